What follows belongs to an exercise in optimizing a design on an open flow for small area, a short achievable clock period and few clock cycles; a production flow would make more cautious choices.
Where RTL was checked, it was by simulation tests only, not by an equivalence proof against the original.
The runs stand in the order in which they began. Some may have run side by side, so a run need not build on the results above it, and the first need not be the original design.
Some runs may be left out. An edit can pass the tests and still lose a function that they never use.
No functional check of the RTL was part of runs 3, 4, 6, 9, 10, 12, 13, 15, 18, 19, 21 and 25.
No driver is modelled on the clock port, so clocking that relies on it looks cheaper here than on a real chip.

### design/flow/design.v
package mem_pkg;
  typedef struct packed {
    logic                   read;
    logic [32-1:0] address;
  } mem_req_t;
  typedef struct packed {
    logic [64-1:0] readdata;
    logic                   readdatavalid;
    logic                   waitrequest;
  } mem_rsp_t;
endpackage
package mvm_pkg;
  localparam int TGT_W = $clog2(8 + 1);
  typedef enum logic [2:0] {
    S_IDLE,
    S_REQ,
    S_WAIT,
    S_PUSH,
    S_CLEAR,
    S_RUN,
    S_DONE
  } load_state_t;
  typedef logic [8-1:0] byte_t;
  typedef logic [24-1:0]  acc_t;
  typedef struct packed {
    logic             valid;
    logic [TGT_W-1:0] target;
    byte_t            data;
  } push_t;
  typedef struct packed {
    logic pop;
    logic clr;
  } lane_ctrl_t;
  typedef logic [6:0] seg_t;
endpackage
`timescale 1ns/1ps
module byte_fifo #(
  parameter int DEPTH = 8
) (
  input  logic           CLOCK_50,
  input  logic           KEY,
  input  logic           wr,
  input  logic           rd,
  input  mvm_pkg::byte_t din,
  output mvm_pkg::byte_t dout,
  output logic           full,
  output logic           empty
);
  localparam int PTR_W = $clog2(DEPTH);
  mvm_pkg::byte_t mem [DEPTH];
  logic [PTR_W:0] wr_ptr;
  logic [PTR_W:0] rd_ptr;
  logic           do_wr;
  logic           do_rd;
  assign empty = (wr_ptr == rd_ptr);
  assign full  = (wr_ptr[PTR_W] != rd_ptr[PTR_W]) &&
                 (wr_ptr[PTR_W-1:0] == rd_ptr[PTR_W-1:0]);
  assign do_wr = wr && !full;
  assign do_rd = rd && !empty;
  always_ff @(posedge CLOCK_50 or negedge KEY) begin
    if (!KEY) begin
      wr_ptr <= '0;
      rd_ptr <= '0;
    end else begin
      if (do_wr) wr_ptr <= wr_ptr + 1'b1;
      if (do_rd) rd_ptr <= rd_ptr + 1'b1;
    end
  end
  always_ff @(posedge CLOCK_50) begin
    if (do_wr) mem[wr_ptr[PTR_W-1:0]] <= din;
    if (do_rd) dout <= mem[rd_ptr[PTR_W-1:0]];
  end
endmodule
`timescale 1ns/1ps
module matrix_loader (
  input  logic                CLOCK_50,
  input  logic                KEY,
  output mem_pkg::mem_req_t   mem_req,
  input  mem_pkg::mem_rsp_t   mem_rsp,
  output mvm_pkg::push_t      push,
  output mvm_pkg::lane_ctrl_t lane_ctrl,
  output logic                done
);
  localparam int CNT_W = $clog2(8);
  localparam logic [mvm_pkg::TGT_W-1:0] LAST_WORD = mvm_pkg::TGT_W'(8);
  localparam logic [CNT_W-1:0]          LAST_BYTE = CNT_W'(8 - 1);
  mvm_pkg::load_state_t          state;
  logic [mvm_pkg::TGT_W-1:0]     word_cnt;
  logic [CNT_W-1:0]              byte_cnt;
  logic [64-1:0]        word_q;
  always_ff @(posedge CLOCK_50 or negedge KEY) begin
    if (!KEY) begin
      state    <= mvm_pkg::S_IDLE;
      word_cnt <= '0;
      byte_cnt <= '0;
      done     <= 1'b0;
    end else begin
      done <= (state == mvm_pkg::S_DONE);
      case (state)
        mvm_pkg::S_IDLE: begin
          state <= mvm_pkg::S_REQ;
        end
        mvm_pkg::S_REQ: begin
          if (!mem_rsp.waitrequest) state <= mvm_pkg::S_WAIT;
        end
        mvm_pkg::S_WAIT: begin
          if (mem_rsp.readdatavalid) begin
            byte_cnt <= '0;
            state    <= mvm_pkg::S_PUSH;
          end
        end
        mvm_pkg::S_PUSH: begin
          byte_cnt <= byte_cnt + 1'b1;
          if (byte_cnt == LAST_BYTE) begin
            if (word_cnt == LAST_WORD) begin
              state <= mvm_pkg::S_CLEAR;
            end else begin
              word_cnt <= word_cnt + 1'b1;
              state    <= mvm_pkg::S_REQ;
            end
          end
        end
        mvm_pkg::S_CLEAR: begin
          byte_cnt <= '0;
          state    <= mvm_pkg::S_RUN;
        end
        mvm_pkg::S_RUN: begin
          byte_cnt <= byte_cnt + 1'b1;
          if (byte_cnt == LAST_BYTE) state <= mvm_pkg::S_DONE;
        end
        mvm_pkg::S_DONE: begin
          state <= mvm_pkg::S_DONE;
        end
        default: begin
          state <= mvm_pkg::S_IDLE;
        end
      endcase
    end
  end
  always_ff @(posedge CLOCK_50) begin
    if (state == mvm_pkg::S_WAIT && mem_rsp.readdatavalid) begin
      word_q <= mem_rsp.readdata;
    end
  end
  assign mem_req.read    = (state == mvm_pkg::S_REQ);
  assign mem_req.address = 32'(word_cnt);
  assign push.valid  = (state == mvm_pkg::S_PUSH);
  assign push.target = word_cnt;
  assign push.data   = word_q[64-1 - byte_cnt*8 -: 8];
  assign lane_ctrl.clr = (state == mvm_pkg::S_CLEAR);
  assign lane_ctrl.pop = (state == mvm_pkg::S_RUN);
endmodule
`timescale 1ns/1ps
module mac_array (
  input  logic                CLOCK_50,
  input  logic                KEY,
  input  mvm_pkg::push_t      push,
  input  mvm_pkg::lane_ctrl_t lane_ctrl,
  output mvm_pkg::acc_t [8-1:0] results
);
  localparam int NFIFO = 8 + 1;
  logic [NFIFO-1:0]    wr;
  logic [NFIFO-1:0]    empty;
  mvm_pkg::byte_t      fifo_out [NFIFO];
  logic [8-1:0] lane_en;
  always_comb begin
    for (int j = 0; j < NFIFO; j++) begin
      wr[j] = push.valid && (push.target == mvm_pkg::TGT_W'(j));
    end
  end
  for (genvar j = 0; j < NFIFO; j++) begin : g_fifo
    byte_fifo u_fifo (
      .CLOCK_50 (CLOCK_50),
      .KEY      (KEY),
      .wr       (wr[j]),
      .rd       (lane_ctrl.pop),
      .din      (push.data),
      .dout     (fifo_out[j]),
      .full     (),
      .empty    (empty[j])
    );
  end
  always_ff @(posedge CLOCK_50 or negedge KEY) begin
    if (!KEY) begin
      lane_en <= '0;
    end else begin
      for (int i = 0; i < 8; i++) begin
        lane_en[i] <= lane_ctrl.pop && !empty[0] && !empty[i+1];
      end
    end
  end
  for (genvar i = 0; i < 8; i++) begin : g_lane
    logic [2*8-1:0] prod;
    mvm_pkg::acc_t            acc_q;
    assign prod = fifo_out[i+1] * fifo_out[0];
    always_ff @(posedge CLOCK_50 or negedge KEY) begin
      if (!KEY) begin
        acc_q <= '0;
      end else if (lane_ctrl.clr) begin
        acc_q <= '0;
      end else if (lane_en[i]) begin
        acc_q <= acc_q + prod;
      end
    end
    assign results[i] = acc_q;
  end
endmodule
`timescale 1ns/1ps
module hex_display (
  input  mvm_pkg::acc_t [8-1:0] results,
  input  logic          done,
  input  logic [9:0]    SW,
  output mvm_pkg::seg_t HEX0,
  output mvm_pkg::seg_t HEX1,
  output mvm_pkg::seg_t HEX2,
  output mvm_pkg::seg_t HEX3,
  output mvm_pkg::seg_t HEX4,
  output mvm_pkg::seg_t HEX5
);
  localparam int NDIG = 24 / 4;
  function automatic mvm_pkg::seg_t seg_of(input logic [3:0] nib);
    case (nib)
      4'h0:    seg_of = 7'b1000000;
      4'h1:    seg_of = 7'b1111001;
      4'h2:    seg_of = 7'b0100100;
      4'h3:    seg_of = 7'b0110000;
      4'h4:    seg_of = 7'b0011001;
      4'h5:    seg_of = 7'b0010010;
      4'h6:    seg_of = 7'b0000010;
      4'h7:    seg_of = 7'b1111000;
      4'h8:    seg_of = 7'b0000000;
      4'h9:    seg_of = 7'b0011000;
      4'ha:    seg_of = 7'b0001000;
      4'hb:    seg_of = 7'b0000011;
      4'hc:    seg_of = 7'b1000110;
      4'hd:    seg_of = 7'b0100001;
      4'he:    seg_of = 7'b0000110;
      default: seg_of = 7'b0001110;
    endcase
  endfunction
  mvm_pkg::acc_t sel_res;
  logic          show;
  mvm_pkg::seg_t digit [NDIG];
  assign sel_res = results[SW[3:1]];
  assign show    = done && SW[0];
  always_comb begin
    for (int d = 0; d < NDIG; d++) begin
      digit[d] = show ? seg_of(sel_res[4*d +: 4]) : 7'b1111111;
    end
  end
  assign HEX0 = digit[0];
  assign HEX1 = digit[1];
  assign HEX2 = digit[2];
  assign HEX3 = digit[3];
  assign HEX4 = digit[4];
  assign HEX5 = digit[5];
endmodule
`timescale 1ns/1ps
module minilab_top (
  input  logic                   CLOCK_50,
  input  logic                   KEY,
  input  logic [9:0]             SW,
  output logic                   LEDR,
  output mvm_pkg::seg_t          HEX0,
  output mvm_pkg::seg_t          HEX1,
  output mvm_pkg::seg_t          HEX2,
  output mvm_pkg::seg_t          HEX3,
  output mvm_pkg::seg_t          HEX4,
  output mvm_pkg::seg_t          HEX5,
  output logic                   mem_read,
  output logic [32-1:0] mem_address,
  input  logic [64-1:0] mem_readdata,
  input  logic                   mem_readdatavalid,
  input  logic                   mem_waitrequest
);
  mem_pkg::mem_req_t   mem_req;
  mem_pkg::mem_rsp_t   mem_rsp;
  mvm_pkg::push_t      push;
  mvm_pkg::lane_ctrl_t lane_ctrl;
  mvm_pkg::acc_t [8-1:0] results;
  logic                done;
  assign mem_read    = mem_req.read;
  assign mem_address = mem_req.address;
  assign mem_rsp.readdata      = mem_readdata;
  assign mem_rsp.readdatavalid = mem_readdatavalid;
  assign mem_rsp.waitrequest   = mem_waitrequest;
  assign LEDR = done;
  matrix_loader u_loader (
    .CLOCK_50  (CLOCK_50),
    .KEY       (KEY),
    .mem_req   (mem_req),
    .mem_rsp   (mem_rsp),
    .push      (push),
    .lane_ctrl (lane_ctrl),
    .done      (done)
  );
  mac_array u_array (
    .CLOCK_50  (CLOCK_50),
    .KEY       (KEY),
    .push      (push),
    .lane_ctrl (lane_ctrl),
    .results   (results)
  );
  hex_display u_display (
    .results (results),
    .done    (done),
    .SW      (SW),
    .HEX0    (HEX0),
    .HEX1    (HEX1),
    .HEX2    (HEX2),
    .HEX3    (HEX3),
    .HEX4    (HEX4),
    .HEX5    (HEX5)
  );
endmodule
### design/flow/run.sh
#!/bin/bash
# synth_recipe.tcl (not shown) runs the flow's synth.tcl, then flattens the netlist and writes it again
# the make line also repeats each setting of config.mk as NAME=value (left out here)
make -C /OpenROAD-flow-scripts/flow DESIGN_CONFIG=/design/flow/config.mk WORK_HOME=/design/flow/orfs CLKGATE_MAP_FILE= SYNTH_SCRIPT=/design/flow/synth_recipe.tcl finish
### design/flow/config.mk
export PLATFORM = sky130hd
export DESIGN_NAME = minilab_top
export DESIGN_NICKNAME = minilab_top
export VERILOG_FILES = /design/flow/design.v
export SDC_FILE = /design/flow/constraint.sdc
export NUM_CORES = 4
export LEC_CHECK = 0
export CAP_MARGIN = 20
export CORE_MARGIN = 2
export CORE_UTILIZATION = 40
export SLEW_MARGIN = 20
### design/flow/constraint.sdc
create_clock -name core_clock -period 8.0 [get_ports {CLOCK_50}]
set_input_delay 1.6000 -clock core_clock [delete_from_list [all_inputs] [get_ports {CLOCK_50}]]
set_output_delay 1.6000 -clock core_clock [all_outputs]
set_load 0.01 [all_outputs]
==> results of run 1 <==
[critical path, delay by kind of cell]
kind | cells | cell delay [ps]
muxes | 3 | 1700
adders and majority gates | 1 | 290
AOI/OAI and AO/OA | 1 | 300
buffers and inverters | 4 | 1400
[cell families (layout without fill, tap and decap cells)]
kind of cell / Yosys count / after routing
AOI/OAI and AO/OA: 531 / 531
and+or+nand+nor: 1246 / 1246
adders and majority gates: 787 / 787
xor gates and xnor gates: 180 / 180
buffers and inverters: 1051 / 1226
other: 1 / 29
DFF: 995 / 995
muxes: 441 / 441
[layer usage]
metal / vias up / wire (µm)
li1: 18100 / -
met1: 19800 / 67300
met2: 927 / 68600
met3: 188 / 8390
met4: 0 / 4130
met5: - / 0
[per-stage QoR]
step	setup slack [ps]	hold slack, ps	std cells	area [µm²]	utilization [%]
2_1_floorplan	2500	460	5259	64100	-
3_3_place_gp	1250	473	7300	67400	42.5
3_5_place_dp	1170	476	7304	67500	42.6
4_1_cts	1190	486	7506	71100	44.9
5_1_grt	899	492	7506	71100	44.9
6_report	1070	484	7507	71100	44.9
[flip-flops by register name (all words and copies together) (netlist names)]
register and cells:
u_array.g_fifo.u_fifo.dout 72, u_array.g_fifo.u_fifo.mem 576, u_array.g_fifo.u_fifo.rd_ptr 36, u_array.g_fifo.u_fifo.wr_ptr 36, u_array.g_lane.acc_q 192, u_array.lane_en 8, u_loader.byte_cnt 3, u_loader.done 1
u_loader.state 3, u_loader.word_cnt 4, u_loader.word_q 64
[layout by cell type, fill, tap and decap left out, drive strengths merged, types with 93 or more instances in the layout]
cell type / instances
nand2: 396
ha: 387
buf: 94
clkbuf: 151
mux2i: 111
fa: 400
nor2: 242
mux4: 208
mux2: 122
dfrtp: 283
edfxtp: 712
clkdlybuf4s50: 115
a21oi: 156
o21ai: 109
inv: 819
xor2: 93
and2: 288
[final timing paths]
check | startpoint | end | slack, ps
setup / recovery | SW[1] | HEX0[6] | 1070
hold / removal | u_array.g_fifo[6].u_fifo.wr_ptr[3]$_DFFE_PN0P_ | u_array.g_fifo[6].u_fifo.wr_ptr[3]$_DFFE_PN0P_ | 480
setup reg to reg | u_array.g_fifo[0].u_fifo.dout[2]$_DFFE_PP_ | u_array.g_lane[7].acc_q[20]$_DFFE_PN0P_ | 2470
hold reg to reg | u_array.g_fifo[6].u_fifo.wr_ptr[3]$_DFFE_PN0P_ | u_array.g_fifo[6].u_fifo.wr_ptr[3]$_DFFE_PN0P_ | 480
max in group asynchronous | KEY | u_array.g_lane[5].acc_q[2]$_DFFE_PN0P_ | 5950
min in group asynchronous | KEY | u_array.g_lane[1].acc_q[9]$_DFFE_PN0P_ | 810
[layout make-up]
class / instances / area [µm²]
Clock inverter: 51 / 661
Tap cell: 2072 / 2590
Sequential cell: 995 / 28500
Antenna cell: 1 / 2.50
Multi-Input combinational cell: 3213 / 31400
Fill cell: 14400 / 87400
Inverter: 815 / 3060
Clock buffer: 151 / 2960
Timing Repair Buffer: 209 / 1990
==> impl_metrics.json, run 1 <==
{
  "biggest_area_contributors_in_the_synthesized_netlist": "edfxtp_1 (33%), fa_1 (13%), dfrtp_1 (11%), ha_1 (7.6%), mux4_2 (6.6%)",
  "slew-limit-headroom_pct": 29.5,
  "antenna_violating_nets_post_route": 0,
  "placement_rows": 146,
  "count_of_buffers_added_by_post_cts_timing_repair_for_setup": 0,
  "clkSlewWorstSetupHoldPaths_ps": 50,
  "cts-htree-levels": 3,
  "synth_seq_area_share_pct": 44.5,
  "globalplace.congestion": 0.876,
  "yosysTopAreaCellShare_pct": 33.4,
  "max-cap-violations": 0,
  "timing.final.crit_period_ps": 6930,
  "cts_repair_resize_count": 0,
  "fin_skew_ps": 73.4,
  "cts_tree": "built",
  "synth-edff-count": 712,
  "crit_end_element": "primary output",
  "worstPathCellList": "buf_2, buf_4, mux4_2, mux2i_1, inv_1, ha_1, mux2_2, a221o_1, clkdlybuf4s50_1",
  "compound_gate_fraction_of_synth_area_pct": 5.36,
  "post_synth_fa_ha_maj_area_fraction_pct": 20.1,
  "routed_wirelength_mm": 148,
  "hold_fails_final_rpt": 0,
  "layout-area-overhead-vs-synth_pct": 11.1,
  "synthArstFlopShare_pct": 28.4,
  "final_max_slew_viol_count": 0,
  "port-buffer-count": 119,
  "cells_after_synthesis": 5232,
  "max_slew.worst_pin.slew_ps": 1050,
  "main_combinational_cell_family_by_area_after_synthesis": "adder cells",
  "post_synth_num_cell_types": 82,
  "critical_path_required_time_ps": 6400,
  "hold_class": "register to register",
  "synthXorXnorAreaFrac_pct": 2.46,
  "effective_utilization_at_floorplan_pct": 40.4,
  "worstPathArrival_ps": 5330,
  "clk-insertion-delay-late_ps": 750,
  "worst_r2r_path_depth": 17,
  "use_met1_pct": 25.9,
  "nature_of_the_critical_path_startpoint": "primary input",
  "chipHeight_um": 404,
  "grt_max_degree": 161,
  "die_area_um2": 163000,
  "synth.cells.most_frequent": "inv_1 (814), edfxtp_1 (712), fa_1 (400)",
  "synthesis.area_um2": 64000,
  "avgRoutedWirePerCell_um": 19.8,
  "synth.mux.area_fraction_pct": 11.4,
  "setup-tns-final_ps": 0,
  "layout-drive-gt1-share_pct": 10.9,
  "ctsLongestPathBuffers": 3,
  "use_met2_pct": 29.4,
  "via_count": 39000,
  "grt.met3_usage_pct": 3.13,
  "synth_area_leader_cell": "edfxtp_1",
  "global_route.usage.total_pct": 18.5,
  "initial_drt_markers": 2681,
  "critical_path.slowest_cell": "mux2i_1",
  "dieWidth_um": 404,
  "gr-total-overflow": 0,
  "ys_dominant_reg_cell": "edfxtp_1",
  "synth.avg_cell_area_um2": 12.2,
  "core_area_um2": 159000,
  "io_pins": 154,
  "status": "finished clean",
  "route.detailed.drc": 0,
  "timing.final.crit_share_pct": 86.6,
  "yosysMostFrequentCell": "inv_1",
  "cts_inserted_buffers": 106,
  "worstHoldPathCells": 1,
  "cts_sinks": 995,
  "routed_via_density": 5.20,
  "grt_setup_unrepaired": "no",
  "worstPathMaxFanout": 16,
  "antenna_found_initial": 7,
  "synth-simple-area-share_pct": 9.56,
  "first_pass_grt_wire_length_mm": 234,
  "crit_type": "primary input to primary output",
  "dr.pass1.iters": 7,
  "yosys_register_bits": 995,
  "final_nets": 6205,
  "busiest_layer": "met2",
  "cts_hold_buffers": 0,
  "timing.critical_path.slowest_cell_delay_ps": 800,
  "half_perimeter_wire_length_after_detailed_placement_mm": 105,
  "report.final.setup_viol": 0,
  "yosysWarningCount": 6,
  "clk_root_buffer_cell": "clkbuf_16",
  "fmax_ghz": 0.144,
  "grt_pass1_vias": 40500
}
Testbench counts, summed over its fixed seeds: cycles 15,475.
Power of run 1 is not shown: the default activity estimate is doubtful for this run.
==> inputs of run 2 (changes only) <==
==> design/flow/design.v (replaced) <==
`timescale 1ns/1ps
module dot8 (
  input  logic        clk,
  input  logic [63:0] a,
  input  logic [63:0] b,
  output logic [18:0] y
);
  logic pn [8][8][8];
  always_comb begin
    for (int k = 0; k < 8; k++)
      for (int i = 0; i < 8; i++)
        for (int j = 0; j < 8; j++)
          pn[k][i][j] = ~(a[63-8*k+i-7] & b[63-8*k+j-7]);
  end
  logic s1;
  logic c2;
  logic s3;
  logic c4;
  logic s5;
  logic c6;
  logic s7;
  logic c8;
  logic s9;
  logic c10;
  logic s11;
  logic c12;
  logic s13;
  logic c14;
  logic s15;
  logic c16;
  logic s17;
  logic c18;
  logic s19;
  logic c20;
  logic s21;
  logic c22;
  logic s23;
  logic c24;
  logic s25;
  logic c26;
  logic s27;
  logic c28;
  logic s29;
  logic c30;
  logic s31;
  logic c32;
  logic s33;
  logic c34;
  logic s35;
  logic c36;
  logic s37;
  logic c38;
  logic s39;
  logic c40;
  logic s41;
  logic c42;
  logic s43;
  logic c44;
  logic s45;
  logic c46;
  logic s47;
  logic c48;
  logic s49;
  logic c50;
  logic s51;
  logic c52;
  logic s53;
  logic c54;
  logic s55;
  logic c56;
  logic s57;
  logic c58;
  logic s59;
  logic c60;
  logic s61;
  logic c62;
  logic s63;
  logic c64;
  logic s65;
  logic c66;
  logic s67;
  logic c68;
  logic s69;
  logic c70;
  logic s71;
  logic c72;
  logic s73;
  logic c74;
  logic s75;
  logic c76;
  logic s77;
  logic c78;
  logic s79;
  logic c80;
  logic s81;
  logic c82;
  logic s83;
  logic c84;
  logic s85;
  logic c86;
  logic s87;
  logic c88;
  logic s89;
  logic c90;
  logic s91;
  logic c92;
  logic s93;
  logic c94;
  logic s95;
  logic c96;
  logic s97;
  logic c98;
  logic s99;
  logic c100;
  logic s101;
  logic c102;
  logic s103;
  logic c104;
  logic s105;
  logic c106;
  logic s107;
  logic c108;
  logic s109;
  logic c110;
  logic s111;
  logic c112;
  logic s113;
  logic c114;
  logic s115;
  logic c116;
  logic s117;
  logic c118;
  logic s119;
  logic c120;
  logic s121;
  logic c122;
  logic s123;
  logic c124;
  logic s125;
  logic c126;
  logic s127;
  logic c128;
  logic s129;
  logic c130;
  logic s131;
  logic c132;
  logic s133;
  logic c134;
  logic s135;
  logic c136;
  logic s137;
  logic c138;
  logic s139;
  logic c140;
  logic s141;
  logic c142;
  logic s143;
  logic c144;
  logic s145;
  logic c146;
  logic s147;
  logic c148;
  logic s149;
  logic c150;
  logic s151;
  logic c152;
  logic s153;
  logic c154;
  logic s155;
  logic c156;
  logic s157;
  logic c158;
  logic s159;
  logic c160;
  logic s161;
  logic c162;
  logic s163;
  logic c164;
  logic s165;
  logic c166;
  logic s167;
  logic c168;
  logic s169;
  logic c170;
  logic s171;
  logic c172;
  logic s173;
  logic c174;
  logic s175;
  logic c176;
  logic s177;
  logic c178;
  logic s179;
  logic c180;
  logic s181;
  logic c182;
  logic s183;
  logic c184;
  logic s185;
  logic c186;
  logic s187;
  logic c188;
  logic s189;
  logic c190;
  logic s191;
  logic c192;
  logic s193;
  logic c194;
  logic s195;
  logic c196;
  logic s197;
  logic c198;
  logic s199;
  logic c200;
  logic s201;
  logic c202;
  logic s203;
  logic c204;
  logic s205;
  logic c206;
  logic s207;
  logic c208;
  logic s209;
  logic c210;
  logic s211;
  logic c212;
  logic s213;
  logic c214;
  logic s215;
  logic c216;
  logic s217;
  logic c218;
  logic s219;
  logic c220;
  logic s221;
  logic c222;
  logic s223;
  logic c224;
  logic s225;
  logic c226;
  logic s227;
  logic c228;
  logic s229;
  logic c230;
  logic s231;
  logic c232;
  logic s233;
  logic c234;
  logic s235;
  logic c236;
  logic s237;
  logic c238;
  logic s239;
  logic c240;
  logic s241;
  logic c242;
  logic s243;
  logic c244;
  logic s245;
  logic c246;
  logic s247;
  logic c248;
  logic s249;
  logic c250;
  logic s251;
  logic c252;
  logic s253;
  logic c254;
  logic s255;
  logic c256;
  logic s257;
  logic c258;
  logic s259;
  logic c260;
  logic s261;
  logic c262;
  logic s263;
  logic c264;
  logic s265;
  logic c266;
  logic s267;
  logic c268;
  logic s269;
  logic c270;
  logic s271;
  logic c272;
  logic s273;
  logic c274;
  logic s275;
  logic c276;
  logic s277;
  logic c278;
  logic s279;
  logic c280;
  logic s281;
  logic c282;
  logic s283;
  logic c284;
  logic s285;
  logic c286;
  logic s287;
  logic c288;
  logic s289;
  logic c290;
  logic s291;
  logic c292;
  logic s293;
  logic c294;
  logic s295;
  logic c296;
  logic s297;
  logic c298;
  logic s299;
  logic c300;
  logic s301;
  logic c302;
  logic s303;
  logic c304;
  logic s305;
  logic c306;
  logic s307;
  logic c308;
  logic s309;
  logic c310;
  logic s311;
  logic c312;
  logic s313;
  logic c314;
  logic s315;
  logic c316;
  logic s317;
  logic c318;
  logic s319;
  logic c320;
  logic s321;
  logic c322;
  logic s323;
  logic c324;
  logic s325;
  logic c326;
  logic s327;
  logic c328;
  logic s329;
  logic c330;
  logic s331;
  logic c332;
  logic s333;
  logic c334;
  logic s335;
  logic c336;
  logic s337;
  logic c338;
  logic s339;
  logic c340;
  logic s341;
  logic c342;
  logic s343;
  logic c344;
  logic s345;
  logic c346;
  logic s347;
  logic c348;
  logic s349;
  logic c350;
  logic s351;
  logic c352;
  logic s353;
  logic c354;
  logic s355;
  logic c356;
  logic s357;
  logic c358;
  logic s359;
  logic c360;
  logic s361;
  logic c362;
  logic s363;
  logic c364;
  logic s365;
  logic c366;
  logic s367;
  logic c368;
  logic s369;
  logic c370;
  logic s371;
  logic c372;
  logic s373;
  logic c374;
  logic s375;
  logic c376;
  logic s377;
  logic c378;
  logic s379;
  logic c380;
  logic s381;
  logic c382;
  logic s383;
  logic c384;
  logic s385;
  logic c386;
  logic s387;
  logic c388;
  logic s389;
  logic c390;
  logic s391;
  logic c392;
  logic s393;
  logic c394;
  logic s395;
  logic c396;
  logic s397;
  logic c398;
  logic s399;
  logic c400;
  logic s401;
  logic c402;
  logic s403;
  logic c404;
  logic s405;
  logic c406;
  logic s407;
  logic c408;
  logic s409;
  logic c410;
  logic s411;
  logic c412;
  logic s413;
  logic c414;
  logic s415;
  logic c416;
  logic s417;
  logic c418;
  logic s419;
  logic c420;
  logic s421;
  logic c422;
  logic s423;
  logic c424;
  logic s425;
  logic c426;
  logic s427;
  logic c428;
  logic s429;
  logic c430;
  logic s431;
  logic c432;
  logic s433;
  logic c434;
  logic s435;
  logic c436;
  logic s437;
  logic c438;
  logic s439;
  logic c440;
  logic s441;
  logic c442;
  logic s443;
  logic c444;
  logic s445;
  logic c446;
  logic s447;
  logic c448;
  logic s449;
  logic c450;
  logic s451;
  logic c452;
  logic s453;
  logic c454;
  logic s455;
  logic c456;
  logic s457;
  logic c458;
  logic s459;
  logic c460;
  logic s461;
  logic c462;
  logic s463;
  logic c464;
  logic s465;
  logic c466;
  logic s467;
  logic c468;
  logic s469;
  logic c470;
  logic s471;
  logic c472;
  logic s473;
  logic c474;
  logic s475;
  logic c476;
  logic s477;
  logic c478;
  logic s479;
  logic c480;
  logic s481;
  logic c482;
  logic s483;
  logic c484;
  logic s485;
  logic c486;
  logic s487;
  logic c488;
  logic s489;
  logic c490;
  logic s491;
  logic c492;
  logic s493;
  logic c494;
  logic s495;
  logic c496;
  logic s497;
  logic c498;
  logic s499;
  logic c500;
  logic s501;
  logic c502;
  logic s503;
  logic c504;
  logic s505;
  logic c506;
  logic s507;
  logic c508;
  logic s509;
  logic c510;
  logic s511;
  logic c512;
  logic s513;
  logic c514;
  logic s515;
  logic c516;
  logic s517;
  logic c518;
  logic s519;
  logic c520;
  logic s521;
  logic c522;
  logic s523;
  logic c524;
  logic s525;
  logic c526;
  logic s527;
  logic c528;
  logic s529;
  logic c530;
  logic s531;
  logic c532;
  logic s533;
  logic c534;
  logic s535;
  logic c536;
  logic s537;
  logic c538;
  logic s539;
  logic c540;
  logic s541;
  logic c542;
  logic s543;
  logic c544;
  logic s545;
  logic c546;
  logic s547;
  logic c548;
  logic s549;
  logic c550;
  logic s551;
  logic c552;
  logic s553;
  logic c554;
  logic s555;
  logic c556;
  logic s557;
  logic c558;
  logic s559;
  logic c560;
  logic s561;
  logic c562;
  logic s563;
  logic c564;
  logic s565;
  logic c566;
  logic s567;
  logic c568;
  logic s569;
  logic c570;
  logic s571;
  logic c572;
  logic s573;
  logic c574;
  logic s575;
  logic c576;
  logic s577;
  logic c578;
  logic s579;
  logic c580;
  logic s581;
  logic c582;
  logic s583;
  logic c584;
  logic s585;
  logic c586;
  logic s587;
  logic c588;
  logic s589;
  logic c590;
  logic s591;
  logic c592;
  logic s593;
  logic c594;
  logic s595;
  logic c596;
  logic s597;
  logic c598;
  logic s599;
  logic c600;
  logic s601;
  logic c602;
  logic s603;
  logic c604;
  logic s605;
  logic c606;
  logic s607;
  logic c608;
  logic s609;
  logic c610;
  logic s611;
  logic c612;
  logic s613;
  logic c614;
  logic s615;
  logic c616;
  logic s617;
  logic c618;
  logic s619;
  logic c620;
  logic s621;
  logic c622;
  logic s623;
  logic c624;
  logic s625;
  logic c626;
  logic s627;
  logic c628;
  logic s629;
  logic c630;
  logic s631;
  logic c632;
  logic s633;
  logic c634;
  logic s635;
  logic c636;
  logic s637;
  logic c638;
  logic s639;
  logic c640;
  logic s641;
  logic c642;
  logic s643;
  logic c644;
  logic s645;
  logic c646;
  logic s647;
  logic c648;
  logic s649;
  logic c650;
  logic s651;
  logic c652;
  logic s653;
  logic c654;
  logic s655;
  logic c656;
  logic s657;
  logic c658;
  logic s659;
  logic c660;
  logic s661;
  logic c662;
  logic s663;
  logic c664;
  logic s665;
  logic c666;
  logic s667;
  logic c668;
  logic s669;
  logic c670;
  logic s671;
  logic c672;
  logic s673;
  logic c674;
  logic s675;
  logic c676;
  logic s677;
  logic c678;
  logic s679;
  logic c680;
  logic s681;
  logic c682;
  logic s683;
  logic c684;
  logic s685;
  logic c686;
  logic s687;
  logic c688;
  logic s689;
  logic c690;
  logic s691;
  logic c692;
  logic s693;
  logic c694;
  logic s695;
  logic c696;
  logic s697;
  logic c698;
  logic s699;
  logic c700;
  logic s701;
  logic c702;
  logic s703;
  logic c704;
  logic s705;
  logic c706;
  logic s707;
  logic c708;
  logic s709;
  logic c710;
  logic s711;
  logic c712;
  logic s713;
  logic c714;
  logic s715;
  logic c716;
  logic s717;
  logic c718;
  logic s719;
  logic c720;
  logic s721;
  logic c722;
  logic s723;
  logic c724;
  logic s725;
  logic c726;
  logic s727;
  logic c728;
  logic s729;
  logic c730;
  logic s731;
  logic c732;
  logic s733;
  logic c734;
  logic s735;
  logic c736;
  logic s737;
  logic c738;
  logic s739;
  logic c740;
  logic s741;
  logic c742;
  logic s743;
  logic c744;
  logic s745;
  logic c746;
  logic s747;
  logic c748;
  logic s749;
  logic c750;
  logic s751;
  logic c752;
  logic s753;
  logic c754;
  logic s755;
  logic c756;
  logic s757;
  logic c758;
  logic s759;
  logic c760;
  logic s761;
  logic c762;
  logic s763;
  logic c764;
  logic s765;
  logic c766;
  logic s767;
  logic c768;
  logic s769;
  logic c770;
  logic s771;
  logic c772;
  logic s773;
  logic c774;
  logic s775;
  logic c776;
  logic s777;
  logic c778;
  logic s779;
  logic c780;
  logic s781;
  logic c782;
  logic s783;
  logic c784;
  logic s785;
  logic c786;
  logic s787;
  logic c788;
  logic s789;
  logic c790;
  logic s791;
  logic c792;
  logic s793;
  logic c794;
  logic s795;
  logic c796;
  logic s797;
  logic c798;
  logic s799;
  logic c800;
  logic s801;
  logic c802;
  logic s803;
  logic c804;
  logic s805;
  logic c806;
  logic s807;
  logic c808;
  logic s809;
  logic c810;
  logic s811;
  logic c812;
  logic s813;
  logic c814;
  logic s815;
  logic c816;
  logic s817;
  logic c818;
  logic s819;
  logic c820;
  logic s821;
  logic c822;
  logic s823;
  logic c824;
  logic s825;
  logic c826;
  logic s827;
  logic c828;
  logic s829;
  logic c830;
  logic s831;
  logic c832;
  logic s833;
  logic c834;
  logic s835;
  logic c836;
  logic s837;
  logic c838;
  logic s839;
  logic c840;
  logic s841;
  logic c842;
  logic s843;
  logic c844;
  logic s845;
  logic c846;
  logic s847;
  logic c848;
  logic s849;
  logic c850;
  logic s851;
  logic c852;
  logic s853;
  logic c854;
  logic s855;
  logic c856;
  logic s857;
  logic c858;
  logic s859;
  logic c860;
  logic s861;
  logic c862;
  logic s863;
  logic c864;
  logic s865;
  logic c866;
  logic s867;
  logic c868;
  logic s869;
  logic c870;
  logic s871;
  logic c872;
  logic s873;
  logic c874;
  logic s875;
  logic c876;
  logic s877;
  logic c878;
  logic s879;
  logic c880;
  logic s881;
  logic c882;
  logic s883;
  logic c884;
  logic s885;
  logic c886;
  logic s887;
  logic c888;
  logic s889;
  logic c890;
  logic s891;
  logic c892;
  logic s959;
  logic c960;
  logic s961;
  logic c962;
  logic s963;
  logic c964;
  logic s965;
  logic c966;
  logic s967;
  logic c968;
  logic s969;
  logic c970;
  logic s971;
  logic c972;
  logic s973;
  logic c974;
  logic s975;
  logic c976;
  logic s977;
  logic c978;
  logic s979;
  logic c980;
  logic s981;
  logic c982;
  logic s983;
  logic c984;
  logic s985;
  logic c986;
  logic s987;
  logic c988;
  logic s989;
  logic c990;
  logic s991;
  logic c992;
  logic s993;
  logic c994;
  logic s995;
  logic c996;
  logic s997;
  logic c998;
  logic s999;
  logic c1000;
  logic s1001;
  logic c1002;
  logic s1003;
  logic c1004;
  logic s1005;
  logic c1006;
  logic s1007;
  logic c1008;
  logic s1009;
  logic c1010;
  logic s1011;
  logic c1012;
  logic s1013;
  logic c1014;
  logic s1015;
  logic c1016;
  logic s1017;
  logic c1018;
  logic s1019;
  logic c1020;
  logic s1021;
  logic c1022;
  logic s1023;
  logic c1024;
  logic s1025;
  logic c1026;
  logic s1027;
  logic c1028;
  logic s1029;
  logic c1030;
  logic s1031;
  logic c1032;
  logic s1033;
  logic c1034;
  logic s1035;
  logic c1036;
  logic s1037;
  logic c1038;
  logic r893;
  logic r894;
  logic r895;
  logic r896;
  logic r897;
  logic r898;
  logic r899;
  logic r900;
  logic r901;
  logic r902;
  logic r903;
  logic r904;
  logic r905;
  logic r906;
  logic r907;
  logic r908;
  logic r909;
  logic r910;
  logic r911;
  logic r912;
  logic r913;
  logic r914;
  logic r915;
  logic r916;
  logic r917;
  logic r918;
  logic r919;
  logic r920;
  logic r921;
  logic r922;
  logic r923;
  logic r924;
  logic r925;
  logic r926;
  logic r927;
  logic r928;
  logic r929;
  logic r930;
  logic r931;
  logic r932;
  logic r933;
  logic r934;
  logic r935;
  logic r936;
  logic r937;
  logic r938;
  logic r939;
  logic r940;
  logic r941;
  logic r942;
  logic r943;
  logic r944;
  logic r945;
  logic r946;
  logic r947;
  logic r948;
  logic r949;
  logic r950;
  logic r951;
  logic r952;
  logic r953;
  logic r954;
  logic r955;
  logic r956;
  logic r957;
  logic r958;
  always_ff @(posedge clk) begin
    r893 <= s3;
    r894 <= s441;
    r895 <= s757;
    r896 <= s835;
    r897 <= c836;
    r898 <= s851;
    r899 <= s813;
    r900 <= c852;
    r901 <= s837;
    r902 <= s859;
    r903 <= s887;
    r904 <= c820;
    r905 <= s815;
    r906 <= s839;
    r907 <= c860;
    r908 <= s853;
    r909 <= c888;
    r910 <= c854;
    r911 <= s841;
    r912 <= s873;
    r913 <= s889;
    r914 <= s823;
    r915 <= s843;
    r916 <= c874;
    r917 <= s861;
    r918 <= c890;
    r919 <= s879;
    r920 <= c844;
    r921 <= s825;
    r922 <= s845;
    r923 <= c862;
    r924 <= s855;
    r925 <= c880;
    r926 <= s875;
    r927 <= s827;
    r928 <= c856;
    r929 <= s847;
    r930 <= c876;
    r931 <= s863;
    r932 <= s881;
    r933 <= s817;
    r934 <= s849;
    r935 <= c864;
    r936 <= s865;
    r937 <= c882;
    r938 <= s883;
    r939 <= s829;
    r940 <= c866;
    r941 <= s867;
    r942 <= c884;
    r943 <= s885;
    r944 <= c868;
    r945 <= s869;
    r946 <= c886;
    r947 <= s891;
    r948 <= c832;
    r949 <= s833;
    r950 <= c870;
    r951 <= s857;
    r952 <= c892;
    r953 <= s811;
    r954 <= c858;
    r955 <= s877;
    r956 <= s871;
    r957 <= c878;
    r958 <= c872;
  end
  fa1 u_s1 (.a(pn[0][0][0]), .b(pn[1][0][0]), .c(pn[2][0][0]), .s(s1), .co(c2));
  fa1 u_s3 (.a(pn[3][0][0]), .b(pn[4][0][0]), .c(pn[5][0][0]), .s(s3), .co(c4));
  fa1 u_s5 (.a(pn[0][0][1]), .b(pn[0][1][0]), .c(pn[1][0][1]), .s(s5), .co(c6));
  fa1 u_s7 (.a(pn[1][1][0]), .b(pn[2][0][1]), .c(pn[2][1][0]), .s(s7), .co(c8));
  fa1 u_s9 (.a(pn[3][0][1]), .b(pn[3][1][0]), .c(pn[4][0][1]), .s(s9), .co(c10));
  fa1 u_s11 (.a(pn[4][1][0]), .b(pn[5][0][1]), .c(pn[5][1][0]), .s(s11), .co(c12));
  fa1 u_s13 (.a(pn[6][0][1]), .b(pn[6][1][0]), .c(pn[7][0][1]), .s(s13), .co(c14));
  fa1 u_s15 (.a(pn[0][0][2]), .b(pn[0][1][1]), .c(pn[0][2][0]), .s(s15), .co(c16));
  fa1 u_s17 (.a(pn[1][0][2]), .b(pn[1][1][1]), .c(pn[1][2][0]), .s(s17), .co(c18));
  fa1 u_s19 (.a(pn[2][0][2]), .b(pn[2][1][1]), .c(pn[2][2][0]), .s(s19), .co(c20));
  fa1 u_s21 (.a(pn[3][0][2]), .b(pn[3][1][1]), .c(pn[3][2][0]), .s(s21), .co(c22));
  fa1 u_s23 (.a(pn[4][0][2]), .b(pn[4][1][1]), .c(pn[4][2][0]), .s(s23), .co(c24));
  fa1 u_s25 (.a(pn[5][0][2]), .b(pn[5][1][1]), .c(pn[5][2][0]), .s(s25), .co(c26));
  fa1 u_s27 (.a(pn[6][0][2]), .b(pn[6][1][1]), .c(pn[6][2][0]), .s(s27), .co(c28));
  fa1 u_s29 (.a(pn[7][0][2]), .b(pn[7][1][1]), .c(pn[7][2][0]), .s(s29), .co(c30));
  fa1 u_s31 (.a(pn[0][0][3]), .b(pn[0][1][2]), .c(pn[0][2][1]), .s(s31), .co(c32));
  fa1 u_s33 (.a(pn[0][3][0]), .b(pn[1][0][3]), .c(pn[1][1][2]), .s(s33), .co(c34));
  fa1 u_s35 (.a(pn[1][2][1]), .b(pn[1][3][0]), .c(pn[2][0][3]), .s(s35), .co(c36));
  fa1 u_s37 (.a(pn[2][1][2]), .b(pn[2][2][1]), .c(pn[2][3][0]), .s(s37), .co(c38));
  fa1 u_s39 (.a(pn[3][0][3]), .b(pn[3][1][2]), .c(pn[3][2][1]), .s(s39), .co(c40));
  fa1 u_s41 (.a(pn[3][3][0]), .b(pn[4][0][3]), .c(pn[4][1][2]), .s(s41), .co(c42));
  fa1 u_s43 (.a(pn[4][2][1]), .b(pn[4][3][0]), .c(pn[5][0][3]), .s(s43), .co(c44));
  fa1 u_s45 (.a(pn[5][1][2]), .b(pn[5][2][1]), .c(pn[5][3][0]), .s(s45), .co(c46));
  fa1 u_s47 (.a(pn[6][0][3]), .b(pn[6][1][2]), .c(pn[6][2][1]), .s(s47), .co(c48));
  fa1 u_s49 (.a(pn[6][3][0]), .b(pn[7][0][3]), .c(pn[7][1][2]), .s(s49), .co(c50));
  fa1 u_s51 (.a(pn[0][0][4]), .b(pn[0][1][3]), .c(pn[0][2][2]), .s(s51), .co(c52));
  fa1 u_s53 (.a(pn[0][3][1]), .b(pn[0][4][0]), .c(pn[1][0][4]), .s(s53), .co(c54));
  fa1 u_s55 (.a(pn[1][1][3]), .b(pn[1][2][2]), .c(pn[1][3][1]), .s(s55), .co(c56));
  fa1 u_s57 (.a(pn[1][4][0]), .b(pn[2][0][4]), .c(pn[2][1][3]), .s(s57), .co(c58));
  fa1 u_s59 (.a(pn[2][2][2]), .b(pn[2][3][1]), .c(pn[2][4][0]), .s(s59), .co(c60));
  fa1 u_s61 (.a(pn[3][0][4]), .b(pn[3][1][3]), .c(pn[3][2][2]), .s(s61), .co(c62));
  fa1 u_s63 (.a(pn[3][3][1]), .b(pn[3][4][0]), .c(pn[4][0][4]), .s(s63), .co(c64));
  fa1 u_s65 (.a(pn[4][1][3]), .b(pn[4][2][2]), .c(pn[4][3][1]), .s(s65), .co(c66));
  fa1 u_s67 (.a(pn[4][4][0]), .b(pn[5][0][4]), .c(pn[5][1][3]), .s(s67), .co(c68));
  fa1 u_s69 (.a(pn[5][2][2]), .b(pn[5][3][1]), .c(pn[5][4][0]), .s(s69), .co(c70));
  fa1 u_s71 (.a(pn[6][0][4]), .b(pn[6][1][3]), .c(pn[6][2][2]), .s(s71), .co(c72));
  fa1 u_s73 (.a(pn[6][3][1]), .b(pn[6][4][0]), .c(pn[7][0][4]), .s(s73), .co(c74));
  fa1 u_s75 (.a(pn[7][1][3]), .b(pn[7][2][2]), .c(pn[7][3][1]), .s(s75), .co(c76));
  fa1 u_s77 (.a(pn[0][0][5]), .b(pn[0][1][4]), .c(pn[0][2][3]), .s(s77), .co(c78));
  fa1 u_s79 (.a(pn[0][3][2]), .b(pn[0][4][1]), .c(pn[0][5][0]), .s(s79), .co(c80));
  fa1 u_s81 (.a(pn[1][0][5]), .b(pn[1][1][4]), .c(pn[1][2][3]), .s(s81), .co(c82));
  fa1 u_s83 (.a(pn[1][3][2]), .b(pn[1][4][1]), .c(pn[1][5][0]), .s(s83), .co(c84));
  fa1 u_s85 (.a(pn[2][0][5]), .b(pn[2][1][4]), .c(pn[2][2][3]), .s(s85), .co(c86));
  fa1 u_s87 (.a(pn[2][3][2]), .b(pn[2][4][1]), .c(pn[2][5][0]), .s(s87), .co(c88));
  fa1 u_s89 (.a(pn[3][0][5]), .b(pn[3][1][4]), .c(pn[3][2][3]), .s(s89), .co(c90));
  fa1 u_s91 (.a(pn[3][3][2]), .b(pn[3][4][1]), .c(pn[3][5][0]), .s(s91), .co(c92));
  fa1 u_s93 (.a(pn[4][0][5]), .b(pn[4][1][4]), .c(pn[4][2][3]), .s(s93), .co(c94));
  fa1 u_s95 (.a(pn[4][3][2]), .b(pn[4][4][1]), .c(pn[4][5][0]), .s(s95), .co(c96));
  fa1 u_s97 (.a(pn[5][0][5]), .b(pn[5][1][4]), .c(pn[5][2][3]), .s(s97), .co(c98));
  fa1 u_s99 (.a(pn[5][3][2]), .b(pn[5][4][1]), .c(pn[5][5][0]), .s(s99), .co(c100));
  fa1 u_s101 (.a(pn[6][0][5]), .b(pn[6][1][4]), .c(pn[6][2][3]), .s(s101), .co(c102));
  fa1 u_s103 (.a(pn[6][3][2]), .b(pn[6][4][1]), .c(pn[6][5][0]), .s(s103), .co(c104));
  fa1 u_s105 (.a(pn[7][0][5]), .b(pn[7][1][4]), .c(pn[7][2][3]), .s(s105), .co(c106));
  fa1 u_s107 (.a(pn[7][3][2]), .b(pn[7][4][1]), .c(pn[7][5][0]), .s(s107), .co(c108));
  fa1 u_s109 (.a(pn[0][0][6]), .b(pn[0][1][5]), .c(pn[0][2][4]), .s(s109), .co(c110));
  fa1 u_s111 (.a(pn[0][3][3]), .b(pn[0][4][2]), .c(pn[0][5][1]), .s(s111), .co(c112));
  fa1 u_s113 (.a(pn[0][6][0]), .b(pn[1][0][6]), .c(pn[1][1][5]), .s(s113), .co(c114));
  fa1 u_s115 (.a(pn[1][2][4]), .b(pn[1][3][3]), .c(pn[1][4][2]), .s(s115), .co(c116));
  fa1 u_s117 (.a(pn[1][5][1]), .b(pn[1][6][0]), .c(pn[2][0][6]), .s(s117), .co(c118));
  fa1 u_s119 (.a(pn[2][1][5]), .b(pn[2][2][4]), .c(pn[2][3][3]), .s(s119), .co(c120));
  fa1 u_s121 (.a(pn[2][4][2]), .b(pn[2][5][1]), .c(pn[2][6][0]), .s(s121), .co(c122));
  fa1 u_s123 (.a(pn[3][0][6]), .b(pn[3][1][5]), .c(pn[3][2][4]), .s(s123), .co(c124));
  fa1 u_s125 (.a(pn[3][3][3]), .b(pn[3][4][2]), .c(pn[3][5][1]), .s(s125), .co(c126));
  fa1 u_s127 (.a(pn[3][6][0]), .b(pn[4][0][6]), .c(pn[4][1][5]), .s(s127), .co(c128));
  fa1 u_s129 (.a(pn[4][2][4]), .b(pn[4][3][3]), .c(pn[4][4][2]), .s(s129), .co(c130));
  fa1 u_s131 (.a(pn[4][5][1]), .b(pn[4][6][0]), .c(pn[5][0][6]), .s(s131), .co(c132));
  fa1 u_s133 (.a(pn[5][1][5]), .b(pn[5][2][4]), .c(pn[5][3][3]), .s(s133), .co(c134));
  fa1 u_s135 (.a(pn[5][4][2]), .b(pn[5][5][1]), .c(pn[5][6][0]), .s(s135), .co(c136));
  fa1 u_s137 (.a(pn[6][0][6]), .b(pn[6][1][5]), .c(pn[6][2][4]), .s(s137), .co(c138));
  fa1 u_s139 (.a(pn[6][3][3]), .b(pn[6][4][2]), .c(pn[6][5][1]), .s(s139), .co(c140));
  fa1 u_s141 (.a(pn[6][6][0]), .b(pn[7][0][6]), .c(pn[7][1][5]), .s(s141), .co(c142));
  fa1 u_s143 (.a(pn[7][2][4]), .b(pn[7][3][3]), .c(pn[7][4][2]), .s(s143), .co(c144));
  fa1 u_s145 (.a(pn[0][0][7]), .b(pn[0][1][6]), .c(pn[0][2][5]), .s(s145), .co(c146));
  fa1 u_s147 (.a(pn[0][3][4]), .b(pn[0][4][3]), .c(pn[0][5][2]), .s(s147), .co(c148));
  fa1 u_s149 (.a(pn[0][6][1]), .b(pn[0][7][0]), .c(pn[1][0][7]), .s(s149), .co(c150));
  fa1 u_s151 (.a(pn[1][1][6]), .b(pn[1][2][5]), .c(pn[1][3][4]), .s(s151), .co(c152));
  fa1 u_s153 (.a(pn[1][4][3]), .b(pn[1][5][2]), .c(pn[1][6][1]), .s(s153), .co(c154));
  fa1 u_s155 (.a(pn[1][7][0]), .b(pn[2][0][7]), .c(pn[2][1][6]), .s(s155), .co(c156));
  fa1 u_s157 (.a(pn[2][2][5]), .b(pn[2][3][4]), .c(pn[2][4][3]), .s(s157), .co(c158));
  fa1 u_s159 (.a(pn[2][5][2]), .b(pn[2][6][1]), .c(pn[2][7][0]), .s(s159), .co(c160));
  fa1 u_s161 (.a(pn[3][0][7]), .b(pn[3][1][6]), .c(pn[3][2][5]), .s(s161), .co(c162));
  fa1 u_s163 (.a(pn[3][3][4]), .b(pn[3][4][3]), .c(pn[3][5][2]), .s(s163), .co(c164));
  fa1 u_s165 (.a(pn[3][6][1]), .b(pn[3][7][0]), .c(pn[4][0][7]), .s(s165), .co(c166));
  fa1 u_s167 (.a(pn[4][1][6]), .b(pn[4][2][5]), .c(pn[4][3][4]), .s(s167), .co(c168));
  fa1 u_s169 (.a(pn[4][4][3]), .b(pn[4][5][2]), .c(pn[4][6][1]), .s(s169), .co(c170));
  fa1 u_s171 (.a(pn[4][7][0]), .b(pn[5][0][7]), .c(pn[5][1][6]), .s(s171), .co(c172));
  fa1 u_s173 (.a(pn[5][2][5]), .b(pn[5][3][4]), .c(pn[5][4][3]), .s(s173), .co(c174));
  fa1 u_s175 (.a(pn[5][5][2]), .b(pn[5][6][1]), .c(pn[5][7][0]), .s(s175), .co(c176));
  fa1 u_s177 (.a(pn[6][0][7]), .b(pn[6][1][6]), .c(pn[6][2][5]), .s(s177), .co(c178));
  fa1 u_s179 (.a(pn[6][3][4]), .b(pn[6][4][3]), .c(pn[6][5][2]), .s(s179), .co(c180));
  fa1 u_s181 (.a(pn[6][6][1]), .b(pn[6][7][0]), .c(pn[7][0][7]), .s(s181), .co(c182));
  fa1 u_s183 (.a(pn[7][1][6]), .b(pn[7][2][5]), .c(pn[7][3][4]), .s(s183), .co(c184));
  fa1 u_s185 (.a(pn[7][4][3]), .b(pn[7][5][2]), .c(pn[7][6][1]), .s(s185), .co(c186));
  fa1 u_s187 (.a(pn[0][1][7]), .b(pn[0][2][6]), .c(pn[0][3][5]), .s(s187), .co(c188));
  fa1 u_s189 (.a(pn[0][4][4]), .b(pn[0][5][3]), .c(pn[0][6][2]), .s(s189), .co(c190));
  fa1 u_s191 (.a(pn[0][7][1]), .b(pn[1][1][7]), .c(pn[1][2][6]), .s(s191), .co(c192));
  fa1 u_s193 (.a(pn[1][3][5]), .b(pn[1][4][4]), .c(pn[1][5][3]), .s(s193), .co(c194));
  fa1 u_s195 (.a(pn[1][6][2]), .b(pn[1][7][1]), .c(pn[2][1][7]), .s(s195), .co(c196));
  fa1 u_s197 (.a(pn[2][2][6]), .b(pn[2][3][5]), .c(pn[2][4][4]), .s(s197), .co(c198));
  fa1 u_s199 (.a(pn[2][5][3]), .b(pn[2][6][2]), .c(pn[2][7][1]), .s(s199), .co(c200));
  fa1 u_s201 (.a(pn[3][1][7]), .b(pn[3][2][6]), .c(pn[3][3][5]), .s(s201), .co(c202));
  fa1 u_s203 (.a(pn[3][4][4]), .b(pn[3][5][3]), .c(pn[3][6][2]), .s(s203), .co(c204));
  fa1 u_s205 (.a(pn[3][7][1]), .b(pn[4][1][7]), .c(pn[4][2][6]), .s(s205), .co(c206));
  fa1 u_s207 (.a(pn[4][3][5]), .b(pn[4][4][4]), .c(pn[4][5][3]), .s(s207), .co(c208));
  fa1 u_s209 (.a(pn[4][6][2]), .b(pn[4][7][1]), .c(pn[5][1][7]), .s(s209), .co(c210));
  fa1 u_s211 (.a(pn[5][2][6]), .b(pn[5][3][5]), .c(pn[5][4][4]), .s(s211), .co(c212));
  fa1 u_s213 (.a(pn[5][5][3]), .b(pn[5][6][2]), .c(pn[5][7][1]), .s(s213), .co(c214));
  fa1 u_s215 (.a(pn[6][1][7]), .b(pn[6][2][6]), .c(pn[6][3][5]), .s(s215), .co(c216));
  fa1 u_s217 (.a(pn[6][4][4]), .b(pn[6][5][3]), .c(pn[6][6][2]), .s(s217), .co(c218));
  fa1 u_s219 (.a(pn[6][7][1]), .b(pn[7][1][7]), .c(pn[7][2][6]), .s(s219), .co(c220));
  fa1 u_s221 (.a(pn[7][3][5]), .b(pn[7][4][4]), .c(pn[7][5][3]), .s(s221), .co(c222));
  fa1 u_s223 (.a(pn[0][2][7]), .b(pn[0][3][6]), .c(pn[0][4][5]), .s(s223), .co(c224));
  fa1 u_s225 (.a(pn[0][5][4]), .b(pn[0][6][3]), .c(pn[0][7][2]), .s(s225), .co(c226));
  fa1 u_s227 (.a(pn[1][2][7]), .b(pn[1][3][6]), .c(pn[1][4][5]), .s(s227), .co(c228));
  fa1 u_s229 (.a(pn[1][5][4]), .b(pn[1][6][3]), .c(pn[1][7][2]), .s(s229), .co(c230));
  fa1 u_s231 (.a(pn[2][2][7]), .b(pn[2][3][6]), .c(pn[2][4][5]), .s(s231), .co(c232));
  fa1 u_s233 (.a(pn[2][5][4]), .b(pn[2][6][3]), .c(pn[2][7][2]), .s(s233), .co(c234));
  fa1 u_s235 (.a(pn[3][2][7]), .b(pn[3][3][6]), .c(pn[3][4][5]), .s(s235), .co(c236));
  fa1 u_s237 (.a(pn[3][5][4]), .b(pn[3][6][3]), .c(pn[3][7][2]), .s(s237), .co(c238));
  fa1 u_s239 (.a(pn[4][2][7]), .b(pn[4][3][6]), .c(pn[4][4][5]), .s(s239), .co(c240));
  fa1 u_s241 (.a(pn[4][5][4]), .b(pn[4][6][3]), .c(pn[4][7][2]), .s(s241), .co(c242));
  fa1 u_s243 (.a(pn[5][2][7]), .b(pn[5][3][6]), .c(pn[5][4][5]), .s(s243), .co(c244));
  fa1 u_s245 (.a(pn[5][5][4]), .b(pn[5][6][3]), .c(pn[5][7][2]), .s(s245), .co(c246));
  fa1 u_s247 (.a(pn[6][2][7]), .b(pn[6][3][6]), .c(pn[6][4][5]), .s(s247), .co(c248));
  fa1 u_s249 (.a(pn[6][5][4]), .b(pn[6][6][3]), .c(pn[6][7][2]), .s(s249), .co(c250));
  fa1 u_s251 (.a(pn[7][2][7]), .b(pn[7][3][6]), .c(pn[7][4][5]), .s(s251), .co(c252));
  fa1 u_s253 (.a(pn[7][5][4]), .b(pn[7][6][3]), .c(pn[7][7][2]), .s(s253), .co(c254));
  fa1 u_s255 (.a(pn[0][3][7]), .b(pn[0][4][6]), .c(pn[0][5][5]), .s(s255), .co(c256));
  fa1 u_s257 (.a(pn[0][6][4]), .b(pn[0][7][3]), .c(pn[1][3][7]), .s(s257), .co(c258));
  fa1 u_s259 (.a(pn[1][4][6]), .b(pn[1][5][5]), .c(pn[1][6][4]), .s(s259), .co(c260));
  fa1 u_s261 (.a(pn[1][7][3]), .b(pn[2][3][7]), .c(pn[2][4][6]), .s(s261), .co(c262));
  fa1 u_s263 (.a(pn[2][5][5]), .b(pn[2][6][4]), .c(pn[2][7][3]), .s(s263), .co(c264));
  fa1 u_s265 (.a(pn[3][3][7]), .b(pn[3][4][6]), .c(pn[3][5][5]), .s(s265), .co(c266));
  fa1 u_s267 (.a(pn[3][6][4]), .b(pn[3][7][3]), .c(pn[4][3][7]), .s(s267), .co(c268));
  fa1 u_s269 (.a(pn[4][4][6]), .b(pn[4][5][5]), .c(pn[4][6][4]), .s(s269), .co(c270));
  fa1 u_s271 (.a(pn[4][7][3]), .b(pn[5][3][7]), .c(pn[5][4][6]), .s(s271), .co(c272));
  fa1 u_s273 (.a(pn[5][5][5]), .b(pn[5][6][4]), .c(pn[5][7][3]), .s(s273), .co(c274));
  fa1 u_s275 (.a(pn[6][3][7]), .b(pn[6][4][6]), .c(pn[6][5][5]), .s(s275), .co(c276));
  fa1 u_s277 (.a(pn[6][6][4]), .b(pn[6][7][3]), .c(pn[7][3][7]), .s(s277), .co(c278));
  fa1 u_s279 (.a(pn[7][4][6]), .b(pn[7][5][5]), .c(pn[7][6][4]), .s(s279), .co(c280));
  fa1 u_s281 (.a(pn[0][4][7]), .b(pn[0][5][6]), .c(pn[0][6][5]), .s(s281), .co(c282));
  fa1 u_s283 (.a(pn[0][7][4]), .b(pn[1][4][7]), .c(pn[1][5][6]), .s(s283), .co(c284));
  fa1 u_s285 (.a(pn[1][6][5]), .b(pn[1][7][4]), .c(pn[2][4][7]), .s(s285), .co(c286));
  fa1 u_s287 (.a(pn[2][5][6]), .b(pn[2][6][5]), .c(pn[2][7][4]), .s(s287), .co(c288));
  fa1 u_s289 (.a(pn[3][4][7]), .b(pn[3][5][6]), .c(pn[3][6][5]), .s(s289), .co(c290));
  fa1 u_s291 (.a(pn[3][7][4]), .b(pn[4][4][7]), .c(pn[4][5][6]), .s(s291), .co(c292));
  fa1 u_s293 (.a(pn[4][6][5]), .b(pn[4][7][4]), .c(pn[5][4][7]), .s(s293), .co(c294));
  fa1 u_s295 (.a(pn[5][5][6]), .b(pn[5][6][5]), .c(pn[5][7][4]), .s(s295), .co(c296));
  fa1 u_s297 (.a(pn[6][4][7]), .b(pn[6][5][6]), .c(pn[6][6][5]), .s(s297), .co(c298));
  fa1 u_s299 (.a(pn[6][7][4]), .b(pn[7][4][7]), .c(pn[7][5][6]), .s(s299), .co(c300));
  fa1 u_s301 (.a(pn[0][5][7]), .b(pn[0][6][6]), .c(pn[0][7][5]), .s(s301), .co(c302));
  fa1 u_s303 (.a(pn[1][5][7]), .b(pn[1][6][6]), .c(pn[1][7][5]), .s(s303), .co(c304));
  fa1 u_s305 (.a(pn[2][5][7]), .b(pn[2][6][6]), .c(pn[2][7][5]), .s(s305), .co(c306));
  fa1 u_s307 (.a(pn[3][5][7]), .b(pn[3][6][6]), .c(pn[3][7][5]), .s(s307), .co(c308));
  fa1 u_s309 (.a(pn[4][5][7]), .b(pn[4][6][6]), .c(pn[4][7][5]), .s(s309), .co(c310));
  fa1 u_s311 (.a(pn[5][5][7]), .b(pn[5][6][6]), .c(pn[5][7][5]), .s(s311), .co(c312));
  fa1 u_s313 (.a(pn[6][5][7]), .b(pn[6][6][6]), .c(pn[6][7][5]), .s(s313), .co(c314));
  fa1 u_s315 (.a(pn[7][5][7]), .b(pn[7][6][6]), .c(pn[7][7][5]), .s(s315), .co(c316));
  fa1 u_s317 (.a(pn[0][6][7]), .b(pn[0][7][6]), .c(pn[1][6][7]), .s(s317), .co(c318));
  fa1 u_s319 (.a(pn[1][7][6]), .b(pn[2][6][7]), .c(pn[2][7][6]), .s(s319), .co(c320));
  fa1 u_s321 (.a(pn[3][6][7]), .b(pn[3][7][6]), .c(pn[4][6][7]), .s(s321), .co(c322));
  fa1 u_s323 (.a(pn[4][7][6]), .b(pn[5][6][7]), .c(pn[5][7][6]), .s(s323), .co(c324));
  fa1 u_s325 (.a(pn[6][6][7]), .b(pn[6][7][6]), .c(pn[7][6][7]), .s(s325), .co(c326));
  fa1 u_s327 (.a(pn[0][7][7]), .b(pn[1][7][7]), .c(pn[2][7][7]), .s(s327), .co(c328));
  fa1 u_s329 (.a(pn[3][7][7]), .b(pn[4][7][7]), .c(pn[5][7][7]), .s(s329), .co(c330));
  fa1 u_s331 (.a(pn[7][1][0]), .b(c2), .c(c4), .s(s331), .co(c332));
  fa1 u_s333 (.a(c10), .b(c12), .c(c14), .s(s333), .co(c334));
  fa1 u_s335 (.a(pn[7][2][1]), .b(pn[7][3][0]), .c(c16), .s(s335), .co(c336));
  fa1 u_s337 (.a(c18), .b(c20), .c(c22), .s(s337), .co(c338));
  fa1 u_s339 (.a(c24), .b(c26), .c(c28), .s(s339), .co(c340));
  fa1 u_s341 (.a(pn[7][4][0]), .b(c32), .c(c34), .s(s341), .co(c342));
  fa1 u_s343 (.a(c36), .b(c38), .c(c40), .s(s343), .co(c344));
  fa1 u_s345 (.a(c42), .b(c44), .c(c46), .s(s345), .co(c346));
  fa1 u_s347 (.a(c52), .b(c54), .c(c56), .s(s347), .co(c348));
  fa1 u_s349 (.a(c58), .b(c60), .c(c62), .s(s349), .co(c350));
  fa1 u_s351 (.a(c64), .b(c66), .c(c68), .s(s351), .co(c352));
  fa1 u_s353 (.a(c70), .b(c72), .c(c74), .s(s353), .co(c354));
  fa1 u_s355 (.a(pn[7][5][1]), .b(pn[7][6][0]), .c(c100), .s(s355), .co(c356));
  fa1 u_s357 (.a(c102), .b(c104), .c(c106), .s(s357), .co(c358));
  fa1 u_s359 (.a(c108), .b(c78), .c(c80), .s(s359), .co(c360));
  fa1 u_s361 (.a(c82), .b(c84), .c(c86), .s(s361), .co(c362));
  fa1 u_s363 (.a(c88), .b(c90), .c(c92), .s(s363), .co(c364));
  fa1 u_s365 (.a(c94), .b(c96), .c(c98), .s(s365), .co(c366));
  fa1 u_s367 (.a(pn[7][7][0]), .b(c110), .c(c112), .s(s367), .co(c368));
  fa1 u_s369 (.a(c114), .b(c116), .c(c118), .s(s369), .co(c370));
  fa1 u_s371 (.a(c120), .b(c122), .c(c124), .s(s371), .co(c372));
  fa1 u_s373 (.a(c126), .b(c128), .c(c130), .s(s373), .co(c374));
  fa1 u_s375 (.a(c132), .b(c134), .c(c136), .s(s375), .co(c376));
  fa1 u_s377 (.a(c138), .b(c140), .c(c142), .s(s377), .co(c378));
  fa1 u_s379 (.a(pn[7][6][2]), .b(pn[7][7][1]), .c(c146), .s(s379), .co(c380));
  fa1 u_s381 (.a(c148), .b(c150), .c(c152), .s(s381), .co(c382));
  fa1 u_s383 (.a(c154), .b(c156), .c(c158), .s(s383), .co(c384));
  fa1 u_s385 (.a(c160), .b(c162), .c(c164), .s(s385), .co(c386));
  fa1 u_s387 (.a(c166), .b(c168), .c(c170), .s(s387), .co(c388));
  fa1 u_s389 (.a(c172), .b(c174), .c(c176), .s(s389), .co(c390));
  fa1 u_s391 (.a(c178), .b(c180), .c(c182), .s(s391), .co(c392));
  fa1 u_s393 (.a(c188), .b(c190), .c(c192), .s(s393), .co(c394));
  fa1 u_s395 (.a(c194), .b(c196), .c(c198), .s(s395), .co(c396));
  fa1 u_s397 (.a(c200), .b(c202), .c(c204), .s(s397), .co(c398));
  fa1 u_s399 (.a(c206), .b(c208), .c(c210), .s(s399), .co(c400));
  fa1 u_s401 (.a(c212), .b(c214), .c(c216), .s(s401), .co(c402));
  fa1 u_s403 (.a(c218), .b(c220), .c(c222), .s(s403), .co(c404));
  fa1 u_s405 (.a(pn[7][7][3]), .b(c224), .c(c226), .s(s405), .co(c406));
  fa1 u_s407 (.a(c228), .b(c230), .c(c232), .s(s407), .co(c408));
  fa1 u_s409 (.a(c234), .b(c236), .c(c238), .s(s409), .co(c410));
  fa1 u_s411 (.a(c240), .b(c242), .c(c244), .s(s411), .co(c412));
  fa1 u_s413 (.a(c246), .b(c248), .c(c250), .s(s413), .co(c414));
  fa1 u_s415 (.a(pn[7][6][5]), .b(pn[7][7][4]), .c(c256), .s(s415), .co(c416));
  fa1 u_s417 (.a(c258), .b(c260), .c(c262), .s(s417), .co(c418));
  fa1 u_s419 (.a(c264), .b(c266), .c(c268), .s(s419), .co(c420));
  fa1 u_s421 (.a(c270), .b(c272), .c(c274), .s(s421), .co(c422));
  fa1 u_s423 (.a(c276), .b(c278), .c(c280), .s(s423), .co(c424));
  fa1 u_s425 (.a(c282), .b(c284), .c(c286), .s(s425), .co(c426));
  fa1 u_s427 (.a(c288), .b(c290), .c(c292), .s(s427), .co(c428));
  fa1 u_s429 (.a(c294), .b(c296), .c(c298), .s(s429), .co(c430));
  fa1 u_s431 (.a(pn[7][7][6]), .b(c302), .c(c304), .s(s431), .co(c432));
  fa1 u_s433 (.a(c306), .b(c308), .c(c310), .s(s433), .co(c434));
  fa1 u_s435 (.a(c312), .b(c314), .c(c316), .s(s435), .co(c436));
  fa1 u_s437 (.a(pn[6][7][7]), .b(pn[7][7][7]), .c(c318), .s(s437), .co(c438));
  fa1 u_s439 (.a(c320), .b(c322), .c(c324), .s(s439), .co(c440));
  fa1 u_s441 (.a(pn[6][0][0]), .b(pn[7][0][0]), .c(s1), .s(s441), .co(c442));
  fa1 u_s443 (.a(s11), .b(s13), .c(s5), .s(s443), .co(c444));
  fa1 u_s445 (.a(c6), .b(c8), .c(s15), .s(s445), .co(c446));
  fa1 u_s447 (.a(s17), .b(s19), .c(s21), .s(s447), .co(c448));
  fa1 u_s449 (.a(s23), .b(s25), .c(s27), .s(s449), .co(c450));
  fa1 u_s451 (.a(c30), .b(s31), .c(s33), .s(s451), .co(c452));
  fa1 u_s453 (.a(s35), .b(s37), .c(s39), .s(s453), .co(c454));
  fa1 u_s455 (.a(s41), .b(s43), .c(s45), .s(s455), .co(c456));
  fa1 u_s457 (.a(c48), .b(c50), .c(s51), .s(s457), .co(c458));
  fa1 u_s459 (.a(s53), .b(s55), .c(s57), .s(s459), .co(c460));
  fa1 u_s461 (.a(s59), .b(s61), .c(s63), .s(s461), .co(c462));
  fa1 u_s463 (.a(s65), .b(s67), .c(s69), .s(s463), .co(c464));
  fa1 u_s465 (.a(s71), .b(s73), .c(s75), .s(s465), .co(c466));
  fa1 u_s467 (.a(c76), .b(s101), .c(s103), .s(s467), .co(c468));
  fa1 u_s469 (.a(s105), .b(s107), .c(s77), .s(s469), .co(c470));
  fa1 u_s471 (.a(s79), .b(s81), .c(s83), .s(s471), .co(c472));
  fa1 u_s473 (.a(s85), .b(s87), .c(s89), .s(s473), .co(c474));
  fa1 u_s475 (.a(s91), .b(s93), .c(s95), .s(s475), .co(c476));
  fa1 u_s477 (.a(s109), .b(s111), .c(s113), .s(s477), .co(c478));
  fa1 u_s479 (.a(s115), .b(s117), .c(s119), .s(s479), .co(c480));
  fa1 u_s481 (.a(s121), .b(s123), .c(s125), .s(s481), .co(c482));
  fa1 u_s483 (.a(s127), .b(s129), .c(s131), .s(s483), .co(c484));
  fa1 u_s485 (.a(s133), .b(s135), .c(s137), .s(s485), .co(c486));
  fa1 u_s487 (.a(s139), .b(s141), .c(s143), .s(s487), .co(c488));
  fa1 u_s489 (.a(c144), .b(s145), .c(s147), .s(s489), .co(c490));
  fa1 u_s491 (.a(s149), .b(s151), .c(s153), .s(s491), .co(c492));
  fa1 u_s493 (.a(s155), .b(s157), .c(s159), .s(s493), .co(c494));
  fa1 u_s495 (.a(s161), .b(s163), .c(s165), .s(s495), .co(c496));
  fa1 u_s497 (.a(s167), .b(s169), .c(s171), .s(s497), .co(c498));
  fa1 u_s499 (.a(s173), .b(s175), .c(s177), .s(s499), .co(c500));
  fa1 u_s501 (.a(s179), .b(s181), .c(s183), .s(s501), .co(c502));
  fa1 u_s503 (.a(c184), .b(c186), .c(s187), .s(s503), .co(c504));
  fa1 u_s505 (.a(s189), .b(s191), .c(s193), .s(s505), .co(c506));
  fa1 u_s507 (.a(s195), .b(s197), .c(s199), .s(s507), .co(c508));
  fa1 u_s509 (.a(s201), .b(s203), .c(s205), .s(s509), .co(c510));
  fa1 u_s511 (.a(s207), .b(s209), .c(s211), .s(s511), .co(c512));
  fa1 u_s513 (.a(s213), .b(s215), .c(s217), .s(s513), .co(c514));
  fa1 u_s515 (.a(s223), .b(s225), .c(s227), .s(s515), .co(c516));
  fa1 u_s517 (.a(s229), .b(s231), .c(s233), .s(s517), .co(c518));
  fa1 u_s519 (.a(s235), .b(s237), .c(s239), .s(s519), .co(c520));
  fa1 u_s521 (.a(s241), .b(s243), .c(s245), .s(s521), .co(c522));
  fa1 u_s523 (.a(s247), .b(s249), .c(s251), .s(s523), .co(c524));
  fa1 u_s525 (.a(c252), .b(c254), .c(s255), .s(s525), .co(c526));
  fa1 u_s527 (.a(s257), .b(s259), .c(s261), .s(s527), .co(c528));
  fa1 u_s529 (.a(s263), .b(s265), .c(s267), .s(s529), .co(c530));
  fa1 u_s531 (.a(s269), .b(s271), .c(s273), .s(s531), .co(c532));
  fa1 u_s533 (.a(s275), .b(s277), .c(s279), .s(s533), .co(c534));
  fa1 u_s535 (.a(s281), .b(s283), .c(s285), .s(s535), .co(c536));
  fa1 u_s537 (.a(s287), .b(s289), .c(s291), .s(s537), .co(c538));
  fa1 u_s539 (.a(s293), .b(s295), .c(s297), .s(s539), .co(c540));
  fa1 u_s541 (.a(c300), .b(s301), .c(s303), .s(s541), .co(c542));
  fa1 u_s543 (.a(s305), .b(s307), .c(s309), .s(s543), .co(c544));
  fa1 u_s545 (.a(s311), .b(s313), .c(s315), .s(s545), .co(c546));
  fa1 u_s547 (.a(s317), .b(s319), .c(s321), .s(s547), .co(c548));
  fa1 u_s549 (.a(c326), .b(s327), .c(s329), .s(s549), .co(c550));
  fa1 u_s551 (.a(s47), .b(s49), .c(c334), .s(s551), .co(c552));
  fa1 u_s553 (.a(c336), .b(c338), .c(c340), .s(s553), .co(c554));
  fa1 u_s555 (.a(s97), .b(s99), .c(c342), .s(s555), .co(c556));
  fa1 u_s557 (.a(c348), .b(c350), .c(c352), .s(s557), .co(c558));
  fa1 u_s559 (.a(s185), .b(c356), .c(c358), .s(s559), .co(c560));
  fa1 u_s561 (.a(c360), .b(c362), .c(c364), .s(s561), .co(c562));
  fa1 u_s563 (.a(s219), .b(s221), .c(c368), .s(s563), .co(c564));
  fa1 u_s565 (.a(c370), .b(c372), .c(c374), .s(s565), .co(c566));
  fa1 u_s567 (.a(s253), .b(c380), .c(c382), .s(s567), .co(c568));
  fa1 u_s569 (.a(c384), .b(c386), .c(c388), .s(s569), .co(c570));
  fa1 u_s571 (.a(c394), .b(c396), .c(c398), .s(s571), .co(c572));
  fa1 u_s573 (.a(c400), .b(c402), .c(c404), .s(s573), .co(c574));
  fa1 u_s575 (.a(s299), .b(c406), .c(c408), .s(s575), .co(c576));
  fa1 u_s577 (.a(c410), .b(c412), .c(c414), .s(s577), .co(c578));
  fa1 u_s579 (.a(c416), .b(c418), .c(c420), .s(s579), .co(c580));
  fa1 u_s581 (.a(s323), .b(s325), .c(c426), .s(s581), .co(c582));
  fa1 u_s583 (.a(c432), .b(c434), .c(c436), .s(s583), .co(c584));
  fa1 u_s585 (.a(c328), .b(c330), .c(c438), .s(s585), .co(c586));
  fa1 u_s587 (.a(s7), .b(s9), .c(c442), .s(s587), .co(c588));
  fa1 u_s589 (.a(s29), .b(c332), .c(c444), .s(s589), .co(c590));
  fa1 u_s591 (.a(c446), .b(c448), .c(c450), .s(s591), .co(c592));
  fa1 u_s593 (.a(s335), .b(s337), .c(s339), .s(s593), .co(c594));
  fa1 u_s595 (.a(c452), .b(c454), .c(c456), .s(s595), .co(c596));
  fa1 u_s597 (.a(s341), .b(s343), .c(s345), .s(s597), .co(c598));
  fa1 u_s599 (.a(c344), .b(c346), .c(c458), .s(s599), .co(c600));
  fa1 u_s601 (.a(c460), .b(c462), .c(c464), .s(s601), .co(c602));
  fa1 u_s603 (.a(c466), .b(s347), .c(s349), .s(s603), .co(c604));
  fa1 u_s605 (.a(c354), .b(c468), .c(c470), .s(s605), .co(c606));
  fa1 u_s607 (.a(c472), .b(c474), .c(c476), .s(s607), .co(c608));
  fa1 u_s609 (.a(s355), .b(s357), .c(s359), .s(s609), .co(c610));
  fa1 u_s611 (.a(s361), .b(s363), .c(s365), .s(s611), .co(c612));
  fa1 u_s613 (.a(c366), .b(c478), .c(c480), .s(s613), .co(c614));
  fa1 u_s615 (.a(c482), .b(c484), .c(c486), .s(s615), .co(c616));
  fa1 u_s617 (.a(c488), .b(s367), .c(s369), .s(s617), .co(c618));
  fa1 u_s619 (.a(s371), .b(s373), .c(s375), .s(s619), .co(c620));
  fa1 u_s621 (.a(c376), .b(c378), .c(c490), .s(s621), .co(c622));
  fa1 u_s623 (.a(c492), .b(c494), .c(c496), .s(s623), .co(c624));
  fa1 u_s625 (.a(c498), .b(c500), .c(c502), .s(s625), .co(c626));
  fa1 u_s627 (.a(s379), .b(s381), .c(s383), .s(s627), .co(c628));
  fa1 u_s629 (.a(s385), .b(s387), .c(s389), .s(s629), .co(c630));
  fa1 u_s631 (.a(c390), .b(c392), .c(c504), .s(s631), .co(c632));
  fa1 u_s633 (.a(c506), .b(c508), .c(c510), .s(s633), .co(c634));
  fa1 u_s635 (.a(c512), .b(c514), .c(s393), .s(s635), .co(c636));
  fa1 u_s637 (.a(s395), .b(s397), .c(s399), .s(s637), .co(c638));
  fa1 u_s639 (.a(c516), .b(c518), .c(c520), .s(s639), .co(c640));
  fa1 u_s641 (.a(c522), .b(c524), .c(s405), .s(s641), .co(c642));
  fa1 u_s643 (.a(s407), .b(s409), .c(s411), .s(s643), .co(c644));
  fa1 u_s645 (.a(c526), .b(c528), .c(c530), .s(s645), .co(c646));
  fa1 u_s647 (.a(c532), .b(c534), .c(s415), .s(s647), .co(c648));
  fa1 u_s649 (.a(s417), .b(s419), .c(s421), .s(s649), .co(c650));
  fa1 u_s651 (.a(c422), .b(c424), .c(c536), .s(s651), .co(c652));
  fa1 u_s653 (.a(c538), .b(c540), .c(s425), .s(s653), .co(c654));
  fa1 u_s655 (.a(c428), .b(c430), .c(c542), .s(s655), .co(c656));
  fa1 u_s657 (.a(c544), .b(c546), .c(s431), .s(s657), .co(c658));
  fa1 u_s659 (.a(c548), .b(s437), .c(s439), .s(s659), .co(c660));
  fa1 u_s661 (.a(s333), .b(s445), .c(s447), .s(s661), .co(c662));
  fa1 u_s663 (.a(s451), .b(s453), .c(s455), .s(s663), .co(c664));
  fa1 u_s665 (.a(s457), .b(s459), .c(s461), .s(s665), .co(c666));
  fa1 u_s667 (.a(s351), .b(s353), .c(s467), .s(s667), .co(c668));
  fa1 u_s669 (.a(s469), .b(s471), .c(s473), .s(s669), .co(c670));
  fa1 u_s671 (.a(s477), .b(s479), .c(s481), .s(s671), .co(c672));
  fa1 u_s673 (.a(s483), .b(s485), .c(s487), .s(s673), .co(c674));
  fa1 u_s675 (.a(s377), .b(s489), .c(s491), .s(s675), .co(c676));
  fa1 u_s677 (.a(s493), .b(s495), .c(s497), .s(s677), .co(c678));
  fa1 u_s679 (.a(s391), .b(s503), .c(s505), .s(s679), .co(c680));
  fa1 u_s681 (.a(s507), .b(s509), .c(s511), .s(s681), .co(c682));
  fa1 u_s683 (.a(s401), .b(s403), .c(s515), .s(s683), .co(c684));
  fa1 u_s685 (.a(s517), .b(s519), .c(s521), .s(s685), .co(c686));
  fa1 u_s687 (.a(s413), .b(s525), .c(s527), .s(s687), .co(c688));
  fa1 u_s689 (.a(s529), .b(s531), .c(s533), .s(s689), .co(c690));
  fa1 u_s691 (.a(s423), .b(s535), .c(s537), .s(s691), .co(c692));
  fa1 u_s693 (.a(s427), .b(s429), .c(s541), .s(s693), .co(c694));
  fa1 u_s695 (.a(s433), .b(s435), .c(s547), .s(s695), .co(c696));
  fa1 u_s697 (.a(s463), .b(s465), .c(c552), .s(s697), .co(c698));
  fa1 u_s699 (.a(s499), .b(s501), .c(c558), .s(s699), .co(c700));
  fa1 u_s701 (.a(s513), .b(c560), .c(c562), .s(s701), .co(c702));
  fa1 u_s703 (.a(s523), .b(c564), .c(c566), .s(s703), .co(c704));
  fa1 u_s705 (.a(s539), .b(c572), .c(c574), .s(s705), .co(c706));
  fa1 u_s707 (.a(s543), .b(s545), .c(c576), .s(s707), .co(c708));
  fa1 u_s709 (.a(c440), .b(c550), .c(c584), .s(s709), .co(c710));
  fa1 u_s711 (.a(c592), .b(c594), .c(s553), .s(s711), .co(c712));
  fa1 u_s713 (.a(s475), .b(c554), .c(c596), .s(s713), .co(c714));
  fa1 u_s715 (.a(c556), .b(c600), .c(c602), .s(s715), .co(c716));
  fa1 u_s717 (.a(c606), .b(c608), .c(c610), .s(s717), .co(c718));
  fa1 u_s719 (.a(c612), .b(s559), .c(s561), .s(s719), .co(c720));
  fa1 u_s721 (.a(c614), .b(c616), .c(c618), .s(s721), .co(c722));
  fa1 u_s723 (.a(c620), .b(s563), .c(s565), .s(s723), .co(c724));
  fa1 u_s725 (.a(c622), .b(c624), .c(c626), .s(s725), .co(c726));
  fa1 u_s727 (.a(c628), .b(c630), .c(s567), .s(s727), .co(c728));
  fa1 u_s729 (.a(c568), .b(c570), .c(c632), .s(s729), .co(c730));
  fa1 u_s731 (.a(c634), .b(c636), .c(c638), .s(s731), .co(c732));
  fa1 u_s733 (.a(c640), .b(c642), .c(c644), .s(s733), .co(c734));
  fa1 u_s735 (.a(c578), .b(c646), .c(c648), .s(s735), .co(c736));
  fa1 u_s737 (.a(c580), .b(c652), .c(c654), .s(s737), .co(c738));
  fa1 u_s739 (.a(s549), .b(c582), .c(c656), .s(s739), .co(c740));
  fa1 u_s741 (.a(c590), .b(s551), .c(c662), .s(s741), .co(c742));
  fa1 u_s743 (.a(c598), .b(s555), .c(c666), .s(s743), .co(c744));
  fa1 u_s745 (.a(c604), .b(s557), .c(c668), .s(s745), .co(c746));
  fa1 u_s747 (.a(s569), .b(c680), .c(c682), .s(s747), .co(c748));
  fa1 u_s749 (.a(s571), .b(s573), .c(c684), .s(s749), .co(c750));
  fa1 u_s751 (.a(s575), .b(s577), .c(c688), .s(s751), .co(c752));
  fa1 u_s753 (.a(c650), .b(s579), .c(c692), .s(s753), .co(c754));
  fa1 u_s755 (.a(c658), .b(s583), .c(c696), .s(s755), .co(c756));
  fa1 u_s757 (.a(s331), .b(s443), .c(s587), .s(s757), .co(c758));
  fa1 u_s759 (.a(s449), .b(c588), .c(s589), .s(s759), .co(c760));
  fa1 u_s761 (.a(c664), .b(s595), .c(s597), .s(s761), .co(c762));
  fa1 u_s763 (.a(s599), .b(s601), .c(s603), .s(s763), .co(c764));
  fa1 u_s765 (.a(c670), .b(s605), .c(s607), .s(s765), .co(c766));
  fa1 u_s767 (.a(c672), .b(c674), .c(s613), .s(s767), .co(c768));
  fa1 u_s769 (.a(s615), .b(s617), .c(s619), .s(s769), .co(c770));
  fa1 u_s771 (.a(c676), .b(c678), .c(s621), .s(s771), .co(c772));
  fa1 u_s773 (.a(s623), .b(s625), .c(s627), .s(s773), .co(c774));
  fa1 u_s775 (.a(s631), .b(s633), .c(s635), .s(s775), .co(c776));
  fa1 u_s777 (.a(c686), .b(s639), .c(s641), .s(s777), .co(c778));
  fa1 u_s779 (.a(c690), .b(s645), .c(s647), .s(s779), .co(c780));
  fa1 u_s781 (.a(s581), .b(c694), .c(s655), .s(s781), .co(c782));
  fa1 u_s783 (.a(s591), .b(s593), .c(s663), .s(s783), .co(c784));
  fa1 u_s785 (.a(s609), .b(s611), .c(s671), .s(s785), .co(c786));
  fa1 u_s787 (.a(s629), .b(s679), .c(s681), .s(s787), .co(c788));
  fa1 u_s789 (.a(s637), .b(s683), .c(s685), .s(s789), .co(c790));
  fa1 u_s791 (.a(s643), .b(s687), .c(s689), .s(s791), .co(c792));
  fa1 u_s793 (.a(s651), .b(s653), .c(s693), .s(s793), .co(c794));
  fa1 u_s795 (.a(s667), .b(s669), .c(c698), .s(s795), .co(c796));
  fa1 u_s797 (.a(s657), .b(s695), .c(c708), .s(s797), .co(c798));
  fa1 u_s799 (.a(s675), .b(s677), .c(c716), .s(s799), .co(c800));
  fa1 u_s801 (.a(c700), .b(c718), .c(c720), .s(s801), .co(c802));
  fa1 u_s803 (.a(c702), .b(c722), .c(c724), .s(s803), .co(c804));
  fa1 u_s805 (.a(c704), .b(c726), .c(c728), .s(s805), .co(c806));
  fa1 u_s807 (.a(s649), .b(s691), .c(c730), .s(s807), .co(c808));
  fa1 u_s809 (.a(c706), .b(c734), .c(s707), .s(s809), .co(c810));
  fa1 u_s811 (.a(c660), .b(s585), .c(c740), .s(s811), .co(c812));
  fa1 u_s813 (.a(s665), .b(s697), .c(c742), .s(s813), .co(c814));
  fa1 u_s815 (.a(s673), .b(c714), .c(c744), .s(s815), .co(c816));
  fa1 u_s817 (.a(c732), .b(s705), .c(c750), .s(s817), .co(c818));
  fa1 u_s819 (.a(c712), .b(c762), .c(s713), .s(s819), .co(c820));
  fa1 u_s821 (.a(s699), .b(c746), .c(c766), .s(s821), .co(c822));
  fa1 u_s823 (.a(s701), .b(c768), .c(c770), .s(s823), .co(c824));
  fa1 u_s825 (.a(s703), .b(c772), .c(c774), .s(s825), .co(c826));
  fa1 u_s827 (.a(c748), .b(c776), .c(s729), .s(s827), .co(c828));
  fa1 u_s829 (.a(c752), .b(c780), .c(s735), .s(s829), .co(c830));
  fa1 u_s831 (.a(c736), .b(c754), .c(s737), .s(s831), .co(c832));
  fa1 u_s833 (.a(s659), .b(c738), .c(c782), .s(s833), .co(c834));
  fa1 u_s835 (.a(s661), .b(c758), .c(s759), .s(s835), .co(c836));
  fa1 u_s837 (.a(s711), .b(c784), .c(s761), .s(s837), .co(c838));
  fa1 u_s839 (.a(c764), .b(s715), .c(s745), .s(s839), .co(c840));
  fa1 u_s841 (.a(s717), .b(s719), .c(c786), .s(s841), .co(c842));
  fa1 u_s843 (.a(s721), .b(s723), .c(s771), .s(s843), .co(c844));
  fa1 u_s845 (.a(s725), .b(s727), .c(c788), .s(s845), .co(c846));
  fa1 u_s847 (.a(s731), .b(c790), .c(s749), .s(s847), .co(c848));
  fa1 u_s849 (.a(c778), .b(s733), .c(c792), .s(s849), .co(c850));
  fa1 u_s851 (.a(c760), .b(s741), .c(s783), .s(s851), .co(c852));
  fa1 u_s853 (.a(s765), .b(c796), .c(s785), .s(s853), .co(c854));
  fa1 u_s855 (.a(s747), .b(s775), .c(s789), .s(s855), .co(c856));
  fa1 u_s857 (.a(s739), .b(s755), .c(c798), .s(s857), .co(c858));
  fa1 u_s859 (.a(s743), .b(s763), .c(s795), .s(s859), .co(c860));
  fa1 u_s861 (.a(s773), .b(s787), .c(c800), .s(s861), .co(c862));
  fa1 u_s863 (.a(s777), .b(s791), .c(c804), .s(s863), .co(c864));
  fa1 u_s865 (.a(s751), .b(s779), .c(c806), .s(s865), .co(c866));
  fa1 u_s867 (.a(s753), .b(s793), .c(c808), .s(s867), .co(c868));
  fa1 u_s869 (.a(c794), .b(s781), .c(c810), .s(s869), .co(c870));
  fa1 u_s871 (.a(c586), .b(c710), .c(c812), .s(s871), .co(c872));
  fa1 u_s873 (.a(s767), .b(s769), .c(c816), .s(s873), .co(c874));
  fa1 u_s875 (.a(c802), .b(c824), .c(s803), .s(s875), .co(c876));
  fa1 u_s877 (.a(s709), .b(c756), .c(c834), .s(s877), .co(c878));
  fa1 u_s879 (.a(c822), .b(s801), .c(c842), .s(s879), .co(c880));
  fa1 u_s881 (.a(c826), .b(s805), .c(c846), .s(s881), .co(c882));
  fa1 u_s883 (.a(c828), .b(s807), .c(c848), .s(s883), .co(c884));
  fa1 u_s885 (.a(c818), .b(s809), .c(c850), .s(s885), .co(c886));
  fa1 u_s887 (.a(c814), .b(c838), .c(s819), .s(s887), .co(c888));
  fa1 u_s889 (.a(s799), .b(c840), .c(s821), .s(s889), .co(c890));
  fa1 u_s891 (.a(s797), .b(c830), .c(s831), .s(s891), .co(c892));
  fa1 u_s959 (.a(r899), .b(r900), .c(r901), .s(s959), .co(c960));
  fa1 u_s961 (.a(r904), .b(r905), .c(r906), .s(s961), .co(c962));
  fa1 u_s963 (.a(r907), .b(r908), .c(r909), .s(s963), .co(c964));
  fa1 u_s965 (.a(r910), .b(r911), .c(r912), .s(s965), .co(c966));
  fa1 u_s967 (.a(r914), .b(r915), .c(r916), .s(s967), .co(c968));
  fa1 u_s969 (.a(r917), .b(r918), .c(r919), .s(s969), .co(c970));
  fa1 u_s971 (.a(r920), .b(r921), .c(r922), .s(s971), .co(c972));
  fa1 u_s973 (.a(r923), .b(r924), .c(r925), .s(s973), .co(c974));
  fa1 u_s975 (.a(r927), .b(r928), .c(r929), .s(s975), .co(c976));
  fa1 u_s977 (.a(r930), .b(r931), .c(r932), .s(s977), .co(c978));
  fa1 u_s979 (.a(r933), .b(r934), .c(r935), .s(s979), .co(c980));
  fa1 u_s981 (.a(r936), .b(r937), .c(r938), .s(s981), .co(c982));
  fa1 u_s983 (.a(r939), .b(r940), .c(r941), .s(s983), .co(c984));
  fa1 u_s985 (.a(r944), .b(r945), .c(r946), .s(s985), .co(c986));
  fa1 u_s987 (.a(r948), .b(r949), .c(r950), .s(s987), .co(c988));
  fa1 u_s989 (.a(r953), .b(r954), .c(r955), .s(s989), .co(c990));
  fa1 u_s991 (.a(r902), .b(r903), .c(c960), .s(s991), .co(c992));
  fa1 u_s993 (.a(r913), .b(c962), .c(c964), .s(s993), .co(c994));
  fa1 u_s995 (.a(r926), .b(c968), .c(c970), .s(s995), .co(c996));
  fa1 u_s997 (.a(r942), .b(r943), .c(c980), .s(s997), .co(c998));
  fa1 u_s999 (.a(r951), .b(r952), .c(c986), .s(s999), .co(c1000));
  fa1 u_s1001 (.a(r956), .b(r957), .c(c990), .s(s1001), .co(c1002));
  fa1 u_s1003 (.a(c966), .b(s967), .c(s969), .s(s1003), .co(c1004));
  fa1 u_s1005 (.a(c972), .b(c974), .c(s975), .s(s1005), .co(c1006));
  fa1 u_s1007 (.a(c976), .b(c978), .c(s979), .s(s1007), .co(c1008));
  fa1 u_s1009 (.a(r947), .b(c984), .c(s985), .s(s1009), .co(c1010));
  fa1 u_s1011 (.a(s961), .b(s963), .c(c992), .s(s1011), .co(c1012));
  fa1 u_s1013 (.a(c988), .b(s989), .c(c1000), .s(s1013), .co(c1014));
  fa1 u_s1015 (.a(s971), .b(s973), .c(c1004), .s(s1015), .co(c1016));
  fa1 u_s1017 (.a(c982), .b(s983), .c(c1008), .s(s1017), .co(c1018));
  fa1 u_s1019 (.a(s987), .b(c1010), .c(s999), .s(s1019), .co(c1020));
  fa1 u_s1021 (.a(s977), .b(c996), .c(s1005), .s(s1021), .co(c1022));
  fa1 u_s1023 (.a(s981), .b(c1006), .c(s1007), .s(s1023), .co(c1024));
  fa1 u_s1025 (.a(s965), .b(s993), .c(c1012), .s(s1025), .co(c1026));
  fa1 u_s1027 (.a(c998), .b(s1009), .c(c1018), .s(s1027), .co(c1028));
  fa1 u_s1029 (.a(s997), .b(c1024), .c(s1017), .s(s1029), .co(c1030));
  fa1 u_s1031 (.a(c994), .b(s1003), .c(c1026), .s(s1031), .co(c1032));
  fa1 u_s1033 (.a(s995), .b(s1015), .c(c1032), .s(s1033), .co(c1034));
  fa1 u_s1035 (.a(c1016), .b(s1021), .c(c1034), .s(s1035), .co(c1036));
  fa1 u_s1037 (.a(c1022), .b(s1023), .c(c1036), .s(s1037), .co(c1038));
  logic [18:0] x, z;
  assign x = {1'b0, ~r958, ~s1001, ~s1013, ~s1019, ~s1027, ~s1029, ~s1037, ~s1035, ~s1033, ~s1031, ~s1025, ~s1011, ~s991, ~s959, ~r897, ~r896, ~r895, ~r893};
  assign z = {1'b0, ~c1002, ~c1014, ~c1020, ~c1028, ~c1030, ~c1038, 1'b0, 1'b0, 1'b0, 1'b0, 1'b0, 1'b0, 1'b0, 1'b0, ~r898, 1'b0, 1'b0, ~r894};
  assign y = x + z;
endmodule
module fa1 (
  input  logic a,
  input  logic b,
  input  logic c,
  output logic s,
  output logic co
);
  assign s  = a ^ b ^ c;
  assign co = (a & b) | (a & c) | (b & c);
endmodule
`timescale 1ns/1ps
module hex_seg (
  input  logic [3:0] nib,
  input  logic       show,
  output logic [6:0] seg
);
  logic [6:0] s;
  always_comb begin
    case (nib)
      4'h0:    s = 7'b1000000;
      4'h1:    s = 7'b1111001;
      4'h2:    s = 7'b0100100;
      4'h3:    s = 7'b0110000;
      4'h4:    s = 7'b0011001;
      4'h5:    s = 7'b0010010;
      4'h6:    s = 7'b0000010;
      4'h7:    s = 7'b1111000;
      4'h8:    s = 7'b0000000;
      4'h9:    s = 7'b0011000;
      4'ha:    s = 7'b0001000;
      4'hb:    s = 7'b0000011;
      4'hc:    s = 7'b1000110;
      4'hd:    s = 7'b0100001;
      4'he:    s = 7'b0000110;
      default: s = 7'b0001110;
    endcase
  end
  assign seg = show ? s : 7'b1111111;
endmodule
`timescale 1ns/1ps
module minilab_top (
  input  logic        CLOCK_50,
  input  logic        KEY,
  input  logic [9:0]  SW,
  output logic        LEDR,
  output logic [6:0]  HEX0,
  output logic [6:0]  HEX1,
  output logic [6:0]  HEX2,
  output logic [6:0]  HEX3,
  output logic [6:0]  HEX4,
  output logic [6:0]  HEX5,
  output logic        mem_read,
  output logic [31:0] mem_address,
  input  logic [63:0] mem_readdata,
  input  logic        mem_readdatavalid,
  input  logic        mem_waitrequest
);
  localparam int RW = 19;
  logic [3:0]  rd_cnt;     
  logic [3:0]  rsp_cnt;    
  logic        row_vld;    
  logic [2:0]  row_idx;
  logic [63:0] b_q;
  logic        done;
  logic [RW-1:0] res [8];
  assign mem_read    = (rd_cnt != 4'd9);
  assign mem_address = {28'd0, rd_cnt};
  always_ff @(posedge CLOCK_50 or negedge KEY) begin
    if (!KEY) begin
      rd_cnt  <= '0;
      rsp_cnt <= '0;
      row_vld <= 1'b0;
      row_idx <= '0;
      done    <= 1'b0;
    end else begin
      if (mem_read && !mem_waitrequest) rd_cnt <= rd_cnt + 4'd1;
      if (mem_readdatavalid) rsp_cnt <= rsp_cnt + 4'd1;
      row_vld <= mem_readdatavalid && (rsp_cnt != 4'd0);
      row_idx <= 3'(rsp_cnt - 4'd1);
      if (row_vld && row_idx == 3'd7) done <= 1'b1;
    end
  end
  always_ff @(posedge CLOCK_50) begin
    if (mem_readdatavalid && rsp_cnt == 4'd0) b_q <= mem_readdata;
  end
  logic [RW-1:0] dot;
  dot8 u_dot (.clk(CLOCK_50), .a(mem_readdata), .b(b_q), .y(dot));
  always_ff @(posedge CLOCK_50) begin
    for (int i = 0; i < 8; i++)
      if (row_vld && row_idx == 3'(i)) res[i] <= dot;
  end
  assign LEDR = done;
  logic [RW-1:0] sel;
  logic          show;
  assign sel  = res[SW[3:1]];
  assign show = done && SW[0];
  hex_seg u_h0 (.nib(sel[3:0]),          .show(show), .seg(HEX0));
  hex_seg u_h1 (.nib(sel[7:4]),          .show(show), .seg(HEX1));
  hex_seg u_h2 (.nib(sel[11:8]),         .show(show), .seg(HEX2));
  hex_seg u_h3 (.nib(sel[15:12]),        .show(show), .seg(HEX3));
  hex_seg u_h4 (.nib({1'b0, sel[18:16]}), .show(show), .seg(HEX4));
  hex_seg u_h5 (.nib(4'h0),              .show(show), .seg(HEX5));
endmodule
--- a/design/flow/config.mk
+++ b/design/flow/config.mk
@@ -9,3 +9,4 @@
 export CORE_MARGIN = 2
 export CORE_UTILIZATION = 40
 export SLEW_MARGIN = 20
+export SYNTH_HIERARCHICAL = 1
==> run 2 against run 1 <==
Critical endpoint is now HEX4[1]. Clock skew shrank 59 ps. Global-route usage is 2.9 points higher. Wire length decreased by 56%. Sequential share of layout area is 9.8 points lower. Final cell count decreased by 63%. Worst setup slack improved by 260 ps. Worst hold slack lost 5.3 ps. Largest cell class unchanged. Final area shrank 62%. First-iteration DRC count decreased by 64%. Sequential cell count down 700. Utilization down 0.053 points.
==> impl_metrics.json, run 2 <==
{
  "status": "finished clean",
  "biggest_area_contributors_in_the_synthesized_netlist": "fa_1 (40%), edfxtp_1 (27%), nand2_1 (8.2%), dfxtp_1 (5.4%), mux2i_1 (2.9%)",
  "avgRoutedWirePerCell_um": 23.6,
  "globalplace.congestion": 0.916,
  "synthesis.area_um2": 24300,
  "hold_fails_final_rpt": 0,
  "final_max_slew_viol_count": 0,
  "synth.avg_cell_area_um2": 12.6,
  "slew-limit-headroom_pct": 30.8,
  "max_slew.worst_pin.slew_ps": 1040,
  "worstPathArrival_ps": 5070,
  "global_route.usage.total_pct": 21.4,
  "timing.final.crit_share_pct": 83.4,
  "report.final.setup_viol": 0,
  "chipHeight_um": 250,
  "via_count": 14700,
  "clk_root_buffer_cell": "clkbuf_16",
  "half_perimeter_wire_length_after_detailed_placement_mm": 53.4,
  "yosysWarningCount": 12,
  "n_antenna_cell": 0,
  "layout_commonest_cell": "nand2_1",
  "postPlaceCellArea_um2": 25900,
  "worstPathMaxFanout": 19,
  "ys_dominant_reg_cell": "edfxtp_1",
  "worstPathCellList": "clkdlybuf4s50_1, or3_1, nor2_1, a21oi_1, inv_1, ha_1, nand2b_1, a21boi_0, o211ai_1, clkdlybuf4s50_1",
  "crit_type": "primary input to primary output",
  "clk-insertion-delay-late_ps": 550,
  "gr-total-overflow": 0,
  "largest_register_ffs": 152,
  "routed_wirelength_mm": 65.5,
  "layout-drive-gt1-share_pct": 6.01,
  "cts_sinks": 295,
  "critical_path.top_delay_family": "buffers and inverters",
  "synth-edff-count": 216,
  "yosysMostFrequentCell": "nand2_1",
  "critical_path_required_time_ps": 6400,
  "synth_seq_area_share_pct": 33.5,
  "synth.cells.most_frequent": "nand2_1 (533), fa_1 (486), edfxtp_1 (216)",
  "route.detailed.drc": 0,
  "max-cap-violations": 0,
  "post_synth_num_cell_types": 55,
  "timing.critical_path.buf_inv": 3,
  "cts_repair_resize_count": 0,
  "most-common-layout-cells": "nand2_1 (533), fa_1 (486), edfxtp_1 (216)",
  "cts_inserted_buffers": 34,
  "fmax_ghz": 0.150,
  "dr.pass1.iters": 5,
  "num-fill-cells": 5523,
  "timing.critical_path.slowest_cell_delay_ps": 770,
  "path_common_cell": "clkdlybuf4s50_1",
  "grt_max_degree": 65,
  "die_area_um2": 62600,
  "fin_worst_hold_slack_ps": 478,
  "cells_after_synthesis": 1928,
  "setup-tns-final_ps": 0,
  "timing.final.crit_period_ps": 6670,
  "io_pins": 154,
  "cts_tree": "built",
  "core_area_um2": 60100,
  "critical_path.slowest_cell": "or3_1",
  "final_nets": 2584,
  "initial_drt_markers": 977,
  "yosysTopAreaCellShare_pct": 40.1,
  "port-buffer-count": 118,
  "hold_class": "register to register",
  "fin_skew_ps": 14.2,
  "count_of_buffers_added_by_post_cts_timing_repair_for_setup": 0,
  "yosys_register_bits": 295,
  "crit_end_element": "primary output",
  "placement_rows": 90,
  "dieWidth_um": 250,
  "ctsLongestPathBuffers": 3,
  "cts-htree-levels": 2,
  "antenna_found_initial": 1,
  "first_pass_grt_wire_length_mm": 99.8,
  "routed_via_density": 5.30,
  "layout-area-overhead-vs-synth_pct": 11.0,
  "antenna_violating_nets_post_route": 0,
  "synth_area_leader_cell": "fa_1",
  "grt_setup_unrepaired": "no",
  "clkSlewWorstSetupHoldPaths_ps": 60,
  "grt_pass1_vias": 16500,
  "nature_of_the_critical_path_startpoint": "primary input",
  "effective_utilization_at_floorplan_pct": 40.4,
  "cts_hold_buffers": 0,
  "final_cell_area_um2": 26900,
  "synthArstFlopShare_pct": 4.41
}
run 2: final cells by class:
type                    count  area (µm²)  area share, %
clock buffers              45         945           3.51
clock inverters            16         138          0.511
inverters                  43         161          0.599
multi-input cells        1464       15300           56.8
flip-flops and latches    295        8130           30.2
well taps                 782         978           3.63
repair buffers            133        1290           4.79
run 2: final timing paths:
path / start / endpoint / slack, ps / cells after the start
max: SW[3] / HEX4[1] / 1330 / 10
min: rsp_cnt[3]$_DFFE_PN0P_ / rsp_cnt[3]$_DFFE_PN0P_ / 480 / 1
max reg2reg: u_dot.r899$_DFF_P_ / res[3][18]$_DFFE_PP_ / 2080 / 13
min reg2reg: rsp_cnt[3]$_DFFE_PN0P_ / rsp_cnt[3]$_DFFE_PN0P_ / 480 / 1
max in group asynchronous: KEY / row_idx[0]$_DFF_PN0_ / 6210 / 1
min in group asynchronous: KEY / rd_cnt[0]$_DFFE_PN0P_ / 1420 / 1
run 2: stage by stage:
stage          worst slack, ps  std cells  util [%]
2_1_floorplan             3000       1984         -
3_3_place_gp              1300       2717      43.0
3_5_place_dp              1330       2717      43.0
4_1_cts                   1280       2778      44.8
5_1_grt                   1160       2778      44.8
6_report                  1330       2778      44.8
run 2: kinds of logic after synthesis:
logic type               synth area share, %
AND/OR/NAND/NOR                         10.6
adder cells (fa/ha/maj)                 42.6
flip-flops                              33.5
buffers and inverters                   4.43
AO/OA/AOI/OAI                           4.72
multiplexers                            3.31
XOR/XNOR                               0.794
other                                 0.0155
run 2: modules after synthesis, one instance, submodules excluded:
module       flip-flops and latches  area, µm²  cells inside
fa1                               0       20.0             1
hex_seg                           0        278            33
dot8                             66       4240           781
minilab_top                     229       8630           463
run 2: metal layers:
layer / global-route usage, % / vias up / part of all wire, % / routed length, µm
met5: 0 / - / 0 / 0
met4: 5.83 / 0 / 2.2 / 1460
met3: 5.27 / 110 / 7.8 / 5110
met2: 37.7 / 551 / 51 / 33300
met1: 26.1 / 7775 / 39 / 25600
li1: - / 6286 / - / -
Testbench counts for the RTL of run 2, summed over its fixed seeds: cycles 2,661.
Power of run 2 is not shown: the default activity estimate is doubtful for this run.
==> inputs of run 3 (changes only) <==
--- a/design/flow/design.v
+++ b/design/flow/design.v
@@ -1620,35 +1620,6 @@
   assign co = (a & b) | (a & c) | (b & c);
 endmodule
 `timescale 1ns/1ps
-module hex_seg (
-  input  logic [3:0] nib,
-  input  logic       show,
-  output logic [6:0] seg
-);
-  logic [6:0] s;
-  always_comb begin
-    case (nib)
-      4'h0:    s = 7'b1000000;
-      4'h1:    s = 7'b1111001;
-      4'h2:    s = 7'b0100100;
-      4'h3:    s = 7'b0110000;
-      4'h4:    s = 7'b0011001;
-      4'h5:    s = 7'b0010010;
-      4'h6:    s = 7'b0000010;
-      4'h7:    s = 7'b1111000;
-      4'h8:    s = 7'b0000000;
-      4'h9:    s = 7'b0011000;
-      4'ha:    s = 7'b0001000;
-      4'hb:    s = 7'b0000011;
-      4'hc:    s = 7'b1000110;
-      4'hd:    s = 7'b0100001;
-      4'he:    s = 7'b0000110;
-      default: s = 7'b0001110;
-    endcase
-  end
-  assign seg = show ? s : 7'b1111111;
-endmodule
-`timescale 1ns/1ps
 module minilab_top (
   input  logic        CLOCK_50,
   input  logic        KEY,
@@ -1701,14 +1672,34 @@
       if (row_vld && row_idx == 3'(i)) res[i] <= dot;
   end
   assign LEDR = done;
+  function automatic logic [6:0] seg_of(input logic [3:0] nib);
+    case (nib)
+      4'h0:    seg_of = 7'b1000000;
+      4'h1:    seg_of = 7'b1111001;
+      4'h2:    seg_of = 7'b0100100;
+      4'h3:    seg_of = 7'b0110000;
+      4'h4:    seg_of = 7'b0011001;
+      4'h5:    seg_of = 7'b0010010;
+      4'h6:    seg_of = 7'b0000010;
+      4'h7:    seg_of = 7'b1111000;
+      4'h8:    seg_of = 7'b0000000;
+      4'h9:    seg_of = 7'b0011000;
+      4'ha:    seg_of = 7'b0001000;
+      4'hb:    seg_of = 7'b0000011;
+      4'hc:    seg_of = 7'b1000110;
+      4'hd:    seg_of = 7'b0100001;
+      4'he:    seg_of = 7'b0000110;
+      default: seg_of = 7'b0001110;
+    endcase
+  endfunction
   logic [RW-1:0] sel;
   logic          show;
   assign sel  = res[SW[3:1]];
   assign show = done && SW[0];
-  hex_seg u_h0 (.nib(sel[3:0]),          .show(show), .seg(HEX0));
-  hex_seg u_h1 (.nib(sel[7:4]),          .show(show), .seg(HEX1));
-  hex_seg u_h2 (.nib(sel[11:8]),         .show(show), .seg(HEX2));
-  hex_seg u_h3 (.nib(sel[15:12]),        .show(show), .seg(HEX3));
-  hex_seg u_h4 (.nib({1'b0, sel[18:16]}), .show(show), .seg(HEX4));
-  hex_seg u_h5 (.nib(4'h0),              .show(show), .seg(HEX5));
+  assign HEX0 = show ? seg_of(sel[3:0])          : 7'h7f;
+  assign HEX1 = show ? seg_of(sel[7:4])          : 7'h7f;
+  assign HEX2 = show ? seg_of(sel[11:8])         : 7'h7f;
+  assign HEX3 = show ? seg_of(sel[15:12])        : 7'h7f;
+  assign HEX4 = show ? seg_of({1'b0, sel[18:16]}) : 7'h7f;
+  assign HEX5 = show ? seg_of(4'h0)              : 7'h7f;
 endmodule
--- a/design/flow/config.mk
+++ b/design/flow/config.mk
@@ -5,8 +5,10 @@
 export SDC_FILE = /design/flow/constraint.sdc
 export NUM_CORES = 4
 export LEC_CHECK = 0
+export ABC_CLOCK_PERIOD_IN_PS = 4500
 export CAP_MARGIN = 20
 export CORE_MARGIN = 2
 export CORE_UTILIZATION = 40
+export SETUP_SLACK_MARGIN = 3.4
 export SLEW_MARGIN = 20
 export SYNTH_HIERARCHICAL = 1
==> run 3 against run 2 <==
Still clean on timing, DRC and antenna. Critical path depth increased by 2. Clock skew is 21 ps higher. Via count is 7.2% higher. Utilization grew 5.2 points. Sequential share of layout area shrank 2.7 points. Non-clock buffer count increased by 143. Wire length rose by 11%. Fmax rose by 26%. First-iteration DRC count increased by 26%. Worst setup slack gained 1400 ps. Global-route usage grew 2.3 points. Critical path type unchanged. Highest routed layer unchanged.
==> impl_metrics.json, run 3 <==
{
  "critical_path_required_time_ps": 6400,
  "die_area_um2": 62000,
  "biggest_area_contributors_in_the_synthesized_netlist": "fa_1 (41%), edfxtp_1 (27%), nand2_1 (8.6%), dfxtp_1 (5.5%), ha_1 (2.2%)",
  "cts_inserted_buffers": 36,
  "globalplace.congestion": 0.957,
  "postPlaceCellArea_um2": 26400,
  "port-buffer-count": 118,
  "hold_fails_final_rpt": 0,
  "antenna_violating_nets_post_route": 0,
  "min_delay_worst_endpoint": "rd_cnt[3]$_DFFE_PN0P_",
  "ff2ff_setup_slack_ps": 3200,
  "crit_end_element": "primary output",
  "yosysMostFrequentCell": "nand2_1",
  "synth-edff-count": 216,
  "critical_path.reg2reg.startpoint": "u_dot.r899$_DFF_P_",
  "first_pass_grt_wire_length_mm": 108,
  "placement_rows": 89,
  "critical_path.top_delay_family": "compound AO/OA/AOI/OAI gates",
  "grt_setup_unrepaired": "yes",
  "final_cell_area_um2": 29600,
  "worst_r2r_path_depth": 15,
  "post_synth_num_cell_types": 80,
  "chipHeight_um": 249,
  "timing.critical_path.slowest_cell_delay_ps": 300,
  "dieWidth_um": 249,
  "grt_pass1_vias": 17100,
  "synthArstFlopShare_pct": 4.41,
  "critical_path.reg2reg.endpoint": "res[5][17]$_DFFE_PP_",
  "synth_seq_area_share_pct": 33.9,
  "yosys_register_bits": 295,
  "timing.final.crit_period_ps": 5310,
  "crit_type": "primary input to primary output",
  "route.detailed.drc": 0,
  "report.final.setup_viol": 0,
  "most-common-layout-cells": "nand2_1 (535), fa_1 (337), edfxtp_1 (216)",
  "timing.final.crit_share_pct": 66.4,
  "hold_class": "register to register",
  "critical_path.startpoint": "SW[3]",
  "gr-total-overflow": 0,
  "clk_root_buffer_cell": "clkbuf_16",
  "layout_commonest_cell": "nand2_1",
  "path_common_cell": "buf_12",
  "layout-area-overhead-vs-synth_pct": 23.4,
  "status": "finished clean",
  "fin_skew_ps": 35.5,
  "cts_sinks": 295,
  "layout-drive-gt1-share_pct": 32.2,
  "global_route.usage.total_pct": 23.7,
  "half_perimeter_wire_length_after_detailed_placement_mm": 54.8,
  "clk-insertion-delay-late_ps": 580,
  "io_pins": 154,
  "avgRoutedWirePerCell_um": 25.3,
  "effective_utilization_at_floorplan_pct": 40.5,
  "worstPathMaxFanout": 5,
  "setup-tns-final_ps": 0,
  "cts-htree-levels": 2,
  "ys_dominant_reg_cell": "edfxtp_1",
  "yosysTopAreaCellShare_pct": 40.5,
  "finalCoreUtilization_pct": 50.0,
  "synthesis.area_um2": 24000,
  "largest_register_ffs": 152,
  "final_max_slew_viol_count": 0,
  "worstPathArrival_ps": 3710,
  "dr.pass1.iters": 5,
  "yosysWarningCount": 11,
  "stdcell_count": 2873,
  "synth.avg_cell_area_um2": 12.5,
  "ctsLongestPathBuffers": 3,
  "n_antenna_cell": 0,
  "initial_drt_markers": 1227,
  "worstHoldPathCells": 1,
  "routed_wirelength_mm": 72.7,
  "core_area_um2": 59200,
  "cts_tree": "built",
  "synth.cells.most_frequent": "nand2_1 (551), fa_1 (486), edfxtp_1 (216)",
  "slew-limit-headroom_pct": 35.1,
  "cts_hold_buffers": 0,
  "fmax_ghz": 0.188,
  "post_placement_cell_count": 2668,
  "final_nets": 2678,
  "worstHoldStart": "rd_cnt[3]$_DFFE_PN0P_",
  "nature_of_the_critical_path_startpoint": "primary input",
  "synth_area_leader_cell": "fa_1",
  "routed_via_density": 5.50,
  "critical_path.slowest_cell": "o22a_2",
  "antenna_found_initial": 0,
  "timing.critical_path.buf_inv": 4,
  "max-cap-violations": 0,
  "worstPathCellList": "buf_12, buf_12, and2b_2, a22oi_2, o22ai_1, o22a_2, buf_6, ha_4, nand2b_4, a21oi_2, o41ai_2, buf_2",
  "grt_max_degree": 65,
  "cells_after_synthesis": 1921,
  "via_count": 15800,
  "max_slew.worst_pin.slew_ps": 974,
  "clkSlewWorstSetupHoldPaths_ps": 50
}
-- run 3: changes by cell type in the layout (fill, tap and decap cells not counted), moves of 31 or more --
| cell | before | now |
|---|---|---|
| fa_1 | 486 | 337 |
| fa_2 | 0 | 149 |
| clkdlybuf4s50_1 | 117 | 10 |
| buf_4 | 16 | 101 |
| mux2i_1 | 70 | 29 |
| buf_6 | 0 | 39 |
| ha_1 | 49 | 15 |
| buf_2 | 0 | 33 |
| clkbuf_2 | 0 | 31 |
-- run 3: worst reg2reg max path, cell delays in order (launching register included) --
cell     delay [ps]
dfxtp_2         320
fa_2            400
fa_2            360
fa_2            390
fa_2            370
fa_2            350
fa_2            340
fa_2            340
fa_2            460
nor4_4          210
nand4_1         130
buf_4           190
o21ai_4         240
a31oi_4         140
xnor2_4         160
buf_12          140
-- run 3: cells by family (layout without fill, tap and decap cells) --
logic type	after synthesis	in the layout	synth area share, %
other cells	2	29	0.0313
flops	295	295	33.9
fa+ha+maj	528	528	42.7
compound gates	135	135	4.43
xor+xnor	24	24	0.875
buf+inv	234	386	4.58
mux	50	50	2.46
simple gates	653	653	11.1
-- run 3: metrics by stage --
step,worst slack [ps],hold slack (ps)
2_1_floorplan,2780,446
3_3_place_gp,1280,466
3_5_place_dp,1310,494
4_1_cts,2710,508
5_1_grt,2650,533
6_report,2690,505
-- run 3: worst max path at each step --
stage                    to  slack, ps  cells after the start
global placement    HEX1[3]       1280                      9
finish              HEX2[3]       2690                     12
floorplan           HEX1[3]       2780                     10
detailed placement  HEX1[3]       1310                      9
CTS                 HEX2[3]       2710                     12
global route        HEX0[3]       2650                     14
-- run 3: cell type report --
cell class	count	area (µm²)
clock buffers	48	997
clock inverters	18	204
fillers	4972	29600
inverters	44	206
multi-input cells	1419	16500
flip-flops and latches	295	8130
well taps	773	967
repair buffers	276	2610
-- run 3: what timing repair did --
item / CTS / global route
cloned: 7 / 0
setup buffers: 95 / 37
setup endpoints to repair: 145 / 108
pin swaps: 53 / 58
resized for setup: 456 / 125
-- run 3: metal layers --
layer	wire (µm)	GRT usage [%]	share of wire (%)	vias to the layer above
met5	0	0	0	-
met4	3460	10.7	4.8	0
met3	5410	3.62	7.4	177
met2	34600	38.3	48	816
met1	29200	31.9	40	8323
li1	-	-	-	6473
-- run 3: modules after synthesis, one instance, submodules excluded --
| module | area [µm²] | copies in the design | flip-flops and latches | cells |
|---|---|---|---|---|
| fa1 | 20.0 | 486 | 0 | 1 |
| minilab_top | 10000 | 1 | 229 | 654 |
| dot8 | 4240 | 1 | 66 | 781 |
Power of run 3 is not shown: the default activity estimate is doubtful for this run.
==> inputs of run 4 (changes only) <==
--- a/design/flow/config.mk
+++ b/design/flow/config.mk
@@ -8,7 +8,7 @@
 export ABC_CLOCK_PERIOD_IN_PS = 4500
 export CAP_MARGIN = 20
 export CORE_MARGIN = 2
-export CORE_UTILIZATION = 40
+export CORE_UTILIZATION = 65
 export SETUP_SLACK_MARGIN = 3.4
 export SLEW_MARGIN = 20
 export SYNTH_HIERARCHICAL = 1
==> run 4 against run 3 <==
Critical path type unchanged. Largest cell class unchanged. Fmax shrank 1.1%. Final cell count shrank 11%. Utilization grew 29 points.
==> impl_metrics.json, run 4 <==
{
  "status": "finished clean",
  "critical_path_required_time_ps": 6400,
  "layout-area-overhead-vs-synth_pct": 19.9,
  "ctsLongestPathBuffers": 3,
  "via_count": 15800,
  "ys_dominant_reg_cell": "edfxtp_1",
  "crit_end_element": "primary output",
  "die_area_um2": 38500,
  "placement_rows": 70,
  "cts_inserted_buffers": 31,
  "cts_sinks": 295,
  "initial_drt_markers": 1434,
  "cells_after_synthesis": 1921,
  "n_antenna_cell": 0,
  "layout-drive-gt1-share_pct": 30.8,
  "yosysWarningCount": 11,
  "post_synth_num_cell_types": 80,
  "yosysTopAreaCellShare_pct": 40.5,
  "worstHoldStart": "rsp_cnt[3]$_DFFE_PN0P_",
  "most-common-layout-cells": "nand2_1 (538), fa_1 (337), edfxtp_1 (216)",
  "clk-insertion-delay-late_ps": 580,
  "half_perimeter_wire_length_after_detailed_placement_mm": 52.4,
  "met1Wirelength_mm": 24.9,
  "globalplace.congestion": 1.02,
  "met3_length_mm": 5.01,
  "fin_skew_ps": 16.0,
  "port-buffer-count": 118,
  "critical_path.slowest_cell": "ha_4",
  "routed_via_density": 6.20,
  "dr.pass1.iters": 7,
  "io_pins": 154,
  "hold_class": "register to register",
  "clkSlewWorstSetupHoldPaths_ps": 60,
  "biggest_area_contributors_in_the_synthesized_netlist": "fa_1 (41%), edfxtp_1 (27%), nand2_1 (8.6%), dfxtp_1 (5.5%), ha_1 (2.2%)",
  "timing.final.crit_period_ps": 5370,
  "setup-tns-final_ps": 0,
  "worstPathArrival_ps": 3770,
  "largest_register_ffs": 152,
  "global_route.usage.total_pct": 36.9,
  "synth_seq_area_share_pct": 33.9,
  "layout_commonest_cell": "nand2_1",
  "timing.critical_path.buf_inv": 5,
  "critical_path.startpoint": "SW[1]",
  "first_pass_grt_wire_length_mm": 104,
  "antenna_violating_nets_post_route": 0,
  "nature_of_the_critical_path_startpoint": "primary input",
  "synth.cells.most_frequent": "nand2_1 (551), fa_1 (486), edfxtp_1 (216)",
  "report.final.setup_viol": 0,
  "slew-limit-headroom_pct": 35.0,
  "worstPathCellList": "buf_16, buf_12, and2_4, a32o_2, o32ai_4, inv_2, ha_4, buf_6, nor2_1, a211oi_2, o41ai_4, buf_2",
  "yosys_register_bits": 295,
  "synthArstFlopShare_pct": 4.41,
  "critical_path.top_delay_family": "compound AO/OA/AOI/OAI gates",
  "crit_type": "primary input to primary output",
  "timing.critical_path.slowest_cell_delay_ps": 320,
  "avgRoutedWirePerCell_um": 27.2,
  "synth_area_leader_cell": "fa_1",
  "clk_root_buffer_cell": "clkbuf_16",
  "core_area_um2": 36500,
  "antenna_found_initial": 1,
  "worstPathMaxFanout": 6,
  "synth-edff-count": 216,
  "cts_tree": "built",
  "grt_pass1_vias": 17400,
  "synthesis.area_um2": 24000,
  "effective_utilization_at_floorplan_pct": 65.8,
  "grt_setup_unrepaired": "yes",
  "chipHeight_um": 196,
  "max_slew.worst_pin.slew_ps": 975,
  "hold_fails_final_rpt": 0,
  "critical_path.reg2reg.startpoint": "u_dot.r899$_DFF_P_",
  "final_nets": 2663,
  "gr-total-overflow": 0,
  "max-cap-violations": 0,
  "dieWidth_um": 196,
  "topRoutingLayerUsed": "met5",
  "final_max_slew_viol_count": 0,
  "timing.final.crit_share_pct": 67.1,
  "cts-htree-levels": 1,
  "wl_met2_mm": 36.4,
  "route.detailed.drc": 0,
  "grt_max_degree": 65,
  "routed_wirelength_mm": 69.3,
  "fmax_ghz": 0.186,
  "yosysMostFrequentCell": "nand2_1",
  "synth.avg_cell_area_um2": 12.5
}
-- run 4: final cells by class --
type                       instances  area (µm²)
clock buffer                      38         822
clock inverter                    20         185
fill                            2160        7730
inverter                          44         204
multi-input combinational       1419       16400
sequential                       295        8130
tap                              468         586
timing repair buffer             266        2500
-- run 4: Yosys stat by module (local to each module, per instance) --
module | area, µm² | times used | flip-flops and latches
fa1 | 20.0 | 486 | 0
minilab_top | 10000 | 1 | 229
dot8 | 4240 | 1 | 66
-- run 4: kinds of logic (layout without fill, tap and decap cells) --
family          Yosys count  after routing  share of synthesized area (%)
simple gates            653            653                           11.1
fa+ha+maj               528            528                           42.7
compound gates          135            135                           4.43
flops                   295            295                           33.9
buf+inv                 234            368                           4.58
xor+xnor                 24             24                          0.875
mux                      50             50                           2.46
other cells               2             29                         0.0313
-- run 4: metrics by stage --
step	hold slack [ps]	instance area [µm²]	setup slack (ps)	std cells	utilization, %
floorplan	446	25400	2780	1948	-
global placement	462	26000	1210	2364	71.2
detailed placement	465	26000	1090	2364	71.2
CTS	480	28300	2670	2513	77.5
global route	487	28800	2570	2550	78.8
finish	476	28800	2630	2550	78.8
-- run 4: path summary, 6_finish.rpt --
check                      slack (ps)  cells after the start                      to
max in group asynchronous        6230                      1    row_idx[2]$_DFF_PN0_
min in group asynchronous        1390                      1  rsp_cnt[0]$_DFFE_PN0P_
max                              2630                     12                 HEX1[3]
min                               480                      1  rsp_cnt[3]$_DFFE_PN0P_
max reg2reg                      3180                     15    res[5][16]$_DFFE_PP_
min reg2reg                       480                      1  rsp_cnt[3]$_DFFE_PN0P_
-- run 4: timing repair --
item                       CTS  global route
resized for setup          376           160
hold buffers                 0             0
setup endpoints to repair  142           122
pin swaps                   53            49
cloned                       6             0
setup buffers               85            37
-- run 4: layer usage --
metal  up-vias  track usage [%]
li1       6442                -
met1      8240             45.3
met2       894             66.2
met3       233             6.15
met4         2             14.2
met5         -                0
Power of run 4 is not shown: the default activity estimate is doubtful for this run.
==> inputs of run 5 (changes only) <==
==> design/flow/design.v: back to that of run 2 <==
==> design/flow/config.mk (replaced) <==
export PLATFORM = sky130hd
export DESIGN_NAME = minilab_top
export DESIGN_NICKNAME = minilab_top
export VERILOG_FILES = /design/flow/design.v
export SDC_FILE = /design/flow/constraint.sdc
export NUM_CORES = 4
export LEC_CHECK = 0
export ABC_CLOCK_PERIOD_IN_PS = 4700
export CAP_MARGIN = 20
export CORE_MARGIN = 2
export CORE_UTILIZATION = 40
export SETUP_SLACK_MARGIN = 3.3
export SLEW_MARGIN = 20
export SYNTH_HIERARCHICAL = 1
==> run 5 against run 4 <==
Synthesized cell count is 0.36% higher. Die area rose by 63%. Worst hold slack gained 12 ps. First-iteration DRC count decreased by 22%. Via count is 1.4% lower. Clock skew is 16 ps higher. Global-route usage is 14 points lower. Wire length up 2.0%. Critical path depth grew 1. Non-clock buffer count is 25 lower. Final cell count increased by 13%. Count of clock-buffer cells in the layout grew 10. Highest routed layer is now met4.
==> impl_metrics.json, run 5 <==
{
  "status": "finished clean",
  "yosysMostFrequentCell": "nand2_1",
  "routed_wirelength_mm": 70.8,
  "synth.cells.most_frequent": "nand2_1 (533), fa_1 (486), edfxtp_1 (216)",
  "antenna_found_initial": 0,
  "place_worst_setup_slack_ps": 1400,
  "final_nets": 2698,
  "biggest_area_contributors_in_the_synthesized_netlist": "fa_1 (40%), edfxtp_1 (27%), nand2_1 (8.2%), dfxtp_1 (5.4%), mux2i_1 (2.9%)",
  "antenna_violating_nets_post_route": 0,
  "timing.critical_path.slowest_cell_delay_ps": 300,
  "critical_path.startpoint": "SW[1]",
  "setup-tns-final_ps": 0,
  "layout-drive-gt1-share_pct": 24.4,
  "max_slew.worst_pin.slew_ps": 999,
  "hold_fails_final_rpt": 0,
  "grt_pass1_vias": 17400,
  "routed_via_density": 5.39,
  "ctsLongestPathBuffers": 3,
  "synth.avg_cell_area_um2": 12.6,
  "chipHeight_um": 250,
  "dieWidth_um": 250,
  "max-cap-violations": 0,
  "synth-edff-count": 216,
  "critical_path.reg2reg.startpoint": "u_dot.r899$_DFF_P_",
  "crit_type": "primary input to primary output",
  "critical_path_required_time_ps": 6400,
  "yosysTopAreaCellShare_pct": 40.1,
  "critical_path.slowest_cell": "ha_4",
  "cts_tree": "built",
  "layout-area-overhead-vs-synth_pct": 20.1,
  "die_area_um2": 62600,
  "grt_max_degree": 65,
  "fin_ws_ps": 2870,
  "half_perimeter_wire_length_after_detailed_placement_mm": 53.1,
  "clk-insertion-delay-late_ps": 560,
  "synth_seq_area_share_pct": 33.5,
  "most-common-layout-cells": "nand2_1 (524), fa_1 (445), edfxtp_1 (216)",
  "initial_drt_markers": 1114,
  "io_pins": 154,
  "clkSlewWorstSetupHoldPaths_ps": 60,
  "synthesis.area_um2": 24300,
  "route.detailed.drc": 0,
  "cts_hold_buffers": 0,
  "yosys_register_bits": 295,
  "timing.critical_path.buf_inv": 6,
  "cells_after_synthesis": 1928,
  "worstHoldStart": "rsp_cnt[3]$_DFFE_PN0P_",
  "n_antenna_cell": 0,
  "ys_dominant_reg_cell": "edfxtp_1",
  "synthArstFlopShare_pct": 4.41,
  "fmax_ghz": 0.195,
  "via_count": 15600,
  "nature_of_the_critical_path_startpoint": "primary input",
  "largest_register_ffs": 152,
  "report.final.setup_viol": 0,
  "placement_rows": 90,
  "dr.pass1.iters": 6,
  "timing.final.crit_share_pct": 64.1,
  "clk_root_buffer_cell": "clkbuf_16",
  "cts_sinks": 295,
  "yosysWarningCount": 12,
  "globalplace.congestion": 0.921,
  "global_route.usage.total_pct": 22.9,
  "post_synth_num_cell_types": 55,
  "gr-total-overflow": 0,
  "layout_commonest_cell": "nand2_1",
  "hold_class": "register to register",
  "timing.final.crit_period_ps": 5130,
  "core_area_um2": 60100,
  "cts_inserted_buffers": 34,
  "crit_end_element": "primary output",
  "grt_setup_unrepaired": "yes",
  "critical_path.top_delay_family": "buffers and inverters",
  "synth_area_leader_cell": "fa_1",
  "fin_skew_ps": 32.3,
  "port-buffer-count": 118,
  "cts-htree-levels": 2,
  "effective_utilization_at_floorplan_pct": 40.4,
  "worstPathArrival_ps": 3530,
  "worstPathMaxFanout": 8,
  "first_pass_grt_wire_length_mm": 107,
  "worstPathCellList": "buf_8, buf_12, buf_4, nand2b_4, buf_12, o221ai_2, a21oi_4, inv_2, ha_4, nand2b_4, a21boi_2, o211ai_1, buf_2",
  "final_max_slew_viol_count": 0,
  "slew-limit-headroom_pct": 33.4,
  "fin_worst_hold_slack_ps": 488,
  "avgRoutedWirePerCell_um": 24.5
}
[run 5: cell count changes in the layout (fill, tap and decap cells not counted), sizes merged, moves of 15 or more]
| cell | before | now |
|---|---|---|
| conb | 29 | 57 |
| clkbuf | 74 | 102 |
| buf | 181 | 161 |
| o211ai | 4 | 24 |
| clkdlybuf4s15 | 23 | 8 |
| nand2 | 552 | 534 |
| nor2 | 32 | 16 |
| mux2i | 37 | 70 |
[run 5: final cells by class]
type | instances | area [µm²]
Fill cell | 5213 | 31000
Multi-Input combinational cell | 1470 | 16600
Sequential cell | 295 | 8130
Timing Repair Buffer | 241 | 2110
Clock buffer | 48 | 997
Tap cell | 782 | 978
Inverter | 43 | 219
Clock inverter | 13 | 126
[run 5: metrics by stage]
stage	cell area (µm²)	util [%]	std cells
3_3_place_gp	26200	43.5	2717
4_1_cts	28800	48.0	2870
6_report	29100	48.4	2892
3_5_place_dp	26200	43.5	2717
5_1_grt	29100	48.4	2892
2_1_floorplan	24900	-	1984
[run 5: modules after synthesis, one instance, submodules excluded]
| module | flops+latches | area (µm²) |
|---|---|---|
| dot8 | 66 | 4240 |
| fa1 | 0 | 20.0 |
| hex_seg | 0 | 278 |
| minilab_top | 229 | 8630 |
[run 5: kinds of logic after synthesis]
group	count (synthesis)	share of synthesized area, %
and+or+nand+nor	630	10.6
adders and majority gates	535	42.6
DFF	295	33.5
buffers and inverters	225	4.43
AOI/OAI and AO/OA	142	4.72
muxes	78	3.31
xor gates and xnor gates	22	0.794
other	1	0.0155
[run 5: path summary, 6_finish.rpt]
kind | end | slack, ps | depth (start not counted)
worst max-delay path | HEX4[1] | 2870 | 13
max in group asynchronous | row_vld$_DFF_PN0_ | 6170 | 1
worst max register to register | res[0][17]$_DFFE_PP_ | 3330 | 14
worst min-delay path | rsp_cnt[3]$_DFFE_PN0P_ | 490 | 1
min in group asynchronous | row_idx[0]$_DFF_PN0_ | 1440 | 1
worst min register to register | rsp_cnt[3]$_DFFE_PN0P_ | 490 | 1
[run 5: metal layers]
layer	track usage, %	vias up	routed length [µm]
met1	29.6	8257	28300
met4	6.76	0	2140
met3	3.81	141	4890
li1	-	6535	-
met5	0	-	0
met2	39.6	662	35400
[run 5: what timing repair did]
item / CTS / global route
pin swaps: 71 / 51
cloned: 13 / 1
setup buffers: 79 / 21
gates resized for setup: 448 / 163
endpoints found under the setup margin: 132 / 96
[run 5: worst register-to-register path, stage by stage, from the launching register on]
cell and delay [ps]:
dfxtp_2 320, fa_2 400, fa_2 360, fa_2 350, fa_2 360, fa_2 360
fa_2 360, fa_2 350, fa_2 460, nor4_4 190, nand4_1 200, o21ai_2 250
a31oi_2 140, xnor2_2 160, buf_6 140
Testbench counts for the RTL of run 5, summed over its fixed seeds: cycles 2,661.
Power of run 5 is not shown: the default activity estimate is doubtful for this run.
==> inputs of run 6 (changes only) <==
--- a/design/flow/design.v
+++ b/design/flow/design.v
@@ -904,10 +904,14 @@
   logic c890;
   logic s891;
   logic c892;
-  logic s959;
-  logic c960;
-  logic s961;
-  logic c962;
+  logic s893;
+  logic c894;
+  logic s895;
+  logic c896;
+  logic s897;
+  logic c898;
+  logic s899;
+  logic c900;
   logic s963;
   logic c964;
   logic s965;
@@ -980,18 +984,6 @@
   logic c1032;
   logic s1033;
   logic c1034;
-  logic s1035;
-  logic c1036;
-  logic s1037;
-  logic c1038;
-  logic r893;
-  logic r894;
-  logic r895;
-  logic r896;
-  logic r897;
-  logic r898;
-  logic r899;
-  logic r900;
   logic r901;
   logic r902;
   logic r903;
@@ -1050,73 +1042,73 @@
   logic r956;
   logic r957;
   logic r958;
+  logic r959;
+  logic r960;
+  logic r961;
+  logic r962;
   always_ff @(posedge clk) begin
-    r893 <= s3;
-    r894 <= s441;
-    r895 <= s757;
-    r896 <= s835;
-    r897 <= c836;
-    r898 <= s851;
-    r899 <= s813;
-    r900 <= c852;
-    r901 <= s837;
-    r902 <= s859;
-    r903 <= s887;
-    r904 <= c820;
-    r905 <= s815;
-    r906 <= s839;
-    r907 <= c860;
-    r908 <= s853;
-    r909 <= c888;
-    r910 <= c854;
-    r911 <= s841;
-    r912 <= s873;
-    r913 <= s889;
-    r914 <= s823;
-    r915 <= s843;
-    r916 <= c874;
-    r917 <= s861;
-    r918 <= c890;
-    r919 <= s879;
-    r920 <= c844;
-    r921 <= s825;
-    r922 <= s845;
-    r923 <= c862;
-    r924 <= s855;
-    r925 <= c880;
-    r926 <= s875;
-    r927 <= s827;
-    r928 <= c856;
-    r929 <= s847;
-    r930 <= c876;
-    r931 <= s863;
-    r932 <= s881;
-    r933 <= s817;
-    r934 <= s849;
-    r935 <= c864;
-    r936 <= s865;
-    r937 <= c882;
-    r938 <= s883;
-    r939 <= s829;
-    r940 <= c866;
-    r941 <= s867;
-    r942 <= c884;
-    r943 <= s885;
-    r944 <= c868;
-    r945 <= s869;
-    r946 <= c886;
-    r947 <= s891;
-    r948 <= c832;
-    r949 <= s833;
-    r950 <= c870;
-    r951 <= s857;
+    r901 <= s3;
+    r902 <= s331;
+    r903 <= s697;
+    r904 <= s795;
+    r905 <= c796;
+    r906 <= s797;
+    r907 <= s855;
+    r908 <= c856;
+    r909 <= s857;
+    r910 <= s859;
+    r911 <= c858;
+    r912 <= c860;
+    r913 <= s861;
+    r914 <= s863;
+    r915 <= c862;
+    r916 <= c864;
+    r917 <= s815;
+    r918 <= s865;
+    r919 <= s867;
+    r920 <= c866;
+    r921 <= c868;
+    r922 <= s819;
+    r923 <= s821;
+    r924 <= s869;
+    r925 <= s871;
+    r926 <= c870;
+    r927 <= c872;
+    r928 <= s829;
+    r929 <= s873;
+    r930 <= s875;
+    r931 <= c874;
+    r932 <= c876;
+    r933 <= s877;
+    r934 <= s879;
+    r935 <= s881;
+    r936 <= c878;
+    r937 <= c880;
+    r938 <= c882;
+    r939 <= s839;
+    r940 <= s841;
+    r941 <= s883;
+    r942 <= s885;
+    r943 <= c884;
+    r944 <= c886;
+    r945 <= s845;
+    r946 <= s887;
+    r947 <= s889;
+    r948 <= c888;
+    r949 <= c890;
+    r950 <= s891;
+    r951 <= s893;
     r952 <= c892;
-    r953 <= s811;
-    r954 <= c858;
-    r955 <= s877;
-    r956 <= s871;
-    r957 <= c878;
-    r958 <= c872;
+    r953 <= c894;
+    r954 <= c850;
+    r955 <= s851;
+    r956 <= s895;
+    r957 <= c896;
+    r958 <= s853;
+    r959 <= s897;
+    r960 <= c898;
+    r961 <= s899;
+    r962 <= c900;
   end
   fa1 u_s1 (.a(pn[0][0][0]), .b(pn[1][0][0]), .c(pn[2][0][0]), .s(s1), .co(c2));
   fa1 u_s3 (.a(pn[3][0][0]), .b(pn[4][0][0]), .c(pn[5][0][0]), .s(s3), .co(c4));
@@ -1283,330 +1275,337 @@
   fa1 u_s325 (.a(pn[6][6][7]), .b(pn[6][7][6]), .c(pn[7][6][7]), .s(s325), .co(c326));
   fa1 u_s327 (.a(pn[0][7][7]), .b(pn[1][7][7]), .c(pn[2][7][7]), .s(s327), .co(c328));
   fa1 u_s329 (.a(pn[3][7][7]), .b(pn[4][7][7]), .c(pn[5][7][7]), .s(s329), .co(c330));
-  fa1 u_s331 (.a(pn[7][1][0]), .b(c2), .c(c4), .s(s331), .co(c332));
-  fa1 u_s333 (.a(c10), .b(c12), .c(c14), .s(s333), .co(c334));
-  fa1 u_s335 (.a(pn[7][2][1]), .b(pn[7][3][0]), .c(c16), .s(s335), .co(c336));
-  fa1 u_s337 (.a(c18), .b(c20), .c(c22), .s(s337), .co(c338));
-  fa1 u_s339 (.a(c24), .b(c26), .c(c28), .s(s339), .co(c340));
-  fa1 u_s341 (.a(pn[7][4][0]), .b(c32), .c(c34), .s(s341), .co(c342));
-  fa1 u_s343 (.a(c36), .b(c38), .c(c40), .s(s343), .co(c344));
-  fa1 u_s345 (.a(c42), .b(c44), .c(c46), .s(s345), .co(c346));
-  fa1 u_s347 (.a(c52), .b(c54), .c(c56), .s(s347), .co(c348));
-  fa1 u_s349 (.a(c58), .b(c60), .c(c62), .s(s349), .co(c350));
-  fa1 u_s351 (.a(c64), .b(c66), .c(c68), .s(s351), .co(c352));
-  fa1 u_s353 (.a(c70), .b(c72), .c(c74), .s(s353), .co(c354));
-  fa1 u_s355 (.a(pn[7][5][1]), .b(pn[7][6][0]), .c(c100), .s(s355), .co(c356));
-  fa1 u_s357 (.a(c102), .b(c104), .c(c106), .s(s357), .co(c358));
-  fa1 u_s359 (.a(c108), .b(c78), .c(c80), .s(s359), .co(c360));
-  fa1 u_s361 (.a(c82), .b(c84), .c(c86), .s(s361), .co(c362));
-  fa1 u_s363 (.a(c88), .b(c90), .c(c92), .s(s363), .co(c364));
-  fa1 u_s365 (.a(c94), .b(c96), .c(c98), .s(s365), .co(c366));
-  fa1 u_s367 (.a(pn[7][7][0]), .b(c110), .c(c112), .s(s367), .co(c368));
-  fa1 u_s369 (.a(c114), .b(c116), .c(c118), .s(s369), .co(c370));
-  fa1 u_s371 (.a(c120), .b(c122), .c(c124), .s(s371), .co(c372));
-  fa1 u_s373 (.a(c126), .b(c128), .c(c130), .s(s373), .co(c374));
-  fa1 u_s375 (.a(c132), .b(c134), .c(c136), .s(s375), .co(c376));
-  fa1 u_s377 (.a(c138), .b(c140), .c(c142), .s(s377), .co(c378));
-  fa1 u_s379 (.a(pn[7][6][2]), .b(pn[7][7][1]), .c(c146), .s(s379), .co(c380));
-  fa1 u_s381 (.a(c148), .b(c150), .c(c152), .s(s381), .co(c382));
-  fa1 u_s383 (.a(c154), .b(c156), .c(c158), .s(s383), .co(c384));
-  fa1 u_s385 (.a(c160), .b(c162), .c(c164), .s(s385), .co(c386));
-  fa1 u_s387 (.a(c166), .b(c168), .c(c170), .s(s387), .co(c388));
-  fa1 u_s389 (.a(c172), .b(c174), .c(c176), .s(s389), .co(c390));
-  fa1 u_s391 (.a(c178), .b(c180), .c(c182), .s(s391), .co(c392));
-  fa1 u_s393 (.a(c188), .b(c190), .c(c192), .s(s393), .co(c394));
-  fa1 u_s395 (.a(c194), .b(c196), .c(c198), .s(s395), .co(c396));
-  fa1 u_s397 (.a(c200), .b(c202), .c(c204), .s(s397), .co(c398));
-  fa1 u_s399 (.a(c206), .b(c208), .c(c210), .s(s399), .co(c400));
-  fa1 u_s401 (.a(c212), .b(c214), .c(c216), .s(s401), .co(c402));
-  fa1 u_s403 (.a(c218), .b(c220), .c(c222), .s(s403), .co(c404));
-  fa1 u_s405 (.a(pn[7][7][3]), .b(c224), .c(c226), .s(s405), .co(c406));
-  fa1 u_s407 (.a(c228), .b(c230), .c(c232), .s(s407), .co(c408));
-  fa1 u_s409 (.a(c234), .b(c236), .c(c238), .s(s409), .co(c410));
-  fa1 u_s411 (.a(c240), .b(c242), .c(c244), .s(s411), .co(c412));
-  fa1 u_s413 (.a(c246), .b(c248), .c(c250), .s(s413), .co(c414));
-  fa1 u_s415 (.a(pn[7][6][5]), .b(pn[7][7][4]), .c(c256), .s(s415), .co(c416));
-  fa1 u_s417 (.a(c258), .b(c260), .c(c262), .s(s417), .co(c418));
-  fa1 u_s419 (.a(c264), .b(c266), .c(c268), .s(s419), .co(c420));
-  fa1 u_s421 (.a(c270), .b(c272), .c(c274), .s(s421), .co(c422));
-  fa1 u_s423 (.a(c276), .b(c278), .c(c280), .s(s423), .co(c424));
-  fa1 u_s425 (.a(c282), .b(c284), .c(c286), .s(s425), .co(c426));
-  fa1 u_s427 (.a(c288), .b(c290), .c(c292), .s(s427), .co(c428));
-  fa1 u_s429 (.a(c294), .b(c296), .c(c298), .s(s429), .co(c430));
-  fa1 u_s431 (.a(pn[7][7][6]), .b(c302), .c(c304), .s(s431), .co(c432));
-  fa1 u_s433 (.a(c306), .b(c308), .c(c310), .s(s433), .co(c434));
-  fa1 u_s435 (.a(c312), .b(c314), .c(c316), .s(s435), .co(c436));
-  fa1 u_s437 (.a(pn[6][7][7]), .b(pn[7][7][7]), .c(c318), .s(s437), .co(c438));
-  fa1 u_s439 (.a(c320), .b(c322), .c(c324), .s(s439), .co(c440));
-  fa1 u_s441 (.a(pn[6][0][0]), .b(pn[7][0][0]), .c(s1), .s(s441), .co(c442));
-  fa1 u_s443 (.a(s11), .b(s13), .c(s5), .s(s443), .co(c444));
-  fa1 u_s445 (.a(c6), .b(c8), .c(s15), .s(s445), .co(c446));
-  fa1 u_s447 (.a(s17), .b(s19), .c(s21), .s(s447), .co(c448));
-  fa1 u_s449 (.a(s23), .b(s25), .c(s27), .s(s449), .co(c450));
-  fa1 u_s451 (.a(c30), .b(s31), .c(s33), .s(s451), .co(c452));
-  fa1 u_s453 (.a(s35), .b(s37), .c(s39), .s(s453), .co(c454));
-  fa1 u_s455 (.a(s41), .b(s43), .c(s45), .s(s455), .co(c456));
-  fa1 u_s457 (.a(c48), .b(c50), .c(s51), .s(s457), .co(c458));
-  fa1 u_s459 (.a(s53), .b(s55), .c(s57), .s(s459), .co(c460));
-  fa1 u_s461 (.a(s59), .b(s61), .c(s63), .s(s461), .co(c462));
-  fa1 u_s463 (.a(s65), .b(s67), .c(s69), .s(s463), .co(c464));
-  fa1 u_s465 (.a(s71), .b(s73), .c(s75), .s(s465), .co(c466));
-  fa1 u_s467 (.a(c76), .b(s101), .c(s103), .s(s467), .co(c468));
-  fa1 u_s469 (.a(s105), .b(s107), .c(s77), .s(s469), .co(c470));
-  fa1 u_s471 (.a(s79), .b(s81), .c(s83), .s(s471), .co(c472));
-  fa1 u_s473 (.a(s85), .b(s87), .c(s89), .s(s473), .co(c474));
-  fa1 u_s475 (.a(s91), .b(s93), .c(s95), .s(s475), .co(c476));
-  fa1 u_s477 (.a(s109), .b(s111), .c(s113), .s(s477), .co(c478));
-  fa1 u_s479 (.a(s115), .b(s117), .c(s119), .s(s479), .co(c480));
-  fa1 u_s481 (.a(s121), .b(s123), .c(s125), .s(s481), .co(c482));
-  fa1 u_s483 (.a(s127), .b(s129), .c(s131), .s(s483), .co(c484));
-  fa1 u_s485 (.a(s133), .b(s135), .c(s137), .s(s485), .co(c486));
-  fa1 u_s487 (.a(s139), .b(s141), .c(s143), .s(s487), .co(c488));
-  fa1 u_s489 (.a(c144), .b(s145), .c(s147), .s(s489), .co(c490));
-  fa1 u_s491 (.a(s149), .b(s151), .c(s153), .s(s491), .co(c492));
-  fa1 u_s493 (.a(s155), .b(s157), .c(s159), .s(s493), .co(c494));
-  fa1 u_s495 (.a(s161), .b(s163), .c(s165), .s(s495), .co(c496));
-  fa1 u_s497 (.a(s167), .b(s169), .c(s171), .s(s497), .co(c498));
-  fa1 u_s499 (.a(s173), .b(s175), .c(s177), .s(s499), .co(c500));
-  fa1 u_s501 (.a(s179), .b(s181), .c(s183), .s(s501), .co(c502));
-  fa1 u_s503 (.a(c184), .b(c186), .c(s187), .s(s503), .co(c504));
-  fa1 u_s505 (.a(s189), .b(s191), .c(s193), .s(s505), .co(c506));
-  fa1 u_s507 (.a(s195), .b(s197), .c(s199), .s(s507), .co(c508));
-  fa1 u_s509 (.a(s201), .b(s203), .c(s205), .s(s509), .co(c510));
-  fa1 u_s511 (.a(s207), .b(s209), .c(s211), .s(s511), .co(c512));
-  fa1 u_s513 (.a(s213), .b(s215), .c(s217), .s(s513), .co(c514));
-  fa1 u_s515 (.a(s223), .b(s225), .c(s227), .s(s515), .co(c516));
-  fa1 u_s517 (.a(s229), .b(s231), .c(s233), .s(s517), .co(c518));
-  fa1 u_s519 (.a(s235), .b(s237), .c(s239), .s(s519), .co(c520));
-  fa1 u_s521 (.a(s241), .b(s243), .c(s245), .s(s521), .co(c522));
-  fa1 u_s523 (.a(s247), .b(s249), .c(s251), .s(s523), .co(c524));
-  fa1 u_s525 (.a(c252), .b(c254), .c(s255), .s(s525), .co(c526));
-  fa1 u_s527 (.a(s257), .b(s259), .c(s261), .s(s527), .co(c528));
-  fa1 u_s529 (.a(s263), .b(s265), .c(s267), .s(s529), .co(c530));
-  fa1 u_s531 (.a(s269), .b(s271), .c(s273), .s(s531), .co(c532));
-  fa1 u_s533 (.a(s275), .b(s277), .c(s279), .s(s533), .co(c534));
-  fa1 u_s535 (.a(s281), .b(s283), .c(s285), .s(s535), .co(c536));
-  fa1 u_s537 (.a(s287), .b(s289), .c(s291), .s(s537), .co(c538));
-  fa1 u_s539 (.a(s293), .b(s295), .c(s297), .s(s539), .co(c540));
-  fa1 u_s541 (.a(c300), .b(s301), .c(s303), .s(s541), .co(c542));
-  fa1 u_s543 (.a(s305), .b(s307), .c(s309), .s(s543), .co(c544));
-  fa1 u_s545 (.a(s311), .b(s313), .c(s315), .s(s545), .co(c546));
-  fa1 u_s547 (.a(s317), .b(s319), .c(s321), .s(s547), .co(c548));
+  fa1 u_s331 (.a(pn[6][0][0]), .b(pn[7][0][0]), .c(s1), .s(s331), .co(c332));
+  fa1 u_s333 (.a(pn[7][1][0]), .b(c2), .c(c4), .s(s333), .co(c334));
+  fa1 u_s335 (.a(s11), .b(s13), .c(s5), .s(s335), .co(c336));
+  fa1 u_s337 (.a(c10), .b(c12), .c(c14), .s(s337), .co(c338));
+  fa1 u_s339 (.a(c6), .b(c8), .c(s15), .s(s339), .co(c340));
+  fa1 u_s341 (.a(s17), .b(s19), .c(s21), .s(s341), .co(c342));
+  fa1 u_s343 (.a(s23), .b(s25), .c(s27), .s(s343), .co(c344));
+  fa1 u_s345 (.a(pn[7][2][1]), .b(pn[7][3][0]), .c(c16), .s(s345), .co(c346));
+  fa1 u_s347 (.a(c18), .b(c20), .c(c22), .s(s347), .co(c348));
+  fa1 u_s349 (.a(c24), .b(c26), .c(c28), .s(s349), .co(c350));
+  fa1 u_s351 (.a(c30), .b(s31), .c(s33), .s(s351), .co(c352));
+  fa1 u_s353 (.a(s35), .b(s37), .c(s39), .s(s353), .co(c354));
+  fa1 u_s355 (.a(s41), .b(s43), .c(s45), .s(s355), .co(c356));
+  fa1 u_s357 (.a(pn[7][4][0]), .b(c32), .c(c34), .s(s357), .co(c358));
+  fa1 u_s359 (.a(c36), .b(c38), .c(c40), .s(s359), .co(c360));
+  fa1 u_s361 (.a(c42), .b(c44), .c(c46), .s(s361), .co(c362));
+  fa1 u_s363 (.a(c48), .b(c50), .c(s51), .s(s363), .co(c364));
+  fa1 u_s365 (.a(s53), .b(s55), .c(s57), .s(s365), .co(c366));
+  fa1 u_s367 (.a(s59), .b(s61), .c(s63), .s(s367), .co(c368));
+  fa1 u_s369 (.a(s65), .b(s67), .c(s69), .s(s369), .co(c370));
+  fa1 u_s371 (.a(s71), .b(s73), .c(s75), .s(s371), .co(c372));
+  fa1 u_s373 (.a(c52), .b(c54), .c(c56), .s(s373), .co(c374));
+  fa1 u_s375 (.a(c58), .b(c60), .c(c62), .s(s375), .co(c376));
+  fa1 u_s377 (.a(c64), .b(c66), .c(c68), .s(s377), .co(c378));
+  fa1 u_s379 (.a(c70), .b(c72), .c(c74), .s(s379), .co(c380));
+  fa1 u_s381 (.a(c76), .b(s101), .c(s103), .s(s381), .co(c382));
+  fa1 u_s383 (.a(s105), .b(s107), .c(s77), .s(s383), .co(c384));
+  fa1 u_s385 (.a(s79), .b(s81), .c(s83), .s(s385), .co(c386));
+  fa1 u_s387 (.a(s85), .b(s87), .c(s89), .s(s387), .co(c388));
+  fa1 u_s389 (.a(s91), .b(s93), .c(s95), .s(s389), .co(c390));
+  fa1 u_s391 (.a(pn[7][5][1]), .b(pn[7][6][0]), .c(c100), .s(s391), .co(c392));
+  fa1 u_s393 (.a(c102), .b(c104), .c(c106), .s(s393), .co(c394));
+  fa1 u_s395 (.a(c108), .b(c78), .c(c80), .s(s395), .co(c396));
+  fa1 u_s397 (.a(c82), .b(c84), .c(c86), .s(s397), .co(c398));
+  fa1 u_s399 (.a(c88), .b(c90), .c(c92), .s(s399), .co(c400));
+  fa1 u_s401 (.a(c94), .b(c96), .c(c98), .s(s401), .co(c402));
+  fa1 u_s403 (.a(s109), .b(s111), .c(s113), .s(s403), .co(c404));
+  fa1 u_s405 (.a(s115), .b(s117), .c(s119), .s(s405), .co(c406));
+  fa1 u_s407 (.a(s121), .b(s123), .c(s125), .s(s407), .co(c408));
+  fa1 u_s409 (.a(s127), .b(s129), .c(s131), .s(s409), .co(c410));
+  fa1 u_s411 (.a(s133), .b(s135), .c(s137), .s(s411), .co(c412));
+  fa1 u_s413 (.a(s139), .b(s141), .c(s143), .s(s413), .co(c414));
+  fa1 u_s415 (.a(pn[7][7][0]), .b(c110), .c(c112), .s(s415), .co(c416));
+  fa1 u_s417 (.a(c114), .b(c116), .c(c118), .s(s417), .co(c418));
+  fa1 u_s419 (.a(c120), .b(c122), .c(c124), .s(s419), .co(c420));
+  fa1 u_s421 (.a(c126), .b(c128), .c(c130), .s(s421), .co(c422));
+  fa1 u_s423 (.a(c132), .b(c134), .c(c136), .s(s423), .co(c424));
+  fa1 u_s425 (.a(c138), .b(c140), .c(c142), .s(s425), .co(c426));
+  fa1 u_s427 (.a(c144), .b(s145), .c(s147), .s(s427), .co(c428));
+  fa1 u_s429 (.a(s149), .b(s151), .c(s153), .s(s429), .co(c430));
+  fa1 u_s431 (.a(s155), .b(s157), .c(s159), .s(s431), .co(c432));
+  fa1 u_s433 (.a(s161), .b(s163), .c(s165), .s(s433), .co(c434));
+  fa1 u_s435 (.a(s167), .b(s169), .c(s171), .s(s435), .co(c436));
+  fa1 u_s437 (.a(s173), .b(s175), .c(s177), .s(s437), .co(c438));
+  fa1 u_s439 (.a(s179), .b(s181), .c(s183), .s(s439), .co(c440));
+  fa1 u_s441 (.a(pn[7][6][2]), .b(pn[7][7][1]), .c(c146), .s(s441), .co(c442));
+  fa1 u_s443 (.a(c148), .b(c150), .c(c152), .s(s443), .co(c444));
+  fa1 u_s445 (.a(c154), .b(c156), .c(c158), .s(s445), .co(c446));
+  fa1 u_s447 (.a(c160), .b(c162), .c(c164), .s(s447), .co(c448));
+  fa1 u_s449 (.a(c166), .b(c168), .c(c170), .s(s449), .co(c450));
+  fa1 u_s451 (.a(c172), .b(c174), .c(c176), .s(s451), .co(c452));
+  fa1 u_s453 (.a(c178), .b(c180), .c(c182), .s(s453), .co(c454));
+  fa1 u_s455 (.a(c184), .b(c186), .c(s187), .s(s455), .co(c456));
+  fa1 u_s457 (.a(s189), .b(s191), .c(s193), .s(s457), .co(c458));
+  fa1 u_s459 (.a(s195), .b(s197), .c(s199), .s(s459), .co(c460));
+  fa1 u_s461 (.a(s201), .b(s203), .c(s205), .s(s461), .co(c462));
+  fa1 u_s463 (.a(s207), .b(s209), .c(s211), .s(s463), .co(c464));
+  fa1 u_s465 (.a(s213), .b(s215), .c(s217), .s(s465), .co(c466));
+  fa1 u_s467 (.a(c188), .b(c190), .c(c192), .s(s467), .co(c468));
+  fa1 u_s469 (.a(c194), .b(c196), .c(c198), .s(s469), .co(c470));
+  fa1 u_s471 (.a(c200), .b(c202), .c(c204), .s(s471), .co(c472));
+  fa1 u_s473 (.a(c206), .b(c208), .c(c210), .s(s473), .co(c474));
+  fa1 u_s475 (.a(c212), .b(c214), .c(c216), .s(s475), .co(c476));
+  fa1 u_s477 (.a(c218), .b(c220), .c(c222), .s(s477), .co(c478));
+  fa1 u_s479 (.a(s223), .b(s225), .c(s227), .s(s479), .co(c480));
+  fa1 u_s481 (.a(s229), .b(s231), .c(s233), .s(s481), .co(c482));
+  fa1 u_s483 (.a(s235), .b(s237), .c(s239), .s(s483), .co(c484));
+  fa1 u_s485 (.a(s241), .b(s243), .c(s245), .s(s485), .co(c486));
+  fa1 u_s487 (.a(s247), .b(s249), .c(s251), .s(s487), .co(c488));
+  fa1 u_s489 (.a(pn[7][7][3]), .b(c224), .c(c226), .s(s489), .co(c490));
+  fa1 u_s491 (.a(c228), .b(c230), .c(c232), .s(s491), .co(c492));
+  fa1 u_s493 (.a(c234), .b(c236), .c(c238), .s(s493), .co(c494));
+  fa1 u_s495 (.a(c240), .b(c242), .c(c244), .s(s495), .co(c496));
+  fa1 u_s497 (.a(c246), .b(c248), .c(c250), .s(s497), .co(c498));
+  fa1 u_s499 (.a(c252), .b(c254), .c(s255), .s(s499), .co(c500));
+  fa1 u_s501 (.a(s257), .b(s259), .c(s261), .s(s501), .co(c502));
+  fa1 u_s503 (.a(s263), .b(s265), .c(s267), .s(s503), .co(c504));
+  fa1 u_s505 (.a(s269), .b(s271), .c(s273), .s(s505), .co(c506));
+  fa1 u_s507 (.a(s275), .b(s277), .c(s279), .s(s507), .co(c508));
+  fa1 u_s509 (.a(pn[7][6][5]), .b(pn[7][7][4]), .c(c256), .s(s509), .co(c510));
+  fa1 u_s511 (.a(c258), .b(c260), .c(c262), .s(s511), .co(c512));
+  fa1 u_s513 (.a(c264), .b(c266), .c(c268), .s(s513), .co(c514));
+  fa1 u_s515 (.a(c270), .b(c272), .c(c274), .s(s515), .co(c516));
+  fa1 u_s517 (.a(c276), .b(c278), .c(c280), .s(s517), .co(c518));
+  fa1 u_s519 (.a(s281), .b(s283), .c(s285), .s(s519), .co(c520));
+  fa1 u_s521 (.a(s287), .b(s289), .c(s291), .s(s521), .co(c522));
+  fa1 u_s523 (.a(s293), .b(s295), .c(s297), .s(s523), .co(c524));
+  fa1 u_s525 (.a(c282), .b(c284), .c(c286), .s(s525), .co(c526));
+  fa1 u_s527 (.a(c288), .b(c290), .c(c292), .s(s527), .co(c528));
+  fa1 u_s529 (.a(c294), .b(c296), .c(c298), .s(s529), .co(c530));
+  fa1 u_s531 (.a(c300), .b(s301), .c(s303), .s(s531), .co(c532));
+  fa1 u_s533 (.a(s305), .b(s307), .c(s309), .s(s533), .co(c534));
+  fa1 u_s535 (.a(s311), .b(s313), .c(s315), .s(s535), .co(c536));
+  fa1 u_s537 (.a(pn[7][7][6]), .b(c302), .c(c304), .s(s537), .co(c538));
+  fa1 u_s539 (.a(c306), .b(c308), .c(c310), .s(s539), .co(c540));
+  fa1 u_s541 (.a(c312), .b(c314), .c(c316), .s(s541), .co(c542));
+  fa1 u_s543 (.a(s317), .b(s319), .c(s321), .s(s543), .co(c544));
+  fa1 u_s545 (.a(pn[6][7][7]), .b(pn[7][7][7]), .c(c318), .s(s545), .co(c546));
+  fa1 u_s547 (.a(c320), .b(c322), .c(c324), .s(s547), .co(c548));
   fa1 u_s549 (.a(c326), .b(s327), .c(s329), .s(s549), .co(c550));
-  fa1 u_s551 (.a(s47), .b(s49), .c(c334), .s(s551), .co(c552));
-  fa1 u_s553 (.a(c336), .b(c338), .c(c340), .s(s553), .co(c554));
-  fa1 u_s555 (.a(s97), .b(s99), .c(c342), .s(s555), .co(c556));
-  fa1 u_s557 (.a(c348), .b(c350), .c(c352), .s(s557), .co(c558));
-  fa1 u_s559 (.a(s185), .b(c356), .c(c358), .s(s559), .co(c560));
-  fa1 u_s561 (.a(c360), .b(c362), .c(c364), .s(s561), .co(c562));
-  fa1 u_s563 (.a(s219), .b(s221), .c(c368), .s(s563), .co(c564));
-  fa1 u_s565 (.a(c370), .b(c372), .c(c374), .s(s565), .co(c566));
-  fa1 u_s567 (.a(s253), .b(c380), .c(c382), .s(s567), .co(c568));
-  fa1 u_s569 (.a(c384), .b(c386), .c(c388), .s(s569), .co(c570));
-  fa1 u_s571 (.a(c394), .b(c396), .c(c398), .s(s571), .co(c572));
-  fa1 u_s573 (.a(c400), .b(c402), .c(c404), .s(s573), .co(c574));
-  fa1 u_s575 (.a(s299), .b(c406), .c(c408), .s(s575), .co(c576));
-  fa1 u_s577 (.a(c410), .b(c412), .c(c414), .s(s577), .co(c578));
-  fa1 u_s579 (.a(c416), .b(c418), .c(c420), .s(s579), .co(c580));
-  fa1 u_s581 (.a(s323), .b(s325), .c(c426), .s(s581), .co(c582));
-  fa1 u_s583 (.a(c432), .b(c434), .c(c436), .s(s583), .co(c584));
-  fa1 u_s585 (.a(c328), .b(c330), .c(c438), .s(s585), .co(c586));
-  fa1 u_s587 (.a(s7), .b(s9), .c(c442), .s(s587), .co(c588));
-  fa1 u_s589 (.a(s29), .b(c332), .c(c444), .s(s589), .co(c590));
-  fa1 u_s591 (.a(c446), .b(c448), .c(c450), .s(s591), .co(c592));
-  fa1 u_s593 (.a(s335), .b(s337), .c(s339), .s(s593), .co(c594));
-  fa1 u_s595 (.a(c452), .b(c454), .c(c456), .s(s595), .co(c596));
-  fa1 u_s597 (.a(s341), .b(s343), .c(s345), .s(s597), .co(c598));
-  fa1 u_s599 (.a(c344), .b(c346), .c(c458), .s(s599), .co(c600));
-  fa1 u_s601 (.a(c460), .b(c462), .c(c464), .s(s601), .co(c602));
-  fa1 u_s603 (.a(c466), .b(s347), .c(s349), .s(s603), .co(c604));
-  fa1 u_s605 (.a(c354), .b(c468), .c(c470), .s(s605), .co(c606));
-  fa1 u_s607 (.a(c472), .b(c474), .c(c476), .s(s607), .co(c608));
-  fa1 u_s609 (.a(s355), .b(s357), .c(s359), .s(s609), .co(c610));
-  fa1 u_s611 (.a(s361), .b(s363), .c(s365), .s(s611), .co(c612));
-  fa1 u_s613 (.a(c366), .b(c478), .c(c480), .s(s613), .co(c614));
-  fa1 u_s615 (.a(c482), .b(c484), .c(c486), .s(s615), .co(c616));
-  fa1 u_s617 (.a(c488), .b(s367), .c(s369), .s(s617), .co(c618));
-  fa1 u_s619 (.a(s371), .b(s373), .c(s375), .s(s619), .co(c620));
-  fa1 u_s621 (.a(c376), .b(c378), .c(c490), .s(s621), .co(c622));
-  fa1 u_s623 (.a(c492), .b(c494), .c(c496), .s(s623), .co(c624));
-  fa1 u_s625 (.a(c498), .b(c500), .c(c502), .s(s625), .co(c626));
-  fa1 u_s627 (.a(s379), .b(s381), .c(s383), .s(s627), .co(c628));
-  fa1 u_s629 (.a(s385), .b(s387), .c(s389), .s(s629), .co(c630));
-  fa1 u_s631 (.a(c390), .b(c392), .c(c504), .s(s631), .co(c632));
-  fa1 u_s633 (.a(c506), .b(c508), .c(c510), .s(s633), .co(c634));
-  fa1 u_s635 (.a(c512), .b(c514), .c(s393), .s(s635), .co(c636));
-  fa1 u_s637 (.a(s395), .b(s397), .c(s399), .s(s637), .co(c638));
-  fa1 u_s639 (.a(c516), .b(c518), .c(c520), .s(s639), .co(c640));
-  fa1 u_s641 (.a(c522), .b(c524), .c(s405), .s(s641), .co(c642));
-  fa1 u_s643 (.a(s407), .b(s409), .c(s411), .s(s643), .co(c644));
-  fa1 u_s645 (.a(c526), .b(c528), .c(c530), .s(s645), .co(c646));
-  fa1 u_s647 (.a(c532), .b(c534), .c(s415), .s(s647), .co(c648));
-  fa1 u_s649 (.a(s417), .b(s419), .c(s421), .s(s649), .co(c650));
-  fa1 u_s651 (.a(c422), .b(c424), .c(c536), .s(s651), .co(c652));
-  fa1 u_s653 (.a(c538), .b(c540), .c(s425), .s(s653), .co(c654));
-  fa1 u_s655 (.a(c428), .b(c430), .c(c542), .s(s655), .co(c656));
-  fa1 u_s657 (.a(c544), .b(c546), .c(s431), .s(s657), .co(c658));
-  fa1 u_s659 (.a(c548), .b(s437), .c(s439), .s(s659), .co(c660));
-  fa1 u_s661 (.a(s333), .b(s445), .c(s447), .s(s661), .co(c662));
-  fa1 u_s663 (.a(s451), .b(s453), .c(s455), .s(s663), .co(c664));
-  fa1 u_s665 (.a(s457), .b(s459), .c(s461), .s(s665), .co(c666));
-  fa1 u_s667 (.a(s351), .b(s353), .c(s467), .s(s667), .co(c668));
-  fa1 u_s669 (.a(s469), .b(s471), .c(s473), .s(s669), .co(c670));
-  fa1 u_s671 (.a(s477), .b(s479), .c(s481), .s(s671), .co(c672));
-  fa1 u_s673 (.a(s483), .b(s485), .c(s487), .s(s673), .co(c674));
-  fa1 u_s675 (.a(s377), .b(s489), .c(s491), .s(s675), .co(c676));
-  fa1 u_s677 (.a(s493), .b(s495), .c(s497), .s(s677), .co(c678));
-  fa1 u_s679 (.a(s391), .b(s503), .c(s505), .s(s679), .co(c680));
-  fa1 u_s681 (.a(s507), .b(s509), .c(s511), .s(s681), .co(c682));
-  fa1 u_s683 (.a(s401), .b(s403), .c(s515), .s(s683), .co(c684));
-  fa1 u_s685 (.a(s517), .b(s519), .c(s521), .s(s685), .co(c686));
-  fa1 u_s687 (.a(s413), .b(s525), .c(s527), .s(s687), .co(c688));
-  fa1 u_s689 (.a(s529), .b(s531), .c(s533), .s(s689), .co(c690));
-  fa1 u_s691 (.a(s423), .b(s535), .c(s537), .s(s691), .co(c692));
-  fa1 u_s693 (.a(s427), .b(s429), .c(s541), .s(s693), .co(c694));
-  fa1 u_s695 (.a(s433), .b(s435), .c(s547), .s(s695), .co(c696));
-  fa1 u_s697 (.a(s463), .b(s465), .c(c552), .s(s697), .co(c698));
-  fa1 u_s699 (.a(s499), .b(s501), .c(c558), .s(s699), .co(c700));
-  fa1 u_s701 (.a(s513), .b(c560), .c(c562), .s(s701), .co(c702));
-  fa1 u_s703 (.a(s523), .b(c564), .c(c566), .s(s703), .co(c704));
-  fa1 u_s705 (.a(s539), .b(c572), .c(c574), .s(s705), .co(c706));
-  fa1 u_s707 (.a(s543), .b(s545), .c(c576), .s(s707), .co(c708));
-  fa1 u_s709 (.a(c440), .b(c550), .c(c584), .s(s709), .co(c710));
-  fa1 u_s711 (.a(c592), .b(c594), .c(s553), .s(s711), .co(c712));
-  fa1 u_s713 (.a(s475), .b(c554), .c(c596), .s(s713), .co(c714));
-  fa1 u_s715 (.a(c556), .b(c600), .c(c602), .s(s715), .co(c716));
-  fa1 u_s717 (.a(c606), .b(c608), .c(c610), .s(s717), .co(c718));
-  fa1 u_s719 (.a(c612), .b(s559), .c(s561), .s(s719), .co(c720));
-  fa1 u_s721 (.a(c614), .b(c616), .c(c618), .s(s721), .co(c722));
-  fa1 u_s723 (.a(c620), .b(s563), .c(s565), .s(s723), .co(c724));
-  fa1 u_s725 (.a(c622), .b(c624), .c(c626), .s(s725), .co(c726));
-  fa1 u_s727 (.a(c628), .b(c630), .c(s567), .s(s727), .co(c728));
-  fa1 u_s729 (.a(c568), .b(c570), .c(c632), .s(s729), .co(c730));
-  fa1 u_s731 (.a(c634), .b(c636), .c(c638), .s(s731), .co(c732));
-  fa1 u_s733 (.a(c640), .b(c642), .c(c644), .s(s733), .co(c734));
-  fa1 u_s735 (.a(c578), .b(c646), .c(c648), .s(s735), .co(c736));
-  fa1 u_s737 (.a(c580), .b(c652), .c(c654), .s(s737), .co(c738));
-  fa1 u_s739 (.a(s549), .b(c582), .c(c656), .s(s739), .co(c740));
-  fa1 u_s741 (.a(c590), .b(s551), .c(c662), .s(s741), .co(c742));
-  fa1 u_s743 (.a(c598), .b(s555), .c(c666), .s(s743), .co(c744));
-  fa1 u_s745 (.a(c604), .b(s557), .c(c668), .s(s745), .co(c746));
-  fa1 u_s747 (.a(s569), .b(c680), .c(c682), .s(s747), .co(c748));
-  fa1 u_s749 (.a(s571), .b(s573), .c(c684), .s(s749), .co(c750));
-  fa1 u_s751 (.a(s575), .b(s577), .c(c688), .s(s751), .co(c752));
-  fa1 u_s753 (.a(c650), .b(s579), .c(c692), .s(s753), .co(c754));
-  fa1 u_s755 (.a(c658), .b(s583), .c(c696), .s(s755), .co(c756));
-  fa1 u_s757 (.a(s331), .b(s443), .c(s587), .s(s757), .co(c758));
-  fa1 u_s759 (.a(s449), .b(c588), .c(s589), .s(s759), .co(c760));
-  fa1 u_s761 (.a(c664), .b(s595), .c(s597), .s(s761), .co(c762));
-  fa1 u_s763 (.a(s599), .b(s601), .c(s603), .s(s763), .co(c764));
-  fa1 u_s765 (.a(c670), .b(s605), .c(s607), .s(s765), .co(c766));
-  fa1 u_s767 (.a(c672), .b(c674), .c(s613), .s(s767), .co(c768));
-  fa1 u_s769 (.a(s615), .b(s617), .c(s619), .s(s769), .co(c770));
-  fa1 u_s771 (.a(c676), .b(c678), .c(s621), .s(s771), .co(c772));
-  fa1 u_s773 (.a(s623), .b(s625), .c(s627), .s(s773), .co(c774));
-  fa1 u_s775 (.a(s631), .b(s633), .c(s635), .s(s775), .co(c776));
-  fa1 u_s777 (.a(c686), .b(s639), .c(s641), .s(s777), .co(c778));
-  fa1 u_s779 (.a(c690), .b(s645), .c(s647), .s(s779), .co(c780));
-  fa1 u_s781 (.a(s581), .b(c694), .c(s655), .s(s781), .co(c782));
-  fa1 u_s783 (.a(s591), .b(s593), .c(s663), .s(s783), .co(c784));
-  fa1 u_s785 (.a(s609), .b(s611), .c(s671), .s(s785), .co(c786));
-  fa1 u_s787 (.a(s629), .b(s679), .c(s681), .s(s787), .co(c788));
-  fa1 u_s789 (.a(s637), .b(s683), .c(s685), .s(s789), .co(c790));
-  fa1 u_s791 (.a(s643), .b(s687), .c(s689), .s(s791), .co(c792));
-  fa1 u_s793 (.a(s651), .b(s653), .c(s693), .s(s793), .co(c794));
-  fa1 u_s795 (.a(s667), .b(s669), .c(c698), .s(s795), .co(c796));
-  fa1 u_s797 (.a(s657), .b(s695), .c(c708), .s(s797), .co(c798));
-  fa1 u_s799 (.a(s675), .b(s677), .c(c716), .s(s799), .co(c800));
-  fa1 u_s801 (.a(c700), .b(c718), .c(c720), .s(s801), .co(c802));
-  fa1 u_s803 (.a(c702), .b(c722), .c(c724), .s(s803), .co(c804));
-  fa1 u_s805 (.a(c704), .b(c726), .c(c728), .s(s805), .co(c806));
-  fa1 u_s807 (.a(s649), .b(s691), .c(c730), .s(s807), .co(c808));
-  fa1 u_s809 (.a(c706), .b(c734), .c(s707), .s(s809), .co(c810));
-  fa1 u_s811 (.a(c660), .b(s585), .c(c740), .s(s811), .co(c812));
-  fa1 u_s813 (.a(s665), .b(s697), .c(c742), .s(s813), .co(c814));
-  fa1 u_s815 (.a(s673), .b(c714), .c(c744), .s(s815), .co(c816));
-  fa1 u_s817 (.a(c732), .b(s705), .c(c750), .s(s817), .co(c818));
-  fa1 u_s819 (.a(c712), .b(c762), .c(s713), .s(s819), .co(c820));
-  fa1 u_s821 (.a(s699), .b(c746), .c(c766), .s(s821), .co(c822));
-  fa1 u_s823 (.a(s701), .b(c768), .c(c770), .s(s823), .co(c824));
-  fa1 u_s825 (.a(s703), .b(c772), .c(c774), .s(s825), .co(c826));
-  fa1 u_s827 (.a(c748), .b(c776), .c(s729), .s(s827), .co(c828));
-  fa1 u_s829 (.a(c752), .b(c780), .c(s735), .s(s829), .co(c830));
-  fa1 u_s831 (.a(c736), .b(c754), .c(s737), .s(s831), .co(c832));
-  fa1 u_s833 (.a(s659), .b(c738), .c(c782), .s(s833), .co(c834));
-  fa1 u_s835 (.a(s661), .b(c758), .c(s759), .s(s835), .co(c836));
-  fa1 u_s837 (.a(s711), .b(c784), .c(s761), .s(s837), .co(c838));
-  fa1 u_s839 (.a(c764), .b(s715), .c(s745), .s(s839), .co(c840));
-  fa1 u_s841 (.a(s717), .b(s719), .c(c786), .s(s841), .co(c842));
-  fa1 u_s843 (.a(s721), .b(s723), .c(s771), .s(s843), .co(c844));
-  fa1 u_s845 (.a(s725), .b(s727), .c(c788), .s(s845), .co(c846));
-  fa1 u_s847 (.a(s731), .b(c790), .c(s749), .s(s847), .co(c848));
-  fa1 u_s849 (.a(c778), .b(s733), .c(c792), .s(s849), .co(c850));
-  fa1 u_s851 (.a(c760), .b(s741), .c(s783), .s(s851), .co(c852));
-  fa1 u_s853 (.a(s765), .b(c796), .c(s785), .s(s853), .co(c854));
-  fa1 u_s855 (.a(s747), .b(s775), .c(s789), .s(s855), .co(c856));
-  fa1 u_s857 (.a(s739), .b(s755), .c(c798), .s(s857), .co(c858));
-  fa1 u_s859 (.a(s743), .b(s763), .c(s795), .s(s859), .co(c860));
-  fa1 u_s861 (.a(s773), .b(s787), .c(c800), .s(s861), .co(c862));
-  fa1 u_s863 (.a(s777), .b(s791), .c(c804), .s(s863), .co(c864));
-  fa1 u_s865 (.a(s751), .b(s779), .c(c806), .s(s865), .co(c866));
-  fa1 u_s867 (.a(s753), .b(s793), .c(c808), .s(s867), .co(c868));
-  fa1 u_s869 (.a(c794), .b(s781), .c(c810), .s(s869), .co(c870));
-  fa1 u_s871 (.a(c586), .b(c710), .c(c812), .s(s871), .co(c872));
-  fa1 u_s873 (.a(s767), .b(s769), .c(c816), .s(s873), .co(c874));
-  fa1 u_s875 (.a(c802), .b(c824), .c(s803), .s(s875), .co(c876));
-  fa1 u_s877 (.a(s709), .b(c756), .c(c834), .s(s877), .co(c878));
-  fa1 u_s879 (.a(c822), .b(s801), .c(c842), .s(s879), .co(c880));
-  fa1 u_s881 (.a(c826), .b(s805), .c(c846), .s(s881), .co(c882));
-  fa1 u_s883 (.a(c828), .b(s807), .c(c848), .s(s883), .co(c884));
-  fa1 u_s885 (.a(c818), .b(s809), .c(c850), .s(s885), .co(c886));
-  fa1 u_s887 (.a(c814), .b(c838), .c(s819), .s(s887), .co(c888));
-  fa1 u_s889 (.a(s799), .b(c840), .c(s821), .s(s889), .co(c890));
-  fa1 u_s891 (.a(s797), .b(c830), .c(s831), .s(s891), .co(c892));
-  fa1 u_s959 (.a(r899), .b(r900), .c(r901), .s(s959), .co(c960));
-  fa1 u_s961 (.a(r904), .b(r905), .c(r906), .s(s961), .co(c962));
-  fa1 u_s963 (.a(r907), .b(r908), .c(r909), .s(s963), .co(c964));
-  fa1 u_s965 (.a(r910), .b(r911), .c(r912), .s(s965), .co(c966));
-  fa1 u_s967 (.a(r914), .b(r915), .c(r916), .s(s967), .co(c968));
-  fa1 u_s969 (.a(r917), .b(r918), .c(r919), .s(s969), .co(c970));
-  fa1 u_s971 (.a(r920), .b(r921), .c(r922), .s(s971), .co(c972));
-  fa1 u_s973 (.a(r923), .b(r924), .c(r925), .s(s973), .co(c974));
-  fa1 u_s975 (.a(r927), .b(r928), .c(r929), .s(s975), .co(c976));
-  fa1 u_s977 (.a(r930), .b(r931), .c(r932), .s(s977), .co(c978));
-  fa1 u_s979 (.a(r933), .b(r934), .c(r935), .s(s979), .co(c980));
-  fa1 u_s981 (.a(r936), .b(r937), .c(r938), .s(s981), .co(c982));
-  fa1 u_s983 (.a(r939), .b(r940), .c(r941), .s(s983), .co(c984));
-  fa1 u_s985 (.a(r944), .b(r945), .c(r946), .s(s985), .co(c986));
+  fa1 u_s551 (.a(s7), .b(s9), .c(c332), .s(s551), .co(c552));
+  fa1 u_s553 (.a(s29), .b(c334), .c(c336), .s(s553), .co(c554));
+  fa1 u_s555 (.a(s337), .b(s339), .c(s341), .s(s555), .co(c556));
+  fa1 u_s557 (.a(s47), .b(s49), .c(c338), .s(s557), .co(c558));
+  fa1 u_s559 (.a(c340), .b(c342), .c(c344), .s(s559), .co(c560));
+  fa1 u_s561 (.a(s345), .b(s347), .c(s349), .s(s561), .co(c562));
+  fa1 u_s563 (.a(s351), .b(s353), .c(s355), .s(s563), .co(c564));
+  fa1 u_s565 (.a(c346), .b(c348), .c(c350), .s(s565), .co(c566));
+  fa1 u_s567 (.a(c352), .b(c354), .c(c356), .s(s567), .co(c568));
+  fa1 u_s569 (.a(s357), .b(s359), .c(s361), .s(s569), .co(c570));
+  fa1 u_s571 (.a(s363), .b(s365), .c(s367), .s(s571), .co(c572));
+  fa1 u_s573 (.a(s97), .b(s99), .c(c358), .s(s573), .co(c574));
+  fa1 u_s575 (.a(c360), .b(c362), .c(c364), .s(s575), .co(c576));
+  fa1 u_s577 (.a(c366), .b(c368), .c(c370), .s(s577), .co(c578));
+  fa1 u_s579 (.a(c372), .b(s373), .c(s375), .s(s579), .co(c580));
+  fa1 u_s581 (.a(s377), .b(s379), .c(s381), .s(s581), .co(c582));
+  fa1 u_s583 (.a(s383), .b(s385), .c(s387), .s(s583), .co(c584));
+  fa1 u_s585 (.a(c374), .b(c376), .c(c378), .s(s585), .co(c586));
+  fa1 u_s587 (.a(c380), .b(c382), .c(c384), .s(s587), .co(c588));
+  fa1 u_s589 (.a(c386), .b(c388), .c(c390), .s(s589), .co(c590));
+  fa1 u_s591 (.a(s391), .b(s393), .c(s395), .s(s591), .co(c592));
+  fa1 u_s593 (.a(s397), .b(s399), .c(s401), .s(s593), .co(c594));
+  fa1 u_s595 (.a(s403), .b(s405), .c(s407), .s(s595), .co(c596));
+  fa1 u_s597 (.a(s409), .b(s411), .c(s413), .s(s597), .co(c598));
+  fa1 u_s599 (.a(s185), .b(c392), .c(c394), .s(s599), .co(c600));
+  fa1 u_s601 (.a(c396), .b(c398), .c(c400), .s(s601), .co(c602));
+  fa1 u_s603 (.a(c402), .b(c404), .c(c406), .s(s603), .co(c604));
+  fa1 u_s605 (.a(c408), .b(c410), .c(c412), .s(s605), .co(c606));
+  fa1 u_s607 (.a(c414), .b(s415), .c(s417), .s(s607), .co(c608));
+  fa1 u_s609 (.a(s419), .b(s421), .c(s423), .s(s609), .co(c610));
+  fa1 u_s611 (.a(s425), .b(s427), .c(s429), .s(s611), .co(c612));
+  fa1 u_s613 (.a(s431), .b(s433), .c(s435), .s(s613), .co(c614));
+  fa1 u_s615 (.a(s219), .b(s221), .c(c416), .s(s615), .co(c616));
+  fa1 u_s617 (.a(c418), .b(c420), .c(c422), .s(s617), .co(c618));
+  fa1 u_s619 (.a(c424), .b(c426), .c(c428), .s(s619), .co(c620));
+  fa1 u_s621 (.a(c430), .b(c432), .c(c434), .s(s621), .co(c622));
+  fa1 u_s623 (.a(c436), .b(c438), .c(c440), .s(s623), .co(c624));
+  fa1 u_s625 (.a(s441), .b(s443), .c(s445), .s(s625), .co(c626));
+  fa1 u_s627 (.a(s447), .b(s449), .c(s451), .s(s627), .co(c628));
+  fa1 u_s629 (.a(s453), .b(s455), .c(s457), .s(s629), .co(c630));
+  fa1 u_s631 (.a(s459), .b(s461), .c(s463), .s(s631), .co(c632));
+  fa1 u_s633 (.a(s253), .b(c442), .c(c444), .s(s633), .co(c634));
+  fa1 u_s635 (.a(c446), .b(c448), .c(c450), .s(s635), .co(c636));
+  fa1 u_s637 (.a(c452), .b(c454), .c(c456), .s(s637), .co(c638));
+  fa1 u_s639 (.a(c458), .b(c460), .c(c462), .s(s639), .co(c640));
+  fa1 u_s641 (.a(c464), .b(c466), .c(s467), .s(s641), .co(c642));
+  fa1 u_s643 (.a(s469), .b(s471), .c(s473), .s(s643), .co(c644));
+  fa1 u_s645 (.a(s475), .b(s477), .c(s479), .s(s645), .co(c646));
+  fa1 u_s647 (.a(s481), .b(s483), .c(s485), .s(s647), .co(c648));
+  fa1 u_s649 (.a(c468), .b(c470), .c(c472), .s(s649), .co(c650));
+  fa1 u_s651 (.a(c474), .b(c476), .c(c478), .s(s651), .co(c652));
+  fa1 u_s653 (.a(c480), .b(c482), .c(c484), .s(s653), .co(c654));
+  fa1 u_s655 (.a(c486), .b(c488), .c(s489), .s(s655), .co(c656));
+  fa1 u_s657 (.a(s491), .b(s493), .c(s495), .s(s657), .co(c658));
+  fa1 u_s659 (.a(s497), .b(s499), .c(s501), .s(s659), .co(c660));
+  fa1 u_s661 (.a(s503), .b(s505), .c(s507), .s(s661), .co(c662));
+  fa1 u_s663 (.a(s299), .b(c490), .c(c492), .s(s663), .co(c664));
+  fa1 u_s665 (.a(c494), .b(c496), .c(c498), .s(s665), .co(c666));
+  fa1 u_s667 (.a(c500), .b(c502), .c(c504), .s(s667), .co(c668));
+  fa1 u_s669 (.a(c506), .b(c508), .c(s509), .s(s669), .co(c670));
+  fa1 u_s671 (.a(s511), .b(s513), .c(s515), .s(s671), .co(c672));
+  fa1 u_s673 (.a(s517), .b(s519), .c(s521), .s(s673), .co(c674));
+  fa1 u_s675 (.a(c510), .b(c512), .c(c514), .s(s675), .co(c676));
+  fa1 u_s677 (.a(c516), .b(c518), .c(c520), .s(s677), .co(c678));
+  fa1 u_s679 (.a(c522), .b(c524), .c(s525), .s(s679), .co(c680));
+  fa1 u_s681 (.a(s527), .b(s529), .c(s531), .s(s681), .co(c682));
+  fa1 u_s683 (.a(s323), .b(s325), .c(c526), .s(s683), .co(c684));
+  fa1 u_s685 (.a(c528), .b(c530), .c(c532), .s(s685), .co(c686));
+  fa1 u_s687 (.a(c534), .b(c536), .c(s537), .s(s687), .co(c688));
+  fa1 u_s689 (.a(s539), .b(s541), .c(s543), .s(s689), .co(c690));
+  fa1 u_s691 (.a(c538), .b(c540), .c(c542), .s(s691), .co(c692));
+  fa1 u_s693 (.a(c544), .b(s545), .c(s547), .s(s693), .co(c694));
+  fa1 u_s695 (.a(c328), .b(c330), .c(c546), .s(s695), .co(c696));
+  fa1 u_s697 (.a(s333), .b(s335), .c(s551), .s(s697), .co(c698));
+  fa1 u_s699 (.a(s343), .b(c552), .c(s553), .s(s699), .co(c700));
+  fa1 u_s701 (.a(c554), .b(s557), .c(c556), .s(s701), .co(c702));
+  fa1 u_s703 (.a(s559), .b(s561), .c(s563), .s(s703), .co(c704));
+  fa1 u_s705 (.a(s369), .b(s371), .c(c558), .s(s705), .co(c706));
+  fa1 u_s707 (.a(c560), .b(c562), .c(s565), .s(s707), .co(c708));
+  fa1 u_s709 (.a(c564), .b(s567), .c(s569), .s(s709), .co(c710));
+  fa1 u_s711 (.a(s389), .b(c566), .c(c568), .s(s711), .co(c712));
+  fa1 u_s713 (.a(c570), .b(s573), .c(c572), .s(s713), .co(c714));
+  fa1 u_s715 (.a(s575), .b(s577), .c(s579), .s(s715), .co(c716));
+  fa1 u_s717 (.a(c574), .b(c576), .c(c578), .s(s717), .co(c718));
+  fa1 u_s719 (.a(c580), .b(s585), .c(c582), .s(s719), .co(c720));
+  fa1 u_s721 (.a(c584), .b(s587), .c(s589), .s(s721), .co(c722));
+  fa1 u_s723 (.a(s591), .b(s593), .c(s595), .s(s723), .co(c724));
+  fa1 u_s725 (.a(s437), .b(s439), .c(c586), .s(s725), .co(c726));
+  fa1 u_s727 (.a(c588), .b(c590), .c(c592), .s(s727), .co(c728));
+  fa1 u_s729 (.a(c594), .b(s599), .c(s601), .s(s729), .co(c730));
+  fa1 u_s731 (.a(c596), .b(c598), .c(s603), .s(s731), .co(c732));
+  fa1 u_s733 (.a(s605), .b(s607), .c(s609), .s(s733), .co(c734));
+  fa1 u_s735 (.a(s465), .b(c600), .c(c602), .s(s735), .co(c736));
+  fa1 u_s737 (.a(c604), .b(c606), .c(c608), .s(s737), .co(c738));
+  fa1 u_s739 (.a(c610), .b(s615), .c(s617), .s(s739), .co(c740));
+  fa1 u_s741 (.a(c612), .b(c614), .c(s619), .s(s741), .co(c742));
+  fa1 u_s743 (.a(s621), .b(s623), .c(s625), .s(s743), .co(c744));
+  fa1 u_s745 (.a(s627), .b(s629), .c(s631), .s(s745), .co(c746));
+  fa1 u_s747 (.a(s487), .b(c616), .c(c618), .s(s747), .co(c748));
+  fa1 u_s749 (.a(c620), .b(c622), .c(c624), .s(s749), .co(c750));
+  fa1 u_s751 (.a(c626), .b(c628), .c(s633), .s(s751), .co(c752));
+  fa1 u_s753 (.a(s635), .b(c630), .c(c632), .s(s753), .co(c754));
+  fa1 u_s755 (.a(s637), .b(s639), .c(s641), .s(s755), .co(c756));
+  fa1 u_s757 (.a(s643), .b(s645), .c(s647), .s(s757), .co(c758));
+  fa1 u_s759 (.a(c634), .b(c636), .c(c638), .s(s759), .co(c760));
+  fa1 u_s761 (.a(c640), .b(c642), .c(c644), .s(s761), .co(c762));
+  fa1 u_s763 (.a(s649), .b(s651), .c(c646), .s(s763), .co(c764));
+  fa1 u_s765 (.a(c648), .b(s653), .c(s655), .s(s765), .co(c766));
+  fa1 u_s767 (.a(s657), .b(s659), .c(s661), .s(s767), .co(c768));
+  fa1 u_s769 (.a(s523), .b(c650), .c(c652), .s(s769), .co(c770));
+  fa1 u_s771 (.a(c654), .b(c656), .c(c658), .s(s771), .co(c772));
+  fa1 u_s773 (.a(s663), .b(s665), .c(c660), .s(s773), .co(c774));
+  fa1 u_s775 (.a(c662), .b(s667), .c(s669), .s(s775), .co(c776));
+  fa1 u_s777 (.a(s533), .b(s535), .c(c664), .s(s777), .co(c778));
+  fa1 u_s779 (.a(c666), .b(c668), .c(c670), .s(s779), .co(c780));
+  fa1 u_s781 (.a(c672), .b(s675), .c(c674), .s(s781), .co(c782));
+  fa1 u_s783 (.a(s677), .b(s679), .c(s681), .s(s783), .co(c784));
+  fa1 u_s785 (.a(c676), .b(c678), .c(c680), .s(s785), .co(c786));
+  fa1 u_s787 (.a(s683), .b(c682), .c(s685), .s(s787), .co(c788));
+  fa1 u_s789 (.a(s549), .b(c684), .c(c686), .s(s789), .co(c790));
+  fa1 u_s791 (.a(c688), .b(s691), .c(c690), .s(s791), .co(c792));
+  fa1 u_s793 (.a(c548), .b(c550), .c(c692), .s(s793), .co(c794));
+  fa1 u_s795 (.a(s555), .b(c698), .c(s699), .s(s795), .co(c796));
+  fa1 u_s797 (.a(c700), .b(s701), .c(s703), .s(s797), .co(c798));
+  fa1 u_s799 (.a(s571), .b(s705), .c(c702), .s(s799), .co(c800));
+  fa1 u_s801 (.a(s707), .b(c704), .c(s709), .s(s801), .co(c802));
+  fa1 u_s803 (.a(s581), .b(s583), .c(c706), .s(s803), .co(c804));
+  fa1 u_s805 (.a(c708), .b(c710), .c(s711), .s(s805), .co(c806));
+  fa1 u_s807 (.a(s597), .b(c712), .c(c714), .s(s807), .co(c808));
+  fa1 u_s809 (.a(c716), .b(s717), .c(s719), .s(s809), .co(c810));
+  fa1 u_s811 (.a(s611), .b(s613), .c(c718), .s(s811), .co(c812));
+  fa1 u_s813 (.a(s725), .b(c720), .c(c722), .s(s813), .co(c814));
+  fa1 u_s815 (.a(s727), .b(s729), .c(c724), .s(s815), .co(c816));
+  fa1 u_s817 (.a(c726), .b(c728), .c(c730), .s(s817), .co(c818));
+  fa1 u_s819 (.a(s735), .b(c732), .c(c734), .s(s819), .co(c820));
+  fa1 u_s821 (.a(s737), .b(s739), .c(s741), .s(s821), .co(c822));
+  fa1 u_s823 (.a(c736), .b(c738), .c(c740), .s(s823), .co(c824));
+  fa1 u_s825 (.a(s747), .b(c742), .c(c744), .s(s825), .co(c826));
+  fa1 u_s827 (.a(s749), .b(s751), .c(c746), .s(s827), .co(c828));
+  fa1 u_s829 (.a(s753), .b(s755), .c(s757), .s(s829), .co(c830));
+  fa1 u_s831 (.a(c748), .b(c750), .c(c752), .s(s831), .co(c832));
+  fa1 u_s833 (.a(c754), .b(c756), .c(s759), .s(s833), .co(c834));
+  fa1 u_s835 (.a(s761), .b(c758), .c(s763), .s(s835), .co(c836));
+  fa1 u_s837 (.a(s671), .b(s673), .c(c760), .s(s837), .co(c838));
+  fa1 u_s839 (.a(c762), .b(s769), .c(c764), .s(s839), .co(c840));
+  fa1 u_s841 (.a(c766), .b(s771), .c(c768), .s(s841), .co(c842));
+  fa1 u_s843 (.a(c770), .b(c772), .c(s777), .s(s843), .co(c844));
+  fa1 u_s845 (.a(c774), .b(c776), .c(s779), .s(s845), .co(c846));
+  fa1 u_s847 (.a(s687), .b(s689), .c(c778), .s(s847), .co(c848));
+  fa1 u_s849 (.a(c780), .b(c782), .c(s785), .s(s849), .co(c850));
+  fa1 u_s851 (.a(s693), .b(c786), .c(c788), .s(s851), .co(c852));
+  fa1 u_s853 (.a(c694), .b(s695), .c(c790), .s(s853), .co(c854));
+  fa1 u_s855 (.a(s799), .b(c798), .c(s801), .s(s855), .co(c856));
+  fa1 u_s857 (.a(s713), .b(s715), .c(s803), .s(s857), .co(c858));
+  fa1 u_s859 (.a(c800), .b(c802), .c(s805), .s(s859), .co(c860));
+  fa1 u_s861 (.a(s721), .b(c804), .c(s723), .s(s861), .co(c862));
+  fa1 u_s863 (.a(c806), .b(s807), .c(s809), .s(s863), .co(c864));
+  fa1 u_s865 (.a(s731), .b(s733), .c(c808), .s(s865), .co(c866));
+  fa1 u_s867 (.a(s811), .b(c810), .c(s813), .s(s867), .co(c868));
+  fa1 u_s869 (.a(s743), .b(s745), .c(c812), .s(s869), .co(c870));
+  fa1 u_s871 (.a(c814), .b(s817), .c(c816), .s(s871), .co(c872));
+  fa1 u_s873 (.a(c818), .b(c820), .c(s823), .s(s873), .co(c874));
+  fa1 u_s875 (.a(c822), .b(s825), .c(s827), .s(s875), .co(c876));
+  fa1 u_s877 (.a(s765), .b(s767), .c(c824), .s(s877), .co(c878));
+  fa1 u_s879 (.a(c826), .b(s831), .c(c828), .s(s879), .co(c880));
+  fa1 u_s881 (.a(s833), .b(c830), .c(s835), .s(s881), .co(c882));
+  fa1 u_s883 (.a(s773), .b(s775), .c(c832), .s(s883), .co(c884));
+  fa1 u_s885 (.a(c834), .b(s837), .c(c836), .s(s885), .co(c886));
+  fa1 u_s887 (.a(s781), .b(s783), .c(c838), .s(s887), .co(c888));
+  fa1 u_s889 (.a(c840), .b(s843), .c(c842), .s(s889), .co(c890));
+  fa1 u_s891 (.a(c784), .b(s787), .c(c844), .s(s891), .co(c892));
+  fa1 u_s893 (.a(s847), .b(c846), .c(s849), .s(s893), .co(c894));
+  fa1 u_s895 (.a(s789), .b(s791), .c(c848), .s(s895), .co(c896));
+  fa1 u_s897 (.a(s793), .b(c792), .c(c852), .s(s897), .co(c898));
+  fa1 u_s899 (.a(c696), .b(c794), .c(c854), .s(s899), .co(c900));
+  assign s963 = ~(r936 ^ r937);
+  assign c964 = r936 | r937;
+  assign s965 = ~(r915 ^ r916);
+  assign c966 = r915 | r916;
+  fa1 u_s967 (.a(r920), .b(r921), .c(r922), .s(s967), .co(c968));
+  assign s969 = ~(r923 ^ r924);
+  assign c970 = r923 | r924;
+  fa1 u_s971 (.a(r926), .b(r927), .c(r928), .s(s971), .co(c972));
+  assign s973 = ~(r929 ^ r930);
+  assign c974 = r929 | r930;
+  fa1 u_s975 (.a(r931), .b(r932), .c(r933), .s(s975), .co(c976));
+  assign s977 = ~(r934 ^ r935);
+  assign c978 = r934 | r935;
+  fa1 u_s979 (.a(r938), .b(r939), .c(r940), .s(s979), .co(c980));
+  fa1 u_s981 (.a(r941), .b(r942), .c(s963), .s(s981), .co(c982));
+  fa1 u_s983 (.a(r943), .b(r944), .c(r945), .s(s983), .co(c984));
+  fa1 u_s985 (.a(r946), .b(r947), .c(c964), .s(s985), .co(c986));
   fa1 u_s987 (.a(r948), .b(r949), .c(r950), .s(s987), .co(c988));
-  fa1 u_s989 (.a(r953), .b(r954), .c(r955), .s(s989), .co(c990));
-  fa1 u_s991 (.a(r902), .b(r903), .c(c960), .s(s991), .co(c992));
-  fa1 u_s993 (.a(r913), .b(c962), .c(c964), .s(s993), .co(c994));
-  fa1 u_s995 (.a(r926), .b(c968), .c(c970), .s(s995), .co(c996));
-  fa1 u_s997 (.a(r942), .b(r943), .c(c980), .s(s997), .co(c998));
-  fa1 u_s999 (.a(r951), .b(r952), .c(c986), .s(s999), .co(c1000));
-  fa1 u_s1001 (.a(r956), .b(r957), .c(c990), .s(s1001), .co(c1002));
-  fa1 u_s1003 (.a(c966), .b(s967), .c(s969), .s(s1003), .co(c1004));
-  fa1 u_s1005 (.a(c972), .b(c974), .c(s975), .s(s1005), .co(c1006));
-  fa1 u_s1007 (.a(c976), .b(c978), .c(s979), .s(s1007), .co(c1008));
-  fa1 u_s1009 (.a(r947), .b(c984), .c(s985), .s(s1009), .co(c1010));
-  fa1 u_s1011 (.a(s961), .b(s963), .c(c992), .s(s1011), .co(c1012));
-  fa1 u_s1013 (.a(c988), .b(s989), .c(c1000), .s(s1013), .co(c1014));
-  fa1 u_s1015 (.a(s971), .b(s973), .c(c1004), .s(s1015), .co(c1016));
-  fa1 u_s1017 (.a(c982), .b(s983), .c(c1008), .s(s1017), .co(c1018));
-  fa1 u_s1019 (.a(s987), .b(c1010), .c(s999), .s(s1019), .co(c1020));
-  fa1 u_s1021 (.a(s977), .b(c996), .c(s1005), .s(s1021), .co(c1022));
-  fa1 u_s1023 (.a(s981), .b(c1006), .c(s1007), .s(s1023), .co(c1024));
-  fa1 u_s1025 (.a(s965), .b(s993), .c(c1012), .s(s1025), .co(c1026));
-  fa1 u_s1027 (.a(c998), .b(s1009), .c(c1018), .s(s1027), .co(c1028));
-  fa1 u_s1029 (.a(s997), .b(c1024), .c(s1017), .s(s1029), .co(c1030));
-  fa1 u_s1031 (.a(c994), .b(s1003), .c(c1026), .s(s1031), .co(c1032));
-  fa1 u_s1033 (.a(s995), .b(s1015), .c(c1032), .s(s1033), .co(c1034));
-  fa1 u_s1035 (.a(c1016), .b(s1021), .c(c1034), .s(s1035), .co(c1036));
-  fa1 u_s1037 (.a(c1022), .b(s1023), .c(c1036), .s(s1037), .co(c1038));
+  fa1 u_s989 (.a(r952), .b(r953), .c(r954), .s(s989), .co(c990));
+  assign s991 = ~(r911 ^ r912);
+  assign c992 = r911 | r912;
+  fa1 u_s993 (.a(r917), .b(r918), .c(r919), .s(s993), .co(c994));
+  fa1 u_s995 (.a(r925), .b(c966), .c(s969), .s(s995), .co(c996));
+  fa1 u_s997 (.a(c970), .b(s973), .c(c968), .s(s997), .co(c998));
+  fa1 u_s999 (.a(c974), .b(s977), .c(c972), .s(s999), .co(c1000));
+  fa1 u_s1001 (.a(c978), .b(c976), .c(s979), .s(s1001), .co(c1002));
+  fa1 u_s1003 (.a(c980), .b(s983), .c(c982), .s(s1003), .co(c1004));
+  fa1 u_s1005 (.a(r951), .b(c984), .c(s987), .s(s1005), .co(c1006));
+  fa1 u_s1007 (.a(r955), .b(r956), .c(c988), .s(s1007), .co(c1008));
+  fa1 u_s1009 (.a(r957), .b(r958), .c(r959), .s(s1009), .co(c1010));
+  assign s1011 = ~(r908 ^ r909);
+  assign c1012 = r908 | r909;
+  fa1 u_s1013 (.a(r913), .b(r914), .c(s991), .s(s1013), .co(c1014));
+  fa1 u_s1015 (.a(c992), .b(s965), .c(s993), .s(s1015), .co(c1016));
+  fa1 u_s1017 (.a(c994), .b(s967), .c(s995), .s(s1017), .co(c1018));
+  fa1 u_s1019 (.a(s971), .b(c996), .c(s997), .s(s1019), .co(c1020));
+  fa1 u_s1021 (.a(s975), .b(c998), .c(s999), .s(s1021), .co(c1022));
+  fa1 u_s1023 (.a(c1000), .b(s981), .c(s1001), .s(s1023), .co(c1024));
+  fa1 u_s1025 (.a(s985), .b(c1002), .c(s1003), .s(s1025), .co(c1026));
+  fa1 u_s1027 (.a(c986), .b(s1005), .c(c1004), .s(s1027), .co(c1028));
+  fa1 u_s1029 (.a(s989), .b(c1006), .c(s1007), .s(s1029), .co(c1030));
+  fa1 u_s1031 (.a(c990), .b(s1009), .c(c1008), .s(s1031), .co(c1032));
+  fa1 u_s1033 (.a(r960), .b(r961), .c(c1010), .s(s1033), .co(c1034));
   logic [18:0] x, z;
-  assign x = {1'b0, ~r958, ~s1001, ~s1013, ~s1019, ~s1027, ~s1029, ~s1037, ~s1035, ~s1033, ~s1031, ~s1025, ~s1011, ~s991, ~s959, ~r897, ~r896, ~r895, ~r893};
-  assign z = {1'b0, ~c1002, ~c1014, ~c1020, ~c1028, ~c1030, ~c1038, 1'b0, 1'b0, 1'b0, 1'b0, 1'b0, 1'b0, 1'b0, 1'b0, ~r898, 1'b0, 1'b0, ~r894};
+  assign x = {1'b0, ~c1034, ~c1032, ~c1030, ~c1028, ~c1026, ~c1024, ~c1022, ~c1020, ~c1018, ~c1016, ~c1014, ~c1012, ~r910, ~r907, ~r905, ~r904, ~r903, ~r901};
+  assign z = {1'b0, ~r962, ~s1033, ~s1031, ~s1029, ~s1027, ~s1025, ~s1023, ~s1021, ~s1019, ~s1017, ~s1015, ~s1013, ~s1011, 1'b0, ~r906, 1'b0, 1'b0, ~r902};
   assign y = x + z;
 endmodule
 module fa1 (
@@ -1620,12 +1619,15 @@
   assign co = (a & b) | (a & c) | (b & c);
 endmodule
 `timescale 1ns/1ps
-module hex_seg (
-  input  logic [3:0] nib,
-  input  logic       show,
-  output logic [6:0] seg
+module hex_digit (
+  input  logic [31:0] nibs,
+  input  logic [2:0]  row,
+  input  logic        show,
+  output logic [6:0]  seg
 );
+  logic [3:0] nib;
   logic [6:0] s;
+  assign nib = nibs[4*row +: 4];
   always_comb begin
     case (nib)
       4'h0:    s = 7'b1000000;
@@ -1701,14 +1703,18 @@
       if (row_vld && row_idx == 3'(i)) res[i] <= dot;
   end
   assign LEDR = done;
-  logic [RW-1:0] sel;
   logic          show;
-  assign sel  = res[SW[3:1]];
+  logic [31:0]   nib [5];
   assign show = done && SW[0];
-  hex_seg u_h0 (.nib(sel[3:0]),          .show(show), .seg(HEX0));
-  hex_seg u_h1 (.nib(sel[7:4]),          .show(show), .seg(HEX1));
-  hex_seg u_h2 (.nib(sel[11:8]),         .show(show), .seg(HEX2));
-  hex_seg u_h3 (.nib(sel[15:12]),        .show(show), .seg(HEX3));
-  hex_seg u_h4 (.nib({1'b0, sel[18:16]}), .show(show), .seg(HEX4));
-  hex_seg u_h5 (.nib(4'h0),              .show(show), .seg(HEX5));
+  always_comb begin
+    for (int d = 0; d < 5; d++)
+      for (int r = 0; r < 8; r++)
+        nib[d][4*r +: 4] = (d == 4) ? {1'b0, res[r][18:16]} : res[r][4*d +: 4];
+  end
+  hex_digit u_h0 (.nibs(nib[0]), .row(SW[3:1]), .show(show), .seg(HEX0));
+  hex_digit u_h1 (.nibs(nib[1]), .row(SW[3:1]), .show(show), .seg(HEX1));
+  hex_digit u_h2 (.nibs(nib[2]), .row(SW[3:1]), .show(show), .seg(HEX2));
+  hex_digit u_h3 (.nibs(nib[3]), .row(SW[3:1]), .show(show), .seg(HEX3));
+  hex_digit u_h4 (.nibs(nib[4]), .row(SW[3:1]), .show(show), .seg(HEX4));
+  assign HEX5 = show ? 7'b1000000 : 7'b1111111;
 endmodule
==> run 6 against run 5 <==
Still clean. Synthesized area up 1.2%. Sequential share of layout area down 0.063 points. Synthesized cell count up 0.47%. Die area up 1.2%. Register-to-register slack better by 660 ps. First-iteration DRC count up 2.6%. Worst setup slack worse by 140 ps. Sequential cell count down 4. Clock skew up 2.3 ps. Final cell count down 1.3%. Non-clock buffer count down 15. Worst hold slack better by 37 ps. Critical path type unchanged.
==> impl_metrics.json, run 6 <==
{
  "status": "finished clean",
  "gr-total-overflow": 0,
  "layout-area-overhead-vs-synth_pct": 17.7,
  "final_nets": 2659,
  "final_max_slew_viol_count": 0,
  "first_pass_grt_wire_length_mm": 104,
  "avgRoutedWirePerCell_um": 24.6,
  "grt_pass1_vias": 17100,
  "routed_via_density": 5.40,
  "cts-htree-levels": 1,
  "yosysTopAreaCellShare_pct": 39.0,
  "setup-tns-final_ps": 0,
  "yosysMostFrequentCell": "nand2_1",
  "io_pins": 154,
  "area_of_the_multi_input_gates_um2": 16400,
  "synth_seq_area_share_pct": 32.8,
  "num-fill-cells": 5309,
  "via_count": 15400,
  "chipHeight_um": 252,
  "critical_path.slowest_cell": "mux4_2",
  "antenna_found_initial": 0,
  "synthesis.area_um2": 24600,
  "worstPathArrival_ps": 3670,
  "core_area_um2": 60600,
  "clk_root_buffer_cell": "clkbuf_16",
  "n_antenna_cell": 0,
  "routed_wirelength_mm": 70.3,
  "worstPathMaxFanout": 4,
  "timing.final.crit_period_ps": 5270,
  "yosys_register_bits": 291,
  "timing.final.crit_share_pct": 65.9,
  "cts_inserted_buffers": 31,
  "synth.cells.most_frequent": "nand2_1 (546), fa_1 (479), edfxtp_1 (216)",
  "worstPathCellList": "bufbuf_16, mux4_2, mux2i_4, ha_4, nor2b_1, a22o_1, o41ai_4, buf_2",
  "crit_type": "primary input to primary output",
  "cts_sinks": 291,
  "synth-edff-count": 216,
  "critical_path.startpoint": "SW[1]",
  "fin_skew_ps": 34.5,
  "hold_class": "register to register",
  "critical_path.reg2reg.startpoint": "b_q[18]$_DFFE_PP_",
  "placement_rows": 90,
  "layout-drive-gt1-share_pct": 23.8,
  "largest_register_ffs": 152,
  "dieWidth_um": 252,
  "hold_fails_final_rpt": 0,
  "crit_end_element": "primary output",
  "cells_after_synthesis": 1937,
  "grt_max_degree": 65,
  "route.detailed.drc": 0,
  "nature_of_the_critical_path_startpoint": "primary input",
  "slew-limit-headroom_pct": 38.5,
  "clk-insertion-delay-late_ps": 610,
  "cts_tree": "built",
  "ctsLongestPathBuffers": 3,
  "grt_setup_unrepaired": "yes",
  "port-buffer-count": 118,
  "synth.avg_cell_area_um2": 12.7,
  "worstHoldStart": "done$_DFFE_PN0P_",
  "dr.pass1.iters": 7,
  "synthArstFlopShare_pct": 4.47,
  "fmax_ghz": 0.190,
  "yosysWarningCount": 15,
  "effective_utilization_at_floorplan_pct": 40.5,
  "synth_area_leader_cell": "fa_1",
  "post_synth_num_cell_types": 64,
  "max-cap-violations": 0,
  "antenna_violating_nets_post_route": 0,
  "report.final.setup_viol": 0,
  "clkSlewWorstSetupHoldPaths_ps": 60,
  "die_area_um2": 63400,
  "max_slew.worst_pin.slew_ps": 922,
  "ys_dominant_reg_cell": "edfxtp_1",
  "initial_drt_markers": 1143,
  "ff_latch_area_um2": 8050,
  "critical_path_required_time_ps": 6400,
  "timing.critical_path.slowest_cell_delay_ps": 540,
  "half_perimeter_wire_length_after_detailed_placement_mm": 53.9,
  "layout_commonest_cell": "nand2_1",
  "global_route.usage.total_pct": 22.3,
  "biggest_area_contributors_in_the_synthesized_netlist": "fa_1 (39%), edfxtp_1 (26%), nand2_1 (8.3%), dfxtp_1 (5.1%), mux4_2 (3.7%)",
  "most-common-layout-cells": "nand2_1 (537), fa_1 (404), edfxtp_1 (216)",
  "globalplace.congestion": 0.969
}
==> run 6: cell types whose count changed after synthesis, moves of 17 or more <==
cell      change
nor3b_1      -18
inv_1        +52
mux4_2       +39
mux2i_1      -44
nand2b_1     -19
a211oi_1     -17
==> run 6: metrics by stage <==
step                area (µm²)  instances  hold slack [ps]  utilization (%)  setup WS, ps
finish                   28900       2855              524             47.7          2730
global route             28900       2855              545             47.7          2660
CTS                      28500       2830              531             47.0          2650
detailed placement       26600       2704              521             43.9          1540
global placement         26600       2704              523             43.9          1610
floorplan                25500       1972              483                -          2940
==> run 6: repair_timing <==
item                       CTS  global route
gates cloned                 4             1
setup buffers               66            24
hold buffers                 0             0
gates resized for setup    350           111
setup endpoints to repair   79            54
pin swaps                   34            32
==> run 6: final timing paths <==
kind,end,slack (ps),cells past startpoint
max reg2reg,u_dot.r907$_DFF_P_,3990,7
min,done$_DFFE_PN0P_,520,1
min in group asynchronous,row_idx[0]$_DFF_PN0_,1380,1
min reg2reg,done$_DFFE_PN0P_,520,1
max in group asynchronous,done$_DFFE_PN0P_,6250,1
max,HEX3[3],2730,8
==> run 6: cell type report <==
class | count | share of cell area, %
clock buffer | 38 | 2.84
clock inverter | 18 | 0.654
inverter | 94 | 1.33
multi-input combinational | 1406 | 56.8
sequential | 291 | 27.9
tap | 782 | 3.38
timing repair buffer | 226 | 7.17
==> run 6: cells by family (layout without fill, tap and decap cells) <==
| group | Yosys count | count (layout) | share of synthesized area, % |
|---|---|---|---|
| DFF | 291 | 291 | 32.8 |
| other | 2 | 37 | 0.0306 |
| AOI/OAI and AO/OA | 97 | 97 | 3.10 |
| xor gates and xnor gates | 26 | 26 | 0.927 |
| buffers and inverters | 277 | 376 | 4.99 |
| muxes | 87 | 89 | 6.07 |
| adders and majority gates | 531 | 531 | 41.7 |
| and+or+nand+nor | 626 | 626 | 10.4 |
==> run 6: metal layers <==
metal	up-vias	track usage [%]	wire length, µm
met5	-	0	0
met2	660	39.4	36100
met1	8140	26.1	25800
met3	182	5.77	5490
li1	6446	-	-
met4	0	8.42	2910
==> run 6: worst max-delay path, delay by kind of cell <==
| family | cells | cell delay (ps) |
|---|---|---|
| muxes | 2 | 770 |
| AOI/OAI and AO/OA | 2 | 510 |
| buffers and inverters | 2 | 420 |
| adders and majority gates | 1 | 240 |
| and+or+nand+nor | 1 | 130 |
==> run 6: modules after synthesis (local to each module, per instance) <==
module / times used / flops+latches / cells
minilab_top: 1 / 229 / 315
hex_digit: 5 / 0 / 53
dot8: 1 / 62 / 878
fa1: 479 / 0 / 1
Power of run 6 is not shown: the default activity estimate is doubtful for this run.
## Run 7: large edit since run 6, in outline
design/flow/design.v: 1720 -> 1719 lines; modules unchanged: 1
  dot8: edited, 1609 -> 1610 lines, shown in part
  hex_seg: new, 28 lines
  minilab_top: edited, 67 -> 68 lines
  removed: hex_digit
==> module dot8, changes in run 7, first 102 of 835 lines <==
@@ -903,14 +903,10 @@
   logic c890;
   logic s891;
   logic c892;
-  logic s893;
-  logic c894;
-  logic s895;
-  logic c896;
-  logic s897;
-  logic c898;
-  logic s899;
-  logic c900;
+  logic s959;
+  logic c960;
+  logic s961;
+  logic c962;
   logic s963;
   logic c964;
   logic s965;
@@ -983,6 +979,18 @@
   logic c1032;
   logic s1033;
   logic c1034;
+  logic s1035;
+  logic c1036;
+  logic s1037;
+  logic c1038;
+  logic r893;
+  logic r894;
+  logic r895;
+  logic r896;
+  logic r897;
+  logic r898;
+  logic r899;
+  logic r900;
   logic r901;
   logic r902;
   logic r903;
@@ -1041,73 +1049,73 @@
   logic r956;
   logic r957;
   logic r958;
-  logic r959;
-  logic r960;
-  logic r961;
-  logic r962;
   always_ff @(posedge clk) begin
-    r901 <= s3;
-    r902 <= s331;
-    r903 <= s697;
-    r904 <= s795;
-    r905 <= c796;
-    r906 <= s797;
-    r907 <= s855;
-    r908 <= c856;
-    r909 <= s857;
-    r910 <= s859;
-    r911 <= c858;
-    r912 <= c860;
-    r913 <= s861;
-    r914 <= s863;
-    r915 <= c862;
-    r916 <= c864;
-    r917 <= s815;
-    r918 <= s865;
-    r919 <= s867;
-    r920 <= c866;
-    r921 <= c868;
-    r922 <= s819;
-    r923 <= s821;
-    r924 <= s869;
-    r925 <= s871;
-    r926 <= c870;
-    r927 <= c872;
-    r928 <= s829;
-    r929 <= s873;
-    r930 <= s875;
-    r931 <= c874;
-    r932 <= c876;
-    r933 <= s877;
-    r934 <= s879;
-    r935 <= s881;
-    r936 <= c878;
-    r937 <= c880;
-    r938 <= c882;
-    r939 <= s839;
-    r940 <= s841;
-    r941 <= s883;
-    r942 <= s885;
-    r943 <= c884;
-    r944 <= c886;
-    r945 <= s845;
-    r946 <= s887;
-    r947 <= s889;
-    r948 <= c888;
-    r949 <= c890;
-    r950 <= s891;
-    r951 <= s893;
+    r893 <= s3;
+    r894 <= s441;
+    r895 <= s757;
+    r896 <= s835;
==> module hex_seg as of run 7 <==
module hex_seg (
  input  logic [3:0] nib,
  input  logic       show,
  output logic [6:0] seg
);
  logic [6:0] s;
  always_comb begin
    case (nib)
      4'h0:    s = 7'b1000000;
      4'h1:    s = 7'b1111001;
      4'h2:    s = 7'b0100100;
      4'h3:    s = 7'b0110000;
      4'h4:    s = 7'b0011001;
      4'h5:    s = 7'b0010010;
      4'h6:    s = 7'b0000010;
      4'h7:    s = 7'b1111000;
      4'h8:    s = 7'b0000000;
      4'h9:    s = 7'b0011000;
      4'ha:    s = 7'b0001000;
      4'hb:    s = 7'b0000011;
      4'hc:    s = 7'b1000110;
      4'hd:    s = 7'b0100001;
      4'he:    s = 7'b0000110;
      default: s = 7'b0001110;
    endcase
  end
  assign seg = show ? s : 7'b1111111;
endmodule
==> module minilab_top, changes in run 7 <==
@@ -50,18 +50,19 @@
       if (row_vld && row_idx == 3'(i)) res[i] <= dot;
   end
   assign LEDR = done;
+  logic [7:0]    oh;
+  logic [RW-1:0] sel;
   logic          show;
-  logic [31:0]   nib [5];
+  always_comb begin
+    for (int r = 0; r < 8; r++) oh[r] = (SW[3:1] == 3'(r));
+    sel = '0;
+    for (int r = 0; r < 8; r++) sel = sel | (res[r] & {RW{oh[r]}});
+  end
   assign show = done && SW[0];
-  always_comb begin
-    for (int d = 0; d < 5; d++)
-      for (int r = 0; r < 8; r++)
-        nib[d][4*r +: 4] = (d == 4) ? {1'b0, res[r][18:16]} : res[r][4*d +: 4];
-  end
-  hex_digit u_h0 (.nibs(nib[0]), .row(SW[3:1]), .show(show), .seg(HEX0));
-  hex_digit u_h1 (.nibs(nib[1]), .row(SW[3:1]), .show(show), .seg(HEX1));
-  hex_digit u_h2 (.nibs(nib[2]), .row(SW[3:1]), .show(show), .seg(HEX2));
-  hex_digit u_h3 (.nibs(nib[3]), .row(SW[3:1]), .show(show), .seg(HEX3));
-  hex_digit u_h4 (.nibs(nib[4]), .row(SW[3:1]), .show(show), .seg(HEX4));
+  hex_seg u_h0 (.nib(sel[3:0]),           .show(show), .seg(HEX0));
+  hex_seg u_h1 (.nib(sel[7:4]),           .show(show), .seg(HEX1));
+  hex_seg u_h2 (.nib(sel[11:8]),          .show(show), .seg(HEX2));
+  hex_seg u_h3 (.nib(sel[15:12]),         .show(show), .seg(HEX3));
+  hex_seg u_h4 (.nib({1'b0, sel[18:16]}), .show(show), .seg(HEX4));
   assign HEX5 = show ? 7'b1000000 : 7'b1111111;
 endmodule
--- a/design/flow/config.mk
+++ b/design/flow/config.mk
@@ -5,7 +5,7 @@
 export SDC_FILE = /design/flow/constraint.sdc
 export NUM_CORES = 4
 export LEC_CHECK = 0
-export ABC_CLOCK_PERIOD_IN_PS = 4700
+export ABC_CLOCK_PERIOD_IN_PS = 1500
 export CAP_MARGIN = 20
 export CORE_MARGIN = 2
 export CORE_UTILIZATION = 40
==> run 7 against run 6 <==
Worst setup slack gained 200 ps. Synthesized area shrank 2.4%. Highest routed layer is now met5. Critical path type unchanged. Critical endpoint is now HEX3[1]. Utilization shrank 0.47 points. Non-clock buffer count shrank 19. Critical path depth grew 2. Still clean. Global-route usage is essentially flat.
==> impl_metrics.json, run 7 <==
{
  "final_max_slew_viol_count": 0,
  "max_slew.worst_pin.slew_ps": 925,
  "dr.pass1.iters": 5,
  "min_delay_worst_endpoint": "rsp_cnt[3]$_DFFE_PN0P_",
  "num-fill-cells": 5122,
  "hold_fails_final_rpt": 0,
  "cells_after_synthesis": 1808,
  "clkSlewWorstSetupHoldPaths_ps": 60,
  "biggest_area_contributors_in_the_synthesized_netlist": "fa_1 (41%), edfxtp_1 (27%), nand2_1 (8.3%), dfxtp_1 (5.5%), mux4_2 (2.5%)",
  "grt_max_degree": 65,
  "synth_seq_area_share_pct": 33.9,
  "worstPathMaxFanout": 6,
  "worst_r2r_path_depth": 14,
  "gr-total-overflow": 0,
  "cts_inserted_buffers": 34,
  "worstPathCellList": "buf_16, buf_6, mux4_2, mux2_4, inv_4, ha_4, nand2b_4, a21boi_2, o211ai_1, buf_2",
  "synth.cells.most_frequent": "nand2_1 (529), fa_1 (486), edfxtp_1 (216)",
  "global_route.usage.total_pct": 22.3,
  "port-buffer-count": 118,
  "antenna_found_initial": 1,
  "critical_path.reg2reg.endpoint": "res[4][17]$_DFFE_PP_",
  "setup-tns-final_ps": 0,
  "critical_path.reg2reg.startpoint": "u_dot.r899$_DFF_P_",
  "crit_type": "primary input to primary output",
  "cts_sinks": 295,
  "hold_class": "register to register",
  "antenna_violating_nets_post_route": 0,
  "grt_pass1_vias": 16300,
  "fmax_ghz": 0.197,
  "layout_commonest_cell": "nand2_1",
  "core_area_um2": 59100,
  "effective_utilization_at_floorplan_pct": 40.6,
  "initial_drt_markers": 972,
  "synth.avg_cell_area_um2": 13.3,
  "synthesis.area_um2": 24000,
  "most-common-layout-cells": "nand2_1 (522), fa_1 (446), edfxtp_1 (216)",
  "report.final.setup_viol": 0,
  "final_nets": 2515,
  "worstHoldPathCells": 1,
  "layout-drive-gt1-share_pct": 23.6,
  "yosysMostFrequentCell": "nand2_1",
  "grt_setup_unrepaired": "yes",
  "n_antenna_cell": 0,
  "timing.critical_path.buf_inv": 4,
  "half_perimeter_wire_length_after_detailed_placement_mm": 52.5,
  "layout-area-overhead-vs-synth_pct": 16.5,
  "cts_tree": "built",
  "placement_rows": 89,
  "routed_wirelength_mm": 68.2,
  "yosysTopAreaCellShare_pct": 40.6,
  "ys_dominant_reg_cell": "edfxtp_1",
  "worstHoldStart": "rsp_cnt[3]$_DFFE_PN0P_",
  "synth_area_leader_cell": "fa_1",
  "yosysWarningCount": 12,
  "timing.critical_path.slowest_cell_delay_ps": 480,
  "yosys_register_bits": 295,
  "crit_end_element": "primary output",
  "critical_path_required_time_ps": 6400,
  "ff2ff_setup_slack_ps": 3390,
  "critical_path.top_delay_family": "multiplexers",
  "avgRoutedWirePerCell_um": 25.2,
  "clk-insertion-delay-late_ps": 560,
  "chipHeight_um": 249,
  "timing.final.crit_share_pct": 63.4,
  "largest_register_ffs": 152,
  "post_synth_num_cell_types": 53,
  "final_cell_area_um2": 27900,
  "clk_root_buffer_cell": "clkbuf_16",
  "max-cap-violations": 0,
  "timing.final.crit_period_ps": 5070,
  "io_pins": 154,
  "status": "finished clean",
  "nature_of_the_critical_path_startpoint": "primary input",
  "routed_via_density": 5.41,
  "cts-htree-levels": 2,
  "die_area_um2": 61900,
  "critical_path.slowest_cell": "mux4_2",
  "postPlaceCellArea_um2": 25800,
  "cts_hold_buffers": 0,
  "via_count": 14600,
  "worstPathArrival_ps": 3470,
  "synth-edff-count": 216,
  "slew-limit-headroom_pct": 38.3,
  "dieWidth_um": 249,
  "fin_skew_ps": 22.3,
  "ctsLongestPathBuffers": 3,
  "route.detailed.drc": 0,
  "first_pass_grt_wire_length_mm": 102,
  "synthArstFlopShare_pct": 4.41,
  "globalplace.congestion": 0.930
}
[run 7: cell count changes in the layout (fill, tap and decap cells not counted), moves of 12 or more]
cell,change
inv_1,-58
mux2_4,+14
nand2_1,-15
mux2i_4,-13
fa_2,-35
buf_4,-13
fa_1,+42
o211ai_1,+12
[run 7: worst max-delay path by stage]
stage | cells after the start | slack [ps] | startpoint | endpoint
finish | 10 | 2930 | SW[1] | HEX3[1]
CTS | 10 | 2920 | SW[1] | HEX1[1]
global route | 10 | 2860 | SW[1] | HEX3[1]
floorplan | 9 | 3090 | SW[1] | HEX0[1]
detailed placement | 8 | 1740 | SW[1] | HEX0[2]
global placement | 10 | 1790 | SW[1] | HEX0[1]
[run 7: layer usage]
layer	routed length (µm)	global-route usage, %
met3	5670	5.27
met2	34400	38.9
met1	25700	27.2
met5	16	0
met4	2430	7.76
[run 7: worst register-to-register path, delay by kind of cell, from the launching register on]
family	cells	cell delay, ps
adder cells (fa/ha/maj)	8	2980
AND/OR/NAND/NOR	2	400
AO/OA/AOI/OAI	2	340
flip-flops	1	320
XOR/XNOR	1	170
buffers and inverters	1	130
[run 7: cells by family after synthesis]
family,share of synthesized area [%]
AND/OR/NAND/NOR,9.83
adder cells (fa/ha/maj),42.8
flip-flops,33.9
buffers and inverters,4.26
multiplexers,5.88
AO/OA/AOI/OAI,2.52
XOR/XNOR,0.767
other,0.0313
[run 7: final cells by class]
cell class	count	area [µm²]	area share [%]
Multi-Input combinational cell	1332	15700	56.1
Sequential cell	295	8130	29.1
Timing Repair Buffer	207	1890	6.75
Clock buffer	51	968	3.47
Tap cell	773	967	3.46
Inverter	38	196	0.703
Clock inverter	11	105	0.376
[run 7: Yosys stat by module, one instance, submodules excluded]
module / area, µm² / flops+latches
hex_seg: 278 / 0
minilab_top: 8620 / 229
dot8: 4240 / 66
fa1: 20.0 / 0
[run 7: what timing repair did]
| action | 4_1_cts | 5_1_grt |
|---|---|---|
| resized for setup | 385 | 82 |
| setup endpoints to repair | 131 | 93 |
| setup buffers | 51 | 20 |
| cloned | 6 | 0 |
| pin swaps | 28 | 19 |
[run 7: stage by stage]
step	setup WS [ps]	instances	hold WS, ps	utilization (%)
after floorplan	3090	1841	447	-
after global placement	1790	2568	464	43.7
after detailed placement	1740	2568	491	43.7
after CTS	2920	2687	500	47.0
after global routing	2860	2707	509	47.2
final	2930	2707	489	47.2
Testbench counts for the RTL of run 7, summed over its fixed seeds: cycles 2,661.
Power of run 7 is not shown: the default activity estimate is doubtful for this run.
==> inputs of run 8 (changes only) <==
--- a/design/flow/config.mk
+++ b/design/flow/config.mk
@@ -5,7 +5,7 @@
 export SDC_FILE = /design/flow/constraint.sdc
 export NUM_CORES = 4
 export LEC_CHECK = 0
-export ABC_CLOCK_PERIOD_IN_PS = 1500
+export ABC_CLOCK_PERIOD_IN_PS = 4700
 export CAP_MARGIN = 20
 export CORE_MARGIN = 2
 export CORE_UTILIZATION = 40
==> run 8 against run 7 <==
Global-route usage did not move. Register-to-register slack barely moved. Wire length did not move. Non-clock buffer count did not move. Count of clock-buffer cells in the layout did not move. Critical path depth did not move. Largest cell class unchanged. Highest routed layer unchanged.
==> impl_metrics.json, run 8 <==
{
  "antenna_violating_nets_post_route": 0,
  "synth.cells.most_frequent": "nand2_1 (529), fa_1 (486), edfxtp_1 (216)",
  "cts_inserted_buffers": 34,
  "synthXorXnorAreaFrac_pct": 0.767,
  "route.detailed.drc": 0,
  "grt_max_degree": 65,
  "most-common-layout-cells": "nand2_1 (522), fa_1 (446), edfxtp_1 (216)",
  "synth.avg_cell_area_um2": 13.3,
  "first_pass_grt_wire_length_mm": 102,
  "max-cap-violations": 0,
  "placement_rows": 89,
  "dr.pass1.iters": 5,
  "synthesis.area_um2": 24000,
  "grt_setup_unrepaired": "yes",
  "synth_seq_area_share_pct": 33.9,
  "yosysWarningCount": 12,
  "die_area_um2": 61900,
  "post_synth_num_cell_types": 53,
  "layout-area-overhead-vs-synth_pct": 16.5,
  "clk_root_buffer_cell": "clkbuf_16",
  "final_max_slew_viol_count": 0,
  "grt_pass1_vias": 16300,
  "fin_skew_ps": 22.3,
  "fin_ws_ps": 2930,
  "slew-limit-headroom_pct": 38.3,
  "place_worst_setup_slack_ps": 1740,
  "main_combinational_cell_family_by_area_after_synthesis": "adder cells",
  "layout-drive-gt1-share_pct": 23.6,
  "yosysTopAreaCellShare_pct": 40.6,
  "largest_register_ffs": 152,
  "post_placement_cell_count": 2568,
  "gr-total-overflow": 0,
  "via_count": 14600,
  "synth_area_leader_cell": "fa_1",
  "status": "finished clean",
  "port-buffer-count": 118,
  "initial_drt_markers": 972,
  "cts_tree": "built",
  "timing.final.crit_period_ps": 5070,
  "globalplace.congestion": 0.930,
  "compound_gate_fraction_of_synth_area_pct": 2.52,
  "synthArstFlopShare_pct": 4.41,
  "setup-tns-final_ps": 0,
  "routed_wirelength_mm": 68.2,
  "cells_after_synthesis": 1808,
  "synth-simple-area-share_pct": 9.83,
  "stdcell_count": 2707,
  "worstPathArrival_ps": 3470,
  "synth.mux.area_fraction_pct": 5.88,
  "effective_utilization_at_floorplan_pct": 40.6,
  "timing.final.crit_share_pct": 63.4,
  "clkSlewWorstSetupHoldPaths_ps": 60,
  "cts_sinks": 295,
  "dieWidth_um": 249,
  "synth-edff-count": 216,
  "critical_path_required_time_ps": 6400,
  "half_perimeter_wire_length_after_detailed_placement_mm": 52.5,
  "avgRoutedWirePerCell_um": 25.2,
  "final_nets": 2515,
  "n_antenna_cell": 0,
  "core_area_um2": 59100,
  "ys_dominant_reg_cell": "edfxtp_1",
  "worstPathMaxFanout": 6,
  "io_pins": 154,
  "nature_of_the_critical_path_startpoint": "primary input",
  "hold_class": "register to register",
  "report.final.setup_viol": 0,
  "crit_end_element": "primary output",
  "yosysMostFrequentCell": "nand2_1",
  "num-fill-cells": 5122,
  "yosys_register_bits": 295,
  "chipHeight_um": 249,
  "finalCoreUtilization_pct": 47.2,
  "global_route.usage.total_pct": 22.3,
  "routed_via_density": 5.41,
  "hold_fails_final_rpt": 0,
  "biggest_area_contributors_in_the_synthesized_netlist": "fa_1 (41%), edfxtp_1 (27%), nand2_1 (8.3%), dfxtp_1 (5.5%), mux4_2 (2.5%)",
  "clk-insertion-delay-late_ps": 560,
  "cts-htree-levels": 2,
  "post_synth_fa_ha_maj_area_fraction_pct": 42.8,
  "crit_type": "primary input to primary output",
  "layout_commonest_cell": "nand2_1",
  "max_slew.worst_pin.slew_ps": 925,
  "fmax_ghz": 0.197,
  "antenna_found_initial": 1,
  "ctsLongestPathBuffers": 3
}
## run 8: cell families after synthesis
family | Yosys count
compound gates | 72
xor+xnor | 21
fa+ha+maj | 529
buf+inv | 215
flops | 295
mux | 79
other cells | 2
simple gates | 595
## run 8: routing by layer
layer	global-route usage [%]	up-vias	part of all wire [%]	routed length, µm
li1	-	5998	-	-
met1	27.2	7781	38	25700
met2	38.9	685	50	34400
met3	5.27	167	8.3	5670
met4	7.76	2	3.6	2430
met5	0	-	0.023	16
## run 8: what timing repair did
action,in CTS,in global routing
resized for setup,385,82
setup buffers,51,20
hold buffers,0,0
pin swaps,28,19
gates cloned,6,0
setup endpoints to repair,131,93
## run 8: final timing paths
| kind | start | endpoint | slack, ps | cells past startpoint |
|---|---|---|---|---|
| setup reg to reg | u_dot.r899$_DFF_P_ | res[4][17]$_DFFE_PP_ | 3390 | 14 |
| hold reg to reg | rsp_cnt[3]$_DFFE_PN0P_ | rsp_cnt[3]$_DFFE_PN0P_ | 490 | 1 |
| min in group asynchronous | KEY | rsp_cnt[3]$_DFFE_PN0P_ | 1430 | 1 |
| setup / recovery | SW[1] | HEX3[1] | 2930 | 10 |
| hold / removal | rsp_cnt[3]$_DFFE_PN0P_ | rsp_cnt[3]$_DFFE_PN0P_ | 490 | 1 |
| max in group asynchronous | KEY | done$_DFFE_PN0P_ | 6180 | 1 |
## run 8: worst max-delay path, cell delays in order
cell	delay [ps]
buf_16	110
buf_6	110
mux4_2	480
mux2_4	360
inv_4	110
ha_4	210
nand2b_4	60
a21boi_2	140
o211ai_1	90
buf_2	180
## run 8: layout make-up
class	count	area, µm²	share of cell area, %
multi-input cells	1332	15700	56.1
repair buffers	207	1890	6.75
inverters	38	196	0.703
flip-flops and latches	295	8130	29.1
clock buffers	51	968	3.47
well taps	773	967	3.46
clock inverters	11	105	0.376
## run 8: through the flow
step	hold slack [ps]	instance area [µm²]
floorplan	447	24600
global placement	464	25800
detailed placement	491	25800
CTS	500	27800
global route	509	27900
finish	489	27900
## run 8: Yosys stat by module (local to each module, per instance)
| module | cell area [µm²] | flops+latches | cells |
|---|---|---|---|
| minilab_top | 8620 | 229 | 376 |
| hex_seg | 278 | 0 | 33 |
| fa1 | 20.0 | 0 | 1 |
| dot8 | 4240 | 66 | 781 |
Power of run 8 is not shown: the default activity estimate is doubtful for this run.
==> inputs of run 9 (changes only) <==
--- a/design/flow/design.v
+++ b/design/flow/design.v
@@ -1620,33 +1620,27 @@
   assign co = (a & b) | (a & c) | (b & c);
 endmodule
 `timescale 1ns/1ps
+module seg_bit #(
+  parameter logic [15:0] TT = 16'h0
+) (
+  input  logic [3:0] nib,
+  input  logic       show,
+  output logic       o
+);
+  assign o = show ? TT[nib] : 1'b1;
+endmodule
 module hex_seg (
   input  logic [3:0] nib,
   input  logic       show,
   output logic [6:0] seg
 );
-  logic [6:0] s;
-  always_comb begin
-    case (nib)
-      4'h0:    s = 7'b1000000;
-      4'h1:    s = 7'b1111001;
-      4'h2:    s = 7'b0100100;
-      4'h3:    s = 7'b0110000;
-      4'h4:    s = 7'b0011001;
-      4'h5:    s = 7'b0010010;
-      4'h6:    s = 7'b0000010;
-      4'h7:    s = 7'b1111000;
-      4'h8:    s = 7'b0000000;
-      4'h9:    s = 7'b0011000;
-      4'ha:    s = 7'b0001000;
-      4'hb:    s = 7'b0000011;
-      4'hc:    s = 7'b1000110;
-      4'hd:    s = 7'b0100001;
-      4'he:    s = 7'b0000110;
-      default: s = 7'b0001110;
-    endcase
-  end
-  assign seg = show ? s : 7'b1111111;
+  seg_bit #(.TT(16'h2812)) u_s0 (.nib(nib), .show(show), .o(seg[0]));
+  seg_bit #(.TT(16'hd860)) u_s1 (.nib(nib), .show(show), .o(seg[1]));
+  seg_bit #(.TT(16'hd004)) u_s2 (.nib(nib), .show(show), .o(seg[2]));
+  seg_bit #(.TT(16'h8692)) u_s3 (.nib(nib), .show(show), .o(seg[3]));
+  seg_bit #(.TT(16'h02ba)) u_s4 (.nib(nib), .show(show), .o(seg[4]));
+  seg_bit #(.TT(16'h208e)) u_s5 (.nib(nib), .show(show), .o(seg[5]));
+  seg_bit #(.TT(16'h1083)) u_s6 (.nib(nib), .show(show), .o(seg[6]));
 endmodule
 `timescale 1ns/1ps
 module minilab_top (
==> run 9 against run 8 <==
Wire length rose by 3.9%. First-iteration DRC count rose by 12%. Fmax fell by 2.5%. Still clean. Critical endpoint is now HEX0[0]. Die area barely moved. Largest cell class unchanged. Count of clock-buffer cells in the layout fell by 10. Final area rose by 2.6%. Synthesized cell count rose by 1.7%. Worst setup slack got worse by 130 ps.
==> impl_metrics.json, run 9 <==
{
  "status": "finished clean",
  "worstPathArrival_ps": 3610,
  "route.detailed.drc": 0,
  "final_nets": 2597,
  "cells_after_synthesis": 1838,
  "slew-limit-headroom_pct": 37.4,
  "synthesis.area_um2": 24000,
  "use_met1_pct": 28.2,
  "global_route.usage.total_pct": 23.0,
  "half_perimeter_wire_length_after_detailed_placement_mm": 52.2,
  "synth.cells.most_frequent": "nand2_1 (534), fa_1 (486), edfxtp_1 (216)",
  "core_area_um2": 59100,
  "biggest_area_contributors_in_the_synthesized_netlist": "fa_1 (41%), edfxtp_1 (27%), nand2_1 (8.4%), dfxtp_1 (5.5%), mux4_2 (2.5%)",
  "worstHoldStart": "rsp_cnt[3]$_DFFE_PN0P_",
  "nature_of_the_critical_path_startpoint": "primary input",
  "yosysWarningCount": 11,
  "final_cell_area_um2": 28700,
  "chipHeight_um": 249,
  "dr.pass1.iters": 5,
  "cts_hold_buffers": 0,
  "max-cap-violations": 0,
  "placement_rows": 89,
  "routed_via_density": 5.44,
  "effective_utilization_at_floorplan_pct": 40.6,
  "postPlaceCellArea_um2": 25900,
  "synth.avg_cell_area_um2": 13.1,
  "hold_class": "register to register",
  "ff_latch_area_um2": 8130,
  "dieWidth_um": 249,
  "via_count": 15300,
  "timing.critical_path.slowest_cell_delay_ps": 490,
  "fmax_ghz": 0.192,
  "critical_path_required_time_ps": 6400,
  "clk_root_buffer_cell": "clkbuf_16",
  "worstPathCellList": "buf_16, buf_8, buf_4, mux4_2, mux2_4, buf_4, nor3b_2, a21oi_1, o211ai_1, buf_2",
  "ys_dominant_reg_cell": "edfxtp_1",
  "post_placement_cell_count": 2618,
  "cts_inserted_buffers": 34,
  "critical_path.reg2reg.endpoint": "res[6][16]$_DFFE_PP_",
  "ff2ff_setup_slack_ps": 3380,
  "crit_type": "primary input to primary output",
  "synthArstFlopShare_pct": 4.41,
  "timing.final.crit_period_ps": 5210,
  "use_met2_pct": 39.6,
  "first_pass_grt_wire_length_mm": 105,
  "grt_pass1_vias": 16700,
  "initial_drt_markers": 1093,
  "worstPathMaxFanout": 8,
  "gr-total-overflow": 0,
  "worstHoldPathCells": 1,
  "largest_register_ffs": 152,
  "port-buffer-count": 118,
  "synth-edff-count": 216,
  "yosys_register_bits": 295,
  "synth_seq_area_share_pct": 33.9,
  "critical_path.slowest_cell": "mux4_2",
  "layout_commonest_cell": "nand2_1",
  "layout-drive-gt1-share_pct": 25.7,
  "num-fill-cells": 5098,
  "crit_end_element": "primary output",
  "antenna_found_initial": 0,
  "ctsLongestPathBuffers": 3,
  "critical_path.reg2reg.startpoint": "u_dot.r899$_DFF_P_",
  "n_antenna_cell": 0,
  "setup-tns-final_ps": 0,
  "clk-insertion-delay-late_ps": 550,
  "grt.met3_usage_pct": 5.27,
  "report.final.setup_viol": 0,
  "cts-htree-levels": 2,
  "hold_fails_final_rpt": 0,
  "routed_wirelength_mm": 70.9,
  "layout-area-overhead-vs-synth_pct": 19.5,
  "yosysMostFrequentCell": "nand2_1",
  "timing.final.crit_share_pct": 65.1,
  "die_area_um2": 62000,
  "synth_area_leader_cell": "fa_1",
  "busiest_layer": "met2",
  "cts_sinks": 295,
  "yosysTopAreaCellShare_pct": 40.5,
  "antenna_violating_nets_post_route": 0,
  "post_synth_num_cell_types": 57,
  "avgRoutedWirePerCell_um": 25.2,
  "path_common_cell": "buf_4",
  "area_of_the_multi_input_gates_um2": 15700,
  "cts_tree": "built",
  "grt_setup_unrepaired": "yes",
  "max_slew.worst_pin.slew_ps": 938,
  "min_delay_worst_endpoint": "rsp_cnt[3]$_DFFE_PN0P_",
  "io_pins": 154,
  "globalplace.congestion": 0.955,
  "worst_r2r_path_depth": 15,
  "grt_max_degree": 65,
  "stdcell_count": 2808,
  "most-common-layout-cells": "nand2_1 (528), fa_1 (443), edfxtp_1 (216)",
  "final_max_slew_viol_count": 0,
  "clkSlewWorstSetupHoldPaths_ps": 50,
  "fin_skew_ps": 20.9
}
-- run 9: how the worst max path moves through the flow --
stage | to | cells after the start | slack, ps | start
floorplan | HEX1[3] | 9 | 2970 | SW[1]
global placement | HEX4[3] | 8 | 1690 | SW[2]
detailed placement | HEX4[3] | 8 | 1690 | SW[3]
CTS | HEX0[3] | 10 | 2820 | SW[1]
global route | HEX0[0] | 10 | 2700 | SW[1]
finish | HEX0[0] | 10 | 2790 | SW[1]
-- run 9: what timing repair did --
action	in CTS	in global routing
endpoints found under the setup margin	129	91
setup buffers	94	21
pin swaps	36	39
gates cloned	9	5
resized for setup	400	127
-- run 9: worst max-delay path: cells and delay by family --
family / cells / cell delay [ps]
AND/OR/NAND/NOR: 1 / 160
multiplexers: 2 / 830
AO/OA/AOI/OAI: 2 / 270
buffers and inverters: 5 / 730
-- run 9: metrics by stage --
step | hold slack [ps] | utilization, % | setup slack [ps]
after floorplan | 447 | - | 2970
after global placement | 464 | 43.8 | 1690
after detailed placement | 467 | 43.8 | 1690
after CTS | 479 | 47.9 | 2820
after global routing | 508 | 48.5 | 2700
final | 480 | 48.5 | 2790
-- run 9: logic make-up after synthesis --
family | after synthesis | share of synthesized area, %
simple gates | 635 | 11.1
fa+ha+maj | 514 | 42.0
flops | 295 | 33.9
buf+inv | 225 | 4.25
compound gates | 77 | 2.50
mux | 64 | 5.33
xor+xnor | 26 | 0.949
other cells | 2 | 0.0313
-- run 9: cell type report --
cell class	instances	share of cell area (%)
multi-input combinational	1371	54.8
sequential	295	28.4
timing repair buffer	255	8.43
tap	773	3.37
clock buffer	41	3.23
clock inverter	20	1.07
inverter	53	0.694
-- run 9: per-module statistics from Yosys (local to each module, per instance), a selection --
module	flops+latches	cells inside	cell area, µm²
minilab_top	229	376	8620
fa1	0	1	20.0
dot8	66	781	4240
-- run 9: per-layer routing --
layer | routed length, µm | share of wire, % | vias to the layer above
met5 | 0 | 0 | -
met4 | 2620 | 3.7 | 0
met3 | 5720 | 8.1 | 174
met2 | 35900 | 51 | 673
met1 | 26600 | 38 | 8168
li1 | - | - | 6253
Power of run 9 is not shown: the default activity estimate is doubtful for this run.
==> inputs of run 10 (changes only) <==
--- a/design/flow/config.mk
+++ b/design/flow/config.mk
@@ -9,6 +9,6 @@
 export CAP_MARGIN = 20
 export CORE_MARGIN = 2
 export CORE_UTILIZATION = 40
-export SETUP_SLACK_MARGIN = 3.3
+export SETUP_SLACK_MARGIN = 3.6
 export SLEW_MARGIN = 20
 export SYNTH_HIERARCHICAL = 1
==> run 10 against run 9 <==
Still clean. Register-to-register slack got worse by 40 ps. Utilization rose by 0.73 points. Worst setup slack worse by 3.0 ps. Wire length down 4.6%. Global-route usage fell by 0.57 points. Sequential share of layout area down 0.42 points. Critical path type unchanged. Critical endpoint is now HEX2[3]. Highest routed layer is now met5.
==> impl_metrics.json, run 10 <==
{
  "synthesis.area_um2": 24000,
  "setup-tns-final_ps": 0,
  "fin_skew_ps": 16.0,
  "avgRoutedWirePerCell_um": 24.1,
  "status": "finished clean",
  "layout-drive-gt1-share_pct": 37.7,
  "globalplace.congestion": 0.937,
  "hold_fails_final_rpt": 0,
  "gr-total-overflow": 0,
  "synthArstFlopShare_pct": 4.41,
  "worst_r2r_path_depth": 14,
  "port-buffer-count": 118,
  "worstSetupEndpoint": "HEX2[3]",
  "fmax_ghz": 0.192,
  "largest_register_ffs": 152,
  "yosysTopAreaCellShare_pct": 40.5,
  "global_route.usage.total_pct": 22.4,
  "yosysMostFrequentCell": "nand2_1",
  "critical_path.startpoint": "SW[1]",
  "cts_inserted_buffers": 35,
  "synth_seq_area_share_pct": 33.9,
  "cts-htree-levels": 2,
  "most-common-layout-cells": "nand2_1 (490), fa_2 (255), fa_1 (231)",
  "die_area_um2": 62000,
  "layout-area-overhead-vs-synth_pct": 21.3,
  "antenna_violating_nets_post_route": 0,
  "worstPathArrival_ps": 3610,
  "cts_tree": "built",
  "synth.cells.most_frequent": "nand2_1 (534), fa_1 (486), edfxtp_1 (216)",
  "hold_class": "register to register",
  "core_area_um2": 59100,
  "synth_area_leader_cell": "fa_1",
  "initial_drt_markers": 1235,
  "nature_of_the_critical_path_startpoint": "primary input",
  "clk-insertion-delay-late_ps": 540,
  "biggest_area_contributors_in_the_synthesized_netlist": "fa_1 (41%), edfxtp_1 (27%), nand2_1 (8.4%), dfxtp_1 (5.5%), mux4_2 (2.5%)",
  "ctsLongestPathBuffers": 3,
  "critical_path.reg2reg.endpoint": "res[1][16]$_DFFE_PP_",
  "effective_utilization_at_floorplan_pct": 40.6,
  "grt_setup_unrepaired": "yes",
  "timing.final.crit_share_pct": 65.1,
  "routed_via_density": 5.36,
  "grt_pass1_vias": 16700,
  "placement_rows": 89,
  "crit_end_element": "primary output",
  "crit_type": "primary input to primary output",
  "slew-limit-headroom_pct": 35.3,
  "ys_dominant_reg_cell": "edfxtp_1",
  "worstHoldPathCells": 1,
  "chipHeight_um": 249,
  "max_slew.worst_pin.slew_ps": 971,
  "clk_root_buffer_cell": "clkbuf_16",
  "worstPathMaxFanout": 8,
  "cts_sinks": 295,
  "io_pins": 154,
  "synth-edff-count": 216,
  "timing.final.crit_period_ps": 5210,
  "critical_path_required_time_ps": 6400,
  "layout_commonest_cell": "nand2_1",
  "half_perimeter_wire_length_after_detailed_placement_mm": 51.5,
  "cells_after_synthesis": 1838,
  "post_synth_num_cell_types": 57,
  "critical_path.reg2reg.startpoint": "u_dot.r899$_DFF_P_",
  "clkSlewWorstSetupHoldPaths_ps": 60,
  "yosys_register_bits": 295,
  "route.detailed.drc": 0,
  "final_nets": 2589,
  "synth.avg_cell_area_um2": 13.1,
  "fin_worst_hold_slack_ps": 498,
  "max-cap-violations": 0,
  "dieWidth_um": 249,
  "via_count": 15000,
  "dr.pass1.iters": 5,
  "ff2ff_setup_slack_ps": 3340,
  "routed_wirelength_mm": 67.6,
  "final_max_slew_viol_count": 0,
  "antenna_found_initial": 2,
  "report.final.setup_viol": 0,
  "num-fill-cells": 5034,
  "grt_max_degree": 65,
  "cts_hold_buffers": 0,
  "first_pass_grt_wire_length_mm": 103,
  "yosysWarningCount": 11
}
-- run 10: cell type report --
class	count	area, µm²	area share [%]
Antenna cell	1	2.50	0.00860
Timing Repair Buffer	246	2160	7.43
Clock inverter	16	194	0.666
Sequential cell	295	8130	28.0
Tap cell	773	967	3.32
Clock buffer	46	988	3.40
Inverter	53	199	0.684
Multi-Input combinational cell	1371	16500	56.5
-- run 10: per-stage QoR --
stage	cell area, µm²	setup WS [ps]	instances	utilization (%)
2_1_floorplan	26000	2970	1884	-
3_3_place_gp	26600	1830	2615	45.0
3_5_place_dp	26600	1810	2615	45.0
4_1_cts	28600	2800	2778	48.4
5_1_grt	29100	2720	2801	49.2
6_report	29100	2790	2801	49.2
-- run 10: worst min path at each step --
stage	slack [ps]	end	from
after floorplan	450	rsp_cnt[3]$_DFFE_PN0P_	rsp_cnt[3]$_DFFE_PN0P_
after global placement	460	rsp_cnt[3]$_DFFE_PN0P_	rsp_cnt[3]$_DFFE_PN0P_
after detailed placement	500	rsp_cnt[3]$_DFFE_PN0P_	rsp_cnt[3]$_DFFE_PN0P_
after CTS	510	rsp_cnt[3]$_DFFE_PN0P_	rsp_cnt[3]$_DFFE_PN0P_
after global routing	530	rsp_cnt[3]$_DFFE_PN0P_	rsp_cnt[3]$_DFFE_PN0P_
final	500	rsp_cnt[3]$_DFFE_PN0P_	rsp_cnt[3]$_DFFE_PN0P_
-- run 10: Yosys stat by module, one instance, submodules excluded, excerpt --
module | area [µm²] | flops+latches
minilab_top | 8620 | 229
dot8 | 4240 | 66
fa1 | 20.0 | 0
-- run 10: layer usage --
| metal | global-route usage [%] | part of all wire [%] |
|---|---|---|
| met2 | 39.2 | 51 |
| met3 | 2.83 | 6.1 |
| met5 | 0 | 0.022 |
| met4 | 12.1 | 6.1 |
| met1 | 27.0 | 36 |
-- run 10: cell families (layout without fill, tap and decap cells) --
family | count (synthesis) | in the layout | share of synthesized area (%)
simple gates | 635 | 635 | 11.1
fa+ha+maj | 514 | 514 | 42.0
flops | 295 | 295 | 33.9
buf+inv | 225 | 361 | 4.25
compound gates | 77 | 77 | 2.50
mux | 64 | 71 | 5.33
xor+xnor | 26 | 26 | 0.949
other cells | 2 | 49 | 0.0313
-- run 10: repair_timing --
action / CTS / global route
gates cloned: 13 / 2
setup buffers: 88 / 20
pin swaps: 27 / 47
resized for setup: 542 / 115
endpoints found under the setup margin: 153 / 109
-- run 10: critical path, stage by stage --
cell      delay (ps)
buf_16           150
buf_12           140
buf_4            110
mux4_2           470
mux2_4           320
buf_4            140
ha_2             180
a211oi_2         240
o31ai_2           80
buf_2            160
Power of run 10 is not shown: default switching activity piles up to over one toggle a cycle in this logic, so the estimate is an artifact.
==> inputs of run 11 (changes only) <==
--- a/design/flow/design.v
+++ b/design/flow/design.v
@@ -1620,27 +1620,33 @@
   assign co = (a & b) | (a & c) | (b & c);
 endmodule
 `timescale 1ns/1ps
-module seg_bit #(
-  parameter logic [15:0] TT = 16'h0
-) (
-  input  logic [3:0] nib,
-  input  logic       show,
-  output logic       o
-);
-  assign o = show ? TT[nib] : 1'b1;
-endmodule
 module hex_seg (
   input  logic [3:0] nib,
   input  logic       show,
   output logic [6:0] seg
 );
-  seg_bit #(.TT(16'h2812)) u_s0 (.nib(nib), .show(show), .o(seg[0]));
-  seg_bit #(.TT(16'hd860)) u_s1 (.nib(nib), .show(show), .o(seg[1]));
-  seg_bit #(.TT(16'hd004)) u_s2 (.nib(nib), .show(show), .o(seg[2]));
-  seg_bit #(.TT(16'h8692)) u_s3 (.nib(nib), .show(show), .o(seg[3]));
-  seg_bit #(.TT(16'h02ba)) u_s4 (.nib(nib), .show(show), .o(seg[4]));
-  seg_bit #(.TT(16'h208e)) u_s5 (.nib(nib), .show(show), .o(seg[5]));
-  seg_bit #(.TT(16'h1083)) u_s6 (.nib(nib), .show(show), .o(seg[6]));
+  logic [6:0] s;
+  always_comb begin
+    case (nib)
+      4'h0:    s = 7'b1000000;
+      4'h1:    s = 7'b1111001;
+      4'h2:    s = 7'b0100100;
+      4'h3:    s = 7'b0110000;
+      4'h4:    s = 7'b0011001;
+      4'h5:    s = 7'b0010010;
+      4'h6:    s = 7'b0000010;
+      4'h7:    s = 7'b1111000;
+      4'h8:    s = 7'b0000000;
+      4'h9:    s = 7'b0011000;
+      4'ha:    s = 7'b0001000;
+      4'hb:    s = 7'b0000011;
+      4'hc:    s = 7'b1000110;
+      4'hd:    s = 7'b0100001;
+      4'he:    s = 7'b0000110;
+      default: s = 7'b0001110;
+    endcase
+  end
+  assign seg = show ? s : 7'b1111111;
 endmodule
 `timescale 1ns/1ps
 module minilab_top (
@@ -1664,10 +1670,9 @@
   logic [3:0]  rd_cnt;     
   logic [3:0]  rsp_cnt;    
   logic        row_vld;    
-  logic [2:0]  row_idx;
-  logic [63:0] b_q;
+  logic [63:0] b_q;        
   logic        done;
-  logic [RW-1:0] res [8];
+  logic [RW-1:0] res [7];
   assign mem_read    = (rd_cnt != 4'd9);
   assign mem_address = {28'd0, rd_cnt};
   always_ff @(posedge CLOCK_50 or negedge KEY) begin
@@ -1675,24 +1680,22 @@
       rd_cnt  <= '0;
       rsp_cnt <= '0;
       row_vld <= 1'b0;
-      row_idx <= '0;
-      done    <= 1'b0;
     end else begin
       if (mem_read && !mem_waitrequest) rd_cnt <= rd_cnt + 4'd1;
       if (mem_readdatavalid) rsp_cnt <= rsp_cnt + 4'd1;
       row_vld <= mem_readdatavalid && (rsp_cnt != 4'd0);
-      row_idx <= 3'(rsp_cnt - 4'd1);
-      if (row_vld && row_idx == 3'd7) done <= 1'b1;
     end
   end
+  assign done = (rsp_cnt == 4'd9) && !row_vld;
+  logic [RW-1:0] dot;
+  dot8 u_dot (.clk(CLOCK_50), .a(mem_readdata), .b(b_q), .y(dot));
   always_ff @(posedge CLOCK_50) begin
     if (mem_readdatavalid && rsp_cnt == 4'd0) b_q <= mem_readdata;
+    else if (row_vld && rsp_cnt == 4'd9) b_q[RW-1:0] <= dot;
   end
-  logic [RW-1:0] dot;
-  dot8 u_dot (.clk(CLOCK_50), .a(mem_readdata), .b(b_q), .y(dot));
   always_ff @(posedge CLOCK_50) begin
-    for (int i = 0; i < 8; i++)
-      if (row_vld && row_idx == 3'(i)) res[i] <= dot;
+    for (int i = 0; i < 7; i++)
+      if (row_vld && rsp_cnt == 4'(i + 2)) res[i] <= dot;
   end
   assign LEDR = done;
   logic [7:0]    oh;
@@ -1701,7 +1704,8 @@
   always_comb begin
     for (int r = 0; r < 8; r++) oh[r] = (SW[3:1] == 3'(r));
     sel = '0;
-    for (int r = 0; r < 8; r++) sel = sel | (res[r] & {RW{oh[r]}});
+    for (int r = 0; r < 7; r++) sel = sel | (res[r] & {RW{oh[r]}});
+    sel = sel | (b_q[RW-1:0] & {RW{oh[7]}});
   end
   assign show = done && SW[0];
   hex_seg u_h0 (.nib(sel[3:0]),           .show(show), .seg(HEX0));
--- a/design/flow/config.mk
+++ b/design/flow/config.mk
@@ -9,6 +9,6 @@
 export CAP_MARGIN = 20
 export CORE_MARGIN = 2
 export CORE_UTILIZATION = 40
-export SETUP_SLACK_MARGIN = 3.6
+export SETUP_SLACK_MARGIN = 3.0
 export SLEW_MARGIN = 20
 export SYNTH_HIERARCHICAL = 1
==> run 11 against run 10 <==
Utilization fell by 2.8 points. Sequential share of layout area fell by 0.21 points. Global-route usage increased by 0.99 points. Worst hold slack gained 6.1 ps. Non-clock buffer count down 62. Sequential cell count fell by 23. First-iteration DRC count is 13% lower. Final area is 7.6% lower. Register-to-register slack worse by 270 ps. Critical path depth stayed put. Critical path type unchanged. Worst setup slack better by 36 ps.
==> impl_metrics.json, run 11 <==
{
  "max-cap-violations": 0,
  "setup-tns-final_ps": 0,
  "worst_r2r_path_depth": 14,
  "final_nets": 2486,
  "antenna_found_initial": 1,
  "dr.pass1.iters": 5,
  "timing.final.crit_period_ps": 5170,
  "cts-htree-levels": 1,
  "grt_max_degree": 66,
  "cts_tree": "built",
  "final_cell_area_um2": 26900,
  "synth.cells.most_frequent": "nand2_1 (529), fa_1 (486), edfxtp_1 (197)",
  "fin_skew_ps": 32.9,
  "effective_utilization_at_floorplan_pct": 40.7,
  "half_perimeter_wire_length_after_detailed_placement_mm": 53.8,
  "worstSetupEndpoint": "HEX1[1]",
  "post_synth_num_cell_types": 55,
  "layout-drive-gt1-share_pct": 17.5,
  "routed_wirelength_mm": 69.7,
  "ctsLongestPathBuffers": 3,
  "cells_after_synthesis": 1807,
  "avgRoutedWirePerCell_um": 26.2,
  "synth.avg_cell_area_um2": 13.0,
  "yosysTopAreaCellShare_pct": 41.3,
  "postPlaceCellArea_um2": 25000,
  "nature_of_the_critical_path_startpoint": "primary input",
  "slew-limit-headroom_pct": 33.4,
  "dieWidth_um": 247,
  "critical_path.slowest_cell": "mux4_2",
  "clk_root_buffer_cell": "clkbuf_16",
  "worst-path-stages": 10,
  "port-buffer-count": 118,
  "via_count": 14600,
  "worstPathMaxFanout": 7,
  "placement_rows": 88,
  "crit_end_element": "primary output",
  "timing.critical_path.buf_inv": 4,
  "critical_path.top_delay_family": "multiplexers",
  "synth-edff-count": 197,
  "ys_dominant_reg_cell": "edfxtp_1",
  "ff2ff_setup_slack_ps": 3070,
  "worstPathCellList": "buf_16, buf_16, mux4_2, mux2_4, inv_4, ha_4, nand2b_4, a21boi_2, o211ai_1, buf_2",
  "status": "finished clean",
  "grt_pass1_vias": 16000,
  "max_slew.worst_pin.slew_ps": 999,
  "yosysMostFrequentCell": "nand2_1",
  "gr-total-overflow": 0,
  "synthArstFlopShare_pct": 3.31,
  "critical_path.startpoint": "SW[1]",
  "core_area_um2": 57900,
  "hold_fails_final_rpt": 0,
  "synthesis.area_um2": 23600,
  "critical_path.reg2reg.endpoint": "b_q[17]$_DFFE_PP_",
  "grt_setup_unrepaired": "yes",
  "chipHeight_um": 247,
  "die_area_um2": 60900,
  "final_max_slew_viol_count": 0,
  "hold_class": "register to register",
  "layout_commonest_cell": "nand2_1",
  "route.detailed.drc": 0,
  "cts_inserted_buffers": 30,
  "layout-area-overhead-vs-synth_pct": 14.2,
  "clk-insertion-delay-late_ps": 610,
  "globalplace.congestion": 0.964,
  "clkSlewWorstSetupHoldPaths_ps": 50,
  "most-common-layout-cells": "nand2_1 (527), fa_1 (478), edfxtp_1 (197)",
  "critical_path.reg2reg.startpoint": "u_dot.r899$_DFF_P_",
  "global_route.usage.total_pct": 23.4,
  "largest_register_ffs": 133,
  "antenna_violating_nets_post_route": 0,
  "path_common_cell": "buf_16",
  "cts_hold_buffers": 0,
  "io_pins": 154,
  "report.final.setup_viol": 0,
  "synth_seq_area_share_pct": 31.7,
  "initial_drt_markers": 1072,
  "cts_sinks": 272,
  "timing.final.crit_share_pct": 64.7,
  "routed_via_density": 5.47,
  "crit_type": "primary input to primary output",
  "n_antenna_cell": 0,
  "worstPathArrival_ps": 3570,
  "fmax_ghz": 0.193,
  "first_pass_grt_wire_length_mm": 104,
  "timing.critical_path.slowest_cell_delay_ps": 490,
  "biggest_area_contributors_in_the_synthesized_netlist": "fa_1 (41%), edfxtp_1 (25%), nand2_1 (8.4%), dfxtp_1 (5.6%), mux4_2 (2.8%)",
  "critical_path_required_time_ps": 6400,
  "yosysWarningCount": 12,
  "yosys_register_bits": 272,
  "synth_area_leader_cell": "fa_1"
}
==> run 11: cell type report <==
cell class,instances,area [µm²]
inverters,37,169
clock inverters,14,136
multi-input cells,1352,15600
clock buffers,40,802
fillers,5141,31000
flip-flops and latches,272,7460
repair buffers,184,1740
well taps,765,957
==> run 11: per-layer routing <==
metal  track usage (%)  share of wire, %  vias up  wire length, µm
li1                  -                 -     5919                -
met1              30.5                40     7854            27600
met2              39.0                49      663            34200
met3              5.27               8.2      138             5740
met4              7.14               3.1        0             2140
met5                 0                 0        -                0
==> run 11: metrics by stage <==
stage / utilization (%) / hold slack [ps] / cells / setup WS [ps]
5_1_grt: 46.4 / 549 / 2664 / 2790
3_5_place_dp: 43.2 / 507 / 2550 / 1620
6_report: 46.4 / 504 / 2664 / 2830
2_1_floorplan: - / 509 / 1840 / 2980
4_1_cts: 45.8 / 517 / 2648 / 2870
3_3_place_gp: 43.2 / 495 / 2550 / 1660
==> run 11: cells by family after synthesis <==
logic type,after synthesis,synth area share [%]
adders and majority gates,531,43.7
and+or+nand+nor,595,10.1
xor gates and xnor gates,20,0.744
muxes,97,6.80
buffers and inverters,217,4.38
DFF,272,31.7
other,2,0.0319
AOI/OAI and AO/OA,73,2.60
==> run 11: timing repair <==
item                                    in CTS  in global routing
resized for setup                          264                 68
pin swaps                                   17                 22
endpoints found under the setup margin     100                 56
setup buffers                               39                 16
hold endpoints to repair                     0                  0
gates cloned                                 5                  0
==> run 11: per-module statistics from Yosys, one instance, submodules excluded <==
module       cell area [µm²]  copies in the design  flops+latches
dot8                    4240                     1             66
fa1                     20.0                   486              0
hex_seg                  278                     5              0
minilab_top             8200                     1            206
==> run 11: worst min-delay path by stage <==
stage | startpoint | endpoint | slack (ps) | cells past startpoint
3_3_place_gp | rd_cnt[3]$_DFFE_PN0P_ | rd_cnt[3]$_DFFE_PN0P_ | 490 | 1
5_1_grt | rd_cnt[3]$_DFFE_PN0P_ | rd_cnt[3]$_DFFE_PN0P_ | 550 | 1
4_1_cts | rd_cnt[3]$_DFFE_PN0P_ | rd_cnt[3]$_DFFE_PN0P_ | 520 | 1
3_5_place_dp | rd_cnt[3]$_DFFE_PN0P_ | rd_cnt[3]$_DFFE_PN0P_ | 510 | 1
6_report | rd_cnt[3]$_DFFE_PN0P_ | rd_cnt[3]$_DFFE_PN0P_ | 500 | 1
2_1_floorplan | rsp_cnt[0]$_DFFE_PN0P_ | rsp_cnt[0]$_DFFE_PN0P_ | 510 | 1
Testbench counts for the RTL of run 11, summed over its fixed seeds: cycles 2,661.
Power of run 11 is left out for the same reason.
==> inputs of run 12 (changes only) <==
--- a/design/flow/design.v
+++ b/design/flow/design.v
@@ -1648,6 +1648,20 @@
   end
   assign seg = show ? s : 7'b1111111;
 endmodule
+module row_dec (
+  input  logic [2:0] row,
+  output logic [7:0] oh
+);
+  always_comb
+    for (int r = 0; r < 8; r++) oh[r] = (row == 3'(r));
+endmodule
+module sel_bit (
+  input  logic [7:0] oh,
+  input  logic [7:0] col,
+  output logic       o
+);
+  assign o = |(oh & col);
+endmodule
 `timescale 1ns/1ps
 module minilab_top (
   input  logic        CLOCK_50,
@@ -1701,11 +1715,14 @@
   logic [7:0]    oh;
   logic [RW-1:0] sel;
   logic          show;
-  always_comb begin
-    for (int r = 0; r < 8; r++) oh[r] = (SW[3:1] == 3'(r));
-    sel = '0;
-    for (int r = 0; r < 7; r++) sel = sel | (res[r] & {RW{oh[r]}});
-    sel = sel | (b_q[RW-1:0] & {RW{oh[7]}});
+  row_dec u_dec (.row(SW[3:1]), .oh(oh));
+  for (genvar b = 0; b < RW; b++) begin : g_sel
+    logic [7:0] col;
+    always_comb begin
+      for (int r = 0; r < 7; r++) col[r] = res[r][b];
+      col[7] = b_q[b];
+    end
+    sel_bit u_sel (.oh(oh), .col(col), .o(sel[b]));
   end
   assign show = done && SW[0];
   hex_seg u_h0 (.nib(sel[3:0]),           .show(show), .seg(HEX0));
--- a/design/flow/config.mk
+++ b/design/flow/config.mk
@@ -9,6 +9,6 @@
 export CAP_MARGIN = 20
 export CORE_MARGIN = 2
 export CORE_UTILIZATION = 40
-export SETUP_SLACK_MARGIN = 3.0
+export SETUP_SLACK_MARGIN = 3.3
 export SLEW_MARGIN = 20
 export SYNTH_HIERARCHICAL = 1
==> run 12 against run 11 <==
Count of clock-buffer cells in the layout increased by 5. Clock skew decreased by 17 ps. Utilization increased by 2.1 points. Wire length increased by 0.87%. Final area increased by 3.8%. Sequential cell count unchanged. Die area decreased by 1.7%.
==> impl_metrics.json, run 12 <==
{
  "status": "finished clean",
  "initial_drt_markers": 1250,
  "post_synth_num_cell_types": 55,
  "grt_pass1_vias": 16900,
  "max_slew.worst_pin.slew_ps": 1050,
  "finalCoreUtilization_pct": 48.6,
  "worst_r2r_path_depth": 14,
  "first_pass_grt_wire_length_mm": 105,
  "max-cap-violations": 0,
  "route.detailed.drc": 0,
  "n_antenna_cell": 0,
  "globalplace.congestion": 0.910,
  "dr.pass1.iters": 5,
  "synth_area_leader_cell": "fa_1",
  "worstPathMaxFanout": 8,
  "worstHoldStart": "rsp_cnt[0]$_DFFE_PN0P_",
  "cts_tree": "built",
  "grt_max_degree": 65,
  "port-buffer-count": 118,
  "cells_after_synthesis": 1849,
  "synth.cells.most_frequent": "nand2_1 (529), fa_1 (486), edfxtp_1 (197)",
  "synthArstFlopShare_pct": 3.31,
  "yosysMostFrequentCell": "nand2_1",
  "clk-insertion-delay-late_ps": 590,
  "ys_dominant_reg_cell": "edfxtp_1",
  "ctsLongestPathBuffers": 3,
  "final_nets": 2622,
  "fin_skew_ps": 15.9,
  "cts_inserted_buffers": 30,
  "compound_gate_fraction_of_synth_area_pct": 5.17,
  "area_of_the_multi_input_gates_um2": 16000,
  "fmax_ghz": 0.195,
  "crit_end_element": "primary output",
  "yosys_register_bits": 272,
  "dieWidth_um": 245,
  "main_combinational_cell_family_by_area_after_synthesis": "adder cells",
  "grt_setup_unrepaired": "yes",
  "report.final.setup_viol": 0,
  "via_count": 15400,
  "gr-total-overflow": 0,
  "yosysTopAreaCellShare_pct": 42.0,
  "num-fill-cells": 5066,
  "critical_path.reg2reg.endpoint": "b_q[17]$_DFFE_PP_",
  "min_delay_worst_endpoint": "rsp_cnt[0]$_DFFE_PN0P_",
  "synth-simple-area-share_pct": 11.3,
  "cts_sinks": 272,
  "hold_class": "register to register",
  "yosysWarningCount": 13,
  "worstHoldPathCells": 1,
  "hold_fails_final_rpt": 0,
  "synthesis.area_um2": 23100,
  "critical_path_required_time_ps": 6400,
  "core_area_um2": 57500,
  "post_synth_fa_ha_maj_area_fraction_pct": 44.5,
  "biggest_area_contributors_in_the_synthesized_netlist": "fa_1 (42%), edfxtp_1 (26%), nand2_1 (8.6%), dfxtp_1 (5.7%), a22oi_1 (2.5%)",
  "synth_seq_area_share_pct": 32.2,
  "most-common-layout-cells": "nand2_1 (521), fa_1 (446), edfxtp_1 (197)",
  "io_pins": 154,
  "synth-edff-count": 197,
  "placement_rows": 88,
  "global_route.usage.total_pct": 23.7,
  "cts-htree-levels": 1,
  "nature_of_the_critical_path_startpoint": "primary input",
  "final_max_slew_viol_count": 0,
  "synth.mux.area_fraction_pct": 1.87,
  "clk_root_buffer_cell": "clkbuf_16",
  "ff_latch_area_um2": 7460,
  "setup-tns-final_ps": 0,
  "half_perimeter_wire_length_after_detailed_placement_mm": 53.7,
  "timing.final.crit_share_pct": 64.2,
  "ff2ff_setup_slack_ps": 3040,
  "antenna_found_initial": 1,
  "synthXorXnorAreaFrac_pct": 0.719,
  "antenna_violating_nets_post_route": 0,
  "timing.final.crit_period_ps": 5130,
  "clkSlewWorstSetupHoldPaths_ps": 60,
  "routed_wirelength_mm": 70.3,
  "crit_type": "primary input to primary output",
  "layout_commonest_cell": "nand2_1",
  "largest_register_ffs": 133,
  "avgRoutedWirePerCell_um": 25.1,
  "die_area_um2": 59800,
  "synth.avg_cell_area_um2": 12.5,
  "critical_path.reg2reg.startpoint": "u_dot.r899$_DFF_P_",
  "worstPathArrival_ps": 3530,
  "effective_utilization_at_floorplan_pct": 40.3,
  "layout-area-overhead-vs-synth_pct": 20.6,
  "routed_via_density": 5.49,
  "chipHeight_um": 245,
  "slew-limit-headroom_pct": 30.2,
  "layout-drive-gt1-share_pct": 26.2
}
==> run 12: changes by cell type after synthesis, sizes merged, moves of 2 or more <==
| cell | before | now |
|---|---|---|
| a21oi | 5 | 7 |
| a22oi | 0 | 76 |
| and3b | 1 | 5 |
| and4bb | 0 | 3 |
| buf | 53 | 47 |
| clkbuf | 127 | 125 |
| mux2 | 43 | 25 |
| mux4 | 38 | 0 |
| nand4 | 2 | 21 |
| nand4b | 1 | 3 |
| o211ai | 20 | 22 |
| or2 | 0 | 2 |
==> run 12: per-stage QoR <==
| step | worst slack, ps | std cells | hold WS (ps) | instance area (µm²) |
|---|---|---|---|---|
| 2_1_floorplan | 3160 | 1882 | 509 | 23700 |
| 3_3_place_gp | 1310 | 2598 | 540 | 24900 |
| 3_5_place_dp | 1280 | 2598 | 548 | 24900 |
| 4_1_cts | 2950 | 2772 | 561 | 27500 |
| 5_1_grt | 2770 | 2801 | 597 | 27900 |
| 6_report | 2870 | 2801 | 555 | 27900 |
==> run 12: layer usage <==
metal  up-vias  wire length, µm  part of all wire, %  global-route usage (%)
met3       129             5760                  8.2                    5.11
met2       725            35000                   50                    40.8
li1       6325                -                    -                       -
met1      8186            27700                   39                    30.5
met4         0             1870                  2.7                    5.70
met5         -                0                    0                       0
==> run 12: timing repair <==
| item | in CTS | in global routing |
|---|---|---|
| gates cloned | 8 | 1 |
| setup buffers | 111 | 26 |
| endpoints found under the setup margin | 133 | 95 |
| pin swaps | 64 | 43 |
| gates resized for setup | 421 | 146 |
| hold buffers | 0 | 0 |
==> run 12: worst max-delay path by stage <==
stage	slack, ps	cells past startpoint	end	from
floorplan	3160	8	HEX0[1]	SW[1]
global placement	1310	8	HEX3[4]	SW[3]
detailed placement	1280	8	HEX3[4]	SW[3]
CTS	2950	12	HEX1[3]	SW[2]
global route	2770	13	HEX1[0]	SW[2]
finish	2870	11	HEX1[1]	SW[3]
==> run 12: final cells by class <==
type	count	share of cell area, %
repair buffers	267	8.39
multi-input cells	1405	57.3
inverters	37	0.560
flip-flops and latches	272	26.7
clock buffers	45	3.20
well taps	765	3.43
clock inverters	10	0.385
==> run 12: critical path, cell delays in order <==
cell and delay, ps:
buf_12 110, and3b_4 430, a22oi_2 140, nand4_1 170, inv_2 70, buf_6 120, ha_4 290, nand2b_4 50
a21boi_2 140, o211ai_1 210, buf_2 180
==> run 12: cell families (layout without fill, tap and decap cells) <==
family | count (synthesis) | after routing
simple gates | 625 | 629
fa+ha+maj | 531 | 531
flops | 272 | 272
buf+inv | 209 | 359
compound gates | 151 | 151
mux | 40 | 40
xor+xnor | 19 | 19
other cells | 2 | 35
==> run 12: Yosys stat by module, one instance, submodules excluded <==
module / flip-flops and latches / times used / area, µm²
minilab_top: 206 / 1 / 7030
dot8: 66 / 1 / 4240
hex_seg: 0 / 5 / 278
row_dec: 0 / 1 / 65.1
sel_bit: 0 / 19 / 36.3
fa1: 0 / 486 / 20.0
Power of run 12 is left out for the same reason.
--- run 13: outline of the changes from run 12 ---
design/flow/design.v: 1734 -> 1764 lines; modules unchanged: 2
  dot8: edited, 1610 -> 1648 lines, shown in part
  ha1n: new, 9 lines
  minilab_top: edited, 69 -> 66 lines
  removed: row_dec, sel_bit
==> module dot8 as of run 13, first 125 of 1648 lines <==
module dot8 (
  input  logic        clk,
  input  logic [63:0] a,
  input  logic [63:0] b,
  output logic [18:0] y
);
  logic pn [8][8][8];
  always_comb begin
    for (int k = 0; k < 8; k++)
      for (int i = 0; i < 8; i++)
        for (int j = 0; j < 8; j++)
          pn[k][i][j] = ~(a[63-8*k+i-7] & b[63-8*k+j-7]);
  end
  logic s1;
  logic c2;
  logic s3;
  logic c4;
  logic s5;
  logic c6;
  logic s7;
  logic c8;
  logic s9;
  logic c10;
  logic s11;
  logic c12;
  logic s13;
  logic c14;
  logic s15;
  logic c16;
  logic s17;
  logic c18;
  logic s19;
  logic c20;
  logic s21;
  logic c22;
  logic s23;
  logic c24;
  logic s25;
  logic c26;
  logic s27;
  logic c28;
  logic s29;
  logic c30;
  logic s31;
  logic c32;
  logic s33;
  logic c34;
  logic s35;
  logic c36;
  logic s37;
  logic c38;
  logic s39;
  logic c40;
  logic s41;
  logic c42;
  logic s43;
  logic c44;
  logic s45;
  logic c46;
  logic s47;
  logic c48;
  logic s49;
  logic c50;
  logic s51;
  logic c52;
  logic s53;
  logic c54;
  logic s55;
  logic c56;
  logic s57;
  logic c58;
  logic s59;
  logic c60;
  logic s61;
  logic c62;
  logic s63;
  logic c64;
  logic s65;
  logic c66;
  logic s67;
  logic c68;
  logic s69;
  logic c70;
  logic s71;
  logic c72;
  logic s73;
  logic c74;
  logic s75;
  logic c76;
  logic s77;
  logic c78;
  logic s79;
  logic c80;
  logic s81;
  logic c82;
  logic s83;
  logic c84;
  logic s85;
  logic c86;
  logic s87;
  logic c88;
  logic s89;
  logic c90;
  logic s91;
  logic c92;
  logic s93;
  logic c94;
  logic s95;
  logic c96;
  logic s97;
  logic c98;
  logic s99;
  logic c100;
  logic s101;
  logic c102;
  logic s103;
  logic c104;
  logic s105;
  logic c106;
  logic s107;
  logic c108;
  logic s109;
  logic c110;
  logic s111;
  logic c112;
==> module ha1n as of run 13 <==
module ha1n (
  input  logic a,
  input  logic b,
  output logic s,
  output logic co
);
  assign s  = ~(a ^ b);
  assign co = a | b;
endmodule
==> module minilab_top, changes in run 13 <==
@@ -50,14 +50,11 @@
   logic [7:0]    oh;
   logic [RW-1:0] sel;
   logic          show;
-  row_dec u_dec (.row(SW[3:1]), .oh(oh));
-  for (genvar b = 0; b < RW; b++) begin : g_sel
-    logic [7:0] col;
-    always_comb begin
-      for (int r = 0; r < 7; r++) col[r] = res[r][b];
-      col[7] = b_q[b];
-    end
-    sel_bit u_sel (.oh(oh), .col(col), .o(sel[b]));
+  always_comb begin
+    for (int r = 0; r < 8; r++) oh[r] = (SW[3:1] == 3'(r));
+    sel = '0;
+    for (int r = 0; r < 7; r++) sel = sel | (res[r] & {RW{oh[r]}});
+    sel = sel | (b_q[RW-1:0] & {RW{oh[7]}});
   end
   assign show = done && SW[0];
   hex_seg u_h0 (.nib(sel[3:0]),           .show(show), .seg(HEX0));
==> run 13 against run 12 <==
Die area up 5.6%. Highest routed layer unchanged. Register-to-register slack better by 510 ps. Sequential share of layout area up 1.0 points. Sequential cell count up 19. First-iteration DRC count down 14%. Final cell count up 0.43%. Final area up 1.3%.
==> impl_metrics.json, run 13 <==
{
  "largest_register_ffs": 133,
  "final_nets": 2623,
  "core_area_um2": 60500,
  "worst_r2r_path_depth": 12,
  "grt_pass1_vias": 16800,
  "biggest_area_contributors_in_the_synthesized_netlist": "fa_1 (39%), edfxtp_1 (24%), nand2_1 (8.3%), dfxtp_1 (7.0%), ha_1 (3.1%)",
  "clk-insertion-delay-late_ps": 620,
  "fin_worst_hold_slack_ps": 507,
  "die_area_um2": 63200,
  "first_pass_grt_wire_length_mm": 104,
  "chipHeight_um": 251,
  "synth.cells.most_frequent": "nand2_1 (538), fa_1 (478), edfxtp_1 (197)",
  "cts_inserted_buffers": 31,
  "gr-total-overflow": 0,
  "initial_drt_markers": 1069,
  "ff_latch_area_um2": 7840,
  "nature_of_the_critical_path_startpoint": "primary input",
  "antenna_found_initial": 2,
  "effective_utilization_at_floorplan_pct": 40.5,
  "cells_after_synthesis": 1930,
  "yosysWarningCount": 12,
  "fmax_ghz": 0.196,
  "final_cell_area_um2": 28300,
  "dieWidth_um": 251,
  "synthArstFlopShare_pct": 3.09,
  "placement_rows": 90,
  "layout-area-overhead-vs-synth_pct": 15.5,
  "synth_seq_area_share_pct": 32.0,
  "routed_via_density": 5.36,
  "area_of_the_multi_input_gates_um2": 16100,
  "cts_tree": "built",
  "timing.final.crit_share_pct": 63.9,
  "worstPathMaxFanout": 7,
  "clkSlewWorstSetupHoldPaths_ps": 60,
  "setup-tns-final_ps": 0,
  "crit_end_element": "primary output",
  "port-buffer-count": 118,
  "clk_root_buffer_cell": "clkbuf_16",
  "route.detailed.drc": 0,
  "antenna_violating_nets_post_route": 0,
  "synth.avg_cell_area_um2": 12.7,
  "grt_max_degree": 66,
  "critical_path.startpoint": "SW[1]",
  "num-fill-cells": 5399,
  "synth-edff-count": 197,
  "report.final.setup_viol": 0,
  "critical_path.reg2reg.startpoint": "u_dot.r891$_DFF_P_",
  "post_synth_num_cell_types": 63,
  "global_route.usage.total_pct": 22.2,
  "max-cap-violations": 0,
  "layout-drive-gt1-share_pct": 17.8,
  "io_pins": 154,
  "critical_path_required_time_ps": 6400,
  "cts_sinks": 291,
  "final_max_slew_viol_count": 0,
  "fin_skew_ps": 40.4,
  "worstPathArrival_ps": 3510,
  "critical_path.reg2reg.endpoint": "b_q[17]$_DFFE_PP_",
  "ff2ff_setup_slack_ps": 3550,
  "hold_fails_final_rpt": 0,
  "status": "finished clean",
  "worstSetupEndpoint": "HEX2[1]",
  "most-common-layout-cells": "nand2_1 (531), fa_1 (478), edfxtp_1 (197)",
  "timing.final.crit_period_ps": 5110,
  "avgRoutedWirePerCell_um": 24.6,
  "via_count": 15100,
  "crit_type": "primary input to primary output",
  "layout_commonest_cell": "nand2_1",
  "yosysMostFrequentCell": "nand2_1",
  "slew-limit-headroom_pct": 31.6,
  "dr.pass1.iters": 7,
  "half_perimeter_wire_length_after_detailed_placement_mm": 54.0,
  "hold_class": "register to register",
  "max_slew.worst_pin.slew_ps": 1030,
  "globalplace.congestion": 0.952,
  "postPlaceCellArea_um2": 26200,
  "cts-htree-levels": 1,
  "routed_wirelength_mm": 69.1,
  "synthesis.area_um2": 24500,
  "grt_setup_unrepaired": "yes",
  "ctsLongestPathBuffers": 3,
  "ys_dominant_reg_cell": "edfxtp_1",
  "yosys_register_bits": 291,
  "yosysTopAreaCellShare_pct": 39.1,
  "synth_area_leader_cell": "fa_1"
}
-- run 13: cell count changes after synthesis, sizes merged, moves of 8 or more --
cell   before  now
mux2       25   43
dfxtp      66   85
nand2     530  538
fa        486  478
a22oi      76    1
nand4      21    2
inv        37   87
mux4        0   38
ha         45   61
-- run 13: kinds of logic (layout without fill, tap and decap cells) --
family	after synthesis	count (layout)	synth area share (%)
adder cells (fa/ha/maj)	539	539	42.2
XOR/XNOR	20	20	0.716
flip-flops	291	291	32.0
multiplexers	97	98	6.54
other	2	36	0.0307
AO/OA/AOI/OAI	101	101	3.40
AND/OR/NAND/NOR	612	612	10.0
buffers and inverters	268	334	5.00
-- run 13: routing by layer --
| metal | GRT usage, % | part of all wire [%] | vias to the layer above |
|---|---|---|---|
| li1 | - | - | 6314 |
| met1 | 29.5 | 41 | 8050 |
| met2 | 36.8 | 48 | 610 |
| met3 | 4.50 | 8.0 | 115 |
| met4 | 6.58 | 2.9 | 0 |
| met5 | 0 | 0 | - |
-- run 13: per-module statistics from Yosys (local to each module, per instance) --
module       times used  cells  cell area, µm²  flip-flops and latches
fa1                 478      1            20.0                       0
dot8                  1    872            5100                      85
ha1n                  8      5            27.5                       0
minilab_top           1    375            8200                     206
hex_seg               5     33             278                       0
-- run 13: timing repair --
item | 4_1_cts | 5_1_grt
endpoints found under the hold margin | 0 | 0
hold buffers | 0 | 0
gates cloned | 5 | 0
setup buffers | 42 | 20
resized for setup | 200 | 79
pin swaps | 18 | 20
endpoints found under the setup margin | 43 | 67
-- run 13: how the worst min path moves through the flow --
stage                            from  depth (start not counted)  slack [ps]                endpoint
2_1_floorplan  rsp_cnt[0]$_DFFE_PN0P_                          1         510  rsp_cnt[0]$_DFFE_PN0P_
3_3_place_gp    rd_cnt[3]$_DFFE_PN0P_                          1         490   rd_cnt[3]$_DFFE_PN0P_
3_5_place_dp    rd_cnt[3]$_DFFE_PN0P_                          1         500   rd_cnt[3]$_DFFE_PN0P_
4_1_cts         rd_cnt[3]$_DFFE_PN0P_                          1         510   rd_cnt[3]$_DFFE_PN0P_
5_1_grt         rd_cnt[3]$_DFFE_PN0P_                          1         540   rd_cnt[3]$_DFFE_PN0P_
6_report        rd_cnt[3]$_DFFE_PN0P_                          1         510   rd_cnt[3]$_DFFE_PN0P_
-- run 13: worst max-delay path: stages --
cell      delay, ps
buf_16          130
buf_4           120
mux4_2          500
mux2_4          340
inv_4           110
ha_4            220
nand2b_4         60
a21boi_2        150
o211ai_1         90
buf_2           180
-- run 13: cell type report --
cell class	count	area share (%)
Antenna cell	1	0.00885
Clock buffer	42	3.09
Clock inverter	15	0.545
Inverter	87	1.38
Multi-Input combinational cell	1405	57.1
Sequential cell	291	27.7
Tap cell	782	3.46
Timing Repair Buffer	190	6.70
-- run 13: per-stage QoR --
step | util [%] | std cells | setup slack [ps]
2_1_floorplan | - | 1963 | 3090
3_3_place_gp | 43.3 | 2688 | 1570
3_5_place_dp | 43.3 | 2688 | 1580
4_1_cts | 46.0 | 2792 | 2880
5_1_grt | 46.7 | 2813 | 2800
6_report | 46.7 | 2813 | 2890
Power of run 13 is left out for the same reason.
==> inputs of run 14 (changes only) <==
==> design/flow/design.v: back to that of run 11 <==
==> run 14 against run 13 <==
Via count down 4.9%. Final cell count down 4.7%. Highest routed layer unchanged. Still clean on timing, DRC and antenna. Largest cell class unchanged. Utilization grew 0.087 points.
==> impl_metrics.json, run 14 <==
{
  "post_synth_num_cell_types": 55,
  "timing.final.crit_period_ps": 5090,
  "critical_path_required_time_ps": 6400,
  "routed_via_density": 5.36,
  "placement_rows": 88,
  "grt_setup_unrepaired": "yes",
  "port-buffer-count": 118,
  "layout-area-overhead-vs-synth_pct": 15.1,
  "gr-total-overflow": 0,
  "clkSlewWorstSetupHoldPaths_ps": 60,
  "globalplace.congestion": 0.971,
  "final_nets": 2500,
  "biggest_area_contributors_in_the_synthesized_netlist": "fa_1 (41%), edfxtp_1 (25%), nand2_1 (8.4%), dfxtp_1 (5.6%), mux4_2 (2.8%)",
  "synth.avg_cell_area_um2": 13.0,
  "synth-edff-count": 197,
  "initial_drt_markers": 1038,
  "max_slew.worst_pin.slew_ps": 1070,
  "cts-htree-levels": 1,
  "yosysWarningCount": 12,
  "cells_after_synthesis": 1807,
  "ys_dominant_reg_cell": "edfxtp_1",
  "cts_sinks": 272,
  "fin_skew_ps": 35.8,
  "hold_class": "register to register",
  "synthArstFlopShare_pct": 3.31,
  "num-fill-cells": 5177,
  "fmax_ghz": 0.196,
  "worstPathArrival_ps": 3490,
  "synth_area_leader_cell": "fa_1",
  "via_count": 14400,
  "routed_wirelength_mm": 67.1,
  "yosysTopAreaCellShare_pct": 41.3,
  "global_route.usage.total_pct": 22.6,
  "layout_commonest_cell": "nand2_1",
  "yosysMostFrequentCell": "nand2_1",
  "nature_of_the_critical_path_startpoint": "primary input",
  "avgRoutedWirePerCell_um": 25.1,
  "half_perimeter_wire_length_after_detailed_placement_mm": 53.0,
  "route.detailed.drc": 0,
  "clk-insertion-delay-late_ps": 610,
  "status": "finished clean",
  "synth.cells.most_frequent": "nand2_1 (529), fa_1 (486), edfxtp_1 (197)",
  "hold_fails_final_rpt": 0,
  "clk_root_buffer_cell": "clkbuf_16",
  "synth_seq_area_share_pct": 31.7,
  "slew-limit-headroom_pct": 28.6,
  "yosys_register_bits": 272,
  "cts_hold_buffers": 0,
  "final_max_slew_viol_count": 0,
  "antenna_found_initial": 0,
  "crit_end_element": "primary output",
  "chipHeight_um": 247,
  "grt_pass1_vias": 16200,
  "timing.final.crit_share_pct": 63.7,
  "synthesis.area_um2": 23600,
  "core_area_um2": 57900,
  "io_pins": 154,
  "ctsLongestPathBuffers": 3,
  "dieWidth_um": 247,
  "crit_type": "primary input to primary output",
  "most-common-layout-cells": "nand2_1 (524), fa_1 (446), edfxtp_1 (197)",
  "cts_inserted_buffers": 30,
  "worstPathMaxFanout": 7,
  "die_area_um2": 60900,
  "report.final.setup_viol": 0,
  "n_antenna_cell": 0,
  "max-cap-violations": 0,
  "setup-tns-final_ps": 0,
  "largest_register_ffs": 133,
  "grt_max_degree": 66,
  "dr.pass1.iters": 5,
  "cts_tree": "built",
  "layout-drive-gt1-share_pct": 24.3,
  "first_pass_grt_wire_length_mm": 101,
  "effective_utilization_at_floorplan_pct": 40.7,
  "antenna_violating_nets_post_route": 0
}
## run 14: cell types whose count changed after synthesis, moves of 6 or more
cell / before / now
inv_1: 82 / 32
dfxtp_1: 85 / 66
ha_1: 61 / 45
nand2_1: 538 / 529
fa_1: 478 / 486
a21oi_1: 11 / 4
a21o_1: 7 / 1
## run 14: what timing repair did
item                       in CTS  in global routing
pin swaps                      17                 24
hold endpoints to repair        0                  0
setup buffers                  48                 21
resized for setup             323                123
setup endpoints to repair     130                 92
cloned                          3                  1
## run 14: critical path: stages
cell      delay [ps]
buf_16           120
buf_12           130
mux4_2           500
mux2_4           340
ha_2             200
mux2_2           270
nand2_2           80
o311ai_4          70
buf_2            170
## run 14: cell type report
type | count | area (µm²) | share of cell area (%)
Multi-Input combinational cell | 1351 | 15900 | 58.7
Inverter | 37 | 179 | 0.660
Tap cell | 765 | 957 | 3.53
Clock buffer | 38 | 832 | 3.07
Timing Repair Buffer | 199 | 1640 | 6.03
Sequential cell | 272 | 7460 | 27.5
Clock inverter | 18 | 119 | 0.438
## run 14: metrics by stage
step / util [%] / hold slack (ps) / instances / setup WS (ps) / area [µm²]
floorplan: - / 509 / 1840 / 3090 / 24200
global placement: 43.8 / 495 / 2551 / 1800 / 25400
detailed placement: 43.8 / 508 / 2551 / 1750 / 25400
CTS: 46.5 / 517 / 2658 / 2880 / 26900
global route: 46.8 / 545 / 2680 / 2820 / 27100
finish: 46.8 / 515 / 2680 / 2910 / 27100
## run 14: path summary, 6_finish.rpt
check | to | cells after the start | slack [ps] | start
min in group asynchronous | rd_cnt[2]$_DFFE_PN0P_ | 1 | 1320 | KEY
worst min register to register | rd_cnt[3]$_DFFE_PN0P_ | 1 | 520 | rd_cnt[3]$_DFFE_PN0P_
worst max-delay path | HEX3[4] | 9 | 2910 | SW[1]
max in group asynchronous | rd_cnt[1]$_DFFE_PN0P_ | 1 | 6390 | KEY
worst max register to register | b_q[17]$_DFFE_PP_ | 15 | 3050 | u_dot.r899$_DFF_P_
worst min-delay path | rd_cnt[3]$_DFFE_PN0P_ | 1 | 520 | rd_cnt[3]$_DFFE_PN0P_
## run 14: cells by family (layout without fill, tap and decap cells)
logic type	after synthesis	count (layout)	share of synthesized area [%]
compound gates	73	73	2.60
xor+xnor	20	20	0.744
fa+ha+maj	531	531	43.7
buf+inv	217	292	4.38
flops	272	272	31.7
mux	97	97	6.80
other cells	2	35	0.0319
simple gates	595	595	10.1
## run 14: routing by layer
metal	GRT usage (%)	part of all wire (%)
met1	29.8	41
met2	38.1	48
met3	5.30	7.7
met4	5.12	2.7
met5	0	0
## run 14: per-module statistics from Yosys, one instance, submodules excluded
module       times used  flops+latches  area (µm²)  cells
hex_seg               5              0         278     33
minilab_top           1            206        8200    375
fa1                 486              0        20.0      1
dot8                  1             66        4240    781
Testbench counts for the RTL of run 14, summed over its fixed seeds: cycles 2,661.
Power of run 14 is left out for the same reason.
==> inputs of run 15 (changes only) <==
--- a/design/flow/design.v
+++ b/design/flow/design.v
@@ -1620,33 +1620,41 @@
   assign co = (a & b) | (a & c) | (b & c);
 endmodule
 `timescale 1ns/1ps
+module seg_bit #(
+  parameter logic [15:0] TT = 16'h0
+) (
+  input  logic [3:0] nib,
+  input  logic       show,
+  output logic       o
+);
+  assign o = show ? TT[nib] : 1'b1;
+endmodule
 module hex_seg (
   input  logic [3:0] nib,
   input  logic       show,
   output logic [6:0] seg
 );
-  logic [6:0] s;
-  always_comb begin
-    case (nib)
-      4'h0:    s = 7'b1000000;
-      4'h1:    s = 7'b1111001;
-      4'h2:    s = 7'b0100100;
-      4'h3:    s = 7'b0110000;
-      4'h4:    s = 7'b0011001;
-      4'h5:    s = 7'b0010010;
-      4'h6:    s = 7'b0000010;
-      4'h7:    s = 7'b1111000;
-      4'h8:    s = 7'b0000000;
-      4'h9:    s = 7'b0011000;
-      4'ha:    s = 7'b0001000;
-      4'hb:    s = 7'b0000011;
-      4'hc:    s = 7'b1000110;
-      4'hd:    s = 7'b0100001;
-      4'he:    s = 7'b0000110;
-      default: s = 7'b0001110;
-    endcase
-  end
-  assign seg = show ? s : 7'b1111111;
+  seg_bit #(.TT(16'h2812)) u_s0 (.nib(nib), .show(show), .o(seg[0]));
+  seg_bit #(.TT(16'hd860)) u_s1 (.nib(nib), .show(show), .o(seg[1]));
+  seg_bit #(.TT(16'hd004)) u_s2 (.nib(nib), .show(show), .o(seg[2]));
+  seg_bit #(.TT(16'h8692)) u_s3 (.nib(nib), .show(show), .o(seg[3]));
+  seg_bit #(.TT(16'h02ba)) u_s4 (.nib(nib), .show(show), .o(seg[4]));
+  seg_bit #(.TT(16'h208e)) u_s5 (.nib(nib), .show(show), .o(seg[5]));
+  seg_bit #(.TT(16'h1083)) u_s6 (.nib(nib), .show(show), .o(seg[6]));
+endmodule
+module row_dec (
+  input  logic [2:0] row,
+  output logic [7:0] oh
+);
+  always_comb
+    for (int r = 0; r < 8; r++) oh[r] = (row == 3'(r));
+endmodule
+module sel_bit (
+  input  logic [7:0] oh,
+  input  logic [7:0] col,
+  output logic       o
+);
+  assign o = |(oh & col);
 endmodule
 `timescale 1ns/1ps
 module minilab_top (
@@ -1701,11 +1709,14 @@
   logic [7:0]    oh;
   logic [RW-1:0] sel;
   logic          show;
-  always_comb begin
-    for (int r = 0; r < 8; r++) oh[r] = (SW[3:1] == 3'(r));
-    sel = '0;
-    for (int r = 0; r < 7; r++) sel = sel | (res[r] & {RW{oh[r]}});
-    sel = sel | (b_q[RW-1:0] & {RW{oh[7]}});
+  row_dec u_dec (.row(SW[3:1]), .oh(oh));
+  for (genvar b = 0; b < RW; b++) begin : g_sel
+    logic [7:0] col;
+    always_comb begin
+      for (int r = 0; r < 7; r++) col[r] = res[r][b];
+      col[7] = b_q[b];
+    end
+    sel_bit u_sel (.oh(oh), .col(col), .o(sel[b]));
   end
   assign show = done && SW[0];
   hex_seg u_h0 (.nib(sel[3:0]),           .show(show), .seg(HEX0));
==> run 15 against run 14 <==
Sequential cell count unchanged. Largest cell class unchanged. Still clean. Fmax is 0.92% lower. Final cell count is 6.2% higher. Non-clock buffer count grew 64. Global-route usage is 1.7 points higher. Critical path type unchanged. Clock skew up 22 ps. Count of clock-buffer cells in the layout is 5 higher.
==> impl_metrics.json, run 15 <==
{
  "timing.final.crit_share_pct": 64.3,
  "most-common-layout-cells": "nand2_1 (531), fa_1 (445), edfxtp_1 (197)",
  "report.final.setup_viol": 0,
  "fin_skew_ps": 57.9,
  "critical_path_required_time_ps": 6400,
  "worstPathArrival_ps": 3540,
  "clk_root_buffer_cell": "clkbuf_16",
  "critical_path.reg2reg.startpoint": "u_dot.r899$_DFF_P_",
  "critical_path.top_delay_family": "buffers and inverters",
  "ff2ff_setup_slack_ps": 3060,
  "setup-tns-final_ps": 0,
  "ctsLongestPathBuffers": 3,
  "clk-insertion-delay-late_ps": 630,
  "dieWidth_um": 245,
  "worstSetupEndpoint": "HEX2[3]",
  "max_slew.worst_pin.slew_ps": 1080,
  "max-cap-violations": 0,
  "port-buffer-count": 118,
  "post_synth_num_cell_types": 58,
  "initial_drt_markers": 1474,
  "crit_type": "primary input to primary output",
  "half_perimeter_wire_length_after_detailed_placement_mm": 54.0,
  "chipHeight_um": 245,
  "routed_via_density": 5.45,
  "worstPathMaxFanout": 5,
  "timing.critical_path.buf_inv": 4,
  "grt_max_degree": 65,
  "io_pins": 154,
  "timing.critical_path.slowest_cell_delay_ps": 310,
  "grt_setup_unrepaired": "yes",
  "effective_utilization_at_floorplan_pct": 40.3,
  "grt_pass1_vias": 17400,
  "layout-drive-gt1-share_pct": 22.7,
  "cells_after_synthesis": 1879,
  "cts-htree-levels": 1,
  "globalplace.congestion": 0.961,
  "fmax_ghz": 0.195,
  "largest_register_ffs": 133,
  "routed_wirelength_mm": 71.9,
  "slew-limit-headroom_pct": 27.7,
  "antenna_found_initial": 0,
  "synth_area_leader_cell": "fa_1",
  "crit_end_element": "primary output",
  "synth.cells.most_frequent": "nand2_1 (534), fa_1 (486), edfxtp_1 (197)",
  "worstPathCellList": "buf_12, and3b_4, buf_12, a22oi_2, nand4_1, buf_4, ha_4, nor2b_4, a211oi_2, o31ai_2, buf_2",
  "dr.pass1.iters": 5,
  "yosysWarningCount": 12,
  "core_area_um2": 57500,
  "yosysMostFrequentCell": "nand2_1",
  "nature_of_the_critical_path_startpoint": "primary input",
  "timing.final.crit_period_ps": 5140,
  "hold_fails_final_rpt": 0,
  "hold_class": "register to register",
  "clkSlewWorstSetupHoldPaths_ps": 60,
  "num-fill-cells": 5061,
  "cts_sinks": 272,
  "ys_dominant_reg_cell": "edfxtp_1",
  "path_common_cell": "buf_12",
  "first_pass_grt_wire_length_mm": 108,
  "via_count": 15500,
  "synthArstFlopShare_pct": 3.31,
  "critical_path.reg2reg.endpoint": "b_q[17]$_DFFE_PP_",
  "critical_path.startpoint": "SW[2]",
  "biggest_area_contributors_in_the_synthesized_netlist": "fa_1 (42%), edfxtp_1 (26%), nand2_1 (8.7%), dfxtp_1 (5.7%), a22oi_1 (2.5%)",
  "cts_inserted_buffers": 31,
  "antenna_violating_nets_post_route": 0,
  "n_antenna_cell": 0,
  "synth_seq_area_share_pct": 32.2,
  "placement_rows": 88,
  "critical_path.slowest_cell": "ha_4",
  "route.detailed.drc": 0,
  "cts_hold_buffers": 0,
  "worst_r2r_path_depth": 14,
  "yosysTopAreaCellShare_pct": 42.0,
  "yosys_register_bits": 272,
  "synth-edff-count": 197,
  "die_area_um2": 59800,
  "layout_commonest_cell": "nand2_1",
  "layout-area-overhead-vs-synth_pct": 20.4,
  "cts_tree": "built",
  "gr-total-overflow": 0,
  "avgRoutedWirePerCell_um": 25.3,
  "worst-path-stages": 11,
  "global_route.usage.total_pct": 24.3,
  "final_nets": 2644,
  "final_max_slew_viol_count": 0,
  "status": "finished clean",
  "synthesis.area_um2": 23200,
  "synth.avg_cell_area_um2": 12.3
}
-- run 15: cell types whose count changed in the layout (fill, tap and decap cells not counted), sizes merged, moves of 18 or more --
cell   previous run  this run
inv              38        56
buf             120       178
mux2             43        25
nand4             2        31
mux4             38         0
ha               45        25
a22oi             0        76
-- run 15: cell families (layout without fill, tap and decap cells) --
kind of cell               count (synthesis)  after routing  synth area share, %
AOI/OAI and AO/OA                        156            156                 5.14
xor gates and xnor gates                  24             24                0.908
adders and majority gates                516            516                 43.6
buffers and inverters                    219            373                 4.20
DFF                                      272            272                 32.2
muxes                                     25             25                 1.30
other                                      2             48               0.0324
and+or+nand+nor                          665            666                 12.6
-- run 15: worst register-to-register path: stages, from the launching register on --
cell and delay (ps):
dfxtp_2 320, fa_2 390, fa_2 360, fa_2 360
fa_2 350, fa_2 380, fa_2 350, fa_2 340
fa_2 460, nor4_4 310, nand4_1 230, o21ai_4 270
a31oi_4 140, xnor2_4 160, mux2_2 260
-- run 15: modules after synthesis (local to each module, per instance), a selection --
module / cell area [µm²] / flip-flops and latches / times used / cells
sel_bit: 36.3 / 0 / 19 / 5
minilab_top: 7030 / 206 / 1 / 314
dot8: 4240 / 66 / 1 / 781
row_dec: 65.1 / 0 / 1 / 8
fa1: 20.0 / 0 / 486 / 1
-- run 15: routing by layer --
metal | wire length (µm) | global-route usage (%)
met1 | 29800 | 32.9
met3 | 5020 | 3.63
met4 | 1710 | 5.72
met5 | 0 | 0
met2 | 35400 | 41.4
-- run 15: how the worst min path moves through the flow --
stage / start / end / slack [ps] / cells past startpoint
finish: rsp_cnt[0]$_DFFE_PN0P_ / rsp_cnt[0]$_DFFE_PN0P_ / 560 / 1
global route: rsp_cnt[0]$_DFFE_PN0P_ / rsp_cnt[0]$_DFFE_PN0P_ / 590 / 1
CTS: rd_cnt[3]$_DFFE_PN0P_ / rd_cnt[3]$_DFFE_PN0P_ / 560 / 1
detailed placement: rd_cnt[3]$_DFFE_PN0P_ / rd_cnt[3]$_DFFE_PN0P_ / 550 / 1
global placement: rsp_cnt[0]$_DFFE_PN0P_ / rsp_cnt[0]$_DFFE_PN0P_ / 540 / 1
floorplan: rsp_cnt[0]$_DFFE_PN0P_ / rsp_cnt[0]$_DFFE_PN0P_ / 510 / 1
-- run 15: area by class of cell --
class / count / area [µm²] / share of cell area, %
clock inverter: 15 / 189 / 0.678
clock buffer: 43 / 902 / 3.24
sequential: 272 / 7460 / 26.8
timing repair buffer: 263 / 2500 / 8.97
inverter: 52 / 195 / 0.700
tap: 765 / 957 / 3.43
multi-input combinational: 1435 / 15700 / 56.2
-- run 15: what timing repair did --
action                                 in CTS  in global routing
pin swaps                                  45                 46
endpoints found under the hold margin       0                  0
setup buffers                             109                 17
cloned                                      9                  2
setup endpoints to repair                 121                 97
resized for setup                         371                119
-- run 15: per-stage QoR --
stage,utilization (%),cells,hold WS [ps],cell area [µm²],worst slack (ps)
3_5_place_dp,43.6,2650,553,25000,1190
2_1_floorplan,-,1925,509,23700,3020
3_3_place_gp,43.6,2650,541,25000,1270
5_1_grt,48.5,2845,593,27900,2790
6_report,48.5,2845,565,27900,2860
4_1_cts,48.0,2826,564,27600,2960
Power of run 15 is left out for the same reason.
==> inputs of run 16 (changes only) <==
==> design/flow/design.v: back to that of run 11 <==
--- a/design/flow/config.mk
+++ b/design/flow/config.mk
@@ -9,6 +9,8 @@
 export CAP_MARGIN = 20
 export CORE_MARGIN = 2
 export CORE_UTILIZATION = 40
+export CTS_BUF_LIST = sky130_fd_sc_hd__clkbuf_8
+export CTS_CLUSTER_SIZE = 30
 export SETUP_SLACK_MARGIN = 3.3
 export SLEW_MARGIN = 20
 export SYNTH_HIERARCHICAL = 1
==> run 16 against run 15 <==
Global-route usage down 1.5 points. Synthesized area up 1.7%. Via count down 6.2%. Non-clock buffer count down 62. First-iteration DRC count down 26%. Synthesized cell count down 3.8%. Clock skew down 17 ps. Worst hold slack worse by 50 ps. Final area down 2.8%. Die area up 1.7%. Largest cell class unchanged. Highest routed layer unchanged.
==> impl_metrics.json, run 16 <==
{
  "layout-area-overhead-vs-synth_pct": 15.0,
  "final_max_slew_viol_count": 0,
  "hold_fails_final_rpt": 0,
  "yosysWarningCount": 12,
  "fmax_ghz": 0.196,
  "timing.critical_path.buf_inv": 4,
  "globalplace.congestion": 0.971,
  "dieWidth_um": 247,
  "worstPathArrival_ps": 3500,
  "slew-limit-headroom_pct": 27.8,
  "max-cap-violations": 0,
  "final_nets": 2518,
  "most-common-layout-cells": "nand2_1 (524), fa_1 (446), edfxtp_1 (197)",
  "synth-edff-count": 197,
  "crit_type": "primary input to primary output",
  "synthArstFlopShare_pct": 3.31,
  "synthesis.area_um2": 23600,
  "die_area_um2": 60900,
  "setup-tns-final_ps": 0,
  "n_antenna_cell": 0,
  "initial_drt_markers": 1086,
  "grt_pass1_vias": 16300,
  "cts_tree": "built",
  "cells_after_synthesis": 1807,
  "synth_area_leader_cell": "fa_1",
  "timing.final.crit_period_ps": 5100,
  "port-buffer-count": 118,
  "grt_max_degree": 66,
  "placement_rows": 88,
  "fin_worst_hold_slack_ps": 515,
  "ys_dominant_reg_cell": "edfxtp_1",
  "clkSlewWorstSetupHoldPaths_ps": 60,
  "largest_register_ffs": 133,
  "clk-insertion-delay-late_ps": 630,
  "worstPathMaxFanout": 7,
  "ff2ff_setup_slack_ps": 3030,
  "critical_path.startpoint": "SW[1]",
  "gr-total-overflow": 0,
  "yosysMostFrequentCell": "nand2_1",
  "cts_inserted_buffers": 46,
  "first_pass_grt_wire_length_mm": 102,
  "critical_path.reg2reg.startpoint": "u_dot.r899$_DFF_P_",
  "layout-drive-gt1-share_pct": 24.6,
  "worst_r2r_path_depth": 15,
  "antenna_violating_nets_post_route": 0,
  "biggest_area_contributors_in_the_synthesized_netlist": "fa_1 (41%), edfxtp_1 (25%), nand2_1 (8.4%), dfxtp_1 (5.6%), mux4_2 (2.8%)",
  "core_area_um2": 57900,
  "route.detailed.drc": 0,
  "worstPathCellList": "buf_16, buf_12, mux4_2, mux2_4, buf_4, ha_4, nand2b_4, o211ai_1, nand3_1, buf_2",
  "ctsLongestPathBuffers": 3,
  "fin_skew_ps": 41.2,
  "effective_utilization_at_floorplan_pct": 40.7,
  "worst-path-stages": 10,
  "synth.avg_cell_area_um2": 13.0,
  "half_perimeter_wire_length_after_detailed_placement_mm": 53.0,
  "critical_path_required_time_ps": 6400,
  "layout_commonest_cell": "nand2_1",
  "critical_path.reg2reg.endpoint": "b_q[17]$_DFFE_PP_",
  "critical_path.slowest_cell": "mux4_2",
  "nature_of_the_critical_path_startpoint": "primary input",
  "via_count": 14500,
  "crit_end_element": "primary output",
  "chipHeight_um": 247,
  "critical_path.top_delay_family": "multiplexers",
  "dr.pass1.iters": 6,
  "io_pins": 154,
  "global_route.usage.total_pct": 22.8,
  "yosys_register_bits": 272,
  "antenna_found_initial": 0,
  "worstSetupEndpoint": "HEX2[0]",
  "yosysTopAreaCellShare_pct": 41.3,
  "routed_wirelength_mm": 67.4,
  "timing.final.crit_share_pct": 63.8,
  "synth.cells.most_frequent": "nand2_1 (529), fa_1 (486), edfxtp_1 (197)",
  "timing.critical_path.slowest_cell_delay_ps": 500,
  "cts-htree-levels": 2,
  "max_slew.worst_pin.slew_ps": 1080,
  "grt_setup_unrepaired": "yes",
  "routed_via_density": 5.36,
  "clk_root_buffer_cell": "clkbuf_8",
  "report.final.setup_viol": 0,
  "status": "finished clean",
  "avgRoutedWirePerCell_um": 24.8,
  "cts_sinks": 272,
  "synth_seq_area_share_pct": 31.7,
  "post_synth_num_cell_types": 55,
  "hold_class": "register to register"
}
[run 16: through the flow]
stage          instances  util (%)  setup WS [ps]  instance area (µm²)
5_1_grt             2712      46.8           2830                27100
3_5_place_dp        2551      43.8           1750                25400
4_1_cts             2688      46.4           2880                26900
3_3_place_gp        2551      43.8           1800                25400
6_report            2712      46.8           2900                27100
2_1_floorplan       1840         -           3090                24200
[run 16: worst register-to-register path, stage by stage, from the launching register on]
cell,delay [ps]
dfxtp_2,320
fa_2,380
fa_2,380
fa_2,350
fa_2,360
fa_2,380
fa_2,370
fa_2,350
fa_2,460
nor4_4,230
nand4_1,200
o21ai_2,250
a31oi_2,140
xnor2_2,160
buf_6,130
mux2_2,260
[run 16: repair_timing]
| item | in CTS | in global routing |
|---|---|---|
| setup endpoints to repair | 128 | 92 |
| cloned | 3 | 1 |
| pin swaps | 16 | 25 |
| setup buffers | 48 | 23 |
| hold buffers | 0 | 0 |
| resized for setup | 321 | 125 |
[run 16: area by class of cell]
type | instances | area [µm²]
fillers | 5198 | 30800
multi-input cells | 1351 | 15900
inverters | 37 | 181
repair buffers | 201 | 1680
clock buffers | 49 | 674
flip-flops and latches | 272 | 7460
clock inverters | 37 | 198
well taps | 765 | 957
[run 16: worst min-delay path by stage]
stage | slack, ps | end | start | cells past startpoint
after floorplan | 510 | rsp_cnt[0]$_DFFE_PN0P_ | rsp_cnt[0]$_DFFE_PN0P_ | 1
after global placement | 490 | rd_cnt[3]$_DFFE_PN0P_ | rd_cnt[3]$_DFFE_PN0P_ | 1
after detailed placement | 510 | rd_cnt[3]$_DFFE_PN0P_ | rd_cnt[3]$_DFFE_PN0P_ | 1
after CTS | 520 | rd_cnt[3]$_DFFE_PN0P_ | rd_cnt[3]$_DFFE_PN0P_ | 1
after global routing | 550 | rd_cnt[3]$_DFFE_PN0P_ | rd_cnt[3]$_DFFE_PN0P_ | 1
final | 510 | rd_cnt[3]$_DFFE_PN0P_ | rd_cnt[3]$_DFFE_PN0P_ | 1
[run 16: Yosys stat by module, one instance, submodules excluded]
module       flops+latches  cells inside
minilab_top            206           375
dot8                    66           781
hex_seg                  0            33
fa1                      0             1
[run 16: kinds of logic after synthesis]
kind of cell	share of synthesized area (%)
fa+ha+maj	43.7
mux	6.80
flops	31.7
compound gates	2.60
buf+inv	4.38
xor+xnor	0.744
other cells	0.0319
simple gates	10.1
[run 16: metal layers]
layer / wire length, µm / up-vias / GRT usage (%)
li1: - / 5999 / -
met1: 27300 / 7689 / 29.9
met2: 32600 / 694 / 38.1
met3: 5670 / 144 / 5.56
met4: 1810 / 0 / 5.86
met5: 0 / - / 0
Testbench counts for the RTL of run 16, summed over its fixed seeds: cycles 2,661.
Power of run 16 is left out for the same reason.
==> inputs of run 17 (changes only) <==
--- a/design/flow/config.mk
+++ b/design/flow/config.mk
@@ -9,8 +9,7 @@
 export CAP_MARGIN = 20
 export CORE_MARGIN = 2
 export CORE_UTILIZATION = 40
-export CTS_BUF_LIST = sky130_fd_sc_hd__clkbuf_8
-export CTS_CLUSTER_SIZE = 30
+export CTS_BUF_LIST = sky130_fd_sc_hd__clkbuf_4 sky130_fd_sc_hd__clkbuf_8
 export SETUP_SLACK_MARGIN = 3.3
 export SLEW_MARGIN = 20
 export SYNTH_HIERARCHICAL = 1
==> run 17 against run 16 <==
Register-to-register slack about the same. Still clean. Worst setup slack lost 1.7 ps. Worst hold slack about the same. Non-clock buffer count unchanged. Wire length down 0.19%. Highest routed layer unchanged. Synthesized cell count unchanged. Clock skew decreased by 3.9 ps. Final area up 0.34%.
==> impl_metrics.json, run 17 <==
{
  "clk_root_buffer_cell": "clkbuf_8",
  "fin_ws_ps": 2900,
  "timing.final.crit_share_pct": 63.8,
  "core_area_um2": 57900,
  "nature_of_the_critical_path_startpoint": "primary input",
  "synthesis.area_um2": 23600,
  "via_count": 14400,
  "ff_latch_area_um2": 7460,
  "fin_skew_ps": 37.3,
  "global_route.usage.total_pct": 22.8,
  "crit_type": "primary input to primary output",
  "io_pins": 154,
  "synth_seq_area_share_pct": 31.7,
  "postPlaceCellArea_um2": 25400,
  "final_nets": 2518,
  "num-fill-cells": 5185,
  "yosys_register_bits": 272,
  "max-cap-violations": 0,
  "fmax_ghz": 0.196,
  "synth.mux.area_fraction_pct": 6.80,
  "die_area_um2": 60900,
  "worstPathArrival_ps": 3500,
  "layout_commonest_cell": "nand2_1",
  "cts_sinks": 272,
  "timing.critical_path.slowest_cell_delay_ps": 500,
  "routed_via_density": 5.31,
  "yosysTopAreaCellShare_pct": 41.3,
  "main_combinational_cell_family_by_area_after_synthesis": "adder cells",
  "routed_wirelength_mm": 67.2,
  "dieWidth_um": 247,
  "antenna_found_initial": 1,
  "yosysMostFrequentCell": "nand2_1",
  "gr-total-overflow": 0,
  "grt_pass1_vias": 16400,
  "first_pass_grt_wire_length_mm": 102,
  "route.detailed.drc": 0,
  "clk-insertion-delay-late_ps": 620,
  "crit_end_element": "primary output",
  "initial_drt_markers": 1000,
  "half_perimeter_wire_length_after_detailed_placement_mm": 53.0,
  "layout-drive-gt1-share_pct": 25.5,
  "globalplace.congestion": 0.971,
  "setup-tns-final_ps": 0,
  "cts-htree-levels": 2,
  "synthXorXnorAreaFrac_pct": 0.744,
  "max_slew.worst_pin.slew_ps": 1080,
  "slew-limit-headroom_pct": 28.2,
  "antenna_violating_nets_post_route": 0,
  "cells_after_synthesis": 1807,
  "yosysWarningCount": 12,
  "synthArstFlopShare_pct": 3.31,
  "final_cell_area_um2": 27200,
  "post_synth_num_cell_types": 55,
  "dr.pass1.iters": 5,
  "status": "finished clean",
  "report.final.setup_viol": 0,
  "layout-area-overhead-vs-synth_pct": 15.4,
  "most-common-layout-cells": "nand2_1 (524), fa_1 (446), edfxtp_1 (197)",
  "chipHeight_um": 247,
  "synth.avg_cell_area_um2": 13.0,
  "worstPathMaxFanout": 7,
  "cts_inserted_buffers": 46,
  "post_synth_fa_ha_maj_area_fraction_pct": 43.7,
  "timing.final.crit_period_ps": 5100,
  "synth-edff-count": 197,
  "worstPathCellList": "buf_16, buf_12, mux4_2, mux2_4, buf_4, ha_4, nand2b_4, o211ai_1, nand3_1, buf_2",
  "area_of_the_multi_input_gates_um2": 15900,
  "port-buffer-count": 118,
  "synth.cells.most_frequent": "nand2_1 (529), fa_1 (486), edfxtp_1 (197)",
  "final_max_slew_viol_count": 0,
  "hold_class": "register to register",
  "grt_setup_unrepaired": "yes",
  "synth_area_leader_cell": "fa_1",
  "biggest_area_contributors_in_the_synthesized_netlist": "fa_1 (41%), edfxtp_1 (25%), nand2_1 (8.4%), dfxtp_1 (5.6%), mux4_2 (2.8%)",
  "grt_max_degree": 66,
  "effective_utilization_at_floorplan_pct": 40.7,
  "largest_register_ffs": 133,
  "ys_dominant_reg_cell": "edfxtp_1",
  "compound_gate_fraction_of_synth_area_pct": 2.60,
  "place_worst_setup_slack_ps": 1750,
  "clkSlewWorstSetupHoldPaths_ps": 70,
  "critical_path_required_time_ps": 6400,
  "cts_tree": "built",
  "critical_path.slowest_cell": "mux4_2",
  "placement_rows": 88,
  "synth-simple-area-share_pct": 10.1,
  "avgRoutedWirePerCell_um": 24.8,
  "hold_fails_final_rpt": 0,
  "ctsLongestPathBuffers": 3
}
run 17: final timing paths:
check / startpoint / to / slack (ps) / cells after the start
setup reg to reg: u_dot.r899$_DFF_P_ / b_q[17]$_DFFE_PP_ / 3020 / 15
hold / removal: rd_cnt[3]$_DFFE_PN0P_ / rd_cnt[3]$_DFFE_PN0P_ / 520 / 1
max in group asynchronous: KEY / rd_cnt[1]$_DFFE_PN0P_ / 6420 / 1
min in group asynchronous: KEY / rsp_cnt[2]$_DFFE_PN0P_ / 1290 / 1
setup / recovery: SW[1] / HEX2[0] / 2900 / 10
hold reg to reg: rd_cnt[3]$_DFFE_PN0P_ / rd_cnt[3]$_DFFE_PN0P_ / 520 / 1
run 17: metrics by stage:
step	utilization [%]	instances	hold slack [ps]
floorplan	-	1840	509
global placement	43.8	2551	495
detailed placement	43.8	2551	508
CTS	46.6	2691	517
global route	46.9	2713	546
finish	46.9	2714	515
run 17: cell families after synthesis:
kind of cell | Yosys count
compound gates | 73
simple gates | 595
mux | 97
fa+ha+maj | 531
xor+xnor | 20
buf+inv | 217
flops | 272
other cells | 2
run 17: timing repair:
item                                   CTS  global route
resized for setup                      326           114
setup endpoints to repair              128            92
setup buffers                           51            20
gates cloned                             3             1
pin swaps                               18            24
hold buffers                             0             0
endpoints found under the hold margin    0             0
run 17: critical path: cells and delay by family:
family | cells | cell delay (ps)
AOI/OAI and AO/OA | 1 | 90
muxes | 2 | 830
buffers and inverters | 4 | 590
and+or+nand+nor | 2 | 220
adders and majority gates | 1 | 160
run 17: routing by layer:
metal  global-route usage [%]  vias up  routed length (µm)
met3                     6.09      147                5570
met1                     29.6     7634               27400
met2                     38.0      631               32400
met5                        0        -                   0
li1                         -     5999                   -
met4                     6.25        0                1950
run 17: layout make-up:
cell class | instances | area share [%]
Tap cell | 765 | 3.52
Timing Repair Buffer | 201 | 6.25
Clock inverter | 16 | 0.437
Sequential cell | 272 | 27.5
Antenna cell | 2 | 0.0184
Inverter | 37 | 0.667
Multi-Input combinational cell | 1351 | 58.6
Clock buffer | 70 | 3.06
run 17: per-module statistics from Yosys (local to each module, per instance):
module / flip-flops and latches / area, µm²
dot8: 66 / 4240
hex_seg: 0 / 278
minilab_top: 206 / 8200
fa1: 0 / 20.0
Power of run 17 is left out for the same reason.
==> inputs of run 18 (changes only) <==
--- a/design/flow/design.v
+++ b/design/flow/design.v
@@ -1648,6 +1648,26 @@
   end
   assign seg = show ? s : 7'b1111111;
 endmodule
+module hex_seg3 (
+  input  logic [2:0] nib,
+  input  logic       show,
+  output logic [6:0] seg
+);
+  logic [6:0] s;
+  always_comb begin
+    case (nib)
+      3'h0:    s = 7'b1000000;
+      3'h1:    s = 7'b1111001;
+      3'h2:    s = 7'b0100100;
+      3'h3:    s = 7'b0110000;
+      3'h4:    s = 7'b0011001;
+      3'h5:    s = 7'b0010010;
+      3'h6:    s = 7'b0000010;
+      default: s = 7'b1111000;
+    endcase
+  end
+  assign seg = show ? s : 7'b1111111;
+endmodule
 `timescale 1ns/1ps
 module minilab_top (
   input  logic        CLOCK_50,
@@ -1712,6 +1732,6 @@
   hex_seg u_h1 (.nib(sel[7:4]),           .show(show), .seg(HEX1));
   hex_seg u_h2 (.nib(sel[11:8]),          .show(show), .seg(HEX2));
   hex_seg u_h3 (.nib(sel[15:12]),         .show(show), .seg(HEX3));
-  hex_seg u_h4 (.nib({1'b0, sel[18:16]}), .show(show), .seg(HEX4));
+  hex_seg3 u_h4 (.nib(sel[18:16]), .show(show), .seg(HEX4));
   assign HEX5 = show ? 7'b1000000 : 7'b1111111;
 endmodule
--- a/design/flow/config.mk
+++ b/design/flow/config.mk
@@ -9,7 +9,6 @@
 export CAP_MARGIN = 20
 export CORE_MARGIN = 2
 export CORE_UTILIZATION = 40
-export CTS_BUF_LIST = sky130_fd_sc_hd__clkbuf_4 sky130_fd_sc_hd__clkbuf_8
 export SETUP_SLACK_MARGIN = 3.3
 export SLEW_MARGIN = 20
 export SYNTH_HIERARCHICAL = 1
==> run 18 against run 17 <==
Still clean on timing, DRC and antenna. Via count rose by 0.19%. Sequential share of layout area about the same. Wire length is 1.1% lower. Register-to-register slack better by 40 ps. Critical path depth unchanged. Non-clock buffer count grew 5.
==> impl_metrics.json, run 18 <==
{
  "status": "finished clean",
  "grt_pass1_vias": 15800,
  "post_placement_cell_count": 2527,
  "worstPathCellList": "buf_16, buf_12, mux4_2, mux2_4, inv_4, ha_4, nand2b_4, a21boi_2, o211ai_1, buf_2",
  "max-cap-violations": 0,
  "stdcell_count": 2666,
  "timing.critical_path.buf_inv": 4,
  "num-fill-cells": 5109,
  "clk_root_buffer_cell": "clkbuf_16",
  "largest_register_ffs": 133,
  "report.final.setup_viol": 0,
  "timing.final.crit_share_pct": 64.6,
  "cts_tree": "built",
  "cells_after_synthesis": 1791,
  "fin_skew_ps": 34.3,
  "final_max_slew_viol_count": 0,
  "synth_seq_area_share_pct": 31.9,
  "dr.pass1.iters": 5,
  "globalplace.congestion": 0.968,
  "finalCoreUtilization_pct": 47.1,
  "chipHeight_um": 246,
  "gr-total-overflow": 0,
  "yosysWarningCount": 13,
  "routed_via_density": 5.42,
  "synth_area_leader_cell": "fa_1",
  "global_route.usage.total_pct": 22.2,
  "synthArstFlopShare_pct": 3.31,
  "layout-area-overhead-vs-synth_pct": 16.3,
  "dieWidth_um": 246,
  "route.detailed.drc": 0,
  "fmax_ghz": 0.193,
  "antenna_violating_nets_post_route": 0,
  "ctsLongestPathBuffers": 3,
  "synthesis.area_um2": 23400,
  "postPlaceCellArea_um2": 25100,
  "placement_rows": 88,
  "grt_setup_unrepaired": "yes",
  "biggest_area_contributors_in_the_synthesized_netlist": "fa_1 (42%), edfxtp_1 (25%), nand2_1 (8.5%), dfxtp_1 (5.7%), mux4_2 (2.8%)",
  "critical_path.slowest_cell": "mux4_2",
  "use_met1_pct": 30.4,
  "cts_sinks": 272,
  "synth.avg_cell_area_um2": 13.1,
  "yosysTopAreaCellShare_pct": 41.6,
  "core_area_um2": 57700,
  "crit_type": "primary input to primary output",
  "clkSlewWorstSetupHoldPaths_ps": 60,
  "synth-edff-count": 197,
  "effective_utilization_at_floorplan_pct": 40.5,
  "area_of_the_multi_input_gates_um2": 15800,
  "use_met2_pct": 37.0,
  "hold_fails_final_rpt": 0,
  "critical_path.top_delay_family": "multiplexers",
  "via_count": 14400,
  "port-buffer-count": 118,
  "routed_wirelength_mm": 66.5,
  "ys_dominant_reg_cell": "edfxtp_1",
  "worstPathArrival_ps": 3570,
  "timing.final.crit_period_ps": 5170,
  "most-common-layout-cells": "nand2_1 (524), fa_1 (446), edfxtp_1 (197)",
  "post_synth_num_cell_types": 56,
  "final_cell_area_um2": 27200,
  "initial_drt_markers": 1062,
  "ff_latch_area_um2": 7460,
  "nature_of_the_critical_path_startpoint": "primary input",
  "hold_class": "register to register",
  "final_nets": 2479,
  "avgRoutedWirePerCell_um": 25.0,
  "yosys_register_bits": 272,
  "busiest_layer": "met2",
  "cts_inserted_buffers": 30,
  "crit_end_element": "primary output",
  "timing.critical_path.slowest_cell_delay_ps": 520,
  "worstPathMaxFanout": 7,
  "setup-tns-final_ps": 0,
  "max_slew.worst_pin.slew_ps": 1090,
  "critical_path_required_time_ps": 6400,
  "synth.cells.most_frequent": "nand2_1 (530), fa_1 (486), edfxtp_1 (197)",
  "antenna_found_initial": 0,
  "half_perimeter_wire_length_after_detailed_placement_mm": 52.1,
  "slew-limit-headroom_pct": 27.6,
  "grt_max_degree": 66,
  "grt.met3_usage_pct": 3.97,
  "yosysMostFrequentCell": "nand2_1",
  "cts-htree-levels": 1,
  "cts_hold_buffers": 0,
  "die_area_um2": 60400,
  "layout_commonest_cell": "nand2_1",
  "clk-insertion-delay-late_ps": 610,
  "layout-drive-gt1-share_pct": 24.5,
  "io_pins": 154,
  "first_pass_grt_wire_length_mm": 99.7
}
run 18: per-layer routing:
metal	part of all wire [%]	up-vias	routed length (µm)
li1	-	5902	-
met1	41	7778	27500
met2	48	647	32100
met3	7.7	112	5100
met4	2.7	0	1800
met5	0	-	0
run 18: per-module statistics from Yosys, one instance, submodules excluded:
module | flops+latches | copies in the design | area (µm²) | cells
hex_seg | 0 | 4 | 278 | 33
fa1 | 0 | 486 | 20.0 | 1
minilab_top | 206 | 1 | 8200 | 375
dot8 | 66 | 1 | 4240 | 781
hex_seg3 | 0 | 1 | 105 | 17
run 18: cell type report:
type / instances / area share, %
Tap cell: 765 / 3.52
Antenna cell: 1 / 0.00920
Sequential cell: 272 / 27.4
Inverter: 34 / 0.672
Clock buffer: 43 / 3.32
Timing Repair Buffer: 206 / 6.25
Multi-Input combinational cell: 1332 / 58.1
Clock inverter: 13 / 0.718
run 18: timing repair:
item                       in CTS  in global routing
setup endpoints to repair     131                 90
setup buffers                  41                 38
pin swaps                      13                 39
gates cloned                    2                  1
gates resized for setup       303                169
hold endpoints to repair        0                  0
run 18: cells by family after synthesis:
family	share of synthesized area [%]
adders and majority gates	43.7
AOI/OAI and AO/OA	2.33
and+or+nand+nor	10.2
buffers and inverters	4.34
other	0.0321
muxes	6.67
xor gates and xnor gates	0.824
DFF	31.9
run 18: through the flow:
stage	hold WS, ps	worst slack, ps
after floorplan	509	3090
after global placement	496	1820
after detailed placement	486	1930
after CTS	502	2850
after global routing	536	2740
final	493	2830
run 18: final timing paths:
path | startpoint | to | slack [ps] | cells after the start
worst max-delay path | SW[1] | HEX2[1] | 2830 | 10
worst min-delay path | rd_cnt[3]$_DFFE_PN0P_ | rd_cnt[3]$_DFFE_PN0P_ | 490 | 1
worst max register to register | u_dot.r899$_DFF_P_ | b_q[17]$_DFFE_PP_ | 3060 | 15
worst min register to register | rd_cnt[3]$_DFFE_PN0P_ | rd_cnt[3]$_DFFE_PN0P_ | 490 | 1
max in group asynchronous | KEY | rsp_cnt[3]$_DFFE_PN0P_ | 6400 | 1
min in group asynchronous | KEY | rd_cnt[3]$_DFFE_PN0P_ | 1310 | 1
Power of run 18 is left out for the same reason.
==> inputs of run 19 (changes only) <==
--- a/design/flow/design.v
+++ b/design/flow/design.v
@@ -904,10 +904,14 @@
   logic c890;
   logic s891;
   logic c892;
-  logic s959;
-  logic c960;
-  logic s961;
-  logic c962;
+  logic s893;
+  logic c894;
+  logic s895;
+  logic c896;
+  logic s897;
+  logic c898;
+  logic s899;
+  logic c900;
   logic s963;
   logic c964;
   logic s965;
@@ -980,18 +984,6 @@
   logic c1032;
   logic s1033;
   logic c1034;
-  logic s1035;
-  logic c1036;
-  logic s1037;
-  logic c1038;
-  logic r893;
-  logic r894;
-  logic r895;
-  logic r896;
-  logic r897;
-  logic r898;
-  logic r899;
-  logic r900;
   logic r901;
   logic r902;
   logic r903;
@@ -1050,73 +1042,73 @@
   logic r956;
   logic r957;
   logic r958;
+  logic r959;
+  logic r960;
+  logic r961;
+  logic r962;
   always_ff @(posedge clk) begin
-    r893 <= s3;
-    r894 <= s441;
-    r895 <= s757;
-    r896 <= s835;
-    r897 <= c836;
-    r898 <= s851;
-    r899 <= s813;
-    r900 <= c852;
-    r901 <= s837;
-    r902 <= s859;
-    r903 <= s887;
-    r904 <= c820;
-    r905 <= s815;
-    r906 <= s839;
-    r907 <= c860;
-    r908 <= s853;
-    r909 <= c888;
-    r910 <= c854;
-    r911 <= s841;
-    r912 <= s873;
-    r913 <= s889;
-    r914 <= s823;
-    r915 <= s843;
-    r916 <= c874;
-    r917 <= s861;
-    r918 <= c890;
-    r919 <= s879;
-    r920 <= c844;
-    r921 <= s825;
-    r922 <= s845;
-    r923 <= c862;
-    r924 <= s855;
-    r925 <= c880;
-    r926 <= s875;
-    r927 <= s827;
-    r928 <= c856;
-    r929 <= s847;
-    r930 <= c876;
-    r931 <= s863;
-    r932 <= s881;
-    r933 <= s817;
-    r934 <= s849;
-    r935 <= c864;
-    r936 <= s865;
-    r937 <= c882;
-    r938 <= s883;
-    r939 <= s829;
-    r940 <= c866;
-    r941 <= s867;
-    r942 <= c884;
-    r943 <= s885;
-    r944 <= c868;
-    r945 <= s869;
-    r946 <= c886;
-    r947 <= s891;
-    r948 <= c832;
-    r949 <= s833;
-    r950 <= c870;
-    r951 <= s857;
+    r901 <= s3;
+    r902 <= s331;
+    r903 <= s697;
+    r904 <= s795;
+    r905 <= c796;
+    r906 <= s797;
+    r907 <= s855;
+    r908 <= c856;
+    r909 <= s857;
+    r910 <= s859;
+    r911 <= c858;
+    r912 <= c860;
+    r913 <= s861;
+    r914 <= s863;
+    r915 <= c862;
+    r916 <= c864;
+    r917 <= s815;
+    r918 <= s865;
+    r919 <= s867;
+    r920 <= c866;
+    r921 <= c868;
+    r922 <= s819;
+    r923 <= s821;
+    r924 <= s869;
+    r925 <= s871;
+    r926 <= c870;
+    r927 <= c872;
+    r928 <= s829;
+    r929 <= s873;
+    r930 <= s875;
+    r931 <= c874;
+    r932 <= c876;
+    r933 <= s877;
+    r934 <= s879;
+    r935 <= s881;
+    r936 <= c878;
+    r937 <= c880;
+    r938 <= c882;
+    r939 <= s839;
+    r940 <= s841;
+    r941 <= s883;
+    r942 <= s885;
+    r943 <= c884;
+    r944 <= c886;
+    r945 <= s845;
+    r946 <= s887;
+    r947 <= s889;
+    r948 <= c888;
+    r949 <= c890;
+    r950 <= s891;
+    r951 <= s893;
     r952 <= c892;
-    r953 <= s811;
-    r954 <= c858;
-    r955 <= s877;
-    r956 <= s871;
-    r957 <= c878;
-    r958 <= c872;
+    r953 <= c894;
+    r954 <= c850;
+    r955 <= s851;
+    r956 <= s895;
+    r957 <= c896;
+    r958 <= s853;
+    r959 <= s897;
+    r960 <= c898;
+    r961 <= s899;
+    r962 <= c900;
   end
   fa1 u_s1 (.a(pn[0][0][0]), .b(pn[1][0][0]), .c(pn[2][0][0]), .s(s1), .co(c2));
   fa1 u_s3 (.a(pn[3][0][0]), .b(pn[4][0][0]), .c(pn[5][0][0]), .s(s3), .co(c4));
@@ -1283,330 +1275,330 @@
   fa1 u_s325 (.a(pn[6][6][7]), .b(pn[6][7][6]), .c(pn[7][6][7]), .s(s325), .co(c326));
   fa1 u_s327 (.a(pn[0][7][7]), .b(pn[1][7][7]), .c(pn[2][7][7]), .s(s327), .co(c328));
   fa1 u_s329 (.a(pn[3][7][7]), .b(pn[4][7][7]), .c(pn[5][7][7]), .s(s329), .co(c330));
-  fa1 u_s331 (.a(pn[7][1][0]), .b(c2), .c(c4), .s(s331), .co(c332));
-  fa1 u_s333 (.a(c10), .b(c12), .c(c14), .s(s333), .co(c334));
-  fa1 u_s335 (.a(pn[7][2][1]), .b(pn[7][3][0]), .c(c16), .s(s335), .co(c336));
-  fa1 u_s337 (.a(c18), .b(c20), .c(c22), .s(s337), .co(c338));
-  fa1 u_s339 (.a(c24), .b(c26), .c(c28), .s(s339), .co(c340));
-  fa1 u_s341 (.a(pn[7][4][0]), .b(c32), .c(c34), .s(s341), .co(c342));
-  fa1 u_s343 (.a(c36), .b(c38), .c(c40), .s(s343), .co(c344));
-  fa1 u_s345 (.a(c42), .b(c44), .c(c46), .s(s345), .co(c346));
-  fa1 u_s347 (.a(c52), .b(c54), .c(c56), .s(s347), .co(c348));
-  fa1 u_s349 (.a(c58), .b(c60), .c(c62), .s(s349), .co(c350));
-  fa1 u_s351 (.a(c64), .b(c66), .c(c68), .s(s351), .co(c352));
-  fa1 u_s353 (.a(c70), .b(c72), .c(c74), .s(s353), .co(c354));
-  fa1 u_s355 (.a(pn[7][5][1]), .b(pn[7][6][0]), .c(c100), .s(s355), .co(c356));
-  fa1 u_s357 (.a(c102), .b(c104), .c(c106), .s(s357), .co(c358));
-  fa1 u_s359 (.a(c108), .b(c78), .c(c80), .s(s359), .co(c360));
-  fa1 u_s361 (.a(c82), .b(c84), .c(c86), .s(s361), .co(c362));
-  fa1 u_s363 (.a(c88), .b(c90), .c(c92), .s(s363), .co(c364));
-  fa1 u_s365 (.a(c94), .b(c96), .c(c98), .s(s365), .co(c366));
-  fa1 u_s367 (.a(pn[7][7][0]), .b(c110), .c(c112), .s(s367), .co(c368));
-  fa1 u_s369 (.a(c114), .b(c116), .c(c118), .s(s369), .co(c370));
-  fa1 u_s371 (.a(c120), .b(c122), .c(c124), .s(s371), .co(c372));
-  fa1 u_s373 (.a(c126), .b(c128), .c(c130), .s(s373), .co(c374));
-  fa1 u_s375 (.a(c132), .b(c134), .c(c136), .s(s375), .co(c376));
-  fa1 u_s377 (.a(c138), .b(c140), .c(c142), .s(s377), .co(c378));
-  fa1 u_s379 (.a(pn[7][6][2]), .b(pn[7][7][1]), .c(c146), .s(s379), .co(c380));
-  fa1 u_s381 (.a(c148), .b(c150), .c(c152), .s(s381), .co(c382));
-  fa1 u_s383 (.a(c154), .b(c156), .c(c158), .s(s383), .co(c384));
-  fa1 u_s385 (.a(c160), .b(c162), .c(c164), .s(s385), .co(c386));
-  fa1 u_s387 (.a(c166), .b(c168), .c(c170), .s(s387), .co(c388));
-  fa1 u_s389 (.a(c172), .b(c174), .c(c176), .s(s389), .co(c390));
-  fa1 u_s391 (.a(c178), .b(c180), .c(c182), .s(s391), .co(c392));
-  fa1 u_s393 (.a(c188), .b(c190), .c(c192), .s(s393), .co(c394));
-  fa1 u_s395 (.a(c194), .b(c196), .c(c198), .s(s395), .co(c396));
-  fa1 u_s397 (.a(c200), .b(c202), .c(c204), .s(s397), .co(c398));
-  fa1 u_s399 (.a(c206), .b(c208), .c(c210), .s(s399), .co(c400));
-  fa1 u_s401 (.a(c212), .b(c214), .c(c216), .s(s401), .co(c402));
-  fa1 u_s403 (.a(c218), .b(c220), .c(c222), .s(s403), .co(c404));
-  fa1 u_s405 (.a(pn[7][7][3]), .b(c224), .c(c226), .s(s405), .co(c406));
-  fa1 u_s407 (.a(c228), .b(c230), .c(c232), .s(s407), .co(c408));
-  fa1 u_s409 (.a(c234), .b(c236), .c(c238), .s(s409), .co(c410));
-  fa1 u_s411 (.a(c240), .b(c242), .c(c244), .s(s411), .co(c412));
-  fa1 u_s413 (.a(c246), .b(c248), .c(c250), .s(s413), .co(c414));
-  fa1 u_s415 (.a(pn[7][6][5]), .b(pn[7][7][4]), .c(c256), .s(s415), .co(c416));
-  fa1 u_s417 (.a(c258), .b(c260), .c(c262), .s(s417), .co(c418));
-  fa1 u_s419 (.a(c264), .b(c266), .c(c268), .s(s419), .co(c420));
-  fa1 u_s421 (.a(c270), .b(c272), .c(c274), .s(s421), .co(c422));
-  fa1 u_s423 (.a(c276), .b(c278), .c(c280), .s(s423), .co(c424));
-  fa1 u_s425 (.a(c282), .b(c284), .c(c286), .s(s425), .co(c426));
-  fa1 u_s427 (.a(c288), .b(c290), .c(c292), .s(s427), .co(c428));
-  fa1 u_s429 (.a(c294), .b(c296), .c(c298), .s(s429), .co(c430));
-  fa1 u_s431 (.a(pn[7][7][6]), .b(c302), .c(c304), .s(s431), .co(c432));
-  fa1 u_s433 (.a(c306), .b(c308), .c(c310), .s(s433), .co(c434));
-  fa1 u_s435 (.a(c312), .b(c314), .c(c316), .s(s435), .co(c436));
-  fa1 u_s437 (.a(pn[6][7][7]), .b(pn[7][7][7]), .c(c318), .s(s437), .co(c438));
-  fa1 u_s439 (.a(c320), .b(c322), .c(c324), .s(s439), .co(c440));
-  fa1 u_s441 (.a(pn[6][0][0]), .b(pn[7][0][0]), .c(s1), .s(s441), .co(c442));
-  fa1 u_s443 (.a(s11), .b(s13), .c(s5), .s(s443), .co(c444));
-  fa1 u_s445 (.a(c6), .b(c8), .c(s15), .s(s445), .co(c446));
-  fa1 u_s447 (.a(s17), .b(s19), .c(s21), .s(s447), .co(c448));
-  fa1 u_s449 (.a(s23), .b(s25), .c(s27), .s(s449), .co(c450));
-  fa1 u_s451 (.a(c30), .b(s31), .c(s33), .s(s451), .co(c452));
-  fa1 u_s453 (.a(s35), .b(s37), .c(s39), .s(s453), .co(c454));
-  fa1 u_s455 (.a(s41), .b(s43), .c(s45), .s(s455), .co(c456));
-  fa1 u_s457 (.a(c48), .b(c50), .c(s51), .s(s457), .co(c458));
-  fa1 u_s459 (.a(s53), .b(s55), .c(s57), .s(s459), .co(c460));
-  fa1 u_s461 (.a(s59), .b(s61), .c(s63), .s(s461), .co(c462));
-  fa1 u_s463 (.a(s65), .b(s67), .c(s69), .s(s463), .co(c464));
-  fa1 u_s465 (.a(s71), .b(s73), .c(s75), .s(s465), .co(c466));
-  fa1 u_s467 (.a(c76), .b(s101), .c(s103), .s(s467), .co(c468));
-  fa1 u_s469 (.a(s105), .b(s107), .c(s77), .s(s469), .co(c470));
-  fa1 u_s471 (.a(s79), .b(s81), .c(s83), .s(s471), .co(c472));
-  fa1 u_s473 (.a(s85), .b(s87), .c(s89), .s(s473), .co(c474));
-  fa1 u_s475 (.a(s91), .b(s93), .c(s95), .s(s475), .co(c476));
-  fa1 u_s477 (.a(s109), .b(s111), .c(s113), .s(s477), .co(c478));
-  fa1 u_s479 (.a(s115), .b(s117), .c(s119), .s(s479), .co(c480));
-  fa1 u_s481 (.a(s121), .b(s123), .c(s125), .s(s481), .co(c482));
-  fa1 u_s483 (.a(s127), .b(s129), .c(s131), .s(s483), .co(c484));
-  fa1 u_s485 (.a(s133), .b(s135), .c(s137), .s(s485), .co(c486));
-  fa1 u_s487 (.a(s139), .b(s141), .c(s143), .s(s487), .co(c488));
-  fa1 u_s489 (.a(c144), .b(s145), .c(s147), .s(s489), .co(c490));
-  fa1 u_s491 (.a(s149), .b(s151), .c(s153), .s(s491), .co(c492));
-  fa1 u_s493 (.a(s155), .b(s157), .c(s159), .s(s493), .co(c494));
-  fa1 u_s495 (.a(s161), .b(s163), .c(s165), .s(s495), .co(c496));
-  fa1 u_s497 (.a(s167), .b(s169), .c(s171), .s(s497), .co(c498));
-  fa1 u_s499 (.a(s173), .b(s175), .c(s177), .s(s499), .co(c500));
-  fa1 u_s501 (.a(s179), .b(s181), .c(s183), .s(s501), .co(c502));
-  fa1 u_s503 (.a(c184), .b(c186), .c(s187), .s(s503), .co(c504));
-  fa1 u_s505 (.a(s189), .b(s191), .c(s193), .s(s505), .co(c506));
-  fa1 u_s507 (.a(s195), .b(s197), .c(s199), .s(s507), .co(c508));
-  fa1 u_s509 (.a(s201), .b(s203), .c(s205), .s(s509), .co(c510));
-  fa1 u_s511 (.a(s207), .b(s209), .c(s211), .s(s511), .co(c512));
-  fa1 u_s513 (.a(s213), .b(s215), .c(s217), .s(s513), .co(c514));
-  fa1 u_s515 (.a(s223), .b(s225), .c(s227), .s(s515), .co(c516));
-  fa1 u_s517 (.a(s229), .b(s231), .c(s233), .s(s517), .co(c518));
-  fa1 u_s519 (.a(s235), .b(s237), .c(s239), .s(s519), .co(c520));
-  fa1 u_s521 (.a(s241), .b(s243), .c(s245), .s(s521), .co(c522));
-  fa1 u_s523 (.a(s247), .b(s249), .c(s251), .s(s523), .co(c524));
-  fa1 u_s525 (.a(c252), .b(c254), .c(s255), .s(s525), .co(c526));
-  fa1 u_s527 (.a(s257), .b(s259), .c(s261), .s(s527), .co(c528));
-  fa1 u_s529 (.a(s263), .b(s265), .c(s267), .s(s529), .co(c530));
-  fa1 u_s531 (.a(s269), .b(s271), .c(s273), .s(s531), .co(c532));
-  fa1 u_s533 (.a(s275), .b(s277), .c(s279), .s(s533), .co(c534));
-  fa1 u_s535 (.a(s281), .b(s283), .c(s285), .s(s535), .co(c536));
-  fa1 u_s537 (.a(s287), .b(s289), .c(s291), .s(s537), .co(c538));
-  fa1 u_s539 (.a(s293), .b(s295), .c(s297), .s(s539), .co(c540));
-  fa1 u_s541 (.a(c300), .b(s301), .c(s303), .s(s541), .co(c542));
-  fa1 u_s543 (.a(s305), .b(s307), .c(s309), .s(s543), .co(c544));
-  fa1 u_s545 (.a(s311), .b(s313), .c(s315), .s(s545), .co(c546));
-  fa1 u_s547 (.a(s317), .b(s319), .c(s321), .s(s547), .co(c548));
+  fa1 u_s331 (.a(pn[6][0][0]), .b(pn[7][0][0]), .c(s1), .s(s331), .co(c332));
+  fa1 u_s333 (.a(pn[7][1][0]), .b(c2), .c(c4), .s(s333), .co(c334));
+  fa1 u_s335 (.a(s11), .b(s13), .c(s5), .s(s335), .co(c336));
+  fa1 u_s337 (.a(c10), .b(c12), .c(c14), .s(s337), .co(c338));
+  fa1 u_s339 (.a(c6), .b(c8), .c(s15), .s(s339), .co(c340));
+  fa1 u_s341 (.a(s17), .b(s19), .c(s21), .s(s341), .co(c342));
+  fa1 u_s343 (.a(s23), .b(s25), .c(s27), .s(s343), .co(c344));
+  fa1 u_s345 (.a(pn[7][2][1]), .b(pn[7][3][0]), .c(c16), .s(s345), .co(c346));
+  fa1 u_s347 (.a(c18), .b(c20), .c(c22), .s(s347), .co(c348));
+  fa1 u_s349 (.a(c24), .b(c26), .c(c28), .s(s349), .co(c350));
+  fa1 u_s351 (.a(c30), .b(s31), .c(s33), .s(s351), .co(c352));
+  fa1 u_s353 (.a(s35), .b(s37), .c(s39), .s(s353), .co(c354));
+  fa1 u_s355 (.a(s41), .b(s43), .c(s45), .s(s355), .co(c356));
+  fa1 u_s357 (.a(pn[7][4][0]), .b(c32), .c(c34), .s(s357), .co(c358));
+  fa1 u_s359 (.a(c36), .b(c38), .c(c40), .s(s359), .co(c360));
+  fa1 u_s361 (.a(c42), .b(c44), .c(c46), .s(s361), .co(c362));
+  fa1 u_s363 (.a(c48), .b(c50), .c(s51), .s(s363), .co(c364));
+  fa1 u_s365 (.a(s53), .b(s55), .c(s57), .s(s365), .co(c366));
+  fa1 u_s367 (.a(s59), .b(s61), .c(s63), .s(s367), .co(c368));
+  fa1 u_s369 (.a(s65), .b(s67), .c(s69), .s(s369), .co(c370));
+  fa1 u_s371 (.a(s71), .b(s73), .c(s75), .s(s371), .co(c372));
+  fa1 u_s373 (.a(c52), .b(c54), .c(c56), .s(s373), .co(c374));
+  fa1 u_s375 (.a(c58), .b(c60), .c(c62), .s(s375), .co(c376));
+  fa1 u_s377 (.a(c64), .b(c66), .c(c68), .s(s377), .co(c378));
+  fa1 u_s379 (.a(c70), .b(c72), .c(c74), .s(s379), .co(c380));
+  fa1 u_s381 (.a(c76), .b(s101), .c(s103), .s(s381), .co(c382));
+  fa1 u_s383 (.a(s105), .b(s107), .c(s77), .s(s383), .co(c384));
+  fa1 u_s385 (.a(s79), .b(s81), .c(s83), .s(s385), .co(c386));
+  fa1 u_s387 (.a(s85), .b(s87), .c(s89), .s(s387), .co(c388));
+  fa1 u_s389 (.a(s91), .b(s93), .c(s95), .s(s389), .co(c390));
+  fa1 u_s391 (.a(pn[7][5][1]), .b(pn[7][6][0]), .c(c100), .s(s391), .co(c392));
+  fa1 u_s393 (.a(c102), .b(c104), .c(c106), .s(s393), .co(c394));
+  fa1 u_s395 (.a(c108), .b(c78), .c(c80), .s(s395), .co(c396));
+  fa1 u_s397 (.a(c82), .b(c84), .c(c86), .s(s397), .co(c398));
+  fa1 u_s399 (.a(c88), .b(c90), .c(c92), .s(s399), .co(c400));
+  fa1 u_s401 (.a(c94), .b(c96), .c(c98), .s(s401), .co(c402));
+  fa1 u_s403 (.a(s109), .b(s111), .c(s113), .s(s403), .co(c404));
+  fa1 u_s405 (.a(s115), .b(s117), .c(s119), .s(s405), .co(c406));
+  fa1 u_s407 (.a(s121), .b(s123), .c(s125), .s(s407), .co(c408));
+  fa1 u_s409 (.a(s127), .b(s129), .c(s131), .s(s409), .co(c410));
+  fa1 u_s411 (.a(s133), .b(s135), .c(s137), .s(s411), .co(c412));
+  fa1 u_s413 (.a(s139), .b(s141), .c(s143), .s(s413), .co(c414));
+  fa1 u_s415 (.a(pn[7][7][0]), .b(c110), .c(c112), .s(s415), .co(c416));
+  fa1 u_s417 (.a(c114), .b(c116), .c(c118), .s(s417), .co(c418));
+  fa1 u_s419 (.a(c120), .b(c122), .c(c124), .s(s419), .co(c420));
+  fa1 u_s421 (.a(c126), .b(c128), .c(c130), .s(s421), .co(c422));
+  fa1 u_s423 (.a(c132), .b(c134), .c(c136), .s(s423), .co(c424));
+  fa1 u_s425 (.a(c138), .b(c140), .c(c142), .s(s425), .co(c426));
+  fa1 u_s427 (.a(c144), .b(s145), .c(s147), .s(s427), .co(c428));
+  fa1 u_s429 (.a(s149), .b(s151), .c(s153), .s(s429), .co(c430));
+  fa1 u_s431 (.a(s155), .b(s157), .c(s159), .s(s431), .co(c432));
+  fa1 u_s433 (.a(s161), .b(s163), .c(s165), .s(s433), .co(c434));
+  fa1 u_s435 (.a(s167), .b(s169), .c(s171), .s(s435), .co(c436));
+  fa1 u_s437 (.a(s173), .b(s175), .c(s177), .s(s437), .co(c438));
+  fa1 u_s439 (.a(s179), .b(s181), .c(s183), .s(s439), .co(c440));
+  fa1 u_s441 (.a(pn[7][6][2]), .b(pn[7][7][1]), .c(c146), .s(s441), .co(c442));
+  fa1 u_s443 (.a(c148), .b(c150), .c(c152), .s(s443), .co(c444));
+  fa1 u_s445 (.a(c154), .b(c156), .c(c158), .s(s445), .co(c446));
+  fa1 u_s447 (.a(c160), .b(c162), .c(c164), .s(s447), .co(c448));
+  fa1 u_s449 (.a(c166), .b(c168), .c(c170), .s(s449), .co(c450));
+  fa1 u_s451 (.a(c172), .b(c174), .c(c176), .s(s451), .co(c452));
+  fa1 u_s453 (.a(c178), .b(c180), .c(c182), .s(s453), .co(c454));
+  fa1 u_s455 (.a(c184), .b(c186), .c(s187), .s(s455), .co(c456));
+  fa1 u_s457 (.a(s189), .b(s191), .c(s193), .s(s457), .co(c458));
+  fa1 u_s459 (.a(s195), .b(s197), .c(s199), .s(s459), .co(c460));
+  fa1 u_s461 (.a(s201), .b(s203), .c(s205), .s(s461), .co(c462));
+  fa1 u_s463 (.a(s207), .b(s209), .c(s211), .s(s463), .co(c464));
+  fa1 u_s465 (.a(s213), .b(s215), .c(s217), .s(s465), .co(c466));
+  fa1 u_s467 (.a(c188), .b(c190), .c(c192), .s(s467), .co(c468));
+  fa1 u_s469 (.a(c194), .b(c196), .c(c198), .s(s469), .co(c470));
+  fa1 u_s471 (.a(c200), .b(c202), .c(c204), .s(s471), .co(c472));
+  fa1 u_s473 (.a(c206), .b(c208), .c(c210), .s(s473), .co(c474));
+  fa1 u_s475 (.a(c212), .b(c214), .c(c216), .s(s475), .co(c476));
+  fa1 u_s477 (.a(c218), .b(c220), .c(c222), .s(s477), .co(c478));
+  fa1 u_s479 (.a(s223), .b(s225), .c(s227), .s(s479), .co(c480));
+  fa1 u_s481 (.a(s229), .b(s231), .c(s233), .s(s481), .co(c482));
+  fa1 u_s483 (.a(s235), .b(s237), .c(s239), .s(s483), .co(c484));
+  fa1 u_s485 (.a(s241), .b(s243), .c(s245), .s(s485), .co(c486));
+  fa1 u_s487 (.a(s247), .b(s249), .c(s251), .s(s487), .co(c488));
+  fa1 u_s489 (.a(pn[7][7][3]), .b(c224), .c(c226), .s(s489), .co(c490));
+  fa1 u_s491 (.a(c228), .b(c230), .c(c232), .s(s491), .co(c492));
+  fa1 u_s493 (.a(c234), .b(c236), .c(c238), .s(s493), .co(c494));
+  fa1 u_s495 (.a(c240), .b(c242), .c(c244), .s(s495), .co(c496));
+  fa1 u_s497 (.a(c246), .b(c248), .c(c250), .s(s497), .co(c498));
+  fa1 u_s499 (.a(c252), .b(c254), .c(s255), .s(s499), .co(c500));
+  fa1 u_s501 (.a(s257), .b(s259), .c(s261), .s(s501), .co(c502));
+  fa1 u_s503 (.a(s263), .b(s265), .c(s267), .s(s503), .co(c504));
+  fa1 u_s505 (.a(s269), .b(s271), .c(s273), .s(s505), .co(c506));
+  fa1 u_s507 (.a(s275), .b(s277), .c(s279), .s(s507), .co(c508));
+  fa1 u_s509 (.a(pn[7][6][5]), .b(pn[7][7][4]), .c(c256), .s(s509), .co(c510));
+  fa1 u_s511 (.a(c258), .b(c260), .c(c262), .s(s511), .co(c512));
+  fa1 u_s513 (.a(c264), .b(c266), .c(c268), .s(s513), .co(c514));
+  fa1 u_s515 (.a(c270), .b(c272), .c(c274), .s(s515), .co(c516));
+  fa1 u_s517 (.a(c276), .b(c278), .c(c280), .s(s517), .co(c518));
+  fa1 u_s519 (.a(s281), .b(s283), .c(s285), .s(s519), .co(c520));
+  fa1 u_s521 (.a(s287), .b(s289), .c(s291), .s(s521), .co(c522));
+  fa1 u_s523 (.a(s293), .b(s295), .c(s297), .s(s523), .co(c524));
+  fa1 u_s525 (.a(c282), .b(c284), .c(c286), .s(s525), .co(c526));
+  fa1 u_s527 (.a(c288), .b(c290), .c(c292), .s(s527), .co(c528));
+  fa1 u_s529 (.a(c294), .b(c296), .c(c298), .s(s529), .co(c530));
+  fa1 u_s531 (.a(c300), .b(s301), .c(s303), .s(s531), .co(c532));
+  fa1 u_s533 (.a(s305), .b(s307), .c(s309), .s(s533), .co(c534));
+  fa1 u_s535 (.a(s311), .b(s313), .c(s315), .s(s535), .co(c536));
+  fa1 u_s537 (.a(pn[7][7][6]), .b(c302), .c(c304), .s(s537), .co(c538));
+  fa1 u_s539 (.a(c306), .b(c308), .c(c310), .s(s539), .co(c540));
+  fa1 u_s541 (.a(c312), .b(c314), .c(c316), .s(s541), .co(c542));
+  fa1 u_s543 (.a(s317), .b(s319), .c(s321), .s(s543), .co(c544));
+  fa1 u_s545 (.a(pn[6][7][7]), .b(pn[7][7][7]), .c(c318), .s(s545), .co(c546));
+  fa1 u_s547 (.a(c320), .b(c322), .c(c324), .s(s547), .co(c548));
   fa1 u_s549 (.a(c326), .b(s327), .c(s329), .s(s549), .co(c550));
-  fa1 u_s551 (.a(s47), .b(s49), .c(c334), .s(s551), .co(c552));
-  fa1 u_s553 (.a(c336), .b(c338), .c(c340), .s(s553), .co(c554));
-  fa1 u_s555 (.a(s97), .b(s99), .c(c342), .s(s555), .co(c556));
-  fa1 u_s557 (.a(c348), .b(c350), .c(c352), .s(s557), .co(c558));
-  fa1 u_s559 (.a(s185), .b(c356), .c(c358), .s(s559), .co(c560));
-  fa1 u_s561 (.a(c360), .b(c362), .c(c364), .s(s561), .co(c562));
-  fa1 u_s563 (.a(s219), .b(s221), .c(c368), .s(s563), .co(c564));
-  fa1 u_s565 (.a(c370), .b(c372), .c(c374), .s(s565), .co(c566));
-  fa1 u_s567 (.a(s253), .b(c380), .c(c382), .s(s567), .co(c568));
-  fa1 u_s569 (.a(c384), .b(c386), .c(c388), .s(s569), .co(c570));
-  fa1 u_s571 (.a(c394), .b(c396), .c(c398), .s(s571), .co(c572));
-  fa1 u_s573 (.a(c400), .b(c402), .c(c404), .s(s573), .co(c574));
-  fa1 u_s575 (.a(s299), .b(c406), .c(c408), .s(s575), .co(c576));
-  fa1 u_s577 (.a(c410), .b(c412), .c(c414), .s(s577), .co(c578));
-  fa1 u_s579 (.a(c416), .b(c418), .c(c420), .s(s579), .co(c580));
-  fa1 u_s581 (.a(s323), .b(s325), .c(c426), .s(s581), .co(c582));
-  fa1 u_s583 (.a(c432), .b(c434), .c(c436), .s(s583), .co(c584));
-  fa1 u_s585 (.a(c328), .b(c330), .c(c438), .s(s585), .co(c586));
-  fa1 u_s587 (.a(s7), .b(s9), .c(c442), .s(s587), .co(c588));
-  fa1 u_s589 (.a(s29), .b(c332), .c(c444), .s(s589), .co(c590));
-  fa1 u_s591 (.a(c446), .b(c448), .c(c450), .s(s591), .co(c592));
-  fa1 u_s593 (.a(s335), .b(s337), .c(s339), .s(s593), .co(c594));
-  fa1 u_s595 (.a(c452), .b(c454), .c(c456), .s(s595), .co(c596));
-  fa1 u_s597 (.a(s341), .b(s343), .c(s345), .s(s597), .co(c598));
-  fa1 u_s599 (.a(c344), .b(c346), .c(c458), .s(s599), .co(c600));
-  fa1 u_s601 (.a(c460), .b(c462), .c(c464), .s(s601), .co(c602));
-  fa1 u_s603 (.a(c466), .b(s347), .c(s349), .s(s603), .co(c604));
-  fa1 u_s605 (.a(c354), .b(c468), .c(c470), .s(s605), .co(c606));
-  fa1 u_s607 (.a(c472), .b(c474), .c(c476), .s(s607), .co(c608));
-  fa1 u_s609 (.a(s355), .b(s357), .c(s359), .s(s609), .co(c610));
-  fa1 u_s611 (.a(s361), .b(s363), .c(s365), .s(s611), .co(c612));
-  fa1 u_s613 (.a(c366), .b(c478), .c(c480), .s(s613), .co(c614));
-  fa1 u_s615 (.a(c482), .b(c484), .c(c486), .s(s615), .co(c616));
-  fa1 u_s617 (.a(c488), .b(s367), .c(s369), .s(s617), .co(c618));
-  fa1 u_s619 (.a(s371), .b(s373), .c(s375), .s(s619), .co(c620));
-  fa1 u_s621 (.a(c376), .b(c378), .c(c490), .s(s621), .co(c622));
-  fa1 u_s623 (.a(c492), .b(c494), .c(c496), .s(s623), .co(c624));
-  fa1 u_s625 (.a(c498), .b(c500), .c(c502), .s(s625), .co(c626));
-  fa1 u_s627 (.a(s379), .b(s381), .c(s383), .s(s627), .co(c628));
-  fa1 u_s629 (.a(s385), .b(s387), .c(s389), .s(s629), .co(c630));
-  fa1 u_s631 (.a(c390), .b(c392), .c(c504), .s(s631), .co(c632));
-  fa1 u_s633 (.a(c506), .b(c508), .c(c510), .s(s633), .co(c634));
-  fa1 u_s635 (.a(c512), .b(c514), .c(s393), .s(s635), .co(c636));
-  fa1 u_s637 (.a(s395), .b(s397), .c(s399), .s(s637), .co(c638));
-  fa1 u_s639 (.a(c516), .b(c518), .c(c520), .s(s639), .co(c640));
-  fa1 u_s641 (.a(c522), .b(c524), .c(s405), .s(s641), .co(c642));
-  fa1 u_s643 (.a(s407), .b(s409), .c(s411), .s(s643), .co(c644));
-  fa1 u_s645 (.a(c526), .b(c528), .c(c530), .s(s645), .co(c646));
-  fa1 u_s647 (.a(c532), .b(c534), .c(s415), .s(s647), .co(c648));
-  fa1 u_s649 (.a(s417), .b(s419), .c(s421), .s(s649), .co(c650));
-  fa1 u_s651 (.a(c422), .b(c424), .c(c536), .s(s651), .co(c652));
-  fa1 u_s653 (.a(c538), .b(c540), .c(s425), .s(s653), .co(c654));
-  fa1 u_s655 (.a(c428), .b(c430), .c(c542), .s(s655), .co(c656));
-  fa1 u_s657 (.a(c544), .b(c546), .c(s431), .s(s657), .co(c658));
-  fa1 u_s659 (.a(c548), .b(s437), .c(s439), .s(s659), .co(c660));
-  fa1 u_s661 (.a(s333), .b(s445), .c(s447), .s(s661), .co(c662));
-  fa1 u_s663 (.a(s451), .b(s453), .c(s455), .s(s663), .co(c664));
-  fa1 u_s665 (.a(s457), .b(s459), .c(s461), .s(s665), .co(c666));
-  fa1 u_s667 (.a(s351), .b(s353), .c(s467), .s(s667), .co(c668));
-  fa1 u_s669 (.a(s469), .b(s471), .c(s473), .s(s669), .co(c670));
-  fa1 u_s671 (.a(s477), .b(s479), .c(s481), .s(s671), .co(c672));
-  fa1 u_s673 (.a(s483), .b(s485), .c(s487), .s(s673), .co(c674));
-  fa1 u_s675 (.a(s377), .b(s489), .c(s491), .s(s675), .co(c676));
-  fa1 u_s677 (.a(s493), .b(s495), .c(s497), .s(s677), .co(c678));
-  fa1 u_s679 (.a(s391), .b(s503), .c(s505), .s(s679), .co(c680));
-  fa1 u_s681 (.a(s507), .b(s509), .c(s511), .s(s681), .co(c682));
-  fa1 u_s683 (.a(s401), .b(s403), .c(s515), .s(s683), .co(c684));
-  fa1 u_s685 (.a(s517), .b(s519), .c(s521), .s(s685), .co(c686));
-  fa1 u_s687 (.a(s413), .b(s525), .c(s527), .s(s687), .co(c688));
-  fa1 u_s689 (.a(s529), .b(s531), .c(s533), .s(s689), .co(c690));
-  fa1 u_s691 (.a(s423), .b(s535), .c(s537), .s(s691), .co(c692));
-  fa1 u_s693 (.a(s427), .b(s429), .c(s541), .s(s693), .co(c694));
-  fa1 u_s695 (.a(s433), .b(s435), .c(s547), .s(s695), .co(c696));
-  fa1 u_s697 (.a(s463), .b(s465), .c(c552), .s(s697), .co(c698));
-  fa1 u_s699 (.a(s499), .b(s501), .c(c558), .s(s699), .co(c700));
-  fa1 u_s701 (.a(s513), .b(c560), .c(c562), .s(s701), .co(c702));
-  fa1 u_s703 (.a(s523), .b(c564), .c(c566), .s(s703), .co(c704));
-  fa1 u_s705 (.a(s539), .b(c572), .c(c574), .s(s705), .co(c706));
-  fa1 u_s707 (.a(s543), .b(s545), .c(c576), .s(s707), .co(c708));
-  fa1 u_s709 (.a(c440), .b(c550), .c(c584), .s(s709), .co(c710));
-  fa1 u_s711 (.a(c592), .b(c594), .c(s553), .s(s711), .co(c712));
-  fa1 u_s713 (.a(s475), .b(c554), .c(c596), .s(s713), .co(c714));
-  fa1 u_s715 (.a(c556), .b(c600), .c(c602), .s(s715), .co(c716));
-  fa1 u_s717 (.a(c606), .b(c608), .c(c610), .s(s717), .co(c718));
-  fa1 u_s719 (.a(c612), .b(s559), .c(s561), .s(s719), .co(c720));
-  fa1 u_s721 (.a(c614), .b(c616), .c(c618), .s(s721), .co(c722));
-  fa1 u_s723 (.a(c620), .b(s563), .c(s565), .s(s723), .co(c724));
-  fa1 u_s725 (.a(c622), .b(c624), .c(c626), .s(s725), .co(c726));
-  fa1 u_s727 (.a(c628), .b(c630), .c(s567), .s(s727), .co(c728));
-  fa1 u_s729 (.a(c568), .b(c570), .c(c632), .s(s729), .co(c730));
-  fa1 u_s731 (.a(c634), .b(c636), .c(c638), .s(s731), .co(c732));
-  fa1 u_s733 (.a(c640), .b(c642), .c(c644), .s(s733), .co(c734));
-  fa1 u_s735 (.a(c578), .b(c646), .c(c648), .s(s735), .co(c736));
-  fa1 u_s737 (.a(c580), .b(c652), .c(c654), .s(s737), .co(c738));
-  fa1 u_s739 (.a(s549), .b(c582), .c(c656), .s(s739), .co(c740));
-  fa1 u_s741 (.a(c590), .b(s551), .c(c662), .s(s741), .co(c742));
-  fa1 u_s743 (.a(c598), .b(s555), .c(c666), .s(s743), .co(c744));
-  fa1 u_s745 (.a(c604), .b(s557), .c(c668), .s(s745), .co(c746));
-  fa1 u_s747 (.a(s569), .b(c680), .c(c682), .s(s747), .co(c748));
-  fa1 u_s749 (.a(s571), .b(s573), .c(c684), .s(s749), .co(c750));
-  fa1 u_s751 (.a(s575), .b(s577), .c(c688), .s(s751), .co(c752));
-  fa1 u_s753 (.a(c650), .b(s579), .c(c692), .s(s753), .co(c754));
-  fa1 u_s755 (.a(c658), .b(s583), .c(c696), .s(s755), .co(c756));
-  fa1 u_s757 (.a(s331), .b(s443), .c(s587), .s(s757), .co(c758));
-  fa1 u_s759 (.a(s449), .b(c588), .c(s589), .s(s759), .co(c760));
-  fa1 u_s761 (.a(c664), .b(s595), .c(s597), .s(s761), .co(c762));
-  fa1 u_s763 (.a(s599), .b(s601), .c(s603), .s(s763), .co(c764));
-  fa1 u_s765 (.a(c670), .b(s605), .c(s607), .s(s765), .co(c766));
-  fa1 u_s767 (.a(c672), .b(c674), .c(s613), .s(s767), .co(c768));
-  fa1 u_s769 (.a(s615), .b(s617), .c(s619), .s(s769), .co(c770));
-  fa1 u_s771 (.a(c676), .b(c678), .c(s621), .s(s771), .co(c772));
-  fa1 u_s773 (.a(s623), .b(s625), .c(s627), .s(s773), .co(c774));
-  fa1 u_s775 (.a(s631), .b(s633), .c(s635), .s(s775), .co(c776));
-  fa1 u_s777 (.a(c686), .b(s639), .c(s641), .s(s777), .co(c778));
-  fa1 u_s779 (.a(c690), .b(s645), .c(s647), .s(s779), .co(c780));
-  fa1 u_s781 (.a(s581), .b(c694), .c(s655), .s(s781), .co(c782));
-  fa1 u_s783 (.a(s591), .b(s593), .c(s663), .s(s783), .co(c784));
-  fa1 u_s785 (.a(s609), .b(s611), .c(s671), .s(s785), .co(c786));
-  fa1 u_s787 (.a(s629), .b(s679), .c(s681), .s(s787), .co(c788));
-  fa1 u_s789 (.a(s637), .b(s683), .c(s685), .s(s789), .co(c790));
-  fa1 u_s791 (.a(s643), .b(s687), .c(s689), .s(s791), .co(c792));
-  fa1 u_s793 (.a(s651), .b(s653), .c(s693), .s(s793), .co(c794));
-  fa1 u_s795 (.a(s667), .b(s669), .c(c698), .s(s795), .co(c796));
-  fa1 u_s797 (.a(s657), .b(s695), .c(c708), .s(s797), .co(c798));
-  fa1 u_s799 (.a(s675), .b(s677), .c(c716), .s(s799), .co(c800));
-  fa1 u_s801 (.a(c700), .b(c718), .c(c720), .s(s801), .co(c802));
-  fa1 u_s803 (.a(c702), .b(c722), .c(c724), .s(s803), .co(c804));
-  fa1 u_s805 (.a(c704), .b(c726), .c(c728), .s(s805), .co(c806));
-  fa1 u_s807 (.a(s649), .b(s691), .c(c730), .s(s807), .co(c808));
-  fa1 u_s809 (.a(c706), .b(c734), .c(s707), .s(s809), .co(c810));
-  fa1 u_s811 (.a(c660), .b(s585), .c(c740), .s(s811), .co(c812));
-  fa1 u_s813 (.a(s665), .b(s697), .c(c742), .s(s813), .co(c814));
-  fa1 u_s815 (.a(s673), .b(c714), .c(c744), .s(s815), .co(c816));
-  fa1 u_s817 (.a(c732), .b(s705), .c(c750), .s(s817), .co(c818));
-  fa1 u_s819 (.a(c712), .b(c762), .c(s713), .s(s819), .co(c820));
-  fa1 u_s821 (.a(s699), .b(c746), .c(c766), .s(s821), .co(c822));
-  fa1 u_s823 (.a(s701), .b(c768), .c(c770), .s(s823), .co(c824));
-  fa1 u_s825 (.a(s703), .b(c772), .c(c774), .s(s825), .co(c826));
-  fa1 u_s827 (.a(c748), .b(c776), .c(s729), .s(s827), .co(c828));
-  fa1 u_s829 (.a(c752), .b(c780), .c(s735), .s(s829), .co(c830));
-  fa1 u_s831 (.a(c736), .b(c754), .c(s737), .s(s831), .co(c832));
-  fa1 u_s833 (.a(s659), .b(c738), .c(c782), .s(s833), .co(c834));
-  fa1 u_s835 (.a(s661), .b(c758), .c(s759), .s(s835), .co(c836));
-  fa1 u_s837 (.a(s711), .b(c784), .c(s761), .s(s837), .co(c838));
-  fa1 u_s839 (.a(c764), .b(s715), .c(s745), .s(s839), .co(c840));
-  fa1 u_s841 (.a(s717), .b(s719), .c(c786), .s(s841), .co(c842));
-  fa1 u_s843 (.a(s721), .b(s723), .c(s771), .s(s843), .co(c844));
-  fa1 u_s845 (.a(s725), .b(s727), .c(c788), .s(s845), .co(c846));
-  fa1 u_s847 (.a(s731), .b(c790), .c(s749), .s(s847), .co(c848));
-  fa1 u_s849 (.a(c778), .b(s733), .c(c792), .s(s849), .co(c850));
-  fa1 u_s851 (.a(c760), .b(s741), .c(s783), .s(s851), .co(c852));
-  fa1 u_s853 (.a(s765), .b(c796), .c(s785), .s(s853), .co(c854));
-  fa1 u_s855 (.a(s747), .b(s775), .c(s789), .s(s855), .co(c856));
-  fa1 u_s857 (.a(s739), .b(s755), .c(c798), .s(s857), .co(c858));
-  fa1 u_s859 (.a(s743), .b(s763), .c(s795), .s(s859), .co(c860));
-  fa1 u_s861 (.a(s773), .b(s787), .c(c800), .s(s861), .co(c862));
-  fa1 u_s863 (.a(s777), .b(s791), .c(c804), .s(s863), .co(c864));
-  fa1 u_s865 (.a(s751), .b(s779), .c(c806), .s(s865), .co(c866));
-  fa1 u_s867 (.a(s753), .b(s793), .c(c808), .s(s867), .co(c868));
-  fa1 u_s869 (.a(c794), .b(s781), .c(c810), .s(s869), .co(c870));
-  fa1 u_s871 (.a(c586), .b(c710), .c(c812), .s(s871), .co(c872));
-  fa1 u_s873 (.a(s767), .b(s769), .c(c816), .s(s873), .co(c874));
-  fa1 u_s875 (.a(c802), .b(c824), .c(s803), .s(s875), .co(c876));
-  fa1 u_s877 (.a(s709), .b(c756), .c(c834), .s(s877), .co(c878));
-  fa1 u_s879 (.a(c822), .b(s801), .c(c842), .s(s879), .co(c880));
-  fa1 u_s881 (.a(c826), .b(s805), .c(c846), .s(s881), .co(c882));
-  fa1 u_s883 (.a(c828), .b(s807), .c(c848), .s(s883), .co(c884));
-  fa1 u_s885 (.a(c818), .b(s809), .c(c850), .s(s885), .co(c886));
-  fa1 u_s887 (.a(c814), .b(c838), .c(s819), .s(s887), .co(c888));
-  fa1 u_s889 (.a(s799), .b(c840), .c(s821), .s(s889), .co(c890));
-  fa1 u_s891 (.a(s797), .b(c830), .c(s831), .s(s891), .co(c892));
-  fa1 u_s959 (.a(r899), .b(r900), .c(r901), .s(s959), .co(c960));
-  fa1 u_s961 (.a(r904), .b(r905), .c(r906), .s(s961), .co(c962));
-  fa1 u_s963 (.a(r907), .b(r908), .c(r909), .s(s963), .co(c964));
-  fa1 u_s965 (.a(r910), .b(r911), .c(r912), .s(s965), .co(c966));
-  fa1 u_s967 (.a(r914), .b(r915), .c(r916), .s(s967), .co(c968));
-  fa1 u_s969 (.a(r917), .b(r918), .c(r919), .s(s969), .co(c970));
-  fa1 u_s971 (.a(r920), .b(r921), .c(r922), .s(s971), .co(c972));
-  fa1 u_s973 (.a(r923), .b(r924), .c(r925), .s(s973), .co(c974));
-  fa1 u_s975 (.a(r927), .b(r928), .c(r929), .s(s975), .co(c976));
-  fa1 u_s977 (.a(r930), .b(r931), .c(r932), .s(s977), .co(c978));
-  fa1 u_s979 (.a(r933), .b(r934), .c(r935), .s(s979), .co(c980));
-  fa1 u_s981 (.a(r936), .b(r937), .c(r938), .s(s981), .co(c982));
-  fa1 u_s983 (.a(r939), .b(r940), .c(r941), .s(s983), .co(c984));
-  fa1 u_s985 (.a(r944), .b(r945), .c(r946), .s(s985), .co(c986));
+  fa1 u_s551 (.a(s7), .b(s9), .c(c332), .s(s551), .co(c552));
+  fa1 u_s553 (.a(s29), .b(c334), .c(c336), .s(s553), .co(c554));
+  fa1 u_s555 (.a(s337), .b(s339), .c(s341), .s(s555), .co(c556));
+  fa1 u_s557 (.a(s47), .b(s49), .c(c338), .s(s557), .co(c558));
+  fa1 u_s559 (.a(c340), .b(c342), .c(c344), .s(s559), .co(c560));
+  fa1 u_s561 (.a(s345), .b(s347), .c(s349), .s(s561), .co(c562));
+  fa1 u_s563 (.a(s351), .b(s353), .c(s355), .s(s563), .co(c564));
+  fa1 u_s565 (.a(c346), .b(c348), .c(c350), .s(s565), .co(c566));
+  fa1 u_s567 (.a(c352), .b(c354), .c(c356), .s(s567), .co(c568));
+  fa1 u_s569 (.a(s357), .b(s359), .c(s361), .s(s569), .co(c570));
+  fa1 u_s571 (.a(s363), .b(s365), .c(s367), .s(s571), .co(c572));
+  fa1 u_s573 (.a(s97), .b(s99), .c(c358), .s(s573), .co(c574));
+  fa1 u_s575 (.a(c360), .b(c362), .c(c364), .s(s575), .co(c576));
+  fa1 u_s577 (.a(c366), .b(c368), .c(c370), .s(s577), .co(c578));
+  fa1 u_s579 (.a(c372), .b(s373), .c(s375), .s(s579), .co(c580));
+  fa1 u_s581 (.a(s377), .b(s379), .c(s381), .s(s581), .co(c582));
+  fa1 u_s583 (.a(s383), .b(s385), .c(s387), .s(s583), .co(c584));
+  fa1 u_s585 (.a(c374), .b(c376), .c(c378), .s(s585), .co(c586));
+  fa1 u_s587 (.a(c380), .b(c382), .c(c384), .s(s587), .co(c588));
+  fa1 u_s589 (.a(c386), .b(c388), .c(c390), .s(s589), .co(c590));
+  fa1 u_s591 (.a(s391), .b(s393), .c(s395), .s(s591), .co(c592));
+  fa1 u_s593 (.a(s397), .b(s399), .c(s401), .s(s593), .co(c594));
+  fa1 u_s595 (.a(s403), .b(s405), .c(s407), .s(s595), .co(c596));
+  fa1 u_s597 (.a(s409), .b(s411), .c(s413), .s(s597), .co(c598));
+  fa1 u_s599 (.a(s185), .b(c392), .c(c394), .s(s599), .co(c600));
+  fa1 u_s601 (.a(c396), .b(c398), .c(c400), .s(s601), .co(c602));
+  fa1 u_s603 (.a(c402), .b(c404), .c(c406), .s(s603), .co(c604));
+  fa1 u_s605 (.a(c408), .b(c410), .c(c412), .s(s605), .co(c606));
+  fa1 u_s607 (.a(c414), .b(s415), .c(s417), .s(s607), .co(c608));
+  fa1 u_s609 (.a(s419), .b(s421), .c(s423), .s(s609), .co(c610));
+  fa1 u_s611 (.a(s425), .b(s427), .c(s429), .s(s611), .co(c612));
+  fa1 u_s613 (.a(s431), .b(s433), .c(s435), .s(s613), .co(c614));
+  fa1 u_s615 (.a(s219), .b(s221), .c(c416), .s(s615), .co(c616));
+  fa1 u_s617 (.a(c418), .b(c420), .c(c422), .s(s617), .co(c618));
+  fa1 u_s619 (.a(c424), .b(c426), .c(c428), .s(s619), .co(c620));
+  fa1 u_s621 (.a(c430), .b(c432), .c(c434), .s(s621), .co(c622));
+  fa1 u_s623 (.a(c436), .b(c438), .c(c440), .s(s623), .co(c624));
+  fa1 u_s625 (.a(s441), .b(s443), .c(s445), .s(s625), .co(c626));
+  fa1 u_s627 (.a(s447), .b(s449), .c(s451), .s(s627), .co(c628));
+  fa1 u_s629 (.a(s453), .b(s455), .c(s457), .s(s629), .co(c630));
+  fa1 u_s631 (.a(s459), .b(s461), .c(s463), .s(s631), .co(c632));
+  fa1 u_s633 (.a(s253), .b(c442), .c(c444), .s(s633), .co(c634));
+  fa1 u_s635 (.a(c446), .b(c448), .c(c450), .s(s635), .co(c636));
+  fa1 u_s637 (.a(c452), .b(c454), .c(c456), .s(s637), .co(c638));
+  fa1 u_s639 (.a(c458), .b(c460), .c(c462), .s(s639), .co(c640));
+  fa1 u_s641 (.a(c464), .b(c466), .c(s467), .s(s641), .co(c642));
+  fa1 u_s643 (.a(s469), .b(s471), .c(s473), .s(s643), .co(c644));
+  fa1 u_s645 (.a(s475), .b(s477), .c(s479), .s(s645), .co(c646));
+  fa1 u_s647 (.a(s481), .b(s483), .c(s485), .s(s647), .co(c648));
+  fa1 u_s649 (.a(c468), .b(c470), .c(c472), .s(s649), .co(c650));
+  fa1 u_s651 (.a(c474), .b(c476), .c(c478), .s(s651), .co(c652));
+  fa1 u_s653 (.a(c480), .b(c482), .c(c484), .s(s653), .co(c654));
+  fa1 u_s655 (.a(c486), .b(c488), .c(s489), .s(s655), .co(c656));
+  fa1 u_s657 (.a(s491), .b(s493), .c(s495), .s(s657), .co(c658));
+  fa1 u_s659 (.a(s497), .b(s499), .c(s501), .s(s659), .co(c660));
+  fa1 u_s661 (.a(s503), .b(s505), .c(s507), .s(s661), .co(c662));
+  fa1 u_s663 (.a(s299), .b(c490), .c(c492), .s(s663), .co(c664));
+  fa1 u_s665 (.a(c494), .b(c496), .c(c498), .s(s665), .co(c666));
+  fa1 u_s667 (.a(c500), .b(c502), .c(c504), .s(s667), .co(c668));
+  fa1 u_s669 (.a(c506), .b(c508), .c(s509), .s(s669), .co(c670));
+  fa1 u_s671 (.a(s511), .b(s513), .c(s515), .s(s671), .co(c672));
+  fa1 u_s673 (.a(s517), .b(s519), .c(s521), .s(s673), .co(c674));
+  fa1 u_s675 (.a(c510), .b(c512), .c(c514), .s(s675), .co(c676));
+  fa1 u_s677 (.a(c516), .b(c518), .c(c520), .s(s677), .co(c678));
+  fa1 u_s679 (.a(c522), .b(c524), .c(s525), .s(s679), .co(c680));
+  fa1 u_s681 (.a(s527), .b(s529), .c(s531), .s(s681), .co(c682));
+  fa1 u_s683 (.a(s323), .b(s325), .c(c526), .s(s683), .co(c684));
+  fa1 u_s685 (.a(c528), .b(c530), .c(c532), .s(s685), .co(c686));
+  fa1 u_s687 (.a(c534), .b(c536), .c(s537), .s(s687), .co(c688));
+  fa1 u_s689 (.a(s539), .b(s541), .c(s543), .s(s689), .co(c690));
+  fa1 u_s691 (.a(c538), .b(c540), .c(c542), .s(s691), .co(c692));
+  fa1 u_s693 (.a(c544), .b(s545), .c(s547), .s(s693), .co(c694));
+  fa1 u_s695 (.a(c328), .b(c330), .c(c546), .s(s695), .co(c696));
+  fa1 u_s697 (.a(s333), .b(s335), .c(s551), .s(s697), .co(c698));
+  fa1 u_s699 (.a(s343), .b(c552), .c(s553), .s(s699), .co(c700));
+  fa1 u_s701 (.a(c554), .b(s557), .c(c556), .s(s701), .co(c702));
+  fa1 u_s703 (.a(s559), .b(s561), .c(s563), .s(s703), .co(c704));
+  fa1 u_s705 (.a(s369), .b(s371), .c(c558), .s(s705), .co(c706));
+  fa1 u_s707 (.a(c560), .b(c562), .c(s565), .s(s707), .co(c708));
+  fa1 u_s709 (.a(c564), .b(s567), .c(s569), .s(s709), .co(c710));
+  fa1 u_s711 (.a(s389), .b(c566), .c(c568), .s(s711), .co(c712));
+  fa1 u_s713 (.a(c570), .b(s573), .c(c572), .s(s713), .co(c714));
+  fa1 u_s715 (.a(s575), .b(s577), .c(s579), .s(s715), .co(c716));
+  fa1 u_s717 (.a(c574), .b(c576), .c(c578), .s(s717), .co(c718));
+  fa1 u_s719 (.a(c580), .b(s585), .c(c582), .s(s719), .co(c720));
+  fa1 u_s721 (.a(c584), .b(s587), .c(s589), .s(s721), .co(c722));
+  fa1 u_s723 (.a(s591), .b(s593), .c(s595), .s(s723), .co(c724));
+  fa1 u_s725 (.a(s437), .b(s439), .c(c586), .s(s725), .co(c726));
+  fa1 u_s727 (.a(c588), .b(c590), .c(c592), .s(s727), .co(c728));
+  fa1 u_s729 (.a(c594), .b(s599), .c(s601), .s(s729), .co(c730));
+  fa1 u_s731 (.a(c596), .b(c598), .c(s603), .s(s731), .co(c732));
+  fa1 u_s733 (.a(s605), .b(s607), .c(s609), .s(s733), .co(c734));
+  fa1 u_s735 (.a(s465), .b(c600), .c(c602), .s(s735), .co(c736));
+  fa1 u_s737 (.a(c604), .b(c606), .c(c608), .s(s737), .co(c738));
+  fa1 u_s739 (.a(c610), .b(s615), .c(s617), .s(s739), .co(c740));
+  fa1 u_s741 (.a(c612), .b(c614), .c(s619), .s(s741), .co(c742));
+  fa1 u_s743 (.a(s621), .b(s623), .c(s625), .s(s743), .co(c744));
+  fa1 u_s745 (.a(s627), .b(s629), .c(s631), .s(s745), .co(c746));
+  fa1 u_s747 (.a(s487), .b(c616), .c(c618), .s(s747), .co(c748));
+  fa1 u_s749 (.a(c620), .b(c622), .c(c624), .s(s749), .co(c750));
+  fa1 u_s751 (.a(c626), .b(c628), .c(s633), .s(s751), .co(c752));
+  fa1 u_s753 (.a(s635), .b(c630), .c(c632), .s(s753), .co(c754));
+  fa1 u_s755 (.a(s637), .b(s639), .c(s641), .s(s755), .co(c756));
+  fa1 u_s757 (.a(s643), .b(s645), .c(s647), .s(s757), .co(c758));
+  fa1 u_s759 (.a(c634), .b(c636), .c(c638), .s(s759), .co(c760));
+  fa1 u_s761 (.a(c640), .b(c642), .c(c644), .s(s761), .co(c762));
+  fa1 u_s763 (.a(s649), .b(s651), .c(c646), .s(s763), .co(c764));
+  fa1 u_s765 (.a(c648), .b(s653), .c(s655), .s(s765), .co(c766));
+  fa1 u_s767 (.a(s657), .b(s659), .c(s661), .s(s767), .co(c768));
+  fa1 u_s769 (.a(s523), .b(c650), .c(c652), .s(s769), .co(c770));
+  fa1 u_s771 (.a(c654), .b(c656), .c(c658), .s(s771), .co(c772));
+  fa1 u_s773 (.a(s663), .b(s665), .c(c660), .s(s773), .co(c774));
+  fa1 u_s775 (.a(c662), .b(s667), .c(s669), .s(s775), .co(c776));
+  fa1 u_s777 (.a(s533), .b(s535), .c(c664), .s(s777), .co(c778));
+  fa1 u_s779 (.a(c666), .b(c668), .c(c670), .s(s779), .co(c780));
+  fa1 u_s781 (.a(c672), .b(s675), .c(c674), .s(s781), .co(c782));
+  fa1 u_s783 (.a(s677), .b(s679), .c(s681), .s(s783), .co(c784));
+  fa1 u_s785 (.a(c676), .b(c678), .c(c680), .s(s785), .co(c786));
+  fa1 u_s787 (.a(s683), .b(c682), .c(s685), .s(s787), .co(c788));
+  fa1 u_s789 (.a(s549), .b(c684), .c(c686), .s(s789), .co(c790));
+  fa1 u_s791 (.a(c688), .b(s691), .c(c690), .s(s791), .co(c792));
+  fa1 u_s793 (.a(c548), .b(c550), .c(c692), .s(s793), .co(c794));
+  fa1 u_s795 (.a(s555), .b(c698), .c(s699), .s(s795), .co(c796));
+  fa1 u_s797 (.a(c700), .b(s701), .c(s703), .s(s797), .co(c798));
+  fa1 u_s799 (.a(s571), .b(s705), .c(c702), .s(s799), .co(c800));
+  fa1 u_s801 (.a(s707), .b(c704), .c(s709), .s(s801), .co(c802));
+  fa1 u_s803 (.a(s581), .b(s583), .c(c706), .s(s803), .co(c804));
+  fa1 u_s805 (.a(c708), .b(c710), .c(s711), .s(s805), .co(c806));
+  fa1 u_s807 (.a(s597), .b(c712), .c(c714), .s(s807), .co(c808));
+  fa1 u_s809 (.a(c716), .b(s717), .c(s719), .s(s809), .co(c810));
+  fa1 u_s811 (.a(s611), .b(s613), .c(c718), .s(s811), .co(c812));
+  fa1 u_s813 (.a(s725), .b(c720), .c(c722), .s(s813), .co(c814));
+  fa1 u_s815 (.a(s727), .b(s729), .c(c724), .s(s815), .co(c816));
+  fa1 u_s817 (.a(c726), .b(c728), .c(c730), .s(s817), .co(c818));
+  fa1 u_s819 (.a(s735), .b(c732), .c(c734), .s(s819), .co(c820));
+  fa1 u_s821 (.a(s737), .b(s739), .c(s741), .s(s821), .co(c822));
+  fa1 u_s823 (.a(c736), .b(c738), .c(c740), .s(s823), .co(c824));
+  fa1 u_s825 (.a(s747), .b(c742), .c(c744), .s(s825), .co(c826));
+  fa1 u_s827 (.a(s749), .b(s751), .c(c746), .s(s827), .co(c828));
+  fa1 u_s829 (.a(s753), .b(s755), .c(s757), .s(s829), .co(c830));
+  fa1 u_s831 (.a(c748), .b(c750), .c(c752), .s(s831), .co(c832));
+  fa1 u_s833 (.a(c754), .b(c756), .c(s759), .s(s833), .co(c834));
+  fa1 u_s835 (.a(s761), .b(c758), .c(s763), .s(s835), .co(c836));
+  fa1 u_s837 (.a(s671), .b(s673), .c(c760), .s(s837), .co(c838));
+  fa1 u_s839 (.a(c762), .b(s769), .c(c764), .s(s839), .co(c840));
+  fa1 u_s841 (.a(c766), .b(s771), .c(c768), .s(s841), .co(c842));
+  fa1 u_s843 (.a(c770), .b(c772), .c(s777), .s(s843), .co(c844));
+  fa1 u_s845 (.a(c774), .b(c776), .c(s779), .s(s845), .co(c846));
+  fa1 u_s847 (.a(s687), .b(s689), .c(c778), .s(s847), .co(c848));
+  fa1 u_s849 (.a(c780), .b(c782), .c(s785), .s(s849), .co(c850));
+  fa1 u_s851 (.a(s693), .b(c786), .c(c788), .s(s851), .co(c852));
+  fa1 u_s853 (.a(c694), .b(s695), .c(c790), .s(s853), .co(c854));
+  fa1 u_s855 (.a(s799), .b(c798), .c(s801), .s(s855), .co(c856));
+  fa1 u_s857 (.a(s713), .b(s715), .c(s803), .s(s857), .co(c858));
+  fa1 u_s859 (.a(c800), .b(c802), .c(s805), .s(s859), .co(c860));
+  fa1 u_s861 (.a(s721), .b(c804), .c(s723), .s(s861), .co(c862));
+  fa1 u_s863 (.a(c806), .b(s807), .c(s809), .s(s863), .co(c864));
+  fa1 u_s865 (.a(s731), .b(s733), .c(c808), .s(s865), .co(c866));
+  fa1 u_s867 (.a(s811), .b(c810), .c(s813), .s(s867), .co(c868));
+  fa1 u_s869 (.a(s743), .b(s745), .c(c812), .s(s869), .co(c870));
+  fa1 u_s871 (.a(c814), .b(s817), .c(c816), .s(s871), .co(c872));
+  fa1 u_s873 (.a(c818), .b(c820), .c(s823), .s(s873), .co(c874));
+  fa1 u_s875 (.a(c822), .b(s825), .c(s827), .s(s875), .co(c876));
+  fa1 u_s877 (.a(s765), .b(s767), .c(c824), .s(s877), .co(c878));
+  fa1 u_s879 (.a(c826), .b(s831), .c(c828), .s(s879), .co(c880));
+  fa1 u_s881 (.a(s833), .b(c830), .c(s835), .s(s881), .co(c882));
+  fa1 u_s883 (.a(s773), .b(s775), .c(c832), .s(s883), .co(c884));
+  fa1 u_s885 (.a(c834), .b(s837), .c(c836), .s(s885), .co(c886));
+  fa1 u_s887 (.a(s781), .b(s783), .c(c838), .s(s887), .co(c888));
+  fa1 u_s889 (.a(c840), .b(s843), .c(c842), .s(s889), .co(c890));
+  fa1 u_s891 (.a(c784), .b(s787), .c(c844), .s(s891), .co(c892));
+  fa1 u_s893 (.a(s847), .b(c846), .c(s849), .s(s893), .co(c894));
+  fa1 u_s895 (.a(s789), .b(s791), .c(c848), .s(s895), .co(c896));
+  fa1 u_s897 (.a(s793), .b(c792), .c(c852), .s(s897), .co(c898));
+  fa1 u_s899 (.a(c696), .b(c794), .c(c854), .s(s899), .co(c900));
+  ha1n u_s963 (.a(r936), .b(r937), .s(s963), .co(c964));
+  ha1n u_s965 (.a(r915), .b(r916), .s(s965), .co(c966));
+  fa1 u_s967 (.a(r920), .b(r921), .c(r922), .s(s967), .co(c968));
+  ha1n u_s969 (.a(r923), .b(r924), .s(s969), .co(c970));
+  fa1 u_s971 (.a(r926), .b(r927), .c(r928), .s(s971), .co(c972));
+  ha1n u_s973 (.a(r929), .b(r930), .s(s973), .co(c974));
+  fa1 u_s975 (.a(r931), .b(r932), .c(r933), .s(s975), .co(c976));
+  ha1n u_s977 (.a(r934), .b(r935), .s(s977), .co(c978));
+  fa1 u_s979 (.a(r938), .b(r939), .c(r940), .s(s979), .co(c980));
+  fa1 u_s981 (.a(r941), .b(r942), .c(s963), .s(s981), .co(c982));
+  fa1 u_s983 (.a(r943), .b(r944), .c(r945), .s(s983), .co(c984));
+  fa1 u_s985 (.a(r946), .b(r947), .c(c964), .s(s985), .co(c986));
   fa1 u_s987 (.a(r948), .b(r949), .c(r950), .s(s987), .co(c988));
-  fa1 u_s989 (.a(r953), .b(r954), .c(r955), .s(s989), .co(c990));
-  fa1 u_s991 (.a(r902), .b(r903), .c(c960), .s(s991), .co(c992));
-  fa1 u_s993 (.a(r913), .b(c962), .c(c964), .s(s993), .co(c994));
-  fa1 u_s995 (.a(r926), .b(c968), .c(c970), .s(s995), .co(c996));
-  fa1 u_s997 (.a(r942), .b(r943), .c(c980), .s(s997), .co(c998));
-  fa1 u_s999 (.a(r951), .b(r952), .c(c986), .s(s999), .co(c1000));
-  fa1 u_s1001 (.a(r956), .b(r957), .c(c990), .s(s1001), .co(c1002));
-  fa1 u_s1003 (.a(c966), .b(s967), .c(s969), .s(s1003), .co(c1004));
-  fa1 u_s1005 (.a(c972), .b(c974), .c(s975), .s(s1005), .co(c1006));
-  fa1 u_s1007 (.a(c976), .b(c978), .c(s979), .s(s1007), .co(c1008));
-  fa1 u_s1009 (.a(r947), .b(c984), .c(s985), .s(s1009), .co(c1010));
-  fa1 u_s1011 (.a(s961), .b(s963), .c(c992), .s(s1011), .co(c1012));
-  fa1 u_s1013 (.a(c988), .b(s989), .c(c1000), .s(s1013), .co(c1014));
-  fa1 u_s1015 (.a(s971), .b(s973), .c(c1004), .s(s1015), .co(c1016));
-  fa1 u_s1017 (.a(c982), .b(s983), .c(c1008), .s(s1017), .co(c1018));
-  fa1 u_s1019 (.a(s987), .b(c1010), .c(s999), .s(s1019), .co(c1020));
-  fa1 u_s1021 (.a(s977), .b(c996), .c(s1005), .s(s1021), .co(c1022));
-  fa1 u_s1023 (.a(s981), .b(c1006), .c(s1007), .s(s1023), .co(c1024));
-  fa1 u_s1025 (.a(s965), .b(s993), .c(c1012), .s(s1025), .co(c1026));
-  fa1 u_s1027 (.a(c998), .b(s1009), .c(c1018), .s(s1027), .co(c1028));
-  fa1 u_s1029 (.a(s997), .b(c1024), .c(s1017), .s(s1029), .co(c1030));
-  fa1 u_s1031 (.a(c994), .b(s1003), .c(c1026), .s(s1031), .co(c1032));
-  fa1 u_s1033 (.a(s995), .b(s1015), .c(c1032), .s(s1033), .co(c1034));
-  fa1 u_s1035 (.a(c1016), .b(s1021), .c(c1034), .s(s1035), .co(c1036));
-  fa1 u_s1037 (.a(c1022), .b(s1023), .c(c1036), .s(s1037), .co(c1038));
+  fa1 u_s989 (.a(r952), .b(r953), .c(r954), .s(s989), .co(c990));
+  ha1n u_s991 (.a(r911), .b(r912), .s(s991), .co(c992));
+  fa1 u_s993 (.a(r917), .b(r918), .c(r919), .s(s993), .co(c994));
+  fa1 u_s995 (.a(r925), .b(c966), .c(s969), .s(s995), .co(c996));
+  fa1 u_s997 (.a(c970), .b(s973), .c(c968), .s(s997), .co(c998));
+  fa1 u_s999 (.a(c974), .b(s977), .c(c972), .s(s999), .co(c1000));
+  fa1 u_s1001 (.a(c978), .b(c976), .c(s979), .s(s1001), .co(c1002));
+  fa1 u_s1003 (.a(c980), .b(s983), .c(c982), .s(s1003), .co(c1004));
+  fa1 u_s1005 (.a(r951), .b(c984), .c(s987), .s(s1005), .co(c1006));
+  fa1 u_s1007 (.a(r955), .b(r956), .c(c988), .s(s1007), .co(c1008));
+  fa1 u_s1009 (.a(r957), .b(r958), .c(r959), .s(s1009), .co(c1010));
+  ha1n u_s1011 (.a(r908), .b(r909), .s(s1011), .co(c1012));
+  fa1 u_s1013 (.a(r913), .b(r914), .c(s991), .s(s1013), .co(c1014));
+  fa1 u_s1015 (.a(c992), .b(s965), .c(s993), .s(s1015), .co(c1016));
+  fa1 u_s1017 (.a(c994), .b(s967), .c(s995), .s(s1017), .co(c1018));
+  fa1 u_s1019 (.a(s971), .b(c996), .c(s997), .s(s1019), .co(c1020));
+  fa1 u_s1021 (.a(s975), .b(c998), .c(s999), .s(s1021), .co(c1022));
+  fa1 u_s1023 (.a(c1000), .b(s981), .c(s1001), .s(s1023), .co(c1024));
+  fa1 u_s1025 (.a(s985), .b(c1002), .c(s1003), .s(s1025), .co(c1026));
+  fa1 u_s1027 (.a(c986), .b(s1005), .c(c1004), .s(s1027), .co(c1028));
+  fa1 u_s1029 (.a(s989), .b(c1006), .c(s1007), .s(s1029), .co(c1030));
+  fa1 u_s1031 (.a(c990), .b(s1009), .c(c1008), .s(s1031), .co(c1032));
+  fa1 u_s1033 (.a(r960), .b(r961), .c(c1010), .s(s1033), .co(c1034));
   logic [18:0] x, z;
-  assign x = {1'b0, ~r958, ~s1001, ~s1013, ~s1019, ~s1027, ~s1029, ~s1037, ~s1035, ~s1033, ~s1031, ~s1025, ~s1011, ~s991, ~s959, ~r897, ~r896, ~r895, ~r893};
-  assign z = {1'b0, ~c1002, ~c1014, ~c1020, ~c1028, ~c1030, ~c1038, 1'b0, 1'b0, 1'b0, 1'b0, 1'b0, 1'b0, 1'b0, 1'b0, ~r898, 1'b0, 1'b0, ~r894};
+  assign x = {1'b0, ~c1034, ~c1032, ~c1030, ~c1028, ~c1026, ~c1024, ~c1022, ~c1020, ~c1018, ~c1016, ~c1014, ~c1012, ~r910, ~r907, ~r905, ~r904, ~r903, ~r901};
+  assign z = {1'b0, ~r962, ~s1033, ~s1031, ~s1029, ~s1027, ~s1025, ~s1023, ~s1021, ~s1019, ~s1017, ~s1015, ~s1013, ~s1011, 1'b0, ~r906, 1'b0, 1'b0, ~r902};
   assign y = x + z;
 endmodule
 module fa1 (
@@ -1619,6 +1611,15 @@
   assign s  = a ^ b ^ c;
   assign co = (a & b) | (a & c) | (b & c);
 endmodule
+module ha1n (
+  input  logic a,
+  input  logic b,
+  output logic s,
+  output logic co
+);
+  assign s  = ~(a ^ b);
+  assign co = a | b;
+endmodule
 `timescale 1ns/1ps
 module hex_seg (
   input  logic [3:0] nib,
@@ -1648,26 +1649,6 @@
   end
   assign seg = show ? s : 7'b1111111;
 endmodule
-module hex_seg3 (
-  input  logic [2:0] nib,
-  input  logic       show,
-  output logic [6:0] seg
-);
-  logic [6:0] s;
-  always_comb begin
-    case (nib)
-      3'h0:    s = 7'b1000000;
-      3'h1:    s = 7'b1111001;
-      3'h2:    s = 7'b0100100;
-      3'h3:    s = 7'b0110000;
-      3'h4:    s = 7'b0011001;
-      3'h5:    s = 7'b0010010;
-      3'h6:    s = 7'b0000010;
-      default: s = 7'b1111000;
-    endcase
-  end
-  assign seg = show ? s : 7'b1111111;
-endmodule
 `timescale 1ns/1ps
 module minilab_top (
   input  logic        CLOCK_50,
@@ -1732,6 +1713,6 @@
   hex_seg u_h1 (.nib(sel[7:4]),           .show(show), .seg(HEX1));
   hex_seg u_h2 (.nib(sel[11:8]),          .show(show), .seg(HEX2));
   hex_seg u_h3 (.nib(sel[15:12]),         .show(show), .seg(HEX3));
-  hex_seg3 u_h4 (.nib(sel[18:16]), .show(show), .seg(HEX4));
+  hex_seg u_h4 (.nib({1'b0, sel[18:16]}), .show(show), .seg(HEX4));
   assign HEX5 = show ? 7'b1000000 : 7'b1111111;
 endmodule
==> run 19 against run 18 <==
Clock skew increased by 6.7 ps. Sequential share of layout area decreased by 0.64 points. Via count is 3.8% higher. Sequential cell count is 4 lower. Worst hold slack gained 21 ps. First-iteration DRC count grew 12%. Utilization down 0.47 points. Critical path depth increased by 1. Die area is 2.0% higher. Register-to-register slack gained 740 ps. Global-route usage is 0.88 points higher. Count of clock-buffer cells in the layout down 7.
==> impl_metrics.json, run 19 <==
{
  "synthXorXnorAreaFrac_pct": 0.734,
  "status": "finished clean",
  "synth_seq_area_share_pct": 30.9,
  "worstPathCellList": "buf_12, buf_16, buf_12, mux4_2, mux2_4, inv_4, ha_4, nand2b_4, a21boi_2, o211ai_1, buf_2",
  "path_common_cell": "buf_12",
  "worstPathArrival_ps": 3600,
  "yosysTopAreaCellShare_pct": 40.2,
  "cts_tree": "built",
  "routed_via_density": 5.44,
  "critical_path.reg2reg.startpoint": "u_dot.r937$_DFF_P_",
  "yosysMostFrequentCell": "nand2_1",
  "final_max_slew_viol_count": 0,
  "slew-limit-headroom_pct": 30.7,
  "max_slew.worst_pin.slew_ps": 1040,
  "cts_hold_buffers": 0,
  "first_pass_grt_wire_length_mm": 104,
  "synth.mux.area_fraction_pct": 6.71,
  "global_route.usage.total_pct": 23.1,
  "timing.final.crit_period_ps": 5200,
  "clkSlewWorstSetupHoldPaths_ps": 60,
  "worstHoldPathCells": 1,
  "layout-drive-gt1-share_pct": 24.4,
  "post_placement_cell_count": 2633,
  "hold_class": "register to register",
  "cts_inserted_buffers": 30,
  "biggest_area_contributors_in_the_synthesized_netlist": "fa_1 (40%), edfxtp_1 (25%), nand2_1 (8.4%), dfxtp_1 (5.2%), ha_1 (3.1%)",
  "cells_after_synthesis": 1879,
  "port-buffer-count": 118,
  "grt_setup_unrepaired": "yes",
  "effective_utilization_at_floorplan_pct": 40.4,
  "die_area_um2": 61600,
  "fmax_ghz": 0.192,
  "grt_pass1_vias": 16500,
  "initial_drt_markers": 1185,
  "route.detailed.drc": 0,
  "synth_area_leader_cell": "fa_1",
  "num-fill-cells": 5256,
  "largest_register_ffs": 133,
  "crit_end_element": "primary output",
  "critical_path_required_time_ps": 6400,
  "nature_of_the_critical_path_startpoint": "primary input",
  "clk_root_buffer_cell": "clkbuf_16",
  "antenna_found_initial": 2,
  "io_pins": 154,
  "synth-simple-area-share_pct": 10.0,
  "hold_fails_final_rpt": 0,
  "worstHoldStart": "rd_cnt[3]$_DFFE_PN0P_",
  "via_count": 15000,
  "max-cap-violations": 0,
  "synth.cells.most_frequent": "nand2_1 (532), fa_1 (479), edfxtp_1 (197)",
  "yosysWarningCount": 12,
  "main_combinational_cell_family_by_area_after_synthesis": "adder cells",
  "chipHeight_um": 248,
  "post_synth_num_cell_types": 63,
  "ctsLongestPathBuffers": 3,
  "cts-htree-levels": 1,
  "half_perimeter_wire_length_after_detailed_placement_mm": 54.7,
  "clk-insertion-delay-late_ps": 610,
  "worstPathMaxFanout": 6,
  "stdcell_count": 2754,
  "yosys_register_bits": 268,
  "ys_dominant_reg_cell": "edfxtp_1",
  "crit_type": "primary input to primary output",
  "synthArstFlopShare_pct": 3.36,
  "critical_path.reg2reg.endpoint": "b_q[15]$_DFFE_PP_",
  "critical_path.slowest_cell": "mux4_2",
  "gr-total-overflow": 0,
  "min_delay_worst_endpoint": "rd_cnt[3]$_DFFE_PN0P_",
  "avgRoutedWirePerCell_um": 25.4,
  "synthesis.area_um2": 23900,
  "routed_wirelength_mm": 70.0,
  "fin_skew_ps": 41.1,
  "post_synth_fa_ha_maj_area_fraction_pct": 43.3,
  "globalplace.congestion": 0.956,
  "final_nets": 2573,
  "compound_gate_fraction_of_synth_area_pct": 3.29,
  "cts_sinks": 268,
  "setup-tns-final_ps": 0,
  "placement_rows": 89,
  "synth.avg_cell_area_um2": 12.7,
  "antenna_violating_nets_post_route": 0,
  "core_area_um2": 59000,
  "grt_max_degree": 66,
  "layout_commonest_cell": "nand2_1",
  "ff2ff_setup_slack_ps": 3800,
  "report.final.setup_viol": 0,
  "worst_r2r_path_depth": 14,
  "timing.final.crit_share_pct": 65.0,
  "timing.critical_path.slowest_cell_delay_ps": 480,
  "dr.pass1.iters": 6,
  "most-common-layout-cells": "nand2_1 (525), fa_1 (403), edfxtp_1 (197)",
  "dieWidth_um": 248,
  "layout-area-overhead-vs-synth_pct": 15.4,
  "synth-edff-count": 197
}
[run 19: modules after synthesis, one instance, submodules excluded]
module / cells / copies in the design
ha1n: 5 / 7
fa1: 1 / 479
minilab_top: 375 / 1
hex_seg: 33 / 5
dot8: 825 / 1
[run 19: how the worst max path moves through the flow]
stage          start  cells after the start  slack, ps      end
6_report       SW[1]                     11       2800  HEX1[1]
5_1_grt        SW[1]                     11       2750  HEX1[1]
4_1_cts        SW[1]                     10       2830  HEX2[1]
3_5_place_dp   SW[1]                     10       1890  HEX1[1]
3_3_place_gp   SW[1]                      9       1920  HEX1[4]
2_1_floorplan  SW[1]                      9       3090  HEX4[1]
[run 19: logic make-up after synthesis]
group,Yosys count
compound gates,96
xor+xnor,20
fa+ha+maj,538
buf+inv,260
flops,268
mux,97
other cells,2
simple gates,598
[run 19: area by class of cell]
| type | instances | area, µm² | share of cell area, % |
|---|---|---|---|
| clock buffer | 36 | 773 | 2.81 |
| sequential | 268 | 7380 | 26.8 |
| multi-input combinational | 1384 | 16100 | 58.5 |
| timing repair buffer | 193 | 1700 | 6.17 |
| inverter | 80 | 368 | 1.34 |
| antenna | 1 | 2.50 | 0.00909 |
| tap | 773 | 967 | 3.51 |
| clock inverter | 19 | 235 | 0.854 |
[run 19: stage by stage]
| stage | util, % | hold WS, ps | area [µm²] | setup WS (ps) |
|---|---|---|---|---|
| after floorplan | - | 509 | 24700 | 3090 |
| after global placement | 43.7 | 498 | 25800 | 1920 |
| after detailed placement | 43.7 | 505 | 25800 | 1890 |
| after CTS | 46.4 | 516 | 27400 | 2830 |
| after global routing | 46.7 | 532 | 27500 | 2750 |
| final | 46.7 | 514 | 27500 | 2800 |
[run 19: timing repair]
| action | 4_1_cts | 5_1_grt |
|---|---|---|
| setup endpoints to repair | 86 | 54 |
| pin swaps | 15 | 18 |
| setup buffers | 49 | 12 |
| resized for setup | 335 | 111 |
| cloned | 4 | 0 |
[run 19: worst max-delay path, delay by kind of cell]
kind            cells  cell delay, ps
simple gates        1              70
mux                 2             790
compound gates      2             280
fa+ha+maj           1             200
buf+inv             5             650
[run 19: metal layers]
layer  up-vias  wire length (µm)  global-route usage [%]
met5         -                 0                       0
met4         0              1760                    6.30
met3       127              5870                    5.03
met2       677             34600                    39.0
met1      8021             27800                    30.2
li1       6162                 -                       -
Power of run 19 is left out for the same reason.
==> inputs of run 20 (changes only) <==
==> design/flow/design.v: back to that of run 11 <==
==> design/flow/flow/run.sh (new file) <==
#!/bin/bash
# The standard layout, except that the port buffers are buf_4 cells instead of
# the delay cells ORFS picks by default (which the timing repair, restricted to
# cells of the same footprint, cannot replace). Everything else is standard.sh.
set -euo pipefail
export BUFFER_PORTS_ARGS="-buffer_cell sky130_fd_sc_hd__buf_4"
bash standard.sh synth > standard_synth.log 2>&1
bash standard.sh > standard_layout.log 2>&1
==> design/flow/standard.sh (new file) <==
#!/bin/bash
# synth_recipe.tcl (not shown) runs the flow's synth.tcl, then flattens the netlist and writes it again
# the make line also repeats each setting of config.mk as NAME=value (left out here)
make -C /OpenROAD-flow-scripts/flow DESIGN_CONFIG=/design/flow/config.mk WORK_HOME=/design/flow/orfs CLKGATE_MAP_FILE= SYNTH_SCRIPT=/design/flow/synth_recipe.tcl "${@:-finish}"
removed: design/flow/run.sh
==> run 20 against run 19 <==
Highest routed layer unchanged. Wire length decreased by 2.6%. Largest cell class unchanged. Worst setup slack better by 210 ps. Worst hold slack better by 22 ps. Count of clock-buffer cells in the layout increased by 1. Via count down 3.1%. Synthesized cell count is 3.8% lower. Still clean. Utilization up 0.99 points.
==> impl_metrics.json, run 20 <==
{
  "layout-drive-gt1-share_pct": 26.3,
  "clkSlewWorstSetupHoldPaths_ps": 60,
  "worst_r2r_path_depth": 15,
  "layout_commonest_cell": "nand2_1",
  "synth_area_leader_cell": "fa_1",
  "max_slew.worst_pin.slew_ps": 1030,
  "clk-insertion-delay-late_ps": 620,
  "cts_inserted_buffers": 30,
  "cts_sinks": 272,
  "dr.pass1.iters": 7,
  "slew-limit-headroom_pct": 31.2,
  "final_max_slew_viol_count": 0,
  "yosysTopAreaCellShare_pct": 41.3,
  "hold_fails_final_rpt": 0,
  "clk_root_buffer_cell": "clkbuf_16",
  "largest_register_ffs": 133,
  "synth_seq_area_share_pct": 31.7,
  "hold_class": "register to register",
  "grt_max_degree": 66,
  "effective_utilization_at_floorplan_pct": 40.7,
  "yosysMostFrequentCell": "nand2_1",
  "io_pins": 154,
  "grt_setup_unrepaired": "yes",
  "route.detailed.drc": 0,
  "most-common-layout-cells": "nand2_1 (520), fa_1 (446), edfxtp_1 (197)",
  "worstHoldPathCells": 1,
  "routed_wirelength_mm": 68.2,
  "ctsLongestPathBuffers": 3,
  "layout-area-overhead-vs-synth_pct": 17.2,
  "biggest_area_contributors_in_the_synthesized_netlist": "fa_1 (41%), edfxtp_1 (25%), nand2_1 (8.4%), dfxtp_1 (5.6%), mux4_2 (2.8%)",
  "first_pass_grt_wire_length_mm": 102,
  "worstPathMaxFanout": 7,
  "ys_dominant_reg_cell": "edfxtp_1",
  "dieWidth_um": 247,
  "synth.cells.most_frequent": "nand2_1 (529), fa_1 (486), edfxtp_1 (197)",
  "post_synth_num_cell_types": 55,
  "half_perimeter_wire_length_after_detailed_placement_mm": 52.8,
  "cells_after_synthesis": 1807,
  "avgRoutedWirePerCell_um": 25.4,
  "grt_pass1_vias": 16100,
  "global_route.usage.total_pct": 22.9,
  "routed_via_density": 5.41,
  "crit_end_element": "primary output",
  "yosys_register_bits": 272,
  "synthesis.area_um2": 23600,
  "fin_skew_ps": 35.2,
  "cts_hold_buffers": 0,
  "fmax_ghz": 0.200,
  "antenna_found_initial": 1,
  "core_area_um2": 57900,
  "worstPathArrival_ps": 3390,
  "status": "finished clean",
  "report.final.setup_viol": 0,
  "yosysWarningCount": 12,
  "via_count": 14500,
  "timing.final.crit_period_ps": 4990,
  "cts_tree": "built",
  "cts-htree-levels": 1,
  "timing.final.crit_share_pct": 62.4,
  "synth.avg_cell_area_um2": 13.0,
  "nature_of_the_critical_path_startpoint": "primary input",
  "worstHoldStart": "rd_cnt[3]$_DFFE_PN0P_",
  "die_area_um2": 60900,
  "port-buffer-count": 118,
  "synthArstFlopShare_pct": 3.31,
  "chipHeight_um": 247,
  "critical_path_required_time_ps": 6400,
  "initial_drt_markers": 1005,
  "setup-tns-final_ps": 0,
  "synth-edff-count": 197,
  "critical_path.reg2reg.startpoint": "u_dot.r899$_DFF_P_",
  "max-cap-violations": 0,
  "placement_rows": 88,
  "antenna_violating_nets_post_route": 0,
  "final_nets": 2499,
  "gr-total-overflow": 0,
  "globalplace.congestion": 0.977,
  "crit_type": "primary input to primary output",
  "num-fill-cells": 5080,
  "critical_path.startpoint": "SW[1]"
}
==> run 20: changes by cell type after synthesis, moves of 3 or more <==
cell | previous run | this run
inv_1 | 74 | 32
dfxtp_1 | 62 | 66
fa_1 | 479 | 486
ha_1 | 59 | 45
xor2_1 | 11 | 8
xnor2_1 | 9 | 12
nand2_1 | 532 | 529
a21oi_1 | 11 | 4
a21o_1 | 4 | 1
==> run 20: cells by family after synthesis <==
group                    Yosys count  synth area share, %
AND/OR/NAND/NOR                  595                 10.1
XOR/XNOR                          20                0.744
adder cells (fa/ha/maj)          531                 43.7
flip-flops                       272                 31.7
other                              2               0.0319
buffers and inverters            217                 4.38
AO/OA/AOI/OAI                     73                 2.60
multiplexers                      97                 6.80
==> run 20: layout make-up <==
| cell class | count | area, µm² | share of cell area [%] |
|---|---|---|---|
| multi-input combinational | 1351 | 16200 | 58.7 |
| sequential | 272 | 7460 | 27.0 |
| timing repair buffer | 198 | 1760 | 6.38 |
| tap | 765 | 957 | 3.47 |
| clock buffer | 37 | 791 | 2.86 |
| clock inverter | 19 | 245 | 0.888 |
| inverter | 37 | 184 | 0.666 |
| antenna | 2 | 5.00 | 0.0181 |
==> run 20: metal layers <==
layer | vias up | GRT usage (%) | part of all wire, %
met3 | 113 | 5.82 | 8.1
met4 | 0 | 5.79 | 2.5
met5 | - | 0 | 0
met1 | 7835 | 30.5 | 41
met2 | 622 | 37.6 | 48
li1 | 5947 | - | -
==> run 20: worst paths after layout <==
kind,slack (ps),endpoint
min in group asynchronous,830,rsp_cnt[3]$_DFFE_PN0P_
setup reg to reg,3050,b_q[16]$_DFFE_PP_
setup / recovery,3010,HEX0[1]
hold / removal,540,rd_cnt[3]$_DFFE_PN0P_
hold reg to reg,540,rd_cnt[3]$_DFFE_PN0P_
max in group asynchronous,7040,row_vld$_DFF_PN0_
==> run 20: what timing repair did <==
item	4_1_cts	5_1_grt
hold endpoints to repair	0	0
cloned	5	1
pin swaps	39	41
resized for setup	96	64
setup buffers	54	16
endpoints found under the setup margin	91	77
==> run 20: critical path, stage by stage <==
cell	delay [ps]
buf_16	120
mux4_2	530
mux2_4	350
inv_4	90
ha_4	200
nand2b_4	70
a21boi_2	140
o211ai_1	90
buf_4	190
==> run 20: Yosys stat by module (local to each module, per instance) <==
| module | times used | flip-flops and latches | cell area (µm²) |
|---|---|---|---|
| minilab_top | 1 | 206 | 8200 |
| fa1 | 486 | 0 | 20.0 |
| hex_seg | 5 | 0 | 278 |
| dot8 | 1 | 66 | 4240 |
==> run 20: metrics by stage <==
step | hold WS [ps] | utilization (%) | std cells | setup WS, ps | instance area (µm²)
2_1_floorplan | 509 | - | 1840 | 3090 | 24200
5_1_grt | 579 | 47.7 | 2680 | 2940 | 27600
6_report | 536 | 47.7 | 2681 | 3010 | 27600
4_1_cts | 539 | 46.8 | 2661 | 2990 | 27100
3_5_place_dp | 531 | 43.3 | 2546 | 2310 | 25100
3_3_place_gp | 501 | 43.3 | 2546 | 2330 | 25100
Testbench counts for the RTL of run 20, summed over its fixed seeds: cycles 2,661.
Power of run 20 is left out for the same reason.
==> inputs of run 21 (changes only) <==
--- a/design/flow/design.v
+++ b/design/flow/design.v
@@ -904,120 +904,86 @@
   logic c890;
   logic s891;
   logic c892;
-  logic s959;
-  logic c960;
-  logic s961;
-  logic c962;
-  logic s963;
-  logic c964;
-  logic s965;
-  logic c966;
-  logic s967;
-  logic c968;
-  logic s969;
-  logic c970;
-  logic s971;
-  logic c972;
-  logic s973;
-  logic c974;
-  logic s975;
-  logic c976;
-  logic s977;
-  logic c978;
-  logic s979;
-  logic c980;
-  logic s981;
-  logic c982;
-  logic s983;
-  logic c984;
-  logic s985;
-  logic c986;
-  logic s987;
-  logic c988;
-  logic s989;
-  logic c990;
-  logic s991;
-  logic c992;
-  logic s993;
-  logic c994;
-  logic s995;
-  logic c996;
-  logic s997;
-  logic c998;
-  logic s999;
-  logic c1000;
-  logic s1001;
-  logic c1002;
-  logic s1003;
-  logic c1004;
-  logic s1005;
-  logic c1006;
-  logic s1007;
-  logic c1008;
-  logic s1009;
-  logic c1010;
-  logic s1011;
-  logic c1012;
-  logic s1013;
-  logic c1014;
-  logic s1015;
-  logic c1016;
-  logic s1017;
-  logic c1018;
-  logic s1019;
-  logic c1020;
-  logic s1021;
-  logic c1022;
-  logic s1023;
-  logic c1024;
-  logic s1025;
-  logic c1026;
-  logic s1027;
-  logic c1028;
-  logic s1029;
-  logic c1030;
-  logic s1031;
-  logic c1032;
-  logic s1033;
-  logic c1034;
-  logic s1035;
-  logic c1036;
-  logic s1037;
-  logic c1038;
-  logic r893;
-  logic r894;
-  logic r895;
-  logic r896;
-  logic r897;
-  logic r898;
-  logic r899;
-  logic r900;
-  logic r901;
-  logic r902;
-  logic r903;
-  logic r904;
-  logic r905;
-  logic r906;
-  logic r907;
-  logic r908;
-  logic r909;
-  logic r910;
-  logic r911;
-  logic r912;
-  logic r913;
-  logic r914;
-  logic r915;
-  logic r916;
-  logic r917;
-  logic r918;
-  logic r919;
-  logic r920;
-  logic r921;
-  logic r922;
-  logic r923;
-  logic r924;
-  logic r925;
-  logic r926;
+  logic s893;
+  logic c894;
+  logic s895;
+  logic c896;
+  logic s897;
+  logic c898;
+  logic s899;
+  logic c900;
+  logic s901;
+  logic c902;
+  logic s903;
+  logic c904;
+  logic s905;
+  logic c906;
+  logic s907;
+  logic c908;
+  logic s909;
+  logic c910;
+  logic s911;
+  logic c912;
+  logic s913;
+  logic c914;
+  logic s915;
+  logic c916;
+  logic s917;
+  logic c918;
+  logic s919;
+  logic c920;
+  logic s921;
+  logic c922;
+  logic s923;
+  logic c924;
+  logic s925;
+  logic c926;
+  logic s976;
+  logic c977;
+  logic s978;
+  logic c979;
+  logic s980;
+  logic c981;
+  logic s982;
+  logic c983;
+  logic s984;
+  logic c985;
+  logic s986;
+  logic c987;
+  logic s988;
+  logic c989;
+  logic s990;
+  logic c991;
+  logic s992;
+  logic c993;
+  logic s994;
+  logic c995;
+  logic s996;
+  logic c997;
+  logic s998;
+  logic c999;
+  logic s1000;
+  logic c1001;
+  logic s1002;
+  logic c1003;
+  logic s1004;
+  logic c1005;
+  logic s1006;
+  logic c1007;
+  logic s1008;
+  logic c1009;
+  logic s1010;
+  logic c1011;
+  logic s1012;
+  logic c1013;
+  logic s1014;
+  logic c1015;
+  logic s1016;
+  logic c1017;
+  logic s1018;
+  logic c1019;
+  logic s1020;
+  logic c1021;
   logic r927;
   logic r928;
   logic r929;
@@ -1050,73 +1016,73 @@
   logic r956;
   logic r957;
   logic r958;
+  logic r959;
+  logic r960;
+  logic r961;
+  logic r962;
+  logic r963;
+  logic r964;
+  logic r965;
+  logic r966;
+  logic r967;
+  logic r968;
+  logic r969;
+  logic r970;
+  logic r971;
+  logic r972;
+  logic r973;
+  logic r974;
+  logic r975;
   always_ff @(posedge clk) begin
-    r893 <= s3;
-    r894 <= s441;
-    r895 <= s757;
-    r896 <= s835;
-    r897 <= c836;
-    r898 <= s851;
-    r899 <= s813;
-    r900 <= c852;
-    r901 <= s837;
-    r902 <= s859;
-    r903 <= s887;
-    r904 <= c820;
-    r905 <= s815;
-    r906 <= s839;
-    r907 <= c860;
-    r908 <= s853;
-    r909 <= c888;
-    r910 <= c854;
-    r911 <= s841;
-    r912 <= s873;
-    r913 <= s889;
-    r914 <= s823;
-    r915 <= s843;
-    r916 <= c874;
-    r917 <= s861;
-    r918 <= c890;
-    r919 <= s879;
-    r920 <= c844;
-    r921 <= s825;
-    r922 <= s845;
-    r923 <= c862;
-    r924 <= s855;
-    r925 <= c880;
-    r926 <= s875;
-    r927 <= s827;
-    r928 <= c856;
-    r929 <= s847;
-    r930 <= c876;
-    r931 <= s863;
-    r932 <= s881;
-    r933 <= s817;
-    r934 <= s849;
-    r935 <= c864;
-    r936 <= s865;
-    r937 <= c882;
-    r938 <= s883;
-    r939 <= s829;
-    r940 <= c866;
-    r941 <= s867;
-    r942 <= c884;
-    r943 <= s885;
-    r944 <= c868;
-    r945 <= s869;
-    r946 <= c886;
-    r947 <= s891;
-    r948 <= c832;
-    r949 <= s833;
-    r950 <= c870;
-    r951 <= s857;
-    r952 <= c892;
-    r953 <= s811;
-    r954 <= c858;
-    r955 <= s877;
-    r956 <= s871;
-    r957 <= c878;
-    r958 <= c872;
+    r927 <= s3;
+    r928 <= s441;
+    r929 <= s757;
+    r930 <= s835;
+    r931 <= c836;
+    r932 <= s851;
+    r933 <= s893;
+    r934 <= s925;
+    r935 <= s895;
+    r936 <= c926;
+    r937 <= s915;
+    r938 <= c896;
+    r939 <= s889;
+    r940 <= c916;
+    r941 <= s909;
+    r942 <= c910;
+    r943 <= s905;
+    r944 <= s919;
+    r945 <= s875;
+    r946 <= s897;
+    r947 <= c906;
+    r948 <= c920;
+    r949 <= s911;
+    r950 <= s881;
+    r951 <= s899;
+    r952 <= c912;
+    r953 <= s921;
+    r954 <= s883;
+    r955 <= s901;
+    r956 <= c922;
+    r957 <= s923;
+    r958 <= c884;
+    r959 <= s885;
+    r960 <= c902;
+    r961 <= s907;
+    r962 <= c924;
+    r963 <= s891;
+    r964 <= c908;
+    r965 <= s913;
+    r966 <= s857;
+    r967 <= c892;
+    r968 <= s903;
+    r969 <= c914;
+    r970 <= c904;
+    r971 <= s917;
+    r972 <= c878;
+    r973 <= s871;
+    r974 <= c918;
+    r975 <= c872;
   end
   fa1 u_s1 (.a(pn[0][0][0]), .b(pn[1][0][0]), .c(pn[2][0][0]), .s(s1), .co(c2));
   fa1 u_s3 (.a(pn[3][0][0]), .b(pn[4][0][0]), .c(pn[5][0][0]), .s(s3), .co(c4));
@@ -1564,49 +1530,49 @@
   fa1 u_s887 (.a(c814), .b(c838), .c(s819), .s(s887), .co(c888));
   fa1 u_s889 (.a(s799), .b(c840), .c(s821), .s(s889), .co(c890));
   fa1 u_s891 (.a(s797), .b(c830), .c(s831), .s(s891), .co(c892));
-  fa1 u_s959 (.a(r899), .b(r900), .c(r901), .s(s959), .co(c960));
-  fa1 u_s961 (.a(r904), .b(r905), .c(r906), .s(s961), .co(c962));
-  fa1 u_s963 (.a(r907), .b(r908), .c(r909), .s(s963), .co(c964));
-  fa1 u_s965 (.a(r910), .b(r911), .c(r912), .s(s965), .co(c966));
-  fa1 u_s967 (.a(r914), .b(r915), .c(r916), .s(s967), .co(c968));
-  fa1 u_s969 (.a(r917), .b(r918), .c(r919), .s(s969), .co(c970));
-  fa1 u_s971 (.a(r920), .b(r921), .c(r922), .s(s971), .co(c972));
-  fa1 u_s973 (.a(r923), .b(r924), .c(r925), .s(s973), .co(c974));
-  fa1 u_s975 (.a(r927), .b(r928), .c(r929), .s(s975), .co(c976));
-  fa1 u_s977 (.a(r930), .b(r931), .c(r932), .s(s977), .co(c978));
-  fa1 u_s979 (.a(r933), .b(r934), .c(r935), .s(s979), .co(c980));
-  fa1 u_s981 (.a(r936), .b(r937), .c(r938), .s(s981), .co(c982));
-  fa1 u_s983 (.a(r939), .b(r940), .c(r941), .s(s983), .co(c984));
-  fa1 u_s985 (.a(r944), .b(r945), .c(r946), .s(s985), .co(c986));
-  fa1 u_s987 (.a(r948), .b(r949), .c(r950), .s(s987), .co(c988));
-  fa1 u_s989 (.a(r953), .b(r954), .c(r955), .s(s989), .co(c990));
-  fa1 u_s991 (.a(r902), .b(r903), .c(c960), .s(s991), .co(c992));
-  fa1 u_s993 (.a(r913), .b(c962), .c(c964), .s(s993), .co(c994));
-  fa1 u_s995 (.a(r926), .b(c968), .c(c970), .s(s995), .co(c996));
-  fa1 u_s997 (.a(r942), .b(r943), .c(c980), .s(s997), .co(c998));
-  fa1 u_s999 (.a(r951), .b(r952), .c(c986), .s(s999), .co(c1000));
-  fa1 u_s1001 (.a(r956), .b(r957), .c(c990), .s(s1001), .co(c1002));
-  fa1 u_s1003 (.a(c966), .b(s967), .c(s969), .s(s1003), .co(c1004));
-  fa1 u_s1005 (.a(c972), .b(c974), .c(s975), .s(s1005), .co(c1006));
-  fa1 u_s1007 (.a(c976), .b(c978), .c(s979), .s(s1007), .co(c1008));
-  fa1 u_s1009 (.a(r947), .b(c984), .c(s985), .s(s1009), .co(c1010));
-  fa1 u_s1011 (.a(s961), .b(s963), .c(c992), .s(s1011), .co(c1012));
-  fa1 u_s1013 (.a(c988), .b(s989), .c(c1000), .s(s1013), .co(c1014));
-  fa1 u_s1015 (.a(s971), .b(s973), .c(c1004), .s(s1015), .co(c1016));
-  fa1 u_s1017 (.a(c982), .b(s983), .c(c1008), .s(s1017), .co(c1018));
-  fa1 u_s1019 (.a(s987), .b(c1010), .c(s999), .s(s1019), .co(c1020));
-  fa1 u_s1021 (.a(s977), .b(c996), .c(s1005), .s(s1021), .co(c1022));
-  fa1 u_s1023 (.a(s981), .b(c1006), .c(s1007), .s(s1023), .co(c1024));
-  fa1 u_s1025 (.a(s965), .b(s993), .c(c1012), .s(s1025), .co(c1026));
-  fa1 u_s1027 (.a(c998), .b(s1009), .c(c1018), .s(s1027), .co(c1028));
-  fa1 u_s1029 (.a(s997), .b(c1024), .c(s1017), .s(s1029), .co(c1030));
-  fa1 u_s1031 (.a(c994), .b(s1003), .c(c1026), .s(s1031), .co(c1032));
-  fa1 u_s1033 (.a(s995), .b(s1015), .c(c1032), .s(s1033), .co(c1034));
-  fa1 u_s1035 (.a(c1016), .b(s1021), .c(c1034), .s(s1035), .co(c1036));
-  fa1 u_s1037 (.a(c1022), .b(s1023), .c(c1036), .s(s1037), .co(c1038));
+  fa1 u_s893 (.a(s813), .b(c852), .c(s837), .s(s893), .co(c894));
+  fa1 u_s895 (.a(c820), .b(s815), .c(s839), .s(s895), .co(c896));
+  fa1 u_s897 (.a(c844), .b(s825), .c(s845), .s(s897), .co(c898));
+  fa1 u_s899 (.a(s827), .b(c856), .c(s847), .s(s899), .co(c900));
+  fa1 u_s901 (.a(s817), .b(s849), .c(c864), .s(s901), .co(c902));
+  fa1 u_s903 (.a(c832), .b(s833), .c(c870), .s(s903), .co(c904));
+  fa1 u_s905 (.a(s823), .b(s843), .c(c874), .s(s905), .co(c906));
+  fa1 u_s907 (.a(s829), .b(c866), .c(s867), .s(s907), .co(c908));
+  fa1 u_s909 (.a(c854), .b(s841), .c(s873), .s(s909), .co(c910));
+  fa1 u_s911 (.a(c862), .b(s855), .c(c880), .s(s911), .co(c912));
+  fa1 u_s913 (.a(c868), .b(s869), .c(c886), .s(s913), .co(c914));
+  fa1 u_s915 (.a(c860), .b(s853), .c(c888), .s(s915), .co(c916));
+  fa1 u_s917 (.a(s811), .b(c858), .c(s877), .s(s917), .co(c918));
+  fa1 u_s919 (.a(s861), .b(c890), .c(s879), .s(s919), .co(c920));
+  fa1 u_s921 (.a(c876), .b(s863), .c(c898), .s(s921), .co(c922));
+  fa1 u_s923 (.a(s865), .b(c882), .c(c900), .s(s923), .co(c924));
+  fa1 u_s925 (.a(s859), .b(c894), .c(s887), .s(s925), .co(c926));
+  fa1 u_s976 (.a(r935), .b(r936), .c(r937), .s(s976), .co(c977));
+  fa1 u_s978 (.a(r938), .b(r939), .c(r940), .s(s978), .co(c979));
+  fa1 u_s980 (.a(r942), .b(r943), .c(r944), .s(s980), .co(c981));
+  fa1 u_s982 (.a(r945), .b(r946), .c(r947), .s(s982), .co(c983));
+  fa1 u_s984 (.a(r950), .b(r951), .c(r952), .s(s984), .co(c985));
+  fa1 u_s986 (.a(r954), .b(r955), .c(r956), .s(s986), .co(c987));
+  fa1 u_s988 (.a(r958), .b(r959), .c(r960), .s(s988), .co(c989));
+  fa1 u_s990 (.a(r963), .b(r964), .c(r965), .s(s990), .co(c991));
+  fa1 u_s992 (.a(r966), .b(r967), .c(r968), .s(s992), .co(c993));
+  fa1 u_s994 (.a(r972), .b(r973), .c(r974), .s(s994), .co(c995));
+  fa1 u_s996 (.a(r948), .b(r949), .c(c981), .s(s996), .co(c997));
+  fa1 u_s998 (.a(r961), .b(r962), .c(c987), .s(s998), .co(c999));
+  fa1 u_s1000 (.a(r970), .b(r971), .c(c993), .s(s1000), .co(c1001));
+  fa1 u_s1002 (.a(r941), .b(c977), .c(s978), .s(s1002), .co(c1003));
+  fa1 u_s1004 (.a(r953), .b(c983), .c(s984), .s(s1004), .co(c1005));
+  fa1 u_s1006 (.a(r957), .b(c985), .c(s986), .s(s1006), .co(c1007));
+  fa1 u_s1008 (.a(r969), .b(c991), .c(s992), .s(s1008), .co(c1009));
+  fa1 u_s1010 (.a(c989), .b(s990), .c(c999), .s(s1010), .co(c1011));
+  fa1 u_s1012 (.a(c979), .b(s980), .c(c1003), .s(s1012), .co(c1013));
+  fa1 u_s1014 (.a(s988), .b(c1007), .c(s998), .s(s1014), .co(c1015));
+  fa1 u_s1016 (.a(s982), .b(s996), .c(c1013), .s(s1016), .co(c1017));
+  fa1 u_s1018 (.a(c997), .b(s1004), .c(c1017), .s(s1018), .co(c1019));
+  fa1 u_s1020 (.a(c1005), .b(s1006), .c(c1019), .s(s1020), .co(c1021));
   logic [18:0] x, z;
-  assign x = {1'b0, ~r958, ~s1001, ~s1013, ~s1019, ~s1027, ~s1029, ~s1037, ~s1035, ~s1033, ~s1031, ~s1025, ~s1011, ~s991, ~s959, ~r897, ~r896, ~r895, ~r893};
-  assign z = {1'b0, ~c1002, ~c1014, ~c1020, ~c1028, ~c1030, ~c1038, 1'b0, 1'b0, 1'b0, 1'b0, 1'b0, 1'b0, 1'b0, 1'b0, ~r898, 1'b0, 1'b0, ~r894};
+  assign x = {1'b0, ~r975, ~s994, ~s1000, ~s1008, ~s1010, ~s1014, ~s1020, ~s1018, ~s1016, ~s1012, ~s1002, ~s976, ~r934, ~r933, ~r931, ~r930, ~r929, ~r927};
+  assign z = {1'b0, ~c995, ~c1001, ~c1009, ~c1011, ~c1015, ~c1021, 1'b0, 1'b0, 1'b0, 1'b0, 1'b0, 1'b0, 1'b0, 1'b0, ~r932, 1'b0, 1'b0, ~r928};
   assign y = x + z;
 endmodule
 module fa1 (
==> run 21 against run 20 <==
Critical path depth unchanged. Synthesized cell count shrank 0.94%. Final area is 1.0% higher. Clock skew grew 19 ps. Utilization up 0.76 points. Wire length shrank 2.5%. Sequential share of layout area decreased by 1.5 points. Die area shrank 1.4%. First-iteration DRC count is 15% lower. Worst setup slack improved by 25 ps. Final cell count down 1.0%.
==> impl_metrics.json, run 21 <==
{
  "global_route.usage.total_pct": 22.8,
  "max_slew.worst_pin.slew_ps": 1020,
  "cts_hold_buffers": 0,
  "chipHeight_um": 245,
  "placement_rows": 88,
  "cts_tree": "built",
  "largest_register_ffs": 133,
  "effective_utilization_at_floorplan_pct": 40.3,
  "clkSlewWorstSetupHoldPaths_ps": 60,
  "compound_gate_fraction_of_synth_area_pct": 2.64,
  "cts-htree-levels": 1,
  "yosysWarningCount": 12,
  "fmax_ghz": 0.201,
  "most-common-layout-cells": "nand2_1 (491), fa_2 (262), fa_1 (224)",
  "yosys_register_bits": 255,
  "fin_skew_ps": 54.1,
  "slew-limit-headroom_pct": 32.0,
  "core_area_um2": 57600,
  "antenna_violating_nets_post_route": 0,
  "final_max_slew_viol_count": 0,
  "cts_inserted_buffers": 29,
  "dr.pass1.iters": 5,
  "avgRoutedWirePerCell_um": 25.1,
  "grt_setup_unrepaired": "yes",
  "biggest_area_contributors_in_the_synthesized_netlist": "fa_1 (42%), edfxtp_1 (25%), nand2_1 (8.6%), dfxtp_1 (4.2%), mux4_2 (2.8%)",
  "worstPathArrival_ps": 3370,
  "synthXorXnorAreaFrac_pct": 0.754,
  "layout_commonest_cell": "nand2_1",
  "synth.cells.most_frequent": "nand2_1 (529), fa_1 (486), edfxtp_1 (197)",
  "timing.final.crit_period_ps": 4970,
  "synth_seq_area_share_pct": 30.7,
  "final_nets": 2475,
  "synthesis.area_um2": 23200,
  "synth-simple-area-share_pct": 10.2,
  "hold_fails_final_rpt": 0,
  "clk_root_buffer_cell": "clkbuf_16",
  "antenna_found_initial": 1,
  "ctsLongestPathBuffers": 3,
  "max-cap-violations": 0,
  "synth.avg_cell_area_um2": 13.0,
  "layout-area-overhead-vs-synth_pct": 20.1,
  "first_pass_grt_wire_length_mm": 102,
  "synth_area_leader_cell": "fa_1",
  "synthArstFlopShare_pct": 3.53,
  "ys_dominant_reg_cell": "edfxtp_1",
  "grt_max_degree": 66,
  "routed_wirelength_mm": 66.5,
  "main_combinational_cell_family_by_area_after_synthesis": "adder cells",
  "layout-drive-gt1-share_pct": 38.9,
  "status": "finished clean",
  "die_area_um2": 60000,
  "grt_pass1_vias": 16200,
  "nature_of_the_critical_path_startpoint": "primary input",
  "ff2ff_setup_slack_ps": 3400,
  "timing.final.crit_share_pct": 62.1,
  "post_synth_fa_ha_maj_area_fraction_pct": 44.3,
  "post_synth_num_cell_types": 55,
  "num-fill-cells": 4995,
  "crit_end_element": "primary output",
  "critical_path.reg2reg.endpoint": "b_q[17]$_DFFE_PP_",
  "worst_r2r_path_depth": 13,
  "worstHoldStart": "rd_cnt[3]$_DFFE_PN0P_",
  "setup-tns-final_ps": 0,
  "report.final.setup_viol": 0,
  "route.detailed.drc": 0,
  "postPlaceCellArea_um2": 25600,
  "clk-insertion-delay-late_ps": 610,
  "io_pins": 154,
  "hold_class": "register to register",
  "half_perimeter_wire_length_after_detailed_placement_mm": 53.1,
  "cells_after_synthesis": 1790,
  "routed_via_density": 5.40,
  "min_delay_worst_endpoint": "rd_cnt[3]$_DFFE_PN0P_",
  "critical_path_required_time_ps": 6400,
  "synth.mux.area_fraction_pct": 6.90,
  "yosysMostFrequentCell": "nand2_1",
  "worstHoldPathCells": 1,
  "critical_path.reg2reg.startpoint": "u_dot.r939$_DFF_P_",
  "crit_type": "primary input to primary output",
  "port-buffer-count": 118,
  "synth-edff-count": 197,
  "final_cell_area_um2": 27900,
  "gr-total-overflow": 0,
  "initial_drt_markers": 855,
  "globalplace.congestion": 0.954,
  "yosysTopAreaCellShare_pct": 41.9,
  "via_count": 14300,
  "dieWidth_um": 245,
  "cts_sinks": 255,
  "worstPathMaxFanout": 7
}
==> run 21: changes by cell type after synthesis, sizes merged <==
| cell | delta |
|---|---|
| dfxtp | -17 |
==> run 21: cells by family (layout without fill, tap and decap cells) <==
family,Yosys count,in the layout
xor gates and xnor gates,20,20
adders and majority gates,531,531
muxes,97,97
buffers and inverters,217,282
and+or+nand+nor,595,595
DFF,255,255
other,2,36
AOI/OAI and AO/OA,73,73
==> run 21: layout make-up <==
type                       instances  area [µm²]  area share (%)
multi-input combinational       1351       16700            60.0
sequential                       255        7120            25.5
timing repair buffer             192        1920            6.89
tap                              765         957            3.43
clock buffer                      37         807            2.89
inverter                          37         201           0.722
clock inverter                    16         131           0.471
antenna                            1        2.50         0.00898
==> run 21: critical path, cell delays in order <==
cell and delay, ps:
buf_16 110, mux4_2 510, mux2_4 340, buf_6 140, ha_4 160, nand2b_4 150, o211ai_1 80, nand3_1 90
buf_4 180
==> run 21: modules after synthesis (local to each module, per instance) <==
module,cells,area (µm²)
dot8,764,3900
fa1,1,20.0
hex_seg,33,278
minilab_top,375,8200
==> run 21: how the worst max path moves through the flow <==
stage,startpoint,endpoint,slack (ps),cells past startpoint
floorplan,mem_readdata[17],u_dot.r934$_DFF_P_,2870,9
global placement,SW[1],HEX0[1],2290,9
detailed placement,SW[1],HEX0[1],2280,9
CTS,SW[1],HEX0[4],3020,8
global route,SW[1],HEX2[1],2970,9
finish,SW[1],HEX2[0],3030,9
==> run 21: timing repair <==
action                                  in CTS  in global routing
pin swaps                                   43                 52
setup buffers                               59                  4
endpoints found under the setup margin      71                 43
gates resized for setup                    108                 82
hold endpoints to repair                     0                  0
gates cloned                                 5                  1
==> run 21: per-layer routing <==
layer / global-route usage, % / share of wire, %
met5: 0 / 0
met4: 5.04 / 2.3
met3: 4.11 / 7.0
met2: 38.6 / 49
met1: 30.9 / 42
==> run 21: metrics by stage <==
stage	cells	util [%]	setup WS [ps]	hold WS, ps
after floorplan	1823	-	2870	509
after global placement	2530	44.4	2290	514
after detailed placement	2530	44.4	2280	515
after CTS	2647	47.8	3020	523
after global routing	2654	48.4	2970	548
final	2654	48.4	3030	508
Power of run 21 is left out for the same reason.
==> inputs of run 22 (changes only) <==
==> design/flow/design.v: back to that of run 11 <==
==> design/flow/flow/run.sh (replaced) <==
#!/bin/bash
# The standard layout with two changes: the port buffers are buf_4 cells
# instead of the delay cells ORFS picks by default (which the timing repair,
# restricted to cells of the same footprint, cannot replace), and after clock
# tree synthesis a second setup repair runs that may change footprints.
# Everything else is standard.sh.
set -euo pipefail
export BUFFER_PORTS_ARGS="-buffer_cell sky130_fd_sc_hd__buf_4"
export POST_CTS_TCL="$PWD/flow/post_cts.tcl"
bash standard.sh synth > standard_synth.log 2>&1
bash standard.sh > standard_layout.log 2>&1
==> design/flow/flow/post_cts.tcl (new file) <==
# A second setup repair after the standard one, here allowed to change a
# cell's footprint (the standard repair keeps each cell's footprint).
estimate_parasitics -placement
repair_timing -setup -setup_margin $::env(SETUP_SLACK_MARGIN) -repair_tns 100 -verbose
detailed_placement
check_placement -verbose
==> run 22 against run 21 <==
Wire length increased by 2.2%. Worst hold slack improved by 26 ps. Worst setup slack got worse by 24 ps. Final area decreased by 1.1%. Synthesized area increased by 1.5%. Via count increased by 1.6%. Die area increased by 1.4%. Sequential share of layout area increased by 1.5 points.
==> impl_metrics.json, run 22 <==
{
  "effective_utilization_at_floorplan_pct": 40.7,
  "cells_after_synthesis": 1807,
  "clk-insertion-delay-late_ps": 620,
  "place_worst_setup_slack_ps": 2310,
  "first_pass_grt_wire_length_mm": 103,
  "routed_wirelength_mm": 68.0,
  "most-common-layout-cells": "nand2_1 (521), fa_1 (446), edfxtp_1 (197)",
  "biggest_area_contributors_in_the_synthesized_netlist": "fa_1 (41%), edfxtp_1 (25%), nand2_1 (8.4%), dfxtp_1 (5.6%), mux4_2 (2.8%)",
  "largest_register_ffs": 133,
  "worstPathCellList": "buf_16, mux4_2, mux2_4, inv_4, ha_4, nand2b_4, a21boi_2, o211ai_1, buf_4",
  "route.detailed.drc": 0,
  "port-buffer-count": 118,
  "synth.avg_cell_area_um2": 13.0,
  "layout-drive-gt1-share_pct": 26.2,
  "post_synth_num_cell_types": 55,
  "cts_tree": "built",
  "critical_path_required_time_ps": 6400,
  "slew-limit-headroom_pct": 29.8,
  "io_pins": 154,
  "crit_end_element": "primary output",
  "critical_path.top_delay_family": "multiplexers",
  "die_area_um2": 60900,
  "placement_rows": 88,
  "synth_seq_area_share_pct": 31.7,
  "gr-total-overflow": 0,
  "dr.pass1.iters": 5,
  "ys_dominant_reg_cell": "edfxtp_1",
  "status": "finished clean",
  "avgRoutedWirePerCell_um": 25.4,
  "synth.cells.most_frequent": "nand2_1 (529), fa_1 (486), edfxtp_1 (197)",
  "synthesis.area_um2": 23600,
  "max_slew.worst_pin.slew_ps": 1050,
  "grt_setup_unrepaired": "yes",
  "nature_of_the_critical_path_startpoint": "primary input",
  "synthArstFlopShare_pct": 3.31,
  "crit_type": "primary input to primary output",
  "antenna_found_initial": 1,
  "globalplace.congestion": 0.977,
  "final_nets": 2500,
  "timing.critical_path.buf_inv": 3,
  "routed_via_density": 5.43,
  "yosysWarningCount": 12,
  "initial_drt_markers": 1039,
  "setup-tns-final_ps": 0,
  "timing.final.crit_period_ps": 4990,
  "yosysTopAreaCellShare_pct": 41.3,
  "synth_area_leader_cell": "fa_1",
  "chipHeight_um": 247,
  "report.final.setup_viol": 0,
  "cts_sinks": 272,
  "dieWidth_um": 247,
  "yosys_register_bits": 272,
  "yosysMostFrequentCell": "nand2_1",
  "clkSlewWorstSetupHoldPaths_ps": 60,
  "half_perimeter_wire_length_after_detailed_placement_mm": 52.8,
  "worstPathMaxFanout": 7,
  "fin_skew_ps": 35.5,
  "synth-edff-count": 197,
  "via_count": 14600,
  "hold_class": "register to register",
  "antenna_violating_nets_post_route": 0,
  "grt_pass1_vias": 16200,
  "layout_commonest_cell": "nand2_1",
  "core_area_um2": 57900,
  "timing.final.crit_share_pct": 62.4,
  "critical_path.slowest_cell": "mux4_2",
  "worstPathArrival_ps": 3390,
  "fin_ws_ps": 3010,
  "final_max_slew_viol_count": 0,
  "num-fill-cells": 5077,
  "max-cap-violations": 0,
  "global_route.usage.total_pct": 23.0,
  "grt_max_degree": 66,
  "timing.critical_path.slowest_cell_delay_ps": 530,
  "layout-area-overhead-vs-synth_pct": 17.1,
  "fmax_ghz": 0.200,
  "hold_fails_final_rpt": 0
}
-- run 22: changes by cell type after synthesis --
cell	delta
dfxtp_1	+17
-- run 22: layer usage --
| metal | vias up | global-route usage [%] | wire [µm] |
|---|---|---|---|
| met5 | - | 0 | 0 |
| met2 | 678 | 37.7 | 32700 |
| met3 | 111 | 5.76 | 5800 |
| met4 | 0 | 5.67 | 1610 |
| li1 | 5952 | - | - |
| met1 | 7809 | 30.7 | 27900 |
-- run 22: cells by family after synthesis --
logic type / count (synthesis) / synth area share [%]
simple gates: 595 / 10.1
mux: 97 / 6.80
compound gates: 73 / 2.60
xor+xnor: 20 / 0.744
buf+inv: 217 / 4.38
fa+ha+maj: 531 / 43.7
other cells: 2 / 0.0319
flops: 272 / 31.7
-- run 22: modules after synthesis (local to each module, per instance) --
| module | flops+latches | area (µm²) | cells | times used |
|---|---|---|---|---|
| dot8 | 66 | 4240 | 781 | 1 |
| fa1 | 0 | 20.0 | 1 | 486 |
| hex_seg | 0 | 278 | 33 | 5 |
| minilab_top | 206 | 8200 | 375 | 1 |
-- run 22: area by class of cell --
type / instances / area, µm² / area share [%]
Sequential cell: 272 / 7460 / 27.1
Antenna cell: 1 / 2.50 / 0.00907
Clock buffer: 37 / 791 / 2.87
Tap cell: 765 / 957 / 3.47
Inverter: 37 / 181 / 0.658
Multi-Input combinational cell: 1351 / 16100 / 58.5
Timing Repair Buffer: 199 / 1810 / 6.56
Clock inverter: 19 / 245 / 0.889
-- run 22: stage by stage --
stage               instance area, µm²  cells  util, %  hold WS (ps)
detailed placement               25100   2546     43.3           531
global placement                 25100   2546     43.3           501
finish                           27600   2681     47.6           535
global route                     27600   2681     47.6           579
floorplan                        24200   1840        -           509
-- run 22: worst paths after layout --
check | end | startpoint | cells after the start | slack [ps]
worst max-delay path | HEX4[1] | SW[1] | 9 | 3010
worst min-delay path | rd_cnt[3]$_DFFE_PN0P_ | rd_cnt[3]$_DFFE_PN0P_ | 1 | 530
worst max register to register | b_q[17]$_DFFE_PP_ | u_dot.r899$_DFF_P_ | 15 | 3190
worst min register to register | rd_cnt[3]$_DFFE_PN0P_ | rd_cnt[3]$_DFFE_PN0P_ | 1 | 530
max in group asynchronous | row_vld$_DFF_PN0_ | KEY | 1 | 7040
min in group asynchronous | rsp_cnt[3]$_DFFE_PN0P_ | KEY | 1 | 830
-- run 22: worst register-to-register path, cell delays in order (launching register included) --
cell     delay, ps
dfxtp_2        320
fa_2           390
fa_2           350
fa_2           350
fa_2           360
fa_2           380
fa_2           350
fa_2           350
fa_2           460
nor4_4         180
nand4_1        170
o21ai_2        230
a31oi_2        140
xnor2_2        160
buf_6          140
mux2_2         260
Testbench counts for the RTL of run 22, summed over its fixed seeds: cycles 2,661.
Power of run 22 is left out for the same reason.
==> inputs of run 23 (changes only) <==
==> design/flow/flow/run.sh (replaced) <==
#!/bin/bash
# The standard layout, except that the port buffers are buf_2 cells instead of
# the delay cells ORFS picks by default (which the timing repair, restricted to
# cells of the same footprint, cannot replace). Everything else is standard.sh.
set -euo pipefail
export BUFFER_PORTS_ARGS="-buffer_cell sky130_fd_sc_hd__buf_2"
bash standard.sh synth > standard_synth.log 2>&1
bash standard.sh > standard_layout.log 2>&1
removed: design/flow/flow/post_cts.tcl
==> run 23 against run 22 <==
Fmax is 2.8% lower. Final area is 2.4% lower. Sequential cell count stayed put. Critical endpoint is now HEX2[1]. Final cell count is 0.56% lower. Die area stayed put. Synthesized area stayed put. First-iteration DRC count is 14% higher. Worst hold slack worse by 30 ps. Clock skew is 4.9 ps lower. Still clean on timing, DRC and antenna.
==> impl_metrics.json, run 23 <==
{
  "core_area_um2": 57900,
  "chipHeight_um": 247,
  "antenna_found_initial": 2,
  "synthArstFlopShare_pct": 3.31,
  "biggest_area_contributors_in_the_synthesized_netlist": "fa_1 (41%), edfxtp_1 (25%), nand2_1 (8.4%), dfxtp_1 (5.6%), mux4_2 (2.8%)",
  "critical_path.startpoint": "SW[1]",
  "critical_path.slowest_cell": "mux4_2",
  "placement_rows": 88,
  "cts_tree": "built",
  "yosysMostFrequentCell": "nand2_1",
  "port-buffer-count": 118,
  "cells_after_synthesis": 1807,
  "ff2ff_setup_slack_ps": 3120,
  "timing.final.crit_period_ps": 5130,
  "routed_wirelength_mm": 66.9,
  "hold_fails_final_rpt": 0,
  "crit_type": "primary input to primary output",
  "most-common-layout-cells": "nand2_1 (521), fa_1 (446), edfxtp_1 (197)",
  "grt_pass1_vias": 16000,
  "globalplace.congestion": 0.973,
  "grt_setup_unrepaired": "yes",
  "cts_inserted_buffers": 29,
  "max_slew.worst_pin.slew_ps": 1070,
  "antenna_violating_nets_post_route": 0,
  "clk-insertion-delay-late_ps": 600,
  "dr.pass1.iters": 6,
  "worstPathMaxFanout": 7,
  "half_perimeter_wire_length_after_detailed_placement_mm": 52.6,
  "io_pins": 154,
  "dieWidth_um": 247,
  "timing.final.crit_share_pct": 64.1,
  "critical_path.reg2reg.startpoint": "u_dot.r899$_DFF_P_",
  "via_count": 14600,
  "synth_area_leader_cell": "fa_1",
  "n_antenna_cell": 0,
  "worstPathCellList": "buf_16, buf_12, mux4_2, mux2_4, inv_4, ha_4, nand2b_4, a21boi_2, o211ai_1, buf_2",
  "final_max_slew_viol_count": 0,
  "slew-limit-headroom_pct": 28.7,
  "worstSetupEndpoint": "HEX2[1]",
  "largest_register_ffs": 133,
  "ys_dominant_reg_cell": "edfxtp_1",
  "layout-area-overhead-vs-synth_pct": 14.3,
  "routed_via_density": 5.46,
  "status": "finished clean",
  "yosysWarningCount": 12,
  "synth.cells.most_frequent": "nand2_1 (529), fa_1 (486), edfxtp_1 (197)",
  "worst_r2r_path_depth": 15,
  "fin_worst_hold_slack_ps": 505,
  "synthesis.area_um2": 23600,
  "post_synth_num_cell_types": 55,
  "critical_path.top_delay_family": "multiplexers",
  "grt_max_degree": 66,
  "synth.avg_cell_area_um2": 13.0,
  "critical_path_required_time_ps": 6400,
  "first_pass_grt_wire_length_mm": 101,
  "clk_root_buffer_cell": "clkbuf_16",
  "initial_drt_markers": 1188,
  "yosysTopAreaCellShare_pct": 41.3,
  "setup-tns-final_ps": 0,
  "global_route.usage.total_pct": 22.6,
  "clkSlewWorstSetupHoldPaths_ps": 60,
  "effective_utilization_at_floorplan_pct": 40.7,
  "route.detailed.drc": 0,
  "worst-path-stages": 10,
  "layout-drive-gt1-share_pct": 25.1,
  "worstPathArrival_ps": 3530,
  "cts-htree-levels": 1,
  "synth_seq_area_share_pct": 31.7,
  "timing.critical_path.slowest_cell_delay_ps": 510,
  "fin_skew_ps": 30.6,
  "cts_sinks": 272,
  "nature_of_the_critical_path_startpoint": "primary input",
  "report.final.setup_viol": 0,
  "layout_commonest_cell": "nand2_1",
  "yosys_register_bits": 272,
  "gr-total-overflow": 0,
  "avgRoutedWirePerCell_um": 25.1,
  "synth-edff-count": 197,
  "final_nets": 2487,
  "critical_path.reg2reg.endpoint": "b_q[17]$_DFFE_PP_",
  "cts_hold_buffers": 0,
  "crit_end_element": "primary output",
  "ctsLongestPathBuffers": 3,
  "hold_class": "register to register",
  "fmax_ghz": 0.195,
  "die_area_um2": 60900,
  "max-cap-violations": 0,
  "timing.critical_path.buf_inv": 4
}
-- run 23: cell count changes in the layout (fill, tap and decap cells not counted), sizes merged --
cell,previous run,this run
buf,198,187
clkinvlp,0,1
clkinv,13,8
clkbuf,38,41
bufinv,5,1
inv,38,40
diode,1,0
-- run 23: cell families after synthesis --
family | count (synthesis) | synth area share, %
muxes | 97 | 6.80
xor gates and xnor gates | 20 | 0.744
and+or+nand+nor | 595 | 10.1
buffers and inverters | 217 | 4.38
DFF | 272 | 31.7
other | 2 | 0.0319
AOI/OAI and AO/OA | 73 | 2.60
adders and majority gates | 531 | 43.7
-- run 23: worst min-delay path by stage --
stage                      startpoint                endpoint  slack (ps)  cells after the start
2_1_floorplan  rsp_cnt[0]$_DFFE_PN0P_  rsp_cnt[0]$_DFFE_PN0P_         510                      1
3_3_place_gp    rd_cnt[3]$_DFFE_PN0P_   rd_cnt[3]$_DFFE_PN0P_         490                      1
3_5_place_dp    rd_cnt[3]$_DFFE_PN0P_   rd_cnt[3]$_DFFE_PN0P_         510                      1
4_1_cts         rd_cnt[3]$_DFFE_PN0P_   rd_cnt[3]$_DFFE_PN0P_         510                      1
5_1_grt         rd_cnt[3]$_DFFE_PN0P_   rd_cnt[3]$_DFFE_PN0P_         540                      1
6_report        rd_cnt[3]$_DFFE_PN0P_   rd_cnt[3]$_DFFE_PN0P_         500                      1
-- run 23: what timing repair did --
item / 4_1_cts / 5_1_grt
pin swaps: 31 / 31
cloned: 3 / 0
endpoints found under the setup margin: 91 / 70
gates resized for setup: 82 / 50
setup buffers: 41 / 18
-- run 23: worst reg2reg max path, cell delays in order, from the launching register on --
cell and delay (ps):
dfxtp_2 320, fa_2 390, fa_2 380, fa_2 350
fa_2 350, fa_2 370, fa_2 350, fa_2 350
fa_2 460, nor4_4 170, nand4_1 180, o21ai_2 280
a31oi_4 130, xnor2_2 160, buf_6 140, mux2_2 250
-- run 23: per-module statistics from Yosys (local to each module, per instance) --
| module | cells inside | flops+latches | copies in the design |
|---|---|---|---|
| dot8 | 781 | 66 | 1 |
| fa1 | 1 | 0 | 486 |
| hex_seg | 33 | 0 | 5 |
| minilab_top | 375 | 206 | 1 |
-- run 23: per-layer routing --
layer	up-vias	routed length [µm]	global-route usage (%)
met4	0	1950	6.13
met1	7781	27200	30.6
met3	142	5520	4.57
met2	714	32200	37.2
li1	5931	-	-
met5	-	0	0
-- run 23: metrics by stage --
| stage | setup slack, ps | instances | utilization [%] | area (µm²) |
|---|---|---|---|---|
| finish | 2870 | 2666 | 46.5 | 26900 |
| global route | 2820 | 2666 | 46.5 | 26900 |
| CTS | 2910 | 2648 | 45.8 | 26500 |
| detailed placement | 1870 | 2550 | 42.8 | 24800 |
| global placement | 1900 | 2548 | 42.8 | 24800 |
| floorplan | 3090 | 1840 | - | 24200 |
-- run 23: layout make-up --
class,count,area [µm²]
timing repair buffer,187,1350
inverter,37,176
tap,765,957
clock buffer,41,793
clock inverter,13,108
sequential,272,7460
fill,5192,31000
multi-input combinational,1351,16100
Power of run 23 is left out for the same reason.
==> inputs of run 24 (changes only) <==
==> design/flow/flow/run.sh (replaced) <==
#!/bin/bash
# The standard layout, except that the port buffers are buf_1 cells instead of
# the delay cells ORFS picks by default (which the timing repair, restricted to
# cells of the same footprint, cannot replace). Everything else is standard.sh.
set -euo pipefail
export BUFFER_PORTS_ARGS="-buffer_cell sky130_fd_sc_hd__buf_1"
bash standard.sh synth > standard_synth.log 2>&1
bash standard.sh > standard_layout.log 2>&1
==> run 24 against run 23 <==
Final area increased by 0.36%. Final cell count increased by 0.83%. Sequential share of layout area decreased by 0.10 points. Sequential cell count unchanged. Non-clock buffer count increased by 20. Largest cell class unchanged. Clock skew about the same. First-iteration DRC count decreased by 13%. Synthesized cell count unchanged.
==> impl_metrics.json, run 24 <==
{
  "cells_after_synthesis": 1807,
  "via_count": 14500,
  "timing.final.crit_share_pct": 64.9,
  "worstPathArrival_ps": 3590,
  "io_pins": 154,
  "timing.final.crit_period_ps": 5190,
  "fin_skew_ps": 30.5,
  "antenna_found_initial": 1,
  "gr-total-overflow": 0,
  "antenna_violating_nets_post_route": 0,
  "n_antenna_cell": 0,
  "fmax_ghz": 0.193,
  "grt_max_degree": 66,
  "clkSlewWorstSetupHoldPaths_ps": 60,
  "num-fill-cells": 5128,
  "crit_end_element": "primary output",
  "dieWidth_um": 247,
  "crit_type": "primary input to primary output",
  "synth-edff-count": 197,
  "finalCoreUtilization_pct": 46.7,
  "effective_utilization_at_floorplan_pct": 40.7,
  "use_met1_pct": 30.2,
  "routed_via_density": 5.40,
  "yosysTopAreaCellShare_pct": 41.3,
  "cts-htree-levels": 1,
  "cts_tree": "built",
  "synth_seq_area_share_pct": 31.7,
  "global_route.usage.total_pct": 22.8,
  "die_area_um2": 60900,
  "stdcell_count": 2688,
  "hold_class": "register to register",
  "worstPathMaxFanout": 7,
  "final_max_slew_viol_count": 0,
  "most-common-layout-cells": "nand2_1 (521), fa_1 (446), edfxtp_1 (197)",
  "layout-drive-gt1-share_pct": 24.4,
  "yosysMostFrequentCell": "nand2_1",
  "layout-area-overhead-vs-synth_pct": 14.7,
  "nature_of_the_critical_path_startpoint": "primary input",
  "report.final.setup_viol": 0,
  "grt_setup_unrepaired": "yes",
  "synth.avg_cell_area_um2": 13.0,
  "status": "finished clean",
  "setup-tns-final_ps": 0,
  "globalplace.congestion": 0.972,
  "yosysWarningCount": 12,
  "synth.cells.most_frequent": "nand2_1 (529), fa_1 (486), edfxtp_1 (197)",
  "post_synth_num_cell_types": 55,
  "ys_dominant_reg_cell": "edfxtp_1",
  "ctsLongestPathBuffers": 3,
  "post_placement_cell_count": 2551,
  "critical_path_required_time_ps": 6400,
  "layout_commonest_cell": "nand2_1",
  "synthesis.area_um2": 23600,
  "first_pass_grt_wire_length_mm": 102,
  "max_slew.worst_pin.slew_ps": 1070,
  "biggest_area_contributors_in_the_synthesized_netlist": "fa_1 (41%), edfxtp_1 (25%), nand2_1 (8.4%), dfxtp_1 (5.6%), mux4_2 (2.8%)",
  "hold_fails_final_rpt": 0,
  "core_area_um2": 57900,
  "route.detailed.drc": 0,
  "largest_register_ffs": 133,
  "routed_wirelength_mm": 67.6,
  "synthArstFlopShare_pct": 3.31,
  "grt.met3_usage_pct": 6.46,
  "cts_sinks": 272,
  "use_met2_pct": 37.1,
  "clk-insertion-delay-late_ps": 610,
  "synth_area_leader_cell": "fa_1",
  "chipHeight_um": 247,
  "placement_rows": 88,
  "yosys_register_bits": 272,
  "final_nets": 2508,
  "port-buffer-count": 118,
  "half_perimeter_wire_length_after_detailed_placement_mm": 52.6,
  "slew-limit-headroom_pct": 28.5,
  "dr.pass1.iters": 5,
  "avgRoutedWirePerCell_um": 25.1,
  "initial_drt_markers": 1035,
  "cts_inserted_buffers": 30,
  "clk_root_buffer_cell": "clkbuf_16",
  "max-cap-violations": 0,
  "busiest_layer": "met2",
  "grt_pass1_vias": 16100
}
run 24: cell counts after synthesis:
Identical to the previous run, type by type.
run 24: modules after synthesis, one instance, submodules excluded:
module	cells	copies in the design
hex_seg	33	5
dot8	781	1
fa1	1	486
minilab_top	375	1
run 24: metal layers:
metal,up-vias,wire (µm)
met1,7760,27200
met4,0,1900
met3,114,6220
li1,5970,-
met5,-,0
met2,675,32300
run 24: kinds of logic (layout without fill, tap and decap cells):
group	after synthesis	count (layout)	synth area share, %
and+or+nand+nor	595	595	10.1
buffers and inverters	217	300	4.38
other	2	35	0.0319
DFF	272	272	31.7
muxes	97	97	6.80
xor gates and xnor gates	20	20	0.744
AOI/OAI and AO/OA	73	73	2.60
adders and majority gates	531	531	43.7
run 24: worst max-delay path, cell delays in order:
cell and delay, ps:
clkbuf_16 150, buf_12 110, buf_16 120, mux4_2 480, mux2_4 330, inv_4 90, ha_4 200, nand2b_4 60
a21boi_2 140, o211ai_1 90, buf_2 200
run 24: stage by stage:
step	hold WS [ps]	instance area, µm²	setup WS (ps)
finish	506	27000	2810
global route	527	27000	2720
CTS	514	26600	2790
detailed placement	506	24700	2280
global placement	491	24700	2300
floorplan	509	24200	3090
run 24: area by class of cell:
type	instances	area [µm²]	area share, %
clock buffers	43	820	3.03
well taps	765	957	3.54
clock inverters	13	120	0.444
inverters	37	194	0.718
multi-input cells	1351	16000	59.2
flip-flops and latches	272	7460	27.6
repair buffers	207	1470	5.43
run 24: final timing paths:
check	endpoint	cells after the start	startpoint	slack, ps
worst max-delay path	HEX0[1]	11	SW[1]	2810
worst min-delay path	rd_cnt[3]$_DFFE_PN0P_	1	rd_cnt[3]$_DFFE_PN0P_	510
worst max register to register	b_q[17]$_DFFE_PP_	15	u_dot.r899$_DFF_P_	3090
worst min register to register	rd_cnt[3]$_DFFE_PN0P_	1	rd_cnt[3]$_DFFE_PN0P_	510
max in group asynchronous	rd_cnt[1]$_DFFE_PN0P_	1	KEY	6730
min in group asynchronous	rd_cnt[2]$_DFFE_PN0P_	1	KEY	940
run 24: repair_timing:
| action | in CTS | in global routing |
|---|---|---|
| setup buffers | 52 | 27 |
| gates cloned | 2 | 0 |
| hold buffers | 0 | 0 |
| gates resized for setup | 140 | 88 |
| setup endpoints to repair | 105 | 92 |
| pin swaps | 33 | 29 |
Power of run 24 is left out for the same reason.
## Run 25: large edit since run 24, in outline
design/flow/design.v: 1717 -> 1692 lines; modules unchanged: 3
  dot8: edited, 1610 -> 1576 lines, shown in part
  ha1n: new, 9 lines
==> module dot8 as of run 25, first 125 of 1576 lines <==
module dot8 (
  input  logic        clk,
  input  logic [63:0] a,
  input  logic [63:0] b,
  output logic [18:0] y
);
  logic pn [8][8][8];
  always_comb begin
    for (int k = 0; k < 8; k++)
      for (int i = 0; i < 8; i++)
        for (int j = 0; j < 8; j++)
          pn[k][i][j] = ~(a[63-8*k+i-7] & b[63-8*k+j-7]);
  end
  logic s1;
  logic c2;
  logic s3;
  logic c4;
  logic s5;
  logic c6;
  logic s7;
  logic c8;
  logic s9;
  logic c10;
  logic s11;
  logic c12;
  logic s13;
  logic c14;
  logic s15;
  logic c16;
  logic s17;
  logic c18;
  logic s19;
  logic c20;
  logic s21;
  logic c22;
  logic s23;
  logic c24;
  logic s25;
  logic c26;
  logic s27;
  logic c28;
  logic s29;
  logic c30;
  logic s31;
  logic c32;
  logic s33;
  logic c34;
  logic s35;
  logic c36;
  logic s37;
  logic c38;
  logic s39;
  logic c40;
  logic s41;
  logic c42;
  logic s43;
  logic c44;
  logic s45;
  logic c46;
  logic s47;
  logic c48;
  logic s49;
  logic c50;
  logic s51;
  logic c52;
  logic s53;
  logic c54;
  logic s55;
  logic c56;
  logic s57;
  logic c58;
  logic s59;
  logic c60;
  logic s61;
  logic c62;
  logic s63;
  logic c64;
  logic s65;
  logic c66;
  logic s67;
  logic c68;
  logic s69;
  logic c70;
  logic s71;
  logic c72;
  logic s73;
  logic c74;
  logic s75;
  logic c76;
  logic s77;
  logic c78;
  logic s79;
  logic c80;
  logic s81;
  logic c82;
  logic s83;
  logic c84;
  logic s85;
  logic c86;
  logic s87;
  logic c88;
  logic s89;
  logic c90;
  logic s91;
  logic c92;
  logic s93;
  logic c94;
  logic s95;
  logic c96;
  logic s97;
  logic c98;
  logic s99;
  logic c100;
  logic s101;
  logic c102;
  logic s103;
  logic c104;
  logic s105;
  logic c106;
  logic s107;
  logic c108;
  logic s109;
  logic c110;
  logic s111;
  logic c112;
==> module ha1n as of run 25 <==
module ha1n (
  input  logic a,
  input  logic b,
  output logic s,
  output logic co
);
  assign s  = ~(a ^ b);
  assign co = a | b;
endmodule
==> design/flow/flow/run.sh (replaced) <==
#!/bin/bash
# The standard layout, except that the port buffers are buf_4 cells instead of
# the delay cells ORFS picks by default (which the timing repair, restricted to
# cells of the same footprint, cannot replace). Everything else is standard.sh.
set -euo pipefail
export BUFFER_PORTS_ARGS="-buffer_cell sky130_fd_sc_hd__buf_4"
bash standard.sh synth > standard_synth.log 2>&1
bash standard.sh > standard_layout.log 2>&1
==> run 25 against run 24 <==
Still clean on timing, DRC and antenna. Utilization rose by 1.5 points. Register-to-register slack improved by 580 ps. Wire length rose by 1.0%. Global-route usage rose by 0.25 points. Sequential share of layout area fell by 2.4 points. Final area rose by 4.5%. Sequential cell count fell by 17. Fmax rose by 4.2%. First-iteration DRC count rose by 5.6%. Synthesized area rose by 0.32%. Critical path type unchanged. Largest cell class unchanged.
==> impl_metrics.json, run 25 <==
{
  "die_area_um2": 61000,
  "post_synth_num_cell_types": 60,
  "setup-tns-final_ps": 0,
  "grt_pass1_vias": 16900,
  "antenna_found_initial": 1,
  "hold_fails_final_rpt": 0,
  "yosysWarningCount": 12,
  "synth_seq_area_share_pct": 30.1,
  "ys_dominant_reg_cell": "edfxtp_1",
  "worstPathCellList": "buf_16, mux4_2, mux2_4, ha_4, mux2_4, nand2_4, o311ai_4, buf_4",
  "final_max_slew_viol_count": 0,
  "fmax_ghz": 0.201,
  "max_slew.worst_pin.slew_ps": 1040,
  "initial_drt_markers": 1093,
  "path_common_cell": "mux2_4",
  "synth_area_leader_cell": "fa_1",
  "placement_rows": 89,
  "final_nets": 2566,
  "route.detailed.drc": 0,
  "timing.critical_path.slowest_cell_delay_ps": 530,
  "synth.cells.most_frequent": "nand2_1 (534), fa_1 (480), edfxtp_1 (197)",
  "synthArstFlopShare_pct": 3.53,
  "avgRoutedWirePerCell_um": 24.8,
  "clkSlewWorstSetupHoldPaths_ps": 60,
  "critical_path_required_time_ps": 6400,
  "crit_type": "primary input to primary output",
  "worstHoldPathCells": 1,
  "largest_register_ffs": 133,
  "globalplace.congestion": 0.948,
  "layout-area-overhead-vs-synth_pct": 19.5,
  "hold_class": "register to register",
  "cells_after_synthesis": 1873,
  "timing.final.crit_period_ps": 4980,
  "cts_sinks": 255,
  "routed_via_density": 5.41,
  "critical_path.reg2reg.endpoint": "u_dot.r953$_DFF_P_",
  "dr.pass1.iters": 7,
  "timing.final.crit_share_pct": 62.3,
  "grt_setup_unrepaired": "yes",
  "chipHeight_um": 247,
  "worstPathArrival_ps": 3380,
  "critical_path.reg2reg.startpoint": "b_q[60]$_DFFE_PP_",
  "worst_r2r_path_depth": 8,
  "cts-htree-levels": 1,
  "effective_utilization_at_floorplan_pct": 40.3,
  "dieWidth_um": 247,
  "yosysTopAreaCellShare_pct": 40.7,
  "fin_skew_ps": 36.7,
  "worstPathMaxFanout": 6,
  "clk-insertion-delay-late_ps": 600,
  "most-common-layout-cells": "nand2_1 (489), fa_2 (261), fa_1 (219)",
  "first_pass_grt_wire_length_mm": 104,
  "ff2ff_setup_slack_ps": 3670,
  "report.final.setup_viol": 0,
  "synthesis.area_um2": 23600,
  "synth.avg_cell_area_um2": 12.6,
  "cts_hold_buffers": 0,
  "via_count": 14900,
  "clk_root_buffer_cell": "clkbuf_16",
  "nature_of_the_critical_path_startpoint": "primary input",
  "port-buffer-count": 118,
  "gr-total-overflow": 0,
  "routed_wirelength_mm": 68.2,
  "synth-edff-count": 197,
  "yosysMostFrequentCell": "nand2_1",
  "max-cap-violations": 0,
  "status": "finished clean",
  "slew-limit-headroom_pct": 29.7,
  "yosys_register_bits": 255,
  "ctsLongestPathBuffers": 3,
  "critical_path.slowest_cell": "mux4_2",
  "crit_end_element": "primary output",
  "antenna_violating_nets_post_route": 0,
  "grt_max_degree": 66,
  "worstHoldStart": "rd_cnt[3]$_DFFE_PN0P_",
  "biggest_area_contributors_in_the_synthesized_netlist": "fa_1 (41%), edfxtp_1 (25%), nand2_1 (8.5%), dfxtp_1 (4.2%), ha_1 (3.0%)",
  "global_route.usage.total_pct": 23.1,
  "cts_inserted_buffers": 28,
  "min_delay_worst_endpoint": "rd_cnt[3]$_DFFE_PN0P_",
  "layout-drive-gt1-share_pct": 37.0,
  "io_pins": 154,
  "core_area_um2": 58700,
  "half_perimeter_wire_length_after_detailed_placement_mm": 54.1,
  "cts_tree": "built",
  "layout_commonest_cell": "nand2_1"
}
## run 25: changes by cell type after synthesis, sizes merged, moves of 3 or more
cell,delta
nand2,+4
inv,+37
clkbuf,+3
ha,+12
dfxtp,-17
fa,-6
a21oi,+8
nand3,+5
o21ai,+5
nor2,+5
## run 25: worst max-delay path by stage
| stage | from | slack, ps | to |
|---|---|---|---|
| CTS | SW[1] | 2980 | HEX0[4] |
| finish | SW[1] | 3020 | HEX0[4] |
| global route | SW[1] | 2960 | HEX0[1] |
| floorplan | mem_readdata[17] | 2870 | u_dot.r934$_DFF_P_ |
| global placement | SW[1] | 2300 | HEX0[1] |
| detailed placement | SW[1] | 2290 | HEX0[1] |
## run 25: cell type report
| type | count | area [µm²] |
|---|---|---|
| multi-input cells | 1396 | 16900 |
| well taps | 773 | 967 |
| flip-flops and latches | 255 | 7120 |
| fillers | 5084 | 30400 |
| clock buffers | 35 | 727 |
| repair buffers | 196 | 1970 |
| clock inverters | 17 | 195 |
| diodes | 1 | 2.50 |
| inverters | 74 | 343 |
## run 25: critical path, delay by kind of cell
family | cells | cell delay [ps]
muxes | 3 | 1150
adders and majority gates | 1 | 180
buffers and inverters | 2 | 300
and+or+nand+nor | 1 | 70
AOI/OAI and AO/OA | 1 | 80
## run 25: per-module statistics from Yosys (local to each module, per instance)
module / cell area, µm² / cells / flops+latches / times used
hex_seg: 278 / 33 / 0 / 5
dot8: 4270 / 823 / 49 / 1
fa1: 20.0 / 1 / 0 / 480
ha1n: 27.5 / 5 / 0 / 6
minilab_top: 8200 / 375 / 206 / 1
## run 25: metrics by stage
stage / utilization [%] / cell area [µm²] / setup slack [ps] / std cells / hold WS [ps]
6_report: 48.1 / 28200 / 3020 / 2747 / 515
3_5_place_dp: 44.3 / 26000 / 2290 / 2620 / 513
5_1_grt: 48.1 / 28200 / 2960 / 2747 / 550
2_1_floorplan: - / 25600 / 2870 / 1906 / 509
3_3_place_gp: 44.3 / 26000 / 2300 / 2620 / 505
4_1_cts: 47.5 / 27900 / 2980 / 2736 / 521
## run 25: cell families after synthesis
kind of cell,count (synthesis),share of synthesized area (%)
muxes,97,6.78
buffers and inverters,255,4.97
xor gates and xnor gates,20,0.741
DFF,255,30.1
adders and majority gates,537,43.7
and+or+nand+nor,613,10.5
other,2,0.0318
AOI/OAI and AO/OA,94,3.16
## run 25: metal layers
metal  GRT usage (%)  share of wire (%)  up-vias
met5               0                  0        -
met4            7.48                3.4        0
met3            3.82                6.2      158
met2            38.6                 49      589
met1            30.7                 42     7960
li1                -                  -     6154
## run 25: what timing repair did
item | 4_1_cts | 5_1_grt
setup buffers | 60 | 10
setup endpoints to repair | 39 | 41
resized for setup | 112 | 81
pin swaps | 43 | 60
gates cloned | 4 | 0
Power of run 25 is left out for the same reason.
==> inputs of run 26 (changes only) <==
==> design/flow/design.v: back to that of run 11 <==
==> design/flow/run.sh (new file) <==
#!/bin/bash
# synth_recipe.tcl (not shown) runs the flow's synth.tcl, then flattens the netlist and writes it again
# the make line also repeats each setting of config.mk as NAME=value (left out here)
make -C /OpenROAD-flow-scripts/flow DESIGN_CONFIG=/design/flow/config.mk WORK_HOME=/design/flow/orfs CLKGATE_MAP_FILE= SYNTH_SCRIPT=/design/flow/synth_recipe.tcl finish
--- a/design/flow/config.mk
+++ b/design/flow/config.mk
@@ -8,7 +8,7 @@
 export ABC_CLOCK_PERIOD_IN_PS = 4700
 export CAP_MARGIN = 20
 export CORE_MARGIN = 2
-export CORE_UTILIZATION = 40
+export CORE_UTILIZATION = 70
 export SETUP_SLACK_MARGIN = 3.3
 export SLEW_MARGIN = 20
 export SYNTH_HIERARCHICAL = 1
removed: design/flow/flow/run.sh
removed: design/flow/standard.sh
==> run 26 against run 25 <==
Still clean. Highest routed layer unchanged. Worst setup slack got worse by 290 ps. Sequential share of layout area increased by 2.3 points. Non-clock buffer count increased by 18. Synthesized cell count decreased by 3.5%. Clock skew decreased by 9.9 ps. Global-route usage increased by 16 points. Final area decreased by 4.0%. Critical endpoint is now HEX0[3]. Sequential cell count increased by 17. Critical path type unchanged.
==> impl_metrics.json, run 26 <==
{
  "yosysMostFrequentCell": "nand2_1",
  "worstPathMaxFanout": 8,
  "ys_dominant_reg_cell": "edfxtp_1",
  "fin_skew_ps": 26.9,
  "ctsLongestPathBuffers": 3,
  "synth.cells.most_frequent": "nand2_1 (529), fa_1 (486), edfxtp_1 (197)",
  "avgRoutedWirePerCell_um": 29.4,
  "io_pins": 154,
  "num-fill-cells": 1821,
  "routed_wirelength_mm": 69.8,
  "yosysTopAreaCellShare_pct": 41.3,
  "globalplace.congestion": 0.995,
  "timing.final.crit_share_pct": 65.9,
  "clk_root_buffer_cell": "clkbuf_16",
  "synthArstFlopShare_pct": 3.31,
  "place_worst_setup_slack_ps": 1870,
  "synthesis.area_um2": 23600,
  "global_route.usage.total_pct": 39.2,
  "cts_sinks": 272,
  "grt_max_degree": 46,
  "status": "finished clean",
  "core_area_um2": 33400,
  "nature_of_the_critical_path_startpoint": "primary input",
  "grt_setup_unrepaired": "yes",
  "hold_fails_final_rpt": 0,
  "die_area_um2": 35100,
  "max-cap-violations": 0,
  "fmax_ghz": 0.190,
  "routed_via_density": 6.54,
  "chipHeight_um": 187,
  "ff_latch_area_um2": 7460,
  "cts_tree": "built",
  "cts-htree-levels": 1,
  "layout_commonest_cell": "nand2_1",
  "synth.avg_cell_area_um2": 13.0,
  "report.final.setup_viol": 0,
  "via_count": 15500,
  "first_pass_grt_wire_length_mm": 100,
  "grt_pass1_vias": 17100,
  "most-common-layout-cells": "nand2_1 (521), fa_1 (445), edfxtp_1 (197)",
  "area_of_the_multi_input_gates_um2": 16100,
  "worstPathArrival_ps": 3680,
  "slew-limit-headroom_pct": 20.3,
  "crit_type": "primary input to primary output",
  "cts_hold_buffers": 0,
  "placement_rows": 67,
  "cts_inserted_buffers": 29,
  "synth_area_leader_cell": "fa_1",
  "dieWidth_um": 187,
  "antenna_found_initial": 0,
  "post_synth_num_cell_types": 55,
  "fin_ws_ps": 2720,
  "port-buffer-count": 118,
  "timing.final.crit_period_ps": 5280,
  "cells_after_synthesis": 1807,
  "layout-drive-gt1-share_pct": 24.9,
  "clk-insertion-delay-late_ps": 570,
  "largest_register_ffs": 133,
  "yosys_register_bits": 272,
  "gr-total-overflow": 0,
  "effective_utilization_at_floorplan_pct": 70.6,
  "half_perimeter_wire_length_after_detailed_placement_mm": 50.1,
  "setup-tns-final_ps": 0,
  "final_max_slew_viol_count": 0,
  "hold_class": "register to register",
  "critical_path_required_time_ps": 6400,
  "yosysWarningCount": 12,
  "initial_drt_markers": 1631,
  "n_antenna_cell": 0,
  "antenna_violating_nets_post_route": 0,
  "dr.pass1.iters": 9,
  "final_nets": 2514,
  "synth-edff-count": 197,
  "biggest_area_contributors_in_the_synthesized_netlist": "fa_1 (41%), edfxtp_1 (25%), nand2_1 (8.4%), dfxtp_1 (5.6%), mux4_2 (2.8%)",
  "route.detailed.drc": 0,
  "max_slew.worst_pin.slew_ps": 1190,
  "crit_end_element": "primary output",
  "layout-area-overhead-vs-synth_pct": 15.2,
  "clkSlewWorstSetupHoldPaths_ps": 60,
  "synth_seq_area_share_pct": 31.7
}
==> run 26: changes by cell type after synthesis, moves of 6 or more <==
cell	delta
a21oi_1	-9
inv_1	-37
ha_1	-12
dfxtp_1	+17
fa_1	+6
==> run 26: repair_timing <==
| item | in CTS | in global routing |
|---|---|---|
| gates resized for setup | 330 | 151 |
| pin swaps | 27 | 42 |
| setup buffers | 56 | 29 |
| gates cloned | 2 | 0 |
| setup endpoints to repair | 119 | 103 |
==> run 26: path summary, 6_finish.rpt <==
kind	start	to	slack (ps)	cells past startpoint
worst max register to register	u_dot.r899$_DFF_P_	b_q[16]$_DFFE_PP_	3070	15
max in group asynchronous	KEY	rsp_cnt[2]$_DFFE_PN0P_	6230	1
worst min-delay path	rd_cnt[3]$_DFFE_PN0P_	rd_cnt[3]$_DFFE_PN0P_	510	1
worst max-delay path	SW[1]	HEX0[3]	2720	9
worst min register to register	rd_cnt[3]$_DFFE_PN0P_	rd_cnt[3]$_DFFE_PN0P_	510	1
min in group asynchronous	KEY	rd_cnt[0]$_DFFE_PN0P_	1410	1
==> run 26: layout make-up <==
type | count | share of cell area, %
tap | 448 | 2.07
timing repair buffer | 214 | 6.80
clock buffer | 33 | 2.73
multi-input combinational | 1351 | 59.3
clock inverter | 20 | 0.858
sequential | 272 | 27.5
inverter | 37 | 0.752
==> run 26: per-module statistics from Yosys, one instance, submodules excluded <==
module / area (µm²) / times used / flops+latches / cells inside
dot8: 4240 / 1 / 66 / 781
minilab_top: 8200 / 1 / 206 / 375
hex_seg: 278 / 5 / 0 / 33
fa1: 20.0 / 486 / 0 / 1
==> run 26: per-layer routing <==
metal / vias to the layer above / GRT usage [%] / wire length, µm
met5: - / 0 / 0
met4: 0 / 18.1 / 4130
met3: 313 / 6.98 / 6170
met2: 1128 / 68.0 / 35200
met1: 8102 / 48.8 / 24300
li1: 5985 / - / -
==> run 26: worst max-delay path, stage by stage <==
cell	delay [ps]
buf_16	120
buf_12	150
mux4_2	520
mux2_4	360
inv_8	110
ha_4	220
mux2i_2	230
o211ai_2	140
buf_2	200
==> run 26: metrics by stage <==
stage	utilization, %	hold WS [ps]	area [µm²]	cells
finish	81.3	513	27100	2375
global route	81.3	542	27100	2375
CTS	79.9	515	26700	2345
detailed placement	74.9	502	25000	2234
global placement	74.9	494	25000	2234
floorplan	-	509	24200	1840
==> run 26: cells by family (layout without fill, tap and decap cells) <==
family / count (synthesis) / count (layout) / share of synthesized area (%)
and+or+nand+nor: 595 / 595 / 10.1
adders and majority gates: 531 / 531 / 43.7
DFF: 272 / 272 / 31.7
buffers and inverters: 217 / 304 / 4.38
muxes: 97 / 97 / 6.80
AOI/OAI and AO/OA: 73 / 73 / 2.60
xor gates and xnor gates: 20 / 20 / 0.744
other: 2 / 35 / 0.0319
Testbench counts for the RTL of run 26, summed over its fixed seeds: cycles 2,661.
Power of run 26 is left out for the same reason.
==> inputs of run 27 (changes only) <==
--- a/design/flow/config.mk
+++ b/design/flow/config.mk
@@ -8,7 +8,7 @@
 export ABC_CLOCK_PERIOD_IN_PS = 4700
 export CAP_MARGIN = 20
 export CORE_MARGIN = 2
-export CORE_UTILIZATION = 70
+export CORE_UTILIZATION = 60
 export SETUP_SLACK_MARGIN = 3.3
 export SLEW_MARGIN = 20
 export SYNTH_HIERARCHICAL = 1
==> run 27 against run 26 <==
Wire length down 6.5%. Count of clock-buffer cells in the layout is 4 higher. Synthesized cell count is the same. Utilization fell by 11 points. Worst hold slack lost 3.7 ps. Register-to-register slack gained 20 ps. First-iteration DRC count down 26%. Sequential share of layout area about the same. Die area rose by 16%. Non-clock buffer count decreased by 7. Synthesized area unchanged. Fmax rose by 3.1%.
==> impl_metrics.json, run 27 <==
{
  "status": "finished clean",
  "half_perimeter_wire_length_after_detailed_placement_mm": 51.7,
  "cts_tree": "built",
  "layout-drive-gt1-share_pct": 25.1,
  "ys_dominant_reg_cell": "edfxtp_1",
  "cells_after_synthesis": 1807,
  "clk_root_buffer_cell": "clkbuf_16",
  "dieWidth_um": 202,
  "first_pass_grt_wire_length_mm": 98.6,
  "worstPathArrival_ps": 3520,
  "antenna_violating_nets_post_route": 0,
  "yosysTopAreaCellShare_pct": 41.3,
  "worstPathCellList": "buf_16, buf_4, mux4_2, mux2_4, inv_6, ha_4, nand2b_4, a21boi_2, o211ai_1, buf_2",
  "cts_hold_buffers": 0,
  "grt_setup_unrepaired": "yes",
  "setup-tns-final_ps": 0,
  "yosysWarningCount": 12,
  "routed_wirelength_mm": 65.3,
  "most-common-layout-cells": "nand2_1 (521), fa_1 (446), edfxtp_1 (197)",
  "post_synth_num_cell_types": 55,
  "crit_end_element": "primary output",
  "post_placement_cell_count": 2306,
  "critical_path.slowest_cell": "mux4_2",
  "fin_skew_ps": 21.5,
  "finalCoreUtilization_pct": 69.9,
  "grt_max_degree": 46,
  "cts-htree-levels": 1,
  "timing.critical_path.buf_inv": 4,
  "avgRoutedWirePerCell_um": 26.7,
  "layout_commonest_cell": "nand2_1",
  "timing.final.crit_period_ps": 5120,
  "io_pins": 154,
  "port-buffer-count": 118,
  "synth_area_leader_cell": "fa_1",
  "chipHeight_um": 202,
  "global_route.usage.total_pct": 33.0,
  "synth-edff-count": 197,
  "synthArstFlopShare_pct": 3.31,
  "dr.pass1.iters": 7,
  "effective_utilization_at_floorplan_pct": 60.8,
  "globalplace.congestion": 0.987,
  "initial_drt_markers": 1215,
  "cts_inserted_buffers": 30,
  "route.detailed.drc": 0,
  "die_area_um2": 40900,
  "routed_via_density": 6.01,
  "layout-area-overhead-vs-synth_pct": 15.0,
  "max-cap-violations": 0,
  "synth.avg_cell_area_um2": 13.0,
  "report.final.setup_viol": 0,
  "clkSlewWorstSetupHoldPaths_ps": 60,
  "n_antenna_cell": 0,
  "gr-total-overflow": 0,
  "yosys_register_bits": 272,
  "max_slew.worst_pin.slew_ps": 1110,
  "ff2ff_setup_slack_ps": 3090,
  "synth.cells.most_frequent": "nand2_1 (529), fa_1 (486), edfxtp_1 (197)",
  "worstPathMaxFanout": 6,
  "crit_type": "primary input to primary output",
  "ctsLongestPathBuffers": 3,
  "hold_fails_final_rpt": 0,
  "antenna_found_initial": 0,
  "via_count": 14700,
  "cts_sinks": 272,
  "final_nets": 2508,
  "core_area_um2": 38700,
  "slew-limit-headroom_pct": 25.4,
  "timing.final.crit_share_pct": 64.0,
  "yosysMostFrequentCell": "nand2_1",
  "fmax_ghz": 0.195,
  "biggest_area_contributors_in_the_synthesized_netlist": "fa_1 (41%), edfxtp_1 (25%), nand2_1 (8.4%), dfxtp_1 (5.6%), mux4_2 (2.8%)",
  "largest_register_ffs": 133,
  "critical_path_required_time_ps": 6400,
  "synth_seq_area_share_pct": 31.7,
  "timing.critical_path.slowest_cell_delay_ps": 490,
  "final_max_slew_viol_count": 0,
  "stdcell_count": 2441,
  "hold_class": "register to register",
  "critical_path.top_delay_family": "multiplexers",
  "clk-insertion-delay-late_ps": 570,
  "nature_of_the_critical_path_startpoint": "primary input",
  "placement_rows": 72,
  "num-fill-cells": 2718,
  "synthesis.area_um2": 23600,
  "grt_pass1_vias": 16200
}
-- run 27: cell counts after synthesis --
No cell type changed its count.
-- run 27: routing by layer --
| layer | global-route usage [%] | wire length [µm] | vias to the layer above | share of wire (%) |
|---|---|---|---|---|
| met3 | 4.66 | 4830 | 168 | 7.4 |
| met2 | 56.2 | 32900 | 723 | 50 |
| met5 | 0 | 0 | - | 0 |
| met4 | 11.5 | 2480 | 0 | 3.8 |
| met1 | 44.3 | 25000 | 7807 | 38 |
| li1 | - | - | 5974 | - |
-- run 27: modules after synthesis (local to each module, per instance) --
module       area [µm²]  copies in the design
minilab_top        8200                     1
fa1                20.0                   486
hex_seg             278                     5
dot8               4240                     1
-- run 27: repair_timing --
action	CTS	global route
setup buffers	43	32
setup endpoints to repair	118	97
hold endpoints to repair	0	0
cloned	3	0
pin swaps	25	27
resized for setup	324	141
-- run 27: final timing paths --
path | start | end | cells after the start
hold / removal | rd_cnt[3]$_DFFE_PN0P_ | rd_cnt[3]$_DFFE_PN0P_ | 1
setup / recovery | SW[1] | HEX0[1] | 10
hold reg to reg | rd_cnt[3]$_DFFE_PN0P_ | rd_cnt[3]$_DFFE_PN0P_ | 1
setup reg to reg | u_dot.r899$_DFF_P_ | b_q[16]$_DFFE_PP_ | 15
min in group asynchronous | KEY | rd_cnt[3]$_DFFE_PN0P_ | 1
max in group asynchronous | KEY | row_vld$_DFF_PN0_ | 1
-- run 27: cell families (layout without fill, tap and decap cells) --
logic type / after synthesis / in the layout / share of synthesized area [%]
flip-flops: 272 / 272 / 31.7
adder cells (fa/ha/maj): 531 / 531 / 43.7
XOR/XNOR: 20 / 20 / 0.744
buffers and inverters: 217 / 300 / 4.38
AO/OA/AOI/OAI: 73 / 73 / 2.60
AND/OR/NAND/NOR: 595 / 595 / 10.1
multiplexers: 97 / 97 / 6.80
other: 2 / 35 / 0.0319
-- run 27: worst reg2reg max path, delay by kind of cell, from the launching register on --
kind / cells / cell delay, ps
adders and majority gates: 8 / 2980
and+or+nand+nor: 2 / 400
DFF: 1 / 320
AOI/OAI and AO/OA: 2 / 320
muxes: 1 / 280
buffers and inverters: 1 / 200
xor gates and xnor gates: 1 / 180
-- run 27: through the flow --
step / hold WS [ps] / worst slack, ps / instance area, µm²
6_report: 510 / 2880 / 27100
5_1_grt: 539 / 2830 / 27100
4_1_cts: 512 / 2910 / 26800
3_5_place_dp: 494 / 1700 / 25100
3_3_place_gp: 492 / 1750 / 25100
2_1_floorplan: 509 / 3090 / 24200
-- run 27: final cells by class --
| class | count | area [µm²] | area share [%] |
|---|---|---|---|
| Multi-Input combinational cell | 1351 | 16100 | 59.3 |
| Tap cell | 518 | 648 | 2.39 |
| Clock buffer | 37 | 818 | 3.02 |
| Sequential cell | 272 | 7460 | 27.6 |
| Clock inverter | 19 | 223 | 0.822 |
| Timing Repair Buffer | 207 | 1700 | 6.29 |
| Inverter | 37 | 181 | 0.670 |
Power of run 27 is left out for the same reason.

==> static timing again, ports no longer ideal <==
No port has a modelled driver above. Below, the same layouts with a new extraction and two added sets of constraints.
Step 1 assumes that a clkbuf_16 drives the clock port and a buf_2 every other input.
Step 2 adds t to the input delays and takes it off the output delays; t is the mean of the earliest and latest rising clock arrival at the registers after step 1. Input paths then give back, and output paths get back, about the clock's delay inside the block.
Three values: ideal, step 1, step 2; two values: the first two.
run	shift t [ns]	slack for setup (ns)	worst hold slack (ns)	pins driven straight from the clock port
run 1	0.783	1.071 / 0.982 / 0.982	0.484 / 0.484 / 0.484	1
run 2	0.603	1.331 / 1.293 / 1.293	0.478 / 0.478 / 0.478	1
run 3	0.618	2.690 / 2.477 / 2.477	0.505 / 0.505 / 0.505	1
run 4	0.631	2.632 / 2.499 / 2.499	0.476 / 0.476 / 0.476	1
run 5	0.601	2.869 / 2.786 / 2.741	0.488 / 0.488 / 0.488	1
run 6	0.647	2.727 / 2.554 / 2.554	0.524 / 0.524 / 0.524	1
run 7	0.605	2.926 / 2.669 / 2.669	0.489 / 0.489 / 0.489	1
run 8	0.605	2.926 / 2.669 / 2.669	0.489 / 0.489 / 0.489	1
run 9	0.595	2.794 / 2.599 / 2.599	0.480 / 0.480 / 0.480	1
run 10	0.588	2.791 / 2.701 / 2.701	0.498 / 0.498 / 0.498	1
run 11	0.659	2.827 / 2.551 / 2.390	0.504 / 0.504 / 0.504	1
run 12	0.631	2.867 / 2.755 / 2.732	0.555 / 0.555 / 0.555	1
run 13	0.657	2.885 / 2.657 / 2.657	0.507 / 0.507 / 0.507	1
run 14	0.648	2.906 / 2.668 / 2.668	0.515 / 0.515 / 0.515	1
run 15	0.653	2.859 / 2.729 / 2.654	0.565 / 0.565 / 0.565	1
run 16	0.657	2.898 / 2.658 / 2.658	0.515 / 0.515 / 0.515	1
run 17	0.653	2.896 / 2.654 / 2.654	0.515 / 0.515 / 0.515	1
run 18	0.649	2.830 / 2.705 / 2.705	0.493 / 0.493 / 0.493	1
run 19	0.649	2.800 / 2.740 / 2.668	0.514 / 0.514 / 0.514	1
run 20	0.651	3.008 / 2.550 / 2.550	0.536 / 0.536 / 0.536	1
run 21	0.639	3.034 / 2.546 / 2.546	0.508 / 0.508 / 0.508	1
run 22	0.653	3.010 / 2.539 / 2.539	0.535 / 0.535 / 0.535	1
run 23	0.641	2.868 / 2.615 / 2.615	0.505 / 0.505 / 0.505	1
run 24	0.645	2.811 / 2.739 / 2.710	0.506 / 0.506 / 0.506	1
run 25	0.638	3.018 / 2.632 / 2.612	0.515 / 0.515 / 0.515	1
run 26	0.607	2.724 / 2.609 / 2.609	0.513 / 0.513 / 0.513	1
run 27	0.617	2.884 / 2.629 / 2.629	0.510 / 0.510 / 0.510	1
After both steps setup and hold are still met in every run listed. For run 21, which loses most, drivers alone change the setup slack by -0.488 ns; drivers and shift together by -0.488 ns.
